Source: an optimization exercise on an open RTL-to-GDS flow (aim: small area, a short achievable clock period and few clock cycles per item). Production flows keep margins and buffers that such runs may drop. At most, simulation tests tie the RTL to the original design; equivalence was not proved. Order is by start time. A run may have started before the one above it ended, and the first run may already hold edits. The series may have gaps, and a smaller design here may also do less where the tests do not look. Function not checked in runs 2 to 7, 10 to 19, 21, 22, 25, 26 and 30: the RTL went through the layout flow alone.

### design.v
`timescale 1ns / 1ps
`default_nettype none
package bgpr_pkg;
  localparam int COLUMNS   = 128;
  localparam int PAGE_ROWS = 4;
  localparam int GRAPH_H   = 8 * PAGE_ROWS;
  localparam int H_SHIFT   = $clog2(GRAPH_H);
  localparam int OP_W   = 2;
  localparam int SMP_W  = 8;
  localparam int ROW_W  = 2;
  localparam int COL_W  = 7;
  localparam int BYTE_W = 8;
  localparam int CFG_IDX_W = 2;
  localparam int IDX_W = $clog2(COLUMNS);
  localparam int CNT_W = $clog2(COLUMNS + 1);
  localparam int NUM_W  = SMP_W + H_SHIFT;
  localparam int STEP_W = $clog2(NUM_W + 1);
  localparam int Q_DEPTH = 2;
  localparam int QPTR_W  = $clog2(Q_DEPTH);
  localparam int QCNT_W  = $clog2(Q_DEPTH + 1);
  localparam logic [SMP_W-1:0] FULL_SCALE_RST = SMP_W'(75);
  typedef enum logic [OP_W-1:0] {
    OP_CLEAR = 2'd0,
    OP_LOAD  = 2'd1,
    OP_READ  = 2'd2,
    OP_NONE  = 2'd3
  } op_t;
  localparam logic [CFG_IDX_W-1:0] CFG_FLOOR = CFG_IDX_W'(0);
  localparam logic [CFG_IDX_W-1:0] CFG_SCALE = CFG_IDX_W'(1);
  typedef struct packed {
    logic [SMP_W-1:0] span;       
    logic [SMP_W-1:0] scale;      
    logic             draw;       
    logic [ROW_W-1:0] row;
  } cmd_t;
  localparam int CMD_W = 2 * SMP_W + 1 + ROW_W;
endpackage
`default_nettype wire
`timescale 1ns / 1ps
`default_nettype none
module bgpr_front (
  input  wire logic   clk,
  input  wire logic   rst,
  input  wire logic             items_valid,
  output logic                  items_ready,
  input  wire logic [bgpr_pkg::OP_W-1:0]  items_operation,
  input  wire logic [bgpr_pkg::SMP_W-1:0] items_sample,
  input  wire logic [bgpr_pkg::ROW_W-1:0] items_row,
  input  wire logic [bgpr_pkg::COL_W-1:0] items_column,
  input  wire logic             cfg_valid,
  output logic                  cfg_ready,
  input  wire logic [bgpr_pkg::CFG_IDX_W-1:0] cfg_index,
  input  wire logic [bgpr_pkg::SMP_W-1:0] cfg_data,
  output logic        q_push,
  output bgpr_pkg::cmd_t        q_cmd,
  input  wire logic   q_full
);
  logic [bgpr_pkg::SMP_W-1:0] floor_value;
  logic [bgpr_pkg::SMP_W-1:0] full_scale;
  logic [bgpr_pkg::CNT_W-1:0] sample_count;
  logic [bgpr_pkg::SMP_W-1:0] span_max;
  logic             rd_pend;
  logic [bgpr_pkg::SMP_W-1:0] rd_data;
  logic [bgpr_pkg::SMP_W-1:0] rd_scale;
  logic             rd_draw;
  logic [bgpr_pkg::ROW_W-1:0] rd_row;
  logic [bgpr_pkg::SMP_W-1:0] sample_store [bgpr_pkg::COLUMNS];
  logic             in_acc;
  logic             store_room;
  logic             smp_above;
  logic [bgpr_pkg::SMP_W-1:0] smp_span;
  logic             col_ok;
  logic             row_ok;
  assign items_ready = !rd_pend;
  assign cfg_ready   = 1'b1;
  assign in_acc      = items_valid && items_ready;
  assign store_room = sample_count < bgpr_pkg::CNT_W'(bgpr_pkg::COLUMNS);
  assign smp_above  = items_sample > floor_value;
  assign smp_span   = items_sample - floor_value;
  assign col_ok     = bgpr_pkg::CNT_W'(items_column) < sample_count;
  assign row_ok     = (bgpr_pkg::ROW_W + 4)'(items_row) < (bgpr_pkg::ROW_W + 4)'(bgpr_pkg::PAGE_ROWS);
  always_ff @(posedge clk) begin
    if (rst) begin
      floor_value  <= '0;
      full_scale   <= bgpr_pkg::FULL_SCALE_RST;
      sample_count <= '0;
      span_max     <= '0;
      rd_pend      <= 1'b0;
    end else begin
      if (cfg_valid) begin
        case (cfg_index)
          bgpr_pkg::CFG_FLOOR: floor_value <= cfg_data;
          bgpr_pkg::CFG_SCALE: full_scale  <= cfg_data;
          default:   ;
        endcase
      end
      if (q_push) begin
        rd_pend <= 1'b0;
      end
      if (in_acc) begin
        unique case (items_operation)
          bgpr_pkg::OP_CLEAR: begin
            sample_count <= '0;
            span_max     <= '0;
          end
          bgpr_pkg::OP_LOAD: begin
            if (store_room) begin
              sample_count <= sample_count + bgpr_pkg::CNT_W'(1);
              if (smp_above && smp_span > span_max) begin
                span_max <= smp_span;
              end
            end
          end
          bgpr_pkg::OP_READ: rd_pend <= 1'b1;
          bgpr_pkg::OP_NONE: ;
        endcase
      end
    end
  end
  always_ff @(posedge clk) begin
    if (in_acc && items_operation == bgpr_pkg::OP_READ) begin
      rd_scale <= (full_scale != '0) ? full_scale : span_max;
      rd_draw  <= col_ok && row_ok;
      rd_row   <= items_row;
    end
  end
  always_ff @(posedge clk) begin
    if (in_acc && items_operation == bgpr_pkg::OP_LOAD && store_room) begin
      sample_store[sample_count[bgpr_pkg::IDX_W-1:0]] <= items_sample;
    end
    if (in_acc && items_operation == bgpr_pkg::OP_READ) begin
      rd_data <= sample_store[bgpr_pkg::IDX_W'(items_column)];
    end
  end
  assign q_push      = rd_pend && !q_full;
  assign q_cmd.span  = (rd_draw && rd_data > floor_value) ? rd_data - floor_value : '0;
  assign q_cmd.scale = rd_scale;
  assign q_cmd.draw  = rd_draw;
  assign q_cmd.row   = rd_row;
endmodule
`default_nettype wire
`timescale 1ns / 1ps
`default_nettype none
module bgpr_queue (
  input  wire logic clk,
  input  wire logic rst,
  input  wire logic push,
  input  wire bgpr_pkg::cmd_t push_cmd,
  output logic      full,
  input  wire logic pop,
  output bgpr_pkg::cmd_t      head,
  output logic      empty
);
  logic [bgpr_pkg::CMD_W-1:0] entries [bgpr_pkg::Q_DEPTH];
  logic [bgpr_pkg::QPTR_W-1:0] wr_ptr;
  logic [bgpr_pkg::QPTR_W-1:0] rd_ptr;
  logic [bgpr_pkg::QCNT_W-1:0] count;
  assign full  = count == bgpr_pkg::QCNT_W'(bgpr_pkg::Q_DEPTH);
  assign empty = count == '0;
  assign head  = entries[rd_ptr];
  always_ff @(posedge clk) begin
    if (rst) begin
      wr_ptr <= '0;
      rd_ptr <= '0;
      count  <= '0;
    end else begin
      if (push) begin
        wr_ptr <= (wr_ptr == bgpr_pkg::QPTR_W'(bgpr_pkg::Q_DEPTH - 1)) ? '0 : wr_ptr + bgpr_pkg::QPTR_W'(1);
      end
      if (pop) begin
        rd_ptr <= (rd_ptr == bgpr_pkg::QPTR_W'(bgpr_pkg::Q_DEPTH - 1)) ? '0 : rd_ptr + bgpr_pkg::QPTR_W'(1);
      end
      if (push && !pop) begin
        count <= count + bgpr_pkg::QCNT_W'(1);
      end else if (pop && !push) begin
        count <= count - bgpr_pkg::QCNT_W'(1);
      end
    end
  end
  always_ff @(posedge clk) begin
    if (push) begin
      entries[wr_ptr] <= push_cmd;
    end
  end
endmodule
`default_nettype wire
`timescale 1ns / 1ps
`default_nettype none
module bgpr_back (
  input  wire logic clk,
  input  wire logic rst,
  input  wire bgpr_pkg::cmd_t q_head,
  input  wire logic q_empty,
  output logic      q_pop,
  output logic              results_valid,
  input  wire logic         results_ready,
  output logic [bgpr_pkg::BYTE_W-1:0] results_pixel_byte,
  output logic              results_scale_valid
);
  typedef enum logic [2:0] {
    ST_IDLE = 3'b001,
    ST_DIV  = 3'b010,
    ST_HOLD = 3'b100
  } state_t;
  state_t            state;
  state_t            state_next;
  logic [bgpr_pkg::STEP_W-1:0] step;
  logic [bgpr_pkg::NUM_W-1:0]  num;
  logic [bgpr_pkg::SMP_W-1:0]  rem;
  logic [bgpr_pkg::SMP_W-1:0]  scale;
  logic              draw;
  logic [bgpr_pkg::ROW_W-1:0]  row;
  logic              out_valid;
  logic [bgpr_pkg::BYTE_W-1:0] out_byte;
  logic              out_scale_ok;
  logic [bgpr_pkg::SMP_W:0]    trial;
  logic              ge;
  logic [bgpr_pkg::SMP_W-1:0]  height;
  logic [bgpr_pkg::SMP_W-1:0]  base;
  logic [bgpr_pkg::SMP_W-1:0]  above;
  logic [3:0]        npix;
  logic [bgpr_pkg::BYTE_W-1:0] byte_val;
  logic              load_out;
  assign trial = {rem, num[bgpr_pkg::NUM_W-1]};
  assign ge    = trial >= {1'b0, scale};
  assign height = (num > bgpr_pkg::NUM_W'(255)) ? 8'hFF : num[bgpr_pkg::SMP_W-1:0];
  assign base   = bgpr_pkg::SMP_W'(bgpr_pkg::ROW_W'(bgpr_pkg::PAGE_ROWS - 1) - row) << 3;
  assign above  = height - base;
  always_comb begin
    if (height <= base) begin
      npix = 4'd0;
    end else if (above >= bgpr_pkg::SMP_W'(8)) begin
      npix = 4'd8;
    end else begin
      npix = above[3:0];
    end
  end
  assign byte_val = (draw && scale != '0) ? ~(8'hFF >> npix) : '0;
  assign q_pop    = (state == ST_IDLE) && !q_empty;
  assign load_out = (state == ST_HOLD) && (!out_valid || results_ready);
  always_comb begin
    state_next = state;
    unique case (state)
      ST_IDLE: if (!q_empty) state_next = ST_DIV;
      ST_DIV:  if (step == bgpr_pkg::STEP_W'(bgpr_pkg::NUM_W - 1)) state_next = ST_HOLD;
      ST_HOLD: if (load_out) state_next = ST_IDLE;
      default: state_next = ST_IDLE;
    endcase
  end
  always_ff @(posedge clk) begin
    if (rst) begin
      state     <= ST_IDLE;
      out_valid <= 1'b0;
    end else begin
      state <= state_next;
      if (load_out) begin
        out_valid <= 1'b1;
      end else if (results_ready) begin
        out_valid <= 1'b0;
      end
    end
  end
  always_ff @(posedge clk) begin
    if (q_pop) begin
      num   <= {q_head.span, bgpr_pkg::H_SHIFT'(0)};
      rem   <= '0;
      scale <= q_head.scale;
      draw  <= q_head.draw;
      row   <= q_head.row;
      step  <= '0;
    end else if (state == ST_DIV) begin
      num  <= {num[bgpr_pkg::NUM_W-2:0], ge};
      rem  <= ge ? bgpr_pkg::SMP_W'(trial - {1'b0, scale}) : trial[bgpr_pkg::SMP_W-1:0];
      step <= step + bgpr_pkg::STEP_W'(1);
    end
  end
  always_ff @(posedge clk) begin
    if (load_out) begin
      out_byte     <= byte_val;
      out_scale_ok <= scale != '0;
    end
  end
  assign results_valid       = out_valid;
  assign results_pixel_byte  = out_byte;
  assign results_scale_valid = out_scale_ok;
endmodule
`default_nettype wire
`timescale 1ns / 1ps
`default_nettype none
module bar_graph_page_renderer_unit (
  input  wire logic  clk,
  input  wire logic  rst,
  input  wire logic         items_valid,
  output logic              items_ready,
  input  wire logic [1:0]   items_operation,
  input  wire logic [7:0]   items_sample,
  input  wire logic [1:0]   items_row,
  input  wire logic [6:0]   items_column,
  input  wire logic         cfg_valid,
  output logic              cfg_ready,
  input  wire logic [1:0]   cfg_index,
  input  wire logic [7:0]   cfg_data,
  output logic              results_valid,
  input  wire logic         results_ready,
  output logic [7:0]        results_pixel_byte,
  output logic              results_scale_valid
);
  logic q_push;
  logic q_full;
  logic q_pop;
  logic q_empty;
  bgpr_pkg::cmd_t q_cmd;
  bgpr_pkg::cmd_t q_head;
  bgpr_front u_front (
    .clk    (clk),
    .rst    (rst),
    .items_valid     (items_valid),
    .items_ready     (items_ready),
    .items_operation (items_operation),
    .items_sample    (items_sample),
    .items_row       (items_row),
    .items_column    (items_column),
    .cfg_valid       (cfg_valid),
    .cfg_ready       (cfg_ready),
    .cfg_index       (cfg_index),
    .cfg_data        (cfg_data),
    .q_push (q_push),
    .q_cmd  (q_cmd),
    .q_full (q_full)
  );
  bgpr_queue u_queue (
    .clk      (clk),
    .rst      (rst),
    .push     (q_push),
    .push_cmd (q_cmd),
    .full     (q_full),
    .pop      (q_pop),
    .head     (q_head),
    .empty    (q_empty)
  );
  bgpr_back u_back (
    .clk     (clk),
    .rst     (rst),
    .q_head  (q_head),
    .q_empty (q_empty),
    .q_pop   (q_pop),
    .results_valid       (results_valid),
    .results_ready       (results_ready),
    .results_pixel_byte  (results_pixel_byte),
    .results_scale_valid (results_scale_valid)
  );
endmodule
`default_nettype wire
### run.sh
#!/bin/bash
# synth_recipe.tcl (not shown) runs the flow's synth.tcl, then flattens the netlist and writes it again
# the make line also repeats each setting of config.mk as NAME=value (left out here)
make -C /OpenROAD-flow-scripts/flow DESIGN_CONFIG=/design/flow/config.mk WORK_HOME=/design/flow/orfs CLKGATE_MAP_FILE= SYNTH_SCRIPT=/design/flow/synth_recipe.tcl finish
### config.mk
export PLATFORM = sky130hd
export DESIGN_NAME = bar_graph_page_renderer_unit
export DESIGN_NICKNAME = bar_graph_page_renderer_unit
export VERILOG_FILES = /design/flow/design.v
export SDC_FILE = /design/flow/constraint.sdc
export NUM_CORES = 4
export LEC_CHECK = 0
export CAP_MARGIN = 20
export CORE_MARGIN = 2
export CORE_UTILIZATION = 40
export SLEW_MARGIN = 20
### constraint.sdc
create_clock -name core_clock -period 5.0 [get_ports {clk}]
set_input_delay 1.0000 -clock core_clock [delete_from_list [all_inputs] [get_ports {clk}]]
set_output_delay 1.0000 -clock core_clock [all_outputs]
set_load 0.01 [all_outputs]
==> results.cfg, run 1 <==
[timing]
slew-limit-headroom_pct = 25.8
worst-slew-pin-transition_ps = 1110
unrepaired_setup_endpoints_after_global_routing = false
slew_viol_final = 0
clock-skew-final_ps = 60.4
fmax_mhz = 269
setup-violations-final = 0
final.setup.tns_ps = 0
min_period_over_period_pct = 74.2
hold_viol = 0
fin_crit_ps = 3710
hold-worst-slack_ps = 444

[routing]
wire_per_inst_um = 25.9
ant_nets = 0
finalWirelength_um = 111000
num_vias = 24100
remaining_drc_errors = 0
dr.pass1.iters = 5
via_per_inst = 5.64
drt_iter0_markers = 2199

[critical_path]
critPathArrivalTime_ps = 4100
crit_slowest_cell = sky130_fd_sc_hd__nor3_1
worstSetupPathType = in -> reg
worst-path-max-fanout = 15
worstPathCellList = clkdlybuf4s50_1 -> and2_1 -> buf_4 -> a221oi_1 -> o22ai_1 -> nor3_1 -> o221ai_1
timing.rr.start = u_front.floor_value[0]
worst-endpoint-required_ps = 5390
critical-path-max-stage-delay_ps = 690
crit-reg2reg-capture = u_front.span_max[7]
timing.critical_path.to_type = flop
critical_path.startpoint_type = input pin
reg2regPathDepth = 14
r2r_setup_slack_ps = 1390

[die]
initial_utilization_pct = 40.4
die_height_um = 344
die_area_um2 = 119000
row_count = 124
core_region_area_um2 = 115000
io-pin-count = 46
fp.dieW_um = 344

[placed_design]
place_congestion = 0.870
io_buffers = 44
dp_hpwl_um = 70300

[clock_tree]
hold_buffers = 0
cts_num_sinks = 1168
postCtsResizedCells = 0
htree_num_levels = 3
clock_tree.buffer_depth = 3
tritoncts = built
clock_insertion_delay_worst_skew_ps = 710
cts_root_buf = sky130_fd_sc_hd__clkbuf_16
clkSlewWorstSetupHoldPaths_ps = 60
post_cts_buffers = 0
cts_buffers = 119

[final_layout]
antennaDiodeCount = 0
area.growth.synth_to_final_pct = 14.1
layout.cells.most_common = sky130_fd_sc_hd__edfxtp_1
finish.net_count = 2743
most-common-layout-cells = sky130_fd_sc_hd__edfxtp_1, sky130_fd_sc_hd__nor2_1, sky130_fd_sc_hd__mux4_2
drive_gt1_share_pct = 21.2

[global_route]
gr-total-overflow = 0
largest_net_degree_at_the_start_of_global_routing = 93
track_usage_pct = 18.7
number_of_global_route_vias_before_repair = 24600
antenna_found_initial = 4
grtUsageMet2_pct = 30.3
grtUsageMet1_pct = 25.7
grt_pass1_wl_um = 164000
grtUsageMet3_pct = 3.87
grt.busiest_layer = met2

[synthesis]
average_instance_area_after_synthesis_um2 = 18.5
synth_cell_type_count = 74
postSynthCellCount = 2503
synth_top_area_share_pct = 71.8
synth_top_cells_by_area = sky130_fd_sc_hd__edfxtp_1, sky130_fd_sc_hd__mux4_2, sky130_fd_sc_hd__dfxtp_1
synthFlopType = sky130_fd_sc_hd__edfxtp_1
syn-cell-area_um2 = 46400
cell_taking_the_most_area_after_synthesis = sky130_fd_sc_hd__edfxtp_1
ys_seq_area_share_pct = 74.4
synth.ff_latch_count = 1168
yosys_warnings = 3
postSynthNetCount = 2585
postSynth.asyncResetShare_pct = 0
synth_enable_flop_cells = 1109

[run]
max_cap_violations = 0

[hold_path]
holdCritPathClass = reg -> reg
worstHoldPathCells = 0
hold_start = u_front.rd_scale[7]
worst_hold_path.endpoint = u_queue.entries[1][10]

[outcome]
run_status = complete, no violations
[logic make-up after synthesis]
family | synth area share (%)
AND/OR/NAND/NOR | 3.61
flip-flops | 74.4
multiplexers | 12.9
AO/OA/AOI/OAI | 5.50
buffers and inverters | 1.75
XOR/XNOR | 0.472
other | 0.00809
adder cells (fa/ha/maj) | 1.36
[area by class of cell]
| type | count | area [um^2] |
|---|---|---|
| fillers | 9545 | 61700 |
| clock inverters | 74 | 727 |
| flip-flops and latches | 1168 | 34500 |
| repair buffers | 163 | 1400 |
| multi-input cells | 1156 | 11100 |
| well taps | 1512 | 1890 |
| clock buffers | 145 | 3120 |
| inverters | 53 | 199 |
[worst max-delay path, delay by kind of cell]
family / cells / cell delay, ps
AO/OA/AOI/OAI: 3 / 930
buffers and inverters: 2 / 910
AND/OR/NAND/NOR: 2 / 1250
[routing by layer]
layer	vias up	wire length [um]
met5	-	14
met4	2	2960
met3	176	7940
met2	912	53100
met1	12500	46500
li1	10500	-
[cells in the mapped netlist (10+ instances only)]
master,n
sky130_fd_sc_hd__a21o_1,12
sky130_fd_sc_hd__a21oi_1,48
sky130_fd_sc_hd__a221o_1,16
sky130_fd_sc_hd__a221oi_1,16
sky130_fd_sc_hd__a22o_1,24
sky130_fd_sc_hd__a22oi_1,80
sky130_fd_sc_hd__buf_1,12
sky130_fd_sc_hd__buf_2,33
sky130_fd_sc_hd__clkbuf_1,67
sky130_fd_sc_hd__dfxtp_1,59
sky130_fd_sc_hd__edfxtp_1,1109
sky130_fd_sc_hd__ha_1,44
sky130_fd_sc_hd__inv_1,52
sky130_fd_sc_hd__mux2_2,77
sky130_fd_sc_hd__mux2i_1,80
sky130_fd_sc_hd__mux4_2,190
sky130_fd_sc_hd__nand2_1,43
sky130_fd_sc_hd__nand3_1,18
sky130_fd_sc_hd__nand4_1,10
sky130_fd_sc_hd__nor2_1,231
sky130_fd_sc_hd__nor2b_1,13
sky130_fd_sc_hd__nor3_1,13
sky130_fd_sc_hd__o21ai_0,55
sky130_fd_sc_hd__o221ai_1,24
sky130_fd_sc_hd__o22ai_1,25
sky130_fd_sc_hd__xnor2_1,16
[sequential cells by signal, indices dropped and copies added, names as in the netlist, 4 cells and up, named ones only]
signal / cells
u_front.sample_store: 1024
u_queue.entries: 38
u_back.num: 13
u_back.out_byte: 8
u_back.rem: 8
u_back.scale: 8
u_front.floor_value: 8
u_front.full_scale: 8
u_front.rd_data: 8
u_front.rd_scale: 8
u_front.sample_count: 8
u_front.span_max: 8
u_back.step: 4
[per-stage QoR]
stage               utilization (%)  setup WS (ps)  area, um^2  cells
floorplan                         -           1330       46400   2503
global placement               42.8            622       49100   4052
detailed placement             42.8            666       49100   4052
CTS                            46.2           1390       52900   4271
global route                   46.2           1040       52900   4271
finish                         46.2           1290       52900   4271
[how the worst max path moves through the flow]
stage | startpoint | to | slack, ps | cells past startpoint
after floorplan | items_sample[0] | u_front.span_max[0] | 1330 | 15
after global placement | items_sample[0] | u_front.span_max[6] | 620 | 16
after detailed placement | items_column[0] | u_front.rd_data[0] | 670 | 8
after CTS | items_operation[1] | u_front.sample_store[70][4] | 1390 | 7
after global routing | items_sample[0] | u_front.span_max[4] | 1040 | 16
final | items_column[4] | u_front.rd_data[2] | 1290 | 7
Testbench counts, summed over its fixed seeds: cycles 124,992, items 8,192.
Power of run 1 is not shown: the default activity estimate is doubtful for this run.
==> run 2: changes to the inputs <==
==> design.v (replaced) <==
`timescale 1ns / 1ps
`default_nettype none
package bgpr_pkg;
  localparam int COLUMNS = 128;
  localparam int SMP_W   = 8;
  localparam int COL_W   = 7;
  localparam int ROW_W   = 2;
  localparam int CNT_W   = 8;
  localparam logic [1:0] OP_CLEAR = 2'd0;
  localparam logic [1:0] OP_LOAD  = 2'd1;
  localparam logic [1:0] OP_READ  = 2'd2;
  localparam logic [1:0] OP_NONE  = 2'd3;
  localparam logic [SMP_W-1:0] FULL_SCALE_RST = 8'd75;
  localparam int FIFO_D = 7;
  localparam int OUT_SLOTS = FIFO_D + 1;
endpackage
`default_nettype wire
`timescale 1ns / 1ps
`default_nettype none
module bgpr_front (
  input  wire logic       clk,
  input  wire logic       wr,         
  input  wire logic [7:0] wdata,
  input  wire logic [127:0] sel,      
  output logic [7:0]      rdata
);
  logic [7:0] ring [128];
  always_ff @(posedge clk) begin
    ring[0] <= wr ? wdata : ring[127];
    for (int i = 1; i < 128; i++) ring[i] <= ring[i-1];
  end
  always_comb begin
    rdata = '0;
    for (int i = 0; i < 128; i++) rdata = rdata | (ring[i] & {8{sel[i]}});
  end
endmodule
`default_nettype wire
`timescale 1ns / 1ps
`default_nettype none
module bgpr_queue (
  input  wire logic clk,
  input  wire logic rst,
  input  wire logic push,
  input  wire logic [3:0] push_code,
  input  wire logic pop,
  output logic [3:0] head,
  output logic      empty
);
  localparam int D = bgpr_pkg::FIFO_D;
  logic [3:0] entries [D];
  logic [2:0] wr_ptr;
  logic [2:0] rd_ptr;
  logic [3:0] count;
  assign empty = count == '0;
  assign head  = entries[rd_ptr];
  always_ff @(posedge clk) begin
    if (rst) begin
      wr_ptr <= '0;
      rd_ptr <= '0;
      count  <= '0;
    end else begin
      if (push) wr_ptr <= (wr_ptr == 3'(D - 1)) ? '0 : wr_ptr + 3'd1;
      if (pop)  rd_ptr <= (rd_ptr == 3'(D - 1)) ? '0 : rd_ptr + 3'd1;
      if (push && !pop) count <= count + 4'd1;
      else if (pop && !push) count <= count - 4'd1;
    end
  end
  always_ff @(posedge clk) begin
    if (push) entries[wr_ptr] <= push_code;
  end
endmodule
`default_nettype wire
`timescale 1ns / 1ps
`default_nettype none
module bgpr_back (
  input  wire logic       clk,
  input  wire logic       rst,
  input  wire logic [7:0] floor_value,
  input  wire logic       in_valid,
  input  wire logic [7:0] in_x,         
  input  wire logic [7:0] in_s,         
  input  wire logic [1:0] in_row,
  output logic            out_valid,
  output logic [3:0]      out_code      
);
  function automatic logic [8:0] dstep(input logic [7:0] r, input logic [7:0] s);
    logic [8:0] t;
    logic [9:0] diff;
    t    = {r, 1'b0};
    diff = {1'b0, t} - {2'b0, s};
    dstep = diff[9] ? {1'b0, t[7:0]} : {1'b1, diff[7:0]};
  endfunction
  logic       v3;
  logic [7:0] x3;
  logic [7:0] s3;
  logic [1:0] row3;
  always_ff @(posedge clk) begin
    if (rst) v3 <= 1'b0;
    else     v3 <= in_valid;
    x3   <= in_x;
    s3   <= in_s;
    row3 <= in_row;
  end
  logic [7:0] d3;
  logic       q5_3;
  assign d3   = (x3 > floor_value) ? x3 - floor_value : 8'd0;
  assign q5_3 = d3 >= s3;
  logic       v4, q5_4;
  logic [7:0] s4, r4;
  logic [1:0] row4;
  always_ff @(posedge clk) begin
    if (rst) v4 <= 1'b0;
    else     v4 <= v3;
    s4   <= s3;
    r4   <= d3;
    q5_4 <= q5_3;
    row4 <= row3;
  end
  logic [8:0] a4, b4;
  assign a4 = dstep(r4, s4);
  assign b4 = dstep(a4[7:0], s4);
  logic       v5, q5_5;
  logic [1:0] q43_5;
  logic [7:0] s5, r5;
  logic [1:0] row5;
  always_ff @(posedge clk) begin
    if (rst) v5 <= 1'b0;
    else     v5 <= v4;
    s5    <= s4;
    r5    <= b4[7:0];
    q5_5  <= q5_4;
    q43_5 <= {a4[8], b4[8]};
    row5  <= row4;
  end
  logic [8:0] a5, b5;
  assign a5 = dstep(r5, s5);
  assign b5 = dstep(a5[7:0], s5);
  logic       v6, q5_6, sv6;
  logic [3:0] q41_6;
  logic [7:0] s6, r6;
  logic [1:0] row6;
  always_ff @(posedge clk) begin
    if (rst) v6 <= 1'b0;
    else     v6 <= v5;
    s6    <= s5;
    r6    <= b5[7:0];
    q5_6  <= q5_5;
    q41_6 <= {q43_5, a5[8], b5[8]};
    row6  <= row5;
  end
  logic [8:0] a6;
  logic [4:0] h6;
  logic [3:0] p6;
  assign a6 = dstep(r6, s6);
  assign h6 = {q41_6, a6[8]};
  always_comb begin
    if (q5_6 || h6[4:3] > ~row6) p6 = 4'd8;
    else if (h6[4:3] == ~row6)   p6 = {1'b0, h6[2:0]};
    else                         p6 = 4'd0;
  end
  assign out_valid = v6;
  assign out_code  = (s6 == 8'd0) ? 4'd15 : p6;
endmodule
`default_nettype wire
`timescale 1ns / 1ps
`default_nettype none
module bar_graph_page_renderer_unit (
  input  wire logic  clk,
  input  wire logic  rst,
  input  wire logic         items_valid,
  output logic              items_ready,
  input  wire logic [1:0]   items_operation,
  input  wire logic [7:0]   items_sample,
  input  wire logic [1:0]   items_row,
  input  wire logic [6:0]   items_column,
  input  wire logic         cfg_valid,
  output logic              cfg_ready,
  input  wire logic [1:0]   cfg_index,
  input  wire logic [7:0]   cfg_data,
  output logic              results_valid,
  input  wire logic         results_ready,
  output logic [7:0]        results_pixel_byte,
  output logic              results_scale_valid
);
  logic [7:0] floor_value;
  logic [7:0] full_scale;
  logic       w_valid;
  logic [1:0] w_op;
  logic [7:0] w_sample;
  logic [1:0] w_row;
  logic [6:0] w_col;
  logic [7:0] n;           
  logic [6:0] a1;          
  logic [6:0] gap;         
  logic [7:0] peak;
  logic       pk_v;        
  logic [7:0] pk_span;
  logic       v2;
  logic       draw2;
  logic [6:0] addr2;
  logic [1:0] row2;
  logic       ready_q;
  logic [3:0] outstanding;
  logic in_acc;
  assign in_acc      = items_valid && ready_q;
  assign items_ready = ready_q;
  assign cfg_ready   = 1'b1;
  logic ld, clr, rd, ld_do;
  assign ld    = w_valid && w_op == bgpr_pkg::OP_LOAD;
  assign clr   = w_valid && w_op == bgpr_pkg::OP_CLEAR;
  assign rd    = w_valid && w_op == bgpr_pkg::OP_READ;
  assign ld_do = ld && !n[7];
  logic [7:0] n_nxt;
  logic [6:0] gap_nxt;
  assign n_nxt   = clr ? 8'd0 : ld_do ? n + 8'd1 : n;
  assign gap_nxt = ld_do ? 7'd0 : gap - 7'd1;
  always_ff @(posedge clk) begin
    if (rst) begin
      w_valid <= 1'b0;
    end else begin
      w_valid <= in_acc;
    end
    w_op     <= items_operation;
    w_sample <= items_sample;
    w_row    <= items_row;
    w_col    <= items_column;
  end
  always_ff @(posedge clk) begin
    if (rst) begin
      floor_value <= '0;
      full_scale  <= bgpr_pkg::FULL_SCALE_RST;
      n           <= '0;
      peak        <= '0;
      pk_v        <= 1'b0;
    end else begin
      if (cfg_valid) begin
        if (cfg_index == 2'd0) floor_value <= cfg_data;
        if (cfg_index == 2'd1) full_scale  <= cfg_data;
      end
      n    <= n_nxt;
      pk_v <= ld_do && w_sample > floor_value;
      if (clr) begin
        peak <= '0;
      end else if (pk_v && pk_span > peak) begin
        peak <= pk_span;
      end
    end
    pk_span <= w_sample - floor_value;
    gap     <= gap_nxt;
    a1      <= (ld_do && n == 8'd0) ? 7'd1 : a1 + 7'd1;
  end
  always_ff @(posedge clk) begin
    if (rst) v2 <= 1'b0;
    else     v2 <= rd;
    addr2 <= a1 - w_col;
    draw2 <= {1'b0, w_col} < n;
    row2  <= w_row;
  end
  logic [127:0] sel;
  logic [7:0]   rdata;
  always_comb begin
    sel = '0;
    sel[addr2] = draw2;
  end
  bgpr_front u_front (
    .clk   (clk),
    .wr    (ld_do),
    .wdata (w_sample),
    .sel   (sel),
    .rdata (rdata)
  );
  logic [7:0] s2;
  assign s2 = (full_scale != '0) ? full_scale : peak;
  logic       v6;
  logic [3:0] code6;
  bgpr_back u_back (
    .clk         (clk),
    .rst         (rst),
    .floor_value (floor_value),
    .in_valid    (v2),
    .in_x        (rdata),
    .in_s        (s2),
    .in_row      (row2),
    .out_valid   (v6),
    .out_code    (code6)
  );
  logic       out_valid;
  logic [7:0] out_byte;
  logic       out_sv;
  logic       out_free;
  logic       f_push, f_pop, f_empty;
  logic [3:0] f_head;
  logic [3:0] next_code;
  assign out_free  = !out_valid || results_ready;
  assign f_pop     = out_free && !f_empty;
  assign f_push    = v6 && (!out_free || !f_empty);
  assign next_code = f_empty ? code6 : f_head;
  bgpr_queue u_queue (
    .clk       (clk),
    .rst       (rst),
    .push      (f_push),
    .push_code (code6),
    .pop       (f_pop),
    .head      (f_head),
    .empty     (f_empty)
  );
  always_ff @(posedge clk) begin
    if (rst) begin
      out_valid <= 1'b0;
    end else if (out_free) begin
      out_valid <= !f_empty || v6;
    end
    if (out_free) begin
      out_sv   <= next_code != 4'd15;
      out_byte <= (next_code == 4'd15) ? 8'd0 : ~(8'hFF >> next_code);
    end
  end
  assign results_valid       = out_valid;
  assign results_pixel_byte  = out_byte;
  assign results_scale_valid = out_sv;
  logic [3:0] out_nxt;
  logic       w_ld_nxt;
  logic       z_nxt;
  assign out_nxt  = outstanding + {3'd0, in_acc && items_operation == bgpr_pkg::OP_READ}
                                - {3'd0, out_valid && results_ready};
  assign w_ld_nxt = in_acc && (items_operation == bgpr_pkg::OP_LOAD ||
                               items_operation == bgpr_pkg::OP_CLEAR);
  assign z_nxt    = w_ld_nxt || n_nxt == 8'd0 || n_nxt[7] || gap_nxt == 7'd1;
  always_ff @(posedge clk) begin
    if (rst) begin
      outstanding <= '0;
      ready_q     <= 1'b1;
    end else begin
      outstanding <= out_nxt;
      ready_q     <= z_nxt && out_nxt < 4'(bgpr_pkg::OUT_SLOTS);
    end
  end
endmodule
`default_nettype wire
==> results.cfg, run 2 <==
[final_layout]
finish.net_count = 3380
layout.cells.most_common = sky130_fd_sc_hd__dfxtp_1
largest_register_ff_count = 1024
most-common-layout-cells = sky130_fd_sc_hd__dfxtp_1, sky130_fd_sc_hd__a22oi_1, sky130_fd_sc_hd__nor2_1
drive_gt1_share_pct = 12.4
area.growth.synth_to_final_pct = 18.1
layout.core_utilization_pct = 47.5

[critical_path]
worst-path-max-fanout = 24
worst_setup_path_startpoint = addr2[2]
worst-endpoint-required_ps = 5580
timing.rr.start = addr2[2]
critPathArrivalTime_ps = 5180
timing.critical_path.to_type = flop
worstSetupPathType = reg -> reg
critical_path.startpoint_type = flop

[die]
row_count = 113
initial_utilization_pct = 40.3
die_height_um = 313
die_area_um2 = 98000
fp.dieW_um = 313
io-pin-count = 46
core_region_area_um2 = 94900

[clock_tree]
tritoncts = built
clock_tree.buffer_depth = 3
post_cts_buffers = 0
clock_insertion_delay_worst_skew_ps = 730
htree_num_levels = 3
cts_num_sinks = 1251
hold_buffers = 0
postCtsResizedCells = 0
cts_root_buf = sky130_fd_sc_hd__clkbuf_16
clkSlewWorstSetupHoldPaths_ps = 70
cts_buffers = 118

[synthesis]
postSynth.asyncResetShare_pct = 0
synth_enable_flop_cells = 37
synth.most_common_cell = sky130_fd_sc_hd__dfxtp_1
syn-cell-area_um2 = 38200
cell_taking_the_most_area_after_synthesis = sky130_fd_sc_hd__dfxtp_1
synthFlopType = sky130_fd_sc_hd__dfxtp_1
postSynthNetCount = 3268
postSynthCellCount = 3135
average_instance_area_after_synthesis_um2 = 12.2
synth_cell_type_count = 89
synth_top_area_share_pct = 63.6
synth_top_cells_by_count = sky130_fd_sc_hd__dfxtp_1, sky130_fd_sc_hd__a22oi_1, sky130_fd_sc_hd__nor2_1, sky130_fd_sc_hd__inv_1, sky130_fd_sc_hd__nand2_1
ys_seq_area_share_pct = 66.5
yosys_warnings = 5
synth_top_cells_by_area = sky130_fd_sc_hd__dfxtp_1, sky130_fd_sc_hd__a22oi_1, sky130_fd_sc_hd__ha_1
synth.ff_latch_count = 1251

[global_route]
number_of_global_route_vias_before_repair = 25900
antenna_found_initial = 5
gr-total-overflow = 0
track_usage_pct = 24.1
largest_net_degree_at_the_start_of_global_routing = 44
grt_pass1_wl_um = 175000

[timing]
clock-skew-final_ps = 69.5
slew-limit-headroom_pct = 24.4
final.setup.tns_ps = 0
min_period_over_period_pct = 92.1
unrepaired_setup_endpoints_after_global_routing = false
hold_viol = 0
slew_viol_final = 0
setup-violations-final = 0
hold-worst-slack_ps = 319
fin_crit_ps = 4610
worst-slew-pin-transition_ps = 1130
fmax_mhz = 217

[outcome]
run_status = complete, no violations

[routing]
drt_iter0_markers = 3001
num_vias = 26400
ant_nets = 0
remaining_drc_errors = 0
dr.pass1.iters = 6
via_per_inst = 5.71
wire_per_inst_um = 26.3
finalWirelength_um = 121000

[placed_design]
io_buffers = 44
place_congestion = 0.911
dp_hpwl_um = 79100

[run]
max_cap_violations = 0

[hold_path]
holdCritPathClass = reg -> reg
hold_start = u_front.ring[17][1]
[run 2: cell types whose count changed in the layout (fill, tap and decap cells not counted), moves of 62 or more]
| cell | delta |
|---|---|
| sky130_fd_sc_hd__nor2_1 | -99 |
| sky130_fd_sc_hd__inv_1 | +62 |
| sky130_fd_sc_hd__nand3_1 | +71 |
| sky130_fd_sc_hd__edfxtp_1 | -1072 |
| sky130_fd_sc_hd__a22oi_1 | +101 |
| sky130_fd_sc_hd__dfxtp_1 | +1155 |
| sky130_fd_sc_hd__mux4_2 | -186 |
[run 2: area by class of cell]
cell class                 count  area, um^2
antenna                        1        2.50
clock buffer                 164        3410
clock inverter                60         900
fill                        8375       49800
inverter                     114         428
multi-input combinational   1620       12100
sequential                  1251       25400
tap                         1265        1580
timing repair buffer         142        1270
[run 2: kinds of logic after synthesis]
logic type | after synthesis | synth area share, %
AOI/OAI and AO/OA | 747 | 15.0
xor gates and xnor gates | 59 | 1.39
adders and majority gates | 99 | 3.38
buffers and inverters | 264 | 2.76
DFF | 1251 | 66.5
muxes | 63 | 1.89
other | 1 | 0.00981
and+or+nand+nor | 651 | 9.02
[run 2: per-layer routing]
metal  track usage, %  vias up  routed length, um
met5                0        -                  0
met4             9.70        0               4990
met3             5.07      314              10400
met2             38.7     1324              54800
met1             31.8    13000              51100
li1                 -    11800                  -
[run 2: worst max-delay path, stage by stage (launching register included)]
cell	delay, ps
sky130_fd_sc_hd__dfxtp_1	560
sky130_fd_sc_hd__nor3_2	600
sky130_fd_sc_hd__buf_4	280
sky130_fd_sc_hd__a21oi_1	100
sky130_fd_sc_hd__or3_2	830
sky130_fd_sc_hd__buf_4	340
sky130_fd_sc_hd__a22oi_1	590
sky130_fd_sc_hd__nor3_1	350
sky130_fd_sc_hd__nor4_1	440
sky130_fd_sc_hd__and4_1	240
sky130_fd_sc_hd__nand4b_1	90
[run 2: worst paths after layout]
check	end	slack, ps	depth (start not counted)
max	u_back.x3[6]	390	10
min	u_front.ring[18][1]	320	0
max reg2reg	u_back.x3[6]	390	10
min reg2reg	u_front.ring[18][1]	320	0
[run 2: per-stage QoR]
| stage | instance area (um^2) | worst slack, ps | instances |
|---|---|---|---|
| finish | 45100 | 394 | 4617 |
| detailed placement | 40800 | 528 | 4391 |
| floorplan | 38200 | 978 | 3135 |
| global placement | 40800 | 473 | 4391 |
| global route | 45100 | 143 | 4616 |
| CTS | 45100 | 477 | 4615 |
Power of run 2 is not shown: the default activity estimate is doubtful for this run.
==> run 3: changes to the inputs <==
--- a/config.mk
+++ b/config.mk
@@ -5,7 +5,9 @@
 export SDC_FILE = /design/flow/constraint.sdc
 export NUM_CORES = 4
 export LEC_CHECK = 0
+export ABC_CLOCK_PERIOD_IN_PS = 3000
 export CAP_MARGIN = 20
 export CORE_MARGIN = 2
 export CORE_UTILIZATION = 40
+export SETUP_SLACK_MARGIN = 1.8
 export SLEW_MARGIN = 20
==> results.cfg, run 3 <==
[outcome]
run_status = complete, no violations

[final_layout]
drive_gt1_share_pct = 20.5
multiInputGateArea_um2 = 12900
largest_register_ff_count = 1024
layout.cells.most_common = sky130_fd_sc_hd__dfxtp_1
finish.net_count = 3588
layout.area.seq_um2 = 25400
area.growth.synth_to_final_pct = 25.0
layout.filler_cells = 8050
stdcell_area_um2 = 47800
most-common-layout-cells = sky130_fd_sc_hd__dfxtp_1, sky130_fd_sc_hd__buf_4, sky130_fd_sc_hd__a22oi_1

[synthesis]
ys_seq_area_share_pct = 66.5
synth.most_common_cell = sky130_fd_sc_hd__dfxtp_1
cell_taking_the_most_area_after_synthesis = sky130_fd_sc_hd__dfxtp_1
postSynth.asyncResetShare_pct = 0
synth.ff_latch_count = 1251
synth_enable_flop_cells = 37
postSynthNetCount = 3268
synth_top_cells_by_area = sky130_fd_sc_hd__dfxtp_1, sky130_fd_sc_hd__a22oi_1, sky130_fd_sc_hd__ha_1
synth_cell_type_count = 89
synthFlopType = sky130_fd_sc_hd__dfxtp_1
yosys_warnings = 5
postSynthCellCount = 3135
synth_top_area_share_pct = 63.6
syn-cell-area_um2 = 38200
average_instance_area_after_synthesis_um2 = 12.2
synth_top_cells_by_count = sky130_fd_sc_hd__dfxtp_1, sky130_fd_sc_hd__a22oi_1, sky130_fd_sc_hd__nor2_1, sky130_fd_sc_hd__inv_1, sky130_fd_sc_hd__nand2_1

[timing]
fin_crit_ps = 3670
slew-limit-headroom_pct = 30.5
worst-slew-pin-transition_ps = 1040
min_period_over_period_pct = 73.3
clock-skew-final_ps = 46.0
final.setup.tns_ps = 0
setup-violations-final = 0
unrepaired_setup_endpoints_after_global_routing = true
hold_viol = 0
fmax_mhz = 273
slew_viol_final = 0

[critical_path]
critPathArrivalTime_ps = 4230
timing.rr.start = u_back.x3[0]
crit-reg2reg-capture = u_back.q5_4
critical_path.startpoint_type = flop
worst-path-max-fanout = 4
worstSetupPathType = reg -> reg
r2r_setup_slack_ps = 1330
reg2regPathDepth = 21
timing.critical_path.to_type = flop
worst-endpoint-required_ps = 5560

[clock_tree]
hold_buffers = 0
tritoncts = built
htree_num_levels = 3
cts_buffers = 115
clock_tree.buffer_depth = 3
clock_insertion_delay_worst_skew_ps = 710
clkSlewWorstSetupHoldPaths_ps = 70
cts_num_sinks = 1251
cts_root_buf = sky130_fd_sc_hd__clkbuf_16

[placed_design]
place_congestion = 0.908
io_buffers = 44
dp_hpwl_um = 81600
detailed_place.area_um2 = 40900

[global_route]
gr-total-overflow = 0
number_of_global_route_vias_before_repair = 27000
grt_pass1_wl_um = 182000
largest_net_degree_at_the_start_of_global_routing = 39
antenna_found_initial = 1
track_usage_pct = 25.1

[routing]
finalWirelength_um = 129000
wire_per_inst_um = 26.7
num_vias = 27700
ant_nets = 0
remaining_drc_errors = 0
drt_iter0_markers = 3799
dr.pass1.iters = 7
via_per_inst = 5.76

[die]
fp.dieW_um = 313
initial_utilization_pct = 40.3
die_area_um2 = 98000
io-pin-count = 46
core_region_area_um2 = 94900
die_height_um = 313
row_count = 113

[hold_path]
worstHoldPathCells = 0
worst_hold_path.endpoint = u_back.row6[1]
holdCritPathClass = reg -> reg
hold_start = u_back.row5[1]

[run]
max_cap_violations = 0
-- run 3: through the flow --
stage                     utilization [%]  cells  hold WS [ps]  worst slack [ps]
after floorplan                         -   3135           310              1400
after global placement               43.1   4392           311               661
after detailed placement             43.1   4392           312               712
after CTS                            49.2   4743           323              1340
after global routing                 50.4   4815           332              1200
final                                50.4   4816           321              1330
-- run 3: layer usage --
layer	vias up	GRT usage, %	routed length [um]
li1	12200	-	-
met1	13400	32.9	52000
met2	1641	38.9	56700
met3	467	5.56	12400
met4	4	12.7	7430
met5	-	0	56
-- run 3: worst max-delay path by stage --
stage | startpoint | to | cells past startpoint
floorplan | u_back.s5[1] | u_back.r6[1] | 17
global placement | addr2[2] | u_back.x3[6] | 10
detailed placement | addr2[2] | u_back.x3[6] | 10
CTS | u_back.s4[1] | u_back.r5[1] | 17
global route | u_back.x3[0] | u_back.q5_4 | 21
finish | u_back.x3[0] | u_back.q5_4 | 21
-- run 3: timing repair --
item                                   in CTS  in global routing
setup endpoints to repair                  27                 32
gates resized for setup                   120                 98
endpoints found under the hold margin       0                  0
pin swaps                                  67                 56
cloned                                      2                  3
setup buffers                             137                 69
-- run 3: kinds of logic after synthesis --
kind of cell / Yosys count / share of synthesized area [%]
compound gates: 747 / 15.0
xor+xnor: 59 / 1.39
fa+ha+maj: 99 / 3.38
buf+inv: 264 / 2.76
flops: 1251 / 66.5
mux: 63 / 1.89
other cells: 1 / 0.00981
simple gates: 651 / 9.02
-- run 3: cell type report --
cell class                      instances  share of cell area, %
Antenna cell                            1                0.00524
Sequential cell                      1251                   53.3
Multi-Input combinational cell       1621                   27.0
Inverter                              114                  0.911
Tap cell                             1265                   3.31
Clock buffer                          157                   6.82
Clock inverter                         55                   1.46
Timing Repair Buffer                  352                   7.18
-- run 3: worst max-delay path: stages (launching register included) --
cell and delay, ps:
sky130_fd_sc_hd__dfxtp_4 380, sky130_fd_sc_hd__inv_4 60, sky130_fd_sc_hd__ha_4 120, sky130_fd_sc_hd__inv_2 30
sky130_fd_sc_hd__fa_2 330, sky130_fd_sc_hd__a21o_1 170, sky130_fd_sc_hd__a21oi_2 170, sky130_fd_sc_hd__o21ai_1 90
sky130_fd_sc_hd__a21oi_2 150, sky130_fd_sc_hd__nor2b_1 80, sky130_fd_sc_hd__o21a_1 200, sky130_fd_sc_hd__o22ai_4 210
sky130_fd_sc_hd__or2_4 160, sky130_fd_sc_hd__ha_4 180, sky130_fd_sc_hd__nand2b_4 130, sky130_fd_sc_hd__a21o_1 150
sky130_fd_sc_hd__a21o_1 160, sky130_fd_sc_hd__a21o_1 160, sky130_fd_sc_hd__a21o_1 150, sky130_fd_sc_hd__a21o_1 150
sky130_fd_sc_hd__a21o_1 140, sky130_fd_sc_hd__a21o_1 150
Power of run 3 is not shown: the default activity estimate is doubtful for this run.
==> run 4: changes to the inputs <==
==> design.v (replaced) <==
`timescale 1ns / 1ps
`default_nettype none
package bgpr_pkg;
  localparam int COLUMNS = 128;
  localparam int SMP_W   = 8;
  localparam int COL_W   = 7;
  localparam int ROW_W   = 2;
  localparam int CNT_W   = 8;
  localparam logic [1:0] OP_CLEAR = 2'd0;
  localparam logic [1:0] OP_LOAD  = 2'd1;
  localparam logic [1:0] OP_READ  = 2'd2;
  localparam logic [1:0] OP_NONE  = 2'd3;
  localparam logic [SMP_W-1:0] FULL_SCALE_RST = 8'd75;
  localparam int FIFO_D = 9;
  localparam int OUT_SLOTS = FIFO_D + 1;
endpackage
`default_nettype wire
`timescale 1ns / 1ps
`default_nettype none
module bgpr_front (
  input  wire logic        clk,
  input  wire logic        wr,        
  input  wire logic [7:0]  wdata,
  input  wire logic [7:0]  sel_hi,    
  input  wire logic [15:0] sel_lo,    
  output logic [7:0]       rdata
);
  logic [7:0] ring [128];
  always_ff @(posedge clk) begin
    ring[0] <= wr ? wdata : ring[127];
    for (int i = 1; i < 128; i++) ring[i] <= ring[i-1];
  end
  always_comb begin
    rdata = '0;
    for (int i = 0; i < 128; i++)
      rdata = rdata | (ring[i] & {8{sel_hi[i / 16] & sel_lo[i % 16]}});
  end
endmodule
`default_nettype wire
`timescale 1ns / 1ps
`default_nettype none
module bgpr_queue (
  input  wire logic clk,
  input  wire logic rst,
  input  wire logic push,
  input  wire logic [3:0] push_code,
  input  wire logic pop,
  output logic [3:0] head,
  output logic      empty
);
  localparam int D = bgpr_pkg::FIFO_D;
  logic [3:0] entries [D];
  logic [3:0] wr_ptr;
  logic [3:0] rd_ptr;
  logic [3:0] count;
  assign empty = count == '0;
  assign head  = entries[rd_ptr];
  always_ff @(posedge clk) begin
    if (rst) begin
      wr_ptr <= '0;
      rd_ptr <= '0;
      count  <= '0;
    end else begin
      if (push) wr_ptr <= (wr_ptr == 4'(D - 1)) ? '0 : wr_ptr + 4'd1;
      if (pop)  rd_ptr <= (rd_ptr == 4'(D - 1)) ? '0 : rd_ptr + 4'd1;
      if (push && !pop) count <= count + 4'd1;
      else if (pop && !push) count <= count - 4'd1;
    end
  end
  always_ff @(posedge clk) begin
    if (push) entries[wr_ptr] <= push_code;
  end
endmodule
`default_nettype wire
`timescale 1ns / 1ps
`default_nettype none
module bgpr_back (
  input  wire logic       clk,
  input  wire logic       rst,
  input  wire logic [7:0] floor_value,
  input  wire logic [7:0] s,            
  input  wire logic [8:0] fs,           
  input  wire logic       in_valid,
  input  wire logic [7:0] in_x,         
  input  wire logic [1:0] in_row,
  output logic [5:0]      vv,           
  output logic            out_valid,
  output logic [3:0]      out_code      
);
  function automatic logic [8:0] dstep(input logic [7:0] r, input logic [7:0] sv);
    logic [9:0] diff;
    diff  = {1'b0, r, 1'b0} - {2'b0, sv};
    dstep = diff[9] ? {1'b0, r[6:0], 1'b0} : {1'b1, diff[7:0]};
  endfunction
  logic       v3;
  logic [7:0] x3;
  logic [1:0] row3;
  always_ff @(posedge clk) begin
    if (rst) v3 <= 1'b0;
    else     v3 <= in_valid;
    x3   <= in_x;
    row3 <= in_row;
  end
  logic [7:0] d3;
  logic       q5_3;
  assign d3   = (x3 > floor_value) ? x3 - floor_value : 8'd0;
  assign q5_3 = {1'b0, x3} >= fs;
  logic       v4, q5_4;
  logic [7:0] r4;
  logic [1:0] row4;
  always_ff @(posedge clk) begin
    if (rst) v4 <= 1'b0;
    else     v4 <= v3;
    r4   <= d3;
    q5_4 <= q5_3;
    row4 <= row3;
  end
  logic [8:0] st4;
  assign st4 = dstep(r4, s);
  logic       v5;
  logic [1:0] q54_5;
  logic [7:0] r5;
  logic [1:0] row5;
  always_ff @(posedge clk) begin
    if (rst) v5 <= 1'b0;
    else     v5 <= v4;
    r5    <= st4[7:0];
    q54_5 <= {q5_4, st4[8]};
    row5  <= row4;
  end
  logic [8:0] st5;
  assign st5 = dstep(r5, s);
  logic       v6;
  logic [2:0] q53_6;
  logic [7:0] r6;
  logic [1:0] row6;
  always_ff @(posedge clk) begin
    if (rst) v6 <= 1'b0;
    else     v6 <= v5;
    r6    <= st5[7:0];
    q53_6 <= {q54_5, st5[8]};
    row6  <= row5;
  end
  logic [8:0] st6;
  logic       full6, zero6;
  assign st6   = dstep(r6, s);
  assign full6 = q53_6[2] || q53_6[1:0] > ~row6;
  assign zero6 = !q53_6[2] && q53_6[1:0] < ~row6;
  logic       v7, full7, zero7, q2_7;
  logic [7:0] r7;
  always_ff @(posedge clk) begin
    if (rst) v7 <= 1'b0;
    else     v7 <= v6;
    r7    <= st6[7:0];
    full7 <= full6;
    zero7 <= zero6;
    q2_7  <= st6[8];
  end
  logic [8:0] st7;
  assign st7 = dstep(r7, s);
  logic       v8, full8, zero8;
  logic [1:0] q21_8;
  logic [7:0] r8;
  always_ff @(posedge clk) begin
    if (rst) v8 <= 1'b0;
    else     v8 <= v7;
    r8    <= st7[7:0];
    full8 <= full7;
    zero8 <= zero7;
    q21_8 <= {q2_7, st7[8]};
  end
  logic [8:0] st8;
  assign st8 = dstep(r8, s);
  assign out_valid = v8;
  assign out_code  = (s == 8'd0) ? 4'd15 :
                     full8       ? 4'd8  :
                     zero8       ? 4'd0  : {1'b0, q21_8, st8[8]};
  assign vv        = {v8, v7, v6, v5, v4, v3};
endmodule
`default_nettype wire
`timescale 1ns / 1ps
`default_nettype none
module bar_graph_page_renderer_unit (
  input  wire logic  clk,
  input  wire logic  rst,
  input  wire logic         items_valid,
  output logic              items_ready,
  input  wire logic [1:0]   items_operation,
  input  wire logic [7:0]   items_sample,
  input  wire logic [1:0]   items_row,
  input  wire logic [6:0]   items_column,
  input  wire logic         cfg_valid,
  output logic              cfg_ready,
  input  wire logic [1:0]   cfg_index,
  input  wire logic [7:0]   cfg_data,
  output logic              results_valid,
  input  wire logic         results_ready,
  output logic [7:0]        results_pixel_byte,
  output logic              results_scale_valid
);
  logic [7:0] floor_value;
  logic [7:0] full_scale;
  logic       w_valid;
  logic [1:0] w_op;
  logic [7:0] w_sample;
  logic [1:0] w_row;
  logic [6:0] w_col;
  logic [7:0] n;           
  logic [6:0] a1;          
  logic [6:0] gap;         
  logic [7:0] peak;
  logic       pk_v;
  logic       pk_clr;
  logic       pk_gt;
  logic [7:0] pk_span;
  logic [7:0] s_use;
  logic [8:0] fs_use;
  logic        v2;
  logic [7:0]  sel_hi;
  logic [15:0] sel_lo;
  logic [1:0]  row2;
  logic       ready_q;
  logic [3:0] outstanding;
  logic in_acc;
  assign in_acc      = items_valid && ready_q;
  assign items_ready = ready_q;
  assign cfg_ready   = 1'b1;
  logic ld, clr, rd, ld_do;
  assign ld    = w_valid && w_op == bgpr_pkg::OP_LOAD;
  assign clr   = w_valid && w_op == bgpr_pkg::OP_CLEAR;
  assign rd    = w_valid && w_op == bgpr_pkg::OP_READ;
  assign ld_do = ld && !n[7];
  logic [7:0] n_nxt;
  logic [6:0] gap_nxt;
  assign n_nxt   = clr ? 8'd0 : ld_do ? n + 8'd1 : n;
  assign gap_nxt = ld_do ? 7'd0 : gap - 7'd1;
  logic [5:0] vv;         
  logic       busy;       
  logic       pk_apply;
  assign busy     = v2 || (vv != '0);
  assign pk_apply = pk_v && !busy;
  always_ff @(posedge clk) begin
    if (rst) begin
      w_valid <= 1'b0;
    end else begin
      w_valid <= in_acc;
    end
    w_op     <= items_operation;
    w_sample <= items_sample;
    w_row    <= items_row;
    w_col    <= items_column;
  end
  always_ff @(posedge clk) begin
    if (rst) begin
      floor_value <= '0;
      full_scale  <= bgpr_pkg::FULL_SCALE_RST;
      n           <= '0;
      peak        <= '0;
      pk_v        <= 1'b0;
    end else begin
      if (cfg_valid) begin
        if (cfg_index == 2'd0) floor_value <= cfg_data;
        if (cfg_index == 2'd1) full_scale  <= cfg_data;
      end
      n <= n_nxt;
      if (pk_apply) begin
        if (pk_clr) begin
          peak <= '0;
        end else if (pk_gt && pk_span > peak) begin
          peak <= pk_span;
        end
      end
      if (clr || ld_do) begin
        pk_v <= 1'b1;
      end else if (pk_apply) begin
        pk_v <= 1'b0;
      end
    end
    if (clr || ld_do) begin
      pk_clr  <= clr;
      pk_gt   <= w_sample > floor_value;
      pk_span <= w_sample - floor_value;
    end
    gap    <= gap_nxt;
    a1     <= (ld_do && n == 8'd0) ? 7'd1 : a1 + 7'd1;
    s_use  <= (full_scale != '0) ? full_scale : peak;
    fs_use <= {1'b0, floor_value} + {1'b0, ((full_scale != '0) ? full_scale : peak)};
  end
  logic [6:0] place;
  logic       draw;
  assign place = a1 - w_col;
  assign draw  = {1'b0, w_col} < n;
  always_ff @(posedge clk) begin
    if (rst) v2 <= 1'b0;
    else     v2 <= rd;
    for (int i = 0; i < 8; i++)  sel_hi[i] <= draw && place[6:4] == 3'(i);
    for (int i = 0; i < 16; i++) sel_lo[i] <= place[3:0] == 4'(i);
    row2 <= w_row;
  end
  logic [7:0] rdata;
  bgpr_front u_front (
    .clk    (clk),
    .wr     (ld_do),
    .wdata  (w_sample),
    .sel_hi (sel_hi),
    .sel_lo (sel_lo),
    .rdata  (rdata)
  );
  logic       v_res;
  logic [3:0] code_res;
  bgpr_back u_back (
    .clk         (clk),
    .rst         (rst),
    .floor_value (floor_value),
    .s           (s_use),
    .fs          (fs_use),
    .in_valid    (v2),
    .in_x        (rdata),
    .in_row      (row2),
    .vv          (vv),
    .out_valid   (v_res),
    .out_code    (code_res)
  );
  logic       out_valid;
  logic [7:0] out_byte;
  logic       out_sv;
  logic       out_free;
  logic       f_push, f_pop, f_empty;
  logic [3:0] f_head;
  logic [3:0] next_code;
  assign out_free  = !out_valid || results_ready;
  assign f_pop     = out_free && !f_empty;
  assign f_push    = v_res && (!out_free || !f_empty);
  assign next_code = f_empty ? code_res : f_head;
  bgpr_queue u_queue (
    .clk       (clk),
    .rst       (rst),
    .push      (f_push),
    .push_code (code_res),
    .pop       (f_pop),
    .head      (f_head),
    .empty     (f_empty)
  );
  always_ff @(posedge clk) begin
    if (rst) begin
      out_valid <= 1'b0;
    end else if (out_free) begin
      out_valid <= !f_empty || v_res;
    end
    if (out_free) begin
      out_sv   <= next_code != 4'd15;
      out_byte <= (next_code == 4'd15) ? 8'd0 : ~(8'hFF >> next_code);
    end
  end
  assign results_valid       = out_valid;
  assign results_pixel_byte  = out_byte;
  assign results_scale_valid = out_sv;
  logic [3:0] out_nxt;
  logic       ldclr_nxt;
  logic       z_nxt;
  logic       pk_v_nxt;
  logic [6:0] v_nxt;      
  logic       hold_nxt;
  assign out_nxt   = outstanding + {3'd0, in_acc && items_operation == bgpr_pkg::OP_READ}
                                 - {3'd0, out_valid && results_ready};
  assign ldclr_nxt = in_acc && (items_operation == bgpr_pkg::OP_LOAD ||
                                items_operation == bgpr_pkg::OP_CLEAR);
  assign z_nxt     = ldclr_nxt || n_nxt == 8'd0 || n_nxt[7] || gap_nxt == 7'd1;
  assign pk_v_nxt  = clr || ld_do || (pk_v && busy);
  assign v_nxt     = {vv[4:0], v2, rd};
  assign hold_nxt  = (ldclr_nxt && v_nxt[5:0] != '0) || (pk_v_nxt && v_nxt != '0);
  always_ff @(posedge clk) begin
    if (rst) begin
      outstanding <= '0;
      ready_q     <= 1'b1;
    end else begin
      outstanding <= out_nxt;
      ready_q     <= z_nxt && !hold_nxt && out_nxt < 4'(bgpr_pkg::OUT_SLOTS);
    end
  end
endmodule
`default_nettype wire
--- a/config.mk
+++ b/config.mk
@@ -5,9 +5,7 @@
 export SDC_FILE = /design/flow/constraint.sdc
 export NUM_CORES = 4
 export LEC_CHECK = 0
-export ABC_CLOCK_PERIOD_IN_PS = 3000
 export CAP_MARGIN = 20
 export CORE_MARGIN = 2
 export CORE_UTILIZATION = 40
-export SETUP_SLACK_MARGIN = 1.8
 export SLEW_MARGIN = 20
==> results.cfg, run 4 <==
[synthesis]
postSynthNetCount = 3451
synth_comb_area_leader = compound AO/OA/AOI/OAI gates
synth_mux_area_share_pct = 1.74
synthesized_area_fraction_occupied_by_adder_cells_pct = 3.87
postSynthCellCount = 3301
synth_top_cells_by_count = sky130_fd_sc_hd__dfxtp_1, sky130_fd_sc_hd__a22oi_1, sky130_fd_sc_hd__nand3_1, sky130_fd_sc_hd__nor2_1, sky130_fd_sc_hd__inv_1
post_synth_xor_area_fraction_pct = 1.04
synth.most_common_cell = sky130_fd_sc_hd__dfxtp_1
average_instance_area_after_synthesis_um2 = 12.0
yosys_warnings = 5
synth_top_area_share_pct = 62.5
cell_taking_the_most_area_after_synthesis = sky130_fd_sc_hd__dfxtp_1
synthFlopType = sky130_fd_sc_hd__dfxtp_1
compound_gate_portion_of_the_synthesized_area_pct = 14.6
synth_top_cells_by_area = sky130_fd_sc_hd__dfxtp_1, sky130_fd_sc_hd__a22oi_1, sky130_fd_sc_hd__edfxtp_1
postSynth.asyncResetShare_pct = 0
synth_enable_flop_cells = 55
syn-cell-area_um2 = 39500
ys_seq_area_share_pct = 66.7
synth_cell_type_count = 74
synth_simple_gate_area_share_pct = 9.13
synth.ff_latch_count = 1287

[critical_path]
worstSetupPathType = reg -> reg
worstPathBufferInverterCount = 2
timing.critical_path.to_type = flop
timing.rr.start = u_queue.count[0]
critPathArrivalTime_ps = 3880
crit_slowest_cell = sky130_fd_sc_hd__nor4_2
reg2regPathDepth = 12
cp_top_family = simple AND/OR/NAND/NOR gates
r2r_setup_slack_ps = 1730
critical_path.startpoint_type = flop
worst_setup_path_startpoint = u_queue.count[0]
crit-reg2reg-capture = u_queue.count[3]
worstPathCellList = nor4_2 -> nand2_1 -> nand2_1 -> inv_1 -> ha_1 -> inv_1 -> ha_1 -> a21o_1 -> a21oi_1 -> xnor2_1 -> or3_1 -> a21oi_1
worst-endpoint-required_ps = 5610
worst-path-max-fanout = 11
critical-path-max-stage-delay_ps = 890

[routing]
finalWirelength_um = 111000
wire_per_inst_um = 23.5
drt_iter0_markers = 2430
num_vias = 26300
remaining_drc_errors = 0
dr.pass1.iters = 6
via_per_inst = 5.56
ant_nets = 0

[clock_tree]
clock_insertion_delay_worst_skew_ps = 740
hold_buffers = 0
cts_num_sinks = 1287
post_cts_buffers = 0
clock_tree.buffer_depth = 3
clkSlewWorstSetupHoldPaths_ps = 60
cts_root_buf = sky130_fd_sc_hd__clkbuf_16
tritoncts = built
htree_num_levels = 3
cts_buffers = 119
postCtsResizedCells = 0

[timing]
slew_viol_final = 0
fin_crit_ps = 3270
min_period_over_period_pct = 65.4
worst-slew-pin-transition_ps = 1080
final.setup.tns_ps = 0
unrepaired_setup_endpoints_after_global_routing = false
worst_slack_ps = 1730
fmax_mhz = 306
hold_viol = 0
setup-violations-final = 0
clock-skew-final_ps = 97.5
slew-limit-headroom_pct = 27.9

[die]
io-pin-count = 46
initial_utilization_pct = 40.2
die_area_um2 = 101000
die_height_um = 318
row_count = 115
fp.dieW_um = 318
core_region_area_um2 = 98100

[final_layout]
finish.net_count = 3490
drive_gt1_share_pct = 9.52
layout.cells.most_common = sky130_fd_sc_hd__dfxtp_1
area.growth.synth_to_final_pct = 15.5
largest_register_ff_count = 1024
most-common-layout-cells = sky130_fd_sc_hd__dfxtp_1, sky130_fd_sc_hd__a22oi_1, sky130_fd_sc_hd__nand3_1
post_layout_nonfiller_instances = 4724
layout.filler_cells = 8825
layout.core_utilization_pct = 46.5

[global_route]
track_usage_pct = 21.4
grt_pass1_wl_um = 165000
largest_net_degree_at_the_start_of_global_routing = 61
number_of_global_route_vias_before_repair = 26300
gr-total-overflow = 0
antenna_found_initial = 2

[placed_design]
io_buffers = 44
preCtsSetupSlack_ps = 987
place_congestion = 0.867
place.detailed.instances = 4506
dp_hpwl_um = 71000

[run]
max_cap_violations = 0

[hold_path]
worstHoldPathCells = 0
holdCritPathClass = reg -> reg
hold_start = u_back.row3[0]
worst_hold_path.endpoint = u_back.row4[0]

[outcome]
run_status = complete, no violations
==> run 4: changes by cell type in the layout (fill, tap and decap cells not counted), sizes merged, moves of 19 or more <==
cell / before / now
a221oi: 44 / 24
a32oi: 28 / 1
nand3: 91 / 204
and3: 62 / 16
buf: 306 / 51
a21oi: 89 / 108
a22oi: 181 / 309
o22ai: 13 / 41
nand2: 103 / 72
==> run 4: per-stage QoR <==
| stage | hold slack (ps) | area (um^2) |
|---|---|---|
| floorplan | 310 | 39500 |
| global placement | 311 | 41300 |
| detailed placement | 312 | 41300 |
| CTS | 325 | 45600 |
| global route | 328 | 45600 |
| finish | 325 | 45600 |
==> run 4: cells by family after synthesis <==
kind of cell / Yosys count
AND/OR/NAND/NOR: 703
adder cells (fa/ha/maj): 116
XOR/XNOR: 47
AO/OA/AOI/OAI: 789
buffers and inverters: 303
flip-flops: 1287
other: 1
multiplexers: 55
==> run 4: worst register-to-register path, stage by stage (launching register included) <==
cell and delay (ps):
sky130_fd_sc_hd__dfxtp_1 360, sky130_fd_sc_hd__nor4_2 890, sky130_fd_sc_hd__nand2_1 160, sky130_fd_sc_hd__nand2_1 200
sky130_fd_sc_hd__inv_1 130, sky130_fd_sc_hd__ha_1 240, sky130_fd_sc_hd__inv_1 120, sky130_fd_sc_hd__ha_1 240
sky130_fd_sc_hd__a21o_1 170, sky130_fd_sc_hd__a21oi_1 160, sky130_fd_sc_hd__xnor2_1 90, sky130_fd_sc_hd__or3_1 300
sky130_fd_sc_hd__a21oi_1 140
==> run 4: final cells by class <==
cell class	count	area [um^2]	share of cell area, %
Antenna cell	1	2.50	0.00549
Multi-Input combinational cell	1711	12000	26.3
Tap cell	1287	1610	3.53
Clock buffer	157	3300	7.24
Sequential cell	1287	26300	57.8
Inverter	127	477	1.05
Clock inverter	60	997	2.19
Timing Repair Buffer	94	848	1.86
==> run 4: worst max-delay path by stage <==
stage                       endpoint  slack (ps)  depth (start not counted)
finish              u_queue.count[3]        1730                         12
global route        u_queue.count[3]        1330                         12
floorplan           u_queue.count[3]        1890                         12
detailed placement  u_queue.count[3]         990                         13
CTS                 u_queue.count[3]        1710                         12
global placement    u_queue.count[3]         990                         13
==> run 4: routing by layer <==
metal	wire [um]	GRT usage, %
met4	4290	8.55
met2	50600	34.7
met3	8060	4.17
met5	95	0.662
met1	48000	28.2
Power of run 4 is not shown: the default activity estimate is doubtful for this run.
==> run 5: changes to the inputs <==
--- a/config.mk
+++ b/config.mk
@@ -8,4 +8,5 @@
 export CAP_MARGIN = 20
 export CORE_MARGIN = 2
 export CORE_UTILIZATION = 40
+export SETUP_SLACK_MARGIN = 2.5
 export SLEW_MARGIN = 20
==> results.cfg, run 5 <==
[synthesis]
synth.most_common_cell = sky130_fd_sc_hd__dfxtp_1
synth_enable_flop_cells = 55
synth.ff_latch_count = 1287
postSynth.asyncResetShare_pct = 0
yosys_warnings = 5
synthFlopType = sky130_fd_sc_hd__dfxtp_1
synth_top_area_share_pct = 62.5
postSynthCellCount = 3301
postSynthNetCount = 3451
synth_top_cells_by_area = sky130_fd_sc_hd__dfxtp_1, sky130_fd_sc_hd__a22oi_1, sky130_fd_sc_hd__edfxtp_1
ys_seq_area_share_pct = 66.7
average_instance_area_after_synthesis_um2 = 12.0
syn-cell-area_um2 = 39500
synth_top_cells_by_count = sky130_fd_sc_hd__dfxtp_1, sky130_fd_sc_hd__a22oi_1, sky130_fd_sc_hd__nand3_1, sky130_fd_sc_hd__nor2_1, sky130_fd_sc_hd__inv_1
synth_cell_type_count = 74
cell_taking_the_most_area_after_synthesis = sky130_fd_sc_hd__dfxtp_1

[die]
core_region_area_um2 = 98100
die_height_um = 318
io-pin-count = 46
row_count = 115
fp.dieW_um = 318
initial_utilization_pct = 40.2
die_area_um2 = 101000

[placed_design]
dp_hpwl_um = 71900
io_buffers = 44
place_congestion = 0.869

[critical_path]
worstSetupPathType = reg -> reg
cp_top_family = simple AND/OR/NAND/NOR gates
crit_slowest_cell = sky130_fd_sc_hd__or4_4
worstPathBufferInverterCount = 1
worst-endpoint-required_ps = 5620
worstPathCellList = or4_4 -> nor2_4 -> a21o_1 -> ha_4 -> inv_2 -> fa_2 -> nor2b_1 -> o21ai_1 -> nand2b_1 -> a21o_1 -> a21oi_2 -> xnor2_1
worst-path-max-fanout = 4
critical-path-max-stage-delay_ps = 540
timing.critical_path.to_type = flop
critPathArrivalTime_ps = 3100
critical_path.most_common_cell = sky130_fd_sc_hd__a21o_1
critical_path.startpoint_type = flop

[clock_tree]
clkSlewWorstSetupHoldPaths_ps = 60
cts_buffers = 131
tritoncts = built
cts_root_buf = sky130_fd_sc_hd__clkbuf_16
clock_insertion_delay_worst_skew_ps = 750
cts_num_sinks = 1287
hold_buffers = 0
htree_num_levels = 4
clock_tree.buffer_depth = 3

[final_layout]
drive_gt1_share_pct = 12.3
layout.cells.most_common = sky130_fd_sc_hd__dfxtp_1
largest_register_ff_count = 1024
most-common-layout-cells = sky130_fd_sc_hd__dfxtp_1, sky130_fd_sc_hd__a22oi_1, sky130_fd_sc_hd__nand3_1
area.growth.synth_to_final_pct = 17.4
finish.net_count = 3531

[routing]
dr.pass1.iters = 8
via_per_inst = 5.61
remaining_drc_errors = 0
drt_iter0_markers = 2702
ant_nets = 0
finalWirelength_um = 113000
num_vias = 26800
wire_per_inst_um = 23.6

[timing]
slew_viol_final = 0
fin_crit_ps = 2480
unrepaired_setup_endpoints_after_global_routing = true
worst-slew-pin-transition_ps = 1140
final.setup.tns_ps = 0
fmax_mhz = 403
min_period_over_period_pct = 49.6
slew-limit-headroom_pct = 23.6
hold_viol = 0
clock-skew-final_ps = 43.6
setup-violations-final = 0

[global_route]
antenna_found_initial = 2
number_of_global_route_vias_before_repair = 27000
track_usage_pct = 22.0
grt_pass1_wl_um = 169000
gr-total-overflow = 0
largest_net_degree_at_the_start_of_global_routing = 51

[run]
max_cap_violations = 0

[outcome]
run_status = complete, no violations

[hold_path]
holdCritPathClass = reg -> reg
run 5: cell counts after synthesis:
Identical to the previous run, type by type.
run 5: final timing paths:
kind                                    start  slack, ps  depth (start not counted)            to
worst max-delay path            full_scale[3]       2520                         12     fs_use[6]
worst min-delay path             u_back.zero7        320                          0  u_back.zero8
worst max register to register  full_scale[3]       2520                         12     fs_use[6]
worst min register to register   u_back.zero7        320                          0  u_back.zero8
run 5: cell families (layout without fill, tap and decap cells):
kind of cell	Yosys count	in the layout	synth area share [%]
other	1	2	0.00950
AOI/OAI and AO/OA	789	789	14.6
and+or+nand+nor	703	703	9.13
buffers and inverters	303	486	2.99
muxes	55	55	1.74
DFF	1287	1287	66.7
xor gates and xnor gates	47	47	1.04
adders and majority gates	116	116	3.87
run 5: final cells by class:
type                            instances  area (um^2)
Fill cell                            8825        51800
Sequential cell                      1287        26400
Multi-Input combinational cell       1711        12200
Clock buffer                          181         3770
Tap cell                             1287         1610
Timing Repair Buffer                  123         1130
Clock inverter                         55          758
Inverter                              127          502
Antenna cell                            1         2.50
run 5: through the flow:
step	utilization [%]	instance area [um^2]	setup slack (ps)	hold slack, ps	std cells
after floorplan	-	39500	2330	310	3301
after global placement	42.2	41400	1640	312	4512
after detailed placement	42.2	41400	1640	312	4512
after CTS	47.0	46100	2470	322	4759
after global routing	47.2	46400	2390	327	4771
final	47.2	46400	2520	324	4772
run 5: routing by layer:
metal / routed length (um) / up-vias / track usage [%]
met2: 51500 / 1107 / 35.2
li1: - / 12200 / -
met5: 0 / - / 0
met4: 3780 / 0 / 8.79
met1: 49700 / 13200 / 29.6
met3: 7940 / 243 / 3.79
run 5: timing repair:
item | 4_1_cts | 5_1_grt
pin swaps | 8 | 19
setup buffers | 11 | 11
cloned | 0 | 1
gates resized for setup | 52 | 50
endpoints found under the setup margin | 81 | 64
Power of run 5 is not shown: the default activity estimate is doubtful for this run.
==> run 6: changes to the inputs <==
--- a/config.mk
+++ b/config.mk
@@ -8,5 +8,8 @@
 export CAP_MARGIN = 20
 export CORE_MARGIN = 2
 export CORE_UTILIZATION = 40
+export CTS_BUF_LIST = sky130_fd_sc_hd__clkbuf_8 sky130_fd_sc_hd__clkbuf_16
+export CTS_CLUSTER_DIAMETER = 60
+export CTS_CLUSTER_SIZE = 20
 export SETUP_SLACK_MARGIN = 2.5
 export SLEW_MARGIN = 20
==> results.cfg, run 6 <==
[critical_path]
worstSetupPathType = reg -> reg
worst-path-max-fanout = 4
cp_top_family = simple AND/OR/NAND/NOR gates
critPathArrivalTime_ps = 3080
timing.rr.start = full_scale[4]
crit_slowest_cell = sky130_fd_sc_hd__or4_4
r2r_setup_slack_ps = 2480
crit-reg2reg-capture = fs_use[6]
critical-path-max-stage-delay_ps = 540
reg2regPathDepth = 12
worstPathBufferInverterCount = 1
critical_path.most_common_cell = sky130_fd_sc_hd__a21o_1
timing.critical_path.to_type = flop
worstPathCellList = or4_4 -> nor2_4 -> a21o_1 -> ha_2 -> inv_2 -> fa_2 -> nor2b_1 -> o21ai_1 -> nand2b_1 -> a21o_1 -> a21oi_2 -> xnor2_1
critical_path.startpoint_type = flop
worst-endpoint-required_ps = 5560

[hold_path]
hold_start = u_back.full7
worst_hold_path.endpoint = u_back.full8
holdCritPathClass = reg -> reg
worstHoldPathCells = 0

[placed_design]
io_buffers = 44
detailed_place.area_um2 = 41400
place_congestion = 0.869
dp_hpwl_um = 71900

[clock_tree]
cts_root_buf = sky130_fd_sc_hd__clkbuf_16
clock_insertion_delay_worst_skew_ps = 680
tritoncts = built
clock_tree.buffer_depth = 3
cts_num_sinks = 1287
clkSlewWorstSetupHoldPaths_ps = 80
cts_buffers = 90
hold_buffers = 0
htree_num_levels = 3

[synthesis]
ys_seq_area_share_pct = 66.7
synth_simple_gate_area_share_pct = 9.13
yosys_warnings = 5
synth_cell_type_count = 74
synth_top_cells_by_area = sky130_fd_sc_hd__dfxtp_1, sky130_fd_sc_hd__a22oi_1, sky130_fd_sc_hd__edfxtp_1
postSynth.asyncResetShare_pct = 0
synthesized_area_fraction_occupied_by_adder_cells_pct = 3.87
synth_enable_flop_cells = 55
postSynthCellCount = 3301
synthFlopType = sky130_fd_sc_hd__dfxtp_1
synth_comb_area_leader = compound AO/OA/AOI/OAI gates
average_instance_area_after_synthesis_um2 = 12.0
syn-cell-area_um2 = 39500
synth_mux_area_share_pct = 1.74
synth_top_area_share_pct = 62.5
synth_top_cells_by_count = sky130_fd_sc_hd__dfxtp_1, sky130_fd_sc_hd__a22oi_1, sky130_fd_sc_hd__nand3_1, sky130_fd_sc_hd__nor2_1, sky130_fd_sc_hd__inv_1
compound_gate_portion_of_the_synthesized_area_pct = 14.6
synth.most_common_cell = sky130_fd_sc_hd__dfxtp_1
synth.ff_latch_count = 1287
post_synth_xor_area_fraction_pct = 1.04
postSynthNetCount = 3451
cell_taking_the_most_area_after_synthesis = sky130_fd_sc_hd__dfxtp_1

[timing]
hold-worst-slack_ps = 317
min_period_over_period_pct = 50.5
slew-limit-headroom_pct = 34.8
slew_viol_final = 0
worst-slew-pin-transition_ps = 978
clock-skew-final_ps = 35.0
hold_viol = 0
fmax_mhz = 396
setup-violations-final = 0
unrepaired_setup_endpoints_after_global_routing = true
final.setup.tns_ps = 0
fin_crit_ps = 2520

[routing]
ant_nets = 0
wire_per_inst_um = 23.8
finalWirelength_um = 112000
num_vias = 26400
remaining_drc_errors = 0
dr.pass1.iters = 8
drt_iter0_markers = 2726
via_per_inst = 5.63

[global_route]
grt.busiest_layer = met2
gr-total-overflow = 0
largest_net_degree_at_the_start_of_global_routing = 51
grtUsageMet1_pct = 29.4
number_of_global_route_vias_before_repair = 26300
grtUsageMet3_pct = 3.33
grtUsageMet2_pct = 34.7
antenna_found_initial = 2
track_usage_pct = 21.5
grt_pass1_wl_um = 167000

[die]
fp.dieW_um = 318
row_count = 115
io-pin-count = 46
initial_utilization_pct = 40.2
die_height_um = 318
die_area_um2 = 101000
core_region_area_um2 = 98100

[outcome]
run_status = complete, no violations

[final_layout]
layout.cells.most_common = sky130_fd_sc_hd__dfxtp_1
area.growth.synth_to_final_pct = 13.6
layout.core_utilization_pct = 45.7
largest_register_ff_count = 1024
stdcell_area_um2 = 44800
drive_gt1_share_pct = 10.7
most-common-layout-cells = sky130_fd_sc_hd__dfxtp_1, sky130_fd_sc_hd__a22oi_1, sky130_fd_sc_hd__nand3_1
finish.net_count = 3491

[run]
max_cap_violations = 0
## run 6: cell counts after synthesis
No cell type changed its count.
## run 6: logic make-up (layout without fill, tap and decap cells)
kind of cell    Yosys count  in the layout
compound gates          789            789
flops                  1287           1287
xor+xnor                 47             47
fa+ha+maj               116            116
other cells               1              2
buf+inv                 303            401
simple gates            703            703
mux                      55             55
## run 6: repair_timing
item,CTS,global route
pin swaps,11,24
setup buffers,12,11
resized for setup,48,56
endpoints found under the setup margin,82,64
cloned,0,1
## run 6: cell type report
type                            count  area, um^2
Timing Repair Buffer              124        1120
Clock buffer                       94        2320
Multi-Input combinational cell   1711       12200
Sequential cell                  1287       26400
Antenna cell                        1        2.50
Fill cell                        8955       53300
Inverter                          127         509
Clock inverter                     56         673
Tap cell                         1287        1610
## run 6: worst max-delay path by stage
stage                             start  slack [ps]  depth (start not counted)                to
after global routing      full_scale[3]        2330                         12         fs_use[6]
after CTS                 full_scale[0]        2450                         12         fs_use[6]
final                     full_scale[4]        2480                         12         fs_use[6]
after detailed placement  results_ready        1640                         11  u_queue.count[3]
after floorplan           results_ready        2330                         11  u_queue.count[3]
after global placement    results_ready        1640                         11  u_queue.count[3]
## run 6: per-layer routing
| metal | part of all wire [%] | routed length [um] |
|---|---|---|
| met1 | 45 | 49700 |
| met4 | 3.5 | 3900 |
| met3 | 6.5 | 7260 |
| met2 | 45 | 50700 |
| met5 | 0 | 0 |
## run 6: metrics by stage
step | setup WS [ps] | cells
2_1_floorplan | 2330 | 3301
3_5_place_dp | 1640 | 4512
5_1_grt | 2330 | 4686
3_3_place_gp | 1640 | 4512
6_report | 2480 | 4687
4_1_cts | 2450 | 4674
Power of run 6 is not shown: the default activity estimate is doubtful for this run.
==> run 7: changes to the inputs <==
--- a/config.mk
+++ b/config.mk
@@ -8,8 +8,8 @@
 export CAP_MARGIN = 20
 export CORE_MARGIN = 2
 export CORE_UTILIZATION = 40
-export CTS_BUF_LIST = sky130_fd_sc_hd__clkbuf_8 sky130_fd_sc_hd__clkbuf_16
-export CTS_CLUSTER_DIAMETER = 60
-export CTS_CLUSTER_SIZE = 20
+export CTS_BUF_LIST = sky130_fd_sc_hd__clkbuf_16
+export CTS_CLUSTER_DIAMETER = 80
+export CTS_CLUSTER_SIZE = 30
 export SETUP_SLACK_MARGIN = 2.5
 export SLEW_MARGIN = 20
==> results.cfg, run 7 <==
[synthesis]
synth.most_common_cell = sky130_fd_sc_hd__dfxtp_1
synth_comb_area_leader = compound AO/OA/AOI/OAI gates
synth_simple_gate_area_share_pct = 9.13
post_synth_xor_area_fraction_pct = 1.04
postSynthNetCount = 3451
synth_mux_area_share_pct = 1.74
postSynthCellCount = 3301
synthFlopType = sky130_fd_sc_hd__dfxtp_1
synth_top_cells_by_count = sky130_fd_sc_hd__dfxtp_1, sky130_fd_sc_hd__a22oi_1, sky130_fd_sc_hd__nand3_1, sky130_fd_sc_hd__nor2_1, sky130_fd_sc_hd__inv_1
syn-cell-area_um2 = 39500
ys_seq_area_share_pct = 66.7
synth.ff_latch_count = 1287
yosys_warnings = 5
cell_taking_the_most_area_after_synthesis = sky130_fd_sc_hd__dfxtp_1
synth_cell_type_count = 74
synthesized_area_fraction_occupied_by_adder_cells_pct = 3.87
postSynth.asyncResetShare_pct = 0
synth_top_area_share_pct = 62.5
synth_top_cells_by_area = sky130_fd_sc_hd__dfxtp_1, sky130_fd_sc_hd__a22oi_1, sky130_fd_sc_hd__edfxtp_1
synth_enable_flop_cells = 55
average_instance_area_after_synthesis_um2 = 12.0
compound_gate_portion_of_the_synthesized_area_pct = 14.6

[routing]
num_vias = 26000
drt_iter0_markers = 2814
remaining_drc_errors = 0
dr.pass1.iters = 5
via_per_inst = 5.64
wire_per_inst_um = 24.0
finalWirelength_um = 111000
ant_nets = 0

[final_layout]
layout.filler_cells = 9088
layout.area.seq_um2 = 26400
multiInputGateArea_um2 = 12200
area.growth.synth_to_final_pct = 10.1
drive_gt1_share_pct = 8.80
layout.cells.most_common = sky130_fd_sc_hd__dfxtp_1
largest_register_ff_count = 1024
finish.net_count = 3461
antennaDiodeCount = 0
most-common-layout-cells = sky130_fd_sc_hd__dfxtp_1, sky130_fd_sc_hd__a22oi_1, sky130_fd_sc_hd__nand3_1

[die]
die_area_um2 = 101000
fp.dieW_um = 318
die_height_um = 318
row_count = 115
core_region_area_um2 = 98100
initial_utilization_pct = 40.2
io-pin-count = 46

[critical_path]
critical_path.most_common_cell = sky130_fd_sc_hd__a21o_1
critical-path-max-stage-delay_ps = 540
crit-reg2reg-capture = fs_use[6]
worstPathCellList = or4_4 -> nor2_4 -> a21o_1 -> ha_2 -> inv_2 -> fa_2 -> nor2b_1 -> o21ai_1 -> nand2b_1 -> a21o_1 -> a21oi_2 -> xnor2_1
cp_top_family = simple AND/OR/NAND/NOR gates
timing.critical_path.to_type = flop
critical_path.startpoint_type = flop
r2r_setup_slack_ps = 2480
worst-endpoint-required_ps = 5560
worstPathBufferInverterCount = 1
timing.rr.start = full_scale[4]
critPathArrivalTime_ps = 3080
reg2regPathDepth = 12
worstSetupPathType = reg -> reg
worst-path-max-fanout = 4
crit_slowest_cell = sky130_fd_sc_hd__or4_4

[clock_tree]
hold_buffers = 0
cts_buffers = 53
tritoncts = built
cts_root_buf = sky130_fd_sc_hd__clkbuf_16
clock_tree.buffer_depth = 3
clock_insertion_delay_worst_skew_ps = 690
htree_num_levels = 2
cts_num_sinks = 1287
clkSlewWorstSetupHoldPaths_ps = 110

[placed_design]
io_buffers = 44
dp_hpwl_um = 71900
place_congestion = 0.869

[timing]
hold_viol = 0
final.setup.tns_ps = 0
clock-skew-final_ps = 44.8
fin_crit_ps = 2520
fmax_mhz = 396
worst-slew-pin-transition_ps = 1120
min_period_over_period_pct = 50.4
slew_viol_final = 0
unrepaired_setup_endpoints_after_global_routing = true
slew-limit-headroom_pct = 25.5
setup-violations-final = 0

[global_route]
largest_net_degree_at_the_start_of_global_routing = 51
gr-total-overflow = 0
antenna_found_initial = 3
grt_pass1_wl_um = 165000
number_of_global_route_vias_before_repair = 25900
track_usage_pct = 21.3

[hold_path]
worst_hold_path.endpoint = u_front.ring[95][7]
hold_start = u_front.ring[94][7]
worstHoldPathCells = 0
holdCritPathClass = reg -> reg

[run]
max_cap_violations = 0

[outcome]
run_status = complete, no violations
==> run 7: changes by cell type in the layout (fill, tap and decap cells not counted), moves of 4 or more <==
cell / change
sky130_fd_sc_hd__clkbuf_16: -37
sky130_fd_sc_hd__buf_4: +6
sky130_fd_sc_hd__inv_6: -5
sky130_fd_sc_hd__bufinv_16: -5
sky130_fd_sc_hd__clkinv_8: -4
sky130_fd_sc_hd__clkinv_2: -6
sky130_fd_sc_hd__clkinvlp_4: -6
sky130_fd_sc_hd__dfxtp_2: +4
sky130_fd_sc_hd__clkinv_4: -7
==> run 7: logic make-up after synthesis <==
| logic type | Yosys count |
|---|---|
| multiplexers | 55 |
| adder cells (fa/ha/maj) | 116 |
| AO/OA/AOI/OAI | 789 |
| buffers and inverters | 303 |
| XOR/XNOR | 47 |
| other | 1 |
| AND/OR/NAND/NOR | 703 |
| flip-flops | 1287 |
==> run 7: cell type report <==
cell class | instances | share of cell area, %
Multi-Input combinational cell | 1711 | 28.1
Timing Repair Buffer | 131 | 2.69
Tap cell | 1287 | 3.71
Sequential cell | 1287 | 60.7
Clock buffer | 54 | 3.11
Clock inverter | 18 | 0.573
Inverter | 127 | 1.15
==> run 7: what timing repair did <==
action,CTS,global route
setup endpoints to repair,85,64
gates cloned,0,1
pin swaps,5,22
setup buffers,10,20
resized for setup,51,50
==> run 7: metrics by stage <==
step / instances / hold WS (ps) / util, % / worst slack (ps) / area, um^2
after floorplan: 3301 / 310 / - / 2330 / 39500
after global placement: 4512 / 312 / 42.2 / 1640 / 41400
after detailed placement: 4512 / 312 / 42.2 / 1640 / 41400
after CTS: 4594 / 328 / 44.0 / 2490 / 43100
after global routing: 4615 / 334 / 44.3 / 2320 / 43500
final: 4615 / 331 / 44.3 / 2480 / 43500
==> run 7: worst max path at each step <==
stage,from,end,slack (ps),depth (start not counted)
after floorplan,results_ready,u_queue.count[3],2330,11
after global placement,results_ready,u_queue.count[3],1640,11
after detailed placement,results_ready,u_queue.count[3],1640,11
after CTS,full_scale[7],fs_use[6],2490,12
after global routing,full_scale[4],fs_use[6],2320,12
final,full_scale[4],fs_use[6],2480,12
==> run 7: routing by layer <==
layer	wire, um	track usage, %
met1	49600	29.4
met2	50500	34.7
met3	7270	2.59
met4	3260	6.86
met5	13	0
Power of run 7 is not shown: the default activity estimate is doubtful for this run.
==> run 8: changes to the inputs <==
--- a/design.v
+++ b/design.v
@@ -30,10 +30,14 @@
     ring[0] <= wr ? wdata : ring[127];
     for (int i = 1; i < 128; i++) ring[i] <= ring[i-1];
   end
+  logic [7:0] grp [8];
   always_comb begin
+    for (int g = 0; g < 8; g++) begin
+      grp[g] = '0;
+      for (int j = 0; j < 16; j++) grp[g] = grp[g] | (ring[16*g+j] & {8{sel_lo[j]}});
+    end
     rdata = '0;
-    for (int i = 0; i < 128; i++)
-      rdata = rdata | (ring[i] & {8{sel_hi[i / 16] & sel_lo[i % 16]}});
+    for (int g = 0; g < 8; g++) rdata = rdata | (grp[g] & {8{sel_hi[g]}});
   end
 endmodule
 `default_nettype wire
@@ -50,25 +54,28 @@
 );
   localparam int D = bgpr_pkg::FIFO_D;
   logic [3:0] entries [D];
-  logic [3:0] wr_ptr;
-  logic [3:0] rd_ptr;
   logic [3:0] count;
   assign empty = count == '0;
-  assign head  = entries[rd_ptr];
+  always_comb begin
+    head = entries[0];
+    for (int i = 1; i < D; i++) begin
+      if (count == 4'(i + 1)) head = entries[i];
+    end
+  end
   always_ff @(posedge clk) begin
     if (rst) begin
-      wr_ptr <= '0;
-      rd_ptr <= '0;
-      count  <= '0;
-    end else begin
-      if (push) wr_ptr <= (wr_ptr == 4'(D - 1)) ? '0 : wr_ptr + 4'd1;
-      if (pop)  rd_ptr <= (rd_ptr == 4'(D - 1)) ? '0 : rd_ptr + 4'd1;
-      if (push && !pop) count <= count + 4'd1;
-      else if (pop && !push) count <= count - 4'd1;
+      count <= '0;
+    end else if (push && !pop) begin
+      count <= count + 4'd1;
+    end else if (pop && !push) begin
+      count <= count - 4'd1;
     end
   end
   always_ff @(posedge clk) begin
-    if (push) entries[wr_ptr] <= push_code;
+    if (push) begin
+      entries[0] <= push_code;
+      for (int i = 1; i < D; i++) entries[i] <= entries[i-1];
+    end
   end
 endmodule
 `default_nettype wire
@@ -79,7 +86,6 @@
   input  wire logic       rst,
   input  wire logic [7:0] floor_value,
   input  wire logic [7:0] s,            
-  input  wire logic [8:0] fs,           
   input  wire logic       in_valid,
   input  wire logic [7:0] in_x,         
   input  wire logic [1:0] in_row,
@@ -102,21 +108,20 @@
     row3 <= in_row;
   end
   logic [7:0] d3;
-  logic       q5_3;
-  assign d3   = (x3 > floor_value) ? x3 - floor_value : 8'd0;
-  assign q5_3 = {1'b0, x3} >= fs;
-  logic       v4, q5_4;
+  assign d3 = (x3 > floor_value) ? x3 - floor_value : 8'd0;
+  logic       v4;
   logic [7:0] r4;
   logic [1:0] row4;
   always_ff @(posedge clk) begin
     if (rst) v4 <= 1'b0;
     else     v4 <= v3;
     r4   <= d3;
-    q5_4 <= q5_3;
     row4 <= row3;
   end
   logic [8:0] st4;
-  assign st4 = dstep(r4, s);
+  logic       q5_4;
+  assign st4  = dstep(r4, s);
+  assign q5_4 = r4 >= s;
   logic       v5;
   logic [1:0] q54_5;
   logic [7:0] r5;
@@ -214,7 +219,6 @@
   logic       pk_gt;
   logic [7:0] pk_span;
   logic [7:0] s_use;
-  logic [8:0] fs_use;
   logic        v2;
   logic [7:0]  sel_hi;
   logic [15:0] sel_lo;
@@ -284,7 +288,6 @@
     gap    <= gap_nxt;
     a1     <= (ld_do && n == 8'd0) ? 7'd1 : a1 + 7'd1;
     s_use  <= (full_scale != '0) ? full_scale : peak;
-    fs_use <= {1'b0, floor_value} + {1'b0, ((full_scale != '0) ? full_scale : peak)};
   end
   logic [6:0] place;
   logic       draw;
@@ -313,7 +316,6 @@
     .rst         (rst),
     .floor_value (floor_value),
     .s           (s_use),
-    .fs          (fs_use),
     .in_valid    (v2),
     .in_x        (rdata),
     .in_row      (row2),
--- a/config.mk
+++ b/config.mk
@@ -8,8 +8,8 @@
 export CAP_MARGIN = 20
 export CORE_MARGIN = 2
 export CORE_UTILIZATION = 40
-export CTS_BUF_LIST = sky130_fd_sc_hd__clkbuf_16
-export CTS_CLUSTER_DIAMETER = 80
-export CTS_CLUSTER_SIZE = 30
+export CTS_BUF_LIST = sky130_fd_sc_hd__clkbuf_8
+export CTS_CLUSTER_DIAMETER = 50
+export CTS_CLUSTER_SIZE = 16
 export SETUP_SLACK_MARGIN = 2.5
 export SLEW_MARGIN = 20
==> results.cfg, run 8 <==
[die]
io-pin-count = 46
row_count = 111
fp.dieW_um = 309
die_height_um = 309
core_region_area_um2 = 91800
die_area_um2 = 95300
initial_utilization_pct = 40.5

[synthesis]
synthFlopType = sky130_fd_sc_hd__dfxtp_1
yosys_warnings = 7
synth_cell_type_count = 72
synth_top_cells_by_count = sky130_fd_sc_hd__dfxtp_1, sky130_fd_sc_hd__a221oi_1, sky130_fd_sc_hd__a22o_1, sky130_fd_sc_hd__nor2_1, sky130_fd_sc_hd__ha_1
syn-cell-area_um2 = 37100
postSynth.asyncResetShare_pct = 0
synth_top_cells_by_area = sky130_fd_sc_hd__dfxtp_1, sky130_fd_sc_hd__a221oi_1, sky130_fd_sc_hd__a22o_1
synth.ff_latch_count = 1265
cell_taking_the_most_area_after_synthesis = sky130_fd_sc_hd__dfxtp_1
synth_top_area_share_pct = 65.2
ys_seq_area_share_pct = 69.7
synth.most_common_cell = sky130_fd_sc_hd__dfxtp_1
average_instance_area_after_synthesis_um2 = 13.1
postSynthCellCount = 2827
synth_enable_flop_cells = 55
postSynthNetCount = 2962

[final_layout]
most-common-layout-cells = sky130_fd_sc_hd__dfxtp_1, sky130_fd_sc_hd__a221oi_1, sky130_fd_sc_hd__a22o_1
drive_gt1_share_pct = 11.7
layout.cells.most_common = sky130_fd_sc_hd__dfxtp_1
largest_register_ff_count = 1024
stdcell_area_um2 = 41800
finish.net_count = 3031
area.growth.synth_to_final_pct = 12.6

[routing]
dr.pass1.iters = 5
remaining_drc_errors = 0
drt_iter0_markers = 1799
ant_nets = 0
wire_per_inst_um = 22.0
num_vias = 23100
finalWirelength_um = 92700
via_per_inst = 5.49

[global_route]
number_of_global_route_vias_before_repair = 24100
largest_net_degree_at_the_start_of_global_routing = 65
track_usage_pct = 19.1
gr-total-overflow = 0
grt_pass1_wl_um = 141000
antenna_found_initial = 3

[timing]
setup-violations-final = 0
slew-limit-headroom_pct = 24.5
final.setup.tns_ps = 0
slew_viol_final = 0
unrepaired_setup_endpoints_after_global_routing = true
fin_crit_ps = 2580
clock-skew-final_ps = 45.1
fmax_mhz = 388
min_period_over_period_pct = 51.5
worst-slew-pin-transition_ps = 1130
hold_viol = 0

[placed_design]
dp_hpwl_um = 55200
detailed_place.area_um2 = 39000
io_buffers = 44
place_congestion = 0.833

[clock_tree]
clock_insertion_delay_worst_skew_ps = 750
clock_tree.buffer_depth = 3
tritoncts = built
hold_buffers = 0
cts_buffers = 105
cts_root_buf = sky130_fd_sc_hd__clkbuf_8
cts_num_sinks = 1265
clkSlewWorstSetupHoldPaths_ps = 90
htree_num_levels = 3

[critical_path]
worst-path-max-fanout = 7
timing.critical_path.to_type = flop
worstSetupPathType = reg -> reg
critPathArrivalTime_ps = 3210
worst-endpoint-required_ps = 5630
critical_path.startpoint_type = flop

[outcome]
run_status = complete, no violations

[hold_path]
holdCritPathClass = reg -> reg

[run]
max_cap_violations = 0
[run 8: final cells by class]
class                           count  area, um^2
Multi-Input combinational cell   1334       10700
Clock inverter                     53         594
Timing Repair Buffer              109        1070
Sequential cell                  1265       25900
Inverter                           81         320
Clock buffer                      119        1640
Tap cell                         1243        1560
Fill cell                        8110       50000
Antenna cell                        1        2.50
[run 8: cells by family (layout without fill, tap and decap cells)]
logic type / after synthesis / after routing / share of synthesized area, %
mux: 40 / 40 / 1.21
buf+inv: 229 / 362 / 2.37
simple gates: 386 / 387 / 5.61
other cells: 1 / 2 / 0.0101
fa+ha+maj: 101 / 101 / 3.58
flops: 1265 / 1265 / 69.7
compound gates: 747 / 747 / 16.2
xor+xnor: 58 / 58 / 1.37
[run 8: what timing repair did]
item                                    in CTS  in global routing
cloned                                       1                  0
endpoints found under the setup margin      68                 64
setup buffers                                6                 21
resized for setup                           48                 55
pin swaps                                    5                 20
[run 8: worst paths after layout]
path | slack [ps] | from | to | depth (start not counted)
min | 330 | u_back.q54_5[1] | u_back.q53_6[2] | 0
max reg2reg | 2420 | s_use[1] | u_back.r8[6] | 9
max | 2420 | s_use[1] | u_back.r8[6] | 9
min reg2reg | 330 | u_back.q54_5[1] | u_back.q53_6[2] | 0
[run 8: metrics by stage]
stage | std cells | setup WS [ps] | utilization, % | hold slack, ps
6_report | 4205 | 2420 | 45.6 | 331
5_1_grt | 4205 | 2340 | 45.6 | 327
4_1_cts | 4183 | 2250 | 45.1 | 316
3_5_place_dp | 4004 | 1330 | 42.5 | 314
3_3_place_gp | 4004 | 1360 | 42.5 | 314
2_1_floorplan | 2827 | 2050 | - | 310
[run 8: metal layers]
metal | global-route usage, % | wire, um | part of all wire [%]
met5 | 0 | 0 | 0
met4 | 8.03 | 3260 | 3.5
met3 | 3.53 | 5780 | 6.2
met2 | 32.2 | 44000 | 48
met1 | 24.1 | 39600 | 43
[run 8: critical path, cell delays in order, from the launching register on]
cell	delay, ps
sky130_fd_sc_hd__dfxtp_4	380
sky130_fd_sc_hd__inv_6	40
sky130_fd_sc_hd__ha_4	190
sky130_fd_sc_hd__nor2b_1	120
sky130_fd_sc_hd__o21a_1	190
sky130_fd_sc_hd__o21ai_2	120
sky130_fd_sc_hd__or3b_1	350
sky130_fd_sc_hd__a221o_1	340
sky130_fd_sc_hd__a211o_4	410
sky130_fd_sc_hd__mux2_4	320
Testbench counts for the RTL of run 8, summed over its fixed seeds: cycles 10,400, items 8,192.
Power of run 8 is not shown: the default activity estimate is doubtful for this run.
==> run 9: changes to the inputs <==
--- a/config.mk
+++ b/config.mk
@@ -8,8 +8,8 @@
 export CAP_MARGIN = 20
 export CORE_MARGIN = 2
 export CORE_UTILIZATION = 40
-export CTS_BUF_LIST = sky130_fd_sc_hd__clkbuf_8
-export CTS_CLUSTER_DIAMETER = 50
-export CTS_CLUSTER_SIZE = 16
+export CTS_BUF_LIST = sky130_fd_sc_hd__clkbuf_16
+export CTS_CLUSTER_DIAMETER = 70
+export CTS_CLUSTER_SIZE = 25
 export SETUP_SLACK_MARGIN = 2.5
 export SLEW_MARGIN = 20
==> results.cfg, run 9 <==
[outcome]
run_status = complete, no violations

[timing]
clock-skew-final_ps = 21.0
final.setup.tns_ps = 0
slew-limit-headroom_pct = 24.1
worst-slew-pin-transition_ps = 1140
setup-violations-final = 0
fmax_mhz = 388
min_period_over_period_pct = 51.6
slew_viol_final = 0
worst_slack_ps = 2420
fin_crit_ps = 2580
unrepaired_setup_endpoints_after_global_routing = true
hold_viol = 0

[critical_path]
timing.rr.start = s_use[1]
worst-endpoint-required_ps = 5550
worstSetupPathType = reg -> reg
critical_path.startpoint_type = flop
worstPathBufferInverterCount = 1
timing.critical_path.to_type = flop
worstPathCellList = inv_6 -> ha_4 -> nor2b_1 -> o21a_1 -> o21ai_2 -> or3b_1 -> a221o_1 -> a211o_4 -> mux2_4
critical-path-max-stage-delay_ps = 410
cp_top_family = compound AO/OA/AOI/OAI gates
worst_setup_path_startpoint = s_use[1]
crit_slowest_cell = sky130_fd_sc_hd__a211o_4
worst-path-max-fanout = 7
critPathArrivalTime_ps = 3130

[routing]
remaining_drc_errors = 0
drt_iter0_markers = 1707
via_per_inst = 5.51
dr.pass1.iters = 5
ant_nets = 0
wire_per_inst_um = 22.2
num_vias = 22700
finalWirelength_um = 91800

[final_layout]
layout.cells.most_common = sky130_fd_sc_hd__dfxtp_1
drive_gt1_share_pct = 9.81
antennaDiodeCount = 0
layout.filler_cells = 8098
area.growth.synth_to_final_pct = 11.8
finish.net_count = 3004
layout.core_utilization_pct = 45.2
largest_register_ff_count = 1024
most-common-layout-cells = sky130_fd_sc_hd__dfxtp_1, sky130_fd_sc_hd__a221oi_1, sky130_fd_sc_hd__a22o_1

[synthesis]
postSynthCellCount = 2827
synth.ff_latch_count = 1265
synth_comb_area_leader = compound AO/OA/AOI/OAI gates
postSynth.asyncResetShare_pct = 0
synth_enable_flop_cells = 55
synth_cell_type_count = 72
average_instance_area_after_synthesis_um2 = 13.1
synth_top_area_share_pct = 65.2
postSynthNetCount = 2962
synth_top_cells_by_area = sky130_fd_sc_hd__dfxtp_1, sky130_fd_sc_hd__a221oi_1, sky130_fd_sc_hd__a22o_1
ys_seq_area_share_pct = 69.7
synthesized_area_fraction_occupied_by_adder_cells_pct = 3.58
post_synth_xor_area_fraction_pct = 1.37
compound_gate_portion_of_the_synthesized_area_pct = 16.2
synth_top_cells_by_count = sky130_fd_sc_hd__dfxtp_1, sky130_fd_sc_hd__a221oi_1, sky130_fd_sc_hd__a22o_1, sky130_fd_sc_hd__nor2_1, sky130_fd_sc_hd__ha_1
yosys_warnings = 7
cell_taking_the_most_area_after_synthesis = sky130_fd_sc_hd__dfxtp_1
synth.most_common_cell = sky130_fd_sc_hd__dfxtp_1
synth_mux_area_share_pct = 1.21
synthFlopType = sky130_fd_sc_hd__dfxtp_1
synth_simple_gate_area_share_pct = 5.61
syn-cell-area_um2 = 37100

[die]
row_count = 111
die_area_um2 = 95300
core_region_area_um2 = 91800
die_height_um = 309
fp.dieW_um = 309
io-pin-count = 46
initial_utilization_pct = 40.5

[run]
max_cap_violations = 0

[global_route]
number_of_global_route_vias_before_repair = 23600
track_usage_pct = 18.8
grt_pass1_wl_um = 139000
antenna_found_initial = 1
largest_net_degree_at_the_start_of_global_routing = 65
gr-total-overflow = 0

[placed_design]
dp_hpwl_um = 55200
place_congestion = 0.833
io_buffers = 44
preCtsSetupSlack_ps = 1330

[clock_tree]
htree_num_levels = 2
clkSlewWorstSetupHoldPaths_ps = 100
cts_buffers = 61
clock_insertion_delay_worst_skew_ps = 660
tritoncts = built
hold_buffers = 0
clock_tree.buffer_depth = 3
cts_root_buf = sky130_fd_sc_hd__clkbuf_16
cts_num_sinks = 1265

[hold_path]
hold_start = u_front.ring[42][5]
holdCritPathClass = reg -> reg
==> run 9: kinds of logic (layout without fill, tap and decap cells) <==
group                      after synthesis  count (layout)
DFF                                   1265            1265
AOI/OAI and AO/OA                      747             747
and+or+nand+nor                        386             387
buffers and inverters                  229             287
adders and majority gates              101             101
xor gates and xnor gates                58              58
muxes                                   40              40
other                                    1               1
==> run 9: layer usage <==
| layer | up-vias | GRT usage [%] | share of wire, % |
|---|---|---|---|
| met1 | 11400 | 24.1 | 44 |
| li1 | 10500 | - | - |
| met2 | 596 | 32.1 | 48 |
| met3 | 176 | 2.90 | 5.1 |
| met5 | - | 0 | 0 |
| met4 | 0 | 6.73 | 3.1 |
==> run 9: final timing paths <==
kind	end	slack, ps	depth (start not counted)
setup / recovery	u_back.r8[6]	2420	9
hold / removal	u_front.ring[43][5]	330	0
setup reg to reg	u_back.r8[6]	2420	9
hold reg to reg	u_front.ring[43][5]	330	0
==> run 9: area by class of cell <==
class	count	area [um^2]	share of cell area, %
Clock buffer	65	1630	3.92
Sequential cell	1265	25900	62.5
Timing Repair Buffer	126	1160	2.80
Clock inverter	15	188	0.452
Inverter	81	315	0.759
Tap cell	1243	1560	3.75
Multi-Input combinational cell	1334	10700	25.8
==> run 9: what timing repair did <==
| action | in CTS | in global routing |
|---|---|---|
| setup buffers | 7 | 37 |
| setup endpoints to repair | 67 | 63 |
| resized for setup | 41 | 61 |
| pin swaps | 5 | 29 |
| cloned | 1 | 0 |
==> run 9: worst register-to-register path: stages, from the launching register on <==
cell                      delay, ps
sky130_fd_sc_hd__dfxtp_4        380
sky130_fd_sc_hd__inv_6           40
sky130_fd_sc_hd__ha_4           190
sky130_fd_sc_hd__nor2b_1        120
sky130_fd_sc_hd__o21a_1         200
sky130_fd_sc_hd__o21ai_2        120
sky130_fd_sc_hd__or3b_1         360
sky130_fd_sc_hd__a221o_1        340
sky130_fd_sc_hd__a211o_4        410
sky130_fd_sc_hd__mux2_4         320
==> run 9: through the flow <==
step / instances / cell area [um^2] / hold slack (ps)
after floorplan: 2827 / 37200 / 310
after global placement: 4004 / 39000 / 314
after detailed placement: 4004 / 39000 / 314
after CTS: 4092 / 41000 / 326
after global routing: 4129 / 41500 / 342
final: 4129 / 41500 / 328
Power of run 9 is not shown: the default activity estimate is doubtful for this run.
==> run 10: changes to the inputs <==
--- a/design.v
+++ b/design.v
@@ -93,10 +93,8 @@
   output logic            out_valid,
   output logic [3:0]      out_code      
 );
-  function automatic logic [8:0] dstep(input logic [7:0] r, input logic [7:0] sv);
-    logic [9:0] diff;
-    diff  = {1'b0, r, 1'b0} - {2'b0, sv};
-    dstep = diff[9] ? {1'b0, r[6:0], 1'b0} : {1'b1, diff[7:0]};
+  function automatic logic [8:0] nstep(input logic [8:0] p, input logic [7:0] sv);
+    nstep = {p[7:0], ~p[8]} + ({1'b0, sv} ^ {9{~p[8]}});
   endfunction
   logic       v3;
   logic [7:0] x3;
@@ -120,66 +118,66 @@
   end
   logic [8:0] st4;
   logic       q5_4;
-  assign st4  = dstep(r4, s);
+  assign st4  = nstep({1'b0, r4}, s);
   assign q5_4 = r4 >= s;
   logic       v5;
   logic [1:0] q54_5;
-  logic [7:0] r5;
+  logic [8:0] r5;
   logic [1:0] row5;
   always_ff @(posedge clk) begin
     if (rst) v5 <= 1'b0;
     else     v5 <= v4;
-    r5    <= st4[7:0];
-    q54_5 <= {q5_4, st4[8]};
+    r5    <= st4;
+    q54_5 <= {q5_4, ~st4[8]};
     row5  <= row4;
   end
   logic [8:0] st5;
-  assign st5 = dstep(r5, s);
+  assign st5 = nstep(r5, s);
   logic       v6;
   logic [2:0] q53_6;
-  logic [7:0] r6;
+  logic [8:0] r6;
   logic [1:0] row6;
   always_ff @(posedge clk) begin
     if (rst) v6 <= 1'b0;
     else     v6 <= v5;
-    r6    <= st5[7:0];
-    q53_6 <= {q54_5, st5[8]};
+    r6    <= st5;
+    q53_6 <= {q54_5, ~st5[8]};
     row6  <= row5;
   end
   logic [8:0] st6;
   logic       full6, zero6;
-  assign st6   = dstep(r6, s);
+  assign st6   = nstep(r6, s);
   assign full6 = q53_6[2] || q53_6[1:0] > ~row6;
   assign zero6 = !q53_6[2] && q53_6[1:0] < ~row6;
   logic       v7, full7, zero7, q2_7;
-  logic [7:0] r7;
+  logic [8:0] r7;
   always_ff @(posedge clk) begin
     if (rst) v7 <= 1'b0;
     else     v7 <= v6;
-    r7    <= st6[7:0];
+    r7    <= st6;
     full7 <= full6;
     zero7 <= zero6;
-    q2_7  <= st6[8];
+    q2_7  <= ~st6[8];
   end
   logic [8:0] st7;
-  assign st7 = dstep(r7, s);
+  assign st7 = nstep(r7, s);
   logic       v8, full8, zero8;
   logic [1:0] q21_8;
-  logic [7:0] r8;
+  logic [8:0] r8;
   always_ff @(posedge clk) begin
     if (rst) v8 <= 1'b0;
     else     v8 <= v7;
-    r8    <= st7[7:0];
+    r8    <= st7;
     full8 <= full7;
     zero8 <= zero7;
-    q21_8 <= {q2_7, st7[8]};
+    q21_8 <= {q2_7, ~st7[8]};
   end
   logic [8:0] st8;
-  assign st8 = dstep(r8, s);
+  assign st8 = nstep(r8, s);
   assign out_valid = v8;
   assign out_code  = (s == 8'd0) ? 4'd15 :
                      full8       ? 4'd8  :
-                     zero8       ? 4'd0  : {1'b0, q21_8, st8[8]};
+                     zero8       ? 4'd0  : {1'b0, q21_8, ~st8[8]};
   assign vv        = {v8, v7, v6, v5, v4, v3};
 endmodule
 `default_nettype wire
==> results.cfg, run 10 <==
[die]
fp.dieW_um = 309
initial_utilization_pct = 40.2
row_count = 112
die_area_um2 = 95700
core_region_area_um2 = 92900
die_height_um = 309
io-pin-count = 46

[routing]
ant_nets = 0
finalWirelength_um = 90900
drt_iter0_markers = 1541
num_vias = 22500
via_per_inst = 5.47
dr.pass1.iters = 5
wire_per_inst_um = 22.1
remaining_drc_errors = 0

[final_layout]
layout.cells.most_common = sky130_fd_sc_hd__dfxtp_1
drive_gt1_share_pct = 8.29
area.growth.synth_to_final_pct = 10.7
antennaDiodeCount = 0
largest_register_ff_count = 1024
stdcell_area_um2 = 41300
most-common-layout-cells = sky130_fd_sc_hd__dfxtp_1, sky130_fd_sc_hd__a22o_1, sky130_fd_sc_hd__a221oi_1
finish.net_count = 2978
layout.filler_cells = 8204

[clock_tree]
clkSlewWorstSetupHoldPaths_ps = 90
hold_buffers = 0
clock_tree.buffer_depth = 3
cts_num_sinks = 1269
htree_num_levels = 2
clock_insertion_delay_worst_skew_ps = 680
cts_buffers = 61
cts_root_buf = sky130_fd_sc_hd__clkbuf_16
tritoncts = built

[synthesis]
synth_top_cells_by_area = sky130_fd_sc_hd__dfxtp_1, sky130_fd_sc_hd__a22o_1, sky130_fd_sc_hd__a221oi_1
synthesized_area_fraction_occupied_by_adder_cells_pct = 3.67
postSynthCellCount = 2817
synth_top_cells_by_count = sky130_fd_sc_hd__dfxtp_1, sky130_fd_sc_hd__a22o_1, sky130_fd_sc_hd__a221oi_1, sky130_fd_sc_hd__nor2_1, sky130_fd_sc_hd__ha_1
synth_enable_flop_cells = 55
postSynth.asyncResetShare_pct = 0
postSynthNetCount = 2955
compound_gate_portion_of_the_synthesized_area_pct = 16.3
post_synth_xor_area_fraction_pct = 2.44
synth.ff_latch_count = 1269
synth_cell_type_count = 80
synth.most_common_cell = sky130_fd_sc_hd__dfxtp_1
ys_seq_area_share_pct = 69.6
average_instance_area_after_synthesis_um2 = 13.2
synth_simple_gate_area_share_pct = 4.93
cell_taking_the_most_area_after_synthesis = sky130_fd_sc_hd__dfxtp_1
syn-cell-area_um2 = 37300
synth_top_area_share_pct = 65.2
yosys_warnings = 7
synth_mux_area_share_pct = 0.587
synth_comb_area_leader = compound AO/OA/AOI/OAI gates
synthFlopType = sky130_fd_sc_hd__dfxtp_1

[timing]
fmax_mhz = 405
worst-slew-pin-transition_ps = 1070
slew-limit-headroom_pct = 28.4
fin_crit_ps = 2470
setup-violations-final = 0
final.setup.tns_ps = 0
clock-skew-final_ps = 48.6
unrepaired_setup_endpoints_after_global_routing = true
min_period_over_period_pct = 49.4
hold_viol = 0
slew_viol_final = 0

[critical_path]
critPathArrivalTime_ps = 3070
worst-endpoint-required_ps = 5600
critical_path.startpoint_type = flop
worst-path-max-fanout = 6
worstSetupPathType = reg -> reg
timing.critical_path.to_type = flop

[placed_design]
detailed_place.area_um2 = 39100
dp_hpwl_um = 55400
place_congestion = 0.829
io_buffers = 44

[hold_path]
holdCritPathClass = reg -> reg

[global_route]
gr-total-overflow = 0
grtUsageMet2_pct = 32.1
grtUsageMet1_pct = 24.2
largest_net_degree_at_the_start_of_global_routing = 65
number_of_global_route_vias_before_repair = 23200
grt_pass1_wl_um = 139000
antenna_found_initial = 3
track_usage_pct = 18.6
grt.busiest_layer = met2
grtUsageMet3_pct = 2.84

[outcome]
run_status = complete, no violations

[run]
max_cap_violations = 0
run 10: critical path, cell delays in order (launching register included):
cell and delay [ps]:
sky130_fd_sc_hd__dfxtp_4 380, sky130_fd_sc_hd__nor4_4 460, sky130_fd_sc_hd__nand2_4 80, sky130_fd_sc_hd__and2_4 170
sky130_fd_sc_hd__ha_4 160, sky130_fd_sc_hd__inv_4 60, sky130_fd_sc_hd__ha_4 180, sky130_fd_sc_hd__a21o_1 160
sky130_fd_sc_hd__a21oi_2 150, sky130_fd_sc_hd__xnor2_1 80, sky130_fd_sc_hd__or3_1 380, sky130_fd_sc_hd__a21oi_1 140
run 10: through the flow:
stage          utilization, %  worst slack (ps)  std cells  hold slack (ps)
5_1_grt                  44.5              2420       4114              334
2_1_floorplan               -              2060       2817              310
3_5_place_dp             42.1              1360       4002              312
3_3_place_gp             42.1              1400       4002              315
4_1_cts                  44.2              2390       4094              324
6_report                 44.5              2530       4114              332
run 10: path summary, 6_finish.rpt:
check,start,depth (start not counted),slack [ps],to
setup / recovery,u_queue.count[3],11,2530,u_queue.count[3]
hold / removal,u_back.q54_5[0],0,330,u_back.q53_6[1]
setup reg to reg,u_queue.count[3],11,2530,u_queue.count[3]
hold reg to reg,u_back.q54_5[0],0,330,u_back.q53_6[1]
run 10: per-layer routing:
metal	part of all wire, %	up-vias
li1	-	10400
met1	44	11300
met2	48	635
met3	5.3	179
met4	2.7	4
met5	0.023	-
run 10: cell type report:
type / count / area [um^2] / area share (%)
clock buffer: 61 / 1530 / 3.70
inverter: 87 / 329 / 0.797
tap: 1254 / 1570 / 3.80
timing repair buffer: 110 / 1050 / 2.55
multi-input combinational: 1311 / 10600 / 25.6
clock inverter: 22 / 215 / 0.521
sequential: 1269 / 26000 / 63.1
run 10: cell families (layout without fill, tap and decap cells):
family,after synthesis,count (layout)
DFF,1269,1269
adders and majority gates,104,104
and+or+nand+nor,339,340
muxes,20,20
xor gates and xnor gates,104,104
AOI/OAI and AO/OA,742,742
buffers and inverters,238,280
other,1,1
run 10: timing repair:
item	in CTS	in global routing
endpoints found under the setup margin	40	31
gates cloned	1	0
gates resized for setup	48	35
setup buffers	8	20
pin swaps	9	12
Power of run 10 is not shown: the default activity estimate is doubtful for this run.
==> run 11: changes to the inputs <==
--- a/design.v
+++ b/design.v
@@ -54,21 +54,21 @@
 );
   localparam int D = bgpr_pkg::FIFO_D;
   logic [3:0] entries [D];
-  logic [3:0] count;
-  assign empty = count == '0;
+  logic [D-1:0] fill;
+  assign empty = !fill[0];
   always_comb begin
-    head = entries[0];
-    for (int i = 1; i < D; i++) begin
-      if (count == 4'(i + 1)) head = entries[i];
+    head = '0;
+    for (int i = 0; i < D; i++) begin
+      if (fill[i] && (i == D - 1 || !fill[(i + 1) % D])) head = head | entries[i];
     end
   end
   always_ff @(posedge clk) begin
     if (rst) begin
-      count <= '0;
+      fill <= '0;
     end else if (push && !pop) begin
-      count <= count + 4'd1;
+      fill <= {fill[D-2:0], 1'b1};
     end else if (pop && !push) begin
-      count <= count - 4'd1;
+      fill <= {1'b0, fill[D-1:1]};
     end
   end
   always_ff @(posedge clk) begin
@@ -91,7 +91,9 @@
   input  wire logic [1:0] in_row,
   output logic [5:0]      vv,           
   output logic            out_valid,
-  output logic [3:0]      out_code      
+  output logic [3:0]      out_code,     
+  output logic [7:0]      out_byte,     
+  output logic            out_sv
 );
   function automatic logic [8:0] nstep(input logic [8:0] p, input logic [7:0] sv);
     nstep = {p[7:0], ~p[8]} + ({1'b0, sv} ^ {9{~p[8]}});
@@ -105,8 +107,10 @@
     x3   <= in_x;
     row3 <= in_row;
   end
+  logic [8:0] diff3;
   logic [7:0] d3;
-  assign d3 = (x3 > floor_value) ? x3 - floor_value : 8'd0;
+  assign diff3 = {1'b0, x3} - {1'b0, floor_value};
+  assign d3    = diff3[8] ? 8'd0 : diff3[7:0];
   logic       v4;
   logic [7:0] r4;
   logic [1:0] row4;
@@ -175,9 +179,18 @@
   logic [8:0] st8;
   assign st8 = nstep(r8, s);
   assign out_valid = v8;
-  assign out_code  = (s == 8'd0) ? 4'd15 :
-                     full8       ? 4'd8  :
-                     zero8       ? 4'd0  : {1'b0, q21_8, ~st8[8]};
+  logic q0_8;
+  assign q0_8      = ~st8[8];
+  assign out_sv    = s != 8'd0;
+  assign out_code  = !out_sv ? 4'd15 :
+                     full8   ? 4'd8  :
+                     zero8   ? 4'd0  : {1'b0, q21_8, q0_8};
+  always_comb begin
+    for (int i = 0; i < 8; i++) begin
+      out_byte[7 - i] = out_sv && !zero8 &&
+                        (full8 || 2 * int'(q21_8) > i || (2 * int'(q21_8) == i && q0_8));
+    end
+  end
   assign vv        = {v8, v7, v6, v5, v4, v3};
 endmodule
 `default_nettype wire
@@ -309,6 +322,8 @@
   );
   logic       v_res;
   logic [3:0] code_res;
+  logic [7:0] byte_res;
+  logic       sv_res;
   bgpr_back u_back (
     .clk         (clk),
     .rst         (rst),
@@ -319,7 +334,9 @@
     .in_row      (row2),
     .vv          (vv),
     .out_valid   (v_res),
-    .out_code    (code_res)
+    .out_code    (code_res),
+    .out_byte    (byte_res),
+    .out_sv      (sv_res)
   );
   logic       out_valid;
   logic [7:0] out_byte;
@@ -327,11 +344,9 @@
   logic       out_free;
   logic       f_push, f_pop, f_empty;
   logic [3:0] f_head;
-  logic [3:0] next_code;
   assign out_free  = !out_valid || results_ready;
   assign f_pop     = out_free && !f_empty;
   assign f_push    = v_res && (!out_free || !f_empty);
-  assign next_code = f_empty ? code_res : f_head;
   bgpr_queue u_queue (
     .clk       (clk),
     .rst       (rst),
@@ -348,21 +363,31 @@
       out_valid <= !f_empty || v_res;
     end
     if (out_free) begin
-      out_sv   <= next_code != 4'd15;
-      out_byte <= (next_code == 4'd15) ? 8'd0 : ~(8'hFF >> next_code);
+      if (f_empty) begin
+        out_sv   <= sv_res;
+        out_byte <= byte_res;
+      end else begin
+        out_sv   <= f_head != 4'd15;
+        out_byte <= (f_head == 4'd15) ? 8'd0 : ~(8'hFF >> f_head);
+      end
     end
   end
   assign results_valid       = out_valid;
   assign results_pixel_byte  = out_byte;
   assign results_scale_valid = out_sv;
   logic [3:0] out_nxt;
+  logic       rd_in, res_out, credit_nxt;
   logic       ldclr_nxt;
   logic       z_nxt;
   logic       pk_v_nxt;
   logic [6:0] v_nxt;      
   logic       hold_nxt;
-  assign out_nxt   = outstanding + {3'd0, in_acc && items_operation == bgpr_pkg::OP_READ}
-                                 - {3'd0, out_valid && results_ready};
+  assign rd_in      = in_acc && items_operation == bgpr_pkg::OP_READ;
+  assign res_out    = out_valid && results_ready;
+  assign out_nxt    = outstanding + {3'd0, rd_in} - {3'd0, res_out};
+  assign credit_nxt = (rd_in && !res_out) ? outstanding < 4'(bgpr_pkg::OUT_SLOTS - 1) :
+                      (res_out && !rd_in) ? 1'b1 :
+                                            outstanding < 4'(bgpr_pkg::OUT_SLOTS);
   assign ldclr_nxt = in_acc && (items_operation == bgpr_pkg::OP_LOAD ||
                                 items_operation == bgpr_pkg::OP_CLEAR);
   assign z_nxt     = ldclr_nxt || n_nxt == 8'd0 || n_nxt[7] || gap_nxt == 7'd1;
@@ -375,7 +400,7 @@
       ready_q     <= 1'b1;
     end else begin
       outstanding <= out_nxt;
-      ready_q     <= z_nxt && !hold_nxt && out_nxt < 4'(bgpr_pkg::OUT_SLOTS);
+      ready_q     <= z_nxt && !hold_nxt && credit_nxt;
     end
   end
 endmodule
==> results.cfg, run 11 <==
[critical_path]
critPathArrivalTime_ps = 2850
critical_path.most_common_cell = sky130_fd_sc_hd__nand4_1
r2r_setup_slack_ps = 2580
worstSetupPathType = reg -> reg
worst-endpoint-required_ps = 5430
reg2regPathDepth = 6
worstPathCellList = buf_12 -> a22o_1 -> a221oi_1 -> nand4_1 -> a22oi_1 -> nand4_1
timing.critical_path.to_type = flop
worst-path-max-fanout = 28
crit_slowest_cell = sky130_fd_sc_hd__dfxtp_2
timing.rr.start = sel_lo[13]
critical_path.startpoint_type = flop
critical-path-max-stage-delay_ps = 560
crit-reg2reg-capture = u_back.x3[0]

[synthesis]
synth_top_cells_by_count = sky130_fd_sc_hd__dfxtp_1, sky130_fd_sc_hd__a221oi_1, sky130_fd_sc_hd__a22o_1, sky130_fd_sc_hd__nor2_1, sky130_fd_sc_hd__clkbuf_1
synth.most_common_cell = sky130_fd_sc_hd__dfxtp_1
synth_top_cells_by_area = sky130_fd_sc_hd__dfxtp_1, sky130_fd_sc_hd__a221oi_1, sky130_fd_sc_hd__a22o_1
synthFlopType = sky130_fd_sc_hd__dfxtp_1
cell_taking_the_most_area_after_synthesis = sky130_fd_sc_hd__dfxtp_1
synth_top_area_share_pct = 65.0
ys_seq_area_share_pct = 69.4
synth.ff_latch_count = 1274
synth_enable_flop_cells = 55
average_instance_area_after_synthesis_um2 = 13.1
syn-cell-area_um2 = 37500
synth_cell_type_count = 70
postSynth.asyncResetShare_pct = 0
postSynthNetCount = 3000
postSynthCellCount = 2861
yosys_warnings = 7

[die]
io-pin-count = 46
die_height_um = 310
core_region_area_um2 = 93200
initial_utilization_pct = 40.3
row_count = 112
fp.dieW_um = 310
die_area_um2 = 96300

[final_layout]
layout.cells.most_common = sky130_fd_sc_hd__dfxtp_1
finish.net_count = 2991
most-common-layout-cells = sky130_fd_sc_hd__dfxtp_1, sky130_fd_sc_hd__a22o_1, sky130_fd_sc_hd__a221oi_1
drive_gt1_share_pct = 6.06
largest_register_ff_count = 1024
antennaDiodeCount = 0
area.growth.synth_to_final_pct = 10.1

[timing]
final.setup.tns_ps = 0
fmax_mhz = 413
fin_crit_ps = 2420
unrepaired_setup_endpoints_after_global_routing = false
min_period_over_period_pct = 48.4
worst_slack_ps = 2580
setup-violations-final = 0
worst-slew-pin-transition_ps = 1110
slew-limit-headroom_pct = 26.0
slew_viol_final = 0
hold_viol = 0
clock-skew-final_ps = 42.8

[hold_path]
holdCritPathClass = reg -> reg
hold_start = u_front.ring[67][4]
worst_hold_path.endpoint = u_front.ring[68][4]
worstHoldPathCells = 0

[clock_tree]
cts_buffers = 61
cts_root_buf = sky130_fd_sc_hd__clkbuf_16
clkSlewWorstSetupHoldPaths_ps = 100
clock_insertion_delay_worst_skew_ps = 680
cts_num_sinks = 1274
tritoncts = built
htree_num_levels = 2
clock_tree.buffer_depth = 3

[outcome]
run_status = complete, no violations

[routing]
drt_iter0_markers = 1852
finalWirelength_um = 90700
wire_per_inst_um = 22.0
via_per_inst = 5.51
dr.pass1.iters = 7
num_vias = 22700
remaining_drc_errors = 0
ant_nets = 0

[global_route]
track_usage_pct = 18.6
number_of_global_route_vias_before_repair = 23200
grt_pass1_wl_um = 139000
antenna_found_initial = 2
gr-total-overflow = 0
largest_net_degree_at_the_start_of_global_routing = 65

[placed_design]
dp_hpwl_um = 54300
io_buffers = 44
preCtsSetupSlack_ps = 1940
place_congestion = 0.827

[run]
max_cap_violations = 0
## run 11: cell count changes after synthesis, moves of 8 or more
cell and change:
sky130_fd_sc_hd__and3b_1 +8, sky130_fd_sc_hd__clkbuf_1 +14, sky130_fd_sc_hd__o211ai_1 +10, sky130_fd_sc_hd__nor2b_1 +19, sky130_fd_sc_hd__xor2_1 -9, sky130_fd_sc_hd__nor2_1 +10
sky130_fd_sc_hd__o21a_1 +13, sky130_fd_sc_hd__buf_2 -9
## run 11: how the worst max path moves through the flow
stage,startpoint,to,slack (ps),depth (start not counted)
floorplan,results_ready,u_queue.fill[1],2200,9
global placement,items_operation[1],outstanding[2],1940,9
detailed placement,items_operation[0],outstanding[2],1940,9
CTS,u_back.r7[8],u_back.q21_8[0],2470,9
global route,s_use[0],u_back.q2_7,2480,9
finish,sel_lo[13],u_back.x3[0],2580,6
## run 11: cells by family after synthesis
family / Yosys count / share of synthesized area, %
flip-flops: 1274 / 69.4
AO/OA/AOI/OAI: 752 / 16.4
AND/OR/NAND/NOR: 381 / 5.47
buffers and inverters: 237 / 2.40
adder cells (fa/ha/maj): 105 / 3.66
XOR/XNOR: 90 / 2.10
multiplexers: 21 / 0.580
other: 1 / 0.00999
## run 11: final cells by class
cell class                 count  area [um^2]
fill                        8310        51900
sequential                  1274        26100
multi-input combinational   1350        10700
tap                         1254         1570
clock buffer                  62         1550
timing repair buffer          79          835
inverter                      86          325
clock inverter                20          226
## run 11: through the flow
step | area, um^2 | hold WS (ps) | util [%] | instances
floorplan | 37600 | 310 | - | 2861
global placement | 39400 | 316 | 42.3 | 4041
detailed placement | 39400 | 315 | 42.3 | 4041
CTS | 41200 | 323 | 44.2 | 4123
global route | 41300 | 310 | 44.4 | 4125
finish | 41300 | 312 | 44.4 | 4125
## run 11: routing by layer
metal / vias to the layer above / wire length, um / global-route usage, % / part of all wire [%]
li1: 10500 / - / - / -
met1: 11400 / 41200 / 24.8 / 45
met2: 622 / 42500 / 31.1 / 47
met3: 164 / 4500 / 2.57 / 5.0
met4: 0 / 2520 / 5.97 / 2.8
met5: - / 0 / 0 / 0
## run 11: critical path: cells and delay by family, from the launching register on
family          cells  cell delay [ps]
compound gates      3              770
flops               1              560
simple gates        2              530
buf+inv             1              310
## run 11: timing repair
action | CTS | global route
hold buffers | 0 | 0
resized for setup | 17 | 25
pin swaps | 0 | 3
setup endpoints to repair | 22 | 34
setup buffers | 0 | 1
Power of run 11 is not shown: the default activity estimate is doubtful for this run.
==> run 12: changes to the inputs <==
--- a/config.mk
+++ b/config.mk
@@ -7,7 +7,7 @@
 export LEC_CHECK = 0
 export CAP_MARGIN = 20
 export CORE_MARGIN = 2
-export CORE_UTILIZATION = 40
+export CORE_UTILIZATION = 65
 export CTS_BUF_LIST = sky130_fd_sc_hd__clkbuf_16
 export CTS_CLUSTER_DIAMETER = 70
 export CTS_CLUSTER_SIZE = 25
==> results.cfg, run 12 <==
[outcome]
run_status = complete, no violations

[die]
die_area_um2 = 59700
die_height_um = 244
row_count = 88
initial_utilization_pct = 65.4
fp.dieW_um = 244
io-pin-count = 46
core_region_area_um2 = 57400

[placed_design]
place_congestion = 0.821
dp_hpwl_um = 52100
io_buffers = 44

[synthesis]
synth_top_area_share_pct = 65.0
postSynthNetCount = 3000
synth_top_cells_by_count = sky130_fd_sc_hd__dfxtp_1, sky130_fd_sc_hd__a221oi_1, sky130_fd_sc_hd__a22o_1, sky130_fd_sc_hd__nor2_1, sky130_fd_sc_hd__clkbuf_1
synthFlopType = sky130_fd_sc_hd__dfxtp_1
postSynth.asyncResetShare_pct = 0
average_instance_area_after_synthesis_um2 = 13.1
synth_enable_flop_cells = 55
cell_taking_the_most_area_after_synthesis = sky130_fd_sc_hd__dfxtp_1
syn-cell-area_um2 = 37500
yosys_warnings = 7
postSynthCellCount = 2861
synth.most_common_cell = sky130_fd_sc_hd__dfxtp_1
synth.ff_latch_count = 1274
ys_seq_area_share_pct = 69.4
synth_top_cells_by_area = sky130_fd_sc_hd__dfxtp_1, sky130_fd_sc_hd__a221oi_1, sky130_fd_sc_hd__a22o_1
synth_cell_type_count = 70

[global_route]
track_usage_pct = 28.7
grt_pass1_wl_um = 133000
gr-total-overflow = 0
largest_net_degree_at_the_start_of_global_routing = 65
antenna_found_initial = 1
number_of_global_route_vias_before_repair = 23100

[critical_path]
crit_slowest_cell = sky130_fd_sc_hd__dfxtp_2
critical_path.startpoint_type = flop
timing.critical_path.to_type = flop
worst_setup_path_startpoint = sel_lo[5]
worst-path-max-fanout = 28
worstSetupPathType = reg -> reg
critPathArrivalTime_ps = 2900
critical_path.most_common_cell = sky130_fd_sc_hd__nand4_1
worst-endpoint-required_ps = 5440
worstPathCellList = buf_4 -> a22o_1 -> a221oi_1 -> nand4_1 -> a22oi_1 -> nand4_1
timing.rr.start = sel_lo[5]
critical-path-max-stage-delay_ps = 620
reg2regPathDepth = 6

[timing]
unrepaired_setup_endpoints_after_global_routing = true
final.setup.tns_ps = 0
min_period_over_period_pct = 49.1
slew-limit-headroom_pct = 28.3
clock-skew-final_ps = 26.8
worst-slew-pin-transition_ps = 1080
hold-worst-slack_ps = 333
setup-violations-final = 0
slew_viol_final = 0
hold_viol = 0
fin_crit_ps = 2460
fmax_mhz = 407

[routing]
remaining_drc_errors = 0
via_per_inst = 6.26
ant_nets = 0
wire_per_inst_um = 23.8
drt_iter0_markers = 1504
dr.pass1.iters = 5
finalWirelength_um = 86400
num_vias = 22700

[hold_path]
hold_start = u_back.row5[0]
worstHoldPathCells = 0
holdCritPathClass = reg -> reg

[final_layout]
drive_gt1_share_pct = 5.74
layout.cells.most_common = sky130_fd_sc_hd__dfxtp_1
layout.core_utilization_pct = 70.7
multiInputGateArea_um2 = 10700
antennaDiodeCount = 0
finish.net_count = 2983
most-common-layout-cells = sky130_fd_sc_hd__dfxtp_1, sky130_fd_sc_hd__a22o_1, sky130_fd_sc_hd__a221oi_1
layout.area.seq_um2 = 26100
area.growth.synth_to_final_pct = 7.97
largest_register_ff_count = 1024
layout.filler_cells = 4053

[clock_tree]
clock_tree.buffer_depth = 3
hold_buffers = 0
cts_root_buf = sky130_fd_sc_hd__clkbuf_16
htree_num_levels = 2
clock_insertion_delay_worst_skew_ps = 660
cts_buffers = 59
cts_num_sinks = 1274
tritoncts = built
clkSlewWorstSetupHoldPaths_ps = 90

[run]
max_cap_violations = 0
==> run 12: critical path: cells and delay by family, from the launching register on <==
kind	cells	cell delay (ps)
compound gates	3	740
flops	1	620
simple gates	2	470
buf+inv	1	380
==> run 12: area by class of cell <==
cell class | count | area share (%)
clock inverters | 15 | 0.377
well taps | 765 | 2.36
inverters | 86 | 0.803
multi-input cells | 1350 | 26.5
flip-flops and latches | 1274 | 64.4
repair buffers | 73 | 1.81
clock buffers | 61 | 3.77
==> run 12: timing repair <==
action | 4_1_cts | 5_1_grt
cloned | 0 | 0
pin swaps | 0 | 4
setup endpoints to repair | 24 | 37
gates resized for setup | 22 | 30
hold endpoints to repair | 0 | 0
setup buffers | 0 | 1
==> run 12: stage by stage <==
stage | cells | area, um^2 | setup WS [ps]
6_report | 3624 | 40500 | 2540
5_1_grt | 3624 | 40500 | 2450
4_1_cts | 3623 | 40400 | 2510
3_5_place_dp | 3547 | 38700 | 1760
3_3_place_gp | 3547 | 38700 | 1850
2_1_floorplan | 2861 | 37600 | 2200
==> run 12: routing by layer <==
metal	global-route usage, %	up-vias	wire [um]
li1	-	10500	-
met1	38.5	11300	37700
met2	47.6	717	40800
met3	4.06	179	4850
met4	10.7	2	3090
met5	0	-	16
==> run 12: final timing paths <==
kind | slack (ps) | end
setup / recovery | 2540 | u_back.x3[3]
hold / removal | 330 | u_back.row6[0]
setup reg to reg | 2540 | u_back.x3[3]
hold reg to reg | 330 | u_back.row6[0]
==> run 12: kinds of logic (layout without fill, tap and decap cells) <==
kind of cell,after synthesis,count (layout),synth area share (%)
AO/OA/AOI/OAI,752,752,16.4
XOR/XNOR,90,90,2.10
adder cells (fa/ha/maj),105,105,3.66
buffers and inverters,237,235,2.40
flip-flops,1274,1274,69.4
multiplexers,21,21,0.580
other,1,1,0.00999
AND/OR/NAND/NOR,381,381,5.47
Power of run 12 is not shown: the default activity estimate is doubtful for this run.
==> run 13: changes to the inputs <==
--- a/design.v
+++ b/design.v
@@ -21,8 +21,9 @@
   input  wire logic        clk,
   input  wire logic        wr,        
   input  wire logic [7:0]  wdata,
-  input  wire logic [7:0]  sel_hi,    
-  input  wire logic [15:0] sel_lo,    
+  input  wire logic [3:0]  sel_hi,    
+  input  wire logic [15:0] sel_lo0,   
+  input  wire logic [15:0] sel_lo1,   
   output logic [7:0]       rdata
 );
   logic [7:0] ring [128];
@@ -34,10 +35,11 @@
   always_comb begin
     for (int g = 0; g < 8; g++) begin
       grp[g] = '0;
-      for (int j = 0; j < 16; j++) grp[g] = grp[g] | (ring[16*g+j] & {8{sel_lo[j]}});
+      for (int j = 0; j < 16; j++)
+        grp[g] = grp[g] | (ring[16*g+j] & {8{(g < 4) ? sel_lo0[j] : sel_lo1[j]}});
     end
     rdata = '0;
-    for (int g = 0; g < 8; g++) rdata = rdata | (grp[g] & {8{sel_hi[g]}});
+    for (int g = 0; g < 8; g++) rdata = rdata | (grp[g] & {8{sel_hi[g % 4]}});
   end
 endmodule
 `default_nettype wire
@@ -231,8 +233,9 @@
   logic [7:0] pk_span;
   logic [7:0] s_use;
   logic        v2;
-  logic [7:0]  sel_hi;
-  logic [15:0] sel_lo;
+  logic [3:0]  sel_hi;
+  logic [15:0] sel_lo0;
+  logic [15:0] sel_lo1;
   logic [1:0]  row2;
   logic       ready_q;
   logic [3:0] outstanding;
@@ -307,8 +310,9 @@
   always_ff @(posedge clk) begin
     if (rst) v2 <= 1'b0;
     else     v2 <= rd;
-    for (int i = 0; i < 8; i++)  sel_hi[i] <= draw && place[6:4] == 3'(i);
-    for (int i = 0; i < 16; i++) sel_lo[i] <= place[3:0] == 4'(i);
+    for (int i = 0; i < 4; i++)  sel_hi[i] <= place[5:4] == 2'(i);
+    for (int i = 0; i < 16; i++) sel_lo0[i] <= draw && !place[6] && place[3:0] == 4'(i);
+    for (int i = 0; i < 16; i++) sel_lo1[i] <= draw && place[6] && place[3:0] == 4'(i);
     row2 <= w_row;
   end
   logic [7:0] rdata;
@@ -317,7 +321,8 @@
     .wr     (ld_do),
     .wdata  (w_sample),
     .sel_hi (sel_hi),
-    .sel_lo (sel_lo),
+    .sel_lo0 (sel_lo0),
+    .sel_lo1 (sel_lo1),
     .rdata  (rdata)
   );
   logic       v_res;
--- a/config.mk
+++ b/config.mk
@@ -7,7 +7,7 @@
 export LEC_CHECK = 0
 export CAP_MARGIN = 20
 export CORE_MARGIN = 2
-export CORE_UTILIZATION = 65
+export CORE_UTILIZATION = 40
 export CTS_BUF_LIST = sky130_fd_sc_hd__clkbuf_16
 export CTS_CLUSTER_DIAMETER = 70
 export CTS_CLUSTER_SIZE = 25
==> results.cfg, run 13 <==
[outcome]
run_status = complete, no violations

[synthesis]
synthFlopType = sky130_fd_sc_hd__dfxtp_1
synth.most_common_cell = sky130_fd_sc_hd__dfxtp_1
yosys_warnings = 7
synth_cell_type_count = 75
postSynthCellCount = 2948
synth_top_area_share_pct = 65.6
synth_top_cells_by_count = sky130_fd_sc_hd__dfxtp_1, sky130_fd_sc_hd__a22oi_1, sky130_fd_sc_hd__nand4_1, sky130_fd_sc_hd__nor2_1, sky130_fd_sc_hd__clkbuf_1
cell_taking_the_most_area_after_synthesis = sky130_fd_sc_hd__dfxtp_1
syn-cell-area_um2 = 37500
postSynthNetCount = 3087
postSynth.asyncResetShare_pct = 0
synth_enable_flop_cells = 55
synth_top_cells_by_area = sky130_fd_sc_hd__dfxtp_1, sky130_fd_sc_hd__a22oi_1, sky130_fd_sc_hd__edfxtp_1
synth.ff_latch_count = 1286
average_instance_area_after_synthesis_um2 = 12.7
ys_seq_area_share_pct = 70.0

[routing]
via_per_inst = 5.46
wire_per_inst_um = 23.7
remaining_drc_errors = 0
drt_iter0_markers = 2246
ant_nets = 0
num_vias = 23200
finalWirelength_um = 101000
dr.pass1.iters = 5

[final_layout]
layout.cells.most_common = sky130_fd_sc_hd__dfxtp_1
area.growth.synth_to_final_pct = 10.3
most-common-layout-cells = sky130_fd_sc_hd__dfxtp_1, sky130_fd_sc_hd__a22oi_1, sky130_fd_sc_hd__nand4_1
largest_register_ff_count = 1024
layout.filler_cells = 8494
antennaDiodeCount = 0
finish.net_count = 3112
drive_gt1_share_pct = 6.85

[die]
initial_utilization_pct = 40.3
core_region_area_um2 = 93200
row_count = 112
die_height_um = 310
die_area_um2 = 96300
io-pin-count = 46
fp.dieW_um = 310

[global_route]
gr-total-overflow = 0
grt.busiest_layer = met2
grtUsageMet2_pct = 33.3
grtUsageMet1_pct = 27.8
grtUsageMet3_pct = 4.60
track_usage_pct = 20.7
number_of_global_route_vias_before_repair = 23000
largest_net_degree_at_the_start_of_global_routing = 37
antenna_found_initial = 4
grt_pass1_wl_um = 149000

[critical_path]
r2r_setup_slack_ps = 2540
critical_path.most_common_cell = sky130_fd_sc_hd__nand4_1
timing.rr.start = sel_lo0[8]
worst_setup_path_startpoint = sel_lo0[8]
worstPathBufferInverterCount = 1
critPathArrivalTime_ps = 2950
cp_top_family = compound AO/OA/AOI/OAI gates
worstPathCellList = buf_4 -> a22oi_1 -> nand4_1 -> o41ai_1 -> nand4_1
crit_slowest_cell = sky130_fd_sc_hd__o41ai_1
worstSetupPathType = reg -> reg
worst-endpoint-required_ps = 5490
reg2regPathDepth = 5
timing.critical_path.to_type = flop
critical-path-max-stage-delay_ps = 670
critical_path.startpoint_type = flop
worst-path-max-fanout = 20
crit-reg2reg-capture = u_back.x3[5]

[timing]
final.setup.tns_ps = 0
setup-violations-final = 0
fmax_mhz = 407
worst-slew-pin-transition_ps = 1140
clock-skew-final_ps = 34.9
slew_viol_final = 0
slew-limit-headroom_pct = 24.2
hold_viol = 0
fin_crit_ps = 2460
unrepaired_setup_endpoints_after_global_routing = false
min_period_over_period_pct = 49.1

[clock_tree]
clkSlewWorstSetupHoldPaths_ps = 100
clock_tree.buffer_depth = 3
cts_buffers = 61
hold_buffers = 0
htree_num_levels = 2
tritoncts = built
clock_insertion_delay_worst_skew_ps = 690
cts_num_sinks = 1286
cts_root_buf = sky130_fd_sc_hd__clkbuf_16

[placed_design]
io_buffers = 44
place_congestion = 0.796
dp_hpwl_um = 57300

[hold_path]
holdCritPathClass = reg -> reg
worst_hold_path.endpoint = u_back.row3[1]
worstHoldPathCells = 0
hold_start = row2[1]

[run]
max_cap_violations = 0
## run 13: repair_timing
item	4_1_cts	5_1_grt
resized for setup	21	23
setup endpoints to repair	54	62
setup buffers	5	9
pin swaps	3	10
## run 13: kinds of logic (layout without fill, tap and decap cells)
logic type | Yosys count | in the layout | synth area share (%)
buffers and inverters | 217 | 261 | 2.22
AND/OR/NAND/NOR | 482 | 482 | 6.75
multiplexers | 15 | 15 | 0.400
other | 1 | 1 | 0.00999
flip-flops | 1286 | 1286 | 70.0
AO/OA/AOI/OAI | 749 | 749 | 14.7
XOR/XNOR | 93 | 93 | 2.19
adder cells (fa/ha/maj) | 105 | 105 | 3.66
## run 13: cell type report
| cell class | instances | area [um^2] | share of cell area, % |
|---|---|---|---|
| clock inverters | 19 | 188 | 0.453 |
| multi-input cells | 1445 | 10600 | 25.6 |
| clock buffers | 63 | 1580 | 3.81 |
| inverters | 82 | 308 | 0.743 |
| repair buffers | 97 | 825 | 1.99 |
| flip-flops and latches | 1286 | 26400 | 63.6 |
| well taps | 1254 | 1570 | 3.79 |
## run 13: per-layer routing
metal	wire (um)	up-vias
li1	-	10800
met1	44300	11400
met2	45500	813
met3	7680	193
met4	3240	4
met5	29	-
## run 13: how the worst max path moves through the flow
stage                       to  slack [ps]  depth (start not counted)
2_1_floorplan  u_queue.fill[1]        2200                          7
3_3_place_gp           peak[7]        1910                          4
6_report          u_back.x3[5]        2540                          5
3_5_place_dp           peak[5]        1870                          4
4_1_cts           u_back.r8[8]        2510                          9
5_1_grt            out_byte[3]        2500                          8
## run 13: worst reg2reg max path, stage by stage (launching register included)
cell,delay [ps]
sky130_fd_sc_hd__dfxtp_2,540
sky130_fd_sc_hd__buf_4,400
sky130_fd_sc_hd__a22oi_1,260
sky130_fd_sc_hd__nand4_1,130
sky130_fd_sc_hd__o41ai_1,670
sky130_fd_sc_hd__nand4_1,270
## run 13: metrics by stage
step / setup slack (ps) / util (%) / hold WS [ps] / instance area (um^2) / cells
2_1_floorplan: 2200 / - / 310 / 37600 / 2948
4_1_cts: 2510 / 44.3 / 328 / 41300 / 4237
5_1_grt: 2500 / 44.4 / 333 / 41400 / 4246
3_5_place_dp: 1870 / 42.3 / 314 / 39400 / 4150
6_report: 2540 / 44.4 / 325 / 41400 / 4246
3_3_place_gp: 1910 / 42.3 / 311 / 39400 / 4150
Power of run 13 is not shown: the default activity estimate is doubtful for this run.
==> run 14: changes to the inputs <==
--- a/config.mk
+++ b/config.mk
@@ -9,7 +9,7 @@
 export CORE_MARGIN = 2
 export CORE_UTILIZATION = 40
 export CTS_BUF_LIST = sky130_fd_sc_hd__clkbuf_16
-export CTS_CLUSTER_DIAMETER = 70
-export CTS_CLUSTER_SIZE = 25
+export CTS_CLUSTER_DIAMETER = 75
+export CTS_CLUSTER_SIZE = 30
 export SETUP_SLACK_MARGIN = 2.5
 export SLEW_MARGIN = 20
==> results.cfg, run 14 <==
[critical_path]
worst-path-max-fanout = 20
r2r_setup_slack_ps = 2500
reg2regPathDepth = 5
worst-endpoint-required_ps = 5390
critical_path.startpoint_type = flop
crit-reg2reg-capture = u_back.x3[4]
timing.rr.start = sel_lo0[8]
worstSetupPathType = reg -> reg
critPathArrivalTime_ps = 2880
timing.critical_path.to_type = flop

[die]
row_count = 112
die_height_um = 310
initial_utilization_pct = 40.3
core_region_area_um2 = 93200
fp.dieW_um = 310
die_area_um2 = 96300
io-pin-count = 46

[synthesis]
postSynth.asyncResetShare_pct = 0
syn-cell-area_um2 = 37500
synth_top_area_share_pct = 65.6
synth_cell_type_count = 75
postSynthNetCount = 3087
synth_enable_flop_cells = 55
synth.ff_latch_count = 1286
synth_top_cells_by_area = sky130_fd_sc_hd__dfxtp_1, sky130_fd_sc_hd__a22oi_1, sky130_fd_sc_hd__edfxtp_1
cell_taking_the_most_area_after_synthesis = sky130_fd_sc_hd__dfxtp_1
yosys_warnings = 7
synth.most_common_cell = sky130_fd_sc_hd__dfxtp_1
ys_seq_area_share_pct = 70.0
synth_top_cells_by_count = sky130_fd_sc_hd__dfxtp_1, sky130_fd_sc_hd__a22oi_1, sky130_fd_sc_hd__nand4_1, sky130_fd_sc_hd__nor2_1, sky130_fd_sc_hd__clkbuf_1
postSynthCellCount = 2948
average_instance_area_after_synthesis_um2 = 12.7
synthFlopType = sky130_fd_sc_hd__dfxtp_1

[placed_design]
preCtsSetupSlack_ps = 1870
dp_hpwl_um = 57300
place_congestion = 0.796
io_buffers = 44

[clock_tree]
clock_tree.buffer_depth = 3
clock_insertion_delay_worst_skew_ps = 680
cts_root_buf = sky130_fd_sc_hd__clkbuf_16
tritoncts = built
cts_num_sinks = 1286
htree_num_levels = 2
cts_buffers = 53
clkSlewWorstSetupHoldPaths_ps = 110

[timing]
clock-skew-final_ps = 73.9
slew-limit-headroom_pct = 21.4
unrepaired_setup_endpoints_after_global_routing = false
min_period_over_period_pct = 49.9
worst_slack_ps = 2500
worst-slew-pin-transition_ps = 1180
slew_viol_final = 0
final.setup.tns_ps = 0
fin_crit_ps = 2500
fmax_mhz = 401
setup-violations-final = 0
hold_viol = 0

[global_route]
number_of_global_route_vias_before_repair = 22900
largest_net_degree_at_the_start_of_global_routing = 37
antenna_found_initial = 3
gr-total-overflow = 0
grt_pass1_wl_um = 148000
track_usage_pct = 20.6

[routing]
finalWirelength_um = 100000
wire_per_inst_um = 23.6
drt_iter0_markers = 2228
ant_nets = 0
remaining_drc_errors = 0
num_vias = 23100
via_per_inst = 5.44
dr.pass1.iters = 5

[hold_path]
holdCritPathClass = reg -> reg
hold_start = u_front.ring[114][4]
worst_hold_path.endpoint = u_front.ring[115][4]
worstHoldPathCells = 0

[final_layout]
most-common-layout-cells = sky130_fd_sc_hd__dfxtp_1, sky130_fd_sc_hd__a22oi_1, sky130_fd_sc_hd__nand4_1
finish.net_count = 3105
area.growth.synth_to_final_pct = 9.86
layout.cells.most_common = sky130_fd_sc_hd__dfxtp_1
largest_register_ff_count = 1024
drive_gt1_share_pct = 6.67

[run]
max_cap_violations = 0

[outcome]
run_status = complete, no violations
run 14: timing repair:
| item | 4_1_cts | 5_1_grt |
|---|---|---|
| setup buffers | 5 | 10 |
| hold buffers | 0 | 0 |
| setup endpoints to repair | 56 | 65 |
| pin swaps | 4 | 9 |
| gates resized for setup | 28 | 19 |
run 14: stage by stage:
| step | hold WS, ps | util [%] | cell area (um^2) | cells |
|---|---|---|---|---|
| 2_1_floorplan | 310 | - | 37600 | 2948 |
| 3_3_place_gp | 311 | 42.3 | 39400 | 4150 |
| 3_5_place_dp | 314 | 42.3 | 39400 | 4150 |
| 4_1_cts | 308 | 44.1 | 41100 | 4227 |
| 5_1_grt | 319 | 44.3 | 41200 | 4237 |
| 6_report | 305 | 44.3 | 41300 | 4238 |
run 14: layout make-up:
type	instances	area, um^2
diodes	1	2.50
flip-flops and latches	1286	26400
multi-input cells	1445	10600
clock inverters	19	253
fillers	8500	51900
well taps	1254	1570
inverters	82	308
repair buffers	98	832
clock buffers	53	1330
run 14: cells by family after synthesis:
kind of cell,after synthesis,synth area share [%]
fa+ha+maj,105,3.66
other cells,1,0.00999
buf+inv,217,2.22
flops,1286,70.0
compound gates,749,14.7
xor+xnor,93,2.19
mux,15,0.400
simple gates,482,6.75
run 14: layer usage:
layer | up-vias | global-route usage (%) | wire length, um
li1 | 10800 | - | -
met1 | 11300 | 27.8 | 44100
met2 | 837 | 33.1 | 45200
met3 | 200 | 4.35 | 7550
met4 | 2 | 6.36 | 3300
met5 | - | 0 | 9
run 14: critical path, cell delays in order (launching register included):
cell,delay [ps]
sky130_fd_sc_hd__dfxtp_2,550
sky130_fd_sc_hd__buf_4,410
sky130_fd_sc_hd__a22oi_1,220
sky130_fd_sc_hd__nand4_1,140
sky130_fd_sc_hd__o41ai_1,510
sky130_fd_sc_hd__nand4_1,380
run 14: worst max-delay path by stage:
| stage | cells past startpoint | slack, ps | from | to |
|---|---|---|---|---|
| 6_report | 5 | 2500 | sel_lo0[8] | u_back.x3[4] |
| 5_1_grt | 11 | 2500 | a1[0] | sel_lo1[0] |
| 4_1_cts | 9 | 2490 | u_back.x3[0] | u_back.r4[5] |
| 3_5_place_dp | 4 | 1870 | rst | peak[5] |
| 3_3_place_gp | 4 | 1910 | rst | peak[7] |
| 2_1_floorplan | 7 | 2200 | results_ready | u_queue.fill[1] |
Power of run 14 is not shown: the default activity estimate is doubtful for this run.
==> run 15: changes to the inputs <==
--- a/design.v
+++ b/design.v
@@ -11,7 +11,7 @@
   localparam logic [1:0] OP_READ  = 2'd2;
   localparam logic [1:0] OP_NONE  = 2'd3;
   localparam logic [SMP_W-1:0] FULL_SCALE_RST = 8'd75;
-  localparam int FIFO_D = 9;
+  localparam int FIFO_D = 8;
   localparam int OUT_SLOTS = FIFO_D + 1;
 endpackage
 `default_nettype wire
@@ -218,11 +218,6 @@
 );
   logic [7:0] floor_value;
   logic [7:0] full_scale;
-  logic       w_valid;
-  logic [1:0] w_op;
-  logic [7:0] w_sample;
-  logic [1:0] w_row;
-  logic [6:0] w_col;
   logic [7:0] n;           
   logic [6:0] a1;          
   logic [6:0] gap;         
@@ -244,9 +239,9 @@
   assign items_ready = ready_q;
   assign cfg_ready   = 1'b1;
   logic ld, clr, rd, ld_do;
-  assign ld    = w_valid && w_op == bgpr_pkg::OP_LOAD;
-  assign clr   = w_valid && w_op == bgpr_pkg::OP_CLEAR;
-  assign rd    = w_valid && w_op == bgpr_pkg::OP_READ;
+  assign ld    = in_acc && items_operation == bgpr_pkg::OP_LOAD;
+  assign clr   = in_acc && items_operation == bgpr_pkg::OP_CLEAR;
+  assign rd    = in_acc && items_operation == bgpr_pkg::OP_READ;
   assign ld_do = ld && !n[7];
   logic [7:0] n_nxt;
   logic [6:0] gap_nxt;
@@ -259,17 +254,6 @@
   assign pk_apply = pk_v && !busy;
   always_ff @(posedge clk) begin
     if (rst) begin
-      w_valid <= 1'b0;
-    end else begin
-      w_valid <= in_acc;
-    end
-    w_op     <= items_operation;
-    w_sample <= items_sample;
-    w_row    <= items_row;
-    w_col    <= items_column;
-  end
-  always_ff @(posedge clk) begin
-    if (rst) begin
       floor_value <= '0;
       full_scale  <= bgpr_pkg::FULL_SCALE_RST;
       n           <= '0;
@@ -296,8 +280,8 @@
     end
     if (clr || ld_do) begin
       pk_clr  <= clr;
-      pk_gt   <= w_sample > floor_value;
-      pk_span <= w_sample - floor_value;
+      pk_gt   <= items_sample > floor_value;
+      pk_span <= items_sample - floor_value;
     end
     gap    <= gap_nxt;
     a1     <= (ld_do && n == 8'd0) ? 7'd1 : a1 + 7'd1;
@@ -305,21 +289,21 @@
   end
   logic [6:0] place;
   logic       draw;
-  assign place = a1 - w_col;
-  assign draw  = {1'b0, w_col} < n;
+  assign place = a1 - items_column;
+  assign draw  = {1'b0, items_column} < n;
   always_ff @(posedge clk) begin
     if (rst) v2 <= 1'b0;
     else     v2 <= rd;
     for (int i = 0; i < 4; i++)  sel_hi[i] <= place[5:4] == 2'(i);
     for (int i = 0; i < 16; i++) sel_lo0[i] <= draw && !place[6] && place[3:0] == 4'(i);
     for (int i = 0; i < 16; i++) sel_lo1[i] <= draw && place[6] && place[3:0] == 4'(i);
-    row2 <= w_row;
+    row2 <= items_row;
   end
   logic [7:0] rdata;
   bgpr_front u_front (
     .clk    (clk),
     .wr     (ld_do),
-    .wdata  (w_sample),
+    .wdata  (items_sample),
     .sel_hi (sel_hi),
     .sel_lo0 (sel_lo0),
     .sel_lo1 (sel_lo1),
@@ -381,31 +365,25 @@
   assign results_pixel_byte  = out_byte;
   assign results_scale_valid = out_sv;
   logic [3:0] out_nxt;
-  logic       rd_in, res_out, credit_nxt;
-  logic       ldclr_nxt;
+  logic       res_out, credit_nxt;
   logic       z_nxt;
   logic       pk_v_nxt;
-  logic [6:0] v_nxt;      
-  logic       hold_nxt;
-  assign rd_in      = in_acc && items_operation == bgpr_pkg::OP_READ;
+  logic       busy_nxt;
   assign res_out    = out_valid && results_ready;
-  assign out_nxt    = outstanding + {3'd0, rd_in} - {3'd0, res_out};
-  assign credit_nxt = (rd_in && !res_out) ? outstanding < 4'(bgpr_pkg::OUT_SLOTS - 1) :
-                      (res_out && !rd_in) ? 1'b1 :
-                                            outstanding < 4'(bgpr_pkg::OUT_SLOTS);
-  assign ldclr_nxt = in_acc && (items_operation == bgpr_pkg::OP_LOAD ||
-                                items_operation == bgpr_pkg::OP_CLEAR);
-  assign z_nxt     = ldclr_nxt || n_nxt == 8'd0 || n_nxt[7] || gap_nxt == 7'd1;
-  assign pk_v_nxt  = clr || ld_do || (pk_v && busy);
-  assign v_nxt     = {vv[4:0], v2, rd};
-  assign hold_nxt  = (ldclr_nxt && v_nxt[5:0] != '0) || (pk_v_nxt && v_nxt != '0);
+  assign out_nxt    = outstanding + {3'd0, rd} - {3'd0, res_out};
+  assign credit_nxt = (rd && !res_out) ? outstanding < 4'(bgpr_pkg::OUT_SLOTS - 1) :
+                      (res_out && !rd) ? 1'b1 :
+                                         outstanding < 4'(bgpr_pkg::OUT_SLOTS);
+  assign z_nxt      = gap_nxt == 7'd0 || n_nxt == 8'd0 || n_nxt[7];
+  assign pk_v_nxt   = clr || ld_do || (pk_v && busy);
+  assign busy_nxt   = rd || v2 || (vv[4:0] != '0);
   always_ff @(posedge clk) begin
     if (rst) begin
       outstanding <= '0;
       ready_q     <= 1'b1;
     end else begin
       outstanding <= out_nxt;
-      ready_q     <= z_nxt && !hold_nxt && credit_nxt;
+      ready_q     <= z_nxt && !(pk_v_nxt && busy_nxt) && credit_nxt;
     end
   end
 endmodule
--- a/config.mk
+++ b/config.mk
@@ -9,7 +9,7 @@
 export CORE_MARGIN = 2
 export CORE_UTILIZATION = 40
 export CTS_BUF_LIST = sky130_fd_sc_hd__clkbuf_16
-export CTS_CLUSTER_DIAMETER = 75
-export CTS_CLUSTER_SIZE = 30
+export CTS_CLUSTER_DIAMETER = 70
+export CTS_CLUSTER_SIZE = 25
 export SETUP_SLACK_MARGIN = 2.5
 export SLEW_MARGIN = 20
==> results.cfg, run 15 <==
[synthesis]
yosys_warnings = 7
synth_top_area_share_pct = 65.5
synthFlopType = sky130_fd_sc_hd__dfxtp_1
synth_top_cells_by_count = sky130_fd_sc_hd__dfxtp_1, sky130_fd_sc_hd__a22oi_1, sky130_fd_sc_hd__nand4_1, sky130_fd_sc_hd__nor2_1, sky130_fd_sc_hd__clkbuf_1
synth.ff_latch_count = 1261
synth_enable_flop_cells = 51
synth_top_cells_by_area = sky130_fd_sc_hd__dfxtp_1, sky130_fd_sc_hd__a22oi_1, sky130_fd_sc_hd__edfxtp_1
synth_cell_type_count = 80
postSynth.asyncResetShare_pct = 0
postSynthCellCount = 2889
ys_seq_area_share_pct = 69.6
average_instance_area_after_synthesis_um2 = 12.8
cell_taking_the_most_area_after_synthesis = sky130_fd_sc_hd__dfxtp_1
postSynthNetCount = 3028
synth.most_common_cell = sky130_fd_sc_hd__dfxtp_1
syn-cell-area_um2 = 37000

[clock_tree]
cts_root_buf = sky130_fd_sc_hd__clkbuf_16
cts_num_sinks = 1261
tritoncts = built
clock_insertion_delay_worst_skew_ps = 680
cts_buffers = 60
clock_tree.buffer_depth = 3
clkSlewWorstSetupHoldPaths_ps = 90
htree_num_levels = 2
hold_buffers = 0

[die]
core_region_area_um2 = 91700
io-pin-count = 46
die_area_um2 = 94900
row_count = 111
initial_utilization_pct = 40.3
die_height_um = 308
fp.dieW_um = 308

[routing]
dr.pass1.iters = 5
wire_per_inst_um = 25.1
via_per_inst = 5.73
num_vias = 23500
ant_nets = 0
remaining_drc_errors = 0
drt_iter0_markers = 2351
finalWirelength_um = 103000

[critical_path]
timing.rr.start = sel_lo0[3]
cp_top_family = compound AO/OA/AOI/OAI gates
worst-endpoint-required_ps = 5410
timing.critical_path.to_type = flop
critPathArrivalTime_ps = 2900
worstPathBufferInverterCount = 1
critical_path.most_common_cell = sky130_fd_sc_hd__nand4_1
worstPathCellList = buf_4 -> a22oi_1 -> nand4_1 -> o41ai_2 -> nand4_1
crit_slowest_cell = sky130_fd_sc_hd__dfxtp_2
worstSetupPathType = reg -> reg
worst_setup_path_startpoint = sel_lo0[3]
critical-path-max-stage-delay_ps = 590
worst-path-max-fanout = 18
critical_path.startpoint_type = flop

[final_layout]
post_layout_nonfiller_instances = 4108
area.growth.synth_to_final_pct = 10.4
layout.cells.most_common = sky130_fd_sc_hd__dfxtp_1
layout.area.seq_um2 = 25800
drive_gt1_share_pct = 8.42
largest_register_ff_count = 1024
layout.filler_cells = 8237
finish.net_count = 3041
multiInputGateArea_um2 = 10600
most-common-layout-cells = sky130_fd_sc_hd__dfxtp_1, sky130_fd_sc_hd__a22oi_1, sky130_fd_sc_hd__nand4_1

[timing]
fmax_mhz = 403
min_period_over_period_pct = 49.6
hold_viol = 0
setup-violations-final = 0
clock-skew-final_ps = 33.2
unrepaired_setup_endpoints_after_global_routing = true
fin_crit_ps = 2480
worst-slew-pin-transition_ps = 1140
final.setup.tns_ps = 0
hold-worst-slack_ps = 333
slew-limit-headroom_pct = 23.7
slew_viol_final = 0

[global_route]
number_of_global_route_vias_before_repair = 23900
antenna_found_initial = 4
grt_pass1_wl_um = 152000
gr-total-overflow = 0
track_usage_pct = 21.2
largest_net_degree_at_the_start_of_global_routing = 45

[run]
max_cap_violations = 0

[placed_design]
io_buffers = 44
place_congestion = 0.868
place.detailed.instances = 4017
dp_hpwl_um = 62300

[hold_path]
holdCritPathClass = reg -> reg
hold_start = u_back.full7

[outcome]
run_status = complete, no violations
[run 15: cell count changes after synthesis, moves of 9 or more]
cell,previous run,this run
sky130_fd_sc_hd__mux2_2,0,9
sky130_fd_sc_hd__xnor2_1,67,78
sky130_fd_sc_hd__o21a_1,16,6
sky130_fd_sc_hd__a21oi_1,55,42
sky130_fd_sc_hd__nand2_1,73,35
sky130_fd_sc_hd__a22o_1,2,14
sky130_fd_sc_hd__dfxtp_1,1231,1210
sky130_fd_sc_hd__nor2b_1,35,25
[run 15: path summary, 6_finish.rpt]
check                  to  slack (ps)  cells past startpoint
min          u_back.full8         330                      0
max          u_back.x3[6]        2520                      5
max reg2reg  u_back.x3[6]        2520                      5
min reg2reg  u_back.full8         330                      0
[run 15: cell families (layout without fill, tap and decap cells)]
logic type | count (synthesis) | after routing | synth area share, %
other | 1 | 3 | 0.0101
buffers and inverters | 223 | 254 | 2.34
multiplexers | 21 | 21 | 0.599
AO/OA/AOI/OAI | 728 | 728 | 14.7
XOR/XNOR | 101 | 101 | 2.41
flip-flops | 1261 | 1261 | 69.6
adder cells (fa/ha/maj) | 105 | 105 | 3.72
AND/OR/NAND/NOR | 449 | 449 | 6.59
[run 15: through the flow]
stage	setup slack (ps)	instance area [um^2]	utilization (%)
final	2520	40800	44.5
after global routing	2450	40800	44.5
after CTS	2450	40700	44.4
after detailed placement	1560	38800	42.3
after global placement	1580	38800	42.3
after floorplan	2270	37100	-
[run 15: what timing repair did]
item / 4_1_cts / 5_1_grt
endpoints found under the setup margin: 60 / 53
setup buffers: 5 / 3
gates resized for setup: 39 / 35
pin swaps: 7 / 8
gates cloned: 0 / 1
[run 15: per-layer routing]
metal / vias up / GRT usage [%] / routed length [um]
met2: 1079 / 35.2 / 48200
met1: 11700 / 27.8 / 43700
met3: 204 / 3.72 / 7800
li1: 10500 / - / -
met4: 4 / 7.18 / 3200
met5: - / 0 / 34
[run 15: final cells by class]
type	count	area share, %
Antenna cell	2	0.0123
Clock buffer	62	3.80
Clock inverter	18	0.570
Inverter	86	0.791
Multi-Input combinational cell	1405	26.0
Sequential cell	1261	63.3
Tap cell	1186	3.63
Timing Repair Buffer	88	1.93
Power of run 15 is not shown: the default activity estimate is doubtful for this run.
==> run 16: changes to the inputs <==
--- a/design.v
+++ b/design.v
@@ -21,9 +21,8 @@
   input  wire logic        clk,
   input  wire logic        wr,        
   input  wire logic [7:0]  wdata,
-  input  wire logic [3:0]  sel_hi,    
-  input  wire logic [15:0] sel_lo0,   
-  input  wire logic [15:0] sel_lo1,   
+  input  wire logic [7:0]  sel_hi,    
+  input  wire logic [15:0] sel_lo,    
   output logic [7:0]       rdata
 );
   logic [7:0] ring [128];
@@ -35,11 +34,10 @@
   always_comb begin
     for (int g = 0; g < 8; g++) begin
       grp[g] = '0;
-      for (int j = 0; j < 16; j++)
-        grp[g] = grp[g] | (ring[16*g+j] & {8{(g < 4) ? sel_lo0[j] : sel_lo1[j]}});
+      for (int j = 0; j < 16; j++) grp[g] = grp[g] | (ring[16*g+j] & {8{sel_lo[j]}});
     end
     rdata = '0;
-    for (int g = 0; g < 8; g++) rdata = rdata | (grp[g] & {8{sel_hi[g % 4]}});
+    for (int g = 0; g < 8; g++) rdata = rdata | (grp[g] & {8{sel_hi[g]}});
   end
 endmodule
 `default_nettype wire
@@ -224,13 +222,11 @@
   logic [7:0] peak;
   logic       pk_v;
   logic       pk_clr;
-  logic       pk_gt;
-  logic [7:0] pk_span;
+  logic [7:0] pk_smp;
   logic [7:0] s_use;
   logic        v2;
-  logic [3:0]  sel_hi;
-  logic [15:0] sel_lo0;
-  logic [15:0] sel_lo1;
+  logic [7:0]  sel_hi;
+  logic [15:0] sel_lo;
   logic [1:0]  row2;
   logic       ready_q;
   logic [3:0] outstanding;
@@ -247,6 +243,10 @@
   logic [6:0] gap_nxt;
   assign n_nxt   = clr ? 8'd0 : ld_do ? n + 8'd1 : n;
   assign gap_nxt = ld_do ? 7'd0 : gap - 7'd1;
+  logic       pk_above;
+  logic [7:0] pk_span;
+  assign pk_above = pk_smp > floor_value;
+  assign pk_span  = pk_smp - floor_value;
   logic [5:0] vv;         
   logic       busy;       
   logic       pk_apply;
@@ -268,7 +268,7 @@
       if (pk_apply) begin
         if (pk_clr) begin
           peak <= '0;
-        end else if (pk_gt && pk_span > peak) begin
+        end else if (pk_above && pk_span > peak) begin
           peak <= pk_span;
         end
       end
@@ -279,9 +279,8 @@
       end
     end
     if (clr || ld_do) begin
-      pk_clr  <= clr;
-      pk_gt   <= items_sample > floor_value;
-      pk_span <= items_sample - floor_value;
+      pk_clr <= clr;
+      pk_smp <= items_sample;
     end
     gap    <= gap_nxt;
     a1     <= (ld_do && n == 8'd0) ? 7'd1 : a1 + 7'd1;
@@ -294,9 +293,8 @@
   always_ff @(posedge clk) begin
     if (rst) v2 <= 1'b0;
     else     v2 <= rd;
-    for (int i = 0; i < 4; i++)  sel_hi[i] <= place[5:4] == 2'(i);
-    for (int i = 0; i < 16; i++) sel_lo0[i] <= draw && !place[6] && place[3:0] == 4'(i);
-    for (int i = 0; i < 16; i++) sel_lo1[i] <= draw && place[6] && place[3:0] == 4'(i);
+    for (int i = 0; i < 8; i++)  sel_hi[i] <= draw && place[6:4] == 3'(i);
+    for (int i = 0; i < 16; i++) sel_lo[i] <= place[3:0] == 4'(i);
     row2 <= items_row;
   end
   logic [7:0] rdata;
@@ -305,8 +303,7 @@
     .wr     (ld_do),
     .wdata  (items_sample),
     .sel_hi (sel_hi),
-    .sel_lo0 (sel_lo0),
-    .sel_lo1 (sel_lo1),
+    .sel_lo (sel_lo),
     .rdata  (rdata)
   );
   logic       v_res;
@@ -370,11 +367,13 @@
   logic       pk_v_nxt;
   logic       busy_nxt;
   assign res_out    = out_valid && results_ready;
-  assign out_nxt    = outstanding + {3'd0, rd} - {3'd0, res_out};
+  assign out_nxt    = (rd && !res_out) ? outstanding + 4'd1 :
+                      (res_out && !rd) ? outstanding - 4'd1 : outstanding;
   assign credit_nxt = (rd && !res_out) ? outstanding < 4'(bgpr_pkg::OUT_SLOTS - 1) :
                       (res_out && !rd) ? 1'b1 :
                                          outstanding < 4'(bgpr_pkg::OUT_SLOTS);
-  assign z_nxt      = gap_nxt == 7'd0 || n_nxt == 8'd0 || n_nxt[7];
+  assign z_nxt      = ld_do || gap == 7'd1 || clr || (n == 8'd0 && !ld_do) ||
+                      n[7] || (ld_do && n == 8'd127);
   assign pk_v_nxt   = clr || ld_do || (pk_v && busy);
   assign busy_nxt   = rd || v2 || (vv[4:0] != '0);
   always_ff @(posedge clk) begin
==> results.cfg, run 16 <==
[outcome]
run_status = complete, no violations

[critical_path]
worstSetupPathType = reg -> reg
critical_path.most_common_cell = sky130_fd_sc_hd__a21oi_2
critPathArrivalTime_ps = 3500
critical-path-max-stage-delay_ps = 390
timing.critical_path.to_type = flop
worst-path-max-fanout = 4
critical_path.startpoint_type = flop
worst-endpoint-required_ps = 5530
worstPathCellList = inv_1 -> ha_2 -> inv_2 -> fa_2 -> a211oi_2 -> o21bai_1 -> a21oi_1 -> xnor2_1 -> ha_1 -> a21oi_2 -> nor2b_2 -> nor3_2 -> a21oi_2 -> buf_4 -> nand4_1 -> o31ai_2
reg2regPathDepth = 16
worstPathBufferInverterCount = 3
timing.rr.start = pk_smp[0]
cp_top_family = compound AO/OA/AOI/OAI gates
r2r_setup_slack_ps = 2020
crit-reg2reg-capture = peak[3]
crit_slowest_cell = sky130_fd_sc_hd__edfxtp_1

[synthesis]
synth_top_area_share_pct = 65.3
synth.most_common_cell = sky130_fd_sc_hd__dfxtp_1
postSynth.asyncResetShare_pct = 0
postSynthCellCount = 2802
synthFlopType = sky130_fd_sc_hd__dfxtp_1
synth_top_cells_by_count = sky130_fd_sc_hd__dfxtp_1, sky130_fd_sc_hd__a22o_1, sky130_fd_sc_hd__a221oi_1, sky130_fd_sc_hd__nor2_1, sky130_fd_sc_hd__ha_1
synth_top_cells_by_area = sky130_fd_sc_hd__dfxtp_1, sky130_fd_sc_hd__a22o_1, sky130_fd_sc_hd__a221oi_1
cell_taking_the_most_area_after_synthesis = sky130_fd_sc_hd__dfxtp_1
ys_seq_area_share_pct = 69.4
yosys_warnings = 7
syn-cell-area_um2 = 36700
synth.ff_latch_count = 1248
postSynthNetCount = 2938
synth_cell_type_count = 68
average_instance_area_after_synthesis_um2 = 13.1
synth_enable_flop_cells = 50

[routing]
dr.pass1.iters = 6
drt_iter0_markers = 2023
finalWirelength_um = 91400
via_per_inst = 5.62
wire_per_inst_um = 22.8
remaining_drc_errors = 0
ant_nets = 0
num_vias = 22600

[global_route]
antenna_found_initial = 4
gr-total-overflow = 0
largest_net_degree_at_the_start_of_global_routing = 65
number_of_global_route_vias_before_repair = 22900
grt_pass1_wl_um = 138000
track_usage_pct = 18.8

[clock_tree]
htree_num_levels = 2
cts_buffers = 61
cts_root_buf = sky130_fd_sc_hd__clkbuf_16
cts_num_sinks = 1248
clkSlewWorstSetupHoldPaths_ps = 100
clock_tree.buffer_depth = 3
clock_insertion_delay_worst_skew_ps = 690
tritoncts = built

[die]
fp.dieW_um = 307
io-pin-count = 46
core_region_area_um2 = 91400
row_count = 111
initial_utilization_pct = 40.2
die_area_um2 = 94300
die_height_um = 307

[final_layout]
stdcell_area_um2 = 40800
layout.filler_cells = 8058
most-common-layout-cells = sky130_fd_sc_hd__dfxtp_1, sky130_fd_sc_hd__a22o_1, sky130_fd_sc_hd__a221oi_1
finish.net_count = 2948
layout.core_utilization_pct = 44.7
layout.cells.most_common = sky130_fd_sc_hd__dfxtp_1
multiInputGateArea_um2 = 10700
drive_gt1_share_pct = 8.30
layout.area.seq_um2 = 25600
area.growth.synth_to_final_pct = 11.1
largest_register_ff_count = 1024

[placed_design]
detailed_place.area_um2 = 38700
place_congestion = 0.863
dp_hpwl_um = 55200
io_buffers = 44

[hold_path]
hold_start = u_back.row3[0]
worstHoldPathCells = 0
holdCritPathClass = reg -> reg
worst_hold_path.endpoint = u_back.row4[0]

[timing]
min_period_over_period_pct = 59.6
hold-worst-slack_ps = 322
final.setup.tns_ps = 0
worst-slew-pin-transition_ps = 963
slew_viol_final = 0
fmax_mhz = 336
setup-violations-final = 0
clock-skew-final_ps = 42.7
unrepaired_setup_endpoints_after_global_routing = true
fin_crit_ps = 2980
slew-limit-headroom_pct = 35.5
hold_viol = 0

[run]
max_cap_violations = 0
==> run 16: layout make-up <==
class	instances	share of cell area, %
Inverter	72	0.668
Antenna cell	1	0.00613
Tap cell	1186	3.64
Timing Repair Buffer	94	2.41
Clock inverter	20	0.662
Multi-Input combinational cell	1335	26.2
Sequential cell	1248	62.6
Clock buffer	62	3.80
==> run 16: worst max path at each step <==
stage / start / to / slack [ps] / depth (start not counted)
after floorplan: pk_smp[0] / peak[4] / 2170 / 16
after global placement: items_valid / outstanding[3] / 1650 / 13
after detailed placement: items_column[0] / sel_hi[7] / 1660 / 10
after CTS: pk_smp[0] / peak[5] / 2070 / 15
after global routing: floor_value[2] / peak[5] / 1870 / 13
final: pk_smp[0] / peak[3] / 2020 / 16
==> run 16: layer usage <==
layer	vias up	track usage [%]	wire length [um]	part of all wire, %
met2	671	32.1	43500	48
met3	156	3.20	5490	6.0
met1	11400	24.5	40200	44
li1	10400	-	-	-
met5	-	0	41	0.045
met4	6	5.28	2200	2.4
==> run 16: timing repair <==
item | CTS | global route
setup buffers | 6 | 4
setup endpoints to repair | 38 | 30
pin swaps | 11 | 12
gates resized for setup | 31 | 41
hold buffers | 0 | 0
==> run 16: kinds of logic (layout without fill, tap and decap cells) <==
logic type,after synthesis,in the layout,share of synthesized area (%)
flip-flops,1248,1248,69.4
AO/OA/AOI/OAI,721,721,16.2
AND/OR/NAND/NOR,390,390,5.54
buffers and inverters,219,248,2.30
adder cells (fa/ha/maj),102,102,3.64
XOR/XNOR,97,97,2.31
multiplexers,24,24,0.681
other,1,2,0.0102
==> run 16: metrics by stage <==
step / setup WS [ps] / instances
global route: 1870 / 4018
finish: 2020 / 4018
floorplan: 2170 / 2802
global placement: 1650 / 3925
CTS: 2070 / 4013
detailed placement: 1660 / 3925
Power of run 16 is not shown: the default activity estimate is doubtful for this run.
==> run 17: changes to the inputs <==
--- a/config.mk
+++ b/config.mk
@@ -11,5 +11,5 @@
 export CTS_BUF_LIST = sky130_fd_sc_hd__clkbuf_16
 export CTS_CLUSTER_DIAMETER = 70
 export CTS_CLUSTER_SIZE = 25
-export SETUP_SLACK_MARGIN = 2.5
+export SETUP_SLACK_MARGIN = 2.7
 export SLEW_MARGIN = 20
==> results.cfg, run 17 <==
[timing]
slew_viol_final = 0
final.setup.tns_ps = 0
setup-violations-final = 0
min_period_over_period_pct = 60.5
unrepaired_setup_endpoints_after_global_routing = true
worst-slew-pin-transition_ps = 1010
hold_viol = 0
slew-limit-headroom_pct = 32.9
fin_crit_ps = 3020
clock-skew-final_ps = 50.4
fmax_mhz = 331

[outcome]
run_status = complete, no violations

[clock_tree]
tritoncts = built
clock_tree.buffer_depth = 3
cts_buffers = 61
clock_insertion_delay_worst_skew_ps = 690
clkSlewWorstSetupHoldPaths_ps = 100
cts_root_buf = sky130_fd_sc_hd__clkbuf_16
cts_num_sinks = 1248
htree_num_levels = 2

[critical_path]
timing.critical_path.to_type = flop
worstPathCellList = inv_1 -> ha_2 -> inv_2 -> fa_2 -> a211oi_2 -> o21bai_1 -> a21oi_1 -> xnor2_1 -> buf_4 -> buf_4 -> buf_4 -> buf_4 -> buf_4 -> buf_4 -> buf_4 -> buf_4 -> buf_6 -> buf_6 -> nand2_2 -> mux2i_1
worst-endpoint-required_ps = 5580
critical-path-max-stage-delay_ps = 370
crit_slowest_cell = sky130_fd_sc_hd__edfxtp_1
worst-path-max-fanout = 2
worstPathBufferInverterCount = 12
cp_top_family = buffers and inverters
critical_path.most_common_cell = sky130_fd_sc_hd__buf_4
critical_path.startpoint_type = flop
critPathArrivalTime_ps = 3610
worstSetupPathType = reg -> reg

[synthesis]
average_instance_area_after_synthesis_um2 = 13.1
postSynthNetCount = 2938
postSynthCellCount = 2802
synth_top_cells_by_count = sky130_fd_sc_hd__dfxtp_1, sky130_fd_sc_hd__a22o_1, sky130_fd_sc_hd__a221oi_1, sky130_fd_sc_hd__nor2_1, sky130_fd_sc_hd__ha_1
yosys_warnings = 7
syn-cell-area_um2 = 36700
synth_enable_flop_cells = 50
synthFlopType = sky130_fd_sc_hd__dfxtp_1
synth.ff_latch_count = 1248
synth.most_common_cell = sky130_fd_sc_hd__dfxtp_1
postSynth.asyncResetShare_pct = 0
synth_top_area_share_pct = 65.3
cell_taking_the_most_area_after_synthesis = sky130_fd_sc_hd__dfxtp_1
synth_cell_type_count = 68
ys_seq_area_share_pct = 69.4
synth_top_cells_by_area = sky130_fd_sc_hd__dfxtp_1, sky130_fd_sc_hd__a22o_1, sky130_fd_sc_hd__a221oi_1

[global_route]
antenna_found_initial = 3
grt_pass1_wl_um = 140000
gr-total-overflow = 0
largest_net_degree_at_the_start_of_global_routing = 65
number_of_global_route_vias_before_repair = 23100
track_usage_pct = 19.0

[final_layout]
layout.filler_cells = 8060
antennaDiodeCount = 0
area.growth.synth_to_final_pct = 12.6
multiInputGateArea_um2 = 10900
drive_gt1_share_pct = 11.6
layout.area.seq_um2 = 25600
layout.cells.most_common = sky130_fd_sc_hd__dfxtp_1
most-common-layout-cells = sky130_fd_sc_hd__dfxtp_1, sky130_fd_sc_hd__a22o_1, sky130_fd_sc_hd__a221oi_1
largest_register_ff_count = 1024
finish.net_count = 2993

[routing]
num_vias = 22500
remaining_drc_errors = 0
finalWirelength_um = 93000
drt_iter0_markers = 1732
via_per_inst = 5.55
ant_nets = 0
wire_per_inst_um = 22.9
dr.pass1.iters = 6

[hold_path]
holdCritPathClass = reg -> reg

[die]
die_area_um2 = 94300
fp.dieW_um = 307
row_count = 111
io-pin-count = 46
initial_utilization_pct = 40.2
die_height_um = 307
core_region_area_um2 = 91400

[placed_design]
dp_hpwl_um = 54800
place_congestion = 0.858
io_buffers = 44

[run]
max_cap_violations = 0
## run 17: changes by cell type in the layout (fill, tap and decap cells not counted), sizes merged
cell and delta:
diode -1, dlygate4sd2 -10, inv -4, clkdlybuf4s50 -3, buf +54, clkdlybuf4s15 +3, dlymetal6s2s -1, clkbuf +1
clkinv +5
## run 17: cell type report
type	count	share of cell area (%)
clock buffer	61	3.69
multi-input combinational	1335	26.4
sequential	1248	61.8
timing repair buffer	139	3.21
tap	1186	3.59
inverter	72	0.659
clock inverter	21	0.686
## run 17: kinds of logic (layout without fill, tap and decap cells)
| logic type | count (synthesis) | count (layout) | share of synthesized area (%) |
|---|---|---|---|
| AOI/OAI and AO/OA | 721 | 721 | 16.2 |
| xor gates and xnor gates | 97 | 97 | 2.31 |
| adders and majority gates | 102 | 102 | 3.64 |
| buffers and inverters | 219 | 293 | 2.30 |
| DFF | 1248 | 1248 | 69.4 |
| muxes | 24 | 24 | 0.681 |
| other | 1 | 1 | 0.0102 |
| and+or+nand+nor | 390 | 390 | 5.54 |
## run 17: final timing paths
path | from | endpoint | slack (ps) | cells after the start
hold reg to reg | u_back.row3[0] | u_back.row4[0] | 310 | 0
hold / removal | u_back.row3[0] | u_back.row4[0] | 310 | 0
setup / recovery | pk_smp[0] | peak[6] | 1980 | 20
setup reg to reg | pk_smp[0] | peak[6] | 1980 | 20
## run 17: metal layers
layer	vias to the layer above	global-route usage, %	routed length (um)
met5	-	0	12
met4	2	5.15	2330
met3	150	2.67	4920
met2	619	32.0	43800
met1	11300	25.7	42000
li1	10500	-	-
## run 17: timing repair
item,CTS,global route
pin swaps,25,26
hold buffers,0,0
setup buffers,29,26
setup endpoints to repair,57,44
gates resized for setup,109,53
hold endpoints to repair,0,0
cloned,0,1
## run 17: stage by stage
stage               cell area [um^2]  std cells  setup WS, ps  util [%]  hold slack (ps)
finish                         41400       4062          1980      45.3              315
global route                   41400       4062          1810      45.3              327
CTS                            40900       4035          2060      44.8              318
detailed placement             38700       3924          1680      42.4              315
global placement               38700       3924          1680      42.4              315
floorplan                      37000       2802          2170         -              310
Power of run 17 is not shown: the default activity estimate is doubtful for this run.
==> run 18: changes to the inputs <==
--- a/design.v
+++ b/design.v
@@ -222,14 +222,15 @@
   logic [7:0] peak;
   logic       pk_v;
   logic       pk_clr;
-  logic [7:0] pk_smp;
+  logic       pk_gt;
+  logic [7:0] pk_span;
   logic [7:0] s_use;
   logic        v2;
   logic [7:0]  sel_hi;
   logic [15:0] sel_lo;
   logic [1:0]  row2;
   logic       ready_q;
-  logic [3:0] outstanding;
+  logic [bgpr_pkg::OUT_SLOTS-1:0] outstanding;   
   logic in_acc;
   assign in_acc      = items_valid && ready_q;
   assign items_ready = ready_q;
@@ -243,10 +244,6 @@
   logic [6:0] gap_nxt;
   assign n_nxt   = clr ? 8'd0 : ld_do ? n + 8'd1 : n;
   assign gap_nxt = ld_do ? 7'd0 : gap - 7'd1;
-  logic       pk_above;
-  logic [7:0] pk_span;
-  assign pk_above = pk_smp > floor_value;
-  assign pk_span  = pk_smp - floor_value;
   logic [5:0] vv;         
   logic       busy;       
   logic       pk_apply;
@@ -268,7 +265,7 @@
       if (pk_apply) begin
         if (pk_clr) begin
           peak <= '0;
-        end else if (pk_above && pk_span > peak) begin
+        end else if (pk_gt && pk_span > peak) begin
           peak <= pk_span;
         end
       end
@@ -279,8 +276,9 @@
       end
     end
     if (clr || ld_do) begin
-      pk_clr <= clr;
-      pk_smp <= items_sample;
+      pk_clr  <= clr;
+      pk_gt   <= items_sample > floor_value;
+      pk_span <= items_sample - floor_value;
     end
     gap    <= gap_nxt;
     a1     <= (ld_do && n == 8'd0) ? 7'd1 : a1 + 7'd1;
@@ -361,17 +359,13 @@
   assign results_valid       = out_valid;
   assign results_pixel_byte  = out_byte;
   assign results_scale_valid = out_sv;
-  logic [3:0] out_nxt;
   logic       res_out, credit_nxt;
   logic       z_nxt;
   logic       pk_v_nxt;
   logic       busy_nxt;
   assign res_out    = out_valid && results_ready;
-  assign out_nxt    = (rd && !res_out) ? outstanding + 4'd1 :
-                      (res_out && !rd) ? outstanding - 4'd1 : outstanding;
-  assign credit_nxt = (rd && !res_out) ? outstanding < 4'(bgpr_pkg::OUT_SLOTS - 1) :
-                      (res_out && !rd) ? 1'b1 :
-                                         outstanding < 4'(bgpr_pkg::OUT_SLOTS);
+  assign credit_nxt = (rd && !res_out) ? !outstanding[bgpr_pkg::OUT_SLOTS-2] :
+                      (res_out && !rd) ? 1'b1 : !outstanding[bgpr_pkg::OUT_SLOTS-1];
   assign z_nxt      = ld_do || gap == 7'd1 || clr || (n == 8'd0 && !ld_do) ||
                       n[7] || (ld_do && n == 8'd127);
   assign pk_v_nxt   = clr || ld_do || (pk_v && busy);
@@ -381,8 +375,12 @@
       outstanding <= '0;
       ready_q     <= 1'b1;
     end else begin
-      outstanding <= out_nxt;
-      ready_q     <= z_nxt && !(pk_v_nxt && busy_nxt) && credit_nxt;
+      if (rd && !res_out) begin
+        outstanding <= {outstanding[bgpr_pkg::OUT_SLOTS-2:0], 1'b1};
+      end else if (res_out && !rd) begin
+        outstanding <= {1'b0, outstanding[bgpr_pkg::OUT_SLOTS-1:1]};
+      end
+      ready_q <= z_nxt && !(pk_v_nxt && busy_nxt) && credit_nxt;
     end
   end
 endmodule
--- a/config.mk
+++ b/config.mk
@@ -11,5 +11,5 @@
 export CTS_BUF_LIST = sky130_fd_sc_hd__clkbuf_16
 export CTS_CLUSTER_DIAMETER = 70
 export CTS_CLUSTER_SIZE = 25
-export SETUP_SLACK_MARGIN = 2.7
+export SETUP_SLACK_MARGIN = 2.5
 export SLEW_MARGIN = 20
==> results.cfg, run 18 <==
[placed_design]
preCtsSetupSlack_ps = 1650
detailed_place.area_um2 = 38600
place_congestion = 0.808
place.detailed.instances = 3923
io_buffers = 44
dp_hpwl_um = 53300

[global_route]
antenna_found_initial = 0
track_usage_pct = 18.7
largest_net_degree_at_the_start_of_global_routing = 65
gr-total-overflow = 0
grt_pass1_wl_um = 138000
number_of_global_route_vias_before_repair = 23000

[final_layout]
finish.net_count = 2940
drive_gt1_share_pct = 7.07
most-common-layout-cells = sky130_fd_sc_hd__dfxtp_1, sky130_fd_sc_hd__a22o_1, sky130_fd_sc_hd__a221oi_1
layout.filler_cells = 8052
layout.area.seq_um2 = 25700
multiInputGateArea_um2 = 10500
layout.cells.most_common = sky130_fd_sc_hd__dfxtp_1
largest_register_ff_count = 1024
post_layout_nonfiller_instances = 4016
stdcell_area_um2 = 40700
antennaDiodeCount = 0
area.growth.synth_to_final_pct = 10.6

[timing]
final.setup.tns_ps = 0
hold_viol = 0
worst-slew-pin-transition_ps = 1020
min_period_over_period_pct = 49.3
slew_viol_final = 0
slew-limit-headroom_pct = 31.8
unrepaired_setup_endpoints_after_global_routing = true
fmax_mhz = 406
setup-violations-final = 0
worst_slack_ps = 2540
clock-skew-final_ps = 27.2
fin_crit_ps = 2460

[clock_tree]
htree_num_levels = 3
tritoncts = built
clkSlewWorstSetupHoldPaths_ps = 90
cts_num_sinks = 1254
clock_insertion_delay_worst_skew_ps = 650
cts_buffers = 66
cts_root_buf = sky130_fd_sc_hd__clkbuf_16
clock_tree.buffer_depth = 3
hold_buffers = 0

[routing]
finalWirelength_um = 90400
drt-met1-wl_um = 40600
num_vias = 22600
drt_iter0_markers = 1653
wl_met2_um = 42900
route.top_layer_used = met4
remaining_drc_errors = 0
dr.pass1.iters = 7
wire_per_inst_um = 22.5
route.met3.wl_um = 4300
ant_nets = 0
via_per_inst = 5.63

[synthesis]
average_instance_area_after_synthesis_um2 = 13.1
synth_enable_flop_cells = 51
postSynth.asyncResetShare_pct = 0
yosys_warnings = 7
syn-cell-area_um2 = 36800
synthFlopType = sky130_fd_sc_hd__dfxtp_1
postSynthCellCount = 2815
synth_top_cells_by_area = sky130_fd_sc_hd__dfxtp_1, sky130_fd_sc_hd__a22o_1, sky130_fd_sc_hd__a221oi_1
postSynthNetCount = 2948
synth_cell_type_count = 73
cell_taking_the_most_area_after_synthesis = sky130_fd_sc_hd__dfxtp_1
synth_top_cells_by_count = sky130_fd_sc_hd__dfxtp_1, sky130_fd_sc_hd__a22o_1, sky130_fd_sc_hd__a221oi_1, sky130_fd_sc_hd__nor2_1, sky130_fd_sc_hd__clkbuf_1
ys_seq_area_share_pct = 69.5
synth_top_area_share_pct = 65.4
synth.ff_latch_count = 1254
synth.most_common_cell = sky130_fd_sc_hd__dfxtp_1

[critical_path]
critPathArrivalTime_ps = 3040
timing.critical_path.to_type = flop
worst-path-max-fanout = 4
worst-endpoint-required_ps = 5570
critical_path.startpoint_type = input pin
worstSetupPathType = in -> reg

[die]
initial_utilization_pct = 40.2
io-pin-count = 46
core_region_area_um2 = 91500
row_count = 111
die_area_um2 = 94500
fp.dieW_um = 307
die_height_um = 307

[outcome]
run_status = complete, no violations

[run]
max_cap_violations = 0

[hold_path]
holdCritPathClass = reg -> reg
==> run 18: changes by cell type after synthesis, moves of 5 or more <==
cell,before,now
sky130_fd_sc_hd__a22oi_1,34,40
sky130_fd_sc_hd__nor2_1,132,143
sky130_fd_sc_hd__nand2b_1,20,9
sky130_fd_sc_hd__xnor2_1,76,69
sky130_fd_sc_hd__clkbuf_1,86,102
sky130_fd_sc_hd__o21ai_0,29,22
sky130_fd_sc_hd__dfxtp_1,1198,1203
sky130_fd_sc_hd__buf_2,13,1
sky130_fd_sc_hd__a21oi_1,43,48
==> run 18: cell type report <==
type | instances | share of cell area, %
timing repair buffer | 75 | 1.93
clock inverter | 23 | 0.734
clock buffer | 68 | 4.18
multi-input combinational | 1336 | 25.8
inverter | 74 | 0.682
sequential | 1254 | 63.0
tap | 1186 | 3.64
==> run 18: stage by stage <==
stage | hold slack [ps] | util, %
2_1_floorplan | 310 | -
3_3_place_gp | 316 | 42.2
3_5_place_dp | 315 | 42.2
4_1_cts | 332 | 44.4
5_1_grt | 339 | 44.5
6_report | 330 | 44.5
==> run 18: timing repair <==
item	CTS	global route
pin swaps	4	4
setup endpoints to repair	40	36
resized for setup	26	25
gates cloned	0	1
setup buffers	1	0
==> run 18: kinds of logic after synthesis <==
group	after synthesis	share of synthesized area (%)
other cells	1	0.0102
buf+inv	226	2.34
simple gates	389	5.42
mux	27	0.761
xor+xnor	93	2.21
flops	1254	69.5
fa+ha+maj	99	3.51
compound gates	726	16.2
==> run 18: final timing paths <==
path                                       from              to  slack, ps  cells past startpoint
worst max-delay path            items_column[2]       sel_hi[4]       2540                      9
worst max register to register        sel_lo[0]    u_back.x3[5]       2580                      6
worst min-delay path             u_back.row3[1]  u_back.row4[1]        330                      0
worst min register to register   u_back.row3[1]  u_back.row4[1]        330                      0
==> run 18: critical path, stage by stage <==
cell and delay (ps):
sky130_fd_sc_hd__clkdlybuf4s50_1 520, sky130_fd_sc_hd__inv_1 90, sky130_fd_sc_hd__ha_4 260, sky130_fd_sc_hd__a21o_1 160, sky130_fd_sc_hd__a21o_1 200, sky130_fd_sc_hd__a2111oi_2 370, sky130_fd_sc_hd__nor3_1 100, sky130_fd_sc_hd__o21bai_2 220
sky130_fd_sc_hd__nor2_1 110
==> run 18: metal layers <==
layer / up-vias / GRT usage (%)
met5: - / 0
met4: 0 / 6.30
met3: 161 / 2.64
met2: 688 / 31.4
met1: 11400 / 24.8
li1: 10400 / -
Power of run 18 is not shown: the default activity estimate is doubtful for this run.
==> run 19: changes to the inputs <==
--- a/design.v
+++ b/design.v
@@ -222,8 +222,11 @@
   logic [7:0] peak;
   logic       pk_v;
   logic       pk_clr;
-  logic       pk_gt;
-  logic [7:0] pk_span;
+  logic [7:0] pk_smp;
+  logic       pk2_v;
+  logic       pk2_clr;
+  logic       pk2_above;
+  logic [7:0] pk2_span;
   logic [7:0] s_use;
   logic        v2;
   logic [7:0]  sel_hi;
@@ -256,17 +259,19 @@
       n           <= '0;
       peak        <= '0;
       pk_v        <= 1'b0;
+      pk2_v       <= 1'b0;
     end else begin
       if (cfg_valid) begin
         if (cfg_index == 2'd0) floor_value <= cfg_data;
         if (cfg_index == 2'd1) full_scale  <= cfg_data;
       end
       n <= n_nxt;
-      if (pk_apply) begin
-        if (pk_clr) begin
+      pk2_v <= pk_apply;
+      if (pk2_v) begin
+        if (pk2_clr) begin
           peak <= '0;
-        end else if (pk_gt && pk_span > peak) begin
-          peak <= pk_span;
+        end else if (pk2_above && pk2_span > peak) begin
+          peak <= pk2_span;
         end
       end
       if (clr || ld_do) begin
@@ -276,10 +281,12 @@
       end
     end
     if (clr || ld_do) begin
-      pk_clr  <= clr;
-      pk_gt   <= items_sample > floor_value;
-      pk_span <= items_sample - floor_value;
+      pk_clr <= clr;
+      pk_smp <= items_sample;
     end
+    pk2_clr   <= pk_clr;
+    pk2_above <= pk_smp > floor_value;
+    pk2_span  <= pk_smp - floor_value;
     gap    <= gap_nxt;
     a1     <= (ld_do && n == 8'd0) ? 7'd1 : a1 + 7'd1;
     s_use  <= (full_scale != '0) ? full_scale : peak;
==> results.cfg, run 19 <==
[synthesis]
synth_cell_type_count = 70
cell_taking_the_most_area_after_synthesis = sky130_fd_sc_hd__dfxtp_1
postSynth.asyncResetShare_pct = 0
synthFlopType = sky130_fd_sc_hd__dfxtp_1
synth_simple_gate_area_share_pct = 5.50
yosys_warnings = 7
synth_top_area_share_pct = 65.6
synth_mux_area_share_pct = 0.756
synth_top_cells_by_count = sky130_fd_sc_hd__dfxtp_1, sky130_fd_sc_hd__a22o_1, sky130_fd_sc_hd__a221oi_1, sky130_fd_sc_hd__nor2_1, sky130_fd_sc_hd__clkbuf_1
average_instance_area_after_synthesis_um2 = 13.1
compound_gate_portion_of_the_synthesized_area_pct = 16.1
post_synth_xor_area_fraction_pct = 2.20
synth_enable_flop_cells = 50
postSynthCellCount = 2827
synthesized_area_fraction_occupied_by_adder_cells_pct = 3.49
syn-cell-area_um2 = 37100
synth.ff_latch_count = 1264
synth.most_common_cell = sky130_fd_sc_hd__dfxtp_1
synth_comb_area_leader = compound AO/OA/AOI/OAI gates
ys_seq_area_share_pct = 69.6
postSynthNetCount = 2960
synth_top_cells_by_area = sky130_fd_sc_hd__dfxtp_1, sky130_fd_sc_hd__a22o_1, sky130_fd_sc_hd__a221oi_1

[timing]
setup-violations-final = 0
slew-limit-headroom_pct = 30.1
worst-slew-pin-transition_ps = 1050
fin_crit_ps = 2500
slew_viol_final = 0
fmax_mhz = 399
final.setup.tns_ps = 0
hold_viol = 0
min_period_over_period_pct = 50.1
clock-skew-final_ps = 29.4
unrepaired_setup_endpoints_after_global_routing = true

[global_route]
grt.busiest_layer = met2
grtUsageMet1_pct = 25.0
track_usage_pct = 18.8
grtUsageMet2_pct = 31.6
largest_net_degree_at_the_start_of_global_routing = 65
grt_pass1_wl_um = 139000
grtUsageMet3_pct = 2.39
number_of_global_route_vias_before_repair = 23300
gr-total-overflow = 0
antenna_found_initial = 0

[routing]
remaining_drc_errors = 0
wire_per_inst_um = 22.4
num_vias = 22500
via_per_inst = 5.59
drt_iter0_markers = 1635
finalWirelength_um = 90400
ant_nets = 0
dr.pass1.iters = 7

[critical_path]
crit_slowest_cell = sky130_fd_sc_hd__dfxtp_2
timing.critical_path.to_type = flop
critical_path.most_common_cell = sky130_fd_sc_hd__nand4_1
critical-path-max-stage-delay_ps = 650
worstPathCellList = buf_12 -> a221oi_1 -> nand4_1 -> a22oi_2 -> nand4_1
critPathArrivalTime_ps = 2910
worstSetupPathType = reg -> reg
critical_path.startpoint_type = flop
worst-path-max-fanout = 36
worstPathBufferInverterCount = 1
cp_top_family = compound AO/OA/AOI/OAI gates
worst-endpoint-required_ps = 5410

[final_layout]
finish.net_count = 2961
area.growth.synth_to_final_pct = 9.99
most-common-layout-cells = sky130_fd_sc_hd__dfxtp_1, sky130_fd_sc_hd__a22o_1, sky130_fd_sc_hd__a221oi_1
layout.cells.most_common = sky130_fd_sc_hd__dfxtp_1
largest_register_ff_count = 1024
drive_gt1_share_pct = 7.07
antennaDiodeCount = 0

[clock_tree]
clock_tree.buffer_depth = 3
clkSlewWorstSetupHoldPaths_ps = 90
tritoncts = built
cts_buffers = 60
cts_num_sinks = 1264
htree_num_levels = 2
cts_root_buf = sky130_fd_sc_hd__clkbuf_16
clock_insertion_delay_worst_skew_ps = 660
hold_buffers = 0

[run]
max_cap_violations = 0

[die]
fp.dieW_um = 308
die_height_um = 308
row_count = 111
initial_utilization_pct = 40.4
die_area_um2 = 95100
io-pin-count = 46
core_region_area_um2 = 91700

[hold_path]
holdCritPathClass = reg -> reg

[placed_design]
io_buffers = 44
place_congestion = 0.823
dp_hpwl_um = 55100

[outcome]
run_status = complete, no violations
run 19: cell types whose count changed in the layout (fill, tap and decap cells not counted), moves of 4 or more:
cell | previous run | this run
sky130_fd_sc_hd__buf_4 | 21 | 36
sky130_fd_sc_hd__dfxtp_1 | 1180 | 1190
sky130_fd_sc_hd__a22o_1 | 266 | 274
sky130_fd_sc_hd__clkbuf_16 | 68 | 61
sky130_fd_sc_hd__a22oi_1 | 39 | 33
sky130_fd_sc_hd__dfxtp_4 | 8 | 13
sky130_fd_sc_hd__dfxtp_2 | 15 | 11
sky130_fd_sc_hd__dlymetal6s2s_1 | 5 | 1
sky130_fd_sc_hd__nand4_1 | 83 | 79
sky130_fd_sc_hd__nor2_1 | 143 | 147
run 19: logic make-up after synthesis:
group,count (synthesis)
AND/OR/NAND/NOR,395
flip-flops,1264
adder cells (fa/ha/maj),99
other,1
multiplexers,27
AO/OA/AOI/OAI,725
XOR/XNOR,93
buffers and inverters,223
run 19: worst reg2reg max path: stages (launching register included):
cell and delay (ps):
sky130_fd_sc_hd__dfxtp_2 650, sky130_fd_sc_hd__buf_12 400, sky130_fd_sc_hd__a221oi_1 340, sky130_fd_sc_hd__nand4_1 160
sky130_fd_sc_hd__a22oi_2 340, sky130_fd_sc_hd__nand4_1 370
run 19: worst paths after layout:
| check | end | slack (ps) | cells past startpoint | from |
|---|---|---|---|---|
| worst max-delay path | u_back.x3[2] | 2500 | 5 | sel_lo[9] |
| worst min-delay path | u_back.q53_6[1] | 330 | 0 | u_back.q54_5[0] |
| worst min register to register | u_back.q53_6[1] | 330 | 0 | u_back.q54_5[0] |
| worst max register to register | u_back.x3[2] | 2500 | 5 | sel_lo[9] |
run 19: what timing repair did:
action	4_1_cts	5_1_grt
gates cloned	1	0
endpoints found under the setup margin	38	29
pin swaps	2	8
setup buffers	0	6
resized for setup	25	29
run 19: metrics by stage:
step	hold WS (ps)	worst slack, ps	instances	instance area (um^2)	utilization, %
final	332	2500	4031	40800	44.5
after CTS	332	2480	4025	40600	44.3
after global placement	318	1700	3945	38800	42.4
after floorplan	310	2350	2827	37100	-
after detailed placement	314	1640	3945	38800	42.4
after global routing	340	2470	4031	40800	44.5
run 19: routing by layer:
metal,up-vias,share of wire (%)
met5,-,0
met4,0,2.8
met3,168,4.8
met2,627,47
met1,11300,45
li1,10400,-
run 19: area by class of cell:
class / instances / area [um^2]
clock buffer: 61 / 1530
clock inverter: 18 / 216
fill: 8190 / 50900
inverter: 73 / 274
multi-input combinational: 1341 / 10500
sequential: 1264 / 25900
tap: 1186 / 1480
timing repair buffer: 88 / 845
Power of run 19 is not shown: the default activity estimate is doubtful for this run.
==> run 20: changes to the inputs <==
--- a/design.v
+++ b/design.v
@@ -222,18 +222,15 @@
   logic [7:0] peak;
   logic       pk_v;
   logic       pk_clr;
-  logic [7:0] pk_smp;
-  logic       pk2_v;
-  logic       pk2_clr;
-  logic       pk2_above;
-  logic [7:0] pk2_span;
+  logic       pk_gt;
+  logic [7:0] pk_span;
   logic [7:0] s_use;
   logic        v2;
   logic [7:0]  sel_hi;
   logic [15:0] sel_lo;
   logic [1:0]  row2;
   logic       ready_q;
-  logic [bgpr_pkg::OUT_SLOTS-1:0] outstanding;   
+  logic [3:0] outstanding;
   logic in_acc;
   assign in_acc      = items_valid && ready_q;
   assign items_ready = ready_q;
@@ -259,19 +256,17 @@
       n           <= '0;
       peak        <= '0;
       pk_v        <= 1'b0;
-      pk2_v       <= 1'b0;
     end else begin
       if (cfg_valid) begin
         if (cfg_index == 2'd0) floor_value <= cfg_data;
         if (cfg_index == 2'd1) full_scale  <= cfg_data;
       end
       n <= n_nxt;
-      pk2_v <= pk_apply;
-      if (pk2_v) begin
-        if (pk2_clr) begin
+      if (pk_apply) begin
+        if (pk_clr) begin
           peak <= '0;
-        end else if (pk2_above && pk2_span > peak) begin
-          peak <= pk2_span;
+        end else if (pk_gt && pk_span > peak) begin
+          peak <= pk_span;
         end
       end
       if (clr || ld_do) begin
@@ -281,12 +276,10 @@
       end
     end
     if (clr || ld_do) begin
-      pk_clr <= clr;
-      pk_smp <= items_sample;
+      pk_clr  <= clr;
+      pk_gt   <= items_sample > floor_value;
+      pk_span <= items_sample - floor_value;
     end
-    pk2_clr   <= pk_clr;
-    pk2_above <= pk_smp > floor_value;
-    pk2_span  <= pk_smp - floor_value;
     gap    <= gap_nxt;
     a1     <= (ld_do && n == 8'd0) ? 7'd1 : a1 + 7'd1;
     s_use  <= (full_scale != '0) ? full_scale : peak;
@@ -366,15 +359,17 @@
   assign results_valid       = out_valid;
   assign results_pixel_byte  = out_byte;
   assign results_scale_valid = out_sv;
+  logic [3:0] out_nxt;
   logic       res_out, credit_nxt;
   logic       z_nxt;
   logic       pk_v_nxt;
   logic       busy_nxt;
   assign res_out    = out_valid && results_ready;
-  assign credit_nxt = (rd && !res_out) ? !outstanding[bgpr_pkg::OUT_SLOTS-2] :
-                      (res_out && !rd) ? 1'b1 : !outstanding[bgpr_pkg::OUT_SLOTS-1];
-  assign z_nxt      = ld_do || gap == 7'd1 || clr || (n == 8'd0 && !ld_do) ||
-                      n[7] || (ld_do && n == 8'd127);
+  assign out_nxt    = outstanding + {3'd0, rd} - {3'd0, res_out};
+  assign credit_nxt = (rd && !res_out) ? outstanding < 4'(bgpr_pkg::OUT_SLOTS - 1) :
+                      (res_out && !rd) ? 1'b1 :
+                                         outstanding < 4'(bgpr_pkg::OUT_SLOTS);
+  assign z_nxt      = gap_nxt == 7'd0 || n_nxt == 8'd0 || n_nxt[7];
   assign pk_v_nxt   = clr || ld_do || (pk_v && busy);
   assign busy_nxt   = rd || v2 || (vv[4:0] != '0);
   always_ff @(posedge clk) begin
@@ -382,12 +377,8 @@
       outstanding <= '0;
       ready_q     <= 1'b1;
     end else begin
-      if (rd && !res_out) begin
-        outstanding <= {outstanding[bgpr_pkg::OUT_SLOTS-2:0], 1'b1};
-      end else if (res_out && !rd) begin
-        outstanding <= {1'b0, outstanding[bgpr_pkg::OUT_SLOTS-1:1]};
-      end
-      ready_q <= z_nxt && !(pk_v_nxt && busy_nxt) && credit_nxt;
+      outstanding <= out_nxt;
+      ready_q     <= z_nxt && !(pk_v_nxt && busy_nxt) && credit_nxt;
     end
   end
 endmodule
==> results.cfg, run 20 <==
[clock_tree]
clock_tree.buffer_depth = 3
cts_buffers = 59
hold_buffers = 0
clock_insertion_delay_worst_skew_ps = 660
clkSlewWorstSetupHoldPaths_ps = 90
tritoncts = built
cts_num_sinks = 1249
cts_root_buf = sky130_fd_sc_hd__clkbuf_16
htree_num_levels = 2

[final_layout]
area.growth.synth_to_final_pct = 10.1
drive_gt1_share_pct = 6.81
most-common-layout-cells = sky130_fd_sc_hd__dfxtp_1, sky130_fd_sc_hd__a22o_1, sky130_fd_sc_hd__a221oi_1
layout.filler_cells = 8141
antennaDiodeCount = 0
finish.net_count = 2938
layout.cells.most_common = sky130_fd_sc_hd__dfxtp_1
largest_register_ff_count = 1024

[global_route]
antenna_found_initial = 1
gr-total-overflow = 0
largest_net_degree_at_the_start_of_global_routing = 65
number_of_global_route_vias_before_repair = 22800
track_usage_pct = 18.6
grt_pass1_wl_um = 137000

[synthesis]
synth_top_cells_by_count = sky130_fd_sc_hd__dfxtp_1, sky130_fd_sc_hd__a22o_1, sky130_fd_sc_hd__a221oi_1, sky130_fd_sc_hd__nor2_1
ys_seq_area_share_pct = 69.5
cell_taking_the_most_area_after_synthesis = sky130_fd_sc_hd__dfxtp_1
synth_top_cells_by_area = sky130_fd_sc_hd__dfxtp_1, sky130_fd_sc_hd__a22o_1, sky130_fd_sc_hd__a221oi_1
postSynthCellCount = 2805
synth_cell_type_count = 66
synth.most_common_cell = sky130_fd_sc_hd__dfxtp_1
synthFlopType = sky130_fd_sc_hd__dfxtp_1
synth_enable_flop_cells = 51
yosys_warnings = 7
syn-cell-area_um2 = 36700
synth_top_area_share_pct = 65.3
synth.ff_latch_count = 1249
postSynth.asyncResetShare_pct = 0
average_instance_area_after_synthesis_um2 = 13.1
postSynthNetCount = 2944

[routing]
ant_nets = 0
remaining_drc_errors = 0
wire_per_inst_um = 22.3
drt_iter0_markers = 1782
finalWirelength_um = 89200
num_vias = 22300
via_per_inst = 5.58
dr.pass1.iters = 5

[timing]
final.setup.tns_ps = 0
slew-limit-headroom_pct = 38.1
clock-skew-final_ps = 35.5
slew_viol_final = 0
fin_crit_ps = 2440
worst-slew-pin-transition_ps = 928
fmax_mhz = 409
setup-violations-final = 0
hold_viol = 0
min_period_over_period_pct = 48.9
unrepaired_setup_endpoints_after_global_routing = false

[critical_path]
worst_setup_path_startpoint = items_sample[1]
cp_top_family = compound AO/OA/AOI/OAI gates
critical_path.startpoint_type = input pin
worst-endpoint-required_ps = 5400
timing.rr.start = sel_lo[5]
worst-path-max-fanout = 3
worstPathCellList = clkdlybuf4s50_1 -> ha_1 -> a21o_1 -> a21oi_1 -> o21ai_0 -> or2_2 -> xor2_1
timing.critical_path.to_type = flop
critPathArrivalTime_ps = 2850
crit_slowest_cell = sky130_fd_sc_hd__clkdlybuf4s50_1
worstSetupPathType = in -> reg
critical-path-max-stage-delay_ps = 460
worstPathBufferInverterCount = 1

[die]
row_count = 111
core_region_area_um2 = 91400
fp.dieW_um = 307
die_height_um = 307
die_area_um2 = 94300
io-pin-count = 46
initial_utilization_pct = 40.2

[run]
max_cap_violations = 0

[placed_design]
dp_hpwl_um = 53600
io_buffers = 44
place_congestion = 0.827

[hold_path]
holdCritPathClass = reg -> reg
hold_start = row2[1]

[outcome]
run_status = complete, no violations
-- run 20: cell types whose count changed in the layout (fill, tap and decap cells not counted), sizes merged, moves of 5 or more --
cell	delta
a211o	-5
a21oi	-10
a22oi	+8
and3	+5
buf	-9
clkinv	+6
dfxtp	-16
ha	+5
nand2	+9
nor2	-19
o21ai	+8
-- run 20: worst paths after layout --
kind	end	slack (ps)	depth (start not counted)
max	pk_span[5]	2560	7
min	u_back.row3[1]	330	0
max reg2reg	u_back.x3[2]	2580	6
min reg2reg	u_back.row3[1]	330	0
-- run 20: layout make-up --
class / count / area (um^2) / area share, %
flip-flops and latches: 1249 / 25600 / 63.3
clock inverters: 21 / 226 / 0.560
clock buffers: 59 / 1480 / 3.65
repair buffers: 80 / 858 / 2.12
inverters: 78 / 293 / 0.724
multi-input cells: 1331 / 10500 / 26.0
well taps: 1186 / 1480 / 3.67
-- run 20: repair_timing --
item | 4_1_cts | 5_1_grt
cloned | 0 | 1
setup endpoints to repair | 34 | 40
resized for setup | 26 | 31
pin swaps | 4 | 11
setup buffers | 2 | 2
-- run 20: metal layers --
layer  vias to the layer above  share of wire, %  GRT usage (%)
li1                      10300                 -              -
met1                     11200                45           25.3
met2                       636                47           30.9
met3                       154               5.3           2.53
met4                         0               2.6           5.28
met5                         -                 0              0
-- run 20: kinds of logic (layout without fill, tap and decap cells) --
logic type / after synthesis / count (layout) / share of synthesized area (%)
XOR/XNOR: 93 / 93 / 2.22
other: 1 / 1 / 0.0102
flip-flops: 1249 / 1249 / 69.5
AND/OR/NAND/NOR: 385 / 385 / 5.41
adder cells (fa/ha/maj): 105 / 105 / 3.74
buffers and inverters: 226 / 238 / 2.34
AO/OA/AOI/OAI: 722 / 723 / 16.1
multiplexers: 24 / 24 / 0.681
-- run 20: metrics by stage --
step	hold WS, ps	instances	setup WS [ps]	cell area (um^2)	utilization, %
3_3_place_gp	315	3919	1690	38500	42.2
2_1_floorplan	310	2805	2350	36800	-
5_1_grt	339	4004	2490	40400	44.2
3_5_place_dp	314	3919	1680	38500	42.2
4_1_cts	327	4001	2440	40300	44.1
6_report	328	4004	2560	40400	44.2
Testbench counts for the RTL of run 20, summed over its fixed seeds: cycles 10,384, items 8,192.
Power of run 20 is not shown: the default activity estimate is doubtful for this run.
==> run 21: changes to the inputs <==
--- a/design.v
+++ b/design.v
@@ -230,7 +230,7 @@
   logic [15:0] sel_lo;
   logic [1:0]  row2;
   logic       ready_q;
-  logic [3:0] outstanding;
+  logic [bgpr_pkg::OUT_SLOTS-1:0] outstanding;   
   logic in_acc;
   assign in_acc      = items_valid && ready_q;
   assign items_ready = ready_q;
@@ -284,15 +284,23 @@
     a1     <= (ld_do && n == 8'd0) ? 7'd1 : a1 + 7'd1;
     s_use  <= (full_scale != '0) ? full_scale : peak;
   end
-  logic [6:0] place;
+  logic [3:0] place_lo;
+  logic [2:0] place_hi0;
+  logic       borrow;
+  logic [7:0] hi_dec0;
   logic       draw;
-  assign place = a1 - items_column;
-  assign draw  = {1'b0, items_column} < n;
+  assign place_lo  = a1[3:0] - items_column[3:0];
+  assign place_hi0 = a1[6:4] - items_column[6:4];
+  assign borrow    = items_column[3:0] > a1[3:0];
+  assign draw      = {1'b0, items_column} < n;
+  always_comb begin
+    for (int i = 0; i < 8; i++) hi_dec0[i] = place_hi0 == 3'(i);
+  end
   always_ff @(posedge clk) begin
     if (rst) v2 <= 1'b0;
     else     v2 <= rd;
-    for (int i = 0; i < 8; i++)  sel_hi[i] <= draw && place[6:4] == 3'(i);
-    for (int i = 0; i < 16; i++) sel_lo[i] <= place[3:0] == 4'(i);
+    for (int i = 0; i < 8; i++)  sel_hi[i] <= draw && (borrow ? hi_dec0[(i + 1) % 8] : hi_dec0[i]);
+    for (int i = 0; i < 16; i++) sel_lo[i] <= place_lo == 4'(i);
     row2 <= items_row;
   end
   logic [7:0] rdata;
@@ -359,17 +367,15 @@
   assign results_valid       = out_valid;
   assign results_pixel_byte  = out_byte;
   assign results_scale_valid = out_sv;
-  logic [3:0] out_nxt;
   logic       res_out, credit_nxt;
   logic       z_nxt;
   logic       pk_v_nxt;
   logic       busy_nxt;
   assign res_out    = out_valid && results_ready;
-  assign out_nxt    = outstanding + {3'd0, rd} - {3'd0, res_out};
-  assign credit_nxt = (rd && !res_out) ? outstanding < 4'(bgpr_pkg::OUT_SLOTS - 1) :
-                      (res_out && !rd) ? 1'b1 :
-                                         outstanding < 4'(bgpr_pkg::OUT_SLOTS);
-  assign z_nxt      = gap_nxt == 7'd0 || n_nxt == 8'd0 || n_nxt[7];
+  assign credit_nxt = (rd && !res_out) ? !outstanding[bgpr_pkg::OUT_SLOTS-2] :
+                      (res_out && !rd) ? 1'b1 : !outstanding[bgpr_pkg::OUT_SLOTS-1];
+  assign z_nxt      = ld_do || gap == 7'd1 || clr || (n == 8'd0 && !ld_do) ||
+                      n[7] || (ld_do && n == 8'd127);
   assign pk_v_nxt   = clr || ld_do || (pk_v && busy);
   assign busy_nxt   = rd || v2 || (vv[4:0] != '0);
   always_ff @(posedge clk) begin
@@ -377,8 +383,12 @@
       outstanding <= '0;
       ready_q     <= 1'b1;
     end else begin
-      outstanding <= out_nxt;
-      ready_q     <= z_nxt && !(pk_v_nxt && busy_nxt) && credit_nxt;
+      if (rd && !res_out) begin
+        outstanding <= {outstanding[bgpr_pkg::OUT_SLOTS-2:0], 1'b1};
+      end else if (res_out && !rd) begin
+        outstanding <= {1'b0, outstanding[bgpr_pkg::OUT_SLOTS-1:1]};
+      end
+      ready_q <= z_nxt && !(pk_v_nxt && busy_nxt) && credit_nxt;
     end
   end
 endmodule
==> results.cfg, run 21 <==
[final_layout]
drive_gt1_share_pct = 6.74
stdcell_area_um2 = 40600
layout.area.seq_um2 = 25700
layout.filler_cells = 8136
layout.core_utilization_pct = 44.3
largest_register_ff_count = 1024
multiInputGateArea_um2 = 10500
finish.net_count = 2932
layout.cells.most_common = sky130_fd_sc_hd__dfxtp_1
area.growth.synth_to_final_pct = 9.80
most-common-layout-cells = sky130_fd_sc_hd__dfxtp_1, sky130_fd_sc_hd__a22o_1, sky130_fd_sc_hd__a221oi_1

[routing]
num_vias = 22400
finalWirelength_um = 89800
wire_per_inst_um = 22.4
ant_nets = 0
via_per_inst = 5.59
drt_iter0_markers = 1794
dr.pass1.iters = 6
remaining_drc_errors = 0

[critical_path]
worst-path-max-fanout = 47
worst-endpoint-required_ps = 5460
timing.critical_path.to_type = flop
worstSetupPathType = reg -> reg
worst_setup_path_startpoint = sel_lo[13]
critical_path.startpoint_type = flop
critPathArrivalTime_ps = 2910
timing.rr.start = sel_lo[13]

[synthesis]
average_instance_area_after_synthesis_um2 = 13.1
postSynth.asyncResetShare_pct = 0
synth_top_area_share_pct = 65.2
synth.most_common_cell = sky130_fd_sc_hd__dfxtp_1
synth_top_cells_by_area = sky130_fd_sc_hd__dfxtp_1, sky130_fd_sc_hd__a22o_1, sky130_fd_sc_hd__a221oi_1
postSynthCellCount = 2815
syn-cell-area_um2 = 37000
synthFlopType = sky130_fd_sc_hd__dfxtp_1
cell_taking_the_most_area_after_synthesis = sky130_fd_sc_hd__dfxtp_1
postSynthNetCount = 2948
synth_top_cells_by_count = sky130_fd_sc_hd__dfxtp_1, sky130_fd_sc_hd__a22o_1, sky130_fd_sc_hd__a221oi_1, sky130_fd_sc_hd__nor2_1, sky130_fd_sc_hd__ha_1
ys_seq_area_share_pct = 69.3
synth_enable_flop_cells = 51
yosys_warnings = 7
synth.ff_latch_count = 1254
synth_cell_type_count = 77

[global_route]
grtUsageMet2_pct = 31.7
largest_net_degree_at_the_start_of_global_routing = 65
gr-total-overflow = 0
grtUsageMet3_pct = 2.60
track_usage_pct = 18.6
grt.busiest_layer = met2
grt_pass1_wl_um = 138000
number_of_global_route_vias_before_repair = 23100
antenna_found_initial = 1
grtUsageMet1_pct = 24.7

[timing]
min_period_over_period_pct = 48.9
slew_viol_final = 0
fin_crit_ps = 2450
unrepaired_setup_endpoints_after_global_routing = false
slew-limit-headroom_pct = 34.1
fmax_mhz = 409
worst_slack_ps = 2550
hold_viol = 0
worst-slew-pin-transition_ps = 989
clock-skew-final_ps = 28.3
setup-violations-final = 0
final.setup.tns_ps = 0

[die]
io-pin-count = 46
row_count = 111
die_area_um2 = 94800
die_height_um = 308
initial_utilization_pct = 40.3
fp.dieW_um = 308
core_region_area_um2 = 91700

[hold_path]
holdCritPathClass = reg -> reg
hold_start = row2[0]

[placed_design]
place_congestion = 0.842
preCtsSetupSlack_ps = 1800
detailed_place.area_um2 = 38600
dp_hpwl_um = 55100
io_buffers = 44

[clock_tree]
htree_num_levels = 2
cts_root_buf = sky130_fd_sc_hd__clkbuf_16
cts_num_sinks = 1254
clock_insertion_delay_worst_skew_ps = 660
clock_tree.buffer_depth = 3
cts_buffers = 61
tritoncts = built
post_cts_buffers = 0
clkSlewWorstSetupHoldPaths_ps = 90

[run]
max_cap_violations = 0

[outcome]
run_status = complete, no violations
[run 21: cell count changes after synthesis, moves of 6 or more]
cell / change
sky130_fd_sc_hd__o21ai_0: -12
sky130_fd_sc_hd__a22oi_1: -10
sky130_fd_sc_hd__nand3b_1: +9
sky130_fd_sc_hd__clkbuf_1: -31
sky130_fd_sc_hd__buf_2: +35
sky130_fd_sc_hd__nor2_1: +12
sky130_fd_sc_hd__a21oi_1: +13
sky130_fd_sc_hd__buf_4: +8
sky130_fd_sc_hd__xnor2_1: +8
sky130_fd_sc_hd__ha_1: -6
[run 21: worst max-delay path, stage by stage (launching register included)]
cell	delay, ps
sky130_fd_sc_hd__dfxtp_4	630
sky130_fd_sc_hd__buf_4	390
sky130_fd_sc_hd__a22o_1	230
sky130_fd_sc_hd__a221oi_1	210
sky130_fd_sc_hd__nand4_1	190
sky130_fd_sc_hd__a22oi_1	300
sky130_fd_sc_hd__nand4_1	280
[run 21: routing by layer]
| layer | part of all wire (%) | wire [um] |
|---|---|---|
| met1 | 44 | 39800 |
| met2 | 48 | 42900 |
| met3 | 5.4 | 4840 |
| met4 | 2.4 | 2200 |
| met5 | 0 | 0 |
[run 21: cell families after synthesis]
logic type                 after synthesis  share of synthesized area (%)
xor gates and xnor gates                99                           2.35
AOI/OAI and AO/OA                      715                           15.9
muxes                                   27                          0.758
and+or+nand+nor                        386                           5.52
other                                    1                         0.0101
DFF                                   1254                           69.3
buffers and inverters                  234                           2.60
adders and majority gates               99                           3.51
[run 21: worst paths after layout]
| path | endpoint | slack, ps | cells past startpoint |
|---|---|---|---|
| setup / recovery | u_back.x3[6] | 2550 | 6 |
| hold / removal | u_back.row3[0] | 330 | 0 |
| setup reg to reg | u_back.x3[6] | 2550 | 6 |
| hold reg to reg | u_back.row3[0] | 330 | 0 |
[run 21: repair_timing]
| item | CTS | global route |
|---|---|---|
| pin swaps | 2 | 2 |
| setup endpoints to repair | 20 | 18 |
| hold buffers | 0 | 0 |
| resized for setup | 23 | 24 |
[run 21: cell type report]
class / instances / share of cell area [%]
flip-flops and latches: 1254 / 63.3
multi-input cells: 1327 / 25.9
clock buffers: 63 / 3.89
well taps: 1186 / 3.66
repair buffers: 75 / 1.92
inverters: 80 / 0.740
clock inverters: 21 / 0.632
diodes: 1 / 0.00617
[run 21: through the flow]
stage	hold WS [ps]	cells
floorplan	310	2815
finish	334	4007
global route	343	4006
global placement	316	3922
detailed placement	316	3922
CTS	338	4006
Power of run 21 is not shown: the default activity estimate is doubtful for this run.
==> run 22: changes to the inputs <==
--- a/design.v
+++ b/design.v
@@ -21,8 +21,9 @@
   input  wire logic        clk,
   input  wire logic        wr,        
   input  wire logic [7:0]  wdata,
-  input  wire logic [7:0]  sel_hi,    
-  input  wire logic [15:0] sel_lo,    
+  input  wire logic [3:0]  sel_hi,    
+  input  wire logic [15:0] sel_lo0,   
+  input  wire logic [15:0] sel_lo1,   
   output logic [7:0]       rdata
 );
   logic [7:0] ring [128];
@@ -34,10 +35,11 @@
   always_comb begin
     for (int g = 0; g < 8; g++) begin
       grp[g] = '0;
-      for (int j = 0; j < 16; j++) grp[g] = grp[g] | (ring[16*g+j] & {8{sel_lo[j]}});
+      for (int j = 0; j < 16; j++)
+        grp[g] = grp[g] | (ring[16*g+j] & {8{(g < 4) ? sel_lo0[j] : sel_lo1[j]}});
     end
     rdata = '0;
-    for (int g = 0; g < 8; g++) rdata = rdata | (grp[g] & {8{sel_hi[g]}});
+    for (int g = 0; g < 8; g++) rdata = rdata | (grp[g] & {8{sel_hi[g % 4]}});
   end
 endmodule
 `default_nettype wire
@@ -222,12 +224,16 @@
   logic [7:0] peak;
   logic       pk_v;
   logic       pk_clr;
-  logic       pk_gt;
-  logic [7:0] pk_span;
+  logic [7:0] pk_smp;
+  logic       pk2_v;
+  logic       pk2_clr;
+  logic       pk2_above;
+  logic [7:0] pk2_span;
   logic [7:0] s_use;
   logic        v2;
-  logic [7:0]  sel_hi;
-  logic [15:0] sel_lo;
+  logic [3:0]  sel_hi;
+  logic [15:0] sel_lo0;
+  logic [15:0] sel_lo1;
   logic [1:0]  row2;
   logic       ready_q;
   logic [bgpr_pkg::OUT_SLOTS-1:0] outstanding;   
@@ -256,17 +262,19 @@
       n           <= '0;
       peak        <= '0;
       pk_v        <= 1'b0;
+      pk2_v       <= 1'b0;
     end else begin
       if (cfg_valid) begin
         if (cfg_index == 2'd0) floor_value <= cfg_data;
         if (cfg_index == 2'd1) full_scale  <= cfg_data;
       end
       n <= n_nxt;
-      if (pk_apply) begin
-        if (pk_clr) begin
+      pk2_v <= pk_apply;
+      if (pk2_v) begin
+        if (pk2_clr) begin
           peak <= '0;
-        end else if (pk_gt && pk_span > peak) begin
-          peak <= pk_span;
+        end else if (pk2_above && pk2_span > peak) begin
+          peak <= pk2_span;
         end
       end
       if (clr || ld_do) begin
@@ -276,31 +284,34 @@
       end
     end
     if (clr || ld_do) begin
-      pk_clr  <= clr;
-      pk_gt   <= items_sample > floor_value;
-      pk_span <= items_sample - floor_value;
+      pk_clr <= clr;
+      pk_smp <= items_sample;
     end
+    pk2_clr   <= pk_clr;
+    pk2_above <= pk_smp > floor_value;
+    pk2_span  <= pk_smp - floor_value;
     gap    <= gap_nxt;
     a1     <= (ld_do && n == 8'd0) ? 7'd1 : a1 + 7'd1;
     s_use  <= (full_scale != '0) ? full_scale : peak;
   end
   logic [3:0] place_lo;
   logic [2:0] place_hi0;
+  logic [2:0] place_hi1;
+  logic [2:0] place_hi;
   logic       borrow;
-  logic [7:0] hi_dec0;
   logic       draw;
   assign place_lo  = a1[3:0] - items_column[3:0];
   assign place_hi0 = a1[6:4] - items_column[6:4];
+  assign place_hi1 = place_hi0 - 3'd1;
   assign borrow    = items_column[3:0] > a1[3:0];
+  assign place_hi  = borrow ? place_hi1 : place_hi0;
   assign draw      = {1'b0, items_column} < n;
-  always_comb begin
-    for (int i = 0; i < 8; i++) hi_dec0[i] = place_hi0 == 3'(i);
-  end
   always_ff @(posedge clk) begin
     if (rst) v2 <= 1'b0;
     else     v2 <= rd;
-    for (int i = 0; i < 8; i++)  sel_hi[i] <= draw && (borrow ? hi_dec0[(i + 1) % 8] : hi_dec0[i]);
-    for (int i = 0; i < 16; i++) sel_lo[i] <= place_lo == 4'(i);
+    for (int i = 0; i < 4; i++)  sel_hi[i] <= place_hi[1:0] == 2'(i);
+    for (int i = 0; i < 16; i++) sel_lo0[i] <= draw && !place_hi[2] && place_lo == 4'(i);
+    for (int i = 0; i < 16; i++) sel_lo1[i] <= draw && place_hi[2] && place_lo == 4'(i);
     row2 <= items_row;
   end
   logic [7:0] rdata;
@@ -309,7 +320,8 @@
     .wr     (ld_do),
     .wdata  (items_sample),
     .sel_hi (sel_hi),
-    .sel_lo (sel_lo),
+    .sel_lo0 (sel_lo0),
+    .sel_lo1 (sel_lo1),
     .rdata  (rdata)
   );
   logic       v_res;
==> results.cfg, run 22 <==
[critical_path]
r2r_setup_slack_ps = 2530
worstSetupPathType = reg -> reg
worst-endpoint-required_ps = 5380
worst-path-max-fanout = 22
critical_path.startpoint_type = flop
reg2regPathDepth = 5
critPathArrivalTime_ps = 2850
timing.critical_path.to_type = flop

[hold_path]
holdCritPathClass = reg -> reg
worstHoldPathCells = 0

[clock_tree]
clock_insertion_delay_worst_skew_ps = 710
cts_num_sinks = 1276
tritoncts = built
cts_root_buf = sky130_fd_sc_hd__clkbuf_16
clock_tree.buffer_depth = 3
htree_num_levels = 2
cts_buffers = 59
clkSlewWorstSetupHoldPaths_ps = 100

[synthesis]
postSynthNetCount = 3027
synthFlopType = sky130_fd_sc_hd__dfxtp_1
synth_top_area_share_pct = 66.3
synth.most_common_cell = sky130_fd_sc_hd__dfxtp_1
postSynthCellCount = 2893
synth.ff_latch_count = 1276
yosys_warnings = 7
ys_seq_area_share_pct = 70.4
synth_cell_type_count = 66
syn-cell-area_um2 = 37000
synth_top_cells_by_area = sky130_fd_sc_hd__dfxtp_1, sky130_fd_sc_hd__a22oi_1, sky130_fd_sc_hd__edfxtp_1
postSynth.asyncResetShare_pct = 0
synth_enable_flop_cells = 50
cell_taking_the_most_area_after_synthesis = sky130_fd_sc_hd__dfxtp_1
average_instance_area_after_synthesis_um2 = 12.8
synth_top_cells_by_count = sky130_fd_sc_hd__dfxtp_1, sky130_fd_sc_hd__a22oi_1, sky130_fd_sc_hd__nor2_1, sky130_fd_sc_hd__nand4_1, sky130_fd_sc_hd__clkbuf_1

[timing]
worst-slew-pin-transition_ps = 1170
clock-skew-final_ps = 79.1
fmax_mhz = 405
slew_viol_final = 0
fin_crit_ps = 2470
unrepaired_setup_endpoints_after_global_routing = true
setup-violations-final = 0
slew-limit-headroom_pct = 21.7
final.setup.tns_ps = 0
hold_viol = 0
min_period_over_period_pct = 49.4

[final_layout]
antennaDiodeCount = 0
finish.net_count = 3059
most-common-layout-cells = sky130_fd_sc_hd__dfxtp_1, sky130_fd_sc_hd__a22oi_1, sky130_fd_sc_hd__nor2_1
area.growth.synth_to_final_pct = 10.5
drive_gt1_share_pct = 8.06
largest_register_ff_count = 1024
layout.cells.most_common = sky130_fd_sc_hd__dfxtp_1

[die]
core_region_area_um2 = 91700
row_count = 111
initial_utilization_pct = 40.4
die_area_um2 = 94900
die_height_um = 308
io-pin-count = 46
fp.dieW_um = 308

[routing]
finalWirelength_um = 104000
drt_iter0_markers = 2200
ant_nets = 0
remaining_drc_errors = 0
dr.pass1.iters = 5
wire_per_inst_um = 25.1
via_per_inst = 5.71
num_vias = 23500

[run]
max_cap_violations = 0

[placed_design]
place_congestion = 0.864
io_buffers = 44
dp_hpwl_um = 65200

[outcome]
run_status = complete, no violations

[global_route]
largest_net_degree_at_the_start_of_global_routing = 34
gr-total-overflow = 0
grt_pass1_wl_um = 154000
antenna_found_initial = 3
number_of_global_route_vias_before_repair = 23900
track_usage_pct = 21.5
[run 22: routing by layer]
metal  up-vias  GRT usage, %  share of wire [%]
li1      10600             -                  -
met1     11700          28.2                 42
met2      1001          36.1                 47
met3       240          2.97                6.4
met4         0          8.33                3.8
met5         -             0                  0
[run 22: worst paths after layout]
kind	from	endpoint
worst max-delay path	sel_lo1[2]	u_back.x3[4]
worst min-delay path	u_front.ring[35][5]	u_front.ring[36][5]
worst max register to register	sel_lo1[2]	u_back.x3[4]
worst min register to register	u_front.ring[35][5]	u_front.ring[36][5]
[run 22: kinds of logic after synthesis]
| group | Yosys count | share of synthesized area (%) |
|---|---|---|
| xor+xnor | 98 | 2.32 |
| fa+ha+maj | 100 | 3.54 |
| buf+inv | 207 | 2.14 |
| other cells | 1 | 0.0101 |
| simple gates | 460 | 6.37 |
| flops | 1276 | 70.4 |
| compound gates | 724 | 14.4 |
| mux | 27 | 0.758 |
[run 22: per-stage QoR]
| stage | setup slack (ps) | hold slack, ps | instances | instance area [um^2] | utilization [%] |
|---|---|---|---|---|---|
| floorplan | 2410 | 310 | 2893 | 37100 | - |
| global placement | 1700 | 315 | 4046 | 39000 | 42.6 |
| detailed placement | 1660 | 313 | 4046 | 39000 | 42.6 |
| CTS | 2490 | 309 | 4123 | 40700 | 44.4 |
| global route | 2500 | 309 | 4126 | 40900 | 44.6 |
| finish | 2530 | 303 | 4126 | 40900 | 44.6 |
[run 22: worst max-delay path: stages, from the launching register on]
cell                      delay, ps
sky130_fd_sc_hd__dfxtp_2        510
sky130_fd_sc_hd__buf_4          390
sky130_fd_sc_hd__a22oi_1        250
sky130_fd_sc_hd__nand4_1        140
sky130_fd_sc_hd__o41ai_2        420
sky130_fd_sc_hd__nand4_1        420
[run 22: cell type report]
class,count,area (um^2)
fill,8272,50800
sequential,1276,26100
multi-input combinational,1411,10400
tap,1186,1480
clock buffer,59,1480
timing repair buffer,102,871
inverter,75,282
clock inverter,17,194
[run 22: repair_timing]
| action | in CTS | in global routing |
|---|---|---|
| setup endpoints to repair | 67 | 50 |
| setup buffers | 1 | 2 |
| hold buffers | 0 | 0 |
| gates resized for setup | 33 | 28 |
| pin swaps | 4 | 13 |
| endpoints found under the hold margin | 0 | 0 |
| cloned | 0 | 1 |
Power of run 22 is not shown: the default activity estimate is doubtful for this run.
==> run 23: changes to the inputs <==
==> design.v: back to that of run 20 <==
--- a/config.mk
+++ b/config.mk
@@ -11,5 +11,5 @@
 export CTS_BUF_LIST = sky130_fd_sc_hd__clkbuf_16
 export CTS_CLUSTER_DIAMETER = 70
 export CTS_CLUSTER_SIZE = 25
-export SETUP_SLACK_MARGIN = 2.5
+export SETUP_SLACK_MARGIN = 2.7
 export SLEW_MARGIN = 20
==> results.cfg, run 23 <==
[outcome]
run_status = complete, no violations

[routing]
finalWirelength_um = 91100
num_vias = 22700
route.top_layer_used = met4
route.met3.wl_um = 5020
wl_met2_um = 43100
dr.pass1.iters = 5
drt_iter0_markers = 1757
drt-met1-wl_um = 40900
ant_nets = 0
via_per_inst = 5.63
wire_per_inst_um = 22.6
remaining_drc_errors = 0

[critical_path]
critPathArrivalTime_ps = 1250
crit-reg2reg-capture = u_back.x3[0]
worstPathBufferInverterCount = 1
worst-endpoint-required_ps = 4000
crit_slowest_cell = sky130_fd_sc_hd__dfxtp_4
worstPathCellList = clkdlybuf4s15_2
timing.rr.start = sel_lo[10]
worst-path-max-fanout = 3
reg2regPathDepth = 6
critical-path-max-stage-delay_ps = 380
cp_top_family = flip-flops
r2r_setup_slack_ps = 2760
worstSetupPathType = reg -> out
critical_path.startpoint_type = flop
timing.critical_path.to_type = output port

[placed_design]
io_buffers = 44
place_congestion = 0.860
dp_hpwl_um = 53900
detailed_place.area_um2 = 38600

[timing]
fin_crit_ps = 2250
final.setup.tns_ps = 0
fmax_mhz = 444
worst-slew-pin-transition_ps = 940
min_period_over_period_pct = 45.0
hold_viol = 0
slew-limit-headroom_pct = 37.1
slew_viol_final = 0
hold-worst-slack_ps = 327
setup-violations-final = 0
unrepaired_setup_endpoints_after_global_routing = true
clock-skew-final_ps = 35.1

[hold_path]
hold_start = row2[1]
worst_hold_path.endpoint = u_back.row3[1]
holdCritPathClass = reg -> reg
worstHoldPathCells = 0

[synthesis]
synth.ff_latch_count = 1249
synth.most_common_cell = sky130_fd_sc_hd__dfxtp_1
postSynth.asyncResetShare_pct = 0
synth_cell_type_count = 66
ys_seq_area_share_pct = 69.5
synth_top_cells_by_count = sky130_fd_sc_hd__dfxtp_1, sky130_fd_sc_hd__a22o_1, sky130_fd_sc_hd__a221oi_1, sky130_fd_sc_hd__nor2_1
syn-cell-area_um2 = 36700
cell_taking_the_most_area_after_synthesis = sky130_fd_sc_hd__dfxtp_1
synth_enable_flop_cells = 51
postSynthCellCount = 2805
average_instance_area_after_synthesis_um2 = 13.1
synth_top_area_share_pct = 65.3
synth_top_cells_by_area = sky130_fd_sc_hd__dfxtp_1, sky130_fd_sc_hd__a22o_1, sky130_fd_sc_hd__a221oi_1
synthFlopType = sky130_fd_sc_hd__dfxtp_1
postSynthNetCount = 2944
yosys_warnings = 7

[final_layout]
finish.net_count = 2959
drive_gt1_share_pct = 9.76
largest_register_ff_count = 1024
layout.cells.most_common = sky130_fd_sc_hd__dfxtp_1
area.growth.synth_to_final_pct = 11.2
stdcell_area_um2 = 40900
layout.filler_cells = 8052
most-common-layout-cells = sky130_fd_sc_hd__dfxtp_1, sky130_fd_sc_hd__a22o_1, sky130_fd_sc_hd__a221oi_1
antennaDiodeCount = 0

[die]
die_area_um2 = 94300
core_region_area_um2 = 91400
initial_utilization_pct = 40.2
io-pin-count = 46
die_height_um = 307
row_count = 111
fp.dieW_um = 307

[global_route]
grt_pass1_wl_um = 138000
gr-total-overflow = 0
track_usage_pct = 18.7
number_of_global_route_vias_before_repair = 23100
largest_net_degree_at_the_start_of_global_routing = 65
antenna_found_initial = 1

[clock_tree]
tritoncts = built
cts_num_sinks = 1249
clock_tree.buffer_depth = 3
htree_num_levels = 2
clkSlewWorstSetupHoldPaths_ps = 100
clock_insertion_delay_worst_skew_ps = 680
cts_buffers = 61
cts_root_buf = sky130_fd_sc_hd__clkbuf_16

[run]
max_cap_violations = 0
[run 23: cells by family after synthesis]
| group | Yosys count | synth area share, % |
|---|---|---|
| AO/OA/AOI/OAI | 722 | 16.1 |
| XOR/XNOR | 93 | 2.22 |
| adder cells (fa/ha/maj) | 105 | 3.74 |
| buffers and inverters | 226 | 2.34 |
| flip-flops | 1249 | 69.5 |
| multiplexers | 24 | 0.681 |
| other | 1 | 0.0102 |
| AND/OR/NAND/NOR | 385 | 5.41 |
[run 23: cell type report]
class                           instances  area, um^2  share of cell area, %
Sequential cell                      1249       25600                   62.7
Clock buffer                           62        1550                   3.80
Tap cell                             1186        1480                   3.63
Timing Repair Buffer                  100         950                   2.32
Clock inverter                         19         234                  0.573
Inverter                               78         305                  0.747
Multi-Input combinational cell       1330       10700                   26.3
[run 23: through the flow]
step | utilization (%) | setup slack [ps] | cells
floorplan | - | 2350 | 2805
global placement | 42.2 | 1680 | 3919
detailed placement | 42.2 | 1700 | 3919
CTS | 44.4 | 2650 | 4006
global route | 44.7 | 2690 | 4024
finish | 44.7 | 2750 | 4024
[run 23: worst max path at each step]
stage	from	end	depth (start not counted)
2_1_floorplan	items_column[0]	sel_hi[4]	9
3_3_place_gp	items_column[0]	sel_hi[4]	10
3_5_place_dp	items_column[0]	sel_hi[2]	10
4_1_cts	u_back.r6[8]	u_back.q2_7	9
5_1_grt	u_back.x3[0]	u_back.r4[3]	9
6_report	out_valid	results_valid	1
[run 23: timing repair]
action	4_1_cts	5_1_grt
gates resized for setup	99	51
hold endpoints to repair	0	0
setup endpoints to repair	56	53
pin swaps	14	16
setup buffers	6	18
hold buffers	0	0
[run 23: worst register-to-register path, stage by stage (launching register included)]
cell and delay [ps]:
sky130_fd_sc_hd__dfxtp_4 520, sky130_fd_sc_hd__buf_4 360, sky130_fd_sc_hd__a22o_1 280, sky130_fd_sc_hd__a221oi_1 210, sky130_fd_sc_hd__nand4_1 180, sky130_fd_sc_hd__a22oi_1 410, sky130_fd_sc_hd__nand4_1 150
[run 23: layer usage]
layer | up-vias | track usage (%)
met4 | 0 | 4.73
met2 | 719 | 31.8
li1 | 10400 | -
met3 | 140 | 2.87
met1 | 11400 | 24.8
met5 | - | 0
Testbench counts for the RTL of run 23, summed over its fixed seeds: cycles 10,384, items 8,192.
Power of run 23 is not shown: the default activity estimate is doubtful for this run.
==> run 24: changes to the inputs <==
--- a/config.mk
+++ b/config.mk
@@ -11,5 +11,5 @@
 export CTS_BUF_LIST = sky130_fd_sc_hd__clkbuf_16
 export CTS_CLUSTER_DIAMETER = 70
 export CTS_CLUSTER_SIZE = 25
-export SETUP_SLACK_MARGIN = 2.7
+export SETUP_SLACK_MARGIN = 3.0
 export SLEW_MARGIN = 20
==> results.cfg, run 24 <==
[outcome]
run_status = complete, no violations

[final_layout]
most-common-layout-cells = sky130_fd_sc_hd__dfxtp_1, sky130_fd_sc_hd__a22o_1, sky130_fd_sc_hd__a221oi_1
largest_register_ff_count = 1024
area.growth.synth_to_final_pct = 18.4
finish.net_count = 3062
layout.cells.most_common = sky130_fd_sc_hd__dfxtp_1
drive_gt1_share_pct = 19.2
layout.area.seq_um2 = 25700
stdcell_area_um2 = 43500
layout.filler_cells = 7799
multiInputGateArea_um2 = 11800

[routing]
num_vias = 23400
via_per_inst = 5.66
dr.pass1.iters = 5
ant_nets = 0
finalWirelength_um = 98900
remaining_drc_errors = 0
wire_per_inst_um = 23.9
drt_iter0_markers = 1686

[global_route]
antenna_found_initial = 2
grt_pass1_wl_um = 148000
gr-total-overflow = 0
number_of_global_route_vias_before_repair = 23900
track_usage_pct = 20.4
largest_net_degree_at_the_start_of_global_routing = 41

[critical_path]
worstPathBufferInverterCount = 1
critPathArrivalTime_ps = 1190
worst-path-max-fanout = 1
timing.rr.start = sel_lo[15]
reg2regPathDepth = 6
cp_top_family = flip-flops
worstSetupPathType = reg -> out
r2r_setup_slack_ps = 2910
critical-path-max-stage-delay_ps = 380
crit_slowest_cell = sky130_fd_sc_hd__edfxtp_1
critical_path.startpoint_type = flop
worst-endpoint-required_ps = 4000
worstPathCellList = buf_2
timing.critical_path.to_type = output port
crit-reg2reg-capture = u_back.x3[7]

[clock_tree]
cts_num_sinks = 1249
clock_insertion_delay_worst_skew_ps = 680
clkSlewWorstSetupHoldPaths_ps = 90
clock_tree.buffer_depth = 3
cts_root_buf = sky130_fd_sc_hd__clkbuf_16
tritoncts = built
htree_num_levels = 2
cts_buffers = 60

[timing]
final.setup.tns_ps = 0
slew-limit-headroom_pct = 29.2
unrepaired_setup_endpoints_after_global_routing = true
slew_viol_final = 0
worst-slew-pin-transition_ps = 1060
min_period_over_period_pct = 43.9
fin_crit_ps = 2190
fmax_mhz = 456
setup-violations-final = 0
hold_viol = 0
clock-skew-final_ps = 38.4

[hold_path]
hold_start = u_back.row5[0]
worst_hold_path.endpoint = u_back.row6[0]
worstHoldPathCells = 0
holdCritPathClass = reg -> reg

[synthesis]
postSynthCellCount = 2805
synth_cell_type_count = 66
syn-cell-area_um2 = 36700
postSynthNetCount = 2944
ys_seq_area_share_pct = 69.5
synth_top_area_share_pct = 65.3
cell_taking_the_most_area_after_synthesis = sky130_fd_sc_hd__dfxtp_1
synth_top_cells_by_count = sky130_fd_sc_hd__dfxtp_1, sky130_fd_sc_hd__a22o_1, sky130_fd_sc_hd__a221oi_1, sky130_fd_sc_hd__nor2_1
synth_enable_flop_cells = 51
average_instance_area_after_synthesis_um2 = 13.1
synth.most_common_cell = sky130_fd_sc_hd__dfxtp_1
synth_top_cells_by_area = sky130_fd_sc_hd__dfxtp_1, sky130_fd_sc_hd__a22o_1, sky130_fd_sc_hd__a221oi_1
yosys_warnings = 7
postSynth.asyncResetShare_pct = 0
synth.ff_latch_count = 1249
synthFlopType = sky130_fd_sc_hd__dfxtp_1

[die]
initial_utilization_pct = 40.2
die_area_um2 = 94300
fp.dieW_um = 307
io-pin-count = 46
core_region_area_um2 = 91400
die_height_um = 307
row_count = 111

[placed_design]
io_buffers = 44
place_congestion = 0.816
detailed_place.area_um2 = 38700
dp_hpwl_um = 54300

[run]
max_cap_violations = 0
[run 24: cells by family (layout without fill, tap and decap cells)]
logic type                 after synthesis  count (layout)  share of synthesized area [%]
AOI/OAI and AO/OA                      722             723                           16.1
xor gates and xnor gates                93              93                           2.22
adders and majority gates              105             105                           3.74
buffers and inverters                  226             365                           2.34
DFF                                   1249            1249                           69.5
muxes                                   24              24                          0.681
other                                    1               3                         0.0102
and+or+nand+nor                        385             385                           5.41
[run 24: timing repair]
item                                    in CTS  in global routing
cloned                                      12                  0
hold buffers                                 0                  0
endpoints found under the setup margin     106                 88
setup buffers                               93                 24
gates resized for setup                    280                142
pin swaps                                   76                 88
hold endpoints to repair                     0                  0
[run 24: worst max-delay path by stage]
stage                          startpoint               endpoint  slack, ps  cells after the start
after global placement    items_column[0]              sel_hi[6]       1700                     10
after detailed placement  items_column[0]              sel_hi[7]       1650                     10
final                         out_byte[0]  results_pixel_byte[0]       2810                      1
after global routing          out_byte[3]  results_pixel_byte[3]       2750                      1
after CTS                     out_byte[0]  results_pixel_byte[0]       2760                      1
after floorplan           items_column[0]              sel_hi[4]       2350                      9
[run 24: metrics by stage]
step	cells	setup WS, ps	hold WS (ps)	util [%]
finish	4133	2810	315	47.6
global route	4131	2750	317	47.6
CTS	4107	2760	313	46.7
detailed placement	3918	1650	312	42.4
global placement	3918	1700	313	42.4
floorplan	2805	2350	310	-
[run 24: final cells by class]
type                       count  area share (%)
antenna                        2          0.0115
sequential                  1249            59.0
inverter                      78           0.736
tap                         1186            3.41
clock inverter                22           0.581
multi-input combinational   1331            27.2
clock buffer                  62            3.57
timing repair buffer         203            5.49
[run 24: layer usage]
| layer | vias to the layer above | global-route usage, % | part of all wire, % |
|---|---|---|---|
| met5 | - | 0 | 0 |
| met4 | 0 | 7.65 | 3.4 |
| met3 | 182 | 3.19 | 5.8 |
| met2 | 755 | 33.8 | 47 |
| met1 | 11800 | 26.9 | 44 |
| li1 | 10600 | - | - |
Power of run 24 is not shown: the default activity estimate is doubtful for this run.
==> run 25: changes to the inputs <==
==> design.v: back to that of run 21 <==
--- a/config.mk
+++ b/config.mk
@@ -11,5 +11,5 @@
 export CTS_BUF_LIST = sky130_fd_sc_hd__clkbuf_16
 export CTS_CLUSTER_DIAMETER = 70
 export CTS_CLUSTER_SIZE = 25
-export SETUP_SLACK_MARGIN = 3.0
+export SETUP_SLACK_MARGIN = 2.7
 export SLEW_MARGIN = 20
==> results.cfg, run 25 <==
[synthesis]
synth_cell_type_count = 77
synthFlopType = sky130_fd_sc_hd__dfxtp_1
cell_taking_the_most_area_after_synthesis = sky130_fd_sc_hd__dfxtp_1
synth_top_area_share_pct = 65.2
yosys_warnings = 7
postSynthNetCount = 2948
synth.ff_latch_count = 1254
synth_top_cells_by_count = sky130_fd_sc_hd__dfxtp_1, sky130_fd_sc_hd__a22o_1, sky130_fd_sc_hd__a221oi_1, sky130_fd_sc_hd__nor2_1, sky130_fd_sc_hd__ha_1
syn-cell-area_um2 = 37000
average_instance_area_after_synthesis_um2 = 13.1
synth.most_common_cell = sky130_fd_sc_hd__dfxtp_1
ys_seq_area_share_pct = 69.3
synth_enable_flop_cells = 51
postSynth.asyncResetShare_pct = 0
postSynthCellCount = 2815
synth_top_cells_by_area = sky130_fd_sc_hd__dfxtp_1, sky130_fd_sc_hd__a22o_1, sky130_fd_sc_hd__a221oi_1

[critical_path]
critPathArrivalTime_ps = 2720
worstPathBufferInverterCount = 1
worstSetupPathType = reg -> reg
r2r_setup_slack_ps = 2700
worst-path-max-fanout = 35
critical_path.startpoint_type = flop
timing.rr.start = sel_lo[7]
crit_slowest_cell = sky130_fd_sc_hd__dfxtp_2
critical-path-max-stage-delay_ps = 440
crit-reg2reg-capture = u_back.x3[5]
critical_path.most_common_cell = sky130_fd_sc_hd__nand4_1
cp_top_family = compound AO/OA/AOI/OAI gates
worst-endpoint-required_ps = 5420
worstPathCellList = buf_6 -> a221oi_1 -> nand4_1 -> a22oi_2 -> nand4_1
timing.critical_path.to_type = flop
reg2regPathDepth = 5

[timing]
fmax_mhz = 435
slew_viol_final = 0
hold_viol = 0
fin_crit_ps = 2300
slew-limit-headroom_pct = 35.9
unrepaired_setup_endpoints_after_global_routing = true
min_period_over_period_pct = 45.9
setup-violations-final = 0
worst-slew-pin-transition_ps = 961
final.setup.tns_ps = 0
clock-skew-final_ps = 26.8

[routing]
wire_per_inst_um = 22.7
dr.pass1.iters = 5
ant_nets = 0
drt_iter0_markers = 1526
num_vias = 22500
finalWirelength_um = 91700
via_per_inst = 5.58
remaining_drc_errors = 0

[final_layout]
layout.core_utilization_pct = 44.8
largest_register_ff_count = 1024
multiInputGateArea_um2 = 10700
layout.cells.most_common = sky130_fd_sc_hd__dfxtp_1
layout.filler_cells = 8051
most-common-layout-cells = sky130_fd_sc_hd__dfxtp_1, sky130_fd_sc_hd__a22o_1, sky130_fd_sc_hd__a221oi_1
area.growth.synth_to_final_pct = 11.1
finish.net_count = 2959
post_layout_nonfiller_instances = 4032
layout.area.seq_um2 = 25700
drive_gt1_share_pct = 9.63

[clock_tree]
clock_tree.buffer_depth = 3
hold_buffers = 0
cts_buffers = 60
cts_root_buf = sky130_fd_sc_hd__clkbuf_16
htree_num_levels = 2
clock_insertion_delay_worst_skew_ps = 690
tritoncts = built
clkSlewWorstSetupHoldPaths_ps = 100
cts_num_sinks = 1254

[placed_design]
place_congestion = 0.840
dp_hpwl_um = 53900
io_buffers = 44
place.detailed.instances = 3919

[die]
fp.dieW_um = 308
die_height_um = 308
row_count = 111
die_area_um2 = 94800
initial_utilization_pct = 40.3
io-pin-count = 46
core_region_area_um2 = 91700

[hold_path]
hold_start = u_back.q54_5[1]
worstHoldPathCells = 0
worst_hold_path.endpoint = u_back.q53_6[2]
holdCritPathClass = reg -> reg

[global_route]
antenna_found_initial = 2
track_usage_pct = 18.8
gr-total-overflow = 0
number_of_global_route_vias_before_repair = 23200
largest_net_degree_at_the_start_of_global_routing = 51
grt_pass1_wl_um = 139000

[outcome]
run_status = complete, no violations

[run]
max_cap_violations = 0
-- run 25: changes by cell type after synthesis, moves of 9 or more --
cell / previous run / this run
sky130_fd_sc_hd__nor2_1: 128 / 140
sky130_fd_sc_hd__a21oi_1: 39 / 52
sky130_fd_sc_hd__nand3b_1: 2 / 11
sky130_fd_sc_hd__a22oi_1: 42 / 32
sky130_fd_sc_hd__clkbuf_1: 97 / 66
sky130_fd_sc_hd__buf_2: 3 / 38
sky130_fd_sc_hd__o21ai_0: 31 / 19
-- run 25: worst reg2reg max path: cells and delay by family (launching register included) --
family	cells	cell delay, ps
flops	1	440
buf+inv	1	290
compound gates	2	710
simple gates	2	580
-- run 25: how the worst max path moves through the flow --
| stage | depth (start not counted) | end | from |
|---|---|---|---|
| 5_1_grt | 8 | out_byte[5] | s_use[5] |
| 3_5_place_dp | 10 | pk_span[6] | items_sample[0] |
| 3_3_place_gp | 10 | pk_span[6] | items_sample[0] |
| 4_1_cts | 1 | results_valid | out_valid |
| 2_1_floorplan | 7 | u_queue.fill[2] | results_ready |
| 6_report | 5 | u_back.x3[5] | sel_lo[7] |
-- run 25: layout make-up --
cell class / instances / area share, %
sequential: 1254 / 62.6
multi-input combinational: 1327 / 26.1
clock buffer: 60 / 3.66
tap: 1186 / 3.61
timing repair buffer: 103 / 2.65
inverter: 80 / 0.762
clock inverter: 20 / 0.609
antenna: 2 / 0.0122
-- run 25: per-layer routing --
metal / track usage [%] / up-vias / part of all wire (%)
li1: - / 10400 / -
met1: 24.8 / 11300 / 44
met2: 31.9 / 625 / 48
met3: 2.89 / 164 / 5.1
met4: 5.72 / 0 / 3.0
met5: 0 / - / 0
-- run 25: kinds of logic (layout without fill, tap and decap cells) --
group | after synthesis | count (layout) | synth area share (%)
simple gates | 386 | 386 | 5.52
compound gates | 715 | 715 | 15.9
buf+inv | 234 | 263 | 2.60
other cells | 1 | 3 | 0.0101
flops | 1254 | 1254 | 69.3
fa+ha+maj | 99 | 99 | 3.51
mux | 27 | 27 | 0.758
xor+xnor | 99 | 99 | 2.35
-- run 25: per-stage QoR --
step | hold WS (ps) | instance area, um^2 | setup WS (ps)
finish | 328 | 41100 | 2700
global route | 336 | 41100 | 2610
CTS | 334 | 40700 | 2630
detailed placement | 313 | 38700 | 1630
global placement | 316 | 38700 | 1670
floorplan | 310 | 37100 | 2270
-- run 25: what timing repair did --
action / in CTS / in global routing
gates resized for setup: 100 / 44
setup buffers: 14 / 16
pin swaps: 9 / 17
setup endpoints to repair: 52 / 45
cloned: 0 / 1
Power of run 25 is not shown: the default activity estimate is doubtful for this run.
==> run 26: changes to the inputs <==
==> design.v: back to that of run 22 <==
==> results.cfg, run 26 <==
[outcome]
run_status = complete, no violations

[final_layout]
layout.cells.most_common = sky130_fd_sc_hd__dfxtp_1
layout.area.seq_um2 = 26200
finish.net_count = 3062
most-common-layout-cells = sky130_fd_sc_hd__dfxtp_1, sky130_fd_sc_hd__a22oi_1, sky130_fd_sc_hd__nor2_1
antennaDiodeCount = 0
multiInputGateArea_um2 = 10700
layout.filler_cells = 8181
area.growth.synth_to_final_pct = 11.5
largest_register_ff_count = 1024
drive_gt1_share_pct = 10.3

[timing]
final.setup.tns_ps = 0
unrepaired_setup_endpoints_after_global_routing = true
fmax_mhz = 427
setup-violations-final = 0
worst-slew-pin-transition_ps = 1170
hold_viol = 0
clock-skew-final_ps = 31.9
fin_crit_ps = 2340
min_period_over_period_pct = 46.9
slew-limit-headroom_pct = 21.7
slew_viol_final = 0

[routing]
ant_nets = 0
num_vias = 23500
wire_per_inst_um = 24.8
remaining_drc_errors = 0
via_per_inst = 5.69
drt_iter0_markers = 2429
finalWirelength_um = 102000
dr.pass1.iters = 5

[synthesis]
synthFlopType = sky130_fd_sc_hd__dfxtp_1
synth_top_cells_by_area = sky130_fd_sc_hd__dfxtp_1, sky130_fd_sc_hd__a22oi_1, sky130_fd_sc_hd__edfxtp_1
yosys_warnings = 7
syn-cell-area_um2 = 37000
synth_cell_type_count = 66
cell_taking_the_most_area_after_synthesis = sky130_fd_sc_hd__dfxtp_1
average_instance_area_after_synthesis_um2 = 12.8
synth.ff_latch_count = 1276
synth_top_cells_by_count = sky130_fd_sc_hd__dfxtp_1, sky130_fd_sc_hd__a22oi_1, sky130_fd_sc_hd__nor2_1, sky130_fd_sc_hd__nand4_1, sky130_fd_sc_hd__clkbuf_1
synth.most_common_cell = sky130_fd_sc_hd__dfxtp_1
synth_enable_flop_cells = 50
ys_seq_area_share_pct = 70.4
postSynthNetCount = 3027
synth_top_area_share_pct = 66.3
postSynth.asyncResetShare_pct = 0
postSynthCellCount = 2893

[critical_path]
reg2regPathDepth = 5
r2r_setup_slack_ps = 2660
timing.critical_path.to_type = flop
worst-path-max-fanout = 18
timing.rr.start = sel_lo1[11]
critical_path.startpoint_type = flop
worstSetupPathType = reg -> reg
crit-reg2reg-capture = u_back.x3[0]
worst-endpoint-required_ps = 5470
critPathArrivalTime_ps = 2810

[placed_design]
place_congestion = 0.859
dp_hpwl_um = 62200
io_buffers = 44

[hold_path]
worst_hold_path.endpoint = u_back.full8
worstHoldPathCells = 0
holdCritPathClass = reg -> reg
hold_start = u_back.full7

[die]
fp.dieW_um = 308
die_area_um2 = 94900
initial_utilization_pct = 40.4
core_region_area_um2 = 91700
die_height_um = 308
io-pin-count = 46
row_count = 111

[clock_tree]
cts_buffers = 60
clock_insertion_delay_worst_skew_ps = 680
clock_tree.buffer_depth = 3
cts_num_sinks = 1276
htree_num_levels = 2
hold_buffers = 0
cts_root_buf = sky130_fd_sc_hd__clkbuf_16
tritoncts = built
clkSlewWorstSetupHoldPaths_ps = 100

[global_route]
number_of_global_route_vias_before_repair = 23700
largest_net_degree_at_the_start_of_global_routing = 49
track_usage_pct = 21.1
antenna_found_initial = 3
gr-total-overflow = 0
grt_pass1_wl_um = 151000

[run]
max_cap_violations = 0
[run 26: layout make-up]
class | count | area share (%)
Sequential cell | 1276 | 63.4
Multi-Input combinational cell | 1411 | 25.9
Clock buffer | 60 | 3.64
Tap cell | 1186 | 3.60
Timing Repair Buffer | 104 | 2.19
Inverter | 75 | 0.691
Clock inverter | 18 | 0.519
[run 26: metal layers]
metal  routed length (um)  global-route usage (%)  up-vias
met2                47300                    34.5     1006
met3                 7290                    3.19      247
met1                43800                    28.1    11700
li1                     -                       -    10600
met5                   11                       0        -
met4                 4050                    8.26        2
[run 26: timing repair]
item	4_1_cts	5_1_grt
pin swaps	12	18
gates resized for setup	112	62
gates cloned	1	0
endpoints found under the setup margin	94	75
setup buffers	14	11
[run 26: cell families after synthesis]
kind of cell,after synthesis,synth area share (%)
multiplexers,27,0.758
adder cells (fa/ha/maj),100,3.54
flip-flops,1276,70.4
AND/OR/NAND/NOR,460,6.37
XOR/XNOR,98,2.32
AO/OA/AOI/OAI,724,14.4
other,1,0.0101
buffers and inverters,207,2.14
[run 26: how the worst max path moves through the flow]
stage	start	end	slack, ps	cells after the start
after global placement	items_valid	ready_q	1690	7
after CTS	s_use[0]	u_back.q2_7	2560	9
after floorplan	items_column[0]	sel_lo1[14]	2410	9
final	sel_lo1[11]	u_back.x3[0]	2660	5
after detailed placement	items_valid	ready_q	1620	7
after global routing	items_column[3]	sel_lo0[15]	2640	6
[run 26: metrics by stage]
step           utilization, %  std cells  worst slack, ps  hold WS (ps)  cell area [um^2]
2_1_floorplan               -       2893             2410           310             37200
3_3_place_gp             42.4       4026             1690           312             38900
3_5_place_dp             42.4       4026             1620           313             38900
4_1_cts                  44.6       4119             2560           322             40900
5_1_grt                  45.0       4130             2640           326             41300
6_report                 45.0       4130             2660           321             41300
[run 26: worst max-delay path, stage by stage, from the launching register on]
cell                      delay (ps)
sky130_fd_sc_hd__dfxtp_2         560
sky130_fd_sc_hd__buf_6           330
sky130_fd_sc_hd__a22oi_1         200
sky130_fd_sc_hd__nand4_1         140
sky130_fd_sc_hd__o41ai_1         600
sky130_fd_sc_hd__nand4_1         300
Power of run 26 is not shown: the default activity estimate is doubtful for this run.
==> run 27: changes to the inputs <==
==> design.v: back to that of run 20 <==
--- a/config.mk
+++ b/config.mk
@@ -11,5 +11,5 @@
 export CTS_BUF_LIST = sky130_fd_sc_hd__clkbuf_16
 export CTS_CLUSTER_DIAMETER = 70
 export CTS_CLUSTER_SIZE = 25
-export SETUP_SLACK_MARGIN = 2.7
+export SETUP_SLACK_MARGIN = 2.85
 export SLEW_MARGIN = 20
==> results.cfg, run 27 <==
[final_layout]
area.growth.synth_to_final_pct = 14.2
largest_register_ff_count = 1024
drive_gt1_share_pct = 13.4
most-common-layout-cells = sky130_fd_sc_hd__dfxtp_1, sky130_fd_sc_hd__a22o_1, sky130_fd_sc_hd__a221oi_1
post_layout_nonfiller_instances = 4081
finish.net_count = 3015
layout.cells.most_common = sky130_fd_sc_hd__dfxtp_1

[die]
die_area_um2 = 94300
die_height_um = 307
io-pin-count = 46
row_count = 111
fp.dieW_um = 307
core_region_area_um2 = 91400
initial_utilization_pct = 40.2

[clock_tree]
hold_buffers = 0
cts_root_buf = sky130_fd_sc_hd__clkbuf_16
clock_insertion_delay_worst_skew_ps = 670
clock_tree.buffer_depth = 3
tritoncts = built
cts_num_sinks = 1249
htree_num_levels = 2
clkSlewWorstSetupHoldPaths_ps = 100
cts_buffers = 61

[routing]
via_per_inst = 5.61
drt_iter0_markers = 1888
finalWirelength_um = 94500
wire_per_inst_um = 23.2
dr.pass1.iters = 5
num_vias = 22900
remaining_drc_errors = 0
ant_nets = 0

[synthesis]
synth_enable_flop_cells = 51
postSynth.asyncResetShare_pct = 0
yosys_warnings = 7
synth_simple_gate_area_share_pct = 5.41
post_synth_xor_area_fraction_pct = 2.22
syn-cell-area_um2 = 36700
ys_seq_area_share_pct = 69.5
synth_mux_area_share_pct = 0.681
postSynthNetCount = 2944
synth.ff_latch_count = 1249
synth.most_common_cell = sky130_fd_sc_hd__dfxtp_1
synth_top_area_share_pct = 65.3
postSynthCellCount = 2805
cell_taking_the_most_area_after_synthesis = sky130_fd_sc_hd__dfxtp_1
compound_gate_portion_of_the_synthesized_area_pct = 16.1
synth_top_cells_by_count = sky130_fd_sc_hd__dfxtp_1, sky130_fd_sc_hd__a22o_1, sky130_fd_sc_hd__a221oi_1, sky130_fd_sc_hd__nor2_1
average_instance_area_after_synthesis_um2 = 13.1
synth_top_cells_by_area = sky130_fd_sc_hd__dfxtp_1, sky130_fd_sc_hd__a22o_1, sky130_fd_sc_hd__a221oi_1
synth_cell_type_count = 66
synth_comb_area_leader = compound AO/OA/AOI/OAI gates
synthFlopType = sky130_fd_sc_hd__dfxtp_1
synthesized_area_fraction_occupied_by_adder_cells_pct = 3.74

[critical_path]
crit_slowest_cell = sky130_fd_sc_hd__dfxtp_4
critical_path.startpoint_type = flop
worstPathCellList = xnor2_2 -> ha_1 -> a2111oi_4 -> nand2_1 -> o22ai_4 -> xnor2_4 -> nor4_2 -> o22ai_1
critical-path-max-stage-delay_ps = 380
worstPathBufferInverterCount = 0
worstSetupPathType = reg -> reg
worst-endpoint-required_ps = 5430
critPathArrivalTime_ps = 2640
timing.critical_path.to_type = flop
worst-path-max-fanout = 6
cp_top_family = compound AO/OA/AOI/OAI gates

[global_route]
largest_net_degree_at_the_start_of_global_routing = 41
number_of_global_route_vias_before_repair = 23600
gr-total-overflow = 0
track_usage_pct = 19.4
antenna_found_initial = 2
grt_pass1_wl_um = 142000

[timing]
hold_viol = 0
fin_crit_ps = 2210
slew_viol_final = 0
worst_slack_ps = 2790
clock-skew-final_ps = 29.6
final.setup.tns_ps = 0
slew-limit-headroom_pct = 34.0
unrepaired_setup_endpoints_after_global_routing = true
worst-slew-pin-transition_ps = 989
fmax_mhz = 452
min_period_over_period_pct = 44.3
setup-violations-final = 0

[run]
max_cap_violations = 0

[placed_design]
dp_hpwl_um = 55400
preCtsSetupSlack_ps = 1640
place_congestion = 0.851
io_buffers = 44
place.detailed.instances = 3923

[outcome]
run_status = complete, no violations

[hold_path]
holdCritPathClass = reg -> reg
[run 27: cell count changes after synthesis, sizes merged, moves of 9 or more]
cell	previous run	this run
a21oi	48	39
a221oi	0	256
a22o	21	272
a22oi	516	42
buf	11	48
clkbuf	121	100
dfxtp	1226	1198
nand2	37	49
nand3	22	11
nand4	144	81
nor2	168	128
nor3	24	33
o41ai	37	7
[run 27: kinds of logic (layout without fill, tap and decap cells)]
family | Yosys count | count (layout)
other | 1 | 2
AOI/OAI and AO/OA | 722 | 723
buffers and inverters | 226 | 314
muxes | 24 | 24
xor gates and xnor gates | 93 | 93
adders and majority gates | 105 | 105
and+or+nand+nor | 385 | 385
DFF | 1249 | 1249
[run 27: cell type report]
class | count | area [um^2]
Antenna cell | 1 | 2.50
Clock buffer | 62 | 1550
Clock inverter | 19 | 282
Fill cell | 7969 | 49400
Inverter | 78 | 313
Multi-Input combinational cell | 1331 | 11100
Sequential cell | 1249 | 25600
Tap cell | 1186 | 1480
Timing Repair Buffer | 155 | 1580
[run 27: what timing repair did]
item / CTS / global route
gates resized for setup: 157 / 85
setup buffers: 38 / 35
cloned: 2 / 1
pin swaps: 24 / 40
setup endpoints to repair: 100 / 69
[run 27: path summary, 6_finish.rpt]
kind / start / endpoint / slack, ps / depth (start not counted)
min reg2reg: u_back.row5[1] / u_back.row6[1] / 310 / 0
min: u_back.row5[1] / u_back.row6[1] / 310 / 0
max reg2reg: u_back.r8[8] / out_byte[7] / 2790 / 8
max: u_back.r8[8] / out_byte[7] / 2790 / 8
[run 27: layer usage]
| layer | vias to the layer above | wire length, um | track usage, % |
|---|---|---|---|
| met1 | 11500 | 41800 | 25.5 |
| met5 | - | 0 | 0 |
| met3 | 198 | 5140 | 2.98 |
| met2 | 705 | 44500 | 32.5 |
| met4 | 0 | 3050 | 6.50 |
| li1 | 10500 | - | - |
[run 27: through the flow]
stage / hold slack (ps) / instance area, um^2 / util, %
after floorplan: 310 / 37000 / -
after global placement: 313 / 38600 / 42.3
after detailed placement: 314 / 38600 / 42.3
after CTS: 313 / 41200 / 45.1
after global routing: 315 / 41900 / 45.9
final: 313 / 41900 / 45.9
Testbench counts for the RTL of run 27, summed over its fixed seeds: cycles 10,384, items 8,192.
Power of run 27 is not shown: the default activity estimate is doubtful for this run.
==> run 28: changes to the inputs <==
--- a/config.mk
+++ b/config.mk
@@ -5,11 +5,12 @@
 export SDC_FILE = /design/flow/constraint.sdc
 export NUM_CORES = 4
 export LEC_CHECK = 0
+export ABC_AREA = 1
 export CAP_MARGIN = 20
 export CORE_MARGIN = 2
 export CORE_UTILIZATION = 40
 export CTS_BUF_LIST = sky130_fd_sc_hd__clkbuf_16
 export CTS_CLUSTER_DIAMETER = 70
 export CTS_CLUSTER_SIZE = 25
-export SETUP_SLACK_MARGIN = 2.85
+export SETUP_SLACK_MARGIN = 2.7
 export SLEW_MARGIN = 20
==> results.cfg, run 28 <==
[outcome]
run_status = complete, no violations

[timing]
setup-violations-final = 0
hold_viol = 0
fmax_mhz = 447
fin_crit_ps = 2240
worst-slew-pin-transition_ps = 1020
unrepaired_setup_endpoints_after_global_routing = true
clock-skew-final_ps = 40.9
final.setup.tns_ps = 0
slew_viol_final = 0
slew-limit-headroom_pct = 31.7
min_period_over_period_pct = 44.7

[routing]
num_vias = 25800
finalWirelength_um = 97000
drt_iter0_markers = 1832
wire_per_inst_um = 18.5
via_per_inst = 4.92
dr.pass1.iters = 6
remaining_drc_errors = 0
ant_nets = 0

[final_layout]
largest_register_ff_count = 1024
antennaDiodeCount = 0
most-common-layout-cells = sky130_fd_sc_hd__nand2_1, sky130_fd_sc_hd__dfxtp_1, sky130_fd_sc_hd__inv_1
layout.area.seq_um2 = 25600
multiInputGateArea_um2 = 12000
layout.cells.most_common = sky130_fd_sc_hd__nand2_1
finish.net_count = 4082
area.growth.synth_to_final_pct = 9.73
drive_gt1_share_pct = 5.38
layout.filler_cells = 8996

[clock_tree]
cts_num_sinks = 1249
clkSlewWorstSetupHoldPaths_ps = 90
cts_buffers = 61
cts_root_buf = sky130_fd_sc_hd__clkbuf_16
hold_buffers = 0
htree_num_levels = 2
clock_insertion_delay_worst_skew_ps = 690
clock_tree.buffer_depth = 3
tritoncts = built

[synthesis]
synth.most_common_cell = sky130_fd_sc_hd__nand2_1
ys_seq_area_share_pct = 65.5
synth_simple_gate_area_share_pct = 19.5
post_synth_xor_area_fraction_pct = 1.82
syn-cell-area_um2 = 39000
synth_enable_flop_cells = 51
compound_gate_portion_of_the_synthesized_area_pct = 5.40
synth_cell_type_count = 55
postSynth.asyncResetShare_pct = 0
synth_mux_area_share_pct = 0
cell_taking_the_most_area_after_synthesis = sky130_fd_sc_hd__dfxtp_1
average_instance_area_after_synthesis_um2 = 9.89
synth.ff_latch_count = 1249
yosys_warnings = 7
synthFlopType = sky130_fd_sc_hd__dfxtp_1
synth_top_cells_by_count = sky130_fd_sc_hd__nand2_1, sky130_fd_sc_hd__dfxtp_1, sky130_fd_sc_hd__inv_1, sky130_fd_sc_hd__nor2_1, sky130_fd_sc_hd__nand4_1
postSynthNetCount = 4079
synth_comb_area_leader = simple AND/OR/NAND/NOR gates
synthesized_area_fraction_occupied_by_adder_cells_pct = 3.53
synth_top_cells_by_area = sky130_fd_sc_hd__dfxtp_1, sky130_fd_sc_hd__nand2_1, sky130_fd_sc_hd__edfxtp_1
postSynthCellCount = 3940
synth_top_area_share_pct = 61.6

[global_route]
antenna_found_initial = 0
largest_net_degree_at_the_start_of_global_routing = 40
track_usage_pct = 18.8
gr-total-overflow = 0
grt_pass1_wl_um = 146000
number_of_global_route_vias_before_repair = 24500

[die]
row_count = 114
fp.dieW_um = 316
initial_utilization_pct = 40.3
die_area_um2 = 99900
core_region_area_um2 = 96600
die_height_um = 316
io-pin-count = 46

[critical_path]
worstPathCellList = clkdlybuf4s15_1 -> nand2_1 -> inv_1 -> ha_2 -> inv_1 -> ha_1 -> nand2_1 -> nor2_1 -> a211oi_2 -> o21ai_0 -> a21oi_1
crit_slowest_cell = sky130_fd_sc_hd__clkdlybuf4s15_1
critical-path-max-stage-delay_ps = 400
worstSetupPathType = in -> reg
timing.critical_path.to_type = flop
worst-path-max-fanout = 2
critical_path.startpoint_type = input pin
worst-endpoint-required_ps = 5590
critPathArrivalTime_ps = 2830

[run]
max_cap_violations = 0

[placed_design]
dp_hpwl_um = 54900
place_congestion = 0.793
io_buffers = 44

[hold_path]
holdCritPathClass = reg -> reg
==> run 28: cell count changes after synthesis, sizes merged, moves of 41 or more <==
cell / previous run / this run
a21oi: 39 / 97
nand2: 49 / 1279
a221oi: 256 / 35
buf: 48 / 117
inv: 78 / 222
a22o: 272 / 60
o21ai: 31 / 91
nand3: 11 / 90
a22oi: 42 / 1
clkbuf: 100 / 24
nor2: 128 / 216
nand4: 81 / 180
==> run 28: final timing paths <==
check / from / end / slack, ps / depth (start not counted)
setup reg to reg: sel_lo[2] / u_back.x3[2] / 2790 / 9
setup / recovery: results_ready / outstanding[3] / 2760 / 11
hold / removal: row2[0] / u_back.row3[0] / 320 / 0
hold reg to reg: row2[0] / u_back.row3[0] / 320 / 0
==> run 28: routing by layer <==
metal | vias to the layer above | track usage, % | share of wire (%)
met3 | 141 | 2.27 | 4.5
li1 | 12700 | - | -
met4 | 0 | 4.43 | 2.3
met1 | 12400 | 26.3 | 48
met5 | - | 0 | 0
met2 | 546 | 31.2 | 45
==> run 28: critical path: cells and delay by family <==
family / cells / cell delay (ps)
buffers and inverters: 3 / 620
and+or+nand+nor: 3 / 330
AOI/OAI and AO/OA: 3 / 410
adders and majority gates: 2 / 480
==> run 28: cell type report <==
| class | count | share of cell area, % |
|---|---|---|
| timing repair buffer | 81 | 2.16 |
| sequential | 1249 | 59.9 |
| multi-input combinational | 2327 | 28.0 |
| inverter | 223 | 2.00 |
| tap | 1276 | 3.73 |
| clock inverter | 21 | 0.697 |
| clock buffer | 61 | 3.57 |
==> run 28: kinds of logic after synthesis <==
kind of cell    Yosys count
flops                  1249
compound gates          323
fa+ha+maj               105
other cells               1
xor+xnor                 81
buf+inv                 364
simple gates           1817
==> run 28: what timing repair did <==
| action | 4_1_cts | 5_1_grt |
|---|---|---|
| endpoints found under the setup margin | 29 | 38 |
| pin swaps | 1 | 4 |
| gates resized for setup | 51 | 34 |
| setup buffers | 11 | 6 |
==> run 28: metrics by stage <==
stage	instances	instance area [um^2]	hold WS, ps	util (%)	setup slack (ps)
final	5238	42700	317	44.3	2760
after global routing	5238	42700	320	44.3	2560
after CTS	5232	42600	318	44.1	2630
after detailed placement	5139	40500	312	42.0	1780
after global placement	5139	40500	311	42.0	1760
after floorplan	3940	39100	310	-	2460
Power of run 28 is not shown: the default activity estimate is doubtful for this run.
==> run 29: changes to the inputs <==
--- a/config.mk
+++ b/config.mk
@@ -5,12 +5,11 @@
 export SDC_FILE = /design/flow/constraint.sdc
 export NUM_CORES = 4
 export LEC_CHECK = 0
-export ABC_AREA = 1
 export CAP_MARGIN = 20
 export CORE_MARGIN = 2
 export CORE_UTILIZATION = 40
 export CTS_BUF_LIST = sky130_fd_sc_hd__clkbuf_16
 export CTS_CLUSTER_DIAMETER = 70
 export CTS_CLUSTER_SIZE = 25
-export SETUP_SLACK_MARGIN = 2.7
+export SETUP_SLACK_MARGIN = 2.62
 export SLEW_MARGIN = 20
==> results.cfg, run 29 <==
[clock_tree]
hold_buffers = 0
clkSlewWorstSetupHoldPaths_ps = 90
htree_num_levels = 2
clock_insertion_delay_worst_skew_ps = 670
cts_root_buf = sky130_fd_sc_hd__clkbuf_16
clock_tree.buffer_depth = 3
cts_num_sinks = 1249
cts_buffers = 60
tritoncts = built

[final_layout]
antennaDiodeCount = 0
layout.cells.most_common = sky130_fd_sc_hd__dfxtp_1
drive_gt1_share_pct = 8.13
finish.net_count = 2950
most-common-layout-cells = sky130_fd_sc_hd__dfxtp_1, sky130_fd_sc_hd__a22o_1, sky130_fd_sc_hd__a221oi_1
layout.core_utilization_pct = 44.5
largest_register_ff_count = 1024
area.growth.synth_to_final_pct = 10.7
layout.area.seq_um2 = 25600
multiInputGateArea_um2 = 10600
layout.filler_cells = 8050

[timing]
min_period_over_period_pct = 46.8
hold_viol = 0
setup-violations-final = 0
slew_viol_final = 0
fin_crit_ps = 2340
worst-slew-pin-transition_ps = 905
fmax_mhz = 428
slew-limit-headroom_pct = 39.4
unrepaired_setup_endpoints_after_global_routing = true
clock-skew-final_ps = 26.1
final.setup.tns_ps = 0

[hold_path]
holdCritPathClass = reg -> reg

[global_route]
gr-total-overflow = 0
largest_net_degree_at_the_start_of_global_routing = 65
number_of_global_route_vias_before_repair = 23100
antenna_found_initial = 2
grt_pass1_wl_um = 138000
track_usage_pct = 18.6

[synthesis]
postSynthCellCount = 2805
cell_taking_the_most_area_after_synthesis = sky130_fd_sc_hd__dfxtp_1
post_synth_xor_area_fraction_pct = 2.22
synthFlopType = sky130_fd_sc_hd__dfxtp_1
synth_simple_gate_area_share_pct = 5.41
synth_mux_area_share_pct = 0.681
synth_top_cells_by_area = sky130_fd_sc_hd__dfxtp_1, sky130_fd_sc_hd__a22o_1, sky130_fd_sc_hd__a221oi_1
syn-cell-area_um2 = 36700
synthesized_area_fraction_occupied_by_adder_cells_pct = 3.74
postSynth.asyncResetShare_pct = 0
compound_gate_portion_of_the_synthesized_area_pct = 16.1
synth.ff_latch_count = 1249
synth_enable_flop_cells = 51
yosys_warnings = 7
average_instance_area_after_synthesis_um2 = 13.1
synth_cell_type_count = 66
synth_comb_area_leader = compound AO/OA/AOI/OAI gates
synth_top_area_share_pct = 65.3
synth.most_common_cell = sky130_fd_sc_hd__dfxtp_1
ys_seq_area_share_pct = 69.5
postSynthNetCount = 2944
synth_top_cells_by_count = sky130_fd_sc_hd__dfxtp_1, sky130_fd_sc_hd__a22o_1, sky130_fd_sc_hd__a221oi_1, sky130_fd_sc_hd__nor2_1

[placed_design]
io_buffers = 44
place_congestion = 0.832
dp_hpwl_um = 53200

[die]
die_area_um2 = 94300
initial_utilization_pct = 40.2
core_region_area_um2 = 91400
fp.dieW_um = 307
row_count = 111
die_height_um = 307
io-pin-count = 46

[outcome]
run_status = complete, no violations

[routing]
finalWirelength_um = 89600
via_per_inst = 5.60
drt_iter0_markers = 1710
wire_per_inst_um = 22.3
remaining_drc_errors = 0
dr.pass1.iters = 5
ant_nets = 0
num_vias = 22500

[critical_path]
worstSetupPathType = reg -> reg
critPathArrivalTime_ps = 2820
timing.critical_path.to_type = flop
critical_path.startpoint_type = flop
worst-path-max-fanout = 42
worst-endpoint-required_ps = 5480

[run]
max_cap_violations = 0
-- run 29: changes by cell type in the layout (fill, tap and decap cells not counted), moves of 34 or more --
cell / change
sky130_fd_sc_hd__a22o_1: +212
sky130_fd_sc_hd__inv_1: -141
sky130_fd_sc_hd__nand4_1: -99
sky130_fd_sc_hd__o21ai_0: -49
sky130_fd_sc_hd__xnor2_1: +34
sky130_fd_sc_hd__a22oi_1: +40
sky130_fd_sc_hd__nand2_1: -1222
sky130_fd_sc_hd__nor2_1: -86
sky130_fd_sc_hd__nand3_1: -77
sky130_fd_sc_hd__a21oi_1: -58
sky130_fd_sc_hd__a221oi_1: +224
-- run 29: logic make-up (layout without fill, tap and decap cells) --
group	Yosys count	after routing
flops	1249	1249
xor+xnor	93	93
compound gates	722	723
buf+inv	226	248
other cells	1	1
mux	24	24
simple gates	385	385
fa+ha+maj	105	105
-- run 29: worst max-delay path, stage by stage, from the launching register on --
cell                       delay (ps)
sky130_fd_sc_hd__dfxtp_2          590
sky130_fd_sc_hd__buf_12           360
sky130_fd_sc_hd__a22o_1           240
sky130_fd_sc_hd__a221oi_1         280
sky130_fd_sc_hd__nand4_1          220
sky130_fd_sc_hd__a22oi_1          210
sky130_fd_sc_hd__nand4_1          210
-- run 29: layout make-up --
| cell class | instances | area share (%) |
|---|---|---|
| multi-input cells | 1331 | 26.1 |
| repair buffers | 91 | 2.30 |
| well taps | 1186 | 3.65 |
| inverters | 78 | 0.730 |
| clock inverters | 18 | 0.542 |
| flip-flops and latches | 1249 | 63.0 |
| clock buffers | 61 | 3.76 |
-- run 29: timing repair --
item | in CTS | in global routing
pin swaps | 9 | 12
endpoints found under the setup margin | 40 | 57
gates cloned | 0 | 1
resized for setup | 48 | 38
setup buffers | 2 | 19
-- run 29: metrics by stage --
step           cell area [um^2]  setup slack, ps  cells  hold WS, ps
2_1_floorplan             36800             2350   2805          310
3_5_place_dp              38500             1640   3913          314
5_1_grt                   40600             2530   4014          343
6_report                  40600             2660   4014          332
3_3_place_gp              38500             1700   3913          316
4_1_cts                   40400             2590   3994          336
-- run 29: layer usage --
layer	share of wire (%)	track usage, %
met5	0.015	0
met4	2.1	4.50
met3	5.9	2.56
met2	48	31.8
met1	44	24.8
-- run 29: path summary, 6_finish.rpt --
kind	startpoint	end	slack, ps	depth (start not counted)
worst max-delay path	sel_lo[3]	u_back.x3[0]	2660	6
worst min-delay path	u_back.row4[0]	u_back.row5[0]	330	0
worst max register to register	sel_lo[3]	u_back.x3[0]	2660	6
worst min register to register	u_back.row4[0]	u_back.row5[0]	330	0
Power of run 29 is not shown: the default activity estimate is doubtful for this run.
==> run 30: changes to the inputs <==
--- a/design.v
+++ b/design.v
@@ -230,7 +230,7 @@
   logic [15:0] sel_lo;
   logic [1:0]  row2;
   logic       ready_q;
-  logic [3:0] outstanding;
+  logic [bgpr_pkg::OUT_SLOTS-1:0] outstanding;   
   logic in_acc;
   assign in_acc      = items_valid && ready_q;
   assign items_ready = ready_q;
@@ -359,17 +359,15 @@
   assign results_valid       = out_valid;
   assign results_pixel_byte  = out_byte;
   assign results_scale_valid = out_sv;
-  logic [3:0] out_nxt;
   logic       res_out, credit_nxt;
   logic       z_nxt;
   logic       pk_v_nxt;
   logic       busy_nxt;
   assign res_out    = out_valid && results_ready;
-  assign out_nxt    = outstanding + {3'd0, rd} - {3'd0, res_out};
-  assign credit_nxt = (rd && !res_out) ? outstanding < 4'(bgpr_pkg::OUT_SLOTS - 1) :
-                      (res_out && !rd) ? 1'b1 :
-                                         outstanding < 4'(bgpr_pkg::OUT_SLOTS);
-  assign z_nxt      = gap_nxt == 7'd0 || n_nxt == 8'd0 || n_nxt[7];
+  assign credit_nxt = (rd && !res_out) ? !outstanding[bgpr_pkg::OUT_SLOTS-2] :
+                      (res_out && !rd) ? 1'b1 : !outstanding[bgpr_pkg::OUT_SLOTS-1];
+  assign z_nxt      = ld_do || gap == 7'd1 || clr || (n == 8'd0 && !ld_do) ||
+                      n[7] || (ld_do && n == 8'd127);
   assign pk_v_nxt   = clr || ld_do || (pk_v && busy);
   assign busy_nxt   = rd || v2 || (vv[4:0] != '0);
   always_ff @(posedge clk) begin
@@ -377,8 +375,12 @@
       outstanding <= '0;
       ready_q     <= 1'b1;
     end else begin
-      outstanding <= out_nxt;
-      ready_q     <= z_nxt && !(pk_v_nxt && busy_nxt) && credit_nxt;
+      if (rd && !res_out) begin
+        outstanding <= {outstanding[bgpr_pkg::OUT_SLOTS-2:0], 1'b1};
+      end else if (res_out && !rd) begin
+        outstanding <= {1'b0, outstanding[bgpr_pkg::OUT_SLOTS-1:1]};
+      end
+      ready_q <= z_nxt && !(pk_v_nxt && busy_nxt) && credit_nxt;
     end
   end
 endmodule
--- a/config.mk
+++ b/config.mk
@@ -11,5 +11,5 @@
 export CTS_BUF_LIST = sky130_fd_sc_hd__clkbuf_16
 export CTS_CLUSTER_DIAMETER = 70
 export CTS_CLUSTER_SIZE = 25
-export SETUP_SLACK_MARGIN = 2.62
+export SETUP_SLACK_MARGIN = 2.7
 export SLEW_MARGIN = 20
==> results.cfg, run 30 <==
[outcome]
run_status = complete, no violations

[synthesis]
postSynthNetCount = 2948
postSynth.asyncResetShare_pct = 0
synthFlopType = sky130_fd_sc_hd__dfxtp_1
yosys_warnings = 7
synth_enable_flop_cells = 51
synth_cell_type_count = 73
synth_top_cells_by_count = sky130_fd_sc_hd__dfxtp_1, sky130_fd_sc_hd__a22o_1, sky130_fd_sc_hd__a221oi_1, sky130_fd_sc_hd__nor2_1, sky130_fd_sc_hd__clkbuf_1
synth.most_common_cell = sky130_fd_sc_hd__dfxtp_1
cell_taking_the_most_area_after_synthesis = sky130_fd_sc_hd__dfxtp_1
synth_top_area_share_pct = 65.4
synth_top_cells_by_area = sky130_fd_sc_hd__dfxtp_1, sky130_fd_sc_hd__a22o_1, sky130_fd_sc_hd__a221oi_1
ys_seq_area_share_pct = 69.5
synth.ff_latch_count = 1254
syn-cell-area_um2 = 36800
postSynthCellCount = 2815
average_instance_area_after_synthesis_um2 = 13.1

[global_route]
number_of_global_route_vias_before_repair = 23400
track_usage_pct = 18.8
largest_net_degree_at_the_start_of_global_routing = 65
antenna_found_initial = 0
gr-total-overflow = 0
grt_pass1_wl_um = 139000

[routing]
ant_nets = 0
via_per_inst = 5.57
remaining_drc_errors = 0
drt_iter0_markers = 1666
finalWirelength_um = 91500
dr.pass1.iters = 5
num_vias = 22600
wire_per_inst_um = 22.6

[hold_path]
holdCritPathClass = reg -> reg
hold_start = u_back.row4[1]

[die]
core_region_area_um2 = 91500
die_height_um = 307
io-pin-count = 46
row_count = 111
fp.dieW_um = 307
initial_utilization_pct = 40.2
die_area_um2 = 94500

[critical_path]
reg2regPathDepth = 6
r2r_setup_slack_ps = 2770
critical_path.startpoint_type = input pin
worstPathCellList = clkdlybuf4s50_1 -> inv_1 -> ha_2 -> and3_1 -> a211oi_1 -> o211ai_1 -> or2_4 -> nor2_1
critical-path-max-stage-delay_ps = 500
critPathArrivalTime_ps = 2880
crit-reg2reg-capture = u_back.x3[1]
worst_setup_path_startpoint = items_column[4]
timing.critical_path.to_type = flop
worst-path-max-fanout = 6
timing.rr.start = sel_lo[5]
worst-endpoint-required_ps = 5560
crit_slowest_cell = sky130_fd_sc_hd__clkdlybuf4s50_1
worstSetupPathType = in -> reg
worst_setup_path_endpoint = sel_hi[0]

[clock_tree]
tritoncts = built
cts_root_buf = sky130_fd_sc_hd__clkbuf_16
clkSlewWorstSetupHoldPaths_ps = 90
hold_buffers = 0
cts_buffers = 67
htree_num_levels = 3
clock_insertion_delay_worst_skew_ps = 640
clock_tree.buffer_depth = 3
cts_num_sinks = 1254

[placed_design]
dp_hpwl_um = 52200
io_buffers = 44
place_congestion = 0.807

[timing]
fin_crit_ps = 2320
setup-violations-final = 0
unrepaired_setup_endpoints_after_global_routing = false
final.setup.tns_ps = 0
clock-skew-final_ps = 21.3
slew-limit-headroom_pct = 14.6
worst-slew-pin-transition_ps = 1280
slew_viol_final = 0
min_period_over_period_pct = 46.4
fmax_mhz = 431
hold_viol = 0

[final_layout]
area.growth.synth_to_final_pct = 12.3
layout.cells.most_common = sky130_fd_sc_hd__dfxtp_1
finish.net_count = 2973
largest_register_ff_count = 1024
most-common-layout-cells = sky130_fd_sc_hd__dfxtp_1, sky130_fd_sc_hd__a22o_1, sky130_fd_sc_hd__a221oi_1
drive_gt1_share_pct = 9.63

[run]
max_cap_violations = 0
run 30: cell types whose count changed after synthesis, moves of 5 or more:
cell                       change
sky130_fd_sc_hd__a22o_1        -6
sky130_fd_sc_hd__clkbuf_1      +5
sky130_fd_sc_hd__a21oi_1       +9
sky130_fd_sc_hd__nand2_1       -7
sky130_fd_sc_hd__nor2_1       +15
sky130_fd_sc_hd__dfxtp_1       +5
sky130_fd_sc_hd__a211o_1       +5
sky130_fd_sc_hd__ha_1          -5
sky130_fd_sc_hd__o21ai_0       -9
run 30: cells by family (layout without fill, tap and decap cells):
kind of cell / count (synthesis) / count (layout) / share of synthesized area (%)
adder cells (fa/ha/maj): 99 / 99 / 3.51
buffers and inverters: 226 / 275 / 2.34
XOR/XNOR: 93 / 93 / 2.21
AND/OR/NAND/NOR: 389 / 389 / 5.42
multiplexers: 27 / 27 / 0.761
flip-flops: 1254 / 1254 / 69.5
AO/OA/AOI/OAI: 726 / 727 / 16.2
other: 1 / 2 / 0.0102
run 30: cell type report:
cell class | instances | area [um^2]
well taps | 1186 | 1480
inverters | 74 | 294
multi-input cells | 1336 | 10700
clock inverters | 25 | 303
diodes | 1 | 2.50
clock buffers | 69 | 1730
fillers | 8008 | 50200
repair buffers | 107 | 1130
flip-flops and latches | 1254 | 25700
run 30: critical path: cells and delay by family:
family / cells / cell delay, ps
AO/OA/AOI/OAI: 2 / 390
adder cells (fa/ha/maj): 1 / 350
buffers and inverters: 2 / 570
AND/OR/NAND/NOR: 3 / 570
run 30: what timing repair did:
action	4_1_cts	5_1_grt
setup endpoints to repair	82	65
pin swaps	10	13
gates resized for setup	77	54
setup buffers	5	35
cloned	0	1
run 30: per-layer routing:
layer / track usage [%] / vias up / routed length [um]
met5: 0 / - / 0
met4: 5.56 / 0 / 2490
met3: 2.84 / 136 / 4570
met2: 31.8 / 595 / 43300
met1: 25.0 / 11400 / 41200
li1: - / 10400 / -
run 30: worst min path at each step:
stage / endpoint / depth (start not counted)
3_5_place_dp: u_back.row6[0] / 0
3_3_place_gp: u_back.row6[0] / 0
6_report: u_back.row5[1] / 0
5_1_grt: u_front.ring[55][2] / 0
2_1_floorplan: u_back.full8 / 0
4_1_cts: u_front.ring[55][2] / 0
run 30: per-stage QoR:
stage	utilization, %	instance area (um^2)	setup slack (ps)	hold slack [ps]	instances
floorplan	-	37000	2350	310	2815
global placement	42.2	38600	1670	316	3916
detailed placement	42.2	38600	1650	312	3916
CTS	44.6	40900	2640	334	4015
global route	45.2	41400	2660	335	4051
finish	45.2	41400	2680	334	4052
Power of run 30 is not shown: the default activity estimate is doubtful for this run.
==> run 31: changes to the inputs <==
--- a/design.v
+++ b/design.v
@@ -230,7 +230,7 @@
   logic [15:0] sel_lo;
   logic [1:0]  row2;
   logic       ready_q;
-  logic [bgpr_pkg::OUT_SLOTS-1:0] outstanding;   
+  logic [3:0] outstanding;
   logic in_acc;
   assign in_acc      = items_valid && ready_q;
   assign items_ready = ready_q;
@@ -359,15 +359,17 @@
   assign results_valid       = out_valid;
   assign results_pixel_byte  = out_byte;
   assign results_scale_valid = out_sv;
+  logic [3:0] out_nxt;
   logic       res_out, credit_nxt;
   logic       z_nxt;
   logic       pk_v_nxt;
   logic       busy_nxt;
   assign res_out    = out_valid && results_ready;
-  assign credit_nxt = (rd && !res_out) ? !outstanding[bgpr_pkg::OUT_SLOTS-2] :
-                      (res_out && !rd) ? 1'b1 : !outstanding[bgpr_pkg::OUT_SLOTS-1];
-  assign z_nxt      = ld_do || gap == 7'd1 || clr || (n == 8'd0 && !ld_do) ||
-                      n[7] || (ld_do && n == 8'd127);
+  assign out_nxt    = outstanding + {3'd0, rd} - {3'd0, res_out};
+  assign credit_nxt = (rd && !res_out) ? outstanding < 4'(bgpr_pkg::OUT_SLOTS - 1) :
+                      (res_out && !rd) ? 1'b1 :
+                                         outstanding < 4'(bgpr_pkg::OUT_SLOTS);
+  assign z_nxt      = gap_nxt == 7'd0 || n_nxt == 8'd0 || n_nxt[7];
   assign pk_v_nxt   = clr || ld_do || (pk_v && busy);
   assign busy_nxt   = rd || v2 || (vv[4:0] != '0);
   always_ff @(posedge clk) begin
@@ -375,12 +377,8 @@
       outstanding <= '0;
       ready_q     <= 1'b1;
     end else begin
-      if (rd && !res_out) begin
-        outstanding <= {outstanding[bgpr_pkg::OUT_SLOTS-2:0], 1'b1};
-      end else if (res_out && !rd) begin
-        outstanding <= {1'b0, outstanding[bgpr_pkg::OUT_SLOTS-1:1]};
-      end
-      ready_q <= z_nxt && !(pk_v_nxt && busy_nxt) && credit_nxt;
+      outstanding <= out_nxt;
+      ready_q     <= z_nxt && !(pk_v_nxt && busy_nxt) && credit_nxt;
     end
   end
 endmodule
--- a/config.mk
+++ b/config.mk
@@ -7,7 +7,7 @@
 export LEC_CHECK = 0
 export CAP_MARGIN = 20
 export CORE_MARGIN = 2
-export CORE_UTILIZATION = 40
+export CORE_UTILIZATION = 55
 export CTS_BUF_LIST = sky130_fd_sc_hd__clkbuf_16
 export CTS_CLUSTER_DIAMETER = 70
 export CTS_CLUSTER_SIZE = 25
==> results.cfg, run 31 <==
[routing]
dr.pass1.iters = 5
wire_per_inst_um = 25.3
remaining_drc_errors = 0
finalWirelength_um = 93600
via_per_inst = 6.09
num_vias = 22600
drt_iter0_markers = 2071
ant_nets = 0

[die]
die_area_um2 = 68900
initial_utilization_pct = 55.7
io-pin-count = 46
core_region_area_um2 = 66000
row_count = 94
die_height_um = 262
fp.dieW_um = 262

[global_route]
largest_net_degree_at_the_start_of_global_routing = 47
number_of_global_route_vias_before_repair = 22500
gr-total-overflow = 0
track_usage_pct = 25.9
grt_pass1_wl_um = 138000
antenna_found_initial = 1

[critical_path]
worst_setup_path_endpoint = u_back.x3[1]
worstSetupPathType = reg -> reg
crit-reg2reg-capture = u_back.x3[1]
critical_path.startpoint_type = flop
r2r_setup_slack_ps = 2730
reg2regPathDepth = 6
critPathArrivalTime_ps = 2730
timing.critical_path.to_type = flop
timing.rr.start = sel_lo[12]
worst-path-max-fanout = 37
worst-endpoint-required_ps = 5460
worst_setup_path_startpoint = sel_lo[12]

[synthesis]
postSynthNetCount = 2944
postSynthCellCount = 2805
synthesized_area_fraction_occupied_by_adder_cells_pct = 3.74
synth_top_area_share_pct = 65.3
post_synth_xor_area_fraction_pct = 2.22
synth_mux_area_share_pct = 0.681
synth_cell_type_count = 66
ys_seq_area_share_pct = 69.5
synth_enable_flop_cells = 51
postSynth.asyncResetShare_pct = 0
average_instance_area_after_synthesis_um2 = 13.1
synth_top_cells_by_count = sky130_fd_sc_hd__dfxtp_1, sky130_fd_sc_hd__a22o_1, sky130_fd_sc_hd__a221oi_1, sky130_fd_sc_hd__nor2_1
syn-cell-area_um2 = 36700
synth_top_cells_by_area = sky130_fd_sc_hd__dfxtp_1, sky130_fd_sc_hd__a22o_1, sky130_fd_sc_hd__a221oi_1
synth_comb_area_leader = compound AO/OA/AOI/OAI gates
synthFlopType = sky130_fd_sc_hd__dfxtp_1
yosys_warnings = 7
cell_taking_the_most_area_after_synthesis = sky130_fd_sc_hd__dfxtp_1
synth.most_common_cell = sky130_fd_sc_hd__dfxtp_1
synth.ff_latch_count = 1249
compound_gate_portion_of_the_synthesized_area_pct = 16.1
synth_simple_gate_area_share_pct = 5.41

[final_layout]
most-common-layout-cells = sky130_fd_sc_hd__dfxtp_1, sky130_fd_sc_hd__a22o_1, sky130_fd_sc_hd__a221oi_1
finish.net_count = 2958
layout.cells.most_common = sky130_fd_sc_hd__dfxtp_1
drive_gt1_share_pct = 9.20
largest_register_ff_count = 1024
post_layout_nonfiller_instances = 3702
area.growth.synth_to_final_pct = 10.3

[timing]
fmax_mhz = 441
unrepaired_setup_endpoints_after_global_routing = true
hold_viol = 0
slew_viol_final = 0
min_period_over_period_pct = 45.3
worst-slew-pin-transition_ps = 1170
slew-limit-headroom_pct = 22.2
clock-skew-final_ps = 36.2
setup-violations-final = 0
fin_crit_ps = 2270
final.setup.tns_ps = 0

[placed_design]
io_buffers = 44
place.detailed.instances = 3585
dp_hpwl_um = 52900
place_congestion = 0.802

[clock_tree]
clkSlewWorstSetupHoldPaths_ps = 100
hold_buffers = 0
htree_num_levels = 2
clock_tree.buffer_depth = 3
cts_root_buf = sky130_fd_sc_hd__clkbuf_16
tritoncts = built
cts_num_sinks = 1249
cts_buffers = 60
clock_insertion_delay_worst_skew_ps = 660

[run]
max_cap_violations = 0

[outcome]
run_status = complete, no violations

[hold_path]
hold_start = u_back.q54_5[0]
holdCritPathClass = reg -> reg
==> run 31: cell types whose count changed after synthesis, moves of 5 or more <==
cell | before | now
sky130_fd_sc_hd__nand2_1 | 41 | 48
sky130_fd_sc_hd__a22o_1 | 266 | 272
sky130_fd_sc_hd__a21oi_1 | 48 | 39
sky130_fd_sc_hd__ha_1 | 92 | 97
sky130_fd_sc_hd__a211o_1 | 5 | 0
sky130_fd_sc_hd__clkbuf_1 | 102 | 97
sky130_fd_sc_hd__o21ai_0 | 22 | 31
sky130_fd_sc_hd__dfxtp_1 | 1203 | 1198
sky130_fd_sc_hd__nor2_1 | 143 | 128
==> run 31: how the worst min path moves through the flow <==
| stage | endpoint | slack (ps) | cells past startpoint |
|---|---|---|---|
| after floorplan | u_back.full8 | 310 | 0 |
| after global placement | u_back.q53_6[1] | 310 | 0 |
| after detailed placement | u_back.q53_6[1] | 310 | 0 |
| after CTS | u_back.q53_6[1] | 330 | 0 |
| after global routing | u_back.q53_6[2] | 340 | 0 |
| final | u_back.q53_6[1] | 330 | 0 |
==> run 31: routing by layer <==
| layer | wire (um) | global-route usage, % | part of all wire [%] |
|---|---|---|---|
| met4 | 2770 | 7.58 | 3.0 |
| met1 | 42500 | 36.9 | 45 |
| met5 | 0 | 0 | 0 |
| met3 | 5720 | 3.48 | 6.1 |
| met2 | 42600 | 41.4 | 46 |
==> run 31: logic make-up (layout without fill, tap and decap cells) <==
kind of cell	after synthesis	after routing
compound gates	722	723
buf+inv	226	256
mux	24	24
other cells	1	3
flops	1249	1249
fa+ha+maj	105	105
simple gates	385	385
xor+xnor	93	93
==> run 31: repair_timing <==
item                                    in CTS  in global routing
gates resized for setup                     91                 47
gates cloned                                 0                  1
setup buffers                               14                 21
endpoints found under the setup margin      70                 71
pin swaps                                   10                 19
==> run 31: area by class of cell <==
class                           instances  area, um^2
Antenna cell                            2        5.00
Clock buffer                           61        1530
Clock inverter                         18         183
Fill cell                            5109       25500
Inverter                               78         309
Multi-Input combinational cell       1331       10700
Sequential cell                      1249       25600
Tap cell                              864        1080
Timing Repair Buffer                   99        1080
==> run 31: stage by stage <==
step	utilization [%]	worst slack (ps)	area (um^2)	hold slack [ps]
floorplan	-	2350	36900	310
global placement	57.7	1690	38000	311
detailed placement	57.7	1650	38000	312
CTS	60.9	2630	40200	333
global route	61.4	2620	40500	343
finish	61.4	2730	40500	333
==> run 31: critical path: stages (launching register included) <==
cell and delay, ps:
sky130_fd_sc_hd__dfxtp_4 500, sky130_fd_sc_hd__buf_8 300, sky130_fd_sc_hd__a22o_1 240, sky130_fd_sc_hd__a221oi_1 250
sky130_fd_sc_hd__nand4_1 180, sky130_fd_sc_hd__a22oi_1 280, sky130_fd_sc_hd__nand4_1 310
Testbench counts for the RTL of run 31, summed over its fixed seeds: cycles 10,384, items 8,192.
Power of run 31 is not shown: the default activity estimate is doubtful for this run.
==> run 32: changes to the inputs <==
--- a/config.mk
+++ b/config.mk
@@ -7,9 +7,9 @@
 export LEC_CHECK = 0
 export CAP_MARGIN = 20
 export CORE_MARGIN = 2
-export CORE_UTILIZATION = 55
+export CORE_UTILIZATION = 40
 export CTS_BUF_LIST = sky130_fd_sc_hd__clkbuf_16
-export CTS_CLUSTER_DIAMETER = 70
-export CTS_CLUSTER_SIZE = 25
+export CTS_CLUSTER_DIAMETER = 80
+export CTS_CLUSTER_SIZE = 30
 export SETUP_SLACK_MARGIN = 2.7
 export SLEW_MARGIN = 20
==> results.cfg, run 32 <==
[clock_tree]
cts_root_buf = sky130_fd_sc_hd__clkbuf_16
hold_buffers = 0
tritoncts = built
cts_num_sinks = 1249
htree_num_levels = 2
clock_tree.buffer_depth = 3
clock_insertion_delay_worst_skew_ps = 660
cts_buffers = 50
clkSlewWorstSetupHoldPaths_ps = 110

[timing]
worst-slew-pin-transition_ps = 940
setup-violations-final = 0
min_period_over_period_pct = 45.0
hold_viol = 0
fin_crit_ps = 2250
final.setup.tns_ps = 0
unrepaired_setup_endpoints_after_global_routing = true
slew_viol_final = 0
fmax_mhz = 444
slew-limit-headroom_pct = 37.1
clock-skew-final_ps = 36.7

[synthesis]
average_instance_area_after_synthesis_um2 = 13.1
syn-cell-area_um2 = 36700
postSynthCellCount = 2805
synth.most_common_cell = sky130_fd_sc_hd__dfxtp_1
synth_top_cells_by_count = sky130_fd_sc_hd__dfxtp_1, sky130_fd_sc_hd__a22o_1, sky130_fd_sc_hd__a221oi_1, sky130_fd_sc_hd__nor2_1
postSynthNetCount = 2944
synth.ff_latch_count = 1249
ys_seq_area_share_pct = 69.5
synth_enable_flop_cells = 51
synth_cell_type_count = 66
cell_taking_the_most_area_after_synthesis = sky130_fd_sc_hd__dfxtp_1
yosys_warnings = 7
postSynth.asyncResetShare_pct = 0
synth_top_cells_by_area = sky130_fd_sc_hd__dfxtp_1, sky130_fd_sc_hd__a22o_1, sky130_fd_sc_hd__a221oi_1
synth_top_area_share_pct = 65.3
synthFlopType = sky130_fd_sc_hd__dfxtp_1

[final_layout]
layout.area.seq_um2 = 25600
area.growth.synth_to_final_pct = 10.2
largest_register_ff_count = 1024
most-common-layout-cells = sky130_fd_sc_hd__dfxtp_1, sky130_fd_sc_hd__a22o_1, sky130_fd_sc_hd__a221oi_1
layout.filler_cells = 8072
layout.cells.most_common = sky130_fd_sc_hd__dfxtp_1
multiInputGateArea_um2 = 10700
antennaDiodeCount = 0
drive_gt1_share_pct = 8.80
finish.net_count = 2943

[global_route]
track_usage_pct = 18.6
largest_net_degree_at_the_start_of_global_routing = 65
grt_pass1_wl_um = 137000
antenna_found_initial = 0
gr-total-overflow = 0
number_of_global_route_vias_before_repair = 23000

[critical_path]
worstSetupPathType = in -> reg
critPathArrivalTime_ps = 2650
timing.critical_path.to_type = flop
reg2regPathDepth = 6
worst-endpoint-required_ps = 5400
worst-path-max-fanout = 3
r2r_setup_slack_ps = 2780
timing.rr.start = sel_lo[13]
crit-reg2reg-capture = u_back.x3[4]
critical_path.startpoint_type = input pin

[die]
core_region_area_um2 = 91400
die_area_um2 = 94300
die_height_um = 307
fp.dieW_um = 307
io-pin-count = 46
initial_utilization_pct = 40.2
row_count = 111

[routing]
ant_nets = 0
via_per_inst = 5.63
dr.pass1.iters = 5
num_vias = 22600
remaining_drc_errors = 0
finalWirelength_um = 90300
drt_iter0_markers = 1856
wire_per_inst_um = 22.6

[outcome]
run_status = complete, no violations

[run]
max_cap_violations = 0

[placed_design]
place_congestion = 0.860
dp_hpwl_um = 53900
io_buffers = 44

[hold_path]
worst_hold_path.endpoint = u_front.ring[58][5]
holdCritPathClass = reg -> reg
hold_start = u_front.ring[57][5]
worstHoldPathCells = 0
run 32: cell count changes in the layout (fill, tap and decap cells not counted), sizes merged:
cell	change
diode	-2
clkinv	-1
buf	-7
clkinvlp	-1
clkdlybuf4s15	+1
clkdlybuf4s50	+3
bufinv	+1
o21a	-1
dlymetal6s2s	-5
clkbuf	-9
dlygate4sd2	+2
run 32: cells by family after synthesis:
logic type      after synthesis  synth area share [%]
other cells                   1                0.0102
flops                      1249                  69.5
fa+ha+maj                   105                  3.74
mux                          24                 0.681
buf+inv                     226                  2.34
compound gates              722                  16.1
simple gates                385                  5.41
xor+xnor                     93                  2.22
run 32: cell type report:
type / instances / area share [%]
clock buffer: 50 / 3.09
clock inverter: 17 / 0.482
inverter: 78 / 0.754
multi-input combinational: 1330 / 26.5
sequential: 1249 / 63.3
tap: 1186 / 3.67
timing repair buffer: 95 / 2.29
run 32: critical path, cell delays in order:
cell,delay (ps)
sky130_fd_sc_hd__clkdlybuf4s50_1,460
sky130_fd_sc_hd__ha_1,340
sky130_fd_sc_hd__a21o_1,180
sky130_fd_sc_hd__a21oi_2,170
sky130_fd_sc_hd__o21ai_1,120
sky130_fd_sc_hd__or2_4,240
sky130_fd_sc_hd__xor2_1,130
run 32: repair_timing:
action	CTS	global route
resized for setup	88	48
setup endpoints to repair	69	54
pin swaps	15	15
hold endpoints to repair	0	0
setup buffers	9	10
gates cloned	0	0
run 32: how the worst max path moves through the flow:
stage	start	endpoint	slack [ps]	cells past startpoint
6_report	items_sample[1]	pk_span[5]	2750	7
5_1_grt	u_back.x3[0]	u_back.r4[3]	2670	9
4_1_cts	u_back.x3[0]	u_back.r4[3]	2670	9
3_5_place_dp	items_column[0]	sel_hi[2]	1700	10
3_3_place_gp	items_column[0]	sel_hi[4]	1680	10
2_1_floorplan	items_column[0]	sel_hi[4]	2350	9
run 32: per-stage QoR:
| step | setup slack, ps | std cells | area [um^2] | hold slack, ps | utilization (%) |
|---|---|---|---|---|---|
| 2_1_floorplan | 2350 | 2805 | 36900 | 310 | - |
| 3_3_place_gp | 1680 | 3919 | 38600 | 317 | 42.2 |
| 3_5_place_dp | 1700 | 3919 | 38600 | 315 | 42.2 |
| 4_1_cts | 2670 | 3995 | 40300 | 338 | 44.1 |
| 5_1_grt | 2670 | 4005 | 40500 | 337 | 44.3 |
| 6_report | 2750 | 4005 | 40500 | 334 | 44.3 |
run 32: metal layers:
layer	global-route usage, %	share of wire [%]
met4	4.74	2.2
met5	0	0
met1	24.9	45
met3	2.41	5.4
met2	31.8	48
Power of run 32 is not shown: the default activity estimate is doubtful for this run.
==> run 33: changes to the inputs <==
--- a/config.mk
+++ b/config.mk
@@ -11,5 +11,5 @@
 export CTS_BUF_LIST = sky130_fd_sc_hd__clkbuf_16
 export CTS_CLUSTER_DIAMETER = 80
 export CTS_CLUSTER_SIZE = 30
-export SETUP_SLACK_MARGIN = 2.7
+export SETUP_SLACK_MARGIN = 2.84
 export SLEW_MARGIN = 20
==> results.cfg, run 33 <==
[die]
die_height_um = 307
die_area_um2 = 94300
io-pin-count = 46
initial_utilization_pct = 40.2
fp.dieW_um = 307
row_count = 111
core_region_area_um2 = 91400

[synthesis]
synthFlopType = sky130_fd_sc_hd__dfxtp_1
postSynthCellCount = 2805
syn-cell-area_um2 = 36700
cell_taking_the_most_area_after_synthesis = sky130_fd_sc_hd__dfxtp_1
synth_cell_type_count = 66
postSynthNetCount = 2944
synth_top_area_share_pct = 65.3
yosys_warnings = 7
synth.ff_latch_count = 1249
synth_top_cells_by_count = sky130_fd_sc_hd__dfxtp_1, sky130_fd_sc_hd__a22o_1, sky130_fd_sc_hd__a221oi_1, sky130_fd_sc_hd__nor2_1
synth.most_common_cell = sky130_fd_sc_hd__dfxtp_1
average_instance_area_after_synthesis_um2 = 13.1
synth_top_cells_by_area = sky130_fd_sc_hd__dfxtp_1, sky130_fd_sc_hd__a22o_1, sky130_fd_sc_hd__a221oi_1
postSynth.asyncResetShare_pct = 0
ys_seq_area_share_pct = 69.5
synth_enable_flop_cells = 51

[global_route]
grtUsageMet1_pct = 26.0
grtUsageMet3_pct = 2.56
grt_pass1_wl_um = 142000
track_usage_pct = 19.4
gr-total-overflow = 0
grt.busiest_layer = met2
antenna_found_initial = 2
number_of_global_route_vias_before_repair = 23300
grtUsageMet2_pct = 32.8
largest_net_degree_at_the_start_of_global_routing = 45

[critical_path]
timing.critical_path.to_type = flop
critPathArrivalTime_ps = 2770
worst-path-max-fanout = 4
r2r_setup_slack_ps = 2760
worst_setup_path_endpoint = u_back.r4[7]
crit_slowest_cell = sky130_fd_sc_hd__dfxtp_2
crit-reg2reg-capture = u_back.r4[7]
critical_path.startpoint_type = flop
worstPathBufferInverterCount = 1
worst_setup_path_startpoint = floor_value[1]
reg2regPathDepth = 8
critical-path-max-stage-delay_ps = 400
worst-endpoint-required_ps = 5540
critical_path_cell_count = 8
cp_top_family = compound AO/OA/AOI/OAI gates
worstPathCellList = inv_1 -> ha_1 -> nor2b_1 -> o21ai_1 -> a21boi_2 -> o211a_1 -> or3_1 -> a31o_2
worstSetupPathType = reg -> reg
timing.rr.start = floor_value[1]

[timing]
hold-worst-slack_ps = 335
fin_crit_ps = 2240
slew-limit-headroom_pct = 25.6
clock-skew-final_ps = 24.8
min_period_over_period_pct = 44.8
hold_viol = 0
worst-slew-pin-transition_ps = 1110
final.setup.tns_ps = 0
unrepaired_setup_endpoints_after_global_routing = true
fmax_mhz = 447
setup-violations-final = 0
slew_viol_final = 0

[placed_design]
place_congestion = 0.835
dp_hpwl_um = 54500
io_buffers = 44
place.detailed.instances = 3919

[final_layout]
largest_register_ff_count = 1024
finish.net_count = 2996
post_layout_nonfiller_instances = 4060
drive_gt1_share_pct = 12.6
area.growth.synth_to_final_pct = 13.1
layout.cells.most_common = sky130_fd_sc_hd__dfxtp_1
layout.filler_cells = 7987
most-common-layout-cells = sky130_fd_sc_hd__dfxtp_1, sky130_fd_sc_hd__a22o_1, sky130_fd_sc_hd__a221oi_1

[routing]
num_vias = 23000
wire_per_inst_um = 23.5
via_per_inst = 5.65
remaining_drc_errors = 0
finalWirelength_um = 95400
dr.pass1.iters = 6
drt_iter0_markers = 1945
ant_nets = 0

[outcome]
run_status = complete, no violations

[clock_tree]
cts_buffers = 51
htree_num_levels = 2
hold_buffers = 0
cts_root_buf = sky130_fd_sc_hd__clkbuf_16
clock_tree.buffer_depth = 3
tritoncts = built
clock_insertion_delay_worst_skew_ps = 650
clkSlewWorstSetupHoldPaths_ps = 110
cts_num_sinks = 1249

[hold_path]
holdCritPathClass = reg -> reg

[run]
max_cap_violations = 0
run 33: cell counts after synthesis:
Identical to the previous run, type by type.
run 33: how the worst min path moves through the flow:
stage | startpoint | endpoint | slack [ps] | depth (start not counted)
2_1_floorplan | u_back.full7 | u_back.full8 | 310 | 0
3_3_place_gp | u_back.row3[1] | u_back.row4[1] | 310 | 0
3_5_place_dp | u_back.zero7 | u_back.zero8 | 310 | 0
4_1_cts | u_back.q2_7 | u_back.q21_8[1] | 340 | 0
5_1_grt | u_back.q2_7 | u_back.q21_8[1] | 340 | 0
6_report | u_back.row3[1] | u_back.row4[1] | 340 | 0
run 33: cell type report:
| class | instances | area, um^2 | area share, % |
|---|---|---|---|
| antenna | 1 | 2.50 | 0.00602 |
| timing repair buffer | 146 | 1550 | 3.74 |
| inverter | 78 | 305 | 0.735 |
| tap | 1186 | 1480 | 3.57 |
| multi-input combinational | 1331 | 11100 | 26.6 |
| sequential | 1249 | 25600 | 61.7 |
| clock buffer | 53 | 1330 | 3.19 |
| clock inverter | 16 | 184 | 0.443 |
run 33: cell families after synthesis:
group | Yosys count | synth area share (%)
buffers and inverters | 226 | 2.34
and+or+nand+nor | 385 | 5.41
muxes | 24 | 0.681
other | 1 | 0.0102
xor gates and xnor gates | 93 | 2.22
adders and majority gates | 105 | 3.74
DFF | 1249 | 69.5
AOI/OAI and AO/OA | 722 | 16.1
run 33: metrics by stage:
step           instance area [um^2]  setup slack, ps  util (%)
2_1_floorplan                 37000             2350         -
3_3_place_gp                  38600             1690      42.3
3_5_place_dp                  38600             1670      42.3
4_1_cts                       40900             2750      44.7
5_1_grt                       41600             2690      45.5
6_report                      41600             2760      45.5
run 33: per-layer routing:
layer	part of all wire (%)	routed length (um)
met5	0	0
met4	2.7	2560
met3	5.8	5520
met2	47	45000
met1	44	42300
run 33: timing repair:
item	CTS	global route
resized for setup	170	69
pin swaps	30	35
gates cloned	2	1
endpoints found under the setup margin	100	68
setup buffers	30	38
Power of run 33 is not shown: the default activity estimate is doubtful for this run.
==> run 34: changes to the inputs <==
--- a/config.mk
+++ b/config.mk
@@ -11,5 +11,5 @@
 export CTS_BUF_LIST = sky130_fd_sc_hd__clkbuf_16
 export CTS_CLUSTER_DIAMETER = 80
 export CTS_CLUSTER_SIZE = 30
-export SETUP_SLACK_MARGIN = 2.84
+export SETUP_SLACK_MARGIN = 2.78
 export SLEW_MARGIN = 20
==> results.cfg, run 34 <==
[critical_path]
worstSetupPathType = reg -> reg
critPathArrivalTime_ps = 2740
critical_path.startpoint_type = flop
worstPathBufferInverterCount = 2
worstPathCellList = inv_2 -> ha_1 -> fa_2 -> a21o_1 -> a21oi_2 -> o21ai_1 -> o41ai_2 -> xnor2_2 -> inv_1
worst-endpoint-required_ps = 5540
critical-path-max-stage-delay_ps = 380
crit_slowest_cell = sky130_fd_sc_hd__fa_2
timing.critical_path.to_type = flop
worst-path-max-fanout = 4
cp_top_family = compound AO/OA/AOI/OAI gates

[synthesis]
synthFlopType = sky130_fd_sc_hd__dfxtp_1
synth_cell_type_count = 66
synth.ff_latch_count = 1249
synth_top_cells_by_count = sky130_fd_sc_hd__dfxtp_1, sky130_fd_sc_hd__a22o_1, sky130_fd_sc_hd__a221oi_1, sky130_fd_sc_hd__nor2_1
synth_top_area_share_pct = 65.3
yosys_warnings = 7
postSynthNetCount = 2944
synth.most_common_cell = sky130_fd_sc_hd__dfxtp_1
synth_enable_flop_cells = 51
postSynth.asyncResetShare_pct = 0
average_instance_area_after_synthesis_um2 = 13.1
syn-cell-area_um2 = 36700
ys_seq_area_share_pct = 69.5
synth_top_cells_by_area = sky130_fd_sc_hd__dfxtp_1, sky130_fd_sc_hd__a22o_1, sky130_fd_sc_hd__a221oi_1
cell_taking_the_most_area_after_synthesis = sky130_fd_sc_hd__dfxtp_1
postSynthCellCount = 2805

[timing]
min_period_over_period_pct = 44.1
slew-limit-headroom_pct = 36.5
unrepaired_setup_endpoints_after_global_routing = true
hold_viol = 0
final.setup.tns_ps = 0
clock-skew-final_ps = 43.3
fmax_mhz = 453
slew_viol_final = 0
fin_crit_ps = 2210
setup-violations-final = 0
worst-slew-pin-transition_ps = 951
worst_slack_ps = 2790

[clock_tree]
clkSlewWorstSetupHoldPaths_ps = 110
cts_root_buf = sky130_fd_sc_hd__clkbuf_16
cts_buffers = 51
clock_insertion_delay_worst_skew_ps = 660
clock_tree.buffer_depth = 3
htree_num_levels = 2
cts_num_sinks = 1249
tritoncts = built

[final_layout]
largest_register_ff_count = 1024
area.growth.synth_to_final_pct = 11.7
layout.area.seq_um2 = 25600
drive_gt1_share_pct = 10.7
stdcell_area_um2 = 41000
layout.cells.most_common = sky130_fd_sc_hd__dfxtp_1
layout.filler_cells = 8077
finish.net_count = 2972
most-common-layout-cells = sky130_fd_sc_hd__dfxtp_1, sky130_fd_sc_hd__a22o_1, sky130_fd_sc_hd__a221oi_1
antennaDiodeCount = 0
multiInputGateArea_um2 = 10900
post_layout_nonfiller_instances = 4033

[routing]
drt_iter0_markers = 1619
wire_per_inst_um = 22.9
via_per_inst = 5.59
dr.pass1.iters = 5
remaining_drc_errors = 0
num_vias = 22600
ant_nets = 0
finalWirelength_um = 92400

[global_route]
grtUsageMet3_pct = 3.22
grtUsageMet1_pct = 24.8
largest_net_degree_at_the_start_of_global_routing = 65
gr-total-overflow = 0
grt_pass1_wl_um = 139000
grtUsageMet2_pct = 31.6
number_of_global_route_vias_before_repair = 23300
track_usage_pct = 18.9
antenna_found_initial = 2
grt.busiest_layer = met2

[die]
io-pin-count = 46
die_area_um2 = 94300
initial_utilization_pct = 40.2
row_count = 111
fp.dieW_um = 307
die_height_um = 307
core_region_area_um2 = 91400

[placed_design]
place_congestion = 0.832
io_buffers = 44
detailed_place.area_um2 = 38600
dp_hpwl_um = 54200
preCtsSetupSlack_ps = 1690
place.detailed.instances = 3919

[run]
max_cap_violations = 0

[hold_path]
holdCritPathClass = reg -> reg

[outcome]
run_status = complete, no violations
==> run 34: cell counts after synthesis <==
Identical to the previous run, type by type.
==> run 34: final cells by class <==
cell class | instances | share of cell area (%)
inverters | 78 | 0.720
flip-flops and latches | 1249 | 62.4
repair buffers | 122 | 3.00
clock buffers | 53 | 3.23
multi-input cells | 1331 | 26.5
clock inverters | 14 | 0.509
well taps | 1186 | 3.62
==> run 34: final timing paths <==
| check | from | to | slack [ps] | cells past startpoint |
|---|---|---|---|---|
| hold / removal | u_front.ring[118][3] | u_front.ring[119][3] | 330 | 0 |
| setup reg to reg | s_use[0] | u_back.q2_7 | 2790 | 9 |
| setup / recovery | s_use[0] | u_back.q2_7 | 2790 | 9 |
| hold reg to reg | u_front.ring[118][3] | u_front.ring[119][3] | 330 | 0 |
==> run 34: cell families after synthesis <==
kind of cell	share of synthesized area, %
AOI/OAI and AO/OA	16.1
muxes	0.681
buffers and inverters	2.34
xor gates and xnor gates	2.22
DFF	69.5
and+or+nand+nor	5.41
adders and majority gates	3.74
other	0.0102
==> run 34: metal layers <==
metal,share of wire [%],vias to the layer above,wire length [um]
met5,0.019,-,18
met4,3.5,2,3220
met1,45,11300,41200
met3,5.6,194,5140
li1,-,10400,-
met2,46,664,42800
==> run 34: stage by stage <==
step           utilization (%)  hold WS [ps]
2_1_floorplan                -           310
3_3_place_gp              42.3           314
3_5_place_dp              42.3           315
4_1_cts                   44.4           327
5_1_grt                   44.9           332
6_report                  44.9           328
==> run 34: what timing repair did <==
item / CTS / global route
hold buffers: 0 / 0
setup buffers: 25 / 21
gates cloned: 0 / 1
endpoints found under the setup margin: 85 / 52
gates resized for setup: 124 / 50
pin swaps: 18 / 29
Power of run 34 is not shown: the default activity estimate is doubtful for this run.
==> run 35: changes to the inputs <==
--- a/config.mk
+++ b/config.mk
@@ -11,5 +11,6 @@
 export CTS_BUF_LIST = sky130_fd_sc_hd__clkbuf_16
 export CTS_CLUSTER_DIAMETER = 80
 export CTS_CLUSTER_SIZE = 30
+export PLACE_DENSITY = 0.75
 export SETUP_SLACK_MARGIN = 2.78
 export SLEW_MARGIN = 20
==> results.cfg, run 35 <==
[final_layout]
finish.net_count = 2958
most-common-layout-cells = sky130_fd_sc_hd__dfxtp_1, sky130_fd_sc_hd__a22o_1, sky130_fd_sc_hd__a221oi_1
layout.cells.most_common = sky130_fd_sc_hd__dfxtp_1
layout.filler_cells = 8010
area.growth.synth_to_final_pct = 11.3
drive_gt1_share_pct = 9.95
largest_register_ff_count = 1024

[synthesis]
synth_top_cells_by_count = sky130_fd_sc_hd__dfxtp_1, sky130_fd_sc_hd__a22o_1, sky130_fd_sc_hd__a221oi_1, sky130_fd_sc_hd__nor2_1
average_instance_area_after_synthesis_um2 = 13.1
synth.ff_latch_count = 1249
cell_taking_the_most_area_after_synthesis = sky130_fd_sc_hd__dfxtp_1
synthFlopType = sky130_fd_sc_hd__dfxtp_1
postSynthNetCount = 2944
synth_cell_type_count = 66
syn-cell-area_um2 = 36700
synth_top_cells_by_area = sky130_fd_sc_hd__dfxtp_1, sky130_fd_sc_hd__a22o_1, sky130_fd_sc_hd__a221oi_1
synth_enable_flop_cells = 51
yosys_warnings = 7
postSynth.asyncResetShare_pct = 0
postSynthCellCount = 2805
synth_top_area_share_pct = 65.3
synth.most_common_cell = sky130_fd_sc_hd__dfxtp_1
ys_seq_area_share_pct = 69.5

[die]
initial_utilization_pct = 40.2
core_region_area_um2 = 91400
fp.dieW_um = 307
die_area_um2 = 94300
die_height_um = 307
io-pin-count = 46
row_count = 111

[timing]
unrepaired_setup_endpoints_after_global_routing = true
slew-limit-headroom_pct = 32.6
fin_crit_ps = 2230
min_period_over_period_pct = 44.6
hold_viol = 0
clock-skew-final_ps = 23.1
hold-worst-slack_ps = 334
slew_viol_final = 0
worst-slew-pin-transition_ps = 1010
worst_slack_ps = 2770
fmax_mhz = 448
setup-violations-final = 0
final.setup.tns_ps = 0

[critical_path]
critical-path-max-stage-delay_ps = 470
worst-endpoint-required_ps = 5410
worstPathCellList = buf_12 -> a22o_1 -> a221oi_1 -> nand4_1 -> a22oi_2 -> nand4_1
timing.rr.start = sel_lo[13]
worstPathBufferInverterCount = 1
critical_path.startpoint_type = flop
r2r_setup_slack_ps = 2770
critPathArrivalTime_ps = 2640
cp_top_family = compound AO/OA/AOI/OAI gates
crit-reg2reg-capture = u_back.x3[7]
timing.critical_path.to_type = flop
worstSetupPathType = reg -> reg
reg2regPathDepth = 6
worst-path-max-fanout = 41
critical_path.most_common_cell = sky130_fd_sc_hd__nand4_1
crit_slowest_cell = sky130_fd_sc_hd__dfxtp_4

[clock_tree]
tritoncts = built
cts_num_sinks = 1249
cts_root_buf = sky130_fd_sc_hd__clkbuf_16
hold_buffers = 0
htree_num_levels = 2
clock_insertion_delay_worst_skew_ps = 650
clkSlewWorstSetupHoldPaths_ps = 120
clock_tree.buffer_depth = 3
cts_buffers = 49

[routing]
via_per_inst = 5.65
ant_nets = 0
finalWirelength_um = 89100
dr.pass1.iters = 5
wire_per_inst_um = 22.2
remaining_drc_errors = 0
drt_iter0_markers = 1762
num_vias = 22700

[placed_design]
io_buffers = 44
dp_hpwl_um = 49800
place_congestion = 0.844
preCtsSetupSlack_ps = 1650

[outcome]
run_status = complete, no violations

[global_route]
number_of_global_route_vias_before_repair = 22700
track_usage_pct = 18.2
grt_pass1_wl_um = 134000
antenna_found_initial = 2
largest_net_degree_at_the_start_of_global_routing = 42
gr-total-overflow = 0

[run]
max_cap_violations = 0

[hold_path]
hold_start = u_back.row5[0]
worst_hold_path.endpoint = u_back.row6[0]
holdCritPathClass = reg -> reg
worstHoldPathCells = 0
[run 35: area by class of cell]
type                       count  area (um^2)  share of cell area, %
clock inverter                15          138                  0.337
timing repair buffer         111         1240                   3.04
multi-input combinational   1330        10900                   26.6
tap                         1186         1480                   3.63
clock buffer                  50         1250                   3.06
sequential                  1249        25600                   62.6
inverter                      78          298                  0.728
antenna                        1         2.50                0.00612
[run 35: worst max-delay path by stage]
stage,slack (ps),endpoint,depth (start not counted),from
global placement,1670,sel_hi[4],10,items_column[0]
detailed placement,1650,sel_hi[5],10,items_column[0]
global route,2680,u_back.q21_8[0],9,s_use[0]
CTS,2730,u_back.q21_8[0],9,s_use[0]
finish,2770,u_back.x3[7],6,sel_lo[13]
floorplan,2350,sel_hi[4],9,items_column[0]
[run 35: cell families after synthesis]
family	after synthesis	share of synthesized area (%)
buf+inv	226	2.34
other cells	1	0.0102
simple gates	385	5.41
xor+xnor	93	2.22
compound gates	722	16.1
mux	24	0.681
fa+ha+maj	105	3.74
flops	1249	69.5
[run 35: routing by layer]
| metal | GRT usage (%) | part of all wire [%] |
|---|---|---|
| met4 | 7.03 | 3.9 |
| met1 | 24.0 | 43 |
| met2 | 30.2 | 46 |
| met3 | 2.80 | 7.3 |
| met5 | 0 | 0.018 |
[run 35: repair_timing]
item,in CTS,in global routing
resized for setup,129,57
endpoints found under the setup margin,81,51
pin swaps,16,20
setup buffers,29,20
[run 35: stage by stage]
stage	area, um^2	std cells	utilization (%)
after detailed placement	38500	3905	42.1
after floorplan	37000	2805	-
after CTS	40500	3999	44.3
final	40900	4020	44.7
after global routing	40900	4020	44.7
after global placement	38500	3905	42.1
Power of run 35 is not shown: the default activity estimate is doubtful for this run.

[separate check: timing with driven ports]
How much do the figures lean on ideal ports? The routed layouts below were timed once more, with nothing changed but the port constraints.
Step 1 (the two cells are an assumption about what drives the block):
set clk [get_ports {clk}]
set_driving_cell -lib_cell sky130_fd_sc_hd__clkbuf_16 $clk
set_driving_cell -lib_cell sky130_fd_sc_hd__buf_2 [delete_from_list [all_inputs] $clk]
Step 2 adds t to the input delays and takes it off the output delays; t is the mean of the earliest and latest rising clock arrival at the registers after step 1. Input paths then give back, and output paths get back, about the clock's delay inside the block.
Slacks: no drivers / after step 1 / after step 2; pairs: no drivers / after step 1.
| run | t, ns | setup slack, ns | worst setup path at the end | worst register clock-pin slew, ns | pins driven straight from the clock port |
|---|---|---|---|---|---|
| run 1 | 0.746 | 1.289 / 1.284 / 0.538 | input to register | 0.07 / 0.07 | 1 |
| run 2 | 0.758 | 0.394 / 0.394 / 0.394 | register to register | 0.07 / 0.07 | 1 |
| run 3 | 0.756 | 1.333 / 1.333 / 1.333 | register to register | 0.08 / 0.08 | 1 |
| run 4 | 0.762 | 1.731 / 1.731 / 1.020 | input to register | 0.07 / 0.07 | 1 |
| run 5 | 0.794 | 2.520 / 2.520 / 2.057 | input to register | 0.06 / 0.06 | 1 |
| run 6 | 0.736 | 2.475 / 2.475 / 2.040 | input to register | 0.09 / 0.09 | 1 |
| run 7 | 0.734 | 2.478 / 2.478 / 1.966 | input to register | 0.12 / 0.12 | 1 |
| run 8 | 0.790 | 2.423 / 2.423 / 1.702 | input to register | 0.11 / 0.11 | 1 |
| run 9 | 0.720 | 2.422 / 2.422 / 2.040 | input to register | 0.10 / 0.10 | 1 |
| run 10 | 0.728 | 2.530 / 2.530 / 1.966 | input to register | 0.11 / 0.11 | 1 |
| run 11 | 0.724 | 2.580 / 2.550 / 1.978 | input to register | 0.10 / 0.10 | 1 |
| run 12 | 0.714 | 2.543 / 2.543 / 1.935 | input to register | 0.10 / 0.10 | 1 |
| run 13 | 0.738 | 2.545 / 2.545 / 1.953 | input to register | 0.10 / 0.10 | 1 |
| run 14 | 0.707 | 2.504 / 2.504 / 1.976 | input to register | 0.11 / 0.11 | 1 |
| run 15 | 0.731 | 2.518 / 2.518 / 1.843 | input to register | 0.10 / 0.10 | 1 |
| run 16 | 0.733 | 2.022 / 2.022 / 1.851 | input to register | 0.10 / 0.10 | 1 |
| run 17 | 0.729 | 1.977 / 1.977 / 1.977 | register to register | 0.10 / 0.10 | 1 |
| run 18 | 0.688 | 2.537 / 2.575 / 1.890 | input to register | 0.10 / 0.10 | 1 |
| run 19 | 0.720 | 2.496 / 2.496 / 1.932 | input to register | 0.10 / 0.10 | 1 |
| run 20 | 0.706 | 2.556 / 2.552 / 1.846 | input to register | 0.10 / 0.10 | 1 |
| run 21 | 0.717 | 2.554 / 2.554 / 1.911 | input to register | 0.10 / 0.10 | 1 |
| run 22 | 0.742 | 2.532 / 2.532 / 1.894 | input to register | 0.10 / 0.10 | 1 |
| run 23 | 0.724 | 2.750 / 2.686 / 2.055 | input to register | 0.10 / 0.10 | 1 |
| run 24 | 0.726 | 2.807 / 2.739 / 2.247 | input to register | 0.10 / 0.10 | 1 |
| run 25 | 0.740 | 2.703 / 2.694 / 2.093 | input to register | 0.10 / 0.10 | 1 |
| run 26 | 0.730 | 2.657 / 2.657 / 2.015 | input to register | 0.10 / 0.10 | 1 |
| run 27 | 0.726 | 2.785 / 2.732 / 2.208 | input to register | 0.10 / 0.10 | 1 |
| run 28 | 0.738 | 2.765 / 2.695 / 2.046 | input to register | 0.10 / 0.10 | 1 |
| run 29 | 0.726 | 2.662 / 2.614 / 1.965 | input to register | 0.10 / 0.10 | 1 |
| run 30 | 0.686 | 2.680 / 2.706 / 2.036 | input to register | 0.10 / 0.10 | 1 |
| run 31 | 0.708 | 2.734 / 2.689 / 2.106 | input to register | 0.10 / 0.10 | 1 |
| run 32 | 0.702 | 2.749 / 2.693 / 2.044 | input to register | 0.12 / 0.12 | 1 |
| run 33 | 0.698 | 2.762 / 2.762 / 2.203 | input to register | 0.12 / 0.12 | 1 |
| run 34 | 0.692 | 2.793 / 2.771 / 2.172 | input to register | 0.11 / 0.11 | 1 |
| run 35 | 0.711 | 2.768 / 2.750 / 2.168 | input to register | 0.12 / 0.12 | 1 |
After both steps setup and hold are still met in every run listed. The setup slack of run 1, which loses most, moves by -0.005 ns with the drivers and by -0.751 ns with both steps.
